What follows belongs to an exercise in optimizing a design on an open flow for small area, a short achievable clock period and few clock cycles per item; a production flow would make more cautious choices. RTL that was checked went through simulation tests only; none was proved equivalent to the original. Order is by start time. A run may have started before the one above it ended, and the first run may already hold edits. Some runs may be left out. An edit can pass the tests and still lose a function that they never use. Only the layout flow was run in runs 2 and 4; the RTL was not checked for function there. Power and IR drop assume default switching activity.

==> design/flow/design.v <==
`default_nettype none
module matvec_engine #(
  parameter int N          = 8,
  parameter int DATA_WIDTH = 8,
  parameter int ACC_WIDTH  = 2*DATA_WIDTH+$clog2(N),
  parameter int ADDR_WIDTH = 32
) (
  input  logic                      clk,
  input  logic                      rst_n,
  input  logic                      start,
  input  logic                      signed_mode,
  input  logic [ADDR_WIDTH-1:0]     base_addr,
  output logic [ADDR_WIDTH-1:0]     mm_address,
  output logic                      mm_read,
  input  logic [N*DATA_WIDTH-1:0]   mm_readdata,
  input  logic                      mm_readdatavalid,
  input  logic                      mm_waitrequest,
  output logic [N*ACC_WIDTH-1:0]    c_out,
  output logic                      busy,
  output logic                      done,
  output logic [1:0]                current_state
);
  localparam int CNT_W = $clog2(N+2);
  localparam int COL_W = $clog2(N);
  localparam int EXT_W = (ACC_WIDTH > 2*DATA_WIDTH) ? ACC_WIDTH : 2*DATA_WIDTH;
  localparam logic [CNT_W-1:0] C_WORDS    = CNT_W'(N+1);
  localparam logic [CNT_W-1:0] C_LAST_RSP = CNT_W'(N);
  localparam logic [COL_W-1:0] C_LAST_COL = COL_W'(N-1);
  typedef enum logic [1:0] {
    S_IDLE    = 2'd0,
    S_FETCH   = 2'd1,
    S_COMPUTE = 2'd2
  } state_t;
  state_t                   r_state;
  state_t                   w_state_next;
  logic [CNT_W-1:0]         r_issue_cnt;
  logic [CNT_W-1:0]         r_rsp_cnt;
  logic [COL_W-1:0]         r_col;
  logic [ADDR_WIDTH-1:0]    r_base;
  logic                     r_signed;
  logic                     r_done;
  logic [N*DATA_WIDTH-1:0]  r_rows [0:N];
  logic [ACC_WIDTH-1:0]     r_acc  [N];
  logic [ACC_WIDTH-1:0]     w_prod [N];
  logic                     w_start_ok;
  logic                     w_issue;
  logic                     w_accept;
  logic                     w_capture;
  logic                     w_last_rsp;
  logic                     w_last_col;
  logic [DATA_WIDTH-1:0]    w_b;
  logic [EXT_W-1:0]         w_b_ext;
  assign w_start_ok = (r_state == S_IDLE) && start;
  assign w_issue    = (r_state == S_FETCH) && (r_issue_cnt < C_WORDS);
  assign w_accept   = w_issue && !mm_waitrequest;
  assign w_capture  = (r_state == S_FETCH) && mm_readdatavalid && (r_rsp_cnt < C_WORDS);
  assign w_last_rsp = w_capture && (r_rsp_cnt == C_LAST_RSP);
  assign w_last_col = (r_state == S_COMPUTE) && (r_col == C_LAST_COL);
  assign mm_read       = w_issue;
  assign mm_address    = w_issue ? (r_base + ADDR_WIDTH'(r_issue_cnt)) : '0;
  assign busy          = (r_state != S_IDLE);
  assign done          = r_done;
  assign current_state = r_state;
  always_ff @(posedge clk or negedge rst_n) begin
    if (!rst_n) r_state <= S_IDLE;
    else        r_state <= w_state_next;
  end
  always_comb begin
    w_state_next = r_state;
    case (r_state)
      S_IDLE:    if (start)      w_state_next = S_FETCH;
      S_FETCH:   if (w_last_rsp) w_state_next = S_COMPUTE;
      S_COMPUTE: if (w_last_col) w_state_next = S_IDLE;
      default:                   w_state_next = S_IDLE;
    endcase
  end
  always_ff @(posedge clk or negedge rst_n) begin
    if (!rst_n) begin
      r_issue_cnt <= '0;
      r_rsp_cnt   <= '0;
      r_col       <= '0;
      r_base      <= '0;
      r_signed    <= 1'b0;
    end else if (w_start_ok) begin
      r_issue_cnt <= '0;
      r_rsp_cnt   <= '0;
      r_col       <= '0;
      r_base      <= base_addr;
      r_signed    <= signed_mode;
    end else begin
      if (w_accept)                r_issue_cnt <= r_issue_cnt + CNT_W'(1);
      if (w_capture)               r_rsp_cnt   <= r_rsp_cnt + CNT_W'(1);
      if (w_last_rsp)              r_col       <= '0;
      else if (r_state == S_COMPUTE) r_col     <= r_col + COL_W'(1);
    end
  end
  always_ff @(posedge clk or negedge rst_n) begin
    if (!rst_n) begin
      for (int r = 0; r <= N; r++) r_rows[r] <= '0;
    end else if (w_capture) begin
      r_rows[r_rsp_cnt] <= mm_readdata;
    end
  end
  always_ff @(posedge clk or negedge rst_n) begin
    if (!rst_n)          r_done <= 1'b0;
    else if (w_start_ok) r_done <= 1'b0;
    else if (w_last_col) r_done <= 1'b1;
  end
  assign w_b     = r_rows[N][r_col*DATA_WIDTH +: DATA_WIDTH];
  assign w_b_ext = r_signed ? {{(EXT_W-DATA_WIDTH){w_b[DATA_WIDTH-1]}}, w_b}
                            : {{(EXT_W-DATA_WIDTH){1'b0}}, w_b};
  generate
    for (genvar i = 0; i < N; i++) begin : g_lane
      logic [DATA_WIDTH-1:0] w_a;
      logic [EXT_W-1:0]      w_a_ext;
      logic [EXT_W-1:0]      w_full;
      assign w_a       = r_rows[i][r_col*DATA_WIDTH +: DATA_WIDTH];
      assign w_a_ext   = r_signed ? {{(EXT_W-DATA_WIDTH){w_a[DATA_WIDTH-1]}}, w_a}
                                  : {{(EXT_W-DATA_WIDTH){1'b0}}, w_a};
      assign w_full    = w_a_ext * w_b_ext;
      assign w_prod[i] = w_full[ACC_WIDTH-1:0];
      assign c_out[i*ACC_WIDTH +: ACC_WIDTH] = r_acc[i];
    end
  endgenerate
  always_ff @(posedge clk or negedge rst_n) begin
    if (!rst_n) begin
      for (int i = 0; i < N; i++) r_acc[i] <= '0;
    end else if (w_start_ok) begin
      for (int i = 0; i < N; i++) r_acc[i] <= '0;
    end else if (r_state == S_COMPUTE) begin
      for (int i = 0; i < N; i++) r_acc[i] <= r_acc[i] + w_prod[i];
    end
  end
endmodule
`default_nettype wire
==> design/flow/run.sh <==
#!/bin/bash
# synth_recipe.tcl (not shown) runs the flow's synth.tcl, then flattens the netlist and writes it again
# the make line also repeats each setting of config.mk as NAME=value (left out here)
make -C /OpenROAD-flow-scripts/flow DESIGN_CONFIG=/design/flow/config.mk WORK_HOME=/design/flow/orfs CLKGATE_MAP_FILE= SYNTH_SCRIPT=/design/flow/synth_recipe.tcl finish
==> design/flow/config.mk <==
export PLATFORM = sky130hd
export DESIGN_NAME = matvec_engine
export DESIGN_NICKNAME = matvec_engine
export VERILOG_FILES = /design/flow/design.v
export SDC_FILE = /design/flow/constraint.sdc
export NUM_CORES = 4
export LEC_CHECK = 0
export CAP_MARGIN = 20
export CORE_MARGIN = 2
export CORE_UTILIZATION = 40
export SLEW_MARGIN = 20
==> design/flow/constraint.sdc <==
create_clock -name core_clock -period 10.0 [get_ports {clk}]
set_input_delay 2.0000 -clock core_clock [delete_from_list [all_inputs] [get_ports {clk}]]
set_output_delay 2.0000 -clock core_clock [all_outputs]
set_load 0.01 [all_outputs]
==> results of run 1 <==
cells in the mapped netlist, drive strengths merged (41+ instances only):
| master | count |
|---|---|
| a21o | 41 |
| a21oi | 113 |
| buf | 81 |
| clkbuf | 189 |
| dfrtp | 775 |
| fa | 881 |
| ha | 613 |
| inv | 1367 |
| mux2 | 585 |
| mux2i | 73 |
| mux4 | 144 |
| nand2 | 323 |
| nand2b | 95 |
| nand3 | 85 |
| nor2 | 613 |
| o21ai | 154 |
| or2 | 75 |
| xnor2 | 271 |
| xor2 | 102 |
state kept, by name, summed over array words and instances, names as in the netlist:
name and cells:
r_col 3, r_rsp_cnt 4, r_signed 1, r_base 32
r_done 1, r_acc 152, r_rows 576, r_issue_cnt 4
r_state 2
cells in the final DEF, fill, tap and decap left out, drive strengths merged, types with 16 or more instances in the layout:
cell type	Yosys	layout
a21o	41	41
a21oi	113	113
a22o	26	26
a22oi	16	16
a31oi	18	18
and3	21	21
buf	81	120
clkbuf	189	133
clkdlybuf4s50	0	289
clkinv	0	16
dfrtp	775	775
fa	881	881
ha	613	613
inv	1367	1373
mux2	585	585
mux2i	73	73
mux4	144	144
nand2	323	323
nand2b	95	95
nand3	85	85
nor2	613	613
nor2b	26	26
nor3	36	36
o21a	19	19
o21ai	154	154
or2	75	75
or3	36	36
xnor2	271	271
xor2	102	102
critical path: stages (launching register included):
cell and delay [ns]:
dfrtp_4 0.82, buf_12 0.35, mux4_2 0.31, mux2i_4 0.18, nor2b_1 0.86, nand2_1 0.33
fa_1 0.78, fa_1 0.50, fa_1 0.54, fa_1 0.55, inv_1 0.05, fa_1 0.45
fa_1 0.49, inv_1 0.05, fa_1 0.48, inv_1 0.04, ha_1 0.34, a21oi_1 0.33
o21bai_1 0.14, a21oi_1 0.32, o211ai_1 0.17, a21oi_1 0.21, xnor2_1 0.13, o21ai_1 0.07
final timing paths:
check,end,slack [ns],cells past startpoint,start
worst min register to register,r_base[3],0.49,2,r_base[3]
max in group asynchronous,r_rows[2][38],6.48,3,rst_n
worst max-delay path,r_acc[6][18],1.34,23,r_col[0]
worst min-delay path,r_base[3],0.49,2,r_base[3]
min in group asynchronous,r_acc[7][4],1.32,1,rst_n
worst max register to register,r_acc[6][18],1.34,23,r_col[0]
stage by stage:
step / util / area [sq um] / cells / hold slack, ns / setup WS (ns)
6_report: 0.452 / 83500 / 9742 / 0.493 / 1.34
5_1_grt: 0.452 / 83500 / 9738 / 0.505 / 0.875
4_1_cts: 0.452 / 83500 / 9733 / 0.496 / 1.32
2_1_floorplan: - / 74200 / 6950 / 0.450 / 2.32
3_3_place_gp: 0.435 / 80400 / 9568 / 0.469 / 1.43
3_5_place_dp: 0.435 / 80400 / 9568 / 0.476 / 1.35
metal layers:
metal | track usage | wire length [um]
met5 | 0 | 165
met4 | 0.0450 | 4300
met3 | 0.0331 | 9680
met2 | 0.352 | 94000
met1 | 0.296 | 89500
logic make-up (layout without fill, tap and decap cells):
kind of cell               after synthesis  count (layout)
muxes                                  802             802
adders and majority gates             1502            1502
AOI/OAI and AO/OA                      500             500
and+or+nand+nor                       1361            1361
other                                    0               8
DFF                                    775             775
xor gates and xnor gates               373             373
buffers and inverters                 1637            1941
layout make-up:
cell class,instances,area (sq um)
timing repair buffer,409,3950
multi-input combinational,4538,48800
inverter,1367,5130
clock inverter,32,470
fill,17100,101000
antenna,8,20.0
clock buffer,133,2680
sequential,775,19400
tap,2480,3100
==> flow_metrics.py, run 1 <==
metrics = {
    "status": {
        "status": "no timing/DRC/antenna violations",
    },
    "clocking": {
        "root_buffer": "clkbuf_16",
        "cts_hold_buf": 0,
        "ctsLongestPathBuffers": 3,
        "cts_sinks": 775,
        "clk_pin_slew_worst_paths_ns": 0.06,
        "cts_resized": 0,
        "numCtsBuffers": 92,
        "insertion_delay_ns": 0.72,
        "tritoncts": "built",
        "htree_levels": 3,
        "cts_setup_buffers": 0,
    },
    "global_routing": {
        "antenna_found_initial": 25,
        "first_global_vias": 53200,
        "grt_max_degree": 171,
        "gr-total-overflow": 0,
        "grt_usage": 0.213,
        "grt_pass1_wl_um": 314000,
    },
    "critical_path": {
        "cp.required_ns": 10.57,
        "crit_type": "register to register",
        "cp_max_fo": 32,
        "worstSetupEndpointType": "register",
        "crit_arrival_ns": 9.22,
        "worst_setup_path_start_kind": "register",
    },
    "routing": {
        "dr.first_iter.drc_count": 3234,
        "drc": 0,
        "drt_pass1_iterations": 6,
        "vias": 50000,
        "wl_per_cell_um": 20.3,
        "vias_per_cell": 5.13,
        "drtAntennaViolNets": 0,
        "wl_um": 198000,
    },
    "sta": {
        "hold_violations": 0,
        "setup_viol": 0,
        "fmax_ghz": 0.116,
        "drv_slew": 0,
        "period_share": 0.866,
        "grt_setup_unrepaired": "no",
        "finalSetupTns_ns": 0,
        "fin_crit_ns": 8.66,
        "worstMarginPinSlew_ns": 1.15,
        "slew_headroom": 0.212,
        "finClkSkew_ns": 0.0303,
    },
    "final_layout": {
        "area_growth_pct": 12.5,
        "final_nets": 8779,
        "drive_above_1_share": 0.156,
    },
    "yosys": {
        "netlist_area_sq_um": 74200,
        "synthCells": 6950,
        "yosysTopAreaCell": "dfrtp_1",
        "synth_fp_nets": 8546,
        "synth_fa_ha_area_frac": 0.342,
        "avgSynthCellArea_sq_um": 10.7,
        "synth-edff-count": 0,
        "synth.yosys.warnings": 4,
        "synth_comb_area_leader": "adder cells",
        "synth_simple_gate_area_frac": 0.0818,
        "ys_types": 66,
        "synth_xor_area_frac": 0.0440,
        "synth.area.top_cells": "dfrtp_1, fa_1, ha_1, mux2_2, inv_1",
        "muxShareOfSynthArea": 0.143,
        "yosys_most_used_dff": "dfrtp_1",
        "synth-seq-area-share": 0.261,
        "async_flop_share": 1.00,
        "synth-compound-area-share": 0.0429,
        "synthDominantCellAreaShare": 0.261,
        "yosys_register_bits": 775,
    },
    "die": {
        "row_count": 158,
        "start_util": 0.402,
        "die_w_um": 435,
        "ios": 291,
        "die_h_um": 435,
        "die_area_sq_um": 189000,
        "core_area_sq_um": 185000,
    },
    "hold_path": {
        "worstHoldPathType": "register to register",
    },
    "placed_design": {
        "place_hpwl_um": 150000,
        "gp_congestion": 0.882,
        "portBuffers": 290,
    },
    "run": {
        "cap_violations": 0,
    },
}
Testbench counts, summed over its fixed seeds: cycles 5,120, runs 256.
Power of run 1 is left out: the tool's default activity adds up to more than one toggle a clock period on the data nets, which glitch-free logic cannot reach.
==> inputs of run 2 (changes only) <==
==> design/flow/design.v (replaced) <==
`default_nettype none
module matvec_engine #(
  parameter int N          = 8,
  parameter int DATA_WIDTH = 8,
  parameter int ACC_WIDTH  = 2*DATA_WIDTH+$clog2(N),
  parameter int ADDR_WIDTH = 32
) (
  input  logic                      clk,
  input  logic                      rst_n,
  input  logic                      start,
  input  logic                      signed_mode,
  input  logic [ADDR_WIDTH-1:0]     base_addr,
  output logic [ADDR_WIDTH-1:0]     mm_address,
  output logic                      mm_read,
  input  logic [N*DATA_WIDTH-1:0]   mm_readdata,
  input  logic                      mm_readdatavalid,
  input  logic                      mm_waitrequest,
  output logic [N*ACC_WIDTH-1:0]    c_out,
  output logic                      busy,
  output logic                      done,
  output logic [1:0]                current_state
);
  localparam int NP = N/2;                  
  localparam int NS = 2;            
  logic                   r_busy, r_done, r_read;
  logic [3:0]             r_issue;         
  logic [3:0]             r_rcnt;          
  logic [ADDR_WIDTH-1:0]  r_addr;
  logic                   r_signed;
  wire w_start_ok = !r_busy && start;
  wire w_accept   = r_read && !mm_waitrequest;
  wire w_rsp      = r_busy && mm_readdatavalid;
  wire w_rsp_b    = w_rsp && (r_rcnt == 4'd0);
  assign mm_read       = r_read;
  assign mm_address    = r_addr;
  assign busy          = r_busy;
  assign done          = r_done;
  assign current_state = {1'b0, r_busy};
  logic r_v, r_last, r_bnew;
  logic [NS:0] p_v, p_last;
  assign p_v[0]    = r_v;
  assign p_last[0] = r_last;
  if (NS > 0) begin : g_flags
    always_ff @(posedge clk or negedge rst_n) begin
      if (!rst_n) begin
        p_v[NS:1]    <= '0;
        p_last[NS:1] <= '0;
      end else begin
        p_v[NS:1]    <= p_v[NS-1:0];
        p_last[NS:1] <= p_last[NS-1:0];
      end
    end
  end
  always_ff @(posedge clk or negedge rst_n) begin
    if (!rst_n) begin
      r_busy <= 1'b0;
      r_done <= 1'b0;
      r_read <= 1'b0;
      r_v    <= 1'b0;
      r_last <= 1'b0;
      r_bnew <= 1'b0;
    end else begin
      r_v    <= w_rsp && (r_rcnt != 4'd0);
      r_last <= w_rsp && (r_rcnt == 4'(N));
      r_bnew <= w_rsp_b;
      if (w_start_ok) begin
        r_busy <= 1'b1;
        r_done <= 1'b0;
        r_read <= 1'b1;
      end else begin
        if (w_accept && r_issue == 4'd1) r_read <= 1'b0;
        if (p_v[NS] && p_last[NS]) begin
          r_busy <= 1'b0;
          r_done <= 1'b1;
        end
      end
    end
  end
  always_ff @(posedge clk) begin
    if (w_start_ok) begin
      r_issue  <= 4'(N+1);
      r_rcnt   <= 4'd0;
      r_addr   <= base_addr + ADDR_WIDTH'(N);
      r_signed <= signed_mode;
    end else begin
      if (w_accept) begin
        r_issue <= r_issue - 4'd1;
        r_addr  <= r_addr - ADDR_WIDTH'(1);
      end
      if (w_rsp) r_rcnt <= r_rcnt + 4'd1;
    end
  end
  logic [NP*DATA_WIDTH-1:0] r_d0, r_d1, r_d2;    
  logic [N*DATA_WIDTH-1:0]  r_b;                 
  logic [N-1:0]             r_bx;                
  logic [DATA_WIDTH+1:0]    r_s [NP];            
  logic [ACC_WIDTH-1:0]     w_sum;
  always_ff @(posedge clk) begin
    for (int p = 0; p < NP; p++) begin
      for (int j = 0; j < DATA_WIDTH; j++) begin
        logic x, y;
        x = mm_readdata[(2*p)*DATA_WIDTH+j];
        y = mm_readdata[(2*p+1)*DATA_WIDTH+j];
        if (j == DATA_WIDTH-1) begin
          x = x ^ r_signed;
          y = y ^ r_signed;
        end
        r_d0[p*DATA_WIDTH+j] <=  x & ~y;
        r_d1[p*DATA_WIDTH+j] <= ~x &  y;
        r_d2[p*DATA_WIDTH+j] <=  x &  y;
      end
    end
  end
  always_ff @(posedge clk) begin
    if (w_rsp_b) begin
      r_b <= mm_readdata;
      for (int k = 0; k < N; k++)
        r_bx[k] <= r_signed & mm_readdata[k*DATA_WIDTH+DATA_WIDTH-1];
    end
  end
  always_ff @(posedge clk) begin
    if (r_bnew) begin
      for (int p = 0; p < NP; p++) begin
        r_s[p] <= {{2{r_bx[2*p]}},   r_b[(2*p)*DATA_WIDTH +: DATA_WIDTH]}
                + {{2{r_bx[2*p+1]}}, r_b[(2*p+1)*DATA_WIDTH +: DATA_WIDTH]};
      end
    end
  end
  logic t1;
  logic t2;
  logic t3;
  logic t4;
  logic t5;
  logic t6;
  logic t7;
  logic t8;
  logic t9;
  logic t10;
  logic t11;
  logic t12;
  logic t13;
  logic t14;
  logic t15;
  logic t16;
  logic t17;
  logic t18;
  logic t19;
  logic t20;
  logic t21;
  logic t22;
  logic t23;
  logic t24;
  logic t25;
  logic t26;
  logic t27;
  logic t28;
  logic t29;
  logic t30;
  logic t31;
  logic t32;
  logic t33;
  logic t34;
  logic t35;
  logic t36;
  logic t37;
  logic t38;
  logic t39;
  logic t40;
  logic t41;
  logic t42;
  logic t43;
  logic t44;
  logic t45;
  logic t46;
  logic t47;
  logic t48;
  logic t49;
  logic t50;
  logic t51;
  logic t52;
  logic t53;
  logic t54;
  logic t55;
  logic t56;
  logic t57;
  logic t58;
  logic t59;
  logic t60;
  logic t61;
  logic t62;
  logic t63;
  logic t64;
  logic t65;
  logic t66;
  logic t67;
  logic t68;
  logic t69;
  logic t70;
  logic t71;
  logic t72;
  logic t73;
  logic t74;
  logic t75;
  logic t76;
  logic t77;
  logic t78;
  logic t79;
  logic t80;
  logic t81;
  logic t82;
  logic t83;
  logic t84;
  logic t85;
  logic t86;
  logic t87;
  logic t88;
  logic t89;
  logic t90;
  logic t91;
  logic t92;
  logic t93;
  logic t94;
  logic t95;
  logic t96;
  logic t97;
  logic t98;
  logic t99;
  logic t100;
  logic t101;
  logic t102;
  logic t103;
  logic t104;
  logic t105;
  logic t106;
  logic t107;
  logic t108;
  logic t109;
  logic t110;
  logic t111;
  logic t112;
  logic t113;
  logic t114;
  logic t115;
  logic t116;
  logic t117;
  logic t118;
  logic t119;
  logic t120;
  logic t121;
  logic t122;
  logic t123;
  logic t124;
  logic t125;
  logic t126;
  logic t127;
  logic t128;
  logic t129;
  logic t130;
  logic t131;
  logic t132;
  logic t133;
  logic t134;
  logic t135;
  logic t136;
  logic t137;
  logic t138;
  logic t139;
  logic t140;
  logic t141;
  logic t142;
  logic t143;
  logic t144;
  logic t145;
  logic t146;
  logic t147;
  logic t148;
  logic t149;
  logic t150;
  logic t151;
  logic t152;
  logic t153;
  logic t154;
  logic t155;
  logic t156;
  logic t157;
  logic t158;
  logic t159;
  logic t160;
  logic t161;
  logic t162;
  logic t163;
  logic t164;
  logic t165;
  logic t166;
  logic t167;
  logic t168;
  logic t169;
  logic t170;
  logic t171;
  logic t172;
  logic t173;
  logic t174;
  logic t175;
  logic t176;
  logic t177;
  logic t178;
  logic t179;
  logic t180;
  logic t181;
  logic t182;
  logic t183;
  logic t184;
  logic t185;
  logic t186;
  logic t187;
  logic t188;
  logic t189;
  logic t190;
  logic t191;
  logic t192;
  logic t193;
  logic t194;
  logic t195;
  logic t196;
  logic t197;
  logic t198;
  logic t199;
  logic t200;
  logic t201;
  logic t202;
  logic t203;
  logic t204;
  logic t205;
  logic t206;
  logic t207;
  logic t208;
  logic t209;
  logic t210;
  logic t211;
  logic t212;
  logic t213;
  logic t214;
  logic t215;
  logic t216;
  logic t217;
  logic t218;
  logic t219;
  logic t220;
  logic t221;
  logic t222;
  logic t223;
  logic t224;
  logic t225;
  logic t226;
  logic t227;
  logic t228;
  logic t229;
  logic t230;
  logic t231;
  logic t232;
  logic t233;
  logic t234;
  logic t235;
  logic t236;
  logic t237;
  logic t238;
  logic t239;
  logic t240;
  logic t241;
  logic t242;
  logic t243;
  logic t244;
  logic t245;
  logic t246;
  logic t247;
  logic t248;
  logic t249;
  logic t250;
  logic t251;
  logic t252;
  logic t253;
  logic t254;
  logic t255;
  logic t256;
  logic t257;
  logic t258;
  logic t259;
  logic t260;
  logic t261;
  logic t262;
  logic t263;
  logic t264;
  logic t265;
  logic t266;
  logic t267;
  logic t268;
  logic t269;
  logic t270;
  logic t271;
  logic t272;
  logic t273;
  logic t274;
  logic t275;
  logic t276;
  logic t277;
  logic t278;
  logic t279;
  logic t280;
  logic t281;
  logic t282;
  logic t283;
  logic t284;
  logic t285;
  logic t286;
  logic t287;
  logic t288;
  logic t289;
  logic t290;
  logic t291;
  logic t292;
  logic t293;
  logic t294;
  logic t295;
  logic t296;
  logic t297;
  logic t298;
  logic t299;
  logic t300;
  logic t301;
  logic t302;
  logic t303;
  logic t304;
  logic t305;
  logic t306;
  logic t307;
  logic t308;
  logic t309;
  logic t310;
  logic t311;
  logic t312;
  logic t313;
  logic t314;
  logic t315;
  logic t316;
  logic t317;
  logic t318;
  logic t319;
  logic t320;
  logic t321;
  logic t322;
  logic t323;
  logic t324;
  logic t325;
  logic t326;
  logic t327;
  logic t328;
  logic t329;
  logic t330;
  logic t331;
  logic t332;
  logic t333;
  logic t334;
  logic t335;
  logic t336;
  logic t337;
  logic t338;
  logic t339;
  logic t340;
  logic t341;
  logic t342;
  logic t343;
  logic t344;
  logic t345;
  logic t346;
  logic t347;
  logic t348;
  logic t349;
  logic t350;
  logic t351;
  logic t352;
  logic k353;
  logic k354;
  logic k355;
  logic k356;
  logic k357;
  logic k358;
  logic k359;
  logic k360;
  logic k361;
  logic k362;
  logic k363;
  logic k364;
  logic k365;
  logic k366;
  logic k367;
  logic k368;
  logic k369;
  logic k370;
  logic k371;
  logic k372;
  logic k373;
  logic k374;
  logic k375;
  logic k376;
  logic k377;
  logic k378;
  logic k379;
  logic k380;
  logic k381;
  logic k382;
  logic k383;
  logic k384;
  logic k385;
  logic k386;
  logic k387;
  logic k388;
  logic k389;
  logic k390;
  logic k391;
  logic k392;
  logic s393;
  logic c394;
  logic s395;
  logic c396;
  logic s397;
  logic c398;
  logic s399;
  logic c400;
  logic s401;
  logic c402;
  logic s403;
  logic c404;
  logic s405;
  logic c406;
  logic s407;
  logic c408;
  logic s409;
  logic c410;
  logic s411;
  logic c412;
  logic s413;
  logic c414;
  logic s415;
  logic c416;
  logic s417;
  logic c418;
  logic s419;
  logic c420;
  logic s421;
  logic c422;
  logic s423;
  logic c424;
  logic s425;
  logic c426;
  logic s427;
  logic c428;
  logic s429;
  logic c430;
  logic s431;
  logic c432;
  logic s433;
  logic c434;
  logic s435;
  logic c436;
  logic s437;
  logic c438;
  logic s439;
  logic c440;
  logic s441;
  logic c442;
  logic s443;
  logic c444;
  logic s445;
  logic c446;
  logic s447;
  logic c448;
  logic s449;
  logic c450;
  logic s451;
  logic c452;
  logic s453;
  logic c454;
  logic s455;
  logic c456;
  logic s457;
  logic c458;
  logic s459;
  logic c460;
  logic s461;
  logic c462;
  logic s463;
  logic c464;
  logic s465;
  logic c466;
  logic s467;
  logic c468;
  logic s469;
  logic c470;
  logic s471;
  logic c472;
  logic s473;
  logic c474;
  logic s475;
  logic c476;
  logic s477;
  logic c478;
  logic s479;
  logic c480;
  logic s481;
  logic c482;
  logic s483;
  logic c484;
  logic s485;
  logic c486;
  logic s487;
  logic c488;
  logic s489;
  logic c490;
  logic s491;
  logic c492;
  logic s493;
  logic c494;
  logic s495;
  logic c496;
  logic s497;
  logic c498;
  logic s499;
  logic c500;
  logic s501;
  logic c502;
  logic s503;
  logic c504;
  logic s505;
  logic c506;
  logic s507;
  logic c508;
  logic s509;
  logic c510;
  logic s511;
  logic c512;
  logic s513;
  logic c514;
  logic s515;
  logic c516;
  logic s517;
  logic c518;
  logic s519;
  logic c520;
  logic s521;
  logic c522;
  logic s523;
  logic c524;
  logic s525;
  logic c526;
  logic s527;
  logic c528;
  logic s529;
  logic c530;
  logic s531;
  logic c532;
  logic s533;
  logic c534;
  logic s535;
  logic c536;
  logic s537;
  logic c538;
  logic s539;
  logic c540;
  logic s541;
  logic c542;
  logic s543;
  logic c544;
  logic s545;
  logic c546;
  logic s547;
  logic c548;
  logic s549;
  logic c550;
  logic s551;
  logic c552;
  logic s553;
  logic c554;
  logic s555;
  logic c556;
  logic s557;
  logic c558;
  logic s559;
  logic c560;
  logic s561;
  logic c562;
  logic s563;
  logic c564;
  logic s565;
  logic c566;
  logic s567;
  logic c568;
  logic s569;
  logic c570;
  logic s571;
  logic c572;
  logic s573;
  logic c574;
  logic s575;
  logic c576;
  logic s577;
  logic c578;
  logic s579;
  logic c580;
  logic s581;
  logic c582;
  logic s583;
  logic c584;
  logic s585;
  logic c586;
  logic s587;
  logic c588;
  logic s589;
  logic c590;
  logic s591;
  logic c592;
  logic s593;
  logic c594;
  logic s595;
  logic c596;
  logic s597;
  logic c598;
  logic s599;
  logic c600;
  logic s601;
  logic c602;
  logic s603;
  logic c604;
  logic s605;
  logic c606;
  logic s607;
  logic c608;
  logic s609;
  logic c610;
  logic s611;
  logic c612;
  logic s613;
  logic c614;
  logic s615;
  logic c616;
  logic s617;
  logic c618;
  logic s619;
  logic c620;
  logic s621;
  logic c622;
  logic s623;
  logic c624;
  logic s625;
  logic c626;
  logic s627;
  logic c628;
  logic s629;
  logic c630;
  logic s631;
  logic c632;
  logic s633;
  logic c634;
  logic s635;
  logic c636;
  logic s637;
  logic c638;
  logic s639;
  logic c640;
  logic s641;
  logic c642;
  logic s643;
  logic c644;
  logic s645;
  logic c646;
  logic s647;
  logic c648;
  logic s649;
  logic c650;
  logic s651;
  logic c652;
  logic s653;
  logic c654;
  logic s655;
  logic c656;
  logic s657;
  logic c658;
  logic s659;
  logic c660;
  logic s661;
  logic c662;
  logic s663;
  logic c664;
  logic s665;
  logic c666;
  logic s667;
  logic c668;
  logic s669;
  logic c670;
  logic s671;
  logic c672;
  logic s673;
  logic c674;
  logic s675;
  logic c676;
  logic s677;
  logic c678;
  logic s679;
  logic c680;
  logic s681;
  logic c682;
  logic s683;
  logic c684;
  logic s685;
  logic c686;
  logic s687;
  logic c688;
  logic s689;
  logic c690;
  logic s691;
  logic c692;
  logic s693;
  logic c694;
  logic s695;
  logic c696;
  logic s697;
  logic c698;
  logic s699;
  logic c700;
  logic s701;
  logic c702;
  logic s703;
  logic c704;
  logic s705;
  logic c706;
  logic s707;
  logic c708;
  logic s709;
  logic c710;
  logic s711;
  logic c712;
  logic s713;
  logic c714;
  logic s715;
  logic c716;
  logic s717;
  logic c718;
  logic s719;
  logic c720;
  logic s721;
  logic c722;
  logic s723;
  logic c724;
  logic s725;
  logic c726;
  logic s727;
  logic c728;
  logic s729;
  logic c730;
  logic s731;
  logic c732;
  logic s733;
  logic c734;
  logic s735;
  logic c736;
  logic s737;
  logic c738;
  logic s739;
  logic c740;
  logic s741;
  logic c742;
  logic s743;
  logic c744;
  logic s745;
  logic c746;
  logic s747;
  logic c748;
  logic s749;
  logic c750;
  logic s751;
  logic c752;
  logic s753;
  logic c754;
  logic s755;
  logic c756;
  logic s757;
  logic c758;
  logic s759;
  logic c760;
  logic s761;
  logic c762;
  logic s763;
  logic c764;
  logic s765;
  logic c766;
  logic s767;
  logic c768;
  logic s769;
  logic c770;
  logic s771;
  logic c772;
  logic s773;
  logic c774;
  logic s775;
  logic c776;
  logic s777;
  logic c778;
  logic s779;
  logic c780;
  logic s781;
  logic c782;
  logic s783;
  logic c784;
  logic s785;
  logic c786;
  logic s787;
  logic c788;
  logic s789;
  logic c790;
  logic s791;
  logic c792;
  logic s793;
  logic c794;
  logic s795;
  logic c796;
  logic s797;
  logic c798;
  logic s799;
  logic c800;
  logic s801;
  logic c802;
  logic s803;
  logic c804;
  logic s805;
  logic c806;
  logic s807;
  logic c808;
  logic s809;
  logic c810;
  logic s811;
  logic c812;
  logic s813;
  logic c814;
  logic s815;
  logic c816;
  logic s817;
  logic c818;
  logic s819;
  logic c820;
  logic s821;
  logic c822;
  logic s823;
  logic c824;
  logic s825;
  logic c826;
  logic s827;
  logic c828;
  logic s829;
  logic c830;
  logic s831;
  logic c832;
  logic s833;
  logic c834;
  logic q1_834;
  logic q1_835;
  logic q1_836;
  logic q1_837;
  logic q1_838;
  logic q1_839;
  logic q1_840;
  logic q1_841;
  logic q1_842;
  logic q1_843;
  logic q1_844;
  logic q1_845;
  logic q1_846;
  logic q1_847;
  logic q1_848;
  logic q1_849;
  logic q1_850;
  logic q1_851;
  logic q1_852;
  logic q1_853;
  logic q1_854;
  logic q1_855;
  logic q1_856;
  logic q1_857;
  logic q1_858;
  logic q1_859;
  logic q1_860;
  logic q1_861;
  logic q1_862;
  logic q1_863;
  logic q1_864;
  logic q1_865;
  logic q1_866;
  logic q1_867;
  logic q1_868;
  logic q1_869;
  logic q1_870;
  logic q1_871;
  logic q1_872;
  logic q1_873;
  logic q1_874;
  logic q1_875;
  logic q1_876;
  logic q1_877;
  logic q1_878;
  logic q1_879;
  logic q1_880;
  logic q1_881;
  logic q1_882;
  logic q1_883;
  logic q1_884;
  logic q1_885;
  logic q1_886;
  logic q1_887;
  logic q1_888;
  logic q1_889;
  logic q1_890;
  logic q1_891;
  logic q1_892;
  logic q1_893;
  logic q1_894;
  logic q1_895;
  logic q1_896;
  logic q1_897;
  logic q1_898;
  logic q1_899;
  logic q1_900;
  logic q1_901;
  logic q1_902;
  logic q1_903;
  logic q1_904;
  logic q1_905;
  logic q1_906;
  logic q1_907;
  logic q1_908;
  logic q1_909;
  logic q1_910;
  logic q1_911;
  logic q1_912;
  logic q1_913;
  logic q1_914;
  logic q1_915;
  logic q1_916;
  logic q1_917;
  logic q1_918;
  logic q1_919;
  logic q1_920;
  logic q1_921;
  logic q1_922;
  logic q1_923;
  logic q1_924;
  logic q1_925;
  logic q1_926;
  logic q1_927;
  logic q1_928;
  logic q1_929;
  logic q1_930;
  logic q1_931;
  logic q1_932;
  logic q1_933;
  logic q1_934;
  logic q1_935;
  logic q1_936;
  logic q1_937;
  logic q1_938;
  logic q1_939;
  logic q1_940;
  logic q1_941;
  logic q1_942;
  logic q1_943;
  logic q1_944;
  logic q1_945;
  logic q1_946;
  logic q1_947;
  logic q1_948;
  logic q1_949;
  logic q1_950;
  logic q1_951;
  logic q1_952;
  logic q1_953;
  logic q1_954;
  logic q1_955;
  logic q1_956;
  logic q1_957;
  logic q1_958;
  logic q1_959;
  logic q1_960;
  logic q1_961;
  logic q1_962;
  logic q1_963;
  logic q1_964;
  logic q1_965;
  logic q1_966;
  logic q1_967;
  logic q1_968;
  logic q1_969;
  logic q1_970;
  logic q1_971;
  logic q1_972;
  logic q1_973;
  logic q1_974;
  logic q1_975;
  logic q1_976;
  logic q1_977;
  logic q1_978;
  logic q1_979;
  logic q1_980;
  logic q1_981;
  logic q1_982;
  logic s984;
  logic c985;
  logic s986;
  logic c987;
  logic s988;
  logic c989;
  logic s990;
  logic c991;
  logic s992;
  logic c993;
  logic s994;
  logic c995;
  logic s996;
  logic c997;
  logic s998;
  logic c999;
  logic s1000;
  logic c1001;
  logic s1002;
  logic c1003;
  logic s1004;
  logic c1005;
  logic s1006;
  logic c1007;
  logic s1008;
  logic c1009;
  logic s1010;
  logic c1011;
  logic s1012;
  logic c1013;
  logic s1014;
  logic c1015;
  logic s1016;
  logic c1017;
  logic s1018;
  logic c1019;
  logic s1020;
  logic c1021;
  logic s1022;
  logic c1023;
  logic s1024;
  logic c1025;
  logic s1026;
  logic c1027;
  logic s1028;
  logic c1029;
  logic s1030;
  logic c1031;
  logic s1032;
  logic c1033;
  logic s1034;
  logic c1035;
  logic s1036;
  logic c1037;
  logic s1038;
  logic c1039;
  logic s1040;
  logic c1041;
  logic s1042;
  logic c1043;
  logic s1044;
  logic c1045;
  logic s1046;
  logic c1047;
  logic s1048;
  logic c1049;
  logic s1050;
  logic c1051;
  logic s1052;
  logic c1053;
  logic s1054;
  logic c1055;
  logic s1056;
  logic c1057;
  logic s1058;
  logic c1059;
  logic s1060;
  logic c1061;
  logic s1062;
  logic c1063;
  logic s1064;
  logic c1065;
  logic s1066;
  logic c1067;
  logic s1068;
  logic c1069;
  logic s1070;
  logic c1071;
  logic s1072;
  logic c1073;
  logic s1074;
  logic c1075;
  logic s1076;
  logic c1077;
  logic s1078;
  logic c1079;
  logic s1080;
  logic c1081;
  logic s1082;
  logic c1083;
  logic s1084;
  logic c1085;
  logic s1086;
  logic c1087;
  logic s1088;
  logic c1089;
  logic s1090;
  logic c1091;
  logic s1092;
  logic c1093;
  logic s1094;
  logic c1095;
  logic s1096;
  logic c1097;
  logic s1098;
  logic c1099;
  logic s1100;
  logic c1101;
  logic s1102;
  logic c1103;
  logic s1104;
  logic c1105;
  logic s1106;
  logic c1107;
  logic s1108;
  logic c1109;
  logic s1110;
  logic c1111;
  logic s1112;
  logic c1113;
  logic s1114;
  logic c1115;
  logic s1116;
  logic c1117;
  logic s1118;
  logic c1119;
  logic s1120;
  logic c1121;
  logic s1122;
  logic c1123;
  logic s1124;
  logic c1125;
  logic s1126;
  logic c1127;
  logic s1128;
  logic c1129;
  logic s1130;
  logic c1131;
  logic s1132;
  logic c1133;
  logic s1134;
  logic c1135;
  logic s1136;
  logic c1137;
  logic s1138;
  logic c1139;
  logic s1140;
  logic c1141;
  logic s1142;
  logic c1143;
  logic s1144;
  logic c1145;
  logic s1146;
  logic c1147;
  logic s1148;
  logic c1149;
  logic s1150;
  logic c1151;
  logic s1152;
  logic c1153;
  logic s1154;
  logic c1155;
  logic s1156;
  logic c1157;
  logic s1158;
  logic c1159;
  logic s1160;
  logic c1161;
  logic s1162;
  logic c1163;
  logic s1164;
  logic c1165;
  logic s1166;
  logic c1167;
  logic s1168;
  logic c1169;
  logic s1170;
  logic c1171;
  logic s1172;
  logic c1173;
  logic s1174;
  logic c1175;
  logic s1176;
  logic c1177;
  logic s1178;
  logic c1179;
  logic s1180;
  logic c1181;
  logic s1182;
  logic c1183;
  logic s1184;
  logic c1185;
  logic s1186;
  logic c1187;
  logic s1188;
  logic c1189;
  logic s1190;
  logic c1191;
  logic s1192;
  logic c1193;
  logic s1194;
  logic c1195;
  logic s1196;
  logic c1197;
  logic s1198;
  logic c1199;
  logic s1200;
  logic c1201;
  logic s1202;
  logic c1203;
  logic s1204;
  logic c1205;
  logic s1206;
  logic c1207;
  logic s1208;
  logic c1209;
  logic s1210;
  logic c1211;
  logic s1212;
  logic c1213;
  logic s1214;
  logic c1215;
  logic q2_1215;
  logic q2_1216;
  logic q2_1217;
  logic q2_1218;
  logic q2_1219;
  logic q2_1220;
  logic q2_1221;
  logic q2_1222;
  logic q2_1223;
  logic q2_1224;
  logic q2_1225;
  logic q2_1226;
  logic q2_1227;
  logic q2_1228;
  logic q2_1229;
  logic q2_1230;
  logic q2_1231;
  logic q2_1232;
  logic q2_1233;
  logic q2_1234;
  logic q2_1235;
  logic q2_1236;
  logic q2_1237;
  logic q2_1238;
  logic q2_1239;
  logic q2_1240;
  logic q2_1241;
  logic q2_1242;
  logic q2_1243;
  logic q2_1244;
  logic q2_1245;
  logic q2_1246;
  logic q2_1247;
  logic q2_1248;
  logic q2_1249;
  logic q2_1250;
  logic q2_1251;
  logic q2_1252;
  assign t1 = (r_d0[0] & r_b[0]) | (r_d1[0] & r_b[8]) | (r_d2[0] & r_s[0][0]);
  assign t2 = (r_d0[0] & r_b[1]) | (r_d1[0] & r_b[9]) | (r_d2[0] & r_s[0][1]);
  assign t3 = (r_d0[0] & r_b[2]) | (r_d1[0] & r_b[10]) | (r_d2[0] & r_s[0][2]);
  assign t4 = (r_d0[0] & r_b[3]) | (r_d1[0] & r_b[11]) | (r_d2[0] & r_s[0][3]);
  assign t5 = (r_d0[0] & r_b[4]) | (r_d1[0] & r_b[12]) | (r_d2[0] & r_s[0][4]);
  assign t6 = (r_d0[0] & r_b[5]) | (r_d1[0] & r_b[13]) | (r_d2[0] & r_s[0][5]);
  assign t7 = (r_d0[0] & r_b[6]) | (r_d1[0] & r_b[14]) | (r_d2[0] & r_s[0][6]);
  assign t8 = (r_d0[0] & r_b[7]) | (r_d1[0] & r_b[15]) | (r_d2[0] & r_s[0][7]);
  assign t9 = (r_d0[0] & r_bx[0]) | (r_d1[0] & r_bx[1]) | (r_d2[0] & r_s[0][8]);
  assign t10 = (r_d0[0] & r_bx[0]) | (r_d1[0] & r_bx[1]) | (r_d2[0] & r_s[0][9]);
  assign t11 = ~t10;
  assign t12 = (r_d0[1] & r_b[0]) | (r_d1[1] & r_b[8]) | (r_d2[1] & r_s[0][0]);
  assign t13 = (r_d0[1] & r_b[1]) | (r_d1[1] & r_b[9]) | (r_d2[1] & r_s[0][1]);
  assign t14 = (r_d0[1] & r_b[2]) | (r_d1[1] & r_b[10]) | (r_d2[1] & r_s[0][2]);
  assign t15 = (r_d0[1] & r_b[3]) | (r_d1[1] & r_b[11]) | (r_d2[1] & r_s[0][3]);
  assign t16 = (r_d0[1] & r_b[4]) | (r_d1[1] & r_b[12]) | (r_d2[1] & r_s[0][4]);
  assign t17 = (r_d0[1] & r_b[5]) | (r_d1[1] & r_b[13]) | (r_d2[1] & r_s[0][5]);
  assign t18 = (r_d0[1] & r_b[6]) | (r_d1[1] & r_b[14]) | (r_d2[1] & r_s[0][6]);
  assign t19 = (r_d0[1] & r_b[7]) | (r_d1[1] & r_b[15]) | (r_d2[1] & r_s[0][7]);
  assign t20 = (r_d0[1] & r_bx[0]) | (r_d1[1] & r_bx[1]) | (r_d2[1] & r_s[0][8]);
  assign t21 = (r_d0[1] & r_bx[0]) | (r_d1[1] & r_bx[1]) | (r_d2[1] & r_s[0][9]);
  assign t22 = ~t21;
  assign t23 = (r_d0[2] & r_b[0]) | (r_d1[2] & r_b[8]) | (r_d2[2] & r_s[0][0]);
  assign t24 = (r_d0[2] & r_b[1]) | (r_d1[2] & r_b[9]) | (r_d2[2] & r_s[0][1]);
  assign t25 = (r_d0[2] & r_b[2]) | (r_d1[2] & r_b[10]) | (r_d2[2] & r_s[0][2]);
  assign t26 = (r_d0[2] & r_b[3]) | (r_d1[2] & r_b[11]) | (r_d2[2] & r_s[0][3]);
  assign t27 = (r_d0[2] & r_b[4]) | (r_d1[2] & r_b[12]) | (r_d2[2] & r_s[0][4]);
  assign t28 = (r_d0[2] & r_b[5]) | (r_d1[2] & r_b[13]) | (r_d2[2] & r_s[0][5]);
  assign t29 = (r_d0[2] & r_b[6]) | (r_d1[2] & r_b[14]) | (r_d2[2] & r_s[0][6]);
  assign t30 = (r_d0[2] & r_b[7]) | (r_d1[2] & r_b[15]) | (r_d2[2] & r_s[0][7]);
  assign t31 = (r_d0[2] & r_bx[0]) | (r_d1[2] & r_bx[1]) | (r_d2[2] & r_s[0][8]);
  assign t32 = (r_d0[2] & r_bx[0]) | (r_d1[2] & r_bx[1]) | (r_d2[2] & r_s[0][9]);
  assign t33 = ~t32;
  assign t34 = (r_d0[3] & r_b[0]) | (r_d1[3] & r_b[8]) | (r_d2[3] & r_s[0][0]);
  assign t35 = (r_d0[3] & r_b[1]) | (r_d1[3] & r_b[9]) | (r_d2[3] & r_s[0][1]);
  assign t36 = (r_d0[3] & r_b[2]) | (r_d1[3] & r_b[10]) | (r_d2[3] & r_s[0][2]);
  assign t37 = (r_d0[3] & r_b[3]) | (r_d1[3] & r_b[11]) | (r_d2[3] & r_s[0][3]);
  assign t38 = (r_d0[3] & r_b[4]) | (r_d1[3] & r_b[12]) | (r_d2[3] & r_s[0][4]);
  assign t39 = (r_d0[3] & r_b[5]) | (r_d1[3] & r_b[13]) | (r_d2[3] & r_s[0][5]);
  assign t40 = (r_d0[3] & r_b[6]) | (r_d1[3] & r_b[14]) | (r_d2[3] & r_s[0][6]);
  assign t41 = (r_d0[3] & r_b[7]) | (r_d1[3] & r_b[15]) | (r_d2[3] & r_s[0][7]);
  assign t42 = (r_d0[3] & r_bx[0]) | (r_d1[3] & r_bx[1]) | (r_d2[3] & r_s[0][8]);
  assign t43 = (r_d0[3] & r_bx[0]) | (r_d1[3] & r_bx[1]) | (r_d2[3] & r_s[0][9]);
  assign t44 = ~t43;
  assign t45 = (r_d0[4] & r_b[0]) | (r_d1[4] & r_b[8]) | (r_d2[4] & r_s[0][0]);
  assign t46 = (r_d0[4] & r_b[1]) | (r_d1[4] & r_b[9]) | (r_d2[4] & r_s[0][1]);
  assign t47 = (r_d0[4] & r_b[2]) | (r_d1[4] & r_b[10]) | (r_d2[4] & r_s[0][2]);
  assign t48 = (r_d0[4] & r_b[3]) | (r_d1[4] & r_b[11]) | (r_d2[4] & r_s[0][3]);
  assign t49 = (r_d0[4] & r_b[4]) | (r_d1[4] & r_b[12]) | (r_d2[4] & r_s[0][4]);
  assign t50 = (r_d0[4] & r_b[5]) | (r_d1[4] & r_b[13]) | (r_d2[4] & r_s[0][5]);
  assign t51 = (r_d0[4] & r_b[6]) | (r_d1[4] & r_b[14]) | (r_d2[4] & r_s[0][6]);
  assign t52 = (r_d0[4] & r_b[7]) | (r_d1[4] & r_b[15]) | (r_d2[4] & r_s[0][7]);
  assign t53 = (r_d0[4] & r_bx[0]) | (r_d1[4] & r_bx[1]) | (r_d2[4] & r_s[0][8]);
  assign t54 = (r_d0[4] & r_bx[0]) | (r_d1[4] & r_bx[1]) | (r_d2[4] & r_s[0][9]);
  assign t55 = ~t54;
  assign t56 = (r_d0[5] & r_b[0]) | (r_d1[5] & r_b[8]) | (r_d2[5] & r_s[0][0]);
  assign t57 = (r_d0[5] & r_b[1]) | (r_d1[5] & r_b[9]) | (r_d2[5] & r_s[0][1]);
  assign t58 = (r_d0[5] & r_b[2]) | (r_d1[5] & r_b[10]) | (r_d2[5] & r_s[0][2]);
  assign t59 = (r_d0[5] & r_b[3]) | (r_d1[5] & r_b[11]) | (r_d2[5] & r_s[0][3]);
  assign t60 = (r_d0[5] & r_b[4]) | (r_d1[5] & r_b[12]) | (r_d2[5] & r_s[0][4]);
  assign t61 = (r_d0[5] & r_b[5]) | (r_d1[5] & r_b[13]) | (r_d2[5] & r_s[0][5]);
  assign t62 = (r_d0[5] & r_b[6]) | (r_d1[5] & r_b[14]) | (r_d2[5] & r_s[0][6]);
  assign t63 = (r_d0[5] & r_b[7]) | (r_d1[5] & r_b[15]) | (r_d2[5] & r_s[0][7]);
  assign t64 = (r_d0[5] & r_bx[0]) | (r_d1[5] & r_bx[1]) | (r_d2[5] & r_s[0][8]);
  assign t65 = (r_d0[5] & r_bx[0]) | (r_d1[5] & r_bx[1]) | (r_d2[5] & r_s[0][9]);
  assign t66 = ~t65;
  assign t67 = (r_d0[6] & r_b[0]) | (r_d1[6] & r_b[8]) | (r_d2[6] & r_s[0][0]);
  assign t68 = (r_d0[6] & r_b[1]) | (r_d1[6] & r_b[9]) | (r_d2[6] & r_s[0][1]);
  assign t69 = (r_d0[6] & r_b[2]) | (r_d1[6] & r_b[10]) | (r_d2[6] & r_s[0][2]);
  assign t70 = (r_d0[6] & r_b[3]) | (r_d1[6] & r_b[11]) | (r_d2[6] & r_s[0][3]);
  assign t71 = (r_d0[6] & r_b[4]) | (r_d1[6] & r_b[12]) | (r_d2[6] & r_s[0][4]);
  assign t72 = (r_d0[6] & r_b[5]) | (r_d1[6] & r_b[13]) | (r_d2[6] & r_s[0][5]);
  assign t73 = (r_d0[6] & r_b[6]) | (r_d1[6] & r_b[14]) | (r_d2[6] & r_s[0][6]);
  assign t74 = (r_d0[6] & r_b[7]) | (r_d1[6] & r_b[15]) | (r_d2[6] & r_s[0][7]);
  assign t75 = (r_d0[6] & r_bx[0]) | (r_d1[6] & r_bx[1]) | (r_d2[6] & r_s[0][8]);
  assign t76 = (r_d0[6] & r_bx[0]) | (r_d1[6] & r_bx[1]) | (r_d2[6] & r_s[0][9]);
  assign t77 = ~t76;
  assign t78 = (r_d0[7] & r_b[0]) | (r_d1[7] & r_b[8]) | (r_d2[7] & r_s[0][0]);
  assign t79 = (r_d0[7] & r_b[1]) | (r_d1[7] & r_b[9]) | (r_d2[7] & r_s[0][1]);
  assign t80 = (r_d0[7] & r_b[2]) | (r_d1[7] & r_b[10]) | (r_d2[7] & r_s[0][2]);
  assign t81 = (r_d0[7] & r_b[3]) | (r_d1[7] & r_b[11]) | (r_d2[7] & r_s[0][3]);
  assign t82 = (r_d0[7] & r_b[4]) | (r_d1[7] & r_b[12]) | (r_d2[7] & r_s[0][4]);
  assign t83 = (r_d0[7] & r_b[5]) | (r_d1[7] & r_b[13]) | (r_d2[7] & r_s[0][5]);
  assign t84 = (r_d0[7] & r_b[6]) | (r_d1[7] & r_b[14]) | (r_d2[7] & r_s[0][6]);
  assign t85 = (r_d0[7] & r_b[7]) | (r_d1[7] & r_b[15]) | (r_d2[7] & r_s[0][7]);
  assign t86 = (r_d0[7] & r_bx[0]) | (r_d1[7] & r_bx[1]) | (r_d2[7] & r_s[0][8]);
  assign t87 = (r_d0[7] & r_bx[0]) | (r_d1[7] & r_bx[1]) | (r_d2[7] & r_s[0][9]);
  assign t88 = ~t87;
  assign t89 = (r_d0[8] & r_b[16]) | (r_d1[8] & r_b[24]) | (r_d2[8] & r_s[1][0]);
  assign t90 = (r_d0[8] & r_b[17]) | (r_d1[8] & r_b[25]) | (r_d2[8] & r_s[1][1]);
  assign t91 = (r_d0[8] & r_b[18]) | (r_d1[8] & r_b[26]) | (r_d2[8] & r_s[1][2]);
  assign t92 = (r_d0[8] & r_b[19]) | (r_d1[8] & r_b[27]) | (r_d2[8] & r_s[1][3]);
  assign t93 = (r_d0[8] & r_b[20]) | (r_d1[8] & r_b[28]) | (r_d2[8] & r_s[1][4]);
  assign t94 = (r_d0[8] & r_b[21]) | (r_d1[8] & r_b[29]) | (r_d2[8] & r_s[1][5]);
  assign t95 = (r_d0[8] & r_b[22]) | (r_d1[8] & r_b[30]) | (r_d2[8] & r_s[1][6]);
  assign t96 = (r_d0[8] & r_b[23]) | (r_d1[8] & r_b[31]) | (r_d2[8] & r_s[1][7]);
  assign t97 = (r_d0[8] & r_bx[2]) | (r_d1[8] & r_bx[3]) | (r_d2[8] & r_s[1][8]);
  assign t98 = (r_d0[8] & r_bx[2]) | (r_d1[8] & r_bx[3]) | (r_d2[8] & r_s[1][9]);
  assign t99 = ~t98;
  assign t100 = (r_d0[9] & r_b[16]) | (r_d1[9] & r_b[24]) | (r_d2[9] & r_s[1][0]);
  assign t101 = (r_d0[9] & r_b[17]) | (r_d1[9] & r_b[25]) | (r_d2[9] & r_s[1][1]);
  assign t102 = (r_d0[9] & r_b[18]) | (r_d1[9] & r_b[26]) | (r_d2[9] & r_s[1][2]);
  assign t103 = (r_d0[9] & r_b[19]) | (r_d1[9] & r_b[27]) | (r_d2[9] & r_s[1][3]);
  assign t104 = (r_d0[9] & r_b[20]) | (r_d1[9] & r_b[28]) | (r_d2[9] & r_s[1][4]);
  assign t105 = (r_d0[9] & r_b[21]) | (r_d1[9] & r_b[29]) | (r_d2[9] & r_s[1][5]);
  assign t106 = (r_d0[9] & r_b[22]) | (r_d1[9] & r_b[30]) | (r_d2[9] & r_s[1][6]);
  assign t107 = (r_d0[9] & r_b[23]) | (r_d1[9] & r_b[31]) | (r_d2[9] & r_s[1][7]);
  assign t108 = (r_d0[9] & r_bx[2]) | (r_d1[9] & r_bx[3]) | (r_d2[9] & r_s[1][8]);
  assign t109 = (r_d0[9] & r_bx[2]) | (r_d1[9] & r_bx[3]) | (r_d2[9] & r_s[1][9]);
  assign t110 = ~t109;
  assign t111 = (r_d0[10] & r_b[16]) | (r_d1[10] & r_b[24]) | (r_d2[10] & r_s[1][0]);
  assign t112 = (r_d0[10] & r_b[17]) | (r_d1[10] & r_b[25]) | (r_d2[10] & r_s[1][1]);
  assign t113 = (r_d0[10] & r_b[18]) | (r_d1[10] & r_b[26]) | (r_d2[10] & r_s[1][2]);
  assign t114 = (r_d0[10] & r_b[19]) | (r_d1[10] & r_b[27]) | (r_d2[10] & r_s[1][3]);
  assign t115 = (r_d0[10] & r_b[20]) | (r_d1[10] & r_b[28]) | (r_d2[10] & r_s[1][4]);
  assign t116 = (r_d0[10] & r_b[21]) | (r_d1[10] & r_b[29]) | (r_d2[10] & r_s[1][5]);
  assign t117 = (r_d0[10] & r_b[22]) | (r_d1[10] & r_b[30]) | (r_d2[10] & r_s[1][6]);
  assign t118 = (r_d0[10] & r_b[23]) | (r_d1[10] & r_b[31]) | (r_d2[10] & r_s[1][7]);
  assign t119 = (r_d0[10] & r_bx[2]) | (r_d1[10] & r_bx[3]) | (r_d2[10] & r_s[1][8]);
  assign t120 = (r_d0[10] & r_bx[2]) | (r_d1[10] & r_bx[3]) | (r_d2[10] & r_s[1][9]);
  assign t121 = ~t120;
  assign t122 = (r_d0[11] & r_b[16]) | (r_d1[11] & r_b[24]) | (r_d2[11] & r_s[1][0]);
  assign t123 = (r_d0[11] & r_b[17]) | (r_d1[11] & r_b[25]) | (r_d2[11] & r_s[1][1]);
  assign t124 = (r_d0[11] & r_b[18]) | (r_d1[11] & r_b[26]) | (r_d2[11] & r_s[1][2]);
  assign t125 = (r_d0[11] & r_b[19]) | (r_d1[11] & r_b[27]) | (r_d2[11] & r_s[1][3]);
  assign t126 = (r_d0[11] & r_b[20]) | (r_d1[11] & r_b[28]) | (r_d2[11] & r_s[1][4]);
  assign t127 = (r_d0[11] & r_b[21]) | (r_d1[11] & r_b[29]) | (r_d2[11] & r_s[1][5]);
  assign t128 = (r_d0[11] & r_b[22]) | (r_d1[11] & r_b[30]) | (r_d2[11] & r_s[1][6]);
  assign t129 = (r_d0[11] & r_b[23]) | (r_d1[11] & r_b[31]) | (r_d2[11] & r_s[1][7]);
  assign t130 = (r_d0[11] & r_bx[2]) | (r_d1[11] & r_bx[3]) | (r_d2[11] & r_s[1][8]);
  assign t131 = (r_d0[11] & r_bx[2]) | (r_d1[11] & r_bx[3]) | (r_d2[11] & r_s[1][9]);
  assign t132 = ~t131;
  assign t133 = (r_d0[12] & r_b[16]) | (r_d1[12] & r_b[24]) | (r_d2[12] & r_s[1][0]);
  assign t134 = (r_d0[12] & r_b[17]) | (r_d1[12] & r_b[25]) | (r_d2[12] & r_s[1][1]);
  assign t135 = (r_d0[12] & r_b[18]) | (r_d1[12] & r_b[26]) | (r_d2[12] & r_s[1][2]);
  assign t136 = (r_d0[12] & r_b[19]) | (r_d1[12] & r_b[27]) | (r_d2[12] & r_s[1][3]);
  assign t137 = (r_d0[12] & r_b[20]) | (r_d1[12] & r_b[28]) | (r_d2[12] & r_s[1][4]);
  assign t138 = (r_d0[12] & r_b[21]) | (r_d1[12] & r_b[29]) | (r_d2[12] & r_s[1][5]);
  assign t139 = (r_d0[12] & r_b[22]) | (r_d1[12] & r_b[30]) | (r_d2[12] & r_s[1][6]);
  assign t140 = (r_d0[12] & r_b[23]) | (r_d1[12] & r_b[31]) | (r_d2[12] & r_s[1][7]);
  assign t141 = (r_d0[12] & r_bx[2]) | (r_d1[12] & r_bx[3]) | (r_d2[12] & r_s[1][8]);
  assign t142 = (r_d0[12] & r_bx[2]) | (r_d1[12] & r_bx[3]) | (r_d2[12] & r_s[1][9]);
  assign t143 = ~t142;
  assign t144 = (r_d0[13] & r_b[16]) | (r_d1[13] & r_b[24]) | (r_d2[13] & r_s[1][0]);
  assign t145 = (r_d0[13] & r_b[17]) | (r_d1[13] & r_b[25]) | (r_d2[13] & r_s[1][1]);
  assign t146 = (r_d0[13] & r_b[18]) | (r_d1[13] & r_b[26]) | (r_d2[13] & r_s[1][2]);
  assign t147 = (r_d0[13] & r_b[19]) | (r_d1[13] & r_b[27]) | (r_d2[13] & r_s[1][3]);
  assign t148 = (r_d0[13] & r_b[20]) | (r_d1[13] & r_b[28]) | (r_d2[13] & r_s[1][4]);
  assign t149 = (r_d0[13] & r_b[21]) | (r_d1[13] & r_b[29]) | (r_d2[13] & r_s[1][5]);
  assign t150 = (r_d0[13] & r_b[22]) | (r_d1[13] & r_b[30]) | (r_d2[13] & r_s[1][6]);
  assign t151 = (r_d0[13] & r_b[23]) | (r_d1[13] & r_b[31]) | (r_d2[13] & r_s[1][7]);
  assign t152 = (r_d0[13] & r_bx[2]) | (r_d1[13] & r_bx[3]) | (r_d2[13] & r_s[1][8]);
  assign t153 = (r_d0[13] & r_bx[2]) | (r_d1[13] & r_bx[3]) | (r_d2[13] & r_s[1][9]);
  assign t154 = ~t153;
  assign t155 = (r_d0[14] & r_b[16]) | (r_d1[14] & r_b[24]) | (r_d2[14] & r_s[1][0]);
  assign t156 = (r_d0[14] & r_b[17]) | (r_d1[14] & r_b[25]) | (r_d2[14] & r_s[1][1]);
  assign t157 = (r_d0[14] & r_b[18]) | (r_d1[14] & r_b[26]) | (r_d2[14] & r_s[1][2]);
  assign t158 = (r_d0[14] & r_b[19]) | (r_d1[14] & r_b[27]) | (r_d2[14] & r_s[1][3]);
  assign t159 = (r_d0[14] & r_b[20]) | (r_d1[14] & r_b[28]) | (r_d2[14] & r_s[1][4]);
  assign t160 = (r_d0[14] & r_b[21]) | (r_d1[14] & r_b[29]) | (r_d2[14] & r_s[1][5]);
  assign t161 = (r_d0[14] & r_b[22]) | (r_d1[14] & r_b[30]) | (r_d2[14] & r_s[1][6]);
  assign t162 = (r_d0[14] & r_b[23]) | (r_d1[14] & r_b[31]) | (r_d2[14] & r_s[1][7]);
  assign t163 = (r_d0[14] & r_bx[2]) | (r_d1[14] & r_bx[3]) | (r_d2[14] & r_s[1][8]);
  assign t164 = (r_d0[14] & r_bx[2]) | (r_d1[14] & r_bx[3]) | (r_d2[14] & r_s[1][9]);
  assign t165 = ~t164;
  assign t166 = (r_d0[15] & r_b[16]) | (r_d1[15] & r_b[24]) | (r_d2[15] & r_s[1][0]);
  assign t167 = (r_d0[15] & r_b[17]) | (r_d1[15] & r_b[25]) | (r_d2[15] & r_s[1][1]);
  assign t168 = (r_d0[15] & r_b[18]) | (r_d1[15] & r_b[26]) | (r_d2[15] & r_s[1][2]);
  assign t169 = (r_d0[15] & r_b[19]) | (r_d1[15] & r_b[27]) | (r_d2[15] & r_s[1][3]);
  assign t170 = (r_d0[15] & r_b[20]) | (r_d1[15] & r_b[28]) | (r_d2[15] & r_s[1][4]);
  assign t171 = (r_d0[15] & r_b[21]) | (r_d1[15] & r_b[29]) | (r_d2[15] & r_s[1][5]);
  assign t172 = (r_d0[15] & r_b[22]) | (r_d1[15] & r_b[30]) | (r_d2[15] & r_s[1][6]);
  assign t173 = (r_d0[15] & r_b[23]) | (r_d1[15] & r_b[31]) | (r_d2[15] & r_s[1][7]);
  assign t174 = (r_d0[15] & r_bx[2]) | (r_d1[15] & r_bx[3]) | (r_d2[15] & r_s[1][8]);
  assign t175 = (r_d0[15] & r_bx[2]) | (r_d1[15] & r_bx[3]) | (r_d2[15] & r_s[1][9]);
  assign t176 = ~t175;
  assign t177 = (r_d0[16] & r_b[32]) | (r_d1[16] & r_b[40]) | (r_d2[16] & r_s[2][0]);
  assign t178 = (r_d0[16] & r_b[33]) | (r_d1[16] & r_b[41]) | (r_d2[16] & r_s[2][1]);
  assign t179 = (r_d0[16] & r_b[34]) | (r_d1[16] & r_b[42]) | (r_d2[16] & r_s[2][2]);
  assign t180 = (r_d0[16] & r_b[35]) | (r_d1[16] & r_b[43]) | (r_d2[16] & r_s[2][3]);
  assign t181 = (r_d0[16] & r_b[36]) | (r_d1[16] & r_b[44]) | (r_d2[16] & r_s[2][4]);
  assign t182 = (r_d0[16] & r_b[37]) | (r_d1[16] & r_b[45]) | (r_d2[16] & r_s[2][5]);
  assign t183 = (r_d0[16] & r_b[38]) | (r_d1[16] & r_b[46]) | (r_d2[16] & r_s[2][6]);
  assign t184 = (r_d0[16] & r_b[39]) | (r_d1[16] & r_b[47]) | (r_d2[16] & r_s[2][7]);
  assign t185 = (r_d0[16] & r_bx[4]) | (r_d1[16] & r_bx[5]) | (r_d2[16] & r_s[2][8]);
  assign t186 = (r_d0[16] & r_bx[4]) | (r_d1[16] & r_bx[5]) | (r_d2[16] & r_s[2][9]);
  assign t187 = ~t186;
  assign t188 = (r_d0[17] & r_b[32]) | (r_d1[17] & r_b[40]) | (r_d2[17] & r_s[2][0]);
  assign t189 = (r_d0[17] & r_b[33]) | (r_d1[17] & r_b[41]) | (r_d2[17] & r_s[2][1]);
  assign t190 = (r_d0[17] & r_b[34]) | (r_d1[17] & r_b[42]) | (r_d2[17] & r_s[2][2]);
  assign t191 = (r_d0[17] & r_b[35]) | (r_d1[17] & r_b[43]) | (r_d2[17] & r_s[2][3]);
  assign t192 = (r_d0[17] & r_b[36]) | (r_d1[17] & r_b[44]) | (r_d2[17] & r_s[2][4]);
  assign t193 = (r_d0[17] & r_b[37]) | (r_d1[17] & r_b[45]) | (r_d2[17] & r_s[2][5]);
  assign t194 = (r_d0[17] & r_b[38]) | (r_d1[17] & r_b[46]) | (r_d2[17] & r_s[2][6]);
  assign t195 = (r_d0[17] & r_b[39]) | (r_d1[17] & r_b[47]) | (r_d2[17] & r_s[2][7]);
  assign t196 = (r_d0[17] & r_bx[4]) | (r_d1[17] & r_bx[5]) | (r_d2[17] & r_s[2][8]);
  assign t197 = (r_d0[17] & r_bx[4]) | (r_d1[17] & r_bx[5]) | (r_d2[17] & r_s[2][9]);
  assign t198 = ~t197;
  assign t199 = (r_d0[18] & r_b[32]) | (r_d1[18] & r_b[40]) | (r_d2[18] & r_s[2][0]);
  assign t200 = (r_d0[18] & r_b[33]) | (r_d1[18] & r_b[41]) | (r_d2[18] & r_s[2][1]);
  assign t201 = (r_d0[18] & r_b[34]) | (r_d1[18] & r_b[42]) | (r_d2[18] & r_s[2][2]);
  assign t202 = (r_d0[18] & r_b[35]) | (r_d1[18] & r_b[43]) | (r_d2[18] & r_s[2][3]);
  assign t203 = (r_d0[18] & r_b[36]) | (r_d1[18] & r_b[44]) | (r_d2[18] & r_s[2][4]);
  assign t204 = (r_d0[18] & r_b[37]) | (r_d1[18] & r_b[45]) | (r_d2[18] & r_s[2][5]);
  assign t205 = (r_d0[18] & r_b[38]) | (r_d1[18] & r_b[46]) | (r_d2[18] & r_s[2][6]);
  assign t206 = (r_d0[18] & r_b[39]) | (r_d1[18] & r_b[47]) | (r_d2[18] & r_s[2][7]);
  assign t207 = (r_d0[18] & r_bx[4]) | (r_d1[18] & r_bx[5]) | (r_d2[18] & r_s[2][8]);
  assign t208 = (r_d0[18] & r_bx[4]) | (r_d1[18] & r_bx[5]) | (r_d2[18] & r_s[2][9]);
  assign t209 = ~t208;
  assign t210 = (r_d0[19] & r_b[32]) | (r_d1[19] & r_b[40]) | (r_d2[19] & r_s[2][0]);
  assign t211 = (r_d0[19] & r_b[33]) | (r_d1[19] & r_b[41]) | (r_d2[19] & r_s[2][1]);
  assign t212 = (r_d0[19] & r_b[34]) | (r_d1[19] & r_b[42]) | (r_d2[19] & r_s[2][2]);
  assign t213 = (r_d0[19] & r_b[35]) | (r_d1[19] & r_b[43]) | (r_d2[19] & r_s[2][3]);
  assign t214 = (r_d0[19] & r_b[36]) | (r_d1[19] & r_b[44]) | (r_d2[19] & r_s[2][4]);
  assign t215 = (r_d0[19] & r_b[37]) | (r_d1[19] & r_b[45]) | (r_d2[19] & r_s[2][5]);
  assign t216 = (r_d0[19] & r_b[38]) | (r_d1[19] & r_b[46]) | (r_d2[19] & r_s[2][6]);
  assign t217 = (r_d0[19] & r_b[39]) | (r_d1[19] & r_b[47]) | (r_d2[19] & r_s[2][7]);
  assign t218 = (r_d0[19] & r_bx[4]) | (r_d1[19] & r_bx[5]) | (r_d2[19] & r_s[2][8]);
  assign t219 = (r_d0[19] & r_bx[4]) | (r_d1[19] & r_bx[5]) | (r_d2[19] & r_s[2][9]);
  assign t220 = ~t219;
  assign t221 = (r_d0[20] & r_b[32]) | (r_d1[20] & r_b[40]) | (r_d2[20] & r_s[2][0]);
  assign t222 = (r_d0[20] & r_b[33]) | (r_d1[20] & r_b[41]) | (r_d2[20] & r_s[2][1]);
  assign t223 = (r_d0[20] & r_b[34]) | (r_d1[20] & r_b[42]) | (r_d2[20] & r_s[2][2]);
  assign t224 = (r_d0[20] & r_b[35]) | (r_d1[20] & r_b[43]) | (r_d2[20] & r_s[2][3]);
  assign t225 = (r_d0[20] & r_b[36]) | (r_d1[20] & r_b[44]) | (r_d2[20] & r_s[2][4]);
  assign t226 = (r_d0[20] & r_b[37]) | (r_d1[20] & r_b[45]) | (r_d2[20] & r_s[2][5]);
  assign t227 = (r_d0[20] & r_b[38]) | (r_d1[20] & r_b[46]) | (r_d2[20] & r_s[2][6]);
  assign t228 = (r_d0[20] & r_b[39]) | (r_d1[20] & r_b[47]) | (r_d2[20] & r_s[2][7]);
  assign t229 = (r_d0[20] & r_bx[4]) | (r_d1[20] & r_bx[5]) | (r_d2[20] & r_s[2][8]);
  assign t230 = (r_d0[20] & r_bx[4]) | (r_d1[20] & r_bx[5]) | (r_d2[20] & r_s[2][9]);
  assign t231 = ~t230;
  assign t232 = (r_d0[21] & r_b[32]) | (r_d1[21] & r_b[40]) | (r_d2[21] & r_s[2][0]);
  assign t233 = (r_d0[21] & r_b[33]) | (r_d1[21] & r_b[41]) | (r_d2[21] & r_s[2][1]);
  assign t234 = (r_d0[21] & r_b[34]) | (r_d1[21] & r_b[42]) | (r_d2[21] & r_s[2][2]);
  assign t235 = (r_d0[21] & r_b[35]) | (r_d1[21] & r_b[43]) | (r_d2[21] & r_s[2][3]);
  assign t236 = (r_d0[21] & r_b[36]) | (r_d1[21] & r_b[44]) | (r_d2[21] & r_s[2][4]);
  assign t237 = (r_d0[21] & r_b[37]) | (r_d1[21] & r_b[45]) | (r_d2[21] & r_s[2][5]);
  assign t238 = (r_d0[21] & r_b[38]) | (r_d1[21] & r_b[46]) | (r_d2[21] & r_s[2][6]);
  assign t239 = (r_d0[21] & r_b[39]) | (r_d1[21] & r_b[47]) | (r_d2[21] & r_s[2][7]);
  assign t240 = (r_d0[21] & r_bx[4]) | (r_d1[21] & r_bx[5]) | (r_d2[21] & r_s[2][8]);
  assign t241 = (r_d0[21] & r_bx[4]) | (r_d1[21] & r_bx[5]) | (r_d2[21] & r_s[2][9]);
  assign t242 = ~t241;
  assign t243 = (r_d0[22] & r_b[32]) | (r_d1[22] & r_b[40]) | (r_d2[22] & r_s[2][0]);
  assign t244 = (r_d0[22] & r_b[33]) | (r_d1[22] & r_b[41]) | (r_d2[22] & r_s[2][1]);
  assign t245 = (r_d0[22] & r_b[34]) | (r_d1[22] & r_b[42]) | (r_d2[22] & r_s[2][2]);
  assign t246 = (r_d0[22] & r_b[35]) | (r_d1[22] & r_b[43]) | (r_d2[22] & r_s[2][3]);
  assign t247 = (r_d0[22] & r_b[36]) | (r_d1[22] & r_b[44]) | (r_d2[22] & r_s[2][4]);
  assign t248 = (r_d0[22] & r_b[37]) | (r_d1[22] & r_b[45]) | (r_d2[22] & r_s[2][5]);
  assign t249 = (r_d0[22] & r_b[38]) | (r_d1[22] & r_b[46]) | (r_d2[22] & r_s[2][6]);
  assign t250 = (r_d0[22] & r_b[39]) | (r_d1[22] & r_b[47]) | (r_d2[22] & r_s[2][7]);
  assign t251 = (r_d0[22] & r_bx[4]) | (r_d1[22] & r_bx[5]) | (r_d2[22] & r_s[2][8]);
  assign t252 = (r_d0[22] & r_bx[4]) | (r_d1[22] & r_bx[5]) | (r_d2[22] & r_s[2][9]);
  assign t253 = ~t252;
  assign t254 = (r_d0[23] & r_b[32]) | (r_d1[23] & r_b[40]) | (r_d2[23] & r_s[2][0]);
  assign t255 = (r_d0[23] & r_b[33]) | (r_d1[23] & r_b[41]) | (r_d2[23] & r_s[2][1]);
  assign t256 = (r_d0[23] & r_b[34]) | (r_d1[23] & r_b[42]) | (r_d2[23] & r_s[2][2]);
  assign t257 = (r_d0[23] & r_b[35]) | (r_d1[23] & r_b[43]) | (r_d2[23] & r_s[2][3]);
  assign t258 = (r_d0[23] & r_b[36]) | (r_d1[23] & r_b[44]) | (r_d2[23] & r_s[2][4]);
  assign t259 = (r_d0[23] & r_b[37]) | (r_d1[23] & r_b[45]) | (r_d2[23] & r_s[2][5]);
  assign t260 = (r_d0[23] & r_b[38]) | (r_d1[23] & r_b[46]) | (r_d2[23] & r_s[2][6]);
  assign t261 = (r_d0[23] & r_b[39]) | (r_d1[23] & r_b[47]) | (r_d2[23] & r_s[2][7]);
  assign t262 = (r_d0[23] & r_bx[4]) | (r_d1[23] & r_bx[5]) | (r_d2[23] & r_s[2][8]);
  assign t263 = (r_d0[23] & r_bx[4]) | (r_d1[23] & r_bx[5]) | (r_d2[23] & r_s[2][9]);
  assign t264 = ~t263;
  assign t265 = (r_d0[24] & r_b[48]) | (r_d1[24] & r_b[56]) | (r_d2[24] & r_s[3][0]);
  assign t266 = (r_d0[24] & r_b[49]) | (r_d1[24] & r_b[57]) | (r_d2[24] & r_s[3][1]);
  assign t267 = (r_d0[24] & r_b[50]) | (r_d1[24] & r_b[58]) | (r_d2[24] & r_s[3][2]);
  assign t268 = (r_d0[24] & r_b[51]) | (r_d1[24] & r_b[59]) | (r_d2[24] & r_s[3][3]);
  assign t269 = (r_d0[24] & r_b[52]) | (r_d1[24] & r_b[60]) | (r_d2[24] & r_s[3][4]);
  assign t270 = (r_d0[24] & r_b[53]) | (r_d1[24] & r_b[61]) | (r_d2[24] & r_s[3][5]);
  assign t271 = (r_d0[24] & r_b[54]) | (r_d1[24] & r_b[62]) | (r_d2[24] & r_s[3][6]);
  assign t272 = (r_d0[24] & r_b[55]) | (r_d1[24] & r_b[63]) | (r_d2[24] & r_s[3][7]);
  assign t273 = (r_d0[24] & r_bx[6]) | (r_d1[24] & r_bx[7]) | (r_d2[24] & r_s[3][8]);
  assign t274 = (r_d0[24] & r_bx[6]) | (r_d1[24] & r_bx[7]) | (r_d2[24] & r_s[3][9]);
  assign t275 = ~t274;
  assign t276 = (r_d0[25] & r_b[48]) | (r_d1[25] & r_b[56]) | (r_d2[25] & r_s[3][0]);
  assign t277 = (r_d0[25] & r_b[49]) | (r_d1[25] & r_b[57]) | (r_d2[25] & r_s[3][1]);
  assign t278 = (r_d0[25] & r_b[50]) | (r_d1[25] & r_b[58]) | (r_d2[25] & r_s[3][2]);
  assign t279 = (r_d0[25] & r_b[51]) | (r_d1[25] & r_b[59]) | (r_d2[25] & r_s[3][3]);
  assign t280 = (r_d0[25] & r_b[52]) | (r_d1[25] & r_b[60]) | (r_d2[25] & r_s[3][4]);
  assign t281 = (r_d0[25] & r_b[53]) | (r_d1[25] & r_b[61]) | (r_d2[25] & r_s[3][5]);
  assign t282 = (r_d0[25] & r_b[54]) | (r_d1[25] & r_b[62]) | (r_d2[25] & r_s[3][6]);
  assign t283 = (r_d0[25] & r_b[55]) | (r_d1[25] & r_b[63]) | (r_d2[25] & r_s[3][7]);
  assign t284 = (r_d0[25] & r_bx[6]) | (r_d1[25] & r_bx[7]) | (r_d2[25] & r_s[3][8]);
  assign t285 = (r_d0[25] & r_bx[6]) | (r_d1[25] & r_bx[7]) | (r_d2[25] & r_s[3][9]);
  assign t286 = ~t285;
  assign t287 = (r_d0[26] & r_b[48]) | (r_d1[26] & r_b[56]) | (r_d2[26] & r_s[3][0]);
  assign t288 = (r_d0[26] & r_b[49]) | (r_d1[26] & r_b[57]) | (r_d2[26] & r_s[3][1]);
  assign t289 = (r_d0[26] & r_b[50]) | (r_d1[26] & r_b[58]) | (r_d2[26] & r_s[3][2]);
  assign t290 = (r_d0[26] & r_b[51]) | (r_d1[26] & r_b[59]) | (r_d2[26] & r_s[3][3]);
  assign t291 = (r_d0[26] & r_b[52]) | (r_d1[26] & r_b[60]) | (r_d2[26] & r_s[3][4]);
  assign t292 = (r_d0[26] & r_b[53]) | (r_d1[26] & r_b[61]) | (r_d2[26] & r_s[3][5]);
  assign t293 = (r_d0[26] & r_b[54]) | (r_d1[26] & r_b[62]) | (r_d2[26] & r_s[3][6]);
  assign t294 = (r_d0[26] & r_b[55]) | (r_d1[26] & r_b[63]) | (r_d2[26] & r_s[3][7]);
  assign t295 = (r_d0[26] & r_bx[6]) | (r_d1[26] & r_bx[7]) | (r_d2[26] & r_s[3][8]);
  assign t296 = (r_d0[26] & r_bx[6]) | (r_d1[26] & r_bx[7]) | (r_d2[26] & r_s[3][9]);
  assign t297 = ~t296;
  assign t298 = (r_d0[27] & r_b[48]) | (r_d1[27] & r_b[56]) | (r_d2[27] & r_s[3][0]);
  assign t299 = (r_d0[27] & r_b[49]) | (r_d1[27] & r_b[57]) | (r_d2[27] & r_s[3][1]);
  assign t300 = (r_d0[27] & r_b[50]) | (r_d1[27] & r_b[58]) | (r_d2[27] & r_s[3][2]);
  assign t301 = (r_d0[27] & r_b[51]) | (r_d1[27] & r_b[59]) | (r_d2[27] & r_s[3][3]);
  assign t302 = (r_d0[27] & r_b[52]) | (r_d1[27] & r_b[60]) | (r_d2[27] & r_s[3][4]);
  assign t303 = (r_d0[27] & r_b[53]) | (r_d1[27] & r_b[61]) | (r_d2[27] & r_s[3][5]);
  assign t304 = (r_d0[27] & r_b[54]) | (r_d1[27] & r_b[62]) | (r_d2[27] & r_s[3][6]);
  assign t305 = (r_d0[27] & r_b[55]) | (r_d1[27] & r_b[63]) | (r_d2[27] & r_s[3][7]);
  assign t306 = (r_d0[27] & r_bx[6]) | (r_d1[27] & r_bx[7]) | (r_d2[27] & r_s[3][8]);
  assign t307 = (r_d0[27] & r_bx[6]) | (r_d1[27] & r_bx[7]) | (r_d2[27] & r_s[3][9]);
  assign t308 = ~t307;
  assign t309 = (r_d0[28] & r_b[48]) | (r_d1[28] & r_b[56]) | (r_d2[28] & r_s[3][0]);
  assign t310 = (r_d0[28] & r_b[49]) | (r_d1[28] & r_b[57]) | (r_d2[28] & r_s[3][1]);
  assign t311 = (r_d0[28] & r_b[50]) | (r_d1[28] & r_b[58]) | (r_d2[28] & r_s[3][2]);
  assign t312 = (r_d0[28] & r_b[51]) | (r_d1[28] & r_b[59]) | (r_d2[28] & r_s[3][3]);
  assign t313 = (r_d0[28] & r_b[52]) | (r_d1[28] & r_b[60]) | (r_d2[28] & r_s[3][4]);
  assign t314 = (r_d0[28] & r_b[53]) | (r_d1[28] & r_b[61]) | (r_d2[28] & r_s[3][5]);
  assign t315 = (r_d0[28] & r_b[54]) | (r_d1[28] & r_b[62]) | (r_d2[28] & r_s[3][6]);
  assign t316 = (r_d0[28] & r_b[55]) | (r_d1[28] & r_b[63]) | (r_d2[28] & r_s[3][7]);
  assign t317 = (r_d0[28] & r_bx[6]) | (r_d1[28] & r_bx[7]) | (r_d2[28] & r_s[3][8]);
  assign t318 = (r_d0[28] & r_bx[6]) | (r_d1[28] & r_bx[7]) | (r_d2[28] & r_s[3][9]);
  assign t319 = ~t318;
  assign t320 = (r_d0[29] & r_b[48]) | (r_d1[29] & r_b[56]) | (r_d2[29] & r_s[3][0]);
  assign t321 = (r_d0[29] & r_b[49]) | (r_d1[29] & r_b[57]) | (r_d2[29] & r_s[3][1]);
  assign t322 = (r_d0[29] & r_b[50]) | (r_d1[29] & r_b[58]) | (r_d2[29] & r_s[3][2]);
  assign t323 = (r_d0[29] & r_b[51]) | (r_d1[29] & r_b[59]) | (r_d2[29] & r_s[3][3]);
  assign t324 = (r_d0[29] & r_b[52]) | (r_d1[29] & r_b[60]) | (r_d2[29] & r_s[3][4]);
  assign t325 = (r_d0[29] & r_b[53]) | (r_d1[29] & r_b[61]) | (r_d2[29] & r_s[3][5]);
  assign t326 = (r_d0[29] & r_b[54]) | (r_d1[29] & r_b[62]) | (r_d2[29] & r_s[3][6]);
  assign t327 = (r_d0[29] & r_b[55]) | (r_d1[29] & r_b[63]) | (r_d2[29] & r_s[3][7]);
  assign t328 = (r_d0[29] & r_bx[6]) | (r_d1[29] & r_bx[7]) | (r_d2[29] & r_s[3][8]);
  assign t329 = (r_d0[29] & r_bx[6]) | (r_d1[29] & r_bx[7]) | (r_d2[29] & r_s[3][9]);
  assign t330 = ~t329;
  assign t331 = (r_d0[30] & r_b[48]) | (r_d1[30] & r_b[56]) | (r_d2[30] & r_s[3][0]);
  assign t332 = (r_d0[30] & r_b[49]) | (r_d1[30] & r_b[57]) | (r_d2[30] & r_s[3][1]);
  assign t333 = (r_d0[30] & r_b[50]) | (r_d1[30] & r_b[58]) | (r_d2[30] & r_s[3][2]);
  assign t334 = (r_d0[30] & r_b[51]) | (r_d1[30] & r_b[59]) | (r_d2[30] & r_s[3][3]);
  assign t335 = (r_d0[30] & r_b[52]) | (r_d1[30] & r_b[60]) | (r_d2[30] & r_s[3][4]);
  assign t336 = (r_d0[30] & r_b[53]) | (r_d1[30] & r_b[61]) | (r_d2[30] & r_s[3][5]);
  assign t337 = (r_d0[30] & r_b[54]) | (r_d1[30] & r_b[62]) | (r_d2[30] & r_s[3][6]);
  assign t338 = (r_d0[30] & r_b[55]) | (r_d1[30] & r_b[63]) | (r_d2[30] & r_s[3][7]);
  assign t339 = (r_d0[30] & r_bx[6]) | (r_d1[30] & r_bx[7]) | (r_d2[30] & r_s[3][8]);
  assign t340 = (r_d0[30] & r_bx[6]) | (r_d1[30] & r_bx[7]) | (r_d2[30] & r_s[3][9]);
  assign t341 = ~t340;
  assign t342 = (r_d0[31] & r_b[48]) | (r_d1[31] & r_b[56]) | (r_d2[31] & r_s[3][0]);
  assign t343 = (r_d0[31] & r_b[49]) | (r_d1[31] & r_b[57]) | (r_d2[31] & r_s[3][1]);
  assign t344 = (r_d0[31] & r_b[50]) | (r_d1[31] & r_b[58]) | (r_d2[31] & r_s[3][2]);
  assign t345 = (r_d0[31] & r_b[51]) | (r_d1[31] & r_b[59]) | (r_d2[31] & r_s[3][3]);
  assign t346 = (r_d0[31] & r_b[52]) | (r_d1[31] & r_b[60]) | (r_d2[31] & r_s[3][4]);
  assign t347 = (r_d0[31] & r_b[53]) | (r_d1[31] & r_b[61]) | (r_d2[31] & r_s[3][5]);
  assign t348 = (r_d0[31] & r_b[54]) | (r_d1[31] & r_b[62]) | (r_d2[31] & r_s[3][6]);
  assign t349 = (r_d0[31] & r_b[55]) | (r_d1[31] & r_b[63]) | (r_d2[31] & r_s[3][7]);
  assign t350 = (r_d0[31] & r_bx[6]) | (r_d1[31] & r_bx[7]) | (r_d2[31] & r_s[3][8]);
  assign t351 = (r_d0[31] & r_bx[6]) | (r_d1[31] & r_bx[7]) | (r_d2[31] & r_s[3][9]);
  assign t352 = ~t351;
  assign k353 = r_signed & ~r_s[0][0];
  assign k354 = r_signed & ~r_s[0][1];
  assign k355 = r_signed & ~r_s[0][2];
  assign k356 = r_signed & ~r_s[0][3];
  assign k357 = r_signed & ~r_s[0][4];
  assign k358 = r_signed & ~r_s[0][5];
  assign k359 = r_signed & ~r_s[0][6];
  assign k360 = r_signed & ~r_s[0][7];
  assign k361 = r_signed & ~r_s[0][8];
  assign k362 = ~r_signed | r_s[0][9];
  assign k363 = r_signed & ~r_s[1][0];
  assign k364 = r_signed & ~r_s[1][1];
  assign k365 = r_signed & ~r_s[1][2];
  assign k366 = r_signed & ~r_s[1][3];
  assign k367 = r_signed & ~r_s[1][4];
  assign k368 = r_signed & ~r_s[1][5];
  assign k369 = r_signed & ~r_s[1][6];
  assign k370 = r_signed & ~r_s[1][7];
  assign k371 = r_signed & ~r_s[1][8];
  assign k372 = ~r_signed | r_s[1][9];
  assign k373 = r_signed & ~r_s[2][0];
  assign k374 = r_signed & ~r_s[2][1];
  assign k375 = r_signed & ~r_s[2][2];
  assign k376 = r_signed & ~r_s[2][3];
  assign k377 = r_signed & ~r_s[2][4];
  assign k378 = r_signed & ~r_s[2][5];
  assign k379 = r_signed & ~r_s[2][6];
  assign k380 = r_signed & ~r_s[2][7];
  assign k381 = r_signed & ~r_s[2][8];
  assign k382 = ~r_signed | r_s[2][9];
  assign k383 = r_signed & ~r_s[3][0];
  assign k384 = r_signed & ~r_s[3][1];
  assign k385 = r_signed & ~r_s[3][2];
  assign k386 = r_signed & ~r_s[3][3];
  assign k387 = r_signed & ~r_s[3][4];
  assign k388 = r_signed & ~r_s[3][5];
  assign k389 = r_signed & ~r_s[3][6];
  assign k390 = r_signed & ~r_s[3][7];
  assign k391 = r_signed & ~r_s[3][8];
  assign k392 = ~r_signed | r_s[3][9];
  assign {c394, s393} = t8 + t18 + t28;
  assign {c396, s395} = t38 + t48 + t58;
  assign {c398, s397} = t68 + t78 + t96;
  assign {c400, s399} = t106 + t116 + t126;
  assign {c402, s401} = t9 + t19 + t29;
  assign {c404, s403} = t39 + t49 + t59;
  assign {c406, s405} = t69 + t79 + t97;
  assign {c408, s407} = t107 + t117 + t127;
  assign {c410, s409} = t137 + t147 + t157;
  assign {c412, s411} = t167 + t185 + t195;
  assign {c414, s413} = t11 + t20 + t30;
  assign {c416, s415} = t40 + t50 + t60;
  assign {c418, s417} = t70 + t80 + t99;
  assign {c420, s419} = t108 + t118 + t128;
  assign {c422, s421} = t138 + t148 + t158;
  assign {c424, s423} = t168 + t187 + t196;
  assign {c426, s425} = t206 + t216 + t226;
  assign {c428, s427} = t236 + t246;
  assign {c430, s429} = t22 + t31 + t41;
  assign {c432, s431} = t51 + t61 + t71;
  assign {c434, s433} = t81 + t110 + t119;
  assign {c436, s435} = t129 + t139 + t149;
  assign {c438, s437} = t159 + t169 + t198;
  assign {c440, s439} = t207 + t217 + t227;
  assign {c442, s441} = t33 + t42 + t52;
  assign {c444, s443} = t62 + t72 + t82;
  assign {c446, s445} = t121 + t130 + t140;
  assign {c448, s447} = t150 + t160;
  assign {c450, s449} = t5 + t15;
  assign {c452, s451} = t6 + t16 + t26;
  assign {c454, s453} = t36 + t46 + t56;
  assign {c456, s455} = t94 + t104 + t114;
  assign {c458, s457} = t7 + t17 + t27;
  assign {c460, s459} = t37 + t47 + t57;
  assign {c462, s461} = t67 + t95 + t105;
  assign {c464, s463} = t115 + t125 + t135;
  assign {c466, s465} = t145 + t155 + t183;
  assign {c468, s467} = t193 + t203 + t213;
  assign {c470, s469} = s393 + s395 + s397;
  assign {c472, s471} = s399 + t136 + t146;
  assign {c474, s473} = t156 + t166 + t184;
  assign {c476, s475} = t194 + t204 + t214;
  assign {c478, s477} = t224 + t234 + t244;
  assign {c480, s479} = t254 + t272 + t282;
  assign {c482, s481} = t292 + t302 + t312;
  assign {c484, s483} = t322 + t332;
  assign {c486, s485} = c394 + c396 + c398;
  assign {c488, s487} = c400 + s401 + s403;
  assign {c490, s489} = s405 + s407 + s409;
  assign {c492, s491} = s411 + t205 + t215;
  assign {c494, s493} = t225 + t235 + t245;
  assign {c496, s495} = t255 + t273 + t283;
  assign {c498, s497} = t293 + t303 + t313;
  assign {c500, s499} = t323 + t333 + t343;
  assign {c502, s501} = k354 + k364;
  assign {c504, s503} = c402 + c404 + c406;
  assign {c506, s505} = c408 + c410 + c412;
  assign {c508, s507} = s413 + s415 + s417;
  assign {c510, s509} = s419 + s421 + s423;
  assign {c512, s511} = s425 + s427 + t256;
  assign {c514, s513} = t275 + t284 + t294;
  assign {c516, s515} = t304 + t314 + t324;
  assign {c518, s517} = t334 + t344 + k355;
  assign {c520, s519} = k365 + k375 + k385;
  assign {c522, s521} = c414 + c416 + c418;
  assign {c524, s523} = c420 + c422 + c424;
  assign {c526, s525} = c426 + c428 + s429;
  assign {c528, s527} = s431 + s433 + s435;
  assign {c530, s529} = s437 + s439 + t237;
  assign {c532, s531} = t247 + t257 + t286;
  assign {c534, s533} = t295 + t305 + t315;
  assign {c536, s535} = t325 + t335 + t345;
  assign {c538, s537} = k356 + k366 + k376;
  assign {c540, s539} = c430 + c432 + c434;
  assign {c542, s541} = c436 + c438 + c440;
  assign {c544, s543} = s441 + s443 + s445;
  assign {c546, s545} = s447 + t170 + t209;
  assign {c548, s547} = t218 + t228 + t238;
  assign {c550, s549} = t248 + t258 + t297;
  assign {c552, s551} = t306 + t316 + t326;
  assign {c554, s553} = t336 + t346 + k357;
  assign {c556, s555} = k367 + k377 + k387;
  assign {c558, s557} = c442 + c444 + c446;
  assign {c560, s559} = c448 + t44 + t53;
  assign {c562, s561} = t63 + t73 + t83;
  assign {c564, s563} = t132 + t141 + t151;
  assign {c566, s565} = t161 + t171 + t220;
  assign {c568, s567} = t229 + t239 + t249;
  assign {c570, s569} = t259 + t308 + t317;
  assign {c572, s571} = t327 + t337 + t347;
  assign {c574, s573} = k358 + k368 + k378;
  assign {c576, s575} = t55 + t64 + t74;
  assign {c578, s577} = t84 + t143 + t152;
  assign {c580, s579} = t162 + t172 + t231;
  assign {c582, s581} = t240 + t250 + t260;
  assign {c584, s583} = t319 + t328 + t338;
  assign {c586, s585} = t66 + t75 + t85;
  assign {c588, s587} = t4 + t14 + t24;
  assign {c590, s589} = t34 + t92;
  assign {c592, s591} = s449 + t25 + t35;
  assign {c594, s593} = t45 + t93 + t103;
  assign {c596, s595} = t113 + t123 + t133;
  assign {c598, s597} = t181 + t191 + t201;
  assign {c600, s599} = c450 + s451 + s453;
  assign {c602, s601} = s455 + t124 + t134;
  assign {c604, s603} = t144 + t182 + t192;
  assign {c606, s605} = t202 + t212 + t222;
  assign {c608, s607} = t232 + t270 + t280;
  assign {c610, s609} = c452 + c454 + c456;
  assign {c612, s611} = s457 + s459 + s461;
  assign {c614, s613} = s463 + s465 + s467;
  assign {c616, s615} = t223 + t233 + t243;
  assign {c618, s617} = t271 + t281 + t291;
  assign {c620, s619} = t301 + t311;
  assign {c622, s621} = c458 + c460 + c462;
  assign {c624, s623} = c464 + c466 + c468;
  assign {c626, s625} = s469 + s471 + s473;
  assign {c628, s627} = s475 + s477 + s479;
  assign {c630, s629} = s481 + s483 + t342;
  assign {c632, s631} = k353 + k363 + k373;
  assign {c634, s633} = c470 + c472 + c474;
  assign {c636, s635} = c476 + c478 + c480;
  assign {c638, s637} = c482 + c484 + s485;
  assign {c640, s639} = s487 + s489 + s491;
  assign {c642, s641} = s493 + s495 + s497;
  assign {c644, s643} = s499 + s501 + k374;
  assign {c646, s645} = c486 + c488 + c490;
  assign {c648, s647} = c492 + c494 + c496;
  assign {c650, s649} = c498 + c500 + c502;
  assign {c652, s651} = s503 + s505 + s507;
  assign {c654, s653} = s509 + s511 + s513;
  assign {c656, s655} = s515 + s517 + s519;
  assign {c658, s657} = c504 + c506 + c508;
  assign {c660, s659} = c510 + c512 + c514;
  assign {c662, s661} = c516 + c518 + c520;
  assign {c664, s663} = s521 + s523 + s525;
  assign {c666, s665} = s527 + s529 + s531;
  assign {c668, s667} = s533 + s535 + s537;
  assign {c670, s669} = c522 + c524 + c526;
  assign {c672, s671} = c528 + c530 + c532;
  assign {c674, s673} = c534 + c536 + c538;
  assign {c676, s675} = s539 + s541 + s543;
  assign {c678, s677} = s545 + s547 + s549;
  assign {c680, s679} = s551 + s553 + s555;
  assign {c682, s681} = c540 + c542 + c544;
  assign {c684, s683} = c546 + c548 + c550;
  assign {c686, s685} = c552 + c554 + c556;
  assign {c688, s687} = s557 + s559 + s561;
  assign {c690, s689} = s563 + s565 + s567;
  assign {c692, s691} = s569 + s571 + s573;
  assign {c694, s693} = c558 + c560 + c562;
  assign {c696, s695} = c564 + c566 + c568;
  assign {c698, s697} = c570 + c572 + c574;
  assign {c700, s699} = s575 + s577 + s579;
  assign {c702, s701} = s581 + s583 + t348;
  assign {c704, s703} = k359 + k369 + k379;
  assign {c706, s705} = c576 + c578 + c580;
  assign {c708, s707} = c582 + c584 + s585;
  assign {c710, s709} = t154 + t163 + t173;
  assign {c712, s711} = t242 + t251 + t261;
  assign {c714, s713} = t330 + t339 + t349;
  assign {c716, s715} = k360 + k370 + k380;
  assign {c718, s717} = c586 + t77 + t86;
  assign {c720, s719} = t165 + t174 + t253;
  assign {c722, s721} = t262 + t341 + t350;
  assign {c724, s723} = t3 + t13 + t23;
  assign {c726, s725} = t91 + t101;
  assign {c728, s727} = s587 + s589 + t102;
  assign {c730, s729} = t112 + t122 + t180;
  assign {c732, s731} = t190 + t200 + t210;
  assign {c734, s733} = c588 + c590 + s591;
  assign {c736, s735} = s593 + s595 + s597;
  assign {c738, s737} = t211 + t221 + t269;
  assign {c740, s739} = t279 + t289;
  assign {c742, s741} = c592 + c594 + c596;
  assign {c744, s743} = c598 + s599 + s601;
  assign {c746, s745} = s603 + s605 + s607;
  assign {c748, s747} = t290 + t300 + t310;
  assign {c750, s749} = c600 + c602 + c604;
  assign {c752, s751} = c606 + c608 + s609;
  assign {c754, s753} = s611 + s613 + s615;
  assign {c756, s755} = s617 + s619 + t321;
  assign {c758, s757} = c610 + c612 + c614;
  assign {c760, s759} = c616 + c618 + c620;
  assign {c762, s761} = s621 + s623 + s625;
  assign {c764, s763} = s627 + s629 + s631;
  assign {c766, s765} = c622 + c624 + c626;
  assign {c768, s767} = c628 + c630 + c632;
  assign {c770, s769} = s633 + s635 + s637;
  assign {c772, s771} = s639 + s641 + s643;
  assign {c774, s773} = c634 + c636 + c638;
  assign {c776, s775} = c640 + c642 + c644;
  assign {c778, s777} = s645 + s647 + s649;
  assign {c780, s779} = s651 + s653 + s655;
  assign {c782, s781} = c646 + c648 + c650;
  assign {c784, s783} = c652 + c654 + c656;
  assign {c786, s785} = s657 + s659 + s661;
  assign {c788, s787} = s663 + s665 + s667;
  assign {c790, s789} = c658 + c660 + c662;
  assign {c792, s791} = c664 + c666 + c668;
  assign {c794, s793} = s669 + s671 + s673;
  assign {c796, s795} = s675 + s677 + s679;
  assign {c798, s797} = c670 + c672 + c674;
  assign {c800, s799} = c676 + c678 + c680;
  assign {c802, s801} = s681 + s683 + s685;
  assign {c804, s803} = s687 + s689 + s691;
  assign {c806, s805} = c682 + c684 + c686;
  assign {c808, s807} = c688 + c690 + c692;
  assign {c810, s809} = s693 + s695 + s697;
  assign {c812, s811} = s699 + s701 + s703;
  assign {c814, s813} = c694 + c696 + c698;
  assign {c816, s815} = c700 + c702 + c704;
  assign {c818, s817} = s705 + s707 + s709;
  assign {c820, s819} = s711 + s713 + s715;
  assign {c822, s821} = c706 + c708 + c710;
  assign {c824, s823} = c712 + c714 + c716;
  assign {c826, s825} = s717 + s719 + s721;
  assign {c828, s827} = k361 + k371 + k381;
  assign {c830, s829} = c718 + c720 + c722;
  assign {c832, s831} = t88 + t176 + t264;
  assign {c834, s833} = t352 + k362 + k372;
  assign {c985, s984} = q1_838 + q1_839 + q1_840;
  assign {c987, s986} = q1_846 + q1_847 + q1_848;
  assign {c989, s988} = q1_849 + q1_850 + q1_851;
  assign {c991, s990} = q1_855 + q1_856 + q1_857;
  assign {c993, s992} = q1_858 + q1_859 + q1_860;
  assign {c995, s994} = q1_861 + q1_862;
  assign {c997, s996} = q1_864 + q1_865 + q1_866;
  assign {c999, s998} = q1_867 + q1_868 + q1_869;
  assign {c1001, s1000} = q1_870 + q1_871 + q1_872;
  assign {c1003, s1002} = q1_873 + q1_874 + q1_875;
  assign {c1005, s1004} = q1_876 + q1_877 + q1_878;
  assign {c1007, s1006} = q1_879 + q1_880 + q1_881;
  assign {c1009, s1008} = q1_882 + q1_883 + q1_884;
  assign {c1011, s1010} = q1_885 + q1_886 + q1_887;
  assign {c1013, s1012} = q1_888 + q1_889 + q1_890;
  assign {c1015, s1014} = q1_891 + q1_892 + q1_893;
  assign {c1017, s1016} = q1_894 + q1_895 + q1_896;
  assign {c1019, s1018} = q1_897 + q1_898 + q1_899;
  assign {c1021, s1020} = q1_900 + q1_901 + q1_902;
  assign {c1023, s1022} = q1_903 + q1_904 + q1_905;
  assign {c1025, s1024} = q1_906 + q1_907 + q1_908;
  assign {c1027, s1026} = q1_909 + q1_910 + q1_911;
  assign {c1029, s1028} = q1_912 + q1_913 + q1_914;
  assign {c1031, s1030} = q1_915 + q1_916 + q1_917;
  assign {c1033, s1032} = q1_918 + q1_919 + q1_920;
  assign {c1035, s1034} = q1_921 + q1_922 + q1_923;
  assign {c1037, s1036} = q1_924 + q1_925 + q1_926;
  assign {c1039, s1038} = q1_927 + q1_928 + q1_929;
  assign {c1041, s1040} = q1_930 + q1_931 + q1_932;
  assign {c1043, s1042} = q1_933 + q1_934 + 1'b1;
  assign {c1045, s1044} = q1_935 + q1_936 + q1_937;
  assign {c1047, s1046} = q1_938 + q1_939 + q1_940;
  assign {c1049, s1048} = q1_941 + q1_942 + q1_943;
  assign {c1051, s1050} = q1_944 + q1_945 + q1_946;
  assign {c1053, s1052} = q1_947 + q1_948 + q1_949;
  assign {c1055, s1054} = q1_950 + q1_951 + q1_952;
  assign {c1057, s1056} = q1_953 + q1_954 + q1_955;
  assign {c1059, s1058} = q1_956 + q1_957 + q1_958;
  assign {c1061, s1060} = q1_959 + q1_960 + q1_961;
  assign {c1063, s1062} = q1_962 + q1_963 + q1_964;
  assign {c1065, s1064} = q1_965 + q1_966 + q1_967;
  assign {c1067, s1066} = q1_968 + q1_969 + q1_970;
  assign {c1069, s1068} = q1_971 + q1_972 + q1_973;
  assign {c1071, s1070} = q1_974 + q1_975 + q1_976;
  assign {c1073, s1072} = q1_977 + q1_978 + q1_979;
  assign {c1075, s1074} = s984 + q1_841 + q1_842;
  assign {c1077, s1076} = c985 + s986 + s988;
  assign {c1079, s1078} = q1_852 + q1_853;
  assign {c1081, s1080} = c987 + c989 + s990;
  assign {c1083, s1082} = s992 + s994 + q1_863;
  assign {c1085, s1084} = c991 + c993 + c995;
  assign {c1087, s1086} = s996 + s998 + s1000;
  assign {c1089, s1088} = c997 + c999 + c1001;
  assign {c1091, s1090} = s1002 + s1004 + s1006;
  assign {c1093, s1092} = c1003 + c1005 + c1007;
  assign {c1095, s1094} = s1008 + s1010 + s1012;
  assign {c1097, s1096} = c1009 + c1011 + c1013;
  assign {c1099, s1098} = s1014 + s1016 + s1018;
  assign {c1101, s1100} = c1015 + c1017 + c1019;
  assign {c1103, s1102} = s1020 + s1022 + s1024;
  assign {c1105, s1104} = c1021 + c1023 + c1025;
  assign {c1107, s1106} = s1026 + s1028 + s1030;
  assign {c1109, s1108} = c1027 + c1029 + c1031;
  assign {c1111, s1110} = s1032 + s1034 + s1036;
  assign {c1113, s1112} = c1033 + c1035 + c1037;
  assign {c1115, s1114} = s1038 + s1040 + s1042;
  assign {c1117, s1116} = c1039 + c1041 + c1043;
  assign {c1119, s1118} = s1044 + s1046 + s1048;
  assign {c1121, s1120} = c1045 + c1047 + c1049;
  assign {c1123, s1122} = s1050 + s1052 + s1054;
  assign {c1125, s1124} = c1051 + c1053 + c1055;
  assign {c1127, s1126} = s1056 + s1058 + s1060;
  assign {c1129, s1128} = c1057 + c1059 + c1061;
  assign {c1131, s1130} = s1062 + s1064 + s1066;
  assign {c1133, s1132} = c1063 + c1065 + c1067;
  assign {c1135, s1134} = s1068 + s1070 + s1072;
  assign {c1137, s1136} = c1069 + c1071 + c1073;
  assign {c1139, s1138} = q1_980 + q1_981 + q1_982;
  assign {c1141, s1140} = q1_834 + q1_835;
  assign {c1143, s1142} = s1074 + q1_843 + q1_844;
  assign {c1145, s1144} = c1075 + s1076 + s1078;
  assign {c1147, s1146} = c1077 + c1079 + s1080;
  assign {c1149, s1148} = c1081 + c1083 + s1084;
  assign {c1151, s1150} = c1085 + c1087 + s1088;
  assign {c1153, s1152} = c1089 + c1091 + s1092;
  assign {c1155, s1154} = c1093 + c1095 + s1096;
  assign {c1157, s1156} = c1097 + c1099 + s1100;
  assign {c1159, s1158} = c1101 + c1103 + s1104;
  assign {c1161, s1160} = c1105 + c1107 + s1108;
  assign {c1163, s1162} = c1109 + c1111 + s1112;
  assign {c1165, s1164} = c1113 + c1115 + s1116;
  assign {c1167, s1166} = c1117 + c1119 + s1120;
  assign {c1169, s1168} = c1121 + c1123 + s1124;
  assign {c1171, s1170} = c1125 + c1127 + s1128;
  assign {c1173, s1172} = c1129 + c1131 + s1132;
  assign {c1175, s1174} = c1133 + c1135 + s1136;
  assign {c1177, s1176} = c1137 + c1139;
  assign {c1179, s1178} = s1140 + q1_836;
  assign {c1181, s1180} = c1141 + s1142 + q1_845;
  assign {c1183, s1182} = c1143 + s1144 + q1_854;
  assign {c1185, s1184} = c1145 + s1146 + s1082;
  assign {c1187, s1186} = c1147 + s1148 + s1086;
  assign {c1189, s1188} = c1149 + s1150 + s1090;
  assign {c1191, s1190} = c1151 + s1152 + s1094;
  assign {c1193, s1192} = c1153 + s1154 + s1098;
  assign {c1195, s1194} = c1155 + s1156 + s1102;
  assign {c1197, s1196} = c1157 + s1158 + s1106;
  assign {c1199, s1198} = c1159 + s1160 + s1110;
  assign {c1201, s1200} = c1161 + s1162 + s1114;
  assign {c1203, s1202} = c1163 + s1164 + s1118;
  assign {c1205, s1204} = c1165 + s1166 + s1122;
  assign {c1207, s1206} = c1167 + s1168 + s1126;
  assign {c1209, s1208} = c1169 + s1170 + s1130;
  assign {c1211, s1210} = c1171 + s1172 + s1134;
  assign {c1213, s1212} = c1173 + s1174 + s1138;
  assign {c1215, s1214} = c1175 + s1176 + 1'b1;
  assign w_sum = {q2_1251, q2_1249, q2_1247, q2_1245, q2_1243, q2_1241, q2_1239, q2_1237, q2_1235, q2_1233, q2_1231, q2_1229, q2_1227, q2_1225, q2_1223, q2_1221, q2_1219, q2_1217, q2_1215} + {q2_1252, q2_1250, q2_1248, q2_1246, q2_1244, q2_1242, q2_1240, q2_1238, q2_1236, q2_1234, q2_1232, q2_1230, q2_1228, q2_1226, q2_1224, q2_1222, q2_1220, q2_1218, q2_1216};
  always_ff @(posedge clk) begin
    q1_834 <= t1;
    q1_835 <= t89;
    q1_836 <= t177;
    q1_837 <= t265;
    q1_838 <= t2;
    q1_839 <= t12;
    q1_840 <= t90;
    q1_841 <= t100;
    q1_842 <= t178;
    q1_843 <= t188;
    q1_844 <= t266;
    q1_845 <= t276;
    q1_846 <= s723;
    q1_847 <= s725;
    q1_848 <= t111;
    q1_849 <= t179;
    q1_850 <= t189;
    q1_851 <= t199;
    q1_852 <= t267;
    q1_853 <= t277;
    q1_854 <= t287;
    q1_855 <= c724;
    q1_856 <= c726;
    q1_857 <= s727;
    q1_858 <= s729;
    q1_859 <= s731;
    q1_860 <= t268;
    q1_861 <= t278;
    q1_862 <= t288;
    q1_863 <= t298;
    q1_864 <= c728;
    q1_865 <= c730;
    q1_866 <= c732;
    q1_867 <= s733;
    q1_868 <= s735;
    q1_869 <= s737;
    q1_870 <= s739;
    q1_871 <= t299;
    q1_872 <= t309;
    q1_873 <= c734;
    q1_874 <= c736;
    q1_875 <= c738;
    q1_876 <= c740;
    q1_877 <= s741;
    q1_878 <= s743;
    q1_879 <= s745;
    q1_880 <= s747;
    q1_881 <= t320;
    q1_882 <= c742;
    q1_883 <= c744;
    q1_884 <= c746;
    q1_885 <= c748;
    q1_886 <= s749;
    q1_887 <= s751;
    q1_888 <= s753;
    q1_889 <= s755;
    q1_890 <= t331;
    q1_891 <= c750;
    q1_892 <= c752;
    q1_893 <= c754;
    q1_894 <= c756;
    q1_895 <= s757;
    q1_896 <= s759;
    q1_897 <= s761;
    q1_898 <= s763;
    q1_899 <= k383;
    q1_900 <= c758;
    q1_901 <= c760;
    q1_902 <= c762;
    q1_903 <= c764;
    q1_904 <= s765;
    q1_905 <= s767;
    q1_906 <= s769;
    q1_907 <= s771;
    q1_908 <= k384;
    q1_909 <= c766;
    q1_910 <= c768;
    q1_911 <= c770;
    q1_912 <= c772;
    q1_913 <= s773;
    q1_914 <= s775;
    q1_915 <= s777;
    q1_916 <= s779;
    q1_917 <= r_signed;
    q1_918 <= c774;
    q1_919 <= c776;
    q1_920 <= c778;
    q1_921 <= c780;
    q1_922 <= s781;
    q1_923 <= s783;
    q1_924 <= s785;
    q1_925 <= s787;
    q1_926 <= k386;
    q1_927 <= c782;
    q1_928 <= c784;
    q1_929 <= c786;
    q1_930 <= c788;
    q1_931 <= s789;
    q1_932 <= s791;
    q1_933 <= s793;
    q1_934 <= s795;
    q1_935 <= c790;
    q1_936 <= c792;
    q1_937 <= c794;
    q1_938 <= c796;
    q1_939 <= s797;
    q1_940 <= s799;
    q1_941 <= s801;
    q1_942 <= s803;
    q1_943 <= k388;
    q1_944 <= c798;
    q1_945 <= c800;
    q1_946 <= c802;
    q1_947 <= c804;
    q1_948 <= s805;
    q1_949 <= s807;
    q1_950 <= s809;
    q1_951 <= s811;
    q1_952 <= k389;
    q1_953 <= c806;
    q1_954 <= c808;
    q1_955 <= c810;
    q1_956 <= c812;
    q1_957 <= s813;
    q1_958 <= s815;
    q1_959 <= s817;
    q1_960 <= s819;
    q1_961 <= k390;
    q1_962 <= c814;
    q1_963 <= c816;
    q1_964 <= c818;
    q1_965 <= c820;
    q1_966 <= s821;
    q1_967 <= s823;
    q1_968 <= s825;
    q1_969 <= s827;
    q1_970 <= k391;
    q1_971 <= c822;
    q1_972 <= c824;
    q1_973 <= c826;
    q1_974 <= c828;
    q1_975 <= s829;
    q1_976 <= s831;
    q1_977 <= s833;
    q1_978 <= k382;
    q1_979 <= k392;
    q1_980 <= c830;
    q1_981 <= c832;
    q1_982 <= c834;
  end
  always_ff @(posedge clk) begin
    q2_1215 <= s1178;
    q2_1216 <= q1_837;
    q2_1217 <= c1179;
    q2_1218 <= s1180;
    q2_1219 <= c1181;
    q2_1220 <= s1182;
    q2_1221 <= c1183;
    q2_1222 <= s1184;
    q2_1223 <= c1185;
    q2_1224 <= s1186;
    q2_1225 <= c1187;
    q2_1226 <= s1188;
    q2_1227 <= c1189;
    q2_1228 <= s1190;
    q2_1229 <= c1191;
    q2_1230 <= s1192;
    q2_1231 <= c1193;
    q2_1232 <= s1194;
    q2_1233 <= c1195;
    q2_1234 <= s1196;
    q2_1235 <= c1197;
    q2_1236 <= s1198;
    q2_1237 <= c1199;
    q2_1238 <= s1200;
    q2_1239 <= c1201;
    q2_1240 <= s1202;
    q2_1241 <= c1203;
    q2_1242 <= s1204;
    q2_1243 <= c1205;
    q2_1244 <= s1206;
    q2_1245 <= c1207;
    q2_1246 <= s1208;
    q2_1247 <= c1209;
    q2_1248 <= s1210;
    q2_1249 <= c1211;
    q2_1250 <= s1212;
    q2_1251 <= c1213;
    q2_1252 <= s1214;
  end
  logic [ACC_WIDTH-1:0] r_c [N];
  always_ff @(posedge clk) begin
    if (p_v[NS]) begin
      r_c[0] <= w_sum;
      for (int i = 1; i < N; i++) r_c[i] <= r_c[i-1];
    end
  end
  generate
    for (genvar i = 0; i < N; i++) begin : g_out
      assign c_out[i*ACC_WIDTH +: ACC_WIDTH] = r_c[i];
    end
  endgenerate
endmodule
`default_nettype wire
==> design/flow/flow/run.sh (new file) <==
#!/bin/bash
set -uo pipefail
cd "$(dirname "$0")/.."
bash standard.sh SETUP_SLACK_MARGIN=6.7 finish > standard_flow.log 2>&1
==> design/flow/standard.sh (new file) <==
#!/bin/bash
# synth_recipe.tcl (not shown) runs the flow's synth.tcl, then flattens the netlist and writes it again
# the make line also repeats each setting of config.mk as NAME=value (left out here)
make -C /OpenROAD-flow-scripts/flow DESIGN_CONFIG=/design/flow/config.mk WORK_HOME=/design/flow/orfs CLKGATE_MAP_FILE= SYNTH_SCRIPT=/design/flow/synth_recipe.tcl "${@:-finish}"
--- a/design/flow/config.mk
+++ b/design/flow/config.mk
@@ -8,4 +8,7 @@
 export CAP_MARGIN = 20
+export CELL_PAD_IN_SITES_DETAIL_PLACEMENT = 1
+export CELL_PAD_IN_SITES_GLOBAL_PLACEMENT = 1
 export CORE_MARGIN = 2
-export CORE_UTILIZATION = 40
+export CORE_UTILIZATION = 35
+export PLACE_DENSITY = 0.5
 export SLEW_MARGIN = 20
removed: design/flow/run.sh
==> run 2 against run 1 <==
Net effect:
- still clean on timing, DRC and antenna
- cell count decreased by 57%
- die area decreased by 50%
- final area decreased by 53%
- setup slack improved by 5.2 ns
- area after synthesis decreased by 57%
- register-to-register slack improved by 5.2 ns
- non-clock buffer count increased by 64
- worst hold slack got worse by 0.14 ns
- flip-flop and latch count decreased by 177
- highest routed layer is now met4
==> flow_metrics.py, run 2 <==
metrics = {
    "status": {
        "status": "no timing/DRC/antenna violations",
    },
    "sta": {
        "finalSetupTns_ns": 0,
        "period_share": 0.346,
        "fmax_ghz": 0.289,
        "grt_setup_unrepaired": "yes",
        "worstMarginPinSlew_ns": 1.00,
        "fin_crit_ns": 3.46,
        "hold_violations": 0,
        "setup_viol": 0,
        "finClkSkew_ns": 0.0237,
        "finalWorstSetupSlack_ns": 6.54,
        "drv_slew": 0,
        "slew_headroom": 0.331,
    },
    "clocking": {
        "clk_pin_slew_worst_paths_ns": 0.06,
        "tritoncts": "built",
        "numCtsBuffers": 73,
        "root_buffer": "clkbuf_16",
        "cts_sinks": 598,
        "insertion_delay_ns": 0.65,
        "htree_levels": 3,
        "cts_hold_buf": 0,
        "ctsLongestPathBuffers": 3,
    },
    "routing": {
        "drtAntennaViolNets": 0,
        "vias": 22800,
        "wl_per_cell_um": 26.3,
        "drc": 0,
        "dr.first_iter.drc_count": 3782,
        "wl_um": 110000,
        "drt_pass1_iterations": 14,
        "vias_per_cell": 5.46,
    },
    "final_layout": {
        "top_register": "r_c",
        "layout_common_cells": "inv_1, fa_1, edfxtp_1",
        "final_common_cell": "inv_1",
        "largest_reg_flops": 152,
        "reg_top3": "r_c: 152 flops, r_b: 64 flops, r_s: 40 flops",
        "area_growth_pct": 21.4,
        "drive_above_1_share": 0.181,
        "final_nets": 3447,
    },
    "critical_path": {
        "rr_worst_depth": 8,
        "cp.required_ns": 10.54,
        "worst_setup_path_start_kind": "register",
        "reg2reg_setup_slack_ns": 6.54,
        "crit_arrival_ns": 4.00,
        "cp_max_fo": 10,
        "crit_type": "register to register",
        "worstSetupEndpointType": "register",
    },
    "die": {
        "die_h_um": 306,
        "die_w_um": 306,
        "start_util": 0.355,
        "core_area_sq_um": 90300,
        "row_count": 110,
        "ios": 291,
        "die_area_sq_um": 93900,
    },
    "yosys": {
        "synth-edff-count": 297,
        "async_flop_share": 0.0167,
        "synthTopCellsByCount": "inv_1, fa_1, edfxtp_1, a222oi_1, dfxtp_1",
        "synth_simple_gate_area_frac": 0.0634,
        "synthDominantCellAreaShare": 0.279,
        "netlist_area_sq_um": 32000,
        "synth_comb_area_leader": "adder cells",
        "yosysTopAreaCell": "edfxtp_1",
        "synth_fp_nets": 3123,
        "synth.most_common_cell": "inv_1",
        "synth_xor_area_frac": 0.0276,
        "muxShareOfSynthArea": 0.00125,
        "synth.area.top_cells": "edfxtp_1, fa_1, dfxtp_1, a222oi_1, inv_1",
        "ys_types": 57,
        "synth.yosys.warnings": 3,
        "synthCells": 2613,
        "synth-seq-area-share": 0.468,
        "yosys_register_bits": 598,
        "yosys_most_used_dff": "edfxtp_1",
        "synth-compound-area-share": 0.126,
        "synth_fa_ha_area_frac": 0.236,
        "avgSynthCellArea_sq_um": 12.3,
    },
    "placed_design": {
        "place_hpwl_um": 82000,
        "portBuffers": 289,
        "dpl_worst_slack_ns": 5.63,
        "gp_congestion": 0.867,
    },
    "global_routing": {
        "grt_pass1_wl_um": 163000,
        "first_global_vias": 24500,
        "grt_max_degree": 78,
        "antenna_found_initial": 2,
        "grt_usage": 0.234,
        "gr-total-overflow": 0,
    },
    "pwr": {
        "p_comb_frac": 0.491,
        "power_switching_uw": 5570,
        "p_int_uw": 7980,
        "seq_power_share": 0.301,
        "powerDensity_nw_per_um2": 349,
        "vdd_drop_max_v": 0.000246,
        "power_leakage_uw": 0.0161,
        "pwr-share-clk": 0.208,
        "swShare": 0.411,
    },
    "run": {
        "cap_violations": 0,
    },
    "hold_path": {
        "worstHoldPathCells": 0,
        "worstHoldPathType": "register to register",
    },
}
==> run 2: changes by cell type in the layout (fill, tap and decap cells not counted), sizes merged, moves of 144 or more <==
cell           before  now
mux2              585    0
buf               120  351
nor2              613   54
dfrtp             775   10
dfxtp               0  291
a222oi              0  296
nand2             323   69
clkdlybuf4s50     289   88
xnor2             271   75
inv              1373  445
mux4              144    0
edfxtp              0  297
ha                613   82
fa                881  326
==> run 2: logic make-up (layout without fill, tap and decap cells) <==
kind of cell,Yosys count,in the layout
AOI/OAI and AO/OA,470,470
xor gates and xnor gates,101,101
adders and majority gates,408,408
buffers and inverters,658,1043
DFF,598,598
muxes,4,4
other,1,2
and+or+nand+nor,373,373
==> run 2: routing by layer <==
metal	track usage	share of wire
met5	0	0
met4	0.103	0.051
met3	0.0415	0.073
met2	0.399	0.48
met1	0.290	0.39
==> run 2: critical path, cell delays in order, from the launching register on <==
cell	delay, ns
dfxtp_1	0.46
a222oi_1	0.81
fa_1	0.56
inv_2	0.07
fa_1	0.41
inv_2	0.07
fa_1	0.42
fa_1	0.50
inv_1	0.04
==> run 2: final timing paths <==
kind,startpoint,to
setup / recovery,r_d0[8],q1_897
hold / removal,p_v[1],p_v[2]
setup reg to reg,r_d0[8],q1_897
hold reg to reg,p_v[1],p_v[2]
max in group asynchronous,rst_n,p_v[2]
min in group asynchronous,rst_n,r_busy
==> run 2: timing repair <==
item	in CTS	in global routing
pin swaps	42	32
setup endpoints to repair	292	67
setup buffers	148	28
resized for setup	739	56
cloned	0	0
==> run 2: layout make-up <==
| type | count | area (sq um) |
|---|---|---|
| clock buffer | 81 | 1910 |
| multi-input combinational | 1357 | 14700 |
| inverter | 434 | 1630 |
| antenna | 1 | 2.50 |
| sequential | 598 | 15000 |
| tap | 1176 | 1470 |
| timing repair buffer | 473 | 3470 |
| fill | 9488 | 51400 |
| clock inverter | 55 | 678 |
==> run 2: through the flow <==
| step | total power (uW) | util | hold WS, ns | instances | area, sq um |
|---|---|---|---|---|---|
| 4_1_cts | 13700 | 0.427 | 0.358 | 4146 | 38600 |
| 6_report | 13500 | 0.431 | 0.354 | 4175 | 38900 |
| 2_1_floorplan | 7640 | - | 0.310 | 2613 | 32100 |
| 3_5_place_dp | 10800 | 0.395 | 0.338 | 3862 | 35600 |
| 3_3_place_gp | 10700 | 0.395 | 0.338 | 3862 | 35600 |
| 5_1_grt | 14700 | 0.431 | 0.368 | 4174 | 38900 |
==> run 2: power by group through the flow <==
stage | registers [uW] | clock network [uW] | logic (uW)
after floorplan | 4060 | 0 | 3580
after global placement | 4190 | 0 | 6510
after detailed placement | 4220 | 0 | 6600
after CTS | 4090 | 2900 | 6670
after global routing | 4160 | 3000 | 7510
final | 4080 | 2820 | 6650
==> inputs of run 3 (changes only) <==
--- a/design/flow/design.v
+++ b/design/flow/design.v
@@ -23,3 +23,3 @@
   localparam int NP = N/2;                  
-  localparam int NS = 2;            
+  localparam int NS = 1;            
   logic                   r_busy, r_done, r_read;
@@ -962,92 +962,92 @@
   logic c834;
-  logic q1_834;
-  logic q1_835;
-  logic q1_836;
-  logic q1_837;
-  logic q1_838;
-  logic q1_839;
-  logic q1_840;
-  logic q1_841;
-  logic q1_842;
-  logic q1_843;
-  logic q1_844;
-  logic q1_845;
-  logic q1_846;
-  logic q1_847;
-  logic q1_848;
-  logic q1_849;
-  logic q1_850;
-  logic q1_851;
-  logic q1_852;
-  logic q1_853;
-  logic q1_854;
-  logic q1_855;
-  logic q1_856;
-  logic q1_857;
-  logic q1_858;
-  logic q1_859;
-  logic q1_860;
-  logic q1_861;
-  logic q1_862;
-  logic q1_863;
-  logic q1_864;
-  logic q1_865;
-  logic q1_866;
-  logic q1_867;
-  logic q1_868;
-  logic q1_869;
-  logic q1_870;
-  logic q1_871;
-  logic q1_872;
-  logic q1_873;
-  logic q1_874;
-  logic q1_875;
-  logic q1_876;
-  logic q1_877;
-  logic q1_878;
-  logic q1_879;
-  logic q1_880;
-  logic q1_881;
-  logic q1_882;
-  logic q1_883;
-  logic q1_884;
-  logic q1_885;
-  logic q1_886;
-  logic q1_887;
-  logic q1_888;
-  logic q1_889;
-  logic q1_890;
-  logic q1_891;
-  logic q1_892;
-  logic q1_893;
-  logic q1_894;
-  logic q1_895;
-  logic q1_896;
-  logic q1_897;
-  logic q1_898;
-  logic q1_899;
-  logic q1_900;
-  logic q1_901;
-  logic q1_902;
-  logic q1_903;
-  logic q1_904;
-  logic q1_905;
-  logic q1_906;
-  logic q1_907;
-  logic q1_908;
-  logic q1_909;
-  logic q1_910;
-  logic q1_911;
-  logic q1_912;
-  logic q1_913;
-  logic q1_914;
-  logic q1_915;
-  logic q1_916;
-  logic q1_917;
-  logic q1_918;
-  logic q1_919;
-  logic q1_920;
-  logic q1_921;
-  logic q1_922;
-  logic q1_923;
+  logic s835;
+  logic c836;
+  logic s837;
+  logic c838;
+  logic s839;
+  logic c840;
+  logic s841;
+  logic c842;
+  logic s843;
+  logic c844;
+  logic s845;
+  logic c846;
+  logic s847;
+  logic c848;
+  logic s849;
+  logic c850;
+  logic s851;
+  logic c852;
+  logic s853;
+  logic c854;
+  logic s855;
+  logic c856;
+  logic s857;
+  logic c858;
+  logic s859;
+  logic c860;
+  logic s861;
+  logic c862;
+  logic s863;
+  logic c864;
+  logic s865;
+  logic c866;
+  logic s867;
+  logic c868;
+  logic s869;
+  logic c870;
+  logic s871;
+  logic c872;
+  logic s873;
+  logic c874;
+  logic s875;
+  logic c876;
+  logic s877;
+  logic c878;
+  logic s879;
+  logic c880;
+  logic s881;
+  logic c882;
+  logic s883;
+  logic c884;
+  logic s885;
+  logic c886;
+  logic s887;
+  logic c888;
+  logic s889;
+  logic c890;
+  logic s891;
+  logic c892;
+  logic s893;
+  logic c894;
+  logic s895;
+  logic c896;
+  logic s897;
+  logic c898;
+  logic s899;
+  logic c900;
+  logic s901;
+  logic c902;
+  logic s903;
+  logic c904;
+  logic s905;
+  logic c906;
+  logic s907;
+  logic c908;
+  logic s909;
+  logic c910;
+  logic s911;
+  logic c912;
+  logic s913;
+  logic c914;
+  logic s915;
+  logic c916;
+  logic s917;
+  logic c918;
+  logic s919;
+  logic c920;
+  logic s921;
+  logic c922;
+  logic s923;
+  logic c924;
   logic q1_924;
@@ -1111,272 +1111,191 @@
   logic q1_982;
-  logic s984;
-  logic c985;
-  logic s986;
-  logic c987;
-  logic s988;
-  logic c989;
-  logic s990;
-  logic c991;
-  logic s992;
-  logic c993;
-  logic s994;
-  logic c995;
-  logic s996;
-  logic c997;
-  logic s998;
-  logic c999;
-  logic s1000;
-  logic c1001;
-  logic s1002;
-  logic c1003;
-  logic s1004;
-  logic c1005;
-  logic s1006;
-  logic c1007;
-  logic s1008;
-  logic c1009;
-  logic s1010;
-  logic c1011;
-  logic s1012;
-  logic c1013;
-  logic s1014;
-  logic c1015;
-  logic s1016;
-  logic c1017;
-  logic s1018;
-  logic c1019;
-  logic s1020;
-  logic c1021;
-  logic s1022;
-  logic c1023;
-  logic s1024;
-  logic c1025;
-  logic s1026;
-  logic c1027;
-  logic s1028;
-  logic c1029;
-  logic s1030;
-  logic c1031;
-  logic s1032;
-  logic c1033;
-  logic s1034;
-  logic c1035;
-  logic s1036;
-  logic c1037;
-  logic s1038;
-  logic c1039;
-  logic s1040;
-  logic c1041;
-  logic s1042;
-  logic c1043;
-  logic s1044;
-  logic c1045;
-  logic s1046;
-  logic c1047;
-  logic s1048;
-  logic c1049;
-  logic s1050;
-  logic c1051;
-  logic s1052;
-  logic c1053;
-  logic s1054;
-  logic c1055;
-  logic s1056;
-  logic c1057;
-  logic s1058;
-  logic c1059;
-  logic s1060;
-  logic c1061;
-  logic s1062;
-  logic c1063;
-  logic s1064;
-  logic c1065;
-  logic s1066;
-  logic c1067;
-  logic s1068;
-  logic c1069;
-  logic s1070;
-  logic c1071;
-  logic s1072;
-  logic c1073;
-  logic s1074;
-  logic c1075;
-  logic s1076;
-  logic c1077;
-  logic s1078;
-  logic c1079;
-  logic s1080;
-  logic c1081;
-  logic s1082;
-  logic c1083;
-  logic s1084;
-  logic c1085;
-  logic s1086;
-  logic c1087;
-  logic s1088;
-  logic c1089;
-  logic s1090;
-  logic c1091;
-  logic s1092;
-  logic c1093;
-  logic s1094;
-  logic c1095;
-  logic s1096;
-  logic c1097;
-  logic s1098;
-  logic c1099;
-  logic s1100;
-  logic c1101;
-  logic s1102;
-  logic c1103;
-  logic s1104;
-  logic c1105;
-  logic s1106;
-  logic c1107;
-  logic s1108;
-  logic c1109;
-  logic s1110;
-  logic c1111;
-  logic s1112;
-  logic c1113;
-  logic s1114;
-  logic c1115;
-  logic s1116;
-  logic c1117;
-  logic s1118;
-  logic c1119;
-  logic s1120;
-  logic c1121;
-  logic s1122;
-  logic c1123;
-  logic s1124;
-  logic c1125;
-  logic s1126;
-  logic c1127;
-  logic s1128;
-  logic c1129;
-  logic s1130;
-  logic c1131;
-  logic s1132;
-  logic c1133;
-  logic s1134;
-  logic c1135;
-  logic s1136;
-  logic c1137;
-  logic s1138;
-  logic c1139;
-  logic s1140;
-  logic c1141;
-  logic s1142;
-  logic c1143;
-  logic s1144;
-  logic c1145;
-  logic s1146;
-  logic c1147;
-  logic s1148;
-  logic c1149;
-  logic s1150;
-  logic c1151;
-  logic s1152;
-  logic c1153;
-  logic s1154;
-  logic c1155;
-  logic s1156;
-  logic c1157;
-  logic s1158;
-  logic c1159;
-  logic s1160;
-  logic c1161;
-  logic s1162;
-  logic c1163;
-  logic s1164;
-  logic c1165;
-  logic s1166;
-  logic c1167;
-  logic s1168;
-  logic c1169;
-  logic s1170;
-  logic c1171;
-  logic s1172;
-  logic c1173;
-  logic s1174;
-  logic c1175;
-  logic s1176;
-  logic c1177;
-  logic s1178;
-  logic c1179;
-  logic s1180;
-  logic c1181;
-  logic s1182;
-  logic c1183;
-  logic s1184;
-  logic c1185;
-  logic s1186;
-  logic c1187;
-  logic s1188;
-  logic c1189;
-  logic s1190;
-  logic c1191;
-  logic s1192;
-  logic c1193;
-  logic s1194;
-  logic c1195;
-  logic s1196;
-  logic c1197;
-  logic s1198;
-  logic c1199;
-  logic s1200;
-  logic c1201;
-  logic s1202;
-  logic c1203;
-  logic s1204;
-  logic c1205;
-  logic s1206;
-  logic c1207;
-  logic s1208;
-  logic c1209;
-  logic s1210;
-  logic c1211;
-  logic s1212;
-  logic c1213;
-  logic s1214;
-  logic c1215;
-  logic q2_1215;
-  logic q2_1216;
-  logic q2_1217;
-  logic q2_1218;
-  logic q2_1219;
-  logic q2_1220;
-  logic q2_1221;
-  logic q2_1222;
-  logic q2_1223;
-  logic q2_1224;
-  logic q2_1225;
-  logic q2_1226;
-  logic q2_1227;
-  logic q2_1228;
-  logic q2_1229;
-  logic q2_1230;
-  logic q2_1231;
-  logic q2_1232;
-  logic q2_1233;
-  logic q2_1234;
-  logic q2_1235;
-  logic q2_1236;
-  logic q2_1237;
-  logic q2_1238;
-  logic q2_1239;
-  logic q2_1240;
-  logic q2_1241;
-  logic q2_1242;
-  logic q2_1243;
-  logic q2_1244;
-  logic q2_1245;
-  logic q2_1246;
-  logic q2_1247;
-  logic q2_1248;
-  logic q2_1249;
-  logic q2_1250;
-  logic q2_1251;
-  logic q2_1252;
+  logic q1_983;
+  logic q1_984;
+  logic q1_985;
+  logic q1_986;
+  logic q1_987;
+  logic q1_988;
+  logic q1_989;
+  logic q1_990;
+  logic q1_991;
+  logic q1_992;
+  logic q1_993;
+  logic q1_994;
+  logic q1_995;
+  logic q1_996;
+  logic q1_997;
+  logic q1_998;
+  logic q1_999;
+  logic q1_1000;
+  logic q1_1001;
+  logic q1_1002;
+  logic q1_1003;
+  logic q1_1004;
+  logic q1_1005;
+  logic q1_1006;
+  logic q1_1007;
+  logic q1_1008;
+  logic q1_1009;
+  logic q1_1010;
+  logic q1_1011;
+  logic q1_1012;
+  logic q1_1013;
+  logic q1_1014;
+  logic q1_1015;
+  logic q1_1016;
+  logic q1_1017;
+  logic q1_1018;
+  logic q1_1019;
+  logic q1_1020;
+  logic q1_1021;
+  logic q1_1022;
+  logic q1_1023;
+  logic q1_1024;
+  logic q1_1025;
+  logic q1_1026;
+  logic q1_1027;
+  logic q1_1028;
+  logic q1_1029;
+  logic s1031;
+  logic c1032;
+  logic s1033;
+  logic c1034;
+  logic s1035;
+  logic c1036;
+  logic s1037;
+  logic c1038;
+  logic s1039;
+  logic c1040;
+  logic s1041;
+  logic c1042;
+  logic s1043;
+  logic c1044;
+  logic s1045;
+  logic c1046;
+  logic s1047;
+  logic c1048;
+  logic s1049;
+  logic c1050;
+  logic s1051;
+  logic c1052;
+  logic s1053;
+  logic c1054;
+  logic s1055;
+  logic c1056;
+  logic s1057;
+  logic c1058;
+  logic s1059;
+  logic c1060;
+  logic s1061;
+  logic c1062;
+  logic s1063;
+  logic c1064;
+  logic s1065;
+  logic c1066;
+  logic s1067;
+  logic c1068;
+  logic s1069;
+  logic c1070;
+  logic s1071;
+  logic c1072;
+  logic s1073;
+  logic c1074;
+  logic s1075;
+  logic c1076;
+  logic s1077;
+  logic c1078;
+  logic s1079;
+  logic c1080;
+  logic s1081;
+  logic c1082;
+  logic s1083;
+  logic c1084;
+  logic s1085;
+  logic c1086;
+  logic s1087;
+  logic c1088;
+  logic s1089;
+  logic c1090;
+  logic s1091;
+  logic c1092;
+  logic s1093;
+  logic c1094;
+  logic s1095;
+  logic c1096;
+  logic s1097;
+  logic c1098;
+  logic s1099;
+  logic c1100;
+  logic s1101;
+  logic c1102;
+  logic s1103;
+  logic c1104;
+  logic s1105;
+  logic c1106;
+  logic s1107;
+  logic c1108;
+  logic s1109;
+  logic c1110;
+  logic s1111;
+  logic c1112;
+  logic s1113;
+  logic c1114;
+  logic s1115;
+  logic c1116;
+  logic s1117;
+  logic c1118;
+  logic s1119;
+  logic c1120;
+  logic s1121;
+  logic c1122;
+  logic s1123;
+  logic c1124;
+  logic s1125;
+  logic c1126;
+  logic s1127;
+  logic c1128;
+  logic s1129;
+  logic c1130;
+  logic s1131;
+  logic c1132;
+  logic s1133;
+  logic c1134;
+  logic s1135;
+  logic c1136;
+  logic s1137;
+  logic c1138;
+  logic s1139;
+  logic c1140;
+  logic s1141;
+  logic c1142;
+  logic s1143;
+  logic c1144;
+  logic s1145;
+  logic c1146;
+  logic s1147;
+  logic c1148;
+  logic s1149;
+  logic c1150;
+  logic s1151;
+  logic c1152;
+  logic s1153;
+  logic c1154;
+  logic s1155;
+  logic c1156;
+  logic s1157;
+  logic c1158;
+  logic s1159;
+  logic c1160;
+  logic s1161;
+  logic c1162;
+  logic s1163;
+  logic c1164;
+  logic s1165;
+  logic c1166;
+  logic s1167;
+  logic c1168;
+  logic s1169;
+  logic c1170;
+  logic s1171;
+  logic c1172;
   assign t1 = (r_d0[0] & r_b[0]) | (r_d1[0] & r_b[8]) | (r_d2[0] & r_s[0][0]);
@@ -1994,309 +1913,226 @@
   assign {c834, s833} = t352 + k362 + k372;
-  assign {c985, s984} = q1_838 + q1_839 + q1_840;
-  assign {c987, s986} = q1_846 + q1_847 + q1_848;
-  assign {c989, s988} = q1_849 + q1_850 + q1_851;
-  assign {c991, s990} = q1_855 + q1_856 + q1_857;
-  assign {c993, s992} = q1_858 + q1_859 + q1_860;
-  assign {c995, s994} = q1_861 + q1_862;
-  assign {c997, s996} = q1_864 + q1_865 + q1_866;
-  assign {c999, s998} = q1_867 + q1_868 + q1_869;
-  assign {c1001, s1000} = q1_870 + q1_871 + q1_872;
-  assign {c1003, s1002} = q1_873 + q1_874 + q1_875;
-  assign {c1005, s1004} = q1_876 + q1_877 + q1_878;
-  assign {c1007, s1006} = q1_879 + q1_880 + q1_881;
-  assign {c1009, s1008} = q1_882 + q1_883 + q1_884;
-  assign {c1011, s1010} = q1_885 + q1_886 + q1_887;
-  assign {c1013, s1012} = q1_888 + q1_889 + q1_890;
-  assign {c1015, s1014} = q1_891 + q1_892 + q1_893;
-  assign {c1017, s1016} = q1_894 + q1_895 + q1_896;
-  assign {c1019, s1018} = q1_897 + q1_898 + q1_899;
-  assign {c1021, s1020} = q1_900 + q1_901 + q1_902;
-  assign {c1023, s1022} = q1_903 + q1_904 + q1_905;
-  assign {c1025, s1024} = q1_906 + q1_907 + q1_908;
-  assign {c1027, s1026} = q1_909 + q1_910 + q1_911;
-  assign {c1029, s1028} = q1_912 + q1_913 + q1_914;
-  assign {c1031, s1030} = q1_915 + q1_916 + q1_917;
-  assign {c1033, s1032} = q1_918 + q1_919 + q1_920;
-  assign {c1035, s1034} = q1_921 + q1_922 + q1_923;
-  assign {c1037, s1036} = q1_924 + q1_925 + q1_926;
-  assign {c1039, s1038} = q1_927 + q1_928 + q1_929;
-  assign {c1041, s1040} = q1_930 + q1_931 + q1_932;
-  assign {c1043, s1042} = q1_933 + q1_934 + 1'b1;
-  assign {c1045, s1044} = q1_935 + q1_936 + q1_937;
-  assign {c1047, s1046} = q1_938 + q1_939 + q1_940;
-  assign {c1049, s1048} = q1_941 + q1_942 + q1_943;
-  assign {c1051, s1050} = q1_944 + q1_945 + q1_946;
-  assign {c1053, s1052} = q1_947 + q1_948 + q1_949;
-  assign {c1055, s1054} = q1_950 + q1_951 + q1_952;
-  assign {c1057, s1056} = q1_953 + q1_954 + q1_955;
-  assign {c1059, s1058} = q1_956 + q1_957 + q1_958;
-  assign {c1061, s1060} = q1_959 + q1_960 + q1_961;
-  assign {c1063, s1062} = q1_962 + q1_963 + q1_964;
-  assign {c1065, s1064} = q1_965 + q1_966 + q1_967;
-  assign {c1067, s1066} = q1_968 + q1_969 + q1_970;
-  assign {c1069, s1068} = q1_971 + q1_972 + q1_973;
-  assign {c1071, s1070} = q1_974 + q1_975 + q1_976;
-  assign {c1073, s1072} = q1_977 + q1_978 + q1_979;
-  assign {c1075, s1074} = s984 + q1_841 + q1_842;
-  assign {c1077, s1076} = c985 + s986 + s988;
-  assign {c1079, s1078} = q1_852 + q1_853;
-  assign {c1081, s1080} = c987 + c989 + s990;
-  assign {c1083, s1082} = s992 + s994 + q1_863;
-  assign {c1085, s1084} = c991 + c993 + c995;
-  assign {c1087, s1086} = s996 + s998 + s1000;
-  assign {c1089, s1088} = c997 + c999 + c1001;
-  assign {c1091, s1090} = s1002 + s1004 + s1006;
-  assign {c1093, s1092} = c1003 + c1005 + c1007;
-  assign {c1095, s1094} = s1008 + s1010 + s1012;
-  assign {c1097, s1096} = c1009 + c1011 + c1013;
-  assign {c1099, s1098} = s1014 + s1016 + s1018;
-  assign {c1101, s1100} = c1015 + c1017 + c1019;
-  assign {c1103, s1102} = s1020 + s1022 + s1024;
-  assign {c1105, s1104} = c1021 + c1023 + c1025;
-  assign {c1107, s1106} = s1026 + s1028 + s1030;
-  assign {c1109, s1108} = c1027 + c1029 + c1031;
-  assign {c1111, s1110} = s1032 + s1034 + s1036;
-  assign {c1113, s1112} = c1033 + c1035 + c1037;
-  assign {c1115, s1114} = s1038 + s1040 + s1042;
-  assign {c1117, s1116} = c1039 + c1041 + c1043;
-  assign {c1119, s1118} = s1044 + s1046 + s1048;
-  assign {c1121, s1120} = c1045 + c1047 + c1049;
-  assign {c1123, s1122} = s1050 + s1052 + s1054;
-  assign {c1125, s1124} = c1051 + c1053 + c1055;
-  assign {c1127, s1126} = s1056 + s1058 + s1060;
-  assign {c1129, s1128} = c1057 + c1059 + c1061;
-  assign {c1131, s1130} = s1062 + s1064 + s1066;
-  assign {c1133, s1132} = c1063 + c1065 + c1067;
-  assign {c1135, s1134} = s1068 + s1070 + s1072;
-  assign {c1137, s1136} = c1069 + c1071 + c1073;
-  assign {c1139, s1138} = q1_980 + q1_981 + q1_982;
-  assign {c1141, s1140} = q1_834 + q1_835;
-  assign {c1143, s1142} = s1074 + q1_843 + q1_844;
-  assign {c1145, s1144} = c1075 + s1076 + s1078;
-  assign {c1147, s1146} = c1077 + c1079 + s1080;
-  assign {c1149, s1148} = c1081 + c1083 + s1084;
-  assign {c1151, s1150} = c1085 + c1087 + s1088;
-  assign {c1153, s1152} = c1089 + c1091 + s1092;
-  assign {c1155, s1154} = c1093 + c1095 + s1096;
-  assign {c1157, s1156} = c1097 + c1099 + s1100;
-  assign {c1159, s1158} = c1101 + c1103 + s1104;
-  assign {c1161, s1160} = c1105 + c1107 + s1108;
-  assign {c1163, s1162} = c1109 + c1111 + s1112;
-  assign {c1165, s1164} = c1113 + c1115 + s1116;
-  assign {c1167, s1166} = c1117 + c1119 + s1120;
-  assign {c1169, s1168} = c1121 + c1123 + s1124;
-  assign {c1171, s1170} = c1125 + c1127 + s1128;
-  assign {c1173, s1172} = c1129 + c1131 + s1132;
-  assign {c1175, s1174} = c1133 + c1135 + s1136;
-  assign {c1177, s1176} = c1137 + c1139;
-  assign {c1179, s1178} = s1140 + q1_836;
-  assign {c1181, s1180} = c1141 + s1142 + q1_845;
-  assign {c1183, s1182} = c1143 + s1144 + q1_854;
-  assign {c1185, s1184} = c1145 + s1146 + s1082;
-  assign {c1187, s1186} = c1147 + s1148 + s1086;
-  assign {c1189, s1188} = c1149 + s1150 + s1090;
-  assign {c1191, s1190} = c1151 + s1152 + s1094;
-  assign {c1193, s1192} = c1153 + s1154 + s1098;
-  assign {c1195, s1194} = c1155 + s1156 + s1102;
-  assign {c1197, s1196} = c1157 + s1158 + s1106;
-  assign {c1199, s1198} = c1159 + s1160 + s1110;
-  assign {c1201, s1200} = c1161 + s1162 + s1114;
-  assign {c1203, s1202} = c1163 + s1164 + s1118;
-  assign {c1205, s1204} = c1165 + s1166 + s1122;
-  assign {c1207, s1206} = c1167 + s1168 + s1126;
-  assign {c1209, s1208} = c1169 + s1170 + s1130;
-  assign {c1211, s1210} = c1171 + s1172 + s1134;
-  assign {c1213, s1212} = c1173 + s1174 + s1138;
-  assign {c1215, s1214} = c1175 + s1176 + 1'b1;
-  assign w_sum = {q2_1251, q2_1249, q2_1247, q2_1245, q2_1243, q2_1241, q2_1239, q2_1237, q2_1235, q2_1233, q2_1231, q2_1229, q2_1227, q2_1225, q2_1223, q2_1221, q2_1219, q2_1217, q2_1215} + {q2_1252, q2_1250, q2_1248, q2_1246, q2_1244, q2_1242, q2_1240, q2_1238, q2_1236, q2_1234, q2_1232, q2_1230, q2_1228, q2_1226, q2_1224, q2_1222, q2_1220, q2_1218, q2_1216};
+  assign {c836, s835} = t2 + t12 + t90;
+  assign {c838, s837} = s723 + s725 + t111;
+  assign {c840, s839} = t179 + t189 + t199;
+  assign {c842, s841} = c724 + c726 + s727;
+  assign {c844, s843} = s729 + s731 + t268;
+  assign {c846, s845} = t278 + t288;
+  assign {c848, s847} = c728 + c730 + c732;
+  assign {c850, s849} = s733 + s735 + s737;
+  assign {c852, s851} = s739 + t299 + t309;
+  assign {c854, s853} = c734 + c736 + c738;
+  assign {c856, s855} = c740 + s741 + s743;
+  assign {c858, s857} = s745 + s747 + t320;
+  assign {c860, s859} = c742 + c744 + c746;
+  assign {c862, s861} = c748 + s749 + s751;
+  assign {c864, s863} = s753 + s755 + t331;
+  assign {c866, s865} = c750 + c752 + c754;
+  assign {c868, s867} = c756 + s757 + s759;
+  assign {c870, s869} = s761 + s763 + k383;
+  assign {c872, s871} = c758 + c760 + c762;
+  assign {c874, s873} = c764 + s765 + s767;
+  assign {c876, s875} = s769 + s771 + k384;
+  assign {c878, s877} = c766 + c768 + c770;
+  assign {c880, s879} = c772 + s773 + s775;
+  assign {c882, s881} = s777 + s779 + r_signed;
+  assign {c884, s883} = c774 + c776 + c778;
+  assign {c886, s885} = c780 + s781 + s783;
+  assign {c888, s887} = s785 + s787 + k386;
+  assign {c890, s889} = c782 + c784 + c786;
+  assign {c892, s891} = c788 + s789 + s791;
+  assign {c894, s893} = s793 + s795 + 1'b1;
+  assign {c896, s895} = c790 + c792 + c794;
+  assign {c898, s897} = c796 + s797 + s799;
+  assign {c900, s899} = s801 + s803 + k388;
+  assign {c902, s901} = c798 + c800 + c802;
+  assign {c904, s903} = c804 + s805 + s807;
+  assign {c906, s905} = s809 + s811 + k389;
+  assign {c908, s907} = c806 + c808 + c810;
+  assign {c910, s909} = c812 + s813 + s815;
+  assign {c912, s911} = s817 + s819 + k390;
+  assign {c914, s913} = c814 + c816 + c818;
+  assign {c916, s915} = c820 + s821 + s823;
+  assign {c918, s917} = s825 + s827 + k391;
+  assign {c920, s919} = c822 + c824 + c826;
+  assign {c922, s921} = c828 + s829 + s831;
+  assign {c924, s923} = s833 + k382 + k392;
+  assign {c1032, s1031} = q1_928 + q1_929 + q1_930;
+  assign {c1034, s1033} = q1_934 + q1_935 + q1_936;
+  assign {c1036, s1035} = q1_937 + q1_938;
+  assign {c1038, s1037} = q1_940 + q1_941 + q1_942;
+  assign {c1040, s1039} = q1_943 + q1_944 + q1_945;
+  assign {c1042, s1041} = q1_946 + q1_947 + q1_948;
+  assign {c1044, s1043} = q1_949 + q1_950 + q1_951;
+  assign {c1046, s1045} = q1_952 + q1_953 + q1_954;
+  assign {c1048, s1047} = q1_955 + q1_956 + q1_957;
+  assign {c1050, s1049} = q1_958 + q1_959 + q1_960;
+  assign {c1052, s1051} = q1_961 + q1_962 + q1_963;
+  assign {c1054, s1053} = q1_964 + q1_965 + q1_966;
+  assign {c1056, s1055} = q1_967 + q1_968 + q1_969;
+  assign {c1058, s1057} = q1_970 + q1_971 + q1_972;
+  assign {c1060, s1059} = q1_973 + q1_974 + q1_975;
+  assign {c1062, s1061} = q1_976 + q1_977 + q1_978;
+  assign {c1064, s1063} = q1_979 + q1_980 + q1_981;
+  assign {c1066, s1065} = q1_982 + q1_983 + q1_984;
+  assign {c1068, s1067} = q1_985 + q1_986 + q1_987;
+  assign {c1070, s1069} = q1_988 + q1_989 + q1_990;
+  assign {c1072, s1071} = q1_991 + q1_992 + q1_993;
+  assign {c1074, s1073} = q1_994 + q1_995 + q1_996;
+  assign {c1076, s1075} = q1_997 + q1_998 + q1_999;
+  assign {c1078, s1077} = q1_1000 + q1_1001 + q1_1002;
+  assign {c1080, s1079} = q1_1003 + q1_1004 + q1_1005;
+  assign {c1082, s1081} = q1_1006 + q1_1007 + q1_1008;
+  assign {c1084, s1083} = q1_1009 + q1_1010 + q1_1011;
+  assign {c1086, s1085} = q1_1012 + q1_1013 + q1_1014;
+  assign {c1088, s1087} = q1_1015 + q1_1016 + q1_1017;
+  assign {c1090, s1089} = q1_1018 + q1_1019 + q1_1020;
+  assign {c1092, s1091} = q1_1021 + q1_1022 + q1_1023;
+  assign {c1094, s1093} = q1_1024 + q1_1025 + q1_1026;
+  assign {c1096, s1095} = q1_1027 + q1_1028 + q1_1029;
+  assign {c1098, s1097} = q1_924 + q1_925;
+  assign {c1100, s1099} = s1031 + q1_931 + q1_932;
+  assign {c1102, s1101} = c1032 + s1033 + s1035;
+  assign {c1104, s1103} = c1034 + c1036 + s1037;
+  assign {c1106, s1105} = c1038 + c1040 + s1041;
+  assign {c1108, s1107} = c1042 + c1044 + s1045;
+  assign {c1110, s1109} = c1046 + c1048 + s1049;
+  assign {c1112, s1111} = c1050 + c1052 + s1053;
+  assign {c1114, s1113} = c1054 + c1056 + s1057;
+  assign {c1116, s1115} = c1058 + c1060 + s1061;
+  assign {c1118, s1117} = c1062 + c1064 + s1065;
+  assign {c1120, s1119} = c1066 + c1068 + s1069;
+  assign {c1122, s1121} = c1070 + c1072 + s1073;
+  assign {c1124, s1123} = c1074 + c1076 + s1077;
+  assign {c1126, s1125} = c1078 + c1080 + s1081;
+  assign {c1128, s1127} = c1082 + c1084 + s1085;
+  assign {c1130, s1129} = c1086 + c1088 + s1089;
+  assign {c1132, s1131} = c1090 + c1092 + s1093;
+  assign {c1134, s1133} = c1094 + c1096;
+  assign {c1136, s1135} = s1097 + q1_926;
+  assign {c1138, s1137} = c1098 + s1099 + q1_933;
+  assign {c1140, s1139} = c1100 + s1101 + q1_939;
+  assign {c1142, s1141} = c1102 + s1103 + s1039;
+  assign {c1144, s1143} = c1104 + s1105 + s1043;
+  assign {c1146, s1145} = c1106 + s1107 + s1047;
+  assign {c1148, s1147} = c1108 + s1109 + s1051;
+  assign {c1150, s1149} = c1110 + s1111 + s1055;
+  assign {c1152, s1151} = c1112 + s1113 + s1059;
+  assign {c1154, s1153} = c1114 + s1115 + s1063;
+  assign {c1156, s1155} = c1116 + s1117 + s1067;
+  assign {c1158, s1157} = c1118 + s1119 + s1071;
+  assign {c1160, s1159} = c1120 + s1121 + s1075;
+  assign {c1162, s1161} = c1122 + s1123 + s1079;
+  assign {c1164, s1163} = c1124 + s1125 + s1083;
+  assign {c1166, s1165} = c1126 + s1127 + s1087;
+  assign {c1168, s1167} = c1128 + s1129 + s1091;
+  assign {c1170, s1169} = c1130 + s1131 + s1095;
+  assign {c1172, s1171} = c1132 + s1133 + 1'b1;
+  assign w_sum = {c1170, c1168, c1166, c1164, c1162, c1160, c1158, c1156, c1154, c1152, c1150, c1148, c1146, c1144, c1142, c1140, c1138, c1136, s1135} + {s1171, s1169, s1167, s1165, s1163, s1161, s1159, s1157, s1155, s1153, s1151, s1149, s1147, s1145, s1143, s1141, s1139, s1137, q1_927};
   always_ff @(posedge clk) begin
-    q1_834 <= t1;
-    q1_835 <= t89;
-    q1_836 <= t177;
-    q1_837 <= t265;
-    q1_838 <= t2;
-    q1_839 <= t12;
-    q1_840 <= t90;
-    q1_841 <= t100;
-    q1_842 <= t178;
-    q1_843 <= t188;
-    q1_844 <= t266;
-    q1_845 <= t276;
-    q1_846 <= s723;
-    q1_847 <= s725;
-    q1_848 <= t111;
-    q1_849 <= t179;
-    q1_850 <= t189;
-    q1_851 <= t199;
-    q1_852 <= t267;
-    q1_853 <= t277;
-    q1_854 <= t287;
-    q1_855 <= c724;
-    q1_856 <= c726;
-    q1_857 <= s727;
-    q1_858 <= s729;
-    q1_859 <= s731;
-    q1_860 <= t268;
-    q1_861 <= t278;
-    q1_862 <= t288;
-    q1_863 <= t298;
-    q1_864 <= c728;
-    q1_865 <= c730;
-    q1_866 <= c732;
-    q1_867 <= s733;
-    q1_868 <= s735;
-    q1_869 <= s737;
-    q1_870 <= s739;
-    q1_871 <= t299;
-    q1_872 <= t309;
-    q1_873 <= c734;
-    q1_874 <= c736;
-    q1_875 <= c738;
-    q1_876 <= c740;
-    q1_877 <= s741;
-    q1_878 <= s743;
-    q1_879 <= s745;
-    q1_880 <= s747;
-    q1_881 <= t320;
-    q1_882 <= c742;
-    q1_883 <= c744;
-    q1_884 <= c746;
-    q1_885 <= c748;
-    q1_886 <= s749;
-    q1_887 <= s751;
-    q1_888 <= s753;
-    q1_889 <= s755;
-    q1_890 <= t331;
-    q1_891 <= c750;
-    q1_892 <= c752;
-    q1_893 <= c754;
-    q1_894 <= c756;
-    q1_895 <= s757;
-    q1_896 <= s759;
-    q1_897 <= s761;
-    q1_898 <= s763;
-    q1_899 <= k383;
-    q1_900 <= c758;
-    q1_901 <= c760;
-    q1_902 <= c762;
-    q1_903 <= c764;
-    q1_904 <= s765;
-    q1_905 <= s767;
-    q1_906 <= s769;
-    q1_907 <= s771;
-    q1_908 <= k384;
-    q1_909 <= c766;
-    q1_910 <= c768;
-    q1_911 <= c770;
-    q1_912 <= c772;
-    q1_913 <= s773;
-    q1_914 <= s775;
-    q1_915 <= s777;
-    q1_916 <= s779;
-    q1_917 <= r_signed;
-    q1_918 <= c774;
-    q1_919 <= c776;
-    q1_920 <= c778;
-    q1_921 <= c780;
-    q1_922 <= s781;
-    q1_923 <= s783;
-    q1_924 <= s785;
-    q1_925 <= s787;
-    q1_926 <= k386;
-    q1_927 <= c782;
-    q1_928 <= c784;
-    q1_929 <= c786;
-    q1_930 <= c788;
-    q1_931 <= s789;
-    q1_932 <= s791;
-    q1_933 <= s793;
-    q1_934 <= s795;
-    q1_935 <= c790;
-    q1_936 <= c792;
-    q1_937 <= c794;
-    q1_938 <= c796;
-    q1_939 <= s797;
-    q1_940 <= s799;
-    q1_941 <= s801;
-    q1_942 <= s803;
-    q1_943 <= k388;
-    q1_944 <= c798;
-    q1_945 <= c800;
-    q1_946 <= c802;
-    q1_947 <= c804;
-    q1_948 <= s805;
-    q1_949 <= s807;
-    q1_950 <= s809;
-    q1_951 <= s811;
-    q1_952 <= k389;
-    q1_953 <= c806;
-    q1_954 <= c808;
-    q1_955 <= c810;
-    q1_956 <= c812;
-    q1_957 <= s813;
-    q1_958 <= s815;
-    q1_959 <= s817;
-    q1_960 <= s819;
-    q1_961 <= k390;
-    q1_962 <= c814;
-    q1_963 <= c816;
-    q1_964 <= c818;
-    q1_965 <= c820;
-    q1_966 <= s821;
-    q1_967 <= s823;
-    q1_968 <= s825;
-    q1_969 <= s827;
-    q1_970 <= k391;
-    q1_971 <= c822;
-    q1_972 <= c824;
-    q1_973 <= c826;
-    q1_974 <= c828;
-    q1_975 <= s829;
-    q1_976 <= s831;
-    q1_977 <= s833;
-    q1_978 <= k382;
-    q1_979 <= k392;
-    q1_980 <= c830;
-    q1_981 <= c832;
-    q1_982 <= c834;
-  end
-  always_ff @(posedge clk) begin
-    q2_1215 <= s1178;
-    q2_1216 <= q1_837;
-    q2_1217 <= c1179;
-    q2_1218 <= s1180;
-    q2_1219 <= c1181;
-    q2_1220 <= s1182;
-    q2_1221 <= c1183;
-    q2_1222 <= s1184;
-    q2_1223 <= c1185;
-    q2_1224 <= s1186;
-    q2_1225 <= c1187;
-    q2_1226 <= s1188;
-    q2_1227 <= c1189;
-    q2_1228 <= s1190;
-    q2_1229 <= c1191;
-    q2_1230 <= s1192;
-    q2_1231 <= c1193;
-    q2_1232 <= s1194;
-    q2_1233 <= c1195;
-    q2_1234 <= s1196;
-    q2_1235 <= c1197;
-    q2_1236 <= s1198;
-    q2_1237 <= c1199;
-    q2_1238 <= s1200;
-    q2_1239 <= c1201;
-    q2_1240 <= s1202;
-    q2_1241 <= c1203;
-    q2_1242 <= s1204;
-    q2_1243 <= c1205;
-    q2_1244 <= s1206;
-    q2_1245 <= c1207;
-    q2_1246 <= s1208;
-    q2_1247 <= c1209;
-    q2_1248 <= s1210;
-    q2_1249 <= c1211;
-    q2_1250 <= s1212;
-    q2_1251 <= c1213;
-    q2_1252 <= s1214;
+    q1_924 <= t1;
+    q1_925 <= t89;
+    q1_926 <= t177;
+    q1_927 <= t265;
+    q1_928 <= s835;
+    q1_929 <= t100;
+    q1_930 <= t178;
+    q1_931 <= t188;
+    q1_932 <= t266;
+    q1_933 <= t276;
+    q1_934 <= c836;
+    q1_935 <= s837;
+    q1_936 <= s839;
+    q1_937 <= t267;
+    q1_938 <= t277;
+    q1_939 <= t287;
+    q1_940 <= c838;
+    q1_941 <= c840;
+    q1_942 <= s841;
+    q1_943 <= s843;
+    q1_944 <= s845;
+    q1_945 <= t298;
+    q1_946 <= c842;
+    q1_947 <= c844;
+    q1_948 <= c846;
+    q1_949 <= s847;
+    q1_950 <= s849;
+    q1_951 <= s851;
+    q1_952 <= c848;
+    q1_953 <= c850;
+    q1_954 <= c852;
+    q1_955 <= s853;
+    q1_956 <= s855;
+    q1_957 <= s857;
+    q1_958 <= c854;
+    q1_959 <= c856;
+    q1_960 <= c858;
+    q1_961 <= s859;
+    q1_962 <= s861;
+    q1_963 <= s863;
+    q1_964 <= c860;
+    q1_965 <= c862;
+    q1_966 <= c864;
+    q1_967 <= s865;
+    q1_968 <= s867;
+    q1_969 <= s869;
+    q1_970 <= c866;
+    q1_971 <= c868;
+    q1_972 <= c870;
+    q1_973 <= s871;
+    q1_974 <= s873;
+    q1_975 <= s875;
+    q1_976 <= c872;
+    q1_977 <= c874;
+    q1_978 <= c876;
+    q1_979 <= s877;
+    q1_980 <= s879;
+    q1_981 <= s881;
+    q1_982 <= c878;
+    q1_983 <= c880;
+    q1_984 <= c882;
+    q1_985 <= s883;
+    q1_986 <= s885;
+    q1_987 <= s887;
+    q1_988 <= c884;
+    q1_989 <= c886;
+    q1_990 <= c888;
+    q1_991 <= s889;
+    q1_992 <= s891;
+    q1_993 <= s893;
+    q1_994 <= c890;
+    q1_995 <= c892;
+    q1_996 <= c894;
+    q1_997 <= s895;
+    q1_998 <= s897;
+    q1_999 <= s899;
+    q1_1000 <= c896;
+    q1_1001 <= c898;
+    q1_1002 <= c900;
+    q1_1003 <= s901;
+    q1_1004 <= s903;
+    q1_1005 <= s905;
+    q1_1006 <= c902;
+    q1_1007 <= c904;
+    q1_1008 <= c906;
+    q1_1009 <= s907;
+    q1_1010 <= s909;
+    q1_1011 <= s911;
+    q1_1012 <= c908;
+    q1_1013 <= c910;
+    q1_1014 <= c912;
+    q1_1015 <= s913;
+    q1_1016 <= s915;
+    q1_1017 <= s917;
+    q1_1018 <= c914;
+    q1_1019 <= c916;
+    q1_1020 <= c918;
+    q1_1021 <= s919;
+    q1_1022 <= s921;
+    q1_1023 <= s923;
+    q1_1024 <= c920;
+    q1_1025 <= c922;
+    q1_1026 <= c924;
+    q1_1027 <= c830;
+    q1_1028 <= c832;
+    q1_1029 <= c834;
   end
==> design/flow/run.sh (new file) <==
#!/bin/bash
# synth_recipe.tcl (not shown) runs the flow's synth.tcl, then flattens the netlist and writes it again
# the make line also repeats each setting of config.mk as NAME=value (left out here)
make -C /OpenROAD-flow-scripts/flow DESIGN_CONFIG=/design/flow/config.mk WORK_HOME=/design/flow/orfs CLKGATE_MAP_FILE= SYNTH_SCRIPT=/design/flow/synth_recipe.tcl finish
--- a/design/flow/config.mk
+++ b/design/flow/config.mk
@@ -13,2 +13,3 @@
 export PLACE_DENSITY = 0.5
+export SETUP_SLACK_MARGIN = 5
 export SLEW_MARGIN = 20
removed: design/flow/flow/run.sh
removed: design/flow/standard.sh
==> run 3 against run 2 <==
Net effect:
- still clean on timing, DRC and antenna
- synthesized cell count fell by 5.4%
- clock-buffer cell count rose by 3
- clock skew increased by 0.042 ns
- flip-flop and latch count decreased by 83
- global-route usage down 0.27 points
- cell count down 8.9%
- first-iteration DRC count decreased by 7.7%
- worst hold slack got worse by 0.0034 ns
- setup slack got worse by 0.78 ns
- via count decreased by 7.1%
- area after synthesis shrank 5.9%
- critical path type unchanged
- largest cell class is now multi-input gates
- highest routed layer unchanged
==> flow_metrics.py, run 3 <==
metrics = {
    "yosys": {
        "netlist_area_sq_um": 30100,
        "async_flop_share": 0.0155,
        "synth_fp_nets": 2982,
        "yosys_most_used_dff": "edfxtp_1",
        "yosysTopAreaCell": "edfxtp_1",
        "synth.most_common_cell": "inv_1",
        "synth-seq-area-share": 0.442,
        "synthDominantCellAreaShare": 0.296,
        "ys_types": 60,
        "synthCells": 2472,
        "synth.area.top_cells": "edfxtp_1, fa_1, dfxtp_1, a222oi_1, inv_1",
        "yosys_register_bits": 515,
        "synth.yosys.warnings": 3,
        "avgSynthCellArea_sq_um": 12.2,
        "synthTopCellsByCount": "inv_1, fa_1, edfxtp_1, a222oi_1, dfxtp_1",
        "synth-edff-count": 297,
    },
    "placed_design": {
        "place_hpwl_um": 79700,
        "dpl_worst_slack_ns": 5.64,
        "portBuffers": 289,
        "gp_congestion": 0.938,
    },
    "global_routing": {
        "grt_usage": 0.231,
        "first_global_vias": 22500,
        "grt_pass1_wl_um": 154000,
        "grt_max_degree": 89,
        "gr-total-overflow": 0,
        "antenna_found_initial": 0,
    },
    "routing": {
        "vias": 21200,
        "drtAntennaViolNets": 0,
        "wl_um": 103000,
        "drt_pass1_iterations": 14,
        "route.top_layer_used": "met4",
        "drc": 0,
        "vias_per_cell": 5.57,
        "dr_wl_met2_um": 51300,
        "dr_wl_met3_um": 7480,
        "dr.first_iter.drc_count": 3491,
        "routedLengthMet1_um": 40700,
        "wl_per_cell_um": 27.2,
    },
    "sta": {
        "period_share": 0.424,
        "fmax_ghz": 0.236,
        "finalWorstSetupSlack_ns": 5.76,
        "slew_headroom": 0.214,
        "finClkSkew_ns": 0.0656,
        "fin_crit_ns": 4.24,
        "hold_violations": 0,
        "setup_viol": 0,
        "worstMarginPinSlew_ns": 1.18,
        "finalSetupTns_ns": 0,
        "grt_setup_unrepaired": "no",
        "drv_slew": 0,
    },
    "critical_path": {
        "worstSetupEndpointType": "register",
        "cpMaxStageDelayCell": "a222oi_1",
        "cp_max_fo": 10,
        "slowest_delay_ns": 0.82,
        "crit_type": "register to register",
        "crit_arrival_ns": 4.76,
        "cp.required_ns": 10.52,
        "worst_setup_path_start_kind": "register",
        "worstPathCellList": "a222oi_1, fa_1, fa_1, fa_1, fa_1, inv_1, fa_1",
        "reg2reg_setup_slack_ns": 5.76,
        "crit_path_frequent_cell": "fa_1",
    },
    "clocking": {
        "cts_hold_buf": 0,
        "clk_pin_slew_worst_paths_ns": 0.06,
        "tritoncts": "built",
        "cts_resized": 0,
        "cts_setup_buffers": 0,
        "htree_levels": 2,
        "insertion_delay_ns": 0.67,
        "cts_sinks": 515,
        "ctsLongestPathBuffers": 3,
        "numCtsBuffers": 59,
        "root_buffer": "clkbuf_16",
    },
    "die": {
        "die_w_um": 297,
        "die_area_sq_um": 88400,
        "row_count": 107,
        "core_area_sq_um": 85300,
        "die_h_um": 297,
        "start_util": 0.353,
        "ios": 291,
    },
    "status": {
        "status": "no timing/DRC/antenna violations",
    },
    "final_layout": {
        "fill_cells": 8938,
        "area_growth_pct": 18.7,
        "final_common_cell": "inv_1",
        "reg_top3": "r_c: 152 flops, r_b: 64 flops, r_s: 40 flops",
        "top_register": "r_c",
        "layout_common_cells": "inv_1, fa_1, edfxtp_1",
        "diodes": 0,
        "drive_above_1_share": 0.0459,
        "final_nets": 3118,
        "largest_reg_flops": 152,
    },
    "run": {
        "cap_violations": 0,
    },
    "hold_path": {
        "worstHoldPathType": "register to register",
    },
}
==> run 3: changes by cell type after synthesis, sizes merged, moves of 5 or more <==
cell | previous run | this run
xor2 | 26 | 31
nand2b | 16 | 8
clkbuf | 218 | 205
xnor2 | 75 | 69
dfxtp | 291 | 210
nor3b | 0 | 5
o21a | 9 | 4
nand2 | 69 | 92
buf | 6 | 17
inv | 433 | 388
nand3b | 1 | 8
o21ai | 57 | 32
==> run 3: critical path, delay by kind of cell, from the launching register on <==
kind | cells | cell delay [ns]
adders and majority gates | 5 | 2.64
DFF | 1 | 0.58
AOI/OAI and AO/OA | 1 | 0.82
buffers and inverters | 1 | 0.08
==> run 3: final timing paths <==
check / start / to / depth (start not counted)
max: r_b[1] / q1_969 / 7
min: r_v / p_v[1] / 0
max reg2reg: r_b[1] / q1_969 / 7
min reg2reg: r_v / p_v[1] / 0
max in group asynchronous: rst_n / p_v[1] / 1
min in group asynchronous: rst_n / r_done / 1
==> run 3: cell type report <==
class                           instances  area [sq um]  area share
Multi-Input combinational cell       1346         14500       0.406
Sequential cell                       515         13300       0.373
Timing Repair Buffer                  297          2960      0.0827
Clock buffer                           84          1800      0.0503
Inverter                              389          1460      0.0408
Tap cell                             1144          1430      0.0400
Clock inverter                         28           268     0.00749
==> run 3: per-layer routing <==
metal,vias to the layer above,track usage
li1,9051,-
met3,169,0.0409
met2,1049,0.404
met1,10900,0.287
met5,-,0
met4,0,0.0788
==> run 3: per-stage QoR <==
step / cell area (sq um) / hold slack (ns) / instances / utilization
floorplan: 30100 / 0.331 / 2472 / -
global placement: 33700 / 0.332 / 3691 / 0.395
detailed placement: 33700 / 0.339 / 3691 / 0.395
CTS: 35800 / 0.353 / 3803 / 0.419
global route: 35800 / 0.357 / 3803 / 0.419
finish: 35800 / 0.350 / 3803 / 0.419
==> run 3: logic make-up after synthesis <==
family | after synthesis | synth area share
AOI/OAI and AO/OA | 444 | 0.129
xor gates and xnor gates | 100 | 0.0291
adders and majority gates | 408 | 0.251
buffers and inverters | 611 | 0.0764
DFF | 515 | 0.442
muxes | 7 | 0.00233
other | 1 | 0.000124
and+or+nand+nor | 386 | 0.0703
Testbench counts for the RTL of run 3, summed over its fixed seeds: cycles 3,584, runs 256.
Power of run 3 is not shown: the default activity estimate is doubtful for this run.
--- run 4: outline of the changes from run 3 ---
design/flow/design.v: 2152 -> 2639 lines; modules unchanged: 0
  matvec_engine: edited, 2150 -> 2637 lines, shown in part
==> module matvec_engine, changes in run 4, first 110 of 1939 lines <==
@@ -22,3 +22,3 @@
   localparam int NP = N/2;                  
-  localparam int NS = 1;            
+  localparam int NS = 2;            
   logic                   r_busy, r_done, r_read;
@@ -961,92 +961,92 @@
   logic c834;
-  logic s835;
-  logic c836;
-  logic s837;
-  logic c838;
-  logic s839;
-  logic c840;
-  logic s841;
-  logic c842;
-  logic s843;
-  logic c844;
-  logic s845;
-  logic c846;
-  logic s847;
-  logic c848;
-  logic s849;
-  logic c850;
-  logic s851;
-  logic c852;
-  logic s853;
-  logic c854;
-  logic s855;
-  logic c856;
-  logic s857;
-  logic c858;
-  logic s859;
-  logic c860;
-  logic s861;
-  logic c862;
-  logic s863;
-  logic c864;
-  logic s865;
-  logic c866;
-  logic s867;
-  logic c868;
-  logic s869;
-  logic c870;
-  logic s871;
-  logic c872;
-  logic s873;
-  logic c874;
-  logic s875;
-  logic c876;
-  logic s877;
-  logic c878;
-  logic s879;
-  logic c880;
-  logic s881;
-  logic c882;
-  logic s883;
-  logic c884;
-  logic s885;
-  logic c886;
-  logic s887;
-  logic c888;
-  logic s889;
-  logic c890;
-  logic s891;
-  logic c892;
-  logic s893;
-  logic c894;
-  logic s895;
-  logic c896;
-  logic s897;
-  logic c898;
-  logic s899;
-  logic c900;
-  logic s901;
-  logic c902;
-  logic s903;
-  logic c904;
-  logic s905;
-  logic c906;
-  logic s907;
-  logic c908;
-  logic s909;
-  logic c910;
-  logic s911;
-  logic c912;
-  logic s913;
-  logic c914;
-  logic s915;
-  logic c916;
-  logic s917;
-  logic c918;
-  logic s919;
-  logic c920;
-  logic s921;
-  logic c922;
-  logic s923;
-  logic c924;
+  logic q1_834;
+  logic q1_835;
+  logic q1_836;
+  logic q1_837;
+  logic q1_838;
+  logic q1_839;
+  logic q1_840;
+  logic q1_841;
+  logic q1_842;
+  logic q1_843;
+  logic q1_844;
+  logic q1_845;
+  logic q1_846;
removed: design/flow/run.sh
==> design/flow/flow/run.sh (new file) <==
#!/bin/bash
set -uo pipefail
cd "$(dirname "$0")/.."
bash standard.sh SETUP_SLACK_MARGIN=7.0 \
  "BUFFER_PORTS_ARGS=-buffer_cell sky130_fd_sc_hd__buf_1" \
  finish > standard_flow.log 2>&1
==> design/flow/standard.sh (new file) <==
#!/bin/bash
# synth_recipe.tcl (not shown) runs the flow's synth.tcl, then flattens the netlist and writes it again
# the make line also repeats each setting of config.mk as NAME=value (left out here)
make -C /OpenROAD-flow-scripts/flow DESIGN_CONFIG=/design/flow/config.mk WORK_HOME=/design/flow/orfs CLKGATE_MAP_FILE= SYNTH_SCRIPT=/design/flow/synth_recipe.tcl "${@:-finish}"
--- a/design/flow/config.mk
+++ b/design/flow/config.mk
@@ -11,5 +11,4 @@
 export CORE_MARGIN = 2
-export CORE_UTILIZATION = 35
+export CORE_UTILIZATION = 40
 export PLACE_DENSITY = 0.5
-export SETUP_SLACK_MARGIN = 5
 export SLEW_MARGIN = 20
==> run 4 against run 3 <==
Net effect:
- fmax grew 30%
- register-to-register slack gained 1.3 ns
- largest cell class unchanged
- setup slack gained 0.98 ns
- cell count grew 21%
- still clean on timing, DRC and antenna
- clock skew shrank 0.046 ns
- critical path type is now register to output port
- flip-flop and latch count grew 83
- first-iteration DRC count shrank 11%
==> flow_metrics.py, run 4 <==
metrics = {
    "status": {
        "status": "no timing/DRC/antenna violations",
    },
    "final_layout": {
        "top_register": "r_c",
        "drive_above_1_share": 0.166,
        "final_common_cell": "xnor2_1",
        "final_core_util": 0.483,
        "largest_reg_flops": 152,
        "layout_common_cells": "xnor2_1, edfxtp_1, dfxtp_1",
        "final_nets": 3673,
        "area_growth_pct": 19.2,
        "fill_cells": 8918,
        "layout.cells.non_filler": 4607,
        "reg_top3": "r_c: 152 flops, r_b: 64 flops, r_s: 40 flops",
    },
    "sta": {
        "grt_setup_unrepaired": "yes",
        "hold_violations": 0,
        "slew_headroom": 0.323,
        "worstMarginPinSlew_ns": 1.00,
        "fin_crit_ns": 3.26,
        "fmax_ghz": 0.307,
        "setup_viol": 0,
        "finClkSkew_ns": 0.0195,
        "finalSetupTns_ns": 0,
        "holdWs_ns": 0.347,
        "period_share": 0.326,
        "drv_slew": 0,
    },
    "critical_path": {
        "crit_type": "register to output port",
        "cpLargestDelayFamily": "flip-flops",
        "crit_arrival_ns": 1.26,
        "cpMaxStageDelayCell": "edfxtp_1",
        "cp.required_ns": 8.00,
        "worst_setup_path_start_kind": "register",
        "cp_max_fo": 2,
        "worstPathCellList": "buf_6",
        "cp.buffers_inverters": 1,
        "worstSetupEndpointType": "output port",
        "slowest_delay_ns": 0.46,
    },
    "routing": {
        "dr.first_iter.drc_count": 3108,
        "drtAntennaViolNets": 0,
        "wl_um": 118000,
        "wl_per_cell_um": 25.5,
        "vias_per_cell": 5.71,
        "drt_pass1_iterations": 12,
        "vias": 26300,
        "drc": 0,
    },
    "yosys": {
        "avgSynthCellArea_sq_um": 10.6,
        "yosysTopAreaCell": "edfxtp_1",
        "synth.area.top_cells": "edfxtp_1, dfxtp_1, xnor2_1, a222oi_1, maj3_1",
        "ys_types": 60,
        "yosys_most_used_dff": "edfxtp_1",
        "synth_fp_nets": 3327,
        "netlist_area_sq_um": 33300,
        "synth-seq-area-share": 0.450,
        "synth-edff-count": 297,
        "synthTopCellsByCount": "xnor2_1, edfxtp_1, dfxtp_1, a222oi_1, maj3_1",
        "synthCells": 3136,
        "synth.yosys.warnings": 3,
        "yosys_register_bits": 598,
        "synth.most_common_cell": "xnor2_1",
        "synthDominantCellAreaShare": 0.268,
        "async_flop_share": 0.0167,
    },
    "run": {
        "cap_violations": 0,
    },
    "die": {
        "die_w_um": 293,
        "die_area_sq_um": 85600,
        "die_h_um": 293,
        "ios": 291,
        "start_util": 0.405,
        "core_area_sq_um": 82200,
        "row_count": 105,
    },
    "global_routing": {
        "antenna_found_initial": 8,
        "grt_usage": 0.265,
        "first_global_vias": 26500,
        "gr-total-overflow": 0,
        "grt_max_degree": 77,
        "grt_pass1_wl_um": 171000,
    },
    "placed_design": {
        "placed_cells": 4281,
        "portBuffers": 289,
        "gp_congestion": 0.921,
        "place_hpwl_um": 88500,
    },
    "clocking": {
        "root_buffer": "clkbuf_16",
        "ctsLongestPathBuffers": 3,
        "tritoncts": "built",
        "clk_pin_slew_worst_paths_ns": 0.06,
        "cts_sinks": 598,
        "htree_levels": 3,
        "insertion_delay_ns": 0.63,
        "numCtsBuffers": 69,
    },
    "pwr": {
        "swShare": 0.408,
        "seq_power_share": 0.291,
        "p_comb_frac": 0.526,
        "p_int_uw": 8520,
        "power_leakage_uw": 0.0150,
        "powerDensity_nw_per_um2": 362,
        "pwr-share-clk": 0.182,
        "power_switching_uw": 5860,
        "vdd_drop_max_v": 0.000216,
    },
    "hold_path": {
        "worstHoldPathType": "register to register",
    },
}
run 4: cell count changes in the layout (fill, tap and decap cells not counted), sizes merged, moves of 50 or more:
cell	before	now
dfxtp	210	291
clkbuf	84	197
maj3	0	225
o21ai	32	82
xnor2	69	520
nand2	92	189
xor2	31	197
buf	8	393
inv	393	133
fa	326	7
clkdlybuf4s50	289	0
nor2	51	162
a21oi	50	123
run 4: what timing repair did:
| action | in CTS | in global routing |
|---|---|---|
| hold buffers | 0 | 0 |
| gates resized for setup | 119 | 188 |
| pin swaps | 11 | 38 |
| setup buffers | 98 | 101 |
| setup endpoints to repair | 298 | 258 |
| cloned | 1 | 0 |
run 4: area by class of cell:
| cell class | instances | area (sq um) | area share |
|---|---|---|---|
| Multi-Input combinational cell | 2185 | 17400 | 0.437 |
| Sequential cell | 598 | 15000 | 0.378 |
| Timing Repair Buffer | 496 | 3100 | 0.0780 |
| Clock buffer | 94 | 1930 | 0.0487 |
| Tap cell | 1070 | 1340 | 0.0337 |
| Inverter | 131 | 495 | 0.0125 |
| Clock inverter | 31 | 459 | 0.0116 |
| Timing Repair inverter | 1 | 7.51 | 0.000189 |
| Antenna cell | 1 | 2.50 | 0.0000630 |
run 4: worst paths after layout:
path	cells after the start	slack, ns	endpoint	startpoint
max	1	6.74	c_out[27]	r_c[1][8]
min	0	0.35	p_v[2]	p_v[1]
max reg2reg	8	7.06	q1_924	r_s[0][6]
min reg2reg	0	0.35	p_v[2]	p_v[1]
max in group asynchronous	1	8.21	p_v[2]	rst_n
min in group asynchronous	1	1.34	r_busy	rst_n
run 4: metrics by stage:
stage,instance area [sq um],setup WS [ns],power (uW)
3_3_place_gp,35100,5.87,11200
2_1_floorplan,33500,5.73,9350
6_report,39700,6.74,14400
5_1_grt,39700,6.70,15400
4_1_cts,38500,6.70,14300
3_5_place_dp,35100,5.80,11400
run 4: cell families (layout without fill, tap and decap cells):
logic type	Yosys count	count (layout)	synth area share
other	1	2	0.000113
AO/OA/AOI/OAI	573	573	0.133
adder cells (fa/ha/maj)	314	314	0.103
XOR/XNOR	719	719	0.191
buffers and inverters	353	753	0.0412
flip-flops	598	598	0.450
AND/OR/NAND/NOR	574	574	0.0805
multiplexers	4	4	0.00131
run 4: power groups by stage:
stage               registers, uW  logic (uW)  clock network [uW]
floorplan                    4070        5290                   0
global placement             4230        6930                   0
detailed placement           4270        7110                   0
CTS                          4180        7400                2690
global route                 4260        8330                2790
finish                       4190        7570                2620
run 4: layer usage:
layer,vias up,GRT usage,share of wire
met5,-,0,0.000094
met4,2,0.121,0.053
met3,239,0.0392,0.066
met2,1142,0.459,0.48
met1,13000,0.327,0.40
li1,11900,-,-
## Run 5: large edit since run 4, in outline
design/flow/design.v: 2639 -> 2424 lines; modules unchanged: 0
  matvec_engine: edited, 2637 -> 2422 lines, shown in part
==> module matvec_engine, changes in run 5, first 118 of 1905 lines <==
@@ -849,114 +849,114 @@
   logic c722;
-  logic s723;
-  logic c724;
-  logic s725;
-  logic c726;
-  logic s727;
-  logic c728;
-  logic s729;
-  logic c730;
-  logic s731;
-  logic c732;
-  logic s733;
-  logic c734;
-  logic s735;
-  logic c736;
-  logic s737;
-  logic c738;
-  logic s739;
-  logic c740;
-  logic s741;
-  logic c742;
-  logic s743;
-  logic c744;
-  logic s745;
-  logic c746;
-  logic s747;
-  logic c748;
-  logic s749;
-  logic c750;
-  logic s751;
-  logic c752;
-  logic s753;
-  logic c754;
-  logic s755;
-  logic c756;
-  logic s757;
-  logic c758;
-  logic s759;
-  logic c760;
-  logic s761;
-  logic c762;
-  logic s763;
-  logic c764;
-  logic s765;
-  logic c766;
-  logic s767;
-  logic c768;
-  logic s769;
-  logic c770;
-  logic s771;
-  logic c772;
-  logic s773;
-  logic c774;
-  logic s775;
-  logic c776;
-  logic s777;
-  logic c778;
-  logic s779;
-  logic c780;
-  logic s781;
-  logic c782;
-  logic s783;
-  logic c784;
-  logic s785;
-  logic c786;
-  logic s787;
-  logic c788;
-  logic s789;
-  logic c790;
-  logic s791;
-  logic c792;
-  logic s793;
-  logic c794;
-  logic s795;
-  logic c796;
-  logic s797;
-  logic c798;
-  logic s799;
-  logic c800;
-  logic s801;
-  logic c802;
-  logic s803;
-  logic c804;
-  logic s805;
-  logic c806;
-  logic s807;
-  logic c808;
-  logic s809;
-  logic c810;
-  logic s811;
-  logic c812;
-  logic s813;
-  logic c814;
-  logic s815;
-  logic c816;
-  logic s817;
-  logic c818;
-  logic s819;
-  logic c820;
-  logic s821;
-  logic c822;
-  logic s823;
-  logic c824;
-  logic s825;
-  logic c826;
-  logic s827;
-  logic c828;
-  logic s829;
-  logic c830;
-  logic s831;
-  logic c832;
-  logic s833;
-  logic c834;
+  logic q1_722;
+  logic q1_723;
+  logic q1_724;
+  logic q1_725;
==> design/flow/flow/run.sh (replaced) <==
#!/bin/bash
set -uo pipefail
cd "$(dirname "$0")/.."
RES=orfs/results/${FLOW_PLATFORM:-sky130hd}/matvec_engine/base
MARGIN=7.0
bash standard.sh synth > flow_synth.log 2>&1 || exit 1
python3 flow/fapol.py $RES/1_2_yosys.v $RES/1_2_yosys.fapol.v > flow_fapol.log 2>&1 || exit 1
mv $RES/1_2_yosys.fapol.v $RES/1_2_yosys.v
rm -f $RES/1_synth.odb $RES/1_synth.sdc
bash standard.sh SETUP_SLACK_MARGIN=$MARGIN \
  "BUFFER_PORTS_ARGS=-buffer_cell sky130_fd_sc_hd__buf_1" \
  finish > flow_layout.log 2>&1
==> design/flow/flow/fapol.py (new file) <==
#!/usr/bin/env python3
"""Removes inverters around full-adder cells in a Yosys gate netlist.

A full adder is self-dual: inverting its three inputs inverts both outputs.
Yosys's extract_fa picks each adder's polarity on its own, which leaves an
inverter between many pairs of adders. This script picks, for every fa_* cell,
whether to use it as is or as its dual, so that fewer nets need an inverted
copy, then rebuilds the inverters: one inverter per net whose inverted value
is still needed. Only nets that do not touch a port are changed.

usage: fapol.py IN.v OUT.v
"""
import re
import sys
from collections import defaultdict

src = open(sys.argv[1]).read()
cell_re = re.compile(r'^(\s*)(sky130_fd_sc_hd__\w+)\s+(\S+)\s*\((.*?)\);\n', re.S | re.M)
pin_re = re.compile(r'\.(\w+)\(([^()]*)\)')
OUTS = {'X', 'Y', 'Q', 'Q_N', 'SUM', 'COUT', 'LO', 'HI', 'GCLK'}

cells = []
for m in cell_re.finditer(src):
    typ, name, body = m.group(2), m.group(3), m.group(4)
    pins = [(p, n.strip()) for p, n in pin_re.findall(body)]
    cells.append({'type': typ, 'name': name, 'pins': pins, 'span': m.span()})

ports = set()
hdr = src[:src.index(');')]
for w in re.findall(r'\b(\w+)\b', hdr):
    ports.add(w)
def is_port(net):
    base = net.split('[')[0].strip().lstrip('\\').strip()
    return base in ports

def esc(n):
    return n + ' ' if n.startswith('\\') else n

def is_inv(c):
    return re.match(r'sky130_fd_sc_hd__(inv|clkinv)_\d+$', c['type']) is not None
def is_fa(c):
    return re.match(r'sky130_fd_sc_hd__fa_\d+$', c['type']) is not None

driver = {}
loads = defaultdict(list)
for i, c in enumerate(cells):
    for p, n in c['pins']:
        if not n or n.startswith("1'"):
            continue
        if p in OUTS:
            driver[n] = (i, p)
        else:
            loads[n].append((i, p))

# signal classes: follow inverters back to a root net
def root_of(net):
    pol = 0
    seen = 0
    while net in driver and is_inv(cells[driver[net][0]]) and seen < 50:
        c = cells[driver[net][0]]
        net = dict(c['pins'])['A']
        pol ^= 1
        seen += 1
    return net, pol

members = defaultdict(list)   # root -> [(net, pol)]
for net in set(list(driver) + list(loads)):
    r, pol = root_of(net)
    members[r].append((net, pol))

# classes that may change: no member touches a port
frozen = set()
for r, mem in members.items():
    if any(is_port(n) for n, _ in mem) or is_port(r):
        frozen.add(r)

fa_idx = [i for i, c in enumerate(cells) if is_fa(c)]
flip = {i: 0 for i in fa_idx}

# requirement list per root: (cell, pin, pol) for every non-inverter load
reqs = defaultdict(list)
for r, mem in members.items():
    for n, pol in mem:
        for (ci, p) in loads.get(n, []):
            if is_inv(cells[ci]):
                continue
            reqs[r].append((ci, pol))

def root_flip(r):
    d = driver.get(r)
    if d and d[0] in flip:
        return flip[d[0]]
    return 0

def cost(r):
    if r in frozen:
        return 0
    phys = root_flip(r)
    return 1 if any((pol ^ flip.get(ci, 0)) != phys for ci, pol in reqs[r]) else 0

fa_roots = defaultdict(set)
for i in fa_idx:
    for p, n in cells[i]['pins']:
        if n in driver or n in loads:
            fa_roots[i].add(root_of(n)[0])

before = sum(cost(r) for r in members)
improved = True
passes = 0
while improved and passes < 50:
    improved = False
    passes += 1
    for i in fa_idx:
        rs = fa_roots[i]
        if any(r in frozen for r in rs):
            continue
        c0 = sum(cost(r) for r in rs)
        flip[i] ^= 1
        c1 = sum(cost(r) for r in rs)
        if c1 < c0:
            improved = True
        else:
            flip[i] ^= 1
after = sum(cost(r) for r in members)

# rebuild: drop inverters of changeable classes, add one per class in need
drop = set()
for r, mem in members.items():
    if r in frozen:
        continue
    for n, pol in mem:
        if n in driver and is_inv(cells[driver[n][0]]):
            drop.add(driver[n][0])

newwires = []
newcells = []
rename = {}   # (cell index, pin) -> net
cnt = 0
for r, mem in members.items():
    if r in frozen:
        continue
    phys = root_flip(r)
    invnet = None
    for n, pol in mem:
        for (ci, p) in loads.get(n, []):
            if ci in drop:
                continue
            want = pol ^ flip.get(ci, 0)
            if want == phys:
                rename[(ci, p)] = r
            else:
                if invnet is None:
                    cnt += 1
                    invnet = f'_fapol{cnt}_'
                    newwires.append(invnet)
                    newcells.append(f'  sky130_fd_sc_hd__inv_1 _fapol_inv{cnt}_ (\n    .A({esc(r)}),\n    .Y({invnet})\n  );\n')
                rename[(ci, p)] = invnet

out = []
pos = 0
for i, c in enumerate(cells):
    a, b = c['span']
    out.append(src[pos:a])
    pos = b
    if i in drop:
        continue
    pins = []
    for p, n in c['pins']:
        n2 = rename.get((i, p), n)
        pins.append(f'    .{p}({esc(n2)})')
    out.append(f"  {c['type']} {c['name']} (\n" + ',\n'.join(pins) + '\n  );\n')
out.append(src[pos:])
text = ''.join(out)
k = text.rindex('endmodule')
text = text[:k] + ''.join(newcells) + text[k:]
k = text.index(';', text.index('module ')) + 1
text = text[:k] + '\n' + ''.join(f'  wire {w};\n' for w in newwires) + text[k:]
open(sys.argv[2], 'w').write(text)
print(f'fapol: {len(fa_idx)} adders, {sum(flip.values())} flipped, '
      f'{len(drop)} inverters removed, {len(newcells)} added '
      f'(classes needing one: {before} -> {after})')
--- a/design/flow/config.mk
+++ b/design/flow/config.mk
@@ -12,2 +12,4 @@
 export CORE_UTILIZATION = 40
+export CTS_CLUSTER_DIAMETER = 100
+export CTS_CLUSTER_SIZE = 30
 export PLACE_DENSITY = 0.5
==> run 5 against run 4 <==
Net effect:
- critical path depth stayed put
- worst hold slack worse by 0.0054 ns
- still clean on timing, DRC and antenna
- sequential power is 7.9% higher
- power is 3.4% lower
- critical path type unchanged
- largest cell class is now registers
- final area is 5.4% lower
- setup slack better by 0.0022 ns
- combinational power is 0.7% lower
- first-iteration DRC count is 13% higher
- fmax hardly changed
- via count is 16% lower
==> flow_metrics.py, run 5 <==
metrics = {
    "yosys": {
        "avgSynthCellArea_sq_um": 13.1,
        "synth.yosys.warnings": 3,
        "synthCells": 2462,
        "synth_fp_nets": 2972,
        "netlist_area_sq_um": 32300,
    },
    "final_layout": {
        "top_register": "r_c",
        "diodes": 0,
        "reg_top3": "r_c: 152 flops, r_b: 64 flops, r_s: 40 flops",
        "largest_reg_flops": 152,
        "area_growth_pct": 16.3,
        "layout_common_cells": "dfxtp_1, edfxtp_1, a222oi_1, fa_1, inv_1",
        "final_common_cell": "dfxtp_1",
        "final_nets": 3292,
        "final_core_util": 0.468,
        "fill_cells": 8216,
        "drive_above_1_share": 0.195,
    },
    "global_routing": {
        "grt_pass1_wl_um": 153000,
        "grt_usage": 0.250,
        "first_global_vias": 23200,
        "antenna_found_initial": 2,
        "gr-total-overflow": 0,
        "grt_max_degree": 89,
    },
    "die": {
        "core_area_sq_um": 80300,
        "ios": 291,
        "start_util": 0.402,
        "row_count": 104,
        "die_h_um": 288,
        "die_w_um": 288,
        "die_area_sq_um": 83000,
    },
    "routing": {
        "wl_um": 106000,
        "vias_per_cell": 5.68,
        "wl_per_cell_um": 27.4,
        "drt_pass1_iterations": 14,
        "vias": 22000,
        "dr.first_iter.drc_count": 3510,
        "drtAntennaViolNets": 0,
        "drc": 0,
    },
    "pwr": {
        "power_leakage_uw": 0.0151,
        "powerDensity_nw_per_um2": 370,
        "vdd_drop_max_v": 0.000472,
    },
    "sta": {
        "fin_crit_ns": 3.25,
        "setup_viol": 0,
        "fmax_ghz": 0.307,
        "period_share": 0.325,
        "finClkSkew_ns": 0.0344,
        "finalSetupTns_ns": 0,
        "slew_headroom": 0.222,
        "holdWs_ns": 0.341,
        "drv_slew": 0,
        "hold_violations": 0,
        "grt_setup_unrepaired": "yes",
        "worstMarginPinSlew_ns": 1.17,
    },
    "critical_path": {
        "cp_max_fo": 2,
        "cp.buffers_inverters": 1,
        "cp.depth": 1,
        "worst_setup_path_start_kind": "register",
        "cpMaxStageDelayCell": "edfxtp_1",
        "rr_worst_depth": 8,
        "slowest_delay_ns": 0.48,
        "worstPathCellList": "clkbuf_2",
        "crit_type": "register to output port",
        "cpLargestDelayFamily": "flip-flops",
        "worstSetupEndpointType": "output port",
        "cp.required_ns": 8.00,
        "crit_arrival_ns": 1.25,
    },
    "status": {
        "status": "no timing/DRC/antenna violations",
    },
    "clocking": {
        "clk_pin_slew_worst_paths_ns": 0.11,
        "ctsLongestPathBuffers": 3,
        "insertion_delay_ns": 0.61,
        "root_buffer": "clkbuf_16",
        "cts_sinks": 652,
        "tritoncts": "built",
        "cts_hold_buf": 0,
        "htree_levels": 2,
        "numCtsBuffers": 36,
    },
    "run": {
        "cap_violations": 0,
    },
    "hold_path": {
        "worstHoldPathType": "register to register",
        "worstHoldPathCells": 0,
    },
    "placed_design": {
        "place_hpwl_um": 79100,
        "portBuffers": 289,
        "gp_congestion": 0.858,
    },
}
-- run 5: worst paths after layout --
path | from | endpoint | slack, ns
hold / removal | q1_725 | q2_1270 | 0.34
max in group asynchronous | rst_n | p_v[2] | 8.25
min in group asynchronous | rst_n | r_done | 1.34
setup reg to reg | r_addr[18] | r_addr[31] | 6.94
setup / recovery | r_addr[2] | mm_address[2] | 6.75
hold reg to reg | q1_725 | q2_1270 | 0.34
-- run 5: worst reg2reg max path, delay by kind of cell, from the launching register on --
kind                   cells  cell delay (ns)
XOR/XNOR                   1             0.10
AND/OR/NAND/NOR            4             1.75
buffers and inverters      2             0.29
multiplexers               1             0.27
flip-flops                 1             0.41
-- run 5: layout make-up --
class                           count  area [sq um]  area share
Clock buffer                       43           980      0.0261
Clock inverter                     23           377      0.0100
Inverter                          237           890      0.0237
Multi-Input combinational cell   1347         14700       0.392
Sequential cell                   652         16100       0.429
Tap cell                         1060          1330      0.0353
Timing Repair Buffer              508          3150      0.0840
-- run 5: per-layer routing --
metal,vias to the layer above,wire (um),global-route usage
li1,9533,-,-
met1,11300,41100,0.310
met2,983,54400,0.453
met3,186,6510,0.0277
met4,0,4020,0.0838
met5,-,0,0
-- run 5: repair_timing --
action                     in CTS  in global routing
setup buffers                 109                102
resized for setup              81                228
hold endpoints to repair        0                  0
pin swaps                      13                 49
setup endpoints to repair     270                223
-- run 5: stage by stage --
step	worst slack, ns	cells	total power [uW]	area [sq um]
2_1_floorplan	5.73	2462	8440	32400
3_3_place_gp	5.74	3593	11500	34000
3_5_place_dp	5.64	3593	11600	34000
4_1_cts	6.70	3768	13700	36300
5_1_grt	6.70	3870	15000	37500
6_report	6.75	3870	13900	37500
-- run 5: power breakdown --
part	leakage [uW]	internal, uW	switching (uW)
clock network	0.000650	807	1040
logic	0.00861	3410	4110
registers	0.00581	3850	677
Testbench counts for the RTL of run 5, summed over its fixed seeds: cycles 3,840, runs 256.
==> inputs of run 6 (changes only) <==
--- a/design/flow/flow/run.sh
+++ b/design/flow/flow/run.sh
@@ -4,3 +4,3 @@
 RES=orfs/results/${FLOW_PLATFORM:-sky130hd}/matvec_engine/base
-MARGIN=7.0
+MARGIN=6.8
 bash standard.sh synth > flow_synth.log 2>&1 || exit 1
--- a/design/flow/config.mk
+++ b/design/flow/config.mk
@@ -11,6 +11,6 @@
 export CORE_MARGIN = 2
-export CORE_UTILIZATION = 40
-export CTS_CLUSTER_DIAMETER = 100
-export CTS_CLUSTER_SIZE = 30
-export PLACE_DENSITY = 0.5
+export CORE_UTILIZATION = 50
+export CTS_CLUSTER_DIAMETER = 80
+export CTS_CLUSTER_SIZE = 24
+export PLACE_DENSITY = 0.6
 export SLEW_MARGIN = 20
==> run 6 against run 5 <==
Net effect:
- highest routed layer unchanged
- power is 4.1% lower
- area after synthesis stayed put
- utilization is 9.1 points higher
- still clean on timing, DRC and antenna
- largest cell class unchanged
- non-clock buffer count is 126 lower
- via count is 1.3% lower
==> flow_metrics.py, run 6 <==
metrics = {
    "status": {
        "status": "no timing/DRC/antenna violations",
    },
    "final_layout": {
        "layout.cells.non_filler": 3542,
        "largest_reg_flops": 152,
        "reg_top3": "r_c: 152 flops, r_b: 64 flops, r_s: 40 flops",
        "fill_cells": 6412,
        "layout_common_cells": "dfxtp_1, fa_1, edfxtp_1",
        "final_nets": 3168,
        "diodes": 0,
        "top_register": "r_c",
        "area_growth_pct": 11.0,
        "final_common_cell": "dfxtp_1",
        "drive_above_1_share": 0.0886,
    },
    "yosys": {
        "synthCells": 2462,
        "synth_fp_nets": 2972,
        "synth.yosys.warnings": 3,
        "netlist_area_sq_um": 32300,
        "avgSynthCellArea_sq_um": 13.1,
    },
    "routing": {
        "wl_um": 99300,
        "drc": 0,
        "wl_per_cell_um": 28.0,
        "drtAntennaViolNets": 0,
        "dr.first_iter.drc_count": 3972,
        "vias": 21700,
        "vias_per_cell": 6.12,
        "drt_pass1_iterations": 15,
    },
    "critical_path": {
        "slowest_delay_ns": 0.51,
        "cpMaxStageDelayCell": "edfxtp_1",
        "cp.depth": 1,
        "cp.buffers_inverters": 1,
        "cp_max_fo": 4,
        "crit_type": "register to output port",
        "worst_setup_path_start_kind": "register",
        "cpLargestDelayFamily": "flip-flops",
        "worstPathCellList": "buf_6",
        "rr_worst_depth": 5,
        "cp.required_ns": 8.00,
        "crit_arrival_ns": 1.26,
        "worstSetupEndpointType": "output port",
    },
    "die": {
        "die_w_um": 258,
        "core_area_sq_um": 64100,
        "die_area_sq_um": 66600,
        "row_count": 93,
        "die_h_um": 258,
        "start_util": 0.504,
        "ios": 291,
    },
    "placed_design": {
        "gp_congestion": 0.924,
        "place_hpwl_um": 75400,
        "portBuffers": 289,
        "placed_cells": 3387,
    },
    "clocking": {
        "numCtsBuffers": 38,
        "insertion_delay_ns": 0.60,
        "ctsLongestPathBuffers": 3,
        "root_buffer": "clkbuf_16",
        "cts_sinks": 652,
        "clk_pin_slew_worst_paths_ns": 0.09,
        "tritoncts": "built",
        "htree_levels": 2,
        "cts_hold_buf": 0,
    },
    "global_routing": {
        "antenna_found_initial": 2,
        "grt_pass1_wl_um": 149000,
        "grt_usage": 0.298,
        "first_global_vias": 23100,
        "gr-total-overflow": 0,
        "grt_max_degree": 89,
    },
    "sta": {
        "finalSetupTns_ns": 0,
        "drv_slew": 0,
        "setup_viol": 0,
        "hold_violations": 0,
        "worstMarginPinSlew_ns": 1.19,
        "slew_headroom": 0.207,
        "fmax_ghz": 0.306,
        "period_share": 0.326,
        "grt_setup_unrepaired": "yes",
        "fin_crit_ns": 3.26,
        "finClkSkew_ns": 0.0302,
    },
    "pwr": {
        "vdd_drop_max_v": 0.000458,
        "powerDensity_nw_per_um2": 372,
        "power_leakage_uw": 0.0140,
    },
    "run": {
        "cap_violations": 0,
    },
    "hold_path": {
        "worstHoldPathType": "register to register",
        "worstHoldPathCells": 0,
    },
}
run 6: final cells by class:
type                            instances  area (sq um)  share of cell area
Clock buffer                           51          1040              0.0291
Clock inverter                         18           213             0.00594
Inverter                              237           890              0.0248
Multi-Input combinational cell       1347         14500               0.406
Sequential cell                       652         16100               0.449
Tap cell                              855          1070              0.0299
Timing Repair Buffer                  382          2000              0.0559
run 6: final timing paths:
kind / from / end / slack [ns]
worst max-delay path: r_addr[19] / mm_address[19] / 6.74
worst max register to register: q1_734 / q2_1274 / 6.89
worst min register to register: q1_725 / q2_1270 / 0.34
max in group asynchronous: rst_n / p_v[2] / 8.14
min in group asynchronous: rst_n / p_v[1] / 1.38
worst min-delay path: q1_725 / q2_1270 / 0.34
run 6: report_power, final:
part | internal, uW | leakage [uW] | switching (uW)
logic | 3110 | 0.00761 | 3930
registers | 3840 | 0.00581 | 691
clock network | 801 | 0.000610 | 951
total | 7750 | 0.0140 | 5580
run 6: through the flow:
| stage | setup WS, ns | power (uW) | area [sq um] | utilization | hold WS (ns) |
|---|---|---|---|---|---|
| global placement | 6.06 | 11200 | 33700 | 0.526 | 0.316 |
| detailed placement | 6.01 | 11500 | 33700 | 0.526 | 0.319 |
| global route | 6.71 | 14400 | 35800 | 0.559 | 0.351 |
| CTS | 6.66 | 13300 | 35400 | 0.553 | 0.341 |
| floorplan | 5.73 | 8440 | 32400 | - | 0.310 |
| finish | 6.74 | 13300 | 35800 | 0.559 | 0.337 |
run 6: routing by layer:
layer	vias to the layer above	track usage	routed length [um]
li1	9284	-	-
met1	11000	0.375	37300
met2	1190	0.522	49900
met3	220	0.0366	7240
met4	0	0.127	4880
met5	-	0	0
run 6: timing repair:
item                       CTS  global route
resized for setup           53            56
setup buffers               46            40
pin swaps                    3             5
setup endpoints to repair  111           119
==> inputs of run 7 (changes only) <==
--- a/design/flow/design.v
+++ b/design/flow/design.v
@@ -850,158 +850,158 @@
   logic c722;
-  logic q1_722;
-  logic q1_723;
-  logic q1_724;
-  logic q1_725;
-  logic q1_726;
-  logic q1_727;
-  logic q1_728;
-  logic q1_729;
-  logic q1_730;
-  logic q1_731;
-  logic q1_732;
-  logic q1_733;
-  logic q1_734;
-  logic q1_735;
-  logic q1_736;
-  logic q1_737;
-  logic q1_738;
-  logic q1_739;
-  logic q1_740;
-  logic q1_741;
-  logic q1_742;
-  logic q1_743;
-  logic q1_744;
-  logic q1_745;
-  logic q1_746;
-  logic q1_747;
-  logic q1_748;
-  logic q1_749;
-  logic q1_750;
-  logic q1_751;
-  logic q1_752;
-  logic q1_753;
-  logic q1_754;
-  logic q1_755;
-  logic q1_756;
-  logic q1_757;
-  logic q1_758;
-  logic q1_759;
-  logic q1_760;
-  logic q1_761;
-  logic q1_762;
-  logic q1_763;
-  logic q1_764;
-  logic q1_765;
-  logic q1_766;
-  logic q1_767;
-  logic q1_768;
-  logic q1_769;
-  logic q1_770;
-  logic q1_771;
-  logic q1_772;
-  logic q1_773;
-  logic q1_774;
-  logic q1_775;
-  logic q1_776;
-  logic q1_777;
-  logic q1_778;
-  logic q1_779;
-  logic q1_780;
-  logic q1_781;
-  logic q1_782;
-  logic q1_783;
-  logic q1_784;
-  logic q1_785;
-  logic q1_786;
-  logic q1_787;
-  logic q1_788;
-  logic q1_789;
-  logic q1_790;
-  logic q1_791;
-  logic q1_792;
-  logic q1_793;
-  logic q1_794;
-  logic q1_795;
-  logic q1_796;
-  logic q1_797;
-  logic q1_798;
-  logic q1_799;
-  logic q1_800;
-  logic q1_801;
-  logic q1_802;
-  logic q1_803;
-  logic q1_804;
-  logic q1_805;
-  logic q1_806;
-  logic q1_807;
-  logic q1_808;
-  logic q1_809;
-  logic q1_810;
-  logic q1_811;
-  logic q1_812;
-  logic q1_813;
-  logic q1_814;
-  logic q1_815;
-  logic q1_816;
-  logic q1_817;
-  logic q1_818;
-  logic q1_819;
-  logic q1_820;
-  logic q1_821;
-  logic q1_822;
-  logic q1_823;
-  logic q1_824;
-  logic q1_825;
-  logic q1_826;
-  logic q1_827;
-  logic q1_828;
-  logic q1_829;
-  logic q1_830;
-  logic q1_831;
-  logic q1_832;
-  logic q1_833;
-  logic q1_834;
-  logic q1_835;
-  logic q1_836;
-  logic q1_837;
-  logic q1_838;
-  logic q1_839;
-  logic q1_840;
-  logic q1_841;
-  logic q1_842;
-  logic q1_843;
-  logic q1_844;
-  logic q1_845;
-  logic q1_846;
-  logic q1_847;
-  logic q1_848;
-  logic q1_849;
-  logic q1_850;
-  logic q1_851;
-  logic q1_852;
-  logic q1_853;
-  logic q1_854;
-  logic q1_855;
-  logic q1_856;
-  logic q1_857;
-  logic q1_858;
-  logic q1_859;
-  logic q1_860;
-  logic q1_861;
-  logic q1_862;
-  logic q1_863;
-  logic q1_864;
-  logic q1_865;
-  logic q1_866;
-  logic q1_867;
-  logic q1_868;
-  logic q1_869;
-  logic q1_870;
-  logic q1_871;
-  logic q1_872;
-  logic q1_873;
-  logic q1_874;
-  logic q1_875;
-  logic q1_876;
-  logic q1_877;
+  logic s723;
+  logic c724;
+  logic s725;
+  logic c726;
+  logic s727;
+  logic c728;
+  logic s729;
+  logic c730;
+  logic s731;
+  logic c732;
+  logic s733;
+  logic c734;
+  logic s735;
+  logic c736;
+  logic s737;
+  logic c738;
+  logic s739;
+  logic c740;
+  logic s741;
+  logic c742;
+  logic s743;
+  logic c744;
+  logic s745;
+  logic c746;
+  logic s747;
+  logic c748;
+  logic s749;
+  logic c750;
+  logic s751;
+  logic c752;
+  logic s753;
+  logic c754;
+  logic s755;
+  logic c756;
+  logic s757;
+  logic c758;
+  logic s759;
+  logic c760;
+  logic s761;
+  logic c762;
+  logic s763;
+  logic c764;
+  logic s765;
+  logic c766;
+  logic s767;
+  logic c768;
+  logic s769;
+  logic c770;
+  logic s771;
+  logic c772;
+  logic s773;
+  logic c774;
+  logic s775;
+  logic c776;
+  logic s777;
+  logic c778;
+  logic s779;
+  logic c780;
+  logic s781;
+  logic c782;
+  logic s783;
+  logic c784;
+  logic s785;
+  logic c786;
+  logic s787;
+  logic c788;
+  logic s789;
+  logic c790;
+  logic s791;
+  logic c792;
+  logic s793;
+  logic c794;
+  logic s795;
+  logic c796;
+  logic s797;
+  logic c798;
+  logic s799;
+  logic c800;
+  logic s801;
+  logic c802;
+  logic s803;
+  logic c804;
+  logic s805;
+  logic c806;
+  logic s807;
+  logic c808;
+  logic s809;
+  logic c810;
+  logic s811;
+  logic c812;
+  logic s813;
+  logic c814;
+  logic s815;
+  logic c816;
+  logic s817;
+  logic c818;
+  logic s819;
+  logic c820;
+  logic s821;
+  logic c822;
+  logic s823;
+  logic c824;
+  logic s825;
+  logic c826;
+  logic s827;
+  logic c828;
+  logic s829;
+  logic c830;
+  logic s831;
+  logic c832;
+  logic s833;
+  logic c834;
+  logic s835;
+  logic c836;
+  logic s837;
+  logic c838;
+  logic s839;
+  logic c840;
+  logic s841;
+  logic c842;
+  logic s843;
+  logic c844;
+  logic s845;
+  logic c846;
+  logic s847;
+  logic c848;
+  logic s849;
+  logic c850;
+  logic s851;
+  logic c852;
+  logic s853;
+  logic c854;
+  logic s855;
+  logic c856;
+  logic s857;
+  logic c858;
+  logic s859;
+  logic c860;
+  logic s861;
+  logic c862;
+  logic s863;
+  logic c864;
+  logic s865;
+  logic c866;
+  logic s867;
+  logic c868;
+  logic s869;
+  logic c870;
+  logic s871;
+  logic c872;
+  logic s873;
+  logic c874;
+  logic s875;
+  logic c876;
+  logic s877;
+  logic c878;
   logic q1_878;
@@ -1053,74 +1053,74 @@
   logic q1_924;
-  logic s926;
-  logic c927;
-  logic s928;
-  logic c929;
-  logic s930;
-  logic c931;
-  logic s932;
-  logic c933;
-  logic s934;
-  logic c935;
-  logic s936;
-  logic c937;
-  logic s938;
-  logic c939;
-  logic s940;
-  logic c941;
-  logic s942;
-  logic c943;
-  logic s944;
-  logic c945;
-  logic s946;
-  logic c947;
-  logic s948;
-  logic c949;
-  logic s950;
-  logic c951;
-  logic s952;
-  logic c953;
-  logic s954;
-  logic c955;
-  logic s956;
-  logic c957;
-  logic s958;
-  logic c959;
-  logic s960;
-  logic c961;
-  logic s962;
-  logic c963;
-  logic s964;
-  logic c965;
-  logic s966;
-  logic c967;
-  logic s968;
-  logic c969;
-  logic s970;
-  logic c971;
-  logic s972;
-  logic c973;
-  logic s974;
-  logic c975;
-  logic s976;
-  logic c977;
-  logic s978;
-  logic c979;
-  logic s980;
-  logic c981;
-  logic s982;
-  logic c983;
-  logic s984;
-  logic c985;
-  logic s986;
-  logic c987;
-  logic s988;
-  logic c989;
-  logic s990;
-  logic c991;
-  logic s992;
-  logic c993;
-  logic s994;
-  logic c995;
-  logic s996;
-  logic c997;
+  logic q1_925;
+  logic q1_926;
+  logic q1_927;
+  logic q1_928;
+  logic q1_929;
+  logic q1_930;
+  logic q1_931;
+  logic q1_932;
+  logic q1_933;
+  logic q1_934;
+  logic q1_935;
+  logic q1_936;
+  logic q1_937;
+  logic q1_938;
+  logic q1_939;
+  logic q1_940;
+  logic q1_941;
+  logic q1_942;
+  logic q1_943;
+  logic q1_944;
+  logic q1_945;
+  logic q1_946;
+  logic q1_947;
+  logic q1_948;
+  logic q1_949;
+  logic q1_950;
+  logic q1_951;
+  logic q1_952;
+  logic q1_953;
+  logic q1_954;
+  logic q1_955;
+  logic q1_956;
+  logic q1_957;
+  logic q1_958;
+  logic q1_959;
+  logic q1_960;
+  logic q1_961;
+  logic q1_962;
+  logic q1_963;
+  logic q1_964;
+  logic q1_965;
+  logic q1_966;
+  logic q1_967;
+  logic q1_968;
+  logic q1_969;
+  logic q1_970;
+  logic q1_971;
+  logic q1_972;
+  logic q1_973;
+  logic q1_974;
+  logic q1_975;
+  logic q1_976;
+  logic q1_977;
+  logic q1_978;
+  logic q1_979;
+  logic q1_980;
+  logic q1_981;
+  logic q1_982;
+  logic q1_983;
+  logic q1_984;
+  logic q1_985;
+  logic q1_986;
+  logic q1_987;
+  logic q1_988;
+  logic q1_989;
+  logic q1_990;
+  logic q1_991;
+  logic q1_992;
+  logic q1_993;
+  logic q1_994;
+  logic q1_995;
+  logic q1_996;
   logic s998;
@@ -1305,132 +1305,39 @@
   logic c1177;
-  logic s1178;
-  logic c1179;
-  logic s1180;
-  logic c1181;
-  logic s1182;
-  logic c1183;
-  logic s1184;
-  logic c1185;
-  logic s1186;
-  logic c1187;
-  logic s1188;
-  logic c1189;
-  logic s1190;
-  logic c1191;
-  logic s1192;
-  logic c1193;
-  logic s1194;
-  logic c1195;
-  logic s1196;
-  logic c1197;
-  logic s1198;
-  logic c1199;
-  logic s1200;
-  logic c1201;
-  logic s1202;
-  logic c1203;
-  logic s1204;
-  logic c1205;
-  logic s1206;
-  logic c1207;
-  logic s1208;
-  logic c1209;
-  logic s1210;
-  logic c1211;
-  logic s1212;
-  logic c1213;
-  logic s1214;
-  logic c1215;
-  logic s1216;
-  logic c1217;
-  logic s1218;
-  logic c1219;
-  logic s1220;
-  logic c1221;
-  logic s1222;
-  logic c1223;
-  logic s1224;
-  logic c1225;
-  logic s1226;
-  logic c1227;
-  logic s1228;
-  logic c1229;
-  logic s1230;
-  logic c1231;
-  logic s1232;
-  logic c1233;
-  logic s1234;
-  logic c1235;
-  logic s1236;
-  logic c1237;
-  logic s1238;
-  logic c1239;
-  logic s1240;
-  logic c1241;
-  logic s1242;
-  logic c1243;
-  logic s1244;
-  logic c1245;
-  logic s1246;
-  logic c1247;
-  logic s1248;
-  logic c1249;
-  logic s1250;
-  logic c1251;
-  logic s1252;
-  logic c1253;
-  logic s1254;
-  logic c1255;
-  logic s1256;
-  logic c1257;
-  logic s1258;
-  logic c1259;
-  logic s1260;
-  logic c1261;
-  logic s1262;
-  logic c1263;
-  logic s1264;
-  logic c1265;
-  logic s1266;
-  logic c1267;
-  logic s1268;
-  logic c1269;
-  logic q2_1269;
-  logic q2_1270;
-  logic q2_1271;
-  logic q2_1272;
-  logic q2_1273;
-  logic q2_1274;
-  logic q2_1275;
-  logic q2_1276;
-  logic q2_1277;
-  logic q2_1278;
-  logic q2_1279;
-  logic q2_1280;
-  logic q2_1281;
-  logic q2_1282;
-  logic q2_1283;
-  logic q2_1284;
-  logic q2_1285;
-  logic q2_1286;
-  logic q2_1287;
-  logic q2_1288;
-  logic q2_1289;
-  logic q2_1290;
-  logic q2_1291;
-  logic q2_1292;
-  logic q2_1293;
-  logic q2_1294;
-  logic q2_1295;
-  logic q2_1296;
-  logic q2_1297;
-  logic q2_1298;
-  logic q2_1299;
-  logic q2_1300;
-  logic q2_1301;
-  logic q2_1302;
-  logic q2_1303;
-  logic q2_1304;
-  logic q2_1305;
-  logic q2_1306;
+  logic q2_1177;
+  logic q2_1178;
+  logic q2_1179;
+  logic q2_1180;
+  logic q2_1181;
+  logic q2_1182;
+  logic q2_1183;
+  logic q2_1184;
+  logic q2_1185;
+  logic q2_1186;
+  logic q2_1187;
+  logic q2_1188;
+  logic q2_1189;
+  logic q2_1190;
+  logic q2_1191;
+  logic q2_1192;
+  logic q2_1193;
+  logic q2_1194;
+  logic q2_1195;
+  logic q2_1196;
+  logic q2_1197;
+  logic q2_1198;
+  logic q2_1199;
+  logic q2_1200;
+  logic q2_1201;
+  logic q2_1202;
+  logic q2_1203;
+  logic q2_1204;
+  logic q2_1205;
+  logic q2_1206;
+  logic q2_1207;
+  logic q2_1208;
+  logic q2_1209;
+  logic q2_1210;
+  logic q2_1211;
+  logic q2_1212;
+  logic q2_1213;
   assign t1 = (r_d0[0] & r_b[0]) | (r_d1[0] & r_b[8]) | (r_d2[0] & r_s[0][0]);
@@ -1827,584 +1734,495 @@
   assign k392 = ~r_signed | r_s[3][9];
-  assign {c394, s393} = t8 + t18 + t28;
-  assign {c396, s395} = t38 + t48 + t58;
-  assign {c398, s397} = t68 + t78 + t96;
-  assign {c400, s399} = t106 + t116 + t126;
-  assign {c402, s401} = t9 + t19 + t29;
-  assign {c404, s403} = t39 + t49 + t59;
-  assign {c406, s405} = t69 + t79 + t97;
-  assign {c408, s407} = t107 + t117 + t127;
-  assign {c410, s409} = t137 + t147 + t157;
-  assign {c412, s411} = t167 + t185 + t195;
-  assign {c414, s413} = t11 + t20 + t30;
-  assign {c416, s415} = t40 + t50 + t60;
-  assign {c418, s417} = t70 + t80 + t99;
-  assign {c420, s419} = t108 + t118 + t128;
-  assign {c422, s421} = t138 + t148 + t158;
-  assign {c424, s423} = t168 + t187 + t196;
-  assign {c426, s425} = t206 + t216 + t226;
-  assign {c428, s427} = t236 + t246;
-  assign {c430, s429} = t22 + t31 + t41;
-  assign {c432, s431} = t51 + t61 + t71;
-  assign {c434, s433} = t81 + t110 + t119;
-  assign {c436, s435} = t129 + t139 + t149;
-  assign {c438, s437} = t159 + t169 + t198;
-  assign {c440, s439} = t207 + t217 + t227;
-  assign {c442, s441} = t33 + t42 + t52;
-  assign {c444, s443} = t62 + t72 + t82;
-  assign {c446, s445} = t121 + t130 + t140;
-  assign {c448, s447} = t150 + t160;
-  assign {c450, s449} = t5 + t15;
-  assign {c452, s451} = t6 + t16 + t26;
-  assign {c454, s453} = t36 + t46 + t56;
-  assign {c456, s455} = t94 + t104 + t114;
-  assign {c458, s457} = t7 + t17 + t27;
-  assign {c460, s459} = t37 + t47 + t57;
-  assign {c462, s461} = t67 + t95 + t105;
-  assign {c464, s463} = t115 + t125 + t135;
-  assign {c466, s465} = t145 + t155 + t183;
-  assign {c468, s467} = t193 + t203 + t213;
-  assign {c470, s469} = s393 + s395 + s397;
-  assign {c472, s471} = s399 + t136 + t146;
-  assign {c474, s473} = t156 + t166 + t184;
-  assign {c476, s475} = t194 + t204 + t214;
-  assign {c478, s477} = t224 + t234 + t244;
-  assign {c480, s479} = t254 + t272 + t282;
-  assign {c482, s481} = t292 + t302 + t312;
-  assign {c484, s483} = t322 + t332;
-  assign {c486, s485} = c394 + c396 + c398;
-  assign {c488, s487} = c400 + s401 + s403;
-  assign {c490, s489} = s405 + s407 + s409;
-  assign {c492, s491} = s411 + t205 + t215;
-  assign {c494, s493} = t225 + t235 + t245;
-  assign {c496, s495} = t255 + t273 + t283;
-  assign {c498, s497} = t293 + t303 + t313;
-  assign {c500, s499} = t323 + t333 + t343;
-  assign {c502, s501} = k354 + k364;
-  assign {c504, s503} = c402 + c404 + c406;
-  assign {c506, s505} = c408 + c410 + c412;
-  assign {c508, s507} = s413 + s415 + s417;
-  assign {c510, s509} = s419 + s421 + s423;
-  assign {c512, s511} = s425 + s427 + t256;
-  assign {c514, s513} = t275 + t284 + t294;
-  assign {c516, s515} = t304 + t314 + t324;
-  assign {c518, s517} = t334 + t344 + k355;
-  assign {c520, s519} = k365 + k375 + k385;
-  assign {c522, s521} = c414 + c416 + c418;
-  assign {c524, s523} = c420 + c422 + c424;
-  assign {c526, s525} = c426 + c428 + s429;
-  assign {c528, s527} = s431 + s433 + s435;
-  assign {c530, s529} = s437 + s439 + t237;
-  assign {c532, s531} = t247 + t257 + t286;
-  assign {c534, s533} = t295 + t305 + t315;
-  assign {c536, s535} = t325 + t335 + t345;
-  assign {c538, s537} = k356 + k366 + k376;
-  assign {c540, s539} = c430 + c432 + c434;
-  assign {c542, s541} = c436 + c438 + c440;
-  assign {c544, s543} = s441 + s443 + s445;
-  assign {c546, s545} = s447 + t170 + t209;
-  assign {c548, s547} = t218 + t228 + t238;
-  assign {c550, s549} = t248 + t258 + t297;
-  assign {c552, s551} = t306 + t316 + t326;
-  assign {c554, s553} = t336 + t346 + k357;
-  assign {c556, s555} = k367 + k377 + k387;
-  assign {c558, s557} = c442 + c444 + c446;
-  assign {c560, s559} = c448 + t44 + t53;
-  assign {c562, s561} = t63 + t73 + t83;
-  assign {c564, s563} = t132 + t141 + t151;
-  assign {c566, s565} = t161 + t171 + t220;
-  assign {c568, s567} = t229 + t239 + t249;
-  assign {c570, s569} = t259 + t308 + t317;
-  assign {c572, s571} = t327 + t337 + t347;
-  assign {c574, s573} = k358 + k368 + k378;
-  assign {c576, s575} = t55 + t64 + t74;
-  assign {c578, s577} = t84 + t143 + t152;
-  assign {c580, s579} = t162 + t172 + t231;
-  assign {c582, s581} = t240 + t250 + t260;
-  assign {c584, s583} = t319 + t328 + t338;
-  assign {c586, s585} = t66 + t75 + t85;
-  assign {c588, s587} = t4 + t14 + t24;
-  assign {c590, s589} = t34 + t92;
-  assign {c592, s591} = s449 + t25 + t35;
-  assign {c594, s593} = t45 + t93 + t103;
-  assign {c596, s595} = t113 + t123 + t133;
-  assign {c598, s597} = t181 + t191 + t201;
-  assign {c600, s599} = c450 + s451 + s453;
-  assign {c602, s601} = s455 + t124 + t134;
-  assign {c604, s603} = t144 + t182 + t192;
-  assign {c606, s605} = t202 + t212 + t222;
-  assign {c608, s607} = t232 + t270 + t280;
-  assign {c610, s609} = c452 + c454 + c456;
-  assign {c612, s611} = s457 + s459 + s461;
-  assign {c614, s613} = s463 + s465 + s467;
-  assign {c616, s615} = t223 + t233 + t243;
-  assign {c618, s617} = t271 + t281 + t291;
-  assign {c620, s619} = t301 + t311;
-  assign {c622, s621} = c458 + c460 + c462;
-  assign {c624, s623} = c464 + c466 + c468;
-  assign {c626, s625} = s469 + s471 + s473;
-  assign {c628, s627} = s475 + s477 + s479;
-  assign {c630, s629} = s481 + s483 + t342;
-  assign {c632, s631} = k353 + k363 + k373;
-  assign {c634, s633} = c470 + c472 + c474;
-  assign {c636, s635} = c476 + c478 + c480;
-  assign {c638, s637} = c482 + c484 + s485;
-  assign {c640, s639} = s487 + s489 + s491;
-  assign {c642, s641} = s493 + s495 + s497;
-  assign {c644, s643} = s499 + s501 + k374;
-  assign {c646, s645} = c486 + c488 + c490;
-  assign {c648, s647} = c492 + c494 + c496;
-  assign {c650, s649} = c498 + c500 + c502;
-  assign {c652, s651} = s503 + s505 + s507;
-  assign {c654, s653} = s509 + s511 + s513;
-  assign {c656, s655} = s515 + s517 + s519;
-  assign {c658, s657} = c504 + c506 + c508;
-  assign {c660, s659} = c510 + c512 + c514;
-  assign {c662, s661} = c516 + c518 + c520;
-  assign {c664, s663} = s521 + s523 + s525;
-  assign {c666, s665} = s527 + s529 + s531;
-  assign {c668, s667} = s533 + s535 + s537;
-  assign {c670, s669} = c522 + c524 + c526;
-  assign {c672, s671} = c528 + c530 + c532;
-  assign {c674, s673} = c534 + c536 + c538;
-  assign {c676, s675} = s539 + s541 + s543;
-  assign {c678, s677} = s545 + s547 + s549;
-  assign {c680, s679} = s551 + s553 + s555;
-  assign {c682, s681} = c540 + c542 + c544;
-  assign {c684, s683} = c546 + c548 + c550;
-  assign {c686, s685} = c552 + c554 + c556;
-  assign {c688, s687} = s557 + s559 + s561;
-  assign {c690, s689} = s563 + s565 + s567;
-  assign {c692, s691} = s569 + s571 + s573;
-  assign {c694, s693} = c558 + c560 + c562;
-  assign {c696, s695} = c564 + c566 + c568;
-  assign {c698, s697} = c570 + c572 + c574;
-  assign {c700, s699} = s575 + s577 + s579;
-  assign {c702, s701} = s581 + s583 + t348;
-  assign {c704, s703} = k359 + k369 + k379;
-  assign {c706, s705} = c576 + c578 + c580;
-  assign {c708, s707} = c582 + c584 + s585;
-  assign {c710, s709} = t154 + t163 + t173;
-  assign {c712, s711} = t242 + t251 + t261;
-  assign {c714, s713} = t330 + t339 + t349;
-  assign {c716, s715} = k360 + k370 + k380;
-  assign {c718, s717} = c586 + t77 + t86;
-  assign {c720, s719} = t165 + t174 + t253;
-  assign {c722, s721} = t262 + t341 + t350;
-  assign {c927, s926} = q1_734 + q1_735 + q1_736;
-  assign {c929, s928} = q1_737 + q1_738;
-  assign {c931, s930} = q1_746 + q1_747 + q1_748;
-  assign {c933, s932} = q1_749 + q1_750 + q1_751;
-  assign {c935, s934} = q1_752 + q1_753 + q1_754;
-  assign {c937, s936} = q1_759 + q1_760 + q1_761;
-  assign {c939, s938} = q1_762 + q1_763 + q1_764;
-  assign {c941, s940} = q1_765 + q1_766 + q1_767;
-  assign {c943, s942} = q1_768 + q1_769;
-  assign {c945, s944} = q1_772 + q1_773 + q1_774;
-  assign {c947, s946} = q1_775 + q1_776 + q1_777;
-  assign {c949, s948} = q1_778 + q1_779 + q1_780;
-  assign {c951, s950} = q1_781 + q1_782 + q1_783;
-  assign {c953, s952} = q1_785 + q1_786 + q1_787;
-  assign {c955, s954} = q1_788 + q1_789 + q1_790;
-  assign {c957, s956} = q1_791 + q1_792 + q1_793;
-  assign {c959, s958} = q1_794 + q1_795 + q1_796;
-  assign {c961, s960} = q1_798 + q1_799 + q1_800;
-  assign {c963, s962} = q1_801 + q1_802 + q1_803;
-  assign {c965, s964} = q1_804 + q1_805 + q1_806;
-  assign {c967, s966} = q1_807 + q1_808 + q1_809;
-  assign {c969, s968} = q1_811 + q1_812 + q1_813;
-  assign {c971, s970} = q1_814 + q1_815 + q1_816;
-  assign {c973, s972} = q1_817 + q1_818 + q1_819;
-  assign {c975, s974} = q1_820 + q1_821 + q1_822;
-  assign {c977, s976} = q1_824 + q1_825 + q1_826;
-  assign {c979, s978} = q1_827 + q1_828 + q1_829;
-  assign {c981, s980} = q1_830 + q1_831 + q1_832;
-  assign {c983, s982} = q1_833 + q1_834 + q1_835;
-  assign {c985, s984} = q1_837 + q1_838 + q1_839;
-  assign {c987, s986} = q1_840 + q1_841 + q1_842;
-  assign {c989, s988} = q1_843 + q1_844 + q1_845;
-  assign {c991, s990} = q1_846 + q1_847 + q1_848;
-  assign {c993, s992} = q1_850 + q1_851 + q1_852;
-  assign {c995, s994} = q1_853 + q1_854 + q1_855;
-  assign {c997, s996} = q1_856 + q1_857 + q1_858;
-  assign {c999, s998} = q1_859 + q1_860 + q1_861;
-  assign {c1001, s1000} = q1_862 + q1_863 + q1_864;
-  assign {c1003, s1002} = q1_865 + q1_866 + q1_867;
-  assign {c1005, s1004} = q1_868 + q1_869 + q1_870;
-  assign {c1007, s1006} = q1_871 + q1_872 + q1_873;
-  assign {c1009, s1008} = q1_875 + q1_876 + q1_877;
-  assign {c1011, s1010} = q1_878 + q1_879 + q1_880;
-  assign {c1013, s1012} = q1_881 + q1_882 + q1_883;
-  assign {c1015, s1014} = q1_884 + q1_885 + q1_886;
-  assign {c1017, s1016} = q1_888 + q1_889 + q1_890;
-  assign {c1019, s1018} = q1_891 + q1_892 + q1_893;
-  assign {c1021, s1020} = q1_894 + q1_895 + q1_896;
-  assign {c1023, s1022} = q1_897 + q1_898 + q1_899;
-  assign {c1025, s1024} = q1_901 + q1_902 + q1_903;
-  assign {c1027, s1026} = q1_904 + q1_905 + q1_906;
-  assign {c1029, s1028} = q1_907 + q1_908 + q1_909;
-  assign {c1031, s1030} = q1_910 + q1_911 + q1_912;
-  assign {c1033, s1032} = q1_914 + q1_915 + q1_916;
-  assign {c1035, s1034} = q1_917 + q1_918 + q1_919;
-  assign {c1037, s1036} = q1_920 + q1_921 + q1_922;
-  assign {c1039, s1038} = q1_726 + q1_727 + q1_728;
-  assign {c1041, s1040} = s926 + s928 + q1_739;
-  assign {c1043, s1042} = q1_740 + q1_741 + q1_742;
-  assign {c1045, s1044} = c927 + c929 + s930;
-  assign {c1047, s1046} = s932 + s934 + q1_755;
-  assign {c1049, s1048} = q1_756 + q1_757;
-  assign {c1051, s1050} = c931 + c933 + c935;
-  assign {c1053, s1052} = s936 + s938 + s940;
-  assign {c1055, s1054} = s942 + q1_770 + q1_771;
-  assign {c1057, s1056} = c937 + c939 + c941;
-  assign {c1059, s1058} = c943 + s944 + s946;
-  assign {c1061, s1060} = s948 + s950 + q1_784;
-  assign {c1063, s1062} = c945 + c947 + c949;
-  assign {c1065, s1064} = c951 + s952 + s954;
-  assign {c1067, s1066} = s956 + s958 + q1_797;
-  assign {c1069, s1068} = c953 + c955 + c957;
-  assign {c1071, s1070} = c959 + s960 + s962;
-  assign {c1073, s1072} = s964 + s966 + q1_810;
-  assign {c1075, s1074} = c961 + c963 + c965;
-  assign {c1077, s1076} = c967 + s968 + s970;
-  assign {c1079, s1078} = s972 + s974 + q1_823;
-  assign {c1081, s1080} = c969 + c971 + c973;
-  assign {c1083, s1082} = c975 + s976 + s978;
-  assign {c1085, s1084} = s980 + s982 + q1_836;
-  assign {c1087, s1086} = c977 + c979 + c981;
-  assign {c1089, s1088} = c983 + s984 + s986;
-  assign {c1091, s1090} = s988 + s990 + q1_849;
-  assign {c1093, s1092} = c985 + c987 + c989;
-  assign {c1095, s1094} = c991 + s992 + s994;
-  assign {c1097, s1096} = s996 + s998 + 1'b1;
-  assign {c1099, s1098} = c993 + c995 + c997;
-  assign {c1101, s1100} = c999 + s1000 + s1002;
-  assign {c1103, s1102} = s1004 + s1006 + q1_874;
-  assign {c1105, s1104} = c1001 + c1003 + c1005;
-  assign {c1107, s1106} = c1007 + s1008 + s1010;
-  assign {c1109, s1108} = s1012 + s1014 + q1_887;
-  assign {c1111, s1110} = c1009 + c1011 + c1013;
-  assign {c1113, s1112} = c1015 + s1016 + s1018;
-  assign {c1115, s1114} = s1020 + s1022 + q1_900;
-  assign {c1117, s1116} = c1017 + c1019 + c1021;
-  assign {c1119, s1118} = c1023 + s1024 + s1026;
-  assign {c1121, s1120} = s1028 + s1030 + q1_913;
-  assign {c1123, s1122} = c1025 + c1027 + c1029;
-  assign {c1125, s1124} = c1031 + s1032 + s1034;
-  assign {c1127, s1126} = s1036 + q1_923 + q1_924;
-  assign {c1129, s1128} = s1038 + q1_729 + q1_730;
-  assign {c1131, s1130} = c1039 + s1040 + s1042;
-  assign {c1133, s1132} = q1_743 + q1_744;
-  assign {c1135, s1134} = c1041 + c1043 + s1044;
-  assign {c1137, s1136} = s1046 + s1048 + q1_758;
-  assign {c1139, s1138} = c1045 + c1047 + c1049;
-  assign {c1141, s1140} = s1050 + s1052 + s1054;
-  assign {c1143, s1142} = c1051 + c1053 + c1055;
-  assign {c1145, s1144} = s1056 + s1058 + s1060;
-  assign {c1147, s1146} = c1057 + c1059 + c1061;
-  assign {c1149, s1148} = s1062 + s1064 + s1066;
-  assign {c1151, s1150} = c1063 + c1065 + c1067;
-  assign {c1153, s1152} = s1068 + s1070 + s1072;
-  assign {c1155, s1154} = c1069 + c1071 + c1073;
-  assign {c1157, s1156} = s1074 + s1076 + s1078;
-  assign {c1159, s1158} = c1075 + c1077 + c1079;
-  assign {c1161, s1160} = s1080 + s1082 + s1084;
-  assign {c1163, s1162} = c1081 + c1083 + c1085;
-  assign {c1165, s1164} = s1086 + s1088 + s1090;
-  assign {c1167, s1166} = c1087 + c1089 + c1091;
-  assign {c1169, s1168} = s1092 + s1094 + s1096;
-  assign {c1171, s1170} = c1093 + c1095 + c1097;
-  assign {c1173, s1172} = s1098 + s1100 + s1102;
-  assign {c1175, s1174} = c1099 + c1101 + c1103;
-  assign {c1177, s1176} = s1104 + s1106 + s1108;
-  assign {c1179, s1178} = c1105 + c1107 + c1109;
-  assign {c1181, s1180} = s1110 + s1112 + s1114;
-  assign {c1183, s1182} = c1111 + c1113 + c1115;
-  assign {c1185, s1184} = s1116 + s1118 + s1120;
-  assign {c1187, s1186} = c1117 + c1119 + c1121;
-  assign {c1189, s1188} = s1122 + s1124 + s1126;
-  assign {c1191, s1190} = c1123 + c1125 + c1127;
-  assign {c1193, s1192} = c1033 + c1035 + c1037;
-  assign {c1195, s1194} = q1_722 + q1_723;
-  assign {c1197, s1196} = s1128 + q1_731 + q1_732;
-  assign {c1199, s1198} = c1129 + s1130 + s1132;
-  assign {c1201, s1200} = c1131 + c1133 + s1134;
-  assign {c1203, s1202} = c1135 + c1137 + s1138;
-  assign {c1205, s1204} = c1139 + c1141 + s1142;
-  assign {c1207, s1206} = c1143 + c1145 + s1146;
-  assign {c1209, s1208} = c1147 + c1149 + s1150;
-  assign {c1211, s1210} = c1151 + c1153 + s1154;
-  assign {c1213, s1212} = c1155 + c1157 + s1158;
-  assign {c1215, s1214} = c1159 + c1161 + s1162;
-  assign {c1217, s1216} = c1163 + c1165 + s1166;
-  assign {c1219, s1218} = c1167 + c1169 + s1170;
-  assign {c1221, s1220} = c1171 + c1173 + s1174;
-  assign {c1223, s1222} = c1175 + c1177 + s1178;
-  assign {c1225, s1224} = c1179 + c1181 + s1182;
-  assign {c1227, s1226} = c1183 + c1185 + s1186;
-  assign {c1229, s1228} = c1187 + c1189 + s1190;
-  assign {c1231, s1230} = c1191 + c1193;
-  assign {c1233, s1232} = s1194 + q1_724;
-  assign {c1235, s1234} = c1195 + s1196 + q1_733;
-  assign {c1237, s1236} = c1197 + s1198 + q1_745;
-  assign {c1239, s1238} = c1199 + s1200 + s1136;
-  assign {c1241, s1240} = c1201 + s1202 + s1140;
-  assign {c1243, s1242} = c1203 + s1204 + s1144;
-  assign {c1245, s1244} = c1205 + s1206 + s1148;
-  assign {c1247, s1246} = c1207 + s1208 + s1152;
-  assign {c1249, s1248} = c1209 + s1210 + s1156;
-  assign {c1251, s1250} = c1211 + s1212 + s1160;
-  assign {c1253, s1252} = c1213 + s1214 + s1164;
-  assign {c1255, s1254} = c1215 + s1216 + s1168;
-  assign {c1257, s1256} = c1217 + s1218 + s1172;
-  assign {c1259, s1258} = c1219 + s1220 + s1176;
-  assign {c1261, s1260} = c1221 + s1222 + s1180;
-  assign {c1263, s1262} = c1223 + s1224 + s1184;
-  assign {c1265, s1264} = c1225 + s1226 + s1188;
-  assign {c1267, s1266} = c1227 + s1228 + s1192;
-  assign {c1269, s1268} = c1229 + s1230 + 1'b1;
-  assign w_sum = {q2_1305, q2_1303, q2_1301, q2_1299, q2_1297, q2_1295, q2_1293, q2_1291, q2_1289, q2_1287, q2_1285, q2_1283, q2_1281, q2_1279, q2_1277, q2_1275, q2_1273, q2_1271, q2_1269} + {q2_1306, q2_1304, q2_1302, q2_1300, q2_1298, q2_1296, q2_1294, q2_1292, q2_1290, q2_1288, q2_1286, q2_1284, q2_1282, q2_1280, q2_1278, q2_1276, q2_1274, q2_1272, q2_1270};
+  assign {c394, s393} = t1 + t89 + t177;
+  assign {c396, s395} = t2 + t12 + t90;
+  assign {c398, s397} = t100 + t178 + t188;
+  assign {c400, s399} = t3 + t13 + t23;
+  assign {c402, s401} = t91 + t101 + t111;
+  assign {c404, s403} = t179 + t189 + t199;
+  assign {c406, s405} = t267 + t277 + t287;
+  assign {c408, s407} = t4 + t14 + t24;
+  assign {c410, s409} = t34 + t92 + t102;
+  assign {c412, s411} = t112 + t122 + t180;
+  assign {c414, s413} = t190 + t200 + t210;
+  assign {c416, s415} = t268 + t278 + t288;
+  assign {c418, s417} = t5 + t15 + t25;
+  assign {c420, s419} = t35 + t45 + t93;
+  assign {c422, s421} = t103 + t113 + t123;
+  assign {c424, s423} = t133 + t181 + t191;
+  assign {c426, s425} = t201 + t211 + t221;
+  assign {c428, s427} = t269 + t279 + t289;
+  assign {c430, s429} = t6 + t16 + t26;
+  assign {c432, s431} = t36 + t46 + t56;
+  assign {c434, s433} = t94 + t104 + t114;
+  assign {c436, s435} = t124 + t134 + t144;
+  assign {c438, s437} = t182 + t192 + t202;
+  assign {c440, s439} = t212 + t222 + t232;
+  assign {c442, s441} = t270 + t280 + t290;
+  assign {c444, s443} = t300 + t310 + t320;
+  assign {c446, s445} = t7 + t17 + t27;
+  assign {c448, s447} = t37 + t47 + t57;
+  assign {c450, s449} = t67 + t95 + t105;
+  assign {c452, s451} = t115 + t125 + t135;
+  assign {c454, s453} = t145 + t155 + t183;
+  assign {c456, s455} = t193 + t203 + t213;
+  assign {c458, s457} = t223 + t233 + t243;
+  assign {c460, s459} = t271 + t281 + t291;
+  assign {c462, s461} = t301 + t311 + t321;
+  assign {c464, s463} = t8 + t18 + t28;
+  assign {c466, s465} = t38 + t48 + t58;
+  assign {c468, s467} = t68 + t78 + t96;
+  assign {c470, s469} = t106 + t116 + t126;
+  assign {c472, s471} = t136 + t146 + t156;
+  assign {c474, s473} = t166 + t184 + t194;
+  assign {c476, s475} = t204 + t214 + t224;
+  assign {c478, s477} = t234 + t244 + t254;
+  assign {c480, s479} = t272 + t282 + t292;
+  assign {c482, s481} = t302 + t312 + t322;
+  assign {c484, s483} = t332 + t342 + k353;
+  assign {c486, s485} = k363 + k373 + k383;
+  assign {c488, s487} = t9 + t19 + t29;
+  assign {c490, s489} = t39 + t49 + t59;
+  assign {c492, s491} = t69 + t79 + t97;
+  assign {c494, s493} = t107 + t117 + t127;
+  assign {c496, s495} = t137 + t147 + t157;
+  assign {c498, s497} = t167 + t185 + t195;
+  assign {c500, s499} = t205 + t215 + t225;
+  assign {c502, s501} = t235 + t245 + t255;
+  assign {c504, s503} = t273 + t283 + t293;
+  assign {c506, s505} = t303 + t313 + t323;
+  assign {c508, s507} = t333 + t343 + k354;
+  assign {c510, s509} = k364 + k374 + k384;
+  assign {c512, s511} = t11 + t20 + t30;
+  assign {c514, s513} = t40 + t50 + t60;
+  assign {c516, s515} = t70 + t80 + t99;
+  assign {c518, s517} = t108 + t118 + t128;
+  assign {c520, s519} = t138 + t148 + t158;
+  assign {c522, s521} = t168 + t187 + t196;
+  assign {c524, s523} = t206 + t216 + t226;
+  assign {c526, s525} = t236 + t246 + t256;
+  assign {c528, s527} = t275 + t284 + t294;
+  assign {c530, s529} = t304 + t314 + t324;
+  assign {c532, s531} = t334 + t344 + k355;
+  assign {c534, s533} = k365 + k375 + k385;
+  assign {c536, s535} = t22 + t31 + t41;
+  assign {c538, s537} = t51 + t61 + t71;
+  assign {c540, s539} = t81 + t110 + t119;
+  assign {c542, s541} = t129 + t139 + t149;
+  assign {c544, s543} = t159 + t169 + t198;
+  assign {c546, s545} = t207 + t217 + t227;
+  assign {c548, s547} = t237 + t247 + t257;
+  assign {c550, s549} = t286 + t295 + t305;
+  assign {c552, s551} = t315 + t325 + t335;
+  assign {c554, s553} = t345 + k356 + k366;
+  assign {c556, s555} = t33 + t42 + t52;
+  assign {c558, s557} = t62 + t72 + t82;
+  assign {c560, s559} = t121 + t130 + t140;
+  assign {c562, s561} = t150 + t160 + t170;
+  assign {c564, s563} = t209 + t218 + t228;
+  assign {c566, s565} = t238 + t248 + t258;
+  assign {c568, s567} = t297 + t306 + t316;
+  assign {c570, s569} = t326 + t336 + t346;
+  assign {c572, s571} = k357 + k367 + k377;
+  assign {c574, s573} = t44 + t53 + t63;
+  assign {c576, s575} = t73 + t83 + t132;
+  assign {c578, s577} = t141 + t151 + t161;
+  assign {c580, s579} = t171 + t220 + t229;
+  assign {c582, s581} = t239 + t249 + t259;
+  assign {c584, s583} = t308 + t317 + t327;
+  assign {c586, s585} = t337 + t347 + k358;
+  assign {c588, s587} = k368 + k378 + k388;
+  assign {c590, s589} = t55 + t64 + t74;
+  assign {c592, s591} = t84 + t143 + t152;
+  assign {c594, s593} = t162 + t172 + t231;
+  assign {c596, s595} = t240 + t250 + t260;
+  assign {c598, s597} = t319 + t328 + t338;
+  assign {c600, s599} = t348 + k359 + k369;
+  assign {c602, s601} = t66 + t75 + t85;
+  assign {c604, s603} = t154 + t163 + t173;
+  assign {c606, s605} = t242 + t251 + t261;
+  assign {c608, s607} = t330 + t339 + t349;
+  assign {c610, s609} = k360 + k370 + k380;
+  assign {c612, s611} = t77 + t86 + t165;
+  assign {c614, s613} = t174 + t253 + t262;
+  assign {c616, s615} = t341 + t350 + k361;
+  assign {c618, s617} = k371 + k381 + k391;
+  assign {c620, s619} = t88 + t176 + t264;
+  assign {c622, s621} = t352 + k362 + k372;
+  assign {c624, s623} = c394 + s395 + s397;
+  assign {c626, s625} = c396 + c398 + s399;
+  assign {c628, s627} = s401 + s403 + s405;
+  assign {c630, s629} = c400 + c402 + c404;
+  assign {c632, s631} = c406 + s407 + s409;
+  assign {c634, s633} = s411 + s413 + s415;
+  assign {c636, s635} = c408 + c410 + c412;
+  assign {c638, s637} = c414 + c416 + s417;
+  assign {c640, s639} = s419 + s421 + s423;
+  assign {c642, s641} = s425 + s427 + t299;
+  assign {c644, s643} = c418 + c420 + c422;
+  assign {c646, s645} = c424 + c426 + c428;
+  assign {c648, s647} = s429 + s431 + s433;
+  assign {c650, s649} = s435 + s437 + s439;
+  assign {c652, s651} = c430 + c432 + c434;
+  assign {c654, s653} = c436 + c438 + c440;
+  assign {c656, s655} = c442 + c444 + s445;
+  assign {c658, s657} = s447 + s449 + s451;
+  assign {c660, s659} = s453 + s455 + s457;
+  assign {c662, s661} = s459 + s461 + t331;
+  assign {c664, s663} = c446 + c448 + c450;
+  assign {c666, s665} = c452 + c454 + c456;
+  assign {c668, s667} = c458 + c460 + c462;
+  assign {c670, s669} = s463 + s465 + s467;
+  assign {c672, s671} = s469 + s471 + s473;
+  assign {c674, s673} = s475 + s477 + s479;
+  assign {c676, s675} = s481 + s483 + s485;
+  assign {c678, s677} = c464 + c466 + c468;
+  assign {c680, s679} = c470 + c472 + c474;
+  assign {c682, s681} = c476 + c478 + c480;
+  assign {c684, s683} = c482 + c484 + c486;
+  assign {c686, s685} = s487 + s489 + s491;
+  assign {c688, s687} = s493 + s495 + s497;
+  assign {c690, s689} = s499 + s501 + s503;
+  assign {c692, s691} = s505 + s507 + s509;
+  assign {c694, s693} = c488 + c490 + c492;
+  assign {c696, s695} = c494 + c496 + c498;
+  assign {c698, s697} = c500 + c502 + c504;
+  assign {c700, s699} = c506 + c508 + c510;
+  assign {c702, s701} = s511 + s513 + s515;
+  assign {c704, s703} = s517 + s519 + s521;
+  assign {c706, s705} = s523 + s525 + s527;
+  assign {c708, s707} = s529 + s531 + s533;
+  assign {c710, s709} = c512 + c514 + c516;
+  assign {c712, s711} = c518 + c520 + c522;
+  assign {c714, s713} = c524 + c526 + c528;
+  assign {c716, s715} = c530 + c532 + c534;
+  assign {c718, s717} = s535 + s537 + s539;
+  assign {c720, s719} = s541 + s543 + s545;
+  assign {c722, s721} = s547 + s549 + s551;
+  assign {c724, s723} = s553 + k376 + k386;
+  assign {c726, s725} = c536 + c538 + c540;
+  assign {c728, s727} = c542 + c544 + c546;
+  assign {c730, s729} = c548 + c550 + c552;
+  assign {c732, s731} = c554 + s555 + s557;
+  assign {c734, s733} = s559 + s561 + s563;
+  assign {c736, s735} = s565 + s567 + s569;
+  assign {c738, s737} = s571 + k387 + 1'b1;
+  assign {c740, s739} = c556 + c558 + c560;
+  assign {c742, s741} = c562 + c564 + c566;
+  assign {c744, s743} = c568 + c570 + c572;
+  assign {c746, s745} = s573 + s575 + s577;
+  assign {c748, s747} = s579 + s581 + s583;
+  assign {c750, s749} = c574 + c576 + c578;
+  assign {c752, s751} = c580 + c582 + c584;
+  assign {c754, s753} = c586 + c588 + s589;
+  assign {c756, s755} = s591 + s593 + s595;
+  assign {c758, s757} = s597 + s599 + k379;
+  assign {c760, s759} = c590 + c592 + c594;
+  assign {c762, s761} = c596 + c598 + c600;
+  assign {c764, s763} = s601 + s603 + s605;
+  assign {c766, s765} = s607 + s609 + k390;
+  assign {c768, s767} = c602 + c604 + c606;
+  assign {c770, s769} = c608 + c610 + s611;
+  assign {c772, s771} = s613 + s615 + s617;
+  assign {c774, s773} = c612 + c614 + c616;
+  assign {c776, s775} = c618 + s619 + s621;
+  assign {c778, s777} = s623 + t266 + t276;
+  assign {c780, s779} = c624 + s625 + s627;
+  assign {c782, s781} = c626 + c628 + s629;
+  assign {c784, s783} = s631 + s633 + t298;
+  assign {c786, s785} = c630 + c632 + c634;
+  assign {c788, s787} = s635 + s637 + s639;
+  assign {c790, s789} = c636 + c638 + c640;
+  assign {c792, s791} = c642 + s643 + s645;
+  assign {c794, s793} = s647 + s649 + s441;
+  assign {c796, s795} = c644 + c646 + c648;
+  assign {c798, s797} = c650 + s651 + s653;
+  assign {c800, s799} = s655 + s657 + s659;
+  assign {c802, s801} = c652 + c654 + c656;
+  assign {c804, s803} = c658 + c660 + c662;
+  assign {c806, s805} = s663 + s665 + s667;
+  assign {c808, s807} = s669 + s671 + s673;
+  assign {c810, s809} = c664 + c666 + c668;
+  assign {c812, s811} = c670 + c672 + c674;
+  assign {c814, s813} = c676 + s677 + s679;
+  assign {c816, s815} = s681 + s683 + s685;
+  assign {c818, s817} = s687 + s689 + s691;
+  assign {c820, s819} = c678 + c680 + c682;
+  assign {c822, s821} = c684 + c686 + c688;
+  assign {c824, s823} = c690 + c692 + s693;
+  assign {c826, s825} = s695 + s697 + s699;
+  assign {c828, s827} = s701 + s703 + s705;
+  assign {c830, s829} = c694 + c696 + c698;
+  assign {c832, s831} = c700 + c702 + c704;
+  assign {c834, s833} = c706 + c708 + s709;
+  assign {c836, s835} = s711 + s713 + s715;
+  assign {c838, s837} = s717 + s719 + s721;
+  assign {c840, s839} = c710 + c712 + c714;
+  assign {c842, s841} = c716 + c718 + c720;
+  assign {c844, s843} = c722 + c724 + s725;
+  assign {c846, s845} = s727 + s729 + s731;
+  assign {c848, s847} = s733 + s735 + s737;
+  assign {c850, s849} = c726 + c728 + c730;
+  assign {c852, s851} = c732 + c734 + c736;
+  assign {c854, s853} = c738 + s739 + s741;
+  assign {c856, s855} = s743 + s745 + s747;
+  assign {c858, s857} = c740 + c742 + c744;
+  assign {c860, s859} = c746 + c748 + s749;
+  assign {c862, s861} = s751 + s753 + s755;
+  assign {c864, s863} = c750 + c752 + c754;
+  assign {c866, s865} = c756 + c758 + s759;
+  assign {c868, s867} = s761 + s763 + s765;
+  assign {c870, s869} = c760 + c762 + c764;
+  assign {c872, s871} = c766 + s767 + s769;
+  assign {c874, s873} = c768 + c770 + c772;
+  assign {c876, s875} = s773 + s775 + k382;
+  assign {c878, s877} = c774 + c776 + c620;
+  assign {c999, s998} = q1_922 + q1_923 + q1_924;
+  assign {c1001, s1000} = q1_925 + q1_926;
+  assign {c1003, s1002} = q1_934 + q1_935 + q1_936;
+  assign {c1005, s1004} = q1_937 + q1_938 + q1_939;
+  assign {c1007, s1006} = q1_945 + q1_946 + q1_947;
+  assign {c1009, s1008} = q1_948 + q1_949;
+  assign {c1011, s1010} = q1_955 + q1_956 + q1_957;
+  assign {c1013, s1012} = q1_958 + q1_959 + q1_960;
+  assign {c1015, s1014} = q1_966 + q1_967 + q1_968;
+  assign {c1017, s1016} = q1_898 + q1_899;
+  assign {c1019, s1018} = q1_905 + q1_906 + q1_907;
+  assign {c1021, s1020} = q1_908 + q1_909;
+  assign {c1023, s1022} = q1_913 + q1_914 + q1_915;
+  assign {c1025, s1024} = q1_916 + q1_917 + q1_918;
+  assign {c1027, s1026} = q1_919 + q1_920;
+  assign {c1029, s1028} = s998 + s1000 + q1_927;
+  assign {c1031, s1030} = q1_928 + q1_929 + q1_930;
+  assign {c1033, s1032} = q1_931 + q1_932 + q1_933;
+  assign {c1035, s1034} = c999 + c1001 + s1002;
+  assign {c1037, s1036} = s1004 + q1_940 + q1_941;
+  assign {c1039, s1038} = q1_942 + q1_943 + q1_944;
+  assign {c1041, s1040} = c1003 + c1005 + s1006;
+  assign {c1043, s1042} = s1008 + q1_950 + q1_951;
+  assign {c1045, s1044} = q1_952 + q1_953 + q1_954;
+  assign {c1047, s1046} = c1007 + c1009 + s1010;
+  assign {c1049, s1048} = s1012 + q1_961 + q1_962;
+  assign {c1051, s1050} = q1_963 + q1_964 + q1_965;
+  assign {c1053, s1052} = c1011 + c1013 + s1014;
+  assign {c1055, s1054} = q1_969 + q1_970 + q1_971;
+  assign {c1057, s1056} = q1_972 + q1_973 + q1_974;
+  assign {c1059, s1058} = c1015 + q1_975 + q1_976;
+  assign {c1061, s1060} = q1_977 + q1_978 + q1_979;
+  assign {c1063, s1062} = q1_981 + q1_982 + q1_983;
+  assign {c1065, s1064} = q1_886 + q1_887 + q1_888;
+  assign {c1067, s1066} = q1_892 + q1_893 + q1_894;
+  assign {c1069, s1068} = q1_895 + q1_896;
+  assign {c1071, s1070} = s1016 + q1_900 + q1_901;
+  assign {c1073, s1072} = q1_902 + q1_903 + q1_904;
+  assign {c1075, s1074} = c1017 + s1018 + s1020;
+  assign {c1077, s1076} = q1_910 + q1_911 + q1_912;
+  assign {c1079, s1078} = c1019 + c1021 + s1022;
+  assign {c1081, s1080} = s1024 + s1026 + q1_921;
+  assign {c1083, s1082} = c1023 + c1025 + c1027;
+  assign {c1085, s1084} = s1028 + s1030 + s1032;
+  assign {c1087, s1086} = c1029 + c1031 + c1033;
+  assign {c1089, s1088} = s1034 + s1036 + s1038;
+  assign {c1091, s1090} = c1035 + c1037 + c1039;
+  assign {c1093, s1092} = s1040 + s1042 + s1044;
+  assign {c1095, s1094} = c1041 + c1043 + c1045;
+  assign {c1097, s1096} = s1046 + s1048 + s1050;
+  assign {c1099, s1098} = c1047 + c1049 + c1051;
+  assign {c1101, s1100} = s1052 + s1054 + s1056;
+  assign {c1103, s1102} = c1053 + c1055 + c1057;
+  assign {c1105, s1104} = s1058 + s1060 + q1_980;
+  assign {c1107, s1106} = c1059 + c1061 + s1062;
+  assign {c1109, s1108} = q1_984 + q1_985 + q1_986;
+  assign {c1111, s1110} = c1063 + q1_987 + q1_988;
+  assign {c1113, s1112} = q1_989 + q1_990 + q1_991;
+  assign {c1115, s1114} = q1_992 + q1_993 + q1_994;
+  assign {c1117, s1116} = s1064 + q1_889;
+  assign {c1119, s1118} = c1065 + s1066 + s1068;
+  assign {c1121, s1120} = c1067 + c1069 + s1070;
+  assign {c1123, s1122} = c1071 + c1073 + s1074;
+  assign {c1125, s1124} = c1075 + c1077 + s1078;
+  assign {c1127, s1126} = c1079 + c1081 + s1082;
+  assign {c1129, s1128} = c1083 + c1085 + s1086;
+  assign {c1131, s1130} = c1087 + c1089 + s1090;
+  assign {c1133, s1132} = c1091 + c1093 + s1094;
+  assign {c1135, s1134} = c1095 + c1097 + s1098;
+  assign {c1137, s1136} = c1099 + c1101 + s1102;
+  assign {c1139, s1138} = c1103 + c1105 + s1106;
+  assign {c1141, s1140} = c1107 + c1109 + s1110;
+  assign {c1143, s1142} = c1111 + c1113 + s1114;
+  assign {c1145, s1144} = c1115 + q1_996;
+  assign {c1147, s1146} = q1_883 + q1_884;
+  assign {c1149, s1148} = s1116 + q1_890 + q1_891;
+  assign {c1151, s1150} = c1117 + s1118 + q1_897;
+  assign {c1153, s1152} = c1119 + s1120 + s1072;
+  assign {c1155, s1154} = c1121 + s1122 + s1076;
+  assign {c1157, s1156} = c1123 + s1124 + s1080;
+  assign {c1159, s1158} = c1125 + s1126 + s1084;
+  assign {c1161, s1160} = c1127 + s1128 + s1088;
+  assign {c1163, s1162} = c1129 + s1130 + s1092;
+  assign {c1165, s1164} = c1131 + s1132 + s1096;
+  assign {c1167, s1166} = c1133 + s1134 + s1100;
+  assign {c1169, s1168} = c1135 + s1136 + s1104;
+  assign {c1171, s1170} = c1137 + s1138 + s1108;
+  assign {c1173, s1172} = c1139 + s1140 + s1112;
+  assign {c1175, s1174} = c1141 + s1142 + q1_995;
+  assign {c1177, s1176} = c1143 + s1144 + 1'b1;
+  assign w_sum = {q2_1212, q2_1210, q2_1208, q2_1206, q2_1204, q2_1202, q2_1200, q2_1198, q2_1196, q2_1194, q2_1192, q2_1190, q2_1188, q2_1186, q2_1184, q2_1182, q2_1180, q2_1179, q2_1177} + {q2_1213, q2_1211, q2_1209, q2_1207, q2_1205, q2_1203, q2_1201, q2_1199, q2_1197, q2_1195, q2_1193, q2_1191, q2_1189, q2_1187, q2_1185, q2_1183, q2_1181, 1'b0, q2_1178};
   always_ff @(posedge clk) begin
-    q1_722 <= t1;
-    q1_723 <= t89;
-    q1_724 <= t177;
-    q1_725 <= t265;
-    q1_726 <= t2;
-    q1_727 <= t12;
-    q1_728 <= t90;
-    q1_729 <= t100;
-    q1_730 <= t178;
-    q1_731 <= t188;
-    q1_732 <= t266;
-    q1_733 <= t276;
-    q1_734 <= t3;
-    q1_735 <= t13;
-    q1_736 <= t23;
-    q1_737 <= t91;
-    q1_738 <= t101;
-    q1_739 <= t111;
-    q1_740 <= t179;
-    q1_741 <= t189;
-    q1_742 <= t199;
-    q1_743 <= t267;
-    q1_744 <= t277;
-    q1_745 <= t287;
-    q1_746 <= s587;
-    q1_747 <= s589;
-    q1_748 <= t102;
-    q1_749 <= t112;
-    q1_750 <= t122;
-    q1_751 <= t180;
-    q1_752 <= t190;
-    q1_753 <= t200;
-    q1_754 <= t210;
-    q1_755 <= t268;
-    q1_756 <= t278;
-    q1_757 <= t288;
-    q1_758 <= t298;
-    q1_759 <= c588;
-    q1_760 <= c590;
-    q1_761 <= s591;
-    q1_762 <= s593;
-    q1_763 <= s595;
-    q1_764 <= s597;
-    q1_765 <= t211;
-    q1_766 <= t221;
-    q1_767 <= t269;
-    q1_768 <= t279;
-    q1_769 <= t289;
-    q1_770 <= t299;
-    q1_771 <= t309;
-    q1_772 <= c592;
-    q1_773 <= c594;
-    q1_774 <= c596;
-    q1_775 <= c598;
-    q1_776 <= s599;
-    q1_777 <= s601;
-    q1_778 <= s603;
-    q1_779 <= s605;
-    q1_780 <= s607;
-    q1_781 <= t290;
-    q1_782 <= t300;
-    q1_783 <= t310;
-    q1_784 <= t320;
-    q1_785 <= c600;
-    q1_786 <= c602;
-    q1_787 <= c604;
-    q1_788 <= c606;
-    q1_789 <= c608;
-    q1_790 <= s609;
-    q1_791 <= s611;
-    q1_792 <= s613;
-    q1_793 <= s615;
-    q1_794 <= s617;
-    q1_795 <= s619;
-    q1_796 <= t321;
-    q1_797 <= t331;
-    q1_798 <= c610;
-    q1_799 <= c612;
-    q1_800 <= c614;
-    q1_801 <= c616;
-    q1_802 <= c618;
-    q1_803 <= c620;
-    q1_804 <= s621;
-    q1_805 <= s623;
-    q1_806 <= s625;
-    q1_807 <= s627;
-    q1_808 <= s629;
-    q1_809 <= s631;
-    q1_810 <= k383;
-    q1_811 <= c622;
-    q1_812 <= c624;
-    q1_813 <= c626;
-    q1_814 <= c628;
-    q1_815 <= c630;
-    q1_816 <= c632;
-    q1_817 <= s633;
-    q1_818 <= s635;
-    q1_819 <= s637;
-    q1_820 <= s639;
-    q1_821 <= s641;
-    q1_822 <= s643;
-    q1_823 <= k384;
-    q1_824 <= c634;
-    q1_825 <= c636;
-    q1_826 <= c638;
-    q1_827 <= c640;
-    q1_828 <= c642;
-    q1_829 <= c644;
-    q1_830 <= s645;
-    q1_831 <= s647;
-    q1_832 <= s649;
-    q1_833 <= s651;
-    q1_834 <= s653;
-    q1_835 <= s655;
-    q1_836 <= r_signed;
-    q1_837 <= c646;
-    q1_838 <= c648;
-    q1_839 <= c650;
-    q1_840 <= c652;
-    q1_841 <= c654;
-    q1_842 <= c656;
-    q1_843 <= s657;
-    q1_844 <= s659;
-    q1_845 <= s661;
-    q1_846 <= s663;
-    q1_847 <= s665;
-    q1_848 <= s667;
-    q1_849 <= k386;
-    q1_850 <= c658;
-    q1_851 <= c660;
-    q1_852 <= c662;
-    q1_853 <= c664;
-    q1_854 <= c666;
-    q1_855 <= c668;
-    q1_856 <= s669;
-    q1_857 <= s671;
-    q1_858 <= s673;
-    q1_859 <= s675;
-    q1_860 <= s677;
-    q1_861 <= s679;
-    q1_862 <= c670;
-    q1_863 <= c672;
-    q1_864 <= c674;
-    q1_865 <= c676;
-    q1_866 <= c678;
-    q1_867 <= c680;
-    q1_868 <= s681;
-    q1_869 <= s683;
-    q1_870 <= s685;
-    q1_871 <= s687;
-    q1_872 <= s689;
-    q1_873 <= s691;
-    q1_874 <= k388;
-    q1_875 <= c682;
-    q1_876 <= c684;
-    q1_877 <= c686;
-    q1_878 <= c688;
-    q1_879 <= c690;
-    q1_880 <= c692;
-    q1_881 <= s693;
-    q1_882 <= s695;
-    q1_883 <= s697;
-    q1_884 <= s699;
-    q1_885 <= s701;
-    q1_886 <= s703;
-    q1_887 <= k389;
-    q1_888 <= c694;
-    q1_889 <= c696;
-    q1_890 <= c698;
-    q1_891 <= c700;
-    q1_892 <= c702;
-    q1_893 <= c704;
-    q1_894 <= s705;
-    q1_895 <= s707;
-    q1_896 <= s709;
-    q1_897 <= s711;
-    q1_898 <= s713;
-    q1_899 <= s715;
-    q1_900 <= k390;
-    q1_901 <= c706;
-    q1_902 <= c708;
-    q1_903 <= c710;
-    q1_904 <= c712;
-    q1_905 <= c714;
-    q1_906 <= c716;
-    q1_907 <= s717;
-    q1_908 <= s719;
-    q1_909 <= s721;
-    q1_910 <= k361;
-    q1_911 <= k371;
-    q1_912 <= k381;
-    q1_913 <= k391;
-    q1_914 <= c718;
-    q1_915 <= c720;
-    q1_916 <= c722;
-    q1_917 <= t88;
-    q1_918 <= t176;
-    q1_919 <= t264;
-    q1_920 <= t352;
-    q1_921 <= k362;
-    q1_922 <= k372;
-    q1_923 <= k382;
-    q1_924 <= k392;
+    q1_878 <= s393;
+    q1_879 <= t265;
+    q1_880 <= s777;
+    q1_881 <= c778;
+    q1_882 <= s779;
+    q1_883 <= c780;
+    q1_884 <= s781;
+    q1_885 <= s783;
+    q1_886 <= c782;
+    q1_887 <= c784;
+    q1_888 <= s785;
+    q1_889 <= s787;
+    q1_890 <= s641;
+    q1_891 <= t309;
+    q1_892 <= c786;
+    q1_893 <= c788;
+    q1_894 <= s789;
+    q1_895 <= s791;
+    q1_896 <= s793;
+    q1_897 <= s443;
+    q1_898 <= c790;
+    q1_899 <= c792;
+    q1_900 <= c794;
+    q1_901 <= s795;
+    q1_902 <= s797;
+    q1_903 <= s799;
+    q1_904 <= s661;
+    q1_905 <= c796;
+    q1_906 <= c798;
+    q1_907 <= c800;
+    q1_908 <= s801;
+    q1_909 <= s803;
+    q1_910 <= s805;
+    q1_911 <= s807;
+    q1_912 <= s675;
+    q1_913 <= c802;
+    q1_914 <= c804;
+    q1_915 <= c806;
+    q1_916 <= c808;
+    q1_917 <= s809;
+    q1_918 <= s811;
+    q1_919 <= s813;
+    q1_920 <= s815;
+    q1_921 <= s817;
+    q1_922 <= c810;
+    q1_923 <= c812;
+    q1_924 <= c814;
+    q1_925 <= c816;
+    q1_926 <= c818;
+    q1_927 <= s819;
+    q1_928 <= s821;
+    q1_929 <= s823;
+    q1_930 <= s825;
+    q1_931 <= s827;
+    q1_932 <= s707;
+    q1_933 <= r_signed;
+    q1_934 <= c820;
+    q1_935 <= c822;
+    q1_936 <= c824;
+    q1_937 <= c826;
+    q1_938 <= c828;
+    q1_939 <= s829;
+    q1_940 <= s831;
+    q1_941 <= s833;
+    q1_942 <= s835;
+    q1_943 <= s837;
+    q1_944 <= s723;
+    q1_945 <= c830;
+    q1_946 <= c832;
+    q1_947 <= c834;
+    q1_948 <= c836;
+    q1_949 <= c838;
+    q1_950 <= s839;
+    q1_951 <= s841;
+    q1_952 <= s843;
+    q1_953 <= s845;
+    q1_954 <= s847;
+    q1_955 <= c840;
+    q1_956 <= c842;
+    q1_957 <= c844;
+    q1_958 <= c846;
+    q1_959 <= c848;
+    q1_960 <= s849;
+    q1_961 <= s851;
+    q1_962 <= s853;
+    q1_963 <= s855;
+    q1_964 <= s585;
+    q1_965 <= s587;
+    q1_966 <= c850;
+    q1_967 <= c852;
+    q1_968 <= c854;
+    q1_969 <= c856;
+    q1_970 <= s857;
+    q1_971 <= s859;
+    q1_972 <= s861;
+    q1_973 <= s757;
+    q1_974 <= k389;
+    q1_975 <= c858;
+    q1_976 <= c860;
+    q1_977 <= c862;
+    q1_978 <= s863;
+    q1_979 <= s865;
+    q1_980 <= s867;
+    q1_981 <= c864;
+    q1_982 <= c866;
+    q1_983 <= c868;
+    q1_984 <= s869;
+    q1_985 <= s871;
+    q1_986 <= s771;
+    q1_987 <= c870;
+    q1_988 <= c872;
+    q1_989 <= s873;
+    q1_990 <= s875;
+    q1_991 <= k392;
+    q1_992 <= c874;
+    q1_993 <= c876;
+    q1_994 <= s877;
+    q1_995 <= c622;
+    q1_996 <= c878;
   end
   always_ff @(posedge clk) begin
-    q2_1269 <= s1232;
-    q2_1270 <= q1_725;
-    q2_1271 <= c1233;
-    q2_1272 <= s1234;
-    q2_1273 <= c1235;
-    q2_1274 <= s1236;
-    q2_1275 <= c1237;
-    q2_1276 <= s1238;
-    q2_1277 <= c1239;
-    q2_1278 <= s1240;
-    q2_1279 <= c1241;
-    q2_1280 <= s1242;
-    q2_1281 <= c1243;
-    q2_1282 <= s1244;
-    q2_1283 <= c1245;
-    q2_1284 <= s1246;
-    q2_1285 <= c1247;
-    q2_1286 <= s1248;
-    q2_1287 <= c1249;
-    q2_1288 <= s1250;
-    q2_1289 <= c1251;
-    q2_1290 <= s1252;
-    q2_1291 <= c1253;
-    q2_1292 <= s1254;
-    q2_1293 <= c1255;
-    q2_1294 <= s1256;
-    q2_1295 <= c1257;
-    q2_1296 <= s1258;
-    q2_1297 <= c1259;
-    q2_1298 <= s1260;
-    q2_1299 <= c1261;
-    q2_1300 <= s1262;
-    q2_1301 <= c1263;
-    q2_1302 <= s1264;
-    q2_1303 <= c1265;
-    q2_1304 <= s1266;
-    q2_1305 <= c1267;
-    q2_1306 <= s1268;
+    q2_1177 <= q1_878;
+    q2_1178 <= q1_879;
+    q2_1179 <= q1_880;
+    q2_1180 <= q1_881;
+    q2_1181 <= q1_882;
+    q2_1182 <= s1146;
+    q2_1183 <= q1_885;
+    q2_1184 <= c1147;
+    q2_1185 <= s1148;
+    q2_1186 <= c1149;
+    q2_1187 <= s1150;
+    q2_1188 <= c1151;
+    q2_1189 <= s1152;
+    q2_1190 <= c1153;
+    q2_1191 <= s1154;
+    q2_1192 <= c1155;
+    q2_1193 <= s1156;
+    q2_1194 <= c1157;
+    q2_1195 <= s1158;
+    q2_1196 <= c1159;
+    q2_1197 <= s1160;
+    q2_1198 <= c1161;
+    q2_1199 <= s1162;
+    q2_1200 <= c1163;
+    q2_1201 <= s1164;
+    q2_1202 <= c1165;
+    q2_1203 <= s1166;
+    q2_1204 <= c1167;
+    q2_1205 <= s1168;
+    q2_1206 <= c1169;
+    q2_1207 <= s1170;
+    q2_1208 <= c1171;
+    q2_1209 <= s1172;
+    q2_1210 <= c1173;
+    q2_1211 <= s1174;
+    q2_1212 <= c1175;
+    q2_1213 <= s1176;
   end
==> run 7 against run 6 <==
Net effect:
- final area is 5.2% lower
- still clean on timing, DRC and antenna
- power is 16% lower
- fmax is 0.12% lower
- flip-flop and latch count is 85 lower
- combinational power is about 20% lower
- die area is 5.3% lower
- critical path depth is 4 higher
- worst hold slack worse by 0.0018 ns
- first-iteration DRC count is 6.7% higher
- sequential power is 11% lower
==> flow_metrics.py, run 7 <==
metrics = {
    "global_routing": {
        "grt_usage": 0.324,
        "antenna_found_initial": 2,
        "first_global_vias": 22300,
        "grt_max_degree": 81,
        "grt_pass1_wl_um": 150000,
        "gr-total-overflow": 0,
    },
    "critical_path": {
        "crit_type": "register to register",
        "worstSetupEndpointType": "register",
        "cp.required_ns": 10.47,
        "slowest_delay_ns": 0.72,
        "crit_path_frequent_cell": "fa_1",
        "crit_arrival_ns": 3.74,
        "cpMaxStageDelayCell": "a222oi_1",
        "worst_setup_path_start_kind": "register",
        "cp_max_fo": 9,
        "worstPathCellList": "a222oi_1, fa_1, fa_1, fa_1, inv_1",
    },
    "sta": {
        "worstMarginPinSlew_ns": 1.09,
        "slew_headroom": 0.276,
        "finalSetupTns_ns": 0,
        "fin_crit_ns": 3.27,
        "holdWs_ns": 0.335,
        "grt_setup_unrepaired": "yes",
        "period_share": 0.327,
        "finClkSkew_ns": 0.0225,
        "setup_viol": 0,
        "fmax_ghz": 0.306,
        "hold_violations": 0,
        "drv_slew": 0,
    },
    "placed_design": {
        "gp_congestion": 1.05,
        "place_hpwl_um": 77900,
        "place_area_sq_um": 31800,
        "portBuffers": 289,
        "placed_cells": 3180,
    },
    "final_layout": {
        "layout_common_cells": "fa_1, a222oi_1, edfxtp_1",
        "drive_above_1_share": 0.0857,
        "final_design_area_no_fill_sq_um": 34000,
        "top_register": "r_c",
        "largest_reg_flops": 152,
        "area_growth_pct": 11.2,
        "final_common_cell": "fa_1",
        "final_nets": 3046,
        "reg_top3": "r_c: 152 flops, r_b: 64 flops, r_s: 40 flops",
        "layout.cells.non_filler": 3352,
    },
    "clocking": {
        "clk_pin_slew_worst_paths_ns": 0.09,
        "tritoncts": "built",
        "cts_hold_buf": 0,
        "htree_levels": 2,
        "insertion_delay_ns": 0.60,
        "cts_sinks": 567,
        "numCtsBuffers": 34,
        "root_buffer": "clkbuf_16",
        "ctsLongestPathBuffers": 3,
    },
    "pwr": {
        "power_leakage_uw": 0.0127,
        "powerDensity_nw_per_um2": 330,
        "vdd_drop_max_v": 0.000209,
    },
    "yosys": {
        "avgSynthCellArea_sq_um": 13.1,
        "synthCells": 2333,
        "synth_fp_nets": 2838,
        "synth.yosys.warnings": 3,
        "netlist_area_sq_um": 30500,
    },
    "routing": {
        "drt_pass1_iterations": 14,
        "wl_per_cell_um": 31.0,
        "drtAntennaViolNets": 0,
        "vias": 21500,
        "vias_per_cell": 6.41,
        "wl_um": 104000,
        "dr.first_iter.drc_count": 4239,
        "drc": 0,
    },
    "run": {
        "cap_violations": 0,
    },
    "die": {
        "die_w_um": 251,
        "row_count": 90,
        "ios": 291,
        "start_util": 0.506,
        "die_area_sq_um": 63100,
        "core_area_sq_um": 60400,
        "die_h_um": 251,
    },
    "status": {
        "status": "no timing/DRC/antenna violations",
    },
    "hold_path": {
        "worstHoldPathType": "register to register",
    },
}
==> run 7: where the power goes <==
| group | leakage [uW] | internal (uW) | total (uW) | switching (uW) |
|---|---|---|---|---|
| registers | 0.00510 | 3430 | 4030 | 601 |
| clock network | 0.000556 | 715 | 1560 | 845 |
| logic | 0.00709 | 2400 | 5630 | 3230 |
| total | 0.0127 | 6540 | 11200 | 4680 |
==> run 7: worst paths after layout <==
kind	startpoint	to	slack [ns]	depth (start not counted)
hold / removal	q1_881	q2_1180	0.34	0
max in group asynchronous	rst_n	p_v[2]	8.22	1
hold reg to reg	q1_881	q2_1180	0.34	0
setup reg to reg	r_b[40]	q1_882	6.73	5
min in group asynchronous	rst_n	r_bnew	1.36	1
setup / recovery	r_b[40]	q1_882	6.73	5
==> run 7: worst max-delay path, delay by kind of cell, from the launching register on <==
family	cells	cell delay [ns]
adders and majority gates	3	1.74
buffers and inverters	1	0.08
DFF	1	0.59
AOI/OAI and AO/OA	1	0.72
==> run 7: layout make-up <==
| type | instances | area, sq um |
|---|---|---|
| Antenna cell | 3 | 7.51 |
| Clock buffer | 46 | 958 |
| Fill cell | 6029 | 26400 |
| Sequential cell | 567 | 14400 |
| Multi-Input combinational cell | 1350 | 14600 |
| Clock inverter | 16 | 181 |
| Timing Repair inverter | 1 | 7.51 |
| Timing Repair Buffer | 400 | 2090 |
| Inverter | 187 | 706 |
| Tap cell | 782 | 978 |
==> run 7: metal layers <==
| metal | vias up | track usage | wire length [um] |
|---|---|---|---|
| li1 | 9008 | - | - |
| met1 | 11000 | 0.405 | 38200 |
| met2 | 1268 | 0.549 | 50100 |
| met3 | 242 | 0.0640 | 9940 |
| met4 | 0 | 0.141 | 5490 |
| met5 | - | 0 | 0 |
==> run 7: timing repair <==
item                                   CTS  global route
setup endpoints to repair              122            81
gates resized for setup                 38            35
pin swaps                                5             4
endpoints found under the hold margin    0             0
cloned                                   1             0
setup buffers                           58            48
==> run 7: stage by stage <==
stage	setup WS (ns)	utilization	power [uW]
after floorplan	5.73	-	7260
final	6.73	0.563	11200
after global routing	6.75	0.563	12100
after detailed placement	5.64	0.527	9520
after CTS	6.76	0.555	11200
after global placement	5.79	0.527	9190
Testbench counts for the RTL of run 7, summed over its fixed seeds: cycles 3,840, runs 256.
==> inputs of run 8 (changes only) <==
--- a/design/flow/flow/run.sh
+++ b/design/flow/flow/run.sh
@@ -4,3 +4,3 @@
 RES=orfs/results/${FLOW_PLATFORM:-sky130hd}/matvec_engine/base
-MARGIN=6.8
+MARGIN=6.7
 bash standard.sh synth > flow_synth.log 2>&1 || exit 1
==> run 8 against run 7 <==
Net effect:
- still clean
- sequential share of layout area grew 1.0 points
- fmax shrank 1.4%
- non-clock buffer count down 90
- clock skew rose by 0.0055 ns
- final area is 2.3% lower
- sequential power up 1%
==> flow_metrics.py, run 8 <==
metrics = {
    "final_layout": {
        "final_common_cell": "fa_1",
        "top_register": "r_c",
        "layout_common_cells": "fa_1, a222oi_1, edfxtp_1",
        "largest_reg_flops": 152,
        "reg_top3": "r_c: 152 flops, r_b: 64 flops, r_s: 40 flops",
        "area_growth_pct": 8.59,
        "final_nets": 2957,
        "final_core_util": 0.549,
        "drive_above_1_share": 0.0375,
    },
    "die": {
        "die_area_sq_um": 63100,
        "row_count": 90,
        "die_h_um": 251,
        "die_w_um": 251,
        "ios": 291,
        "core_area_sq_um": 60400,
        "start_util": 0.506,
    },
    "sta": {
        "period_share": 0.331,
        "drv_slew": 0,
        "finalWorstSetupSlack_ns": 6.69,
        "slew_headroom": 0.324,
        "fin_crit_ns": 3.31,
        "worstMarginPinSlew_ns": 1.01,
        "finalSetupTns_ns": 0,
        "hold_violations": 0,
        "setup_viol": 0,
        "finClkSkew_ns": 0.0279,
        "fmax_ghz": 0.302,
        "grt_setup_unrepaired": "no",
    },
    "critical_path": {
        "rr_worst_depth": 5,
        "crit_type": "register to register",
        "r2r-start": "r_b[33]",
        "r2r_end": "q1_880",
        "worst_setup_path_start_kind": "register",
        "crit_arrival_ns": 3.80,
        "reg2reg_setup_slack_ns": 6.69,
        "worstSetupEndpointType": "register",
        "critPathLaunch": "r_b[33]",
        "cp.required_ns": 10.49,
        "cp_max_fo": 10,
    },
    "hold_path": {
        "worstHoldPathCells": 0,
        "worstHoldPathType": "register to register",
        "hold_end": "q2_1178",
        "min-delay-start": "q1_879",
    },
    "routing": {
        "dr.first_iter.drc_count": 4170,
        "wl_per_cell_um": 30.9,
        "wl_um": 101000,
        "drt_pass1_iterations": 14,
        "vias": 21100,
        "vias_per_cell": 6.47,
        "drc": 0,
        "drtAntennaViolNets": 0,
    },
    "global_routing": {
        "grt_pass1_wl_um": 149000,
        "grt_usage": 0.320,
        "gr-total-overflow": 0,
        "first_global_vias": 22300,
        "grt_max_degree": 92,
        "antenna_found_initial": 2,
    },
    "clocking": {
        "ctsLongestPathBuffers": 3,
        "clk_pin_slew_worst_paths_ns": 0.09,
        "tritoncts": "built",
        "htree_levels": 2,
        "numCtsBuffers": 35,
        "cts_hold_buf": 0,
        "insertion_delay_ns": 0.60,
        "cts_sinks": 567,
        "root_buffer": "clkbuf_16",
    },
    "yosys": {
        "synthCells": 2333,
        "avgSynthCellArea_sq_um": 13.1,
        "synth_fp_nets": 2838,
        "synth.yosys.warnings": 3,
        "netlist_area_sq_um": 30500,
    },
    "pwr": {
        "p_int_uw": 6380,
        "powerDensity_nw_per_um2": 331,
        "design_power_total_uw": 11000,
        "vdd_drop_max_v": 0.000176,
        "power_leakage_uw": 0.0122,
        "swShare": 0.418,
        "seq_power_share": 0.372,
        "pwr-share-clk": 0.143,
        "power_switching_uw": 4590,
        "p_comb_frac": 0.484,
    },
    "placed_design": {
        "gp_congestion": 1.00,
        "place_hpwl_um": 77000,
        "dpl_worst_slack_ns": 5.64,
        "portBuffers": 289,
    },
    "status": {
        "status": "no timing/DRC/antenna violations",
    },
    "run": {
        "cap_violations": 0,
    },
}
run 8: how the worst max path moves through the flow:
stage / end / cells past startpoint / slack [ns]
after global routing: mm_address[2] / 1 / 6.70
after CTS: mm_address[7] / 1 / 6.70
after detailed placement: r_b[46] / 4 / 5.64
after floorplan: r_b[0] / 2 / 5.73
final: q1_880 / 5 / 6.69
after global placement: r_b[38] / 4 / 5.73
run 8: per-layer routing:
metal	routed length, um	share of wire	up-vias	GRT usage
li1	-	-	8829	-
met3	9360	0.093	263	0.0543
met4	6670	0.066	0	0.173
met1	37700	0.37	10700	0.408
met2	47200	0.47	1341	0.526
met5	0	0	-	0
run 8: final cells by class:
type	count	area, sq um
fillers	6073	27200
multi-input cells	1350	14600
flip-flops and latches	567	14400
repair buffers	310	1270
well taps	782	978
clock buffers	45	927
inverters	187	706
clock inverters	19	246
repair inverters	1	7.51
diodes	2	5.00
run 8: power by group through the flow:
stage / Combinational [uW] / Clock (uW) / Sequential [uW]
4_1_cts: 5380 / 1610 / 4070
3_3_place_gp: 5060 / 0 / 4070
3_5_place_dp: 5290 / 0 / 4130
2_1_floorplan: 3330 / 0 / 3930
5_1_grt: 6020 / 1680 / 4150
6_report: 5310 / 1570 / 4080
run 8: critical path, cell delays in order (launching register included):
cell	delay [ns]
edfxtp_1	0.66
a222oi_1	0.75
fa_1	0.58
fa_1	0.61
fa_1	0.56
inv_1	0.04
run 8: repair_timing:
| action | 4_1_cts | 5_1_grt |
|---|---|---|
| setup buffers | 12 | 3 |
| pin swaps | 3 | 1 |
| endpoints found under the setup margin | 74 | 18 |
| resized for setup | 4 | 1 |
| cloned | 1 | 0 |
run 8: stage by stage:
| stage | instance area (sq um) | cells | hold slack [ns] |
|---|---|---|---|
| final | 33200 | 3263 | 0.337 |
| after global routing | 33200 | 3263 | 0.341 |
| after CTS | 33100 | 3257 | 0.339 |
| after detailed placement | 31800 | 3180 | 0.317 |
| after global placement | 31800 | 3180 | 0.313 |
| after floorplan | 30600 | 2333 | 0.310 |
==> inputs of run 9 (changes only) <==
--- a/design/flow/design.v
+++ b/design/flow/design.v
@@ -82,3 +82,2 @@
       r_rcnt   <= 4'd0;
-      r_addr   <= base_addr + ADDR_WIDTH'(N);
       r_signed <= signed_mode;
@@ -87,3 +86,2 @@
         r_issue <= r_issue - 4'd1;
-        r_addr  <= r_addr - ADDR_WIDTH'(1);
       end
@@ -92,5 +90,9 @@
   end
+  always_ff @(posedge clk) begin
+    r_addr <= w_start_ok ? base_addr + ADDR_WIDTH'(N)
+                         : r_addr - ADDR_WIDTH'(w_accept);
+  end
   logic [NP*DATA_WIDTH-1:0] r_d0, r_d1, r_d2;    
   logic [N*DATA_WIDTH-1:0]  r_b;                 
-  logic [N-1:0]             r_bx;                
+  logic [N-1:0]             w_bx;                
   logic [DATA_WIDTH+1:0]    r_s [NP];            
@@ -116,6 +118,7 @@
       r_b <= mm_readdata;
-      for (int k = 0; k < N; k++)
-        r_bx[k] <= r_signed & mm_readdata[k*DATA_WIDTH+DATA_WIDTH-1];
     end
   end
+  for (genvar k = 0; k < N; k++) begin : g_bx
+    assign w_bx[k] = r_signed & r_b[k*DATA_WIDTH+DATA_WIDTH-1];
+  end
   always_ff @(posedge clk) begin
@@ -123,4 +126,4 @@
       for (int p = 0; p < NP; p++) begin
-        r_s[p] <= {{2{r_bx[2*p]}},   r_b[(2*p)*DATA_WIDTH +: DATA_WIDTH]}
-                + {{2{r_bx[2*p+1]}}, r_b[(2*p+1)*DATA_WIDTH +: DATA_WIDTH]};
+        r_s[p] <= {{2{w_bx[2*p]}},   r_b[(2*p)*DATA_WIDTH +: DATA_WIDTH]}
+                + {{2{w_bx[2*p+1]}}, r_b[(2*p+1)*DATA_WIDTH +: DATA_WIDTH]};
       end
@@ -1350,4 +1353,4 @@
   assign t8 = (r_d0[0] & r_b[7]) | (r_d1[0] & r_b[15]) | (r_d2[0] & r_s[0][7]);
-  assign t9 = (r_d0[0] & r_bx[0]) | (r_d1[0] & r_bx[1]) | (r_d2[0] & r_s[0][8]);
-  assign t10 = (r_d0[0] & r_bx[0]) | (r_d1[0] & r_bx[1]) | (r_d2[0] & r_s[0][9]);
+  assign t9 = (r_d0[0] & w_bx[0]) | (r_d1[0] & w_bx[1]) | (r_d2[0] & r_s[0][8]);
+  assign t10 = (r_d0[0] & w_bx[0]) | (r_d1[0] & w_bx[1]) | (r_d2[0] & r_s[0][9]);
   assign t11 = ~t10;
@@ -1361,4 +1364,4 @@
   assign t19 = (r_d0[1] & r_b[7]) | (r_d1[1] & r_b[15]) | (r_d2[1] & r_s[0][7]);
-  assign t20 = (r_d0[1] & r_bx[0]) | (r_d1[1] & r_bx[1]) | (r_d2[1] & r_s[0][8]);
-  assign t21 = (r_d0[1] & r_bx[0]) | (r_d1[1] & r_bx[1]) | (r_d2[1] & r_s[0][9]);
+  assign t20 = (r_d0[1] & w_bx[0]) | (r_d1[1] & w_bx[1]) | (r_d2[1] & r_s[0][8]);
+  assign t21 = (r_d0[1] & w_bx[0]) | (r_d1[1] & w_bx[1]) | (r_d2[1] & r_s[0][9]);
   assign t22 = ~t21;
@@ -1372,4 +1375,4 @@
   assign t30 = (r_d0[2] & r_b[7]) | (r_d1[2] & r_b[15]) | (r_d2[2] & r_s[0][7]);
-  assign t31 = (r_d0[2] & r_bx[0]) | (r_d1[2] & r_bx[1]) | (r_d2[2] & r_s[0][8]);
-  assign t32 = (r_d0[2] & r_bx[0]) | (r_d1[2] & r_bx[1]) | (r_d2[2] & r_s[0][9]);
+  assign t31 = (r_d0[2] & w_bx[0]) | (r_d1[2] & w_bx[1]) | (r_d2[2] & r_s[0][8]);
+  assign t32 = (r_d0[2] & w_bx[0]) | (r_d1[2] & w_bx[1]) | (r_d2[2] & r_s[0][9]);
   assign t33 = ~t32;
@@ -1383,4 +1386,4 @@
   assign t41 = (r_d0[3] & r_b[7]) | (r_d1[3] & r_b[15]) | (r_d2[3] & r_s[0][7]);
-  assign t42 = (r_d0[3] & r_bx[0]) | (r_d1[3] & r_bx[1]) | (r_d2[3] & r_s[0][8]);
-  assign t43 = (r_d0[3] & r_bx[0]) | (r_d1[3] & r_bx[1]) | (r_d2[3] & r_s[0][9]);
+  assign t42 = (r_d0[3] & w_bx[0]) | (r_d1[3] & w_bx[1]) | (r_d2[3] & r_s[0][8]);
+  assign t43 = (r_d0[3] & w_bx[0]) | (r_d1[3] & w_bx[1]) | (r_d2[3] & r_s[0][9]);
   assign t44 = ~t43;
@@ -1394,4 +1397,4 @@
   assign t52 = (r_d0[4] & r_b[7]) | (r_d1[4] & r_b[15]) | (r_d2[4] & r_s[0][7]);
-  assign t53 = (r_d0[4] & r_bx[0]) | (r_d1[4] & r_bx[1]) | (r_d2[4] & r_s[0][8]);
-  assign t54 = (r_d0[4] & r_bx[0]) | (r_d1[4] & r_bx[1]) | (r_d2[4] & r_s[0][9]);
+  assign t53 = (r_d0[4] & w_bx[0]) | (r_d1[4] & w_bx[1]) | (r_d2[4] & r_s[0][8]);
+  assign t54 = (r_d0[4] & w_bx[0]) | (r_d1[4] & w_bx[1]) | (r_d2[4] & r_s[0][9]);
   assign t55 = ~t54;
@@ -1405,4 +1408,4 @@
   assign t63 = (r_d0[5] & r_b[7]) | (r_d1[5] & r_b[15]) | (r_d2[5] & r_s[0][7]);
-  assign t64 = (r_d0[5] & r_bx[0]) | (r_d1[5] & r_bx[1]) | (r_d2[5] & r_s[0][8]);
-  assign t65 = (r_d0[5] & r_bx[0]) | (r_d1[5] & r_bx[1]) | (r_d2[5] & r_s[0][9]);
+  assign t64 = (r_d0[5] & w_bx[0]) | (r_d1[5] & w_bx[1]) | (r_d2[5] & r_s[0][8]);
+  assign t65 = (r_d0[5] & w_bx[0]) | (r_d1[5] & w_bx[1]) | (r_d2[5] & r_s[0][9]);
   assign t66 = ~t65;
@@ -1416,4 +1419,4 @@
   assign t74 = (r_d0[6] & r_b[7]) | (r_d1[6] & r_b[15]) | (r_d2[6] & r_s[0][7]);
-  assign t75 = (r_d0[6] & r_bx[0]) | (r_d1[6] & r_bx[1]) | (r_d2[6] & r_s[0][8]);
-  assign t76 = (r_d0[6] & r_bx[0]) | (r_d1[6] & r_bx[1]) | (r_d2[6] & r_s[0][9]);
+  assign t75 = (r_d0[6] & w_bx[0]) | (r_d1[6] & w_bx[1]) | (r_d2[6] & r_s[0][8]);
+  assign t76 = (r_d0[6] & w_bx[0]) | (r_d1[6] & w_bx[1]) | (r_d2[6] & r_s[0][9]);
   assign t77 = ~t76;
@@ -1427,4 +1430,4 @@
   assign t85 = (r_d0[7] & r_b[7]) | (r_d1[7] & r_b[15]) | (r_d2[7] & r_s[0][7]);
-  assign t86 = (r_d0[7] & r_bx[0]) | (r_d1[7] & r_bx[1]) | (r_d2[7] & r_s[0][8]);
-  assign t87 = (r_d0[7] & r_bx[0]) | (r_d1[7] & r_bx[1]) | (r_d2[7] & r_s[0][9]);
+  assign t86 = (r_d0[7] & w_bx[0]) | (r_d1[7] & w_bx[1]) | (r_d2[7] & r_s[0][8]);
+  assign t87 = (r_d0[7] & w_bx[0]) | (r_d1[7] & w_bx[1]) | (r_d2[7] & r_s[0][9]);
   assign t88 = ~t87;
@@ -1438,4 +1441,4 @@
   assign t96 = (r_d0[8] & r_b[23]) | (r_d1[8] & r_b[31]) | (r_d2[8] & r_s[1][7]);
-  assign t97 = (r_d0[8] & r_bx[2]) | (r_d1[8] & r_bx[3]) | (r_d2[8] & r_s[1][8]);
-  assign t98 = (r_d0[8] & r_bx[2]) | (r_d1[8] & r_bx[3]) | (r_d2[8] & r_s[1][9]);
+  assign t97 = (r_d0[8] & w_bx[2]) | (r_d1[8] & w_bx[3]) | (r_d2[8] & r_s[1][8]);
+  assign t98 = (r_d0[8] & w_bx[2]) | (r_d1[8] & w_bx[3]) | (r_d2[8] & r_s[1][9]);
   assign t99 = ~t98;
@@ -1449,4 +1452,4 @@
   assign t107 = (r_d0[9] & r_b[23]) | (r_d1[9] & r_b[31]) | (r_d2[9] & r_s[1][7]);
-  assign t108 = (r_d0[9] & r_bx[2]) | (r_d1[9] & r_bx[3]) | (r_d2[9] & r_s[1][8]);
-  assign t109 = (r_d0[9] & r_bx[2]) | (r_d1[9] & r_bx[3]) | (r_d2[9] & r_s[1][9]);
+  assign t108 = (r_d0[9] & w_bx[2]) | (r_d1[9] & w_bx[3]) | (r_d2[9] & r_s[1][8]);
+  assign t109 = (r_d0[9] & w_bx[2]) | (r_d1[9] & w_bx[3]) | (r_d2[9] & r_s[1][9]);
   assign t110 = ~t109;
@@ -1460,4 +1463,4 @@
   assign t118 = (r_d0[10] & r_b[23]) | (r_d1[10] & r_b[31]) | (r_d2[10] & r_s[1][7]);
-  assign t119 = (r_d0[10] & r_bx[2]) | (r_d1[10] & r_bx[3]) | (r_d2[10] & r_s[1][8]);
-  assign t120 = (r_d0[10] & r_bx[2]) | (r_d1[10] & r_bx[3]) | (r_d2[10] & r_s[1][9]);
+  assign t119 = (r_d0[10] & w_bx[2]) | (r_d1[10] & w_bx[3]) | (r_d2[10] & r_s[1][8]);
+  assign t120 = (r_d0[10] & w_bx[2]) | (r_d1[10] & w_bx[3]) | (r_d2[10] & r_s[1][9]);
   assign t121 = ~t120;
@@ -1471,4 +1474,4 @@
   assign t129 = (r_d0[11] & r_b[23]) | (r_d1[11] & r_b[31]) | (r_d2[11] & r_s[1][7]);
-  assign t130 = (r_d0[11] & r_bx[2]) | (r_d1[11] & r_bx[3]) | (r_d2[11] & r_s[1][8]);
-  assign t131 = (r_d0[11] & r_bx[2]) | (r_d1[11] & r_bx[3]) | (r_d2[11] & r_s[1][9]);
+  assign t130 = (r_d0[11] & w_bx[2]) | (r_d1[11] & w_bx[3]) | (r_d2[11] & r_s[1][8]);
+  assign t131 = (r_d0[11] & w_bx[2]) | (r_d1[11] & w_bx[3]) | (r_d2[11] & r_s[1][9]);
   assign t132 = ~t131;
@@ -1482,4 +1485,4 @@
   assign t140 = (r_d0[12] & r_b[23]) | (r_d1[12] & r_b[31]) | (r_d2[12] & r_s[1][7]);
-  assign t141 = (r_d0[12] & r_bx[2]) | (r_d1[12] & r_bx[3]) | (r_d2[12] & r_s[1][8]);
-  assign t142 = (r_d0[12] & r_bx[2]) | (r_d1[12] & r_bx[3]) | (r_d2[12] & r_s[1][9]);
+  assign t141 = (r_d0[12] & w_bx[2]) | (r_d1[12] & w_bx[3]) | (r_d2[12] & r_s[1][8]);
+  assign t142 = (r_d0[12] & w_bx[2]) | (r_d1[12] & w_bx[3]) | (r_d2[12] & r_s[1][9]);
   assign t143 = ~t142;
@@ -1493,4 +1496,4 @@
   assign t151 = (r_d0[13] & r_b[23]) | (r_d1[13] & r_b[31]) | (r_d2[13] & r_s[1][7]);
-  assign t152 = (r_d0[13] & r_bx[2]) | (r_d1[13] & r_bx[3]) | (r_d2[13] & r_s[1][8]);
-  assign t153 = (r_d0[13] & r_bx[2]) | (r_d1[13] & r_bx[3]) | (r_d2[13] & r_s[1][9]);
+  assign t152 = (r_d0[13] & w_bx[2]) | (r_d1[13] & w_bx[3]) | (r_d2[13] & r_s[1][8]);
+  assign t153 = (r_d0[13] & w_bx[2]) | (r_d1[13] & w_bx[3]) | (r_d2[13] & r_s[1][9]);
   assign t154 = ~t153;
@@ -1504,4 +1507,4 @@
   assign t162 = (r_d0[14] & r_b[23]) | (r_d1[14] & r_b[31]) | (r_d2[14] & r_s[1][7]);
-  assign t163 = (r_d0[14] & r_bx[2]) | (r_d1[14] & r_bx[3]) | (r_d2[14] & r_s[1][8]);
-  assign t164 = (r_d0[14] & r_bx[2]) | (r_d1[14] & r_bx[3]) | (r_d2[14] & r_s[1][9]);
+  assign t163 = (r_d0[14] & w_bx[2]) | (r_d1[14] & w_bx[3]) | (r_d2[14] & r_s[1][8]);
+  assign t164 = (r_d0[14] & w_bx[2]) | (r_d1[14] & w_bx[3]) | (r_d2[14] & r_s[1][9]);
   assign t165 = ~t164;
@@ -1515,4 +1518,4 @@
   assign t173 = (r_d0[15] & r_b[23]) | (r_d1[15] & r_b[31]) | (r_d2[15] & r_s[1][7]);
-  assign t174 = (r_d0[15] & r_bx[2]) | (r_d1[15] & r_bx[3]) | (r_d2[15] & r_s[1][8]);
-  assign t175 = (r_d0[15] & r_bx[2]) | (r_d1[15] & r_bx[3]) | (r_d2[15] & r_s[1][9]);
+  assign t174 = (r_d0[15] & w_bx[2]) | (r_d1[15] & w_bx[3]) | (r_d2[15] & r_s[1][8]);
+  assign t175 = (r_d0[15] & w_bx[2]) | (r_d1[15] & w_bx[3]) | (r_d2[15] & r_s[1][9]);
   assign t176 = ~t175;
@@ -1526,4 +1529,4 @@
   assign t184 = (r_d0[16] & r_b[39]) | (r_d1[16] & r_b[47]) | (r_d2[16] & r_s[2][7]);
-  assign t185 = (r_d0[16] & r_bx[4]) | (r_d1[16] & r_bx[5]) | (r_d2[16] & r_s[2][8]);
-  assign t186 = (r_d0[16] & r_bx[4]) | (r_d1[16] & r_bx[5]) | (r_d2[16] & r_s[2][9]);
+  assign t185 = (r_d0[16] & w_bx[4]) | (r_d1[16] & w_bx[5]) | (r_d2[16] & r_s[2][8]);
+  assign t186 = (r_d0[16] & w_bx[4]) | (r_d1[16] & w_bx[5]) | (r_d2[16] & r_s[2][9]);
   assign t187 = ~t186;
@@ -1537,4 +1540,4 @@
   assign t195 = (r_d0[17] & r_b[39]) | (r_d1[17] & r_b[47]) | (r_d2[17] & r_s[2][7]);
-  assign t196 = (r_d0[17] & r_bx[4]) | (r_d1[17] & r_bx[5]) | (r_d2[17] & r_s[2][8]);
-  assign t197 = (r_d0[17] & r_bx[4]) | (r_d1[17] & r_bx[5]) | (r_d2[17] & r_s[2][9]);
+  assign t196 = (r_d0[17] & w_bx[4]) | (r_d1[17] & w_bx[5]) | (r_d2[17] & r_s[2][8]);
+  assign t197 = (r_d0[17] & w_bx[4]) | (r_d1[17] & w_bx[5]) | (r_d2[17] & r_s[2][9]);
   assign t198 = ~t197;
@@ -1548,4 +1551,4 @@
   assign t206 = (r_d0[18] & r_b[39]) | (r_d1[18] & r_b[47]) | (r_d2[18] & r_s[2][7]);
-  assign t207 = (r_d0[18] & r_bx[4]) | (r_d1[18] & r_bx[5]) | (r_d2[18] & r_s[2][8]);
-  assign t208 = (r_d0[18] & r_bx[4]) | (r_d1[18] & r_bx[5]) | (r_d2[18] & r_s[2][9]);
+  assign t207 = (r_d0[18] & w_bx[4]) | (r_d1[18] & w_bx[5]) | (r_d2[18] & r_s[2][8]);
+  assign t208 = (r_d0[18] & w_bx[4]) | (r_d1[18] & w_bx[5]) | (r_d2[18] & r_s[2][9]);
   assign t209 = ~t208;
@@ -1559,4 +1562,4 @@
   assign t217 = (r_d0[19] & r_b[39]) | (r_d1[19] & r_b[47]) | (r_d2[19] & r_s[2][7]);
-  assign t218 = (r_d0[19] & r_bx[4]) | (r_d1[19] & r_bx[5]) | (r_d2[19] & r_s[2][8]);
-  assign t219 = (r_d0[19] & r_bx[4]) | (r_d1[19] & r_bx[5]) | (r_d2[19] & r_s[2][9]);
+  assign t218 = (r_d0[19] & w_bx[4]) | (r_d1[19] & w_bx[5]) | (r_d2[19] & r_s[2][8]);
+  assign t219 = (r_d0[19] & w_bx[4]) | (r_d1[19] & w_bx[5]) | (r_d2[19] & r_s[2][9]);
   assign t220 = ~t219;
@@ -1570,4 +1573,4 @@
   assign t228 = (r_d0[20] & r_b[39]) | (r_d1[20] & r_b[47]) | (r_d2[20] & r_s[2][7]);
-  assign t229 = (r_d0[20] & r_bx[4]) | (r_d1[20] & r_bx[5]) | (r_d2[20] & r_s[2][8]);
-  assign t230 = (r_d0[20] & r_bx[4]) | (r_d1[20] & r_bx[5]) | (r_d2[20] & r_s[2][9]);
+  assign t229 = (r_d0[20] & w_bx[4]) | (r_d1[20] & w_bx[5]) | (r_d2[20] & r_s[2][8]);
+  assign t230 = (r_d0[20] & w_bx[4]) | (r_d1[20] & w_bx[5]) | (r_d2[20] & r_s[2][9]);
   assign t231 = ~t230;
@@ -1581,4 +1584,4 @@
   assign t239 = (r_d0[21] & r_b[39]) | (r_d1[21] & r_b[47]) | (r_d2[21] & r_s[2][7]);
-  assign t240 = (r_d0[21] & r_bx[4]) | (r_d1[21] & r_bx[5]) | (r_d2[21] & r_s[2][8]);
-  assign t241 = (r_d0[21] & r_bx[4]) | (r_d1[21] & r_bx[5]) | (r_d2[21] & r_s[2][9]);
+  assign t240 = (r_d0[21] & w_bx[4]) | (r_d1[21] & w_bx[5]) | (r_d2[21] & r_s[2][8]);
+  assign t241 = (r_d0[21] & w_bx[4]) | (r_d1[21] & w_bx[5]) | (r_d2[21] & r_s[2][9]);
   assign t242 = ~t241;
@@ -1592,4 +1595,4 @@
   assign t250 = (r_d0[22] & r_b[39]) | (r_d1[22] & r_b[47]) | (r_d2[22] & r_s[2][7]);
-  assign t251 = (r_d0[22] & r_bx[4]) | (r_d1[22] & r_bx[5]) | (r_d2[22] & r_s[2][8]);
-  assign t252 = (r_d0[22] & r_bx[4]) | (r_d1[22] & r_bx[5]) | (r_d2[22] & r_s[2][9]);
+  assign t251 = (r_d0[22] & w_bx[4]) | (r_d1[22] & w_bx[5]) | (r_d2[22] & r_s[2][8]);
+  assign t252 = (r_d0[22] & w_bx[4]) | (r_d1[22] & w_bx[5]) | (r_d2[22] & r_s[2][9]);
   assign t253 = ~t252;
@@ -1603,4 +1606,4 @@
   assign t261 = (r_d0[23] & r_b[39]) | (r_d1[23] & r_b[47]) | (r_d2[23] & r_s[2][7]);
-  assign t262 = (r_d0[23] & r_bx[4]) | (r_d1[23] & r_bx[5]) | (r_d2[23] & r_s[2][8]);
-  assign t263 = (r_d0[23] & r_bx[4]) | (r_d1[23] & r_bx[5]) | (r_d2[23] & r_s[2][9]);
+  assign t262 = (r_d0[23] & w_bx[4]) | (r_d1[23] & w_bx[5]) | (r_d2[23] & r_s[2][8]);
+  assign t263 = (r_d0[23] & w_bx[4]) | (r_d1[23] & w_bx[5]) | (r_d2[23] & r_s[2][9]);
   assign t264 = ~t263;
@@ -1614,4 +1617,4 @@
   assign t272 = (r_d0[24] & r_b[55]) | (r_d1[24] & r_b[63]) | (r_d2[24] & r_s[3][7]);
-  assign t273 = (r_d0[24] & r_bx[6]) | (r_d1[24] & r_bx[7]) | (r_d2[24] & r_s[3][8]);
-  assign t274 = (r_d0[24] & r_bx[6]) | (r_d1[24] & r_bx[7]) | (r_d2[24] & r_s[3][9]);
+  assign t273 = (r_d0[24] & w_bx[6]) | (r_d1[24] & w_bx[7]) | (r_d2[24] & r_s[3][8]);
+  assign t274 = (r_d0[24] & w_bx[6]) | (r_d1[24] & w_bx[7]) | (r_d2[24] & r_s[3][9]);
   assign t275 = ~t274;
@@ -1625,4 +1628,4 @@
   assign t283 = (r_d0[25] & r_b[55]) | (r_d1[25] & r_b[63]) | (r_d2[25] & r_s[3][7]);
-  assign t284 = (r_d0[25] & r_bx[6]) | (r_d1[25] & r_bx[7]) | (r_d2[25] & r_s[3][8]);
-  assign t285 = (r_d0[25] & r_bx[6]) | (r_d1[25] & r_bx[7]) | (r_d2[25] & r_s[3][9]);
+  assign t284 = (r_d0[25] & w_bx[6]) | (r_d1[25] & w_bx[7]) | (r_d2[25] & r_s[3][8]);
+  assign t285 = (r_d0[25] & w_bx[6]) | (r_d1[25] & w_bx[7]) | (r_d2[25] & r_s[3][9]);
   assign t286 = ~t285;
@@ -1636,4 +1639,4 @@
   assign t294 = (r_d0[26] & r_b[55]) | (r_d1[26] & r_b[63]) | (r_d2[26] & r_s[3][7]);
-  assign t295 = (r_d0[26] & r_bx[6]) | (r_d1[26] & r_bx[7]) | (r_d2[26] & r_s[3][8]);
-  assign t296 = (r_d0[26] & r_bx[6]) | (r_d1[26] & r_bx[7]) | (r_d2[26] & r_s[3][9]);
+  assign t295 = (r_d0[26] & w_bx[6]) | (r_d1[26] & w_bx[7]) | (r_d2[26] & r_s[3][8]);
+  assign t296 = (r_d0[26] & w_bx[6]) | (r_d1[26] & w_bx[7]) | (r_d2[26] & r_s[3][9]);
   assign t297 = ~t296;
@@ -1647,4 +1650,4 @@
   assign t305 = (r_d0[27] & r_b[55]) | (r_d1[27] & r_b[63]) | (r_d2[27] & r_s[3][7]);
-  assign t306 = (r_d0[27] & r_bx[6]) | (r_d1[27] & r_bx[7]) | (r_d2[27] & r_s[3][8]);
-  assign t307 = (r_d0[27] & r_bx[6]) | (r_d1[27] & r_bx[7]) | (r_d2[27] & r_s[3][9]);
+  assign t306 = (r_d0[27] & w_bx[6]) | (r_d1[27] & w_bx[7]) | (r_d2[27] & r_s[3][8]);
+  assign t307 = (r_d0[27] & w_bx[6]) | (r_d1[27] & w_bx[7]) | (r_d2[27] & r_s[3][9]);
   assign t308 = ~t307;
@@ -1658,4 +1661,4 @@
   assign t316 = (r_d0[28] & r_b[55]) | (r_d1[28] & r_b[63]) | (r_d2[28] & r_s[3][7]);
-  assign t317 = (r_d0[28] & r_bx[6]) | (r_d1[28] & r_bx[7]) | (r_d2[28] & r_s[3][8]);
-  assign t318 = (r_d0[28] & r_bx[6]) | (r_d1[28] & r_bx[7]) | (r_d2[28] & r_s[3][9]);
+  assign t317 = (r_d0[28] & w_bx[6]) | (r_d1[28] & w_bx[7]) | (r_d2[28] & r_s[3][8]);
+  assign t318 = (r_d0[28] & w_bx[6]) | (r_d1[28] & w_bx[7]) | (r_d2[28] & r_s[3][9]);
   assign t319 = ~t318;
@@ -1669,4 +1672,4 @@
   assign t327 = (r_d0[29] & r_b[55]) | (r_d1[29] & r_b[63]) | (r_d2[29] & r_s[3][7]);
-  assign t328 = (r_d0[29] & r_bx[6]) | (r_d1[29] & r_bx[7]) | (r_d2[29] & r_s[3][8]);
-  assign t329 = (r_d0[29] & r_bx[6]) | (r_d1[29] & r_bx[7]) | (r_d2[29] & r_s[3][9]);
+  assign t328 = (r_d0[29] & w_bx[6]) | (r_d1[29] & w_bx[7]) | (r_d2[29] & r_s[3][8]);
+  assign t329 = (r_d0[29] & w_bx[6]) | (r_d1[29] & w_bx[7]) | (r_d2[29] & r_s[3][9]);
   assign t330 = ~t329;
@@ -1680,4 +1683,4 @@
   assign t338 = (r_d0[30] & r_b[55]) | (r_d1[30] & r_b[63]) | (r_d2[30] & r_s[3][7]);
-  assign t339 = (r_d0[30] & r_bx[6]) | (r_d1[30] & r_bx[7]) | (r_d2[30] & r_s[3][8]);
-  assign t340 = (r_d0[30] & r_bx[6]) | (r_d1[30] & r_bx[7]) | (r_d2[30] & r_s[3][9]);
+  assign t339 = (r_d0[30] & w_bx[6]) | (r_d1[30] & w_bx[7]) | (r_d2[30] & r_s[3][8]);
+  assign t340 = (r_d0[30] & w_bx[6]) | (r_d1[30] & w_bx[7]) | (r_d2[30] & r_s[3][9]);
   assign t341 = ~t340;
@@ -1691,4 +1694,4 @@
   assign t349 = (r_d0[31] & r_b[55]) | (r_d1[31] & r_b[63]) | (r_d2[31] & r_s[3][7]);
-  assign t350 = (r_d0[31] & r_bx[6]) | (r_d1[31] & r_bx[7]) | (r_d2[31] & r_s[3][8]);
-  assign t351 = (r_d0[31] & r_bx[6]) | (r_d1[31] & r_bx[7]) | (r_d2[31] & r_s[3][9]);
+  assign t350 = (r_d0[31] & w_bx[6]) | (r_d1[31] & w_bx[7]) | (r_d2[31] & r_s[3][8]);
+  assign t351 = (r_d0[31] & w_bx[6]) | (r_d1[31] & w_bx[7]) | (r_d2[31] & r_s[3][9]);
   assign t352 = ~t351;
--- a/design/flow/flow/run.sh
+++ b/design/flow/flow/run.sh
@@ -4,3 +4,3 @@
 RES=orfs/results/${FLOW_PLATFORM:-sky130hd}/matvec_engine/base
-MARGIN=6.7
+MARGIN=6.75
 bash standard.sh synth > flow_synth.log 2>&1 || exit 1
--- a/design/flow/config.mk
+++ b/design/flow/config.mk
@@ -7,3 +7,3 @@
 export LEC_CHECK = 0
-export CAP_MARGIN = 20
+export CAP_MARGIN = 10
 export CELL_PAD_IN_SITES_DETAIL_PLACEMENT = 1
@@ -15,2 +15,2 @@
 export PLACE_DENSITY = 0.6
-export SLEW_MARGIN = 20
+export SLEW_MARGIN = 10
==> run 9 against run 8 <==
Net effect:
- still clean
- sequential share of layout area is 0.95 points lower
- final area decreased by 1.6%
- worst hold slack got worse by 0.00053 ns
- sequential power hardly changed
- die area fell by 2.6%
- largest power group unchanged
==> flow_metrics.py, run 9 <==
metrics = {
    "placed_design": {
        "place_hpwl_um": 75200,
        "portBuffers": 289,
        "gp_congestion": 0.988,
    },
    "global_routing": {
        "gr-total-overflow": 0,
        "grt_pass1_wl_um": 142000,
        "antenna_found_initial": 1,
        "grt_max_degree": 87,
        "grt_usage": 0.314,
        "first_global_vias": 21500,
    },
    "status": {
        "status": "no timing/DRC/antenna violations",
    },
    "critical_path": {
        "crit_arrival_ns": 3.77,
        "cp_max_fo": 4,
        "worstSetupEndpointType": "register",
        "worst_setup_path_start_kind": "input pin",
        "worstPathCellList": "buf_6, nor2b_4, ha_4, ha_4, or4b_4, buf_6, inv_4, nand3_4, nor4_4, xnor2_1, mux2i_1",
        "slowest_delay_ns": 0.49,
        "crit_type": "input pin to register",
        "reg2reg_setup_slack_ns": 6.71,
        "cp.required_ns": 10.46,
        "rr_worst_depth": 5,
        "cpMaxStageDelayCell": "or4b_4",
    },
    "clocking": {
        "htree_levels": 2,
        "root_buffer": "clkbuf_16",
        "numCtsBuffers": 34,
        "cts_sinks": 559,
        "insertion_delay_ns": 0.60,
        "clk_pin_slew_worst_paths_ns": 0.09,
        "ctsLongestPathBuffers": 3,
        "tritoncts": "built",
    },
    "die": {
        "die_h_um": 248,
        "row_count": 89,
        "core_area_sq_um": 58900,
        "start_util": 0.505,
        "ios": 291,
        "die_area_sq_um": 61400,
        "die_w_um": 248,
    },
    "run": {
        "cap_violations": 0,
    },
    "routing": {
        "dr.first_iter.drc_count": 3466,
        "drtAntennaViolNets": 0,
        "wl_um": 96400,
        "vias": 20400,
        "drc": 0,
        "wl_per_cell_um": 29.7,
        "vias_per_cell": 6.28,
        "drt_pass1_iterations": 15,
    },
    "yosys": {
        "synth.yosys.warnings": 3,
        "synth_fp_nets": 2805,
        "synthCells": 2307,
        "avgSynthCellArea_sq_um": 12.9,
        "netlist_area_sq_um": 29700,
    },
    "pwr": {
        "pwr-share-clk": 0.138,
        "power_switching_uw": 4590,
        "design_power_total_uw": 10900,
        "power_leakage_uw": 0.0120,
        "seq_power_share": 0.373,
        "p_int_uw": 6330,
        "powerDensity_nw_per_um2": 334,
        "swShare": 0.420,
        "vdd_drop_max_v": 0.000186,
        "p_comb_frac": 0.489,
    },
    "final_layout": {
        "area_growth_pct": 9.81,
        "top_register": "r_c",
        "layout_common_cells": "fa_1, buf_1, dfxtp_1",
        "largest_reg_flops": 152,
        "drive_above_1_share": 0.0624,
        "reg_top3": "r_c: 152 flops, r_b: 64 flops, r_s: 40 flops",
        "final_nets": 2941,
        "final_common_cell": "fa_1",
    },
    "sta": {
        "fin_crit_ns": 3.31,
        "finClkSkew_ns": 0.0244,
        "grt_setup_unrepaired": "yes",
        "setup_viol": 0,
        "drv_slew": 0,
        "worstMarginPinSlew_ns": 1.12,
        "hold_violations": 0,
        "finalSetupTns_ns": 0,
        "period_share": 0.331,
        "slew_headroom": 0.250,
        "fmax_ghz": 0.303,
    },
    "hold_path": {
        "worstHoldPathType": "register to register",
        "worstHoldPathCells": 0,
    },
}
-- run 9: worst paths after layout --
check                               startpoint         end
worst max register to register         r_d2[7]      q1_972
max in group asynchronous                rst_n      p_v[2]
worst min-delay path                    q1_879     q2_1178
worst min register to register          q1_879     q2_1178
worst max-delay path            mm_waitrequest  r_addr[26]
min in group asynchronous                rst_n      r_done
-- run 9: power by group through the flow --
stage | clock (uW) | combinational, uW | sequential, uW
global route | 1620 | 5950 | 4150
floorplan | 0 | 3220 | 3920
CTS | 1540 | 5370 | 4060
global placement | 0 | 5010 | 4040
detailed placement | 0 | 5310 | 4110
finish | 1500 | 5340 | 4070
-- run 9: final cells by class --
type                            instances  area [sq um]
Fill cell                            5867         26300
Multi-Input combinational cell       1361         14700
Antenna cell                            1          2.50
Inverter                              161           607
Sequential cell                       559         13800
Tap cell                              773           967
Clock inverter                         16           211
Clock buffer                           45           892
Timing Repair Buffer                  326          1430
-- run 9: critical path: cells and delay by family --
family        cells  cell delay, ns
simple gates      4            0.94
buf+inv           3            0.31
fa+ha+maj         2            0.29
xor+xnor          1            0.15
mux               1            0.08
-- run 9: per-stage QoR --
stage,worst slack [ns],instances,area [sq um],util,hold WS (ns)
floorplan,5.92,2307,29900,-,0.310
global route,6.60,3241,32600,0.554,0.346
finish,6.69,3242,32600,0.554,0.336
global placement,5.63,3149,31100,0.528,0.314
detailed placement,5.55,3149,31100,0.528,0.319
CTS,6.64,3232,32500,0.551,0.341
-- run 9: what timing repair did --
action                     CTS  global route
resized for setup           25            31
hold endpoints to repair     0             0
gates cloned                 0             1
setup endpoints to repair  156            34
hold buffers                 0             0
pin swaps                   11            15
setup buffers               22             8
-- run 9: routing by layer --
metal	vias to the layer above	track usage	part of all wire
li1	8602	-	-
met3	227	0.0562	0.085
met1	10400	0.392	0.38
met5	-	0	0
met4	0	0.140	0.054
met2	1145	0.534	0.49
Testbench counts for the RTL of run 9, summed over its fixed seeds: cycles 3,840, runs 256.
==> inputs of run 10 (changes only) <==
--- a/design/flow/flow/run.sh
+++ b/design/flow/flow/run.sh
@@ -4,3 +4,3 @@
 RES=orfs/results/${FLOW_PLATFORM:-sky130hd}/matvec_engine/base
-MARGIN=6.75
+MARGIN=6.7
 bash standard.sh synth > flow_synth.log 2>&1 || exit 1
--- a/design/flow/config.mk
+++ b/design/flow/config.mk
@@ -7,3 +7,3 @@
 export LEC_CHECK = 0
-export CAP_MARGIN = 10
+export CAP_MARGIN = 20
 export CELL_PAD_IN_SITES_DETAIL_PLACEMENT = 1
@@ -15,2 +15,2 @@
 export PLACE_DENSITY = 0.6
-export SLEW_MARGIN = 10
+export SLEW_MARGIN = 20
==> run 10 against run 9 <==
Net effect:
- power shrank 0.74%
- die area stayed put
- clock-buffer cell count rose by 2
- flip-flop and latch count is the same
- clock power up 3%
- register-to-register slack worse by 0.06 ns
- via count shrank 0.43%
- combinational power fell by 2%
==> flow_metrics.py, run 10 <==
metrics = {
    "placed_design": {
        "place_hpwl_um": 73000,
        "placed_cells": 3148,
        "place_area_sq_um": 31100,
        "portBuffers": 289,
        "gp_congestion": 0.992,
    },
    "hold_path": {
        "min-delay-start": "q1_885",
        "worstHoldPathType": "register to register",
        "hold_end": "q2_1183",
        "worstHoldPathCells": 0,
    },
    "critical_path": {
        "r2r-start": "r_b[40]",
        "cp.depth": 5,
        "cp_max_fo": 9,
        "worstPathCellList": "a222oi_1, fa_1, fa_1, fa_1, inv_1",
        "cpLargestDelayFamily": "adder cells",
        "crit_arrival_ns": 3.81,
        "crit_type": "register to register",
        "worstSetupEndpointType": "register",
        "crit_path_frequent_cell": "fa_1",
        "cp.required_ns": 10.47,
        "slowest_delay_ns": 0.83,
        "cpMaxStageDelayCell": "a222oi_1",
        "rr_worst_depth": 5,
        "cp.buffers_inverters": 1,
        "r2r_end": "q1_882",
        "reg2reg_setup_slack_ns": 6.65,
        "worst_setup_path_start_kind": "register",
    },
    "final_layout": {
        "final_design_area_no_fill_sq_um": 32500,
        "diodes": 0,
        "drive_above_1_share": 0.0532,
        "area_growth_pct": 9.47,
        "reg_top3": "r_c: 152 flops, r_b: 64 flops, r_s: 40 flops",
        "final_core_util": 0.552,
        "layout.cells.non_filler": 3236,
        "largest_reg_flops": 152,
        "fill_cells": 5907,
        "final_common_cell": "fa_1",
        "final_nets": 2935,
        "top_register": "r_c",
        "layout_common_cells": "fa_1, buf_1, dfxtp_1",
    },
    "die": {
        "die_w_um": 248,
        "die_h_um": 248,
        "ios": 291,
        "row_count": 89,
        "die_area_sq_um": 61400,
        "core_area_sq_um": 58900,
        "start_util": 0.505,
    },
    "yosys": {
        "synthCells": 2307,
        "netlist_area_sq_um": 29700,
        "synth_fp_nets": 2805,
        "avgSynthCellArea_sq_um": 12.9,
        "synth.yosys.warnings": 3,
    },
    "status": {
        "status": "no timing/DRC/antenna violations",
    },
    "sta": {
        "slew_headroom": 0.278,
        "worstMarginPinSlew_ns": 1.08,
        "drv_slew": 0,
        "finClkSkew_ns": 0.0220,
        "period_share": 0.335,
        "grt_setup_unrepaired": "yes",
        "fmax_ghz": 0.299,
        "finalSetupTns_ns": 0,
        "setup_viol": 0,
        "holdWs_ns": 0.345,
        "hold_violations": 0,
        "fin_crit_ns": 3.35,
    },
    "routing": {
        "dr_wl_met2_um": 46000,
        "dr_wl_met3_um": 8060,
        "drt_pass1_iterations": 12,
        "drc": 0,
        "vias": 20300,
        "drtAntennaViolNets": 0,
        "wl_per_cell_um": 28.9,
        "vias_per_cell": 6.27,
        "wl_um": 93700,
        "dr.first_iter.drc_count": 3595,
        "route.top_layer_used": "met5",
        "routedLengthMet1_um": 34900,
    },
    "clocking": {
        "ctsLongestPathBuffers": 3,
        "numCtsBuffers": 34,
        "root_buffer": "clkbuf_16",
        "tritoncts": "built",
        "clk_pin_slew_worst_paths_ns": 0.09,
        "insertion_delay_ns": 0.59,
        "htree_levels": 2,
        "cts_sinks": 559,
        "cts_hold_buf": 0,
    },
    "global_routing": {
        "grt_usage": 0.306,
        "gr-total-overflow": 0,
        "antenna_found_initial": 1,
        "grt_pass1_wl_um": 138000,
        "first_global_vias": 21200,
        "grt_max_degree": 99,
    },
    "pwr": {
        "powerDensity_nw_per_um2": 333,
        "power_leakage_uw": 0.0120,
        "vdd_drop_max_v": 0.000249,
    },
    "run": {
        "cap_violations": 0,
    },
}
run 10: power by group:
| part | switching (uW) | total [uW] | internal [uW] |
|---|---|---|---|
| combinational | 3010 | 5250 | 2240 |
| sequential | 670 | 4050 | 3380 |
| clock | 835 | 1540 | 705 |
run 10: per-stage QoR:
step / setup slack (ns) / power [uW]
after global placement: 5.59 / 9080
after CTS: 6.63 / 11000
after detailed placement: 5.42 / 9380
final: 6.65 / 10800
after floorplan: 5.92 / 7140
after global routing: 6.59 / 11700
run 10: layer usage:
metal,global-route usage,vias to the layer above
met5,0,-
met4,0.132,2
met3,0.0479,214
met2,0.525,1111
met1,0.385,10400
li1,-,8580
run 10: final cells by class:
type	count	area, sq um	area share
inverters	161	607	0.0186
clock buffers	47	942	0.0289
flip-flops and latches	559	13800	0.425
clock inverters	15	209	0.00642
well taps	773	967	0.0297
multi-input cells	1361	14600	0.449
repair buffers	320	1370	0.0421
run 10: repair_timing:
action | in CTS | in global routing
gates resized for setup | 13 | 12
pin swaps | 5 | 7
setup buffers | 11 | 15
hold endpoints to repair | 0 | 0
endpoints found under the setup margin | 141 | 22
run 10: how the worst max path moves through the flow:
stage / startpoint / endpoint / slack (ns)
after floorplan: mm_readdatavalid / r_b[0] / 5.92
after global placement: mm_waitrequest / r_addr[15] / 5.59
after detailed placement: mm_waitrequest / r_addr[15] / 5.42
after CTS: mm_waitrequest / r_addr[20] / 6.63
after global routing: mm_waitrequest / r_addr[20] / 6.59
final: r_b[40] / q1_882 / 6.65
run 10: worst reg2reg max path, delay by kind of cell, from the launching register on:
family | cells | cell delay, ns
AOI/OAI and AO/OA | 1 | 0.83
adders and majority gates | 3 | 1.73
buffers and inverters | 1 | 0.10
DFF | 1 | 0.57

## separate check: timing with driven ports
Ports are ideal in the flow. The routed layouts listed here were re-timed in OpenROAD.
Step 1 sets driving cells, clkbuf_16 on the clock port and buf_2 on the other inputs (assumed; they add their load-dependent delay and slew).
Step 2 moves the port delays by t, midway between the first and last clock arrival at a register: inputs arrive t later, outputs are due t later. That takes back most of the time a late clock gives input paths.
a / b / c = ideal ports / drivers / drivers and shift; a / b = the first two.
run | t, ns | setup slack, ns | hold slack, ns | worst register clock-pin slew, ns | cell pins on the clock port's net
run 1 | 0.788 | 1.345 / 1.345 / 1.345 | 0.493 / 0.493 / 0.493 | 0.07 / 0.07 | 1
run 2 | 0.708 | 6.541 / 6.541 / 6.071 | 0.354 / 0.354 / 0.354 | 0.07 / 0.07 | 1
run 3 | 0.701 | 5.765 / 5.765 / 5.612 | 0.350 / 0.350 / 0.350 | 0.08 / 0.08 | 1
run 4 | 0.694 | 6.745 / 6.674 / 6.423 | 0.347 / 0.347 / 0.347 | 0.06 / 0.06 | 1
run 5 | 0.668 | 6.747 / 6.676 / 6.319 | 0.341 / 0.341 / 0.341 | 0.12 / 0.12 | 1
run 6 | 0.654 | 6.736 / 6.669 / 6.273 | 0.337 / 0.337 / 0.337 | 0.10 / 0.10 | 1
run 7 | 0.647 | 6.732 / 6.706 / 6.292 | 0.335 / 0.335 / 0.335 | 0.10 / 0.10 | 1
run 8 | 0.646 | 6.687 / 6.652 / 6.196 | 0.337 / 0.337 / 0.337 | 0.10 / 0.10 | 1
run 9 | 0.651 | 6.695 / 6.704 / 6.073 | 0.336 / 0.336 / 0.336 | 0.10 / 0.10 | 1
run 10 | 0.647 | 6.654 / 6.654 / 6.056 | 0.345 / 0.345 / 0.345 | 0.10 / 0.10 | 1
After both steps setup and hold are still met in every run listed. For run 9, which loses most, drivers alone change the setup slack by +0.009 ns; drivers and shift together by -0.622 ns.
